Source: an optimization exercise on an open RTL-to-GDS flow (aim: small area, a short achievable clock period and few clock cycles). Production flows keep margins and buffers that such runs may drop.
Function was checked by simulation only, so behaviour that the tests miss may differ from the original.
The runs stand in the order in which they began. Some may have run side by side, so a run need not build on the results above it, and the first need not be the original design.
Some runs may be left out. An edit can pass the tests and still lose a function that they never use.
Power is estimated from default activity; no workload was simulated.

==> flow/design.v <==
package sa_pkg;
  localparam int ROWS = 4;
  localparam int COLS = 4;
  localparam int W_IN  = 8;
  localparam int W_ACC = 24;
  localparam int AXIL_DATA_W = 32;
  localparam int AXIL_ADDR_W = 8;
  localparam logic [AXIL_ADDR_W-1:0] REG_CTRL    = 8'h00;
  localparam logic [AXIL_ADDR_W-1:0] REG_BEATS   = 8'h04;
  localparam logic [AXIL_ADDR_W-1:0] REG_PACKETS = 8'h08;
  localparam logic [1:0] RESP_OKAY = 2'b00;
endpackage
module axil_csr (
  input  logic                           clk,
  input  logic                           rst,
  input  logic [sa_pkg::AXIL_ADDR_W-1:0] awaddr,
  input  logic                           awvalid,
  input  logic [sa_pkg::AXIL_DATA_W-1:0] wdata,
  input  logic [3:0]                     wstrb,
  input  logic                           wvalid,
  input  logic                           bready,
  input  logic [sa_pkg::AXIL_ADDR_W-1:0] araddr,
  input  logic                           arvalid,
  input  logic                           rready,
  input  logic                           beat_acc,
  input  logic                           pkt_done,
  output logic                           awready,
  output logic                           wready,
  output logic [1:0]                     bresp,
  output logic                           bvalid,
  output logic                           arready,
  output logic [sa_pkg::AXIL_DATA_W-1:0] rdata,
  output logic [1:0]                     rresp,
  output logic                           rvalid,
  output logic                           ctrl_enable,
  output logic                           ctrl_clamp
);
  localparam int AXIL_DATA_W = sa_pkg::AXIL_DATA_W;
  localparam int AXIL_ADDR_W = sa_pkg::AXIL_ADDR_W;
  logic                   awready_q;
  logic                   bvalid_q;
  logic                   arready_q;
  logic                   rvalid_q;
  logic [AXIL_DATA_W-1:0] rdata_q;
  logic [AXIL_DATA_W-1:0] beats_q;
  logic [AXIL_DATA_W-1:0] pkts_q;
  logic [1:0]             ctrl_q;    
  logic                   wr_fire;
  logic                   rd_fire;
  logic [AXIL_ADDR_W-1:0] wr_addr;
  logic [AXIL_ADDR_W-1:0] rd_addr;
  assign wr_addr = {awaddr[AXIL_ADDR_W-1:2], 2'b00};
  assign rd_addr = {araddr[AXIL_ADDR_W-1:2], 2'b00};
  assign wr_fire = awready_q & awvalid & wvalid;
  assign rd_fire = arready_q & arvalid;
  always_ff @(posedge clk) begin
    if (rst) begin
      awready_q <= 1'b0;
      bvalid_q  <= 1'b0;
    end else begin
      awready_q <= ~awready_q & ~bvalid_q & awvalid & wvalid;
      if (wr_fire) begin
        bvalid_q <= 1'b1;
      end else if (bready) begin
        bvalid_q <= 1'b0;
      end
    end
  end
  always_ff @(posedge clk) begin
    if (rst) begin
      ctrl_q <= '0;
    end else if (wr_fire && wr_addr == sa_pkg::REG_CTRL && wstrb[0]) begin
      ctrl_q <= wdata[1:0];
    end
  end
  always_ff @(posedge clk) begin
    if (rst) begin
      beats_q <= '0;
      pkts_q  <= '0;
    end else begin
      if (beat_acc) begin
        beats_q <= beats_q + 1'b1;
      end
      if (pkt_done) begin
        pkts_q <= pkts_q + 1'b1;
      end
    end
  end
  always_ff @(posedge clk) begin
    if (rst) begin
      arready_q <= 1'b0;
      rvalid_q  <= 1'b0;
    end else begin
      arready_q <= ~arready_q & ~rvalid_q & arvalid;
      if (rd_fire) begin
        rvalid_q <= 1'b1;
      end else if (rready) begin
        rvalid_q <= 1'b0;
      end
    end
  end
  always_ff @(posedge clk) begin
    if (rd_fire) begin
      case (rd_addr)
        sa_pkg::REG_CTRL:    rdata_q <= {30'b0, ctrl_q};
        sa_pkg::REG_BEATS:   rdata_q <= beats_q;
        sa_pkg::REG_PACKETS: rdata_q <= pkts_q;
        default:             rdata_q <= '0;
      endcase
    end
  end
  assign awready     = awready_q;
  assign wready      = awready_q;
  assign bresp       = sa_pkg::RESP_OKAY;
  assign bvalid      = bvalid_q;
  assign arready     = arready_q;
  assign rdata       = rdata_q;
  assign rresp       = sa_pkg::RESP_OKAY;
  assign rvalid      = rvalid_q;
  assign ctrl_enable = ctrl_q[0];
  assign ctrl_clamp  = ctrl_q[1];
endmodule
module mac_grid #(
  parameter int ROWS = sa_pkg::ROWS,
  parameter int COLS = sa_pkg::COLS
) (
  input  logic                                         clk,
  input  logic                                         rst,
  input  logic                                         ctrl_enable,
  input  logic [COLS-1:0][sa_pkg::W_IN-1:0]            k_data,
  input  logic                                         k_last,
  input  logic                                         k_valid,
  output logic                                         k_ready,
  input  logic [ROWS-1:0][sa_pkg::W_IN-1:0]            x_data,
  input  logic                                         x_last,
  input  logic                                         x_valid,
  output logic                                         x_ready,
  output logic                                         beat_acc,
  output logic [ROWS-1:0][COLS-1:0][sa_pkg::W_ACC-1:0] bank,
  output logic                                         bank_valid,
  input  logic                                         bank_ready
);
  localparam int W_IN  = sa_pkg::W_IN;
  localparam int W_ACC = sa_pkg::W_ACC;
  logic join_valid;
  logic join_last;
  logic join_ready;
  logic fire;
  logic first_q;
  logic bank_valid_q;
  assign join_valid = k_valid & x_valid;
  assign join_last  = k_last & x_last;
  assign join_ready = ctrl_enable & (~bank_valid_q | (bank_ready & ~join_last));
  assign k_ready  = join_ready & x_valid;
  assign x_ready  = join_ready & k_valid;
  assign fire     = join_valid & join_ready;
  assign beat_acc = fire;
  always_ff @(posedge clk) begin
    if (rst) begin
      first_q      <= 1'b1;
      bank_valid_q <= 1'b0;
    end else begin
      if (fire) begin
        first_q <= join_last;
      end
      if (fire && join_last) begin
        bank_valid_q <= 1'b1;
      end else if (bank_ready) begin
        bank_valid_q <= 1'b0;
      end
    end
  end
  always_ff @(posedge clk) begin
    if (fire) begin
      for (int r = 0; r < ROWS; r++) begin
        for (int c = 0; c < COLS; c++) begin
          bank[r][c] <= (first_q ? '0 : bank[r][c])
                      + W_ACC'($signed(x_data[r]) * $signed(k_data[c]));
        end
      end
    end
  end
  assign bank_valid = bank_valid_q;
endmodule
module column_drain #(
  parameter int ROWS = sa_pkg::ROWS,
  parameter int COLS = sa_pkg::COLS
) (
  input  logic                                         clk,
  input  logic                                         rst,
  input  logic                                         ctrl_clamp,
  input  logic [ROWS-1:0][COLS-1:0][sa_pkg::W_ACC-1:0] bank,
  input  logic                                         bank_valid,
  output logic                                         bank_ready,
  input  logic [ROWS-1:0][sa_pkg::W_ACC-1:0]           a_data,
  input  logic                                         a_valid,
  output logic                                         a_ready,
  output logic [ROWS-1:0][sa_pkg::W_ACC-1:0]           y_data,
  output logic                                         y_last,
  output logic                                         y_valid,
  input  logic                                         y_ready,
  output logic                                         pkt_done
);
  localparam int W_ACC = sa_pkg::W_ACC;
  localparam int CW = (COLS > 1) ? $clog2(COLS) : 1;
  logic [ROWS-1:0][COLS-1:0][W_ACC-1:0] snap;
  logic [ROWS-1:0][W_ACC-1:0]           sum;
  logic                                 busy_q;
  logic [CW-1:0]                        col_q;
  logic                                 last_col;
  logic                                 y_fire;
  assign bank_ready = ~busy_q;
  assign last_col   = (col_q == CW'(COLS - 1));
  assign y_valid  = busy_q & a_valid;
  assign a_ready  = busy_q & y_ready;
  assign y_last   = busy_q & last_col;
  assign y_fire   = y_valid & y_ready;
  assign pkt_done = y_fire & last_col;
  always_ff @(posedge clk) begin
    if (rst) begin
      busy_q <= 1'b0;
      col_q  <= '0;
    end else if (!busy_q) begin
      if (bank_valid) begin
        busy_q <= 1'b1;
        col_q  <= '0;
      end
    end else if (y_fire) begin
      if (last_col) begin
        busy_q <= 1'b0;
      end else begin
        col_q <= col_q + 1'b1;
      end
    end
  end
  always_ff @(posedge clk) begin
    if (bank_valid && bank_ready) begin
      snap <= bank;
    end
  end
  always_comb begin
    for (int r = 0; r < ROWS; r++) begin
      sum[r]    = snap[r][col_q] + a_data[r];
      y_data[r] = (ctrl_clamp && sum[r][W_ACC-1]) ? '0 : sum[r];
    end
  end
endmodule
module sa_top #(
  parameter int ROWS = sa_pkg::ROWS,
  parameter int COLS = sa_pkg::COLS
) (
  input  logic                               clk,
  input  logic                               rst,
  input  logic [sa_pkg::AXIL_ADDR_W-1:0]     axil_awaddr,
  input  logic                               axil_awvalid,
  output logic                               axil_awready,
  input  logic [sa_pkg::AXIL_DATA_W-1:0]     axil_wdata,
  input  logic [3:0]                         axil_wstrb,
  input  logic                               axil_wvalid,
  output logic                               axil_wready,
  output logic [1:0]                         axil_bresp,
  output logic                               axil_bvalid,
  input  logic                               axil_bready,
  input  logic [sa_pkg::AXIL_ADDR_W-1:0]     axil_araddr,
  input  logic                               axil_arvalid,
  output logic                               axil_arready,
  output logic [sa_pkg::AXIL_DATA_W-1:0]     axil_rdata,
  output logic [1:0]                         axil_rresp,
  output logic                               axil_rvalid,
  input  logic                               axil_rready,
  input  logic [COLS-1:0][sa_pkg::W_IN-1:0]  k_data,
  input  logic                               k_last,
  input  logic                               k_valid,
  output logic                               k_ready,
  input  logic [ROWS-1:0][sa_pkg::W_IN-1:0]  x_data,
  input  logic                               x_last,
  input  logic                               x_valid,
  output logic                               x_ready,
  input  logic [ROWS-1:0][sa_pkg::W_ACC-1:0] a_data,
  input  logic                               a_valid,
  output logic                               a_ready,
  output logic [ROWS-1:0][sa_pkg::W_ACC-1:0] y_data,
  output logic                               y_last,
  output logic                               y_valid,
  input  logic                               y_ready
);
  localparam int W_ACC = sa_pkg::W_ACC;
  logic                                 ctrl_enable;
  logic                                 ctrl_clamp;
  logic                                 beat_acc;
  logic                                 pkt_done;
  logic [ROWS-1:0][COLS-1:0][W_ACC-1:0] bank;
  logic                                 bank_valid;
  logic                                 bank_ready;
  axil_csr csr_i (
    .clk         (clk),
    .rst         (rst),
    .awaddr      (axil_awaddr),
    .awvalid     (axil_awvalid),
    .wdata       (axil_wdata),
    .wstrb       (axil_wstrb),
    .wvalid      (axil_wvalid),
    .bready      (axil_bready),
    .araddr      (axil_araddr),
    .arvalid     (axil_arvalid),
    .rready      (axil_rready),
    .beat_acc    (beat_acc),
    .pkt_done    (pkt_done),
    .awready     (axil_awready),
    .wready      (axil_wready),
    .bresp       (axil_bresp),
    .bvalid      (axil_bvalid),
    .arready     (axil_arready),
    .rdata       (axil_rdata),
    .rresp       (axil_rresp),
    .rvalid      (axil_rvalid),
    .ctrl_enable (ctrl_enable),
    .ctrl_clamp  (ctrl_clamp)
  );
  mac_grid #(
    .ROWS (ROWS),
    .COLS (COLS)
  ) grid_i (
    .clk         (clk),
    .rst         (rst),
    .ctrl_enable (ctrl_enable),
    .k_data      (k_data),
    .k_last      (k_last),
    .k_valid     (k_valid),
    .k_ready     (k_ready),
    .x_data      (x_data),
    .x_last      (x_last),
    .x_valid     (x_valid),
    .x_ready     (x_ready),
    .beat_acc    (beat_acc),
    .bank        (bank),
    .bank_valid  (bank_valid),
    .bank_ready  (bank_ready)
  );
  column_drain #(
    .ROWS (ROWS),
    .COLS (COLS)
  ) drain_i (
    .clk        (clk),
    .rst        (rst),
    .ctrl_clamp (ctrl_clamp),
    .bank       (bank),
    .bank_valid (bank_valid),
    .bank_ready (bank_ready),
    .a_data     (a_data),
    .a_valid    (a_valid),
    .a_ready    (a_ready),
    .y_data     (y_data),
    .y_last     (y_last),
    .y_valid    (y_valid),
    .y_ready    (y_ready),
    .pkt_done   (pkt_done)
  );
endmodule
==> flow/run.sh <==
#!/bin/bash
# synth_recipe.tcl (not shown) runs the flow's synth.tcl, then flattens the netlist and writes it again
# the make line also repeats each setting of config.mk as NAME=value (left out here)
make -C /OpenROAD-flow-scripts/flow DESIGN_CONFIG=/design/flow/config.mk WORK_HOME=/design/flow/orfs CLKGATE_MAP_FILE= SYNTH_SCRIPT=/design/flow/synth_recipe.tcl finish
==> flow/config.mk <==
export PLATFORM = sky130hd
export DESIGN_NAME = sa_top
export DESIGN_NICKNAME = sa_top
export VERILOG_FILES = /design/flow/design.v
export SDC_FILE = /design/flow/constraint.sdc
export NUM_CORES = 4
export LEC_CHECK = 0
export CAP_MARGIN = 20
export CORE_MARGIN = 2
export CORE_UTILIZATION = 40
export PLACE_DENSITY = 0.6
export SLEW_MARGIN = 20
==> flow/constraint.sdc <==
create_clock -name core_clock -period 10.5 [get_ports {clk}]
set_input_delay 2.1000 -clock core_clock [delete_from_list [all_inputs] [get_ports {clk}]]
set_output_delay 2.1000 -clock core_clock [all_outputs]
set_load 0.01 [all_outputs]
==> flow_metrics.tcl, run 1 <==
set metrics [dict create \
    dpl.hpwl_um 235000 \
    p_per_area_nw_per_um2 274 \
    grt_pass1_wl_um 450000 \
    grt_pass1_vias 74300 \
    fp.dieH_um 506 \
    hold_violations 0 \
    routedWlPerCell_um 21.4 \
    ctsResizeCount 0 \
    post_cts_buffers 0 \
    path_max_fanout 34 \
    finalCritPeriodShare_pct 96.6 \
    nets 12500 \
    grt_usage_pct 22.8 \
    setup_viol 0 \
    dp_slack_ns 0.327 \
    antenna_found_initial 47 \
    synth_ff_type "edfxtp_1" \
    synth_edf_count 800 \
    yosys_register_bits 875 \
    vias 75300 \
    power.total_mw 30.6 \
    cp-start-kind "register" \
    yosys_warnings 3 \
    rsz0062_at_grt "no" \
    setup_ws_ns 0.353 \
    cp-end-kind "primary output" \
    yosysUniqueCellTypes 94 \
    cts_buffers 89 \
    synth_commonest_cells "inv_1 (1,478), ha_1 (903), fa_1 (900)" \
    ys_seq_area_share_pct 25.3 \
    yosys.area.top_type "edfxtp_1" \
    max_slew_margin_pct 23.3 \
    crit_chain "inv_2, ha_4, mux2i_1, o21ai_0, mux2_2, a221oi_1, a21oi_1, ha_1, a21o_1, a21oi_1, o21bai_1, a21oi_1, o21a_1, o21ai_1, a2111oi_0, o211ai_1, and4_1, nor2_1, and3_1, clkdlybuf4s50_1" \
    syn_inst 10200 \
    wl_um 296000 \
    cts.root.buffer_cell "clkbuf_16" \
    placementRows 184 \
    fp.dieW_um 506 \
    cp.required_ns 8.40 \
    max_freq_mhz 98.6 \
    drv_cap 0 \
    h-tree-depth 3 \
    cts_tree "done" \
    hold_buffers 0 \
    synth.most_common_cell "inv_1" \
    clkLatencyLatePin_ns 0.74 \
    grt_max_degree 149 \
    clk_pin_slew_worst_paths_ns 0.07 \
    ios 367 \
    port_buffers 325 \
    netlist_area_um2 101000 \
    synthArstFlopShare_pct 0 \
    gr-total-overflow 0 \
    worst_clock_skew_ns 0.0430 \
    p_leak_nw 49.0 \
    cts_buffer_depth 3 \
    worstMarginPinSlew_ns 1.14 \
    path_class "reg -> out" \
    synth.top_cell.area_share_pct 23.8 \
    cts_num_sinks 875 \
    synth.avg_cell_area_um2 9.87 \
    min_period_ns 10.15 \
    drt-initial-drc-count 6564 \
    core-area_um2 251000 \
    area_delta_synth_final_pct 10.5 \
    die_area_um2 256000 \
    viasPerCell 5.44 \
    gp_congestion 0.948 \
    drive_above_1_share_pct 6.13 \
    initial_core_util_pct 40.2 \
    final_antenna_net_count 0 \
    drc_errors 0 \
    yosys-top-cells-area "edfxtp_1 (24%), fa_1 (18%), ha_1 (11%)" \
    finalMaxSlewViolations 0 \
    crit_path_frequent_cell "a21oi_1" \
    status "complete, no violations" \
    peakVddDrop_uv 231 \
    cp_data_arrival_time_ns 8.05 \
    finalSetupTns_ns 0 \
    crit_slowest_cell "o21ai_0" \
    firstDrtPassIters 5 \
    cpPeakStageDelay_ns 0.82 \
    hold_class "reg -> reg" \
]
-- power by group --
group	leakage [nW]	internal [mW]	total (mW)	switching (mW)
sequential	7.86	4.70	4.70	0.00122
clock	1.49	1.91	3.41	1.50
combinational	39.7	9.03	22.5	13.4
-- through the flow --
step	area (um^2)	instances	utilization, %	hold WS (ns)
after floorplan	101000	10200	-	0.418
after global placement	109000	13700	43.2	0.423
after detailed placement	109000	13700	43.2	0.424
after CTS	112000	13800	44.4	0.418
after global routing	112000	13800	44.4	0.427
final	112000	13900	44.4	0.429
-- routing by layer --
layer / GRT usage (%) / up-vias / wire length (um) / part of all wire (%)
met3: 4.32 / 378 / 25500 / 8.6
li1: - / 34900 / - / -
met2: 33.3 / 2546 / 124000 / 42
met5: 0 / - / 316 / 0.11
met1: 34.3 / 37500 / 139000 / 47
met4: 6.07 / 50 / 8460 / 2.9
-- path summary, 6_finish.rpt --
path | from | end | slack [ns] | cells after the start
worst max-delay path | drain_i.col_q[0]$_SDFFE_PP0P_ | y_data[29] | 0.35 | 20
worst min-delay path | grid_i.bank[258]$_DFFE_PP_ | drain_i.snap[258]$_DFFE_PP_ | 0.43 | 0
worst max register to register | grid_i.first_q$_SDFFE_PP1P_ | grid_i.bank[334]$_DFFE_PP_ | 4.99 | 16
worst min register to register | grid_i.bank[258]$_DFFE_PP_ | drain_i.snap[258]$_DFFE_PP_ | 0.43 | 0
-- worst max-delay path, delay by kind of cell (launching register included) --
family / cells / cell delay [ns]
multiplexers: 2 / 0.45
AO/OA/AOI/OAI: 11 / 3.60
buffers and inverters: 2 / 0.62
adder cells (fa/ha/maj): 2 / 1.00
AND/OR/NAND/NOR: 3 / 1.25
flip-flops: 1 / 0.38
-- flip-flops by register name, indices dropped and copies added (netlist names), 2 cells and up --
register,count
csr_i.pkts_q,32
drain_i.col_q,2
grid_i.bank,384
drain_i.snap,384
csr_i.ctrl_q,2
csr_i.beats_q,32
csr_i.rdata_q,32
-- layout by cell type, fill, tap and decap left out, types with 96 or more instances in the layout --
cell and instances:
nor2b_1 541, nand3_1 102, xnor2_1 508, a21oi_1 492, nand2_1 558, and2_1 732
nor2_1 442, buf_4 171, a21o_1 179, o21bai_1 107, mux2i_1 144, o21ai_0 309
edfxtp_1 800, inv_1 1476, nor3_1 96, ha_1 901, xor2_1 230, mux4_2 160
a211oi_1 96, clkdlybuf4s50_1 320, fa_1 900
-- cell families after synthesis --
| group | synth area share [%] |
|---|---|
| AND/OR/NAND/NOR | 14.9 |
| buffers and inverters | 7.09 |
| AO/OA/AOI/OAI | 11.0 |
| other | 0.00371 |
| adder cells (fa/ha/maj) | 29.1 |
| multiplexers | 5.63 |
| XOR/XNOR | 7.02 |
| flip-flops | 25.3 |
-- final cells by class --
cell class | instances | area, um^2
Sequential cell | 875 | 25500
Clock buffer | 108 | 2430
Clock inverter | 54 | 627
Tap cell | 3348 | 4190
Inverter | 1485 | 5580
Antenna cell | 7 | 17.5
Timing Repair Buffer | 514 | 4860
Multi-Input combinational cell | 7464 | 68400
Fill cell | 23700 | 140000
Testbench counts, summed over its fixed seeds: cycles 5,363.
==> run 2: changes to the inputs <==
--- a/flow/design.v
+++ b/flow/design.v
@@ -41,16 +41,12 @@
   logic                   bvalid_q;
   logic                   arready_q;
   logic                   rvalid_q;
-  logic [AXIL_DATA_W-1:0] rdata_q;
+  logic [1:0]             rsel_q;    
   logic [AXIL_DATA_W-1:0] beats_q;
   logic [AXIL_DATA_W-1:0] pkts_q;
   logic [1:0]             ctrl_q;    
   logic                   wr_fire;
   logic                   rd_fire;
-  logic [AXIL_ADDR_W-1:0] wr_addr;
-  logic [AXIL_ADDR_W-1:0] rd_addr;
-  assign wr_addr = {awaddr[AXIL_ADDR_W-1:2], 2'b00};
-  assign rd_addr = {araddr[AXIL_ADDR_W-1:2], 2'b00};
   assign wr_fire = awready_q & awvalid & wvalid;
   assign rd_fire = arready_q & arvalid;
   always_ff @(posedge clk) begin
@@ -69,7 +65,7 @@
   always_ff @(posedge clk) begin
     if (rst) begin
       ctrl_q <= '0;
-    end else if (wr_fire && wr_addr == sa_pkg::REG_CTRL && wstrb[0]) begin
+    end else if (wr_fire && awaddr[AXIL_ADDR_W-1:2] == '0 && wstrb[0]) begin
       ctrl_q <= wdata[1:0];
     end
   end
@@ -101,20 +97,31 @@
   end
   always_ff @(posedge clk) begin
     if (rd_fire) begin
-      case (rd_addr)
-        sa_pkg::REG_CTRL:    rdata_q <= {30'b0, ctrl_q};
-        sa_pkg::REG_BEATS:   rdata_q <= beats_q;
-        sa_pkg::REG_PACKETS: rdata_q <= pkts_q;
-        default:             rdata_q <= '0;
-      endcase
+      if (araddr[AXIL_ADDR_W-1:4] != '0) begin
+        rsel_q <= 2'd0;
+      end else begin
+        case (araddr[3:2])
+          2'd0:    rsel_q <= 2'd1;
+          2'd1:    rsel_q <= 2'd2;
+          2'd2:    rsel_q <= 2'd3;
+          default: rsel_q <= 2'd0;
+        endcase
+      end
     end
   end
+  always_comb begin
+    case (rsel_q)
+      2'd1:    rdata = {30'b0, ctrl_q};
+      2'd2:    rdata = beats_q;
+      2'd3:    rdata = pkts_q;
+      default: rdata = '0;
+    endcase
+  end
   assign awready     = awready_q;
   assign wready      = awready_q;
   assign bresp       = sa_pkg::RESP_OKAY;
   assign bvalid      = bvalid_q;
   assign arready     = arready_q;
-  assign rdata       = rdata_q;
   assign rresp       = sa_pkg::RESP_OKAY;
   assign rvalid      = rvalid_q;
   assign ctrl_enable = ctrl_q[0];
@@ -132,116 +139,379 @@
   input  logic                                         k_valid,
   output logic                                         k_ready,
   input  logic [ROWS-1:0][sa_pkg::W_IN-1:0]            x_data,
-  input  logic                                         x_last,
-  input  logic                                         x_valid,
   output logic                                         x_ready,
-  output logic                                         beat_acc,
+  input  logic [ROWS-1:0][sa_pkg::W_ACC-1:0]           a_data,
+  input  logic                                         a_valid,
+  output logic                                         a_ready,
+  input  logic                                         y_ready,
+  output logic                                         y_valid,
+  output logic                                         y_last,
+  output logic [COLS-1:0]                              out_sel,
   output logic [ROWS-1:0][COLS-1:0][sa_pkg::W_ACC-1:0] bank,
-  output logic                                         bank_valid,
-  input  logic                                         bank_ready
+  output logic                                         beat_acc,
+  output logic                                         pkt_done
 );
   localparam int W_IN  = sa_pkg::W_IN;
   localparam int W_ACC = sa_pkg::W_ACC;
-  logic join_valid;
-  logic join_last;
-  logic join_ready;
-  logic fire;
-  logic first_q;
-  logic bank_valid_q;
-  assign join_valid = k_valid & x_valid;
-  assign join_last  = k_last & x_last;
-  assign join_ready = ctrl_enable & (~bank_valid_q | (bank_ready & ~join_last));
-  assign k_ready  = join_ready & x_valid;
-  assign x_ready  = join_ready & k_valid;
-  assign fire     = join_valid & join_ready;
-  assign beat_acc = fire;
+  logic [COLS-1:0]                      d_v;
+  logic [COLS-1:0]                      d_first;
+  logic [COLS-1:0]                      d_last;
+  logic [COLS-1:0][ROWS-1:0][W_IN-1:0]  d_x;
+  logic [COLS-1:0][COLS-1:0][W_IN-1:0]  d_k;
+  logic [COLS-1:0]                      s_v;
+  logic [COLS-1:0]                      s_first;
+  logic [COLS-1:0]                      s_last;
+  logic [COLS-1:0][ROWS-1:0][W_IN-1:0]  s_x;
+  logic [COLS-1:0][COLS-1:0][W_IN-1:0]  s_k;
+  logic                                 first_q;
+  logic [COLS-1:0]                      done_q;
+  logic [COLS-1:0]                      out_oh_q;    
+  logic [1:0]                           a_col_q;
+  logic [COLS-1:0]                      take;
+  logic [COLS-1:0]                      go;
+  logic                                 y_fire;
+  logic                                 a_fire;
+  logic                                 in_fire;
+  always_comb begin
+    for (int c = 0; c < COLS; c++) begin
+      d_v[c]     = s_v[c];
+      d_first[c] = s_first[c];
+      d_last[c]  = s_last[c];
+      d_x[c]     = s_x[c];
+      d_k[c]     = s_k[c];
+    end
+  end
+  function automatic logic [COLS+1:0] flow (input logic yr, input logic av,
+                                            input logic [COLS-1:0] v,
+                                            input logic [COLS-1:0] first,
+                                            input logic [COLS-1:0] done,
+                                            input logic [COLS-1:0] ocol,
+                                            input logic [1:0] acol,
+                                            input logic en);
+    logic [COLS-1:0] free;
+    logic [COLS-1:0] ok;
+    logic [COLS-1:0] a_ok;
+    logic [COLS:0]   move;
+    logic [COLS-1:0] g;
+    logic            ar;
+    for (int c = 0; c < COLS; c++) begin
+      free[c] = ~done[c] | (yr & ocol[c]);
+      a_ok[c] = free[c] & (acol == 2'(c));
+      ok[c]   = ~first[c] | (a_ok[c] & av);
+    end
+    move[COLS] = 1'b1;
+    for (int c = COLS - 1; c >= 0; c--) begin
+      move[c] = ~v[c] | (ok[c] & move[c+1]);
+    end
+    ar = 1'b0;
+    for (int c = 0; c < COLS; c++) begin
+      ar = ar | (v[c] & first[c] & a_ok[c] & move[c+1]);
+      g[c] = v[c] & ok[c] & move[c+1];
+    end
+    flow = {en & move[0], ar, g};
+  endfunction
+  logic [COLS+1:0] f00, f01, f10, f11, f;
+  assign f00 = flow(1'b0, 1'b0, d_v, d_first, done_q, out_oh_q, a_col_q, ctrl_enable);
+  assign f01 = flow(1'b0, 1'b1, d_v, d_first, done_q, out_oh_q, a_col_q, ctrl_enable);
+  assign f10 = flow(1'b1, 1'b0, d_v, d_first, done_q, out_oh_q, a_col_q, ctrl_enable);
+  assign f11 = flow(1'b1, 1'b1, d_v, d_first, done_q, out_oh_q, a_col_q, ctrl_enable);
+  assign f   = y_ready ? (a_valid ? f11 : f10) : (a_valid ? f01 : f00);
+  assign go      = f[COLS-1:0];
+  assign a_ready = f[COLS];
+  assign k_ready = f[COLS+1];
+  assign x_ready = f[COLS+1];
+  assign y_valid  = |(done_q & out_oh_q);
+  assign y_last   = out_oh_q[COLS-1];
+  assign y_fire   = y_valid & y_ready;
+  assign a_fire   = a_valid & a_ready;
+  assign out_sel  = out_oh_q;
+  assign pkt_done = y_fire & y_last;
+  assign in_fire  = k_valid & k_ready;
+  assign beat_acc = in_fire;
+  always_comb begin
+    for (int c = 0; c < COLS; c++) begin
+      take[c] = y_fire & out_oh_q[c];
+    end
+  end
+  always_ff @(posedge clk) begin
+    if (rst) begin
+      first_q   <= 1'b1;
+      done_q    <= '0;
+      out_oh_q  <= COLS'(1);
+      a_col_q   <= '0;
+    end else begin
+      if (in_fire) begin
+        first_q <= k_last;
+      end
+      done_q <= (done_q & ~take) | (go & d_last);
+      if (y_fire) begin
+        out_oh_q <= {out_oh_q[COLS-2:0], out_oh_q[COLS-1]};
+      end
+      if (a_fire) begin
+        a_col_q <= a_col_q + 1'b1;
+      end
+    end
+  end
+  logic [COLS-1:0] s_move;
+  always_comb begin
+    for (int c = 0; c < COLS; c++) begin
+      s_move[c] = ~s_v[c] | go[c];
+    end
+  end
   always_ff @(posedge clk) begin
     if (rst) begin
-      first_q      <= 1'b1;
-      bank_valid_q <= 1'b0;
+      s_v <= '0;
     end else begin
-      if (fire) begin
-        first_q <= join_last;
+      if (s_move[0]) s_v[0] <= in_fire;
+      for (int c = 1; c < COLS; c++) begin
+        if (s_move[c]) s_v[c] <= go[c-1];
       end
-      if (fire && join_last) begin
-        bank_valid_q <= 1'b1;
-      end else if (bank_ready) begin
-        bank_valid_q <= 1'b0;
+    end
+  end
+  always_ff @(posedge clk) begin
+    if (s_move[0]) begin
+      s_first[0] <= first_q;
+      s_last[0]  <= k_last;
+      s_x[0]     <= x_data;
+      s_k[0]     <= k_data;
+    end
+    for (int c = 1; c < COLS; c++) begin
+      if (s_move[c]) begin
+        s_first[c] <= d_first[c-1];
+        s_last[c]  <= d_last[c-1];
+        s_x[c]     <= d_x[c-1];
+        s_k[c]     <= d_k[c-1];
       end
     end
   end
+  logic [COLS-1:0][ROWS-1:0][W_ACC-1:0] nxt;
+  for (genvar c = 0; c < COLS; c++) begin : g_col
+    for (genvar r = 0; r < ROWS; r++) begin : g_row
+      mac_unit mac_i (
+        .base (d_first[c] ? a_data[r] : bank[r][c]),
+        .x    (d_x[c][r]),
+        .k    (d_k[c][c]),
+        .y    (nxt[c][r])
+      );
+    end
+  end
   always_ff @(posedge clk) begin
-    if (fire) begin
-      for (int r = 0; r < ROWS; r++) begin
-        for (int c = 0; c < COLS; c++) begin
-          bank[r][c] <= (first_q ? '0 : bank[r][c])
-                      + W_ACC'($signed(x_data[r]) * $signed(k_data[c]));
+    for (int c = 0; c < COLS; c++) begin
+      if (go[c]) begin
+        for (int r = 0; r < ROWS; r++) begin
+          bank[r][c] <= nxt[c][r];
         end
       end
     end
   end
-  assign bank_valid = bank_valid_q;
+endmodule
+module mac_unit (
+  input  logic [23:0] base,
+  input  logic [7:0]  x,
+  input  logic [7:0]  k,
+  output logic [23:0] y
+);
+  logic [8:0] xe; assign xe = {x[7], x};
+  logic one0, two0, neg0;
+  assign one0 = k[0] ^ 1'b0;
+  assign two0 = (k[1] & ~k[0] & ~1'b0) | (~k[1] & k[0] & 1'b0);
+  assign neg0 = k[1] & ~(k[0] & 1'b0);
+  logic t0_0; assign t0_0 = ((one0 & xe[0]) | (two0 & 1'b0)) ^ neg0;
+  logic t0_1; assign t0_1 = ((one0 & xe[1]) | (two0 & xe[0])) ^ neg0;
+  logic t0_2; assign t0_2 = ((one0 & xe[2]) | (two0 & xe[1])) ^ neg0;
+  logic t0_3; assign t0_3 = ((one0 & xe[3]) | (two0 & xe[2])) ^ neg0;
+  logic t0_4; assign t0_4 = ((one0 & xe[4]) | (two0 & xe[3])) ^ neg0;
+  logic t0_5; assign t0_5 = ((one0 & xe[5]) | (two0 & xe[4])) ^ neg0;
+  logic t0_6; assign t0_6 = ((one0 & xe[6]) | (two0 & xe[5])) ^ neg0;
+  logic t0_7; assign t0_7 = ((one0 & xe[7]) | (two0 & xe[6])) ^ neg0;
+  logic t0_8; assign t0_8 = ~(((one0 & xe[8]) | (two0 & xe[7])) ^ neg0);
+  logic one1, two1, neg1;
+  assign one1 = k[2] ^ k[1];
+  assign two1 = (k[3] & ~k[2] & ~k[1]) | (~k[3] & k[2] & k[1]);
+  assign neg1 = k[3] & ~(k[2] & k[1]);
+  logic t1_0; assign t1_0 = ((one1 & xe[0]) | (two1 & 1'b0)) ^ neg1;
+  logic t1_1; assign t1_1 = ((one1 & xe[1]) | (two1 & xe[0])) ^ neg1;
+  logic t1_2; assign t1_2 = ((one1 & xe[2]) | (two1 & xe[1])) ^ neg1;
+  logic t1_3; assign t1_3 = ((one1 & xe[3]) | (two1 & xe[2])) ^ neg1;
+  logic t1_4; assign t1_4 = ((one1 & xe[4]) | (two1 & xe[3])) ^ neg1;
+  logic t1_5; assign t1_5 = ((one1 & xe[5]) | (two1 & xe[4])) ^ neg1;
+  logic t1_6; assign t1_6 = ((one1 & xe[6]) | (two1 & xe[5])) ^ neg1;
+  logic t1_7; assign t1_7 = ((one1 & xe[7]) | (two1 & xe[6])) ^ neg1;
+  logic t1_8; assign t1_8 = ~(((one1 & xe[8]) | (two1 & xe[7])) ^ neg1);
+  logic one2, two2, neg2;
+  assign one2 = k[4] ^ k[3];
+  assign two2 = (k[5] & ~k[4] & ~k[3]) | (~k[5] & k[4] & k[3]);
+  assign neg2 = k[5] & ~(k[4] & k[3]);
+  logic t2_0; assign t2_0 = ((one2 & xe[0]) | (two2 & 1'b0)) ^ neg2;
+  logic t2_1; assign t2_1 = ((one2 & xe[1]) | (two2 & xe[0])) ^ neg2;
+  logic t2_2; assign t2_2 = ((one2 & xe[2]) | (two2 & xe[1])) ^ neg2;
+  logic t2_3; assign t2_3 = ((one2 & xe[3]) | (two2 & xe[2])) ^ neg2;
+  logic t2_4; assign t2_4 = ((one2 & xe[4]) | (two2 & xe[3])) ^ neg2;
+  logic t2_5; assign t2_5 = ((one2 & xe[5]) | (two2 & xe[4])) ^ neg2;
+  logic t2_6; assign t2_6 = ((one2 & xe[6]) | (two2 & xe[5])) ^ neg2;
+  logic t2_7; assign t2_7 = ((one2 & xe[7]) | (two2 & xe[6])) ^ neg2;
+  logic t2_8; assign t2_8 = ~(((one2 & xe[8]) | (two2 & xe[7])) ^ neg2);
+  logic one3, two3, neg3;
+  assign one3 = k[6] ^ k[5];
+  assign two3 = (k[7] & ~k[6] & ~k[5]) | (~k[7] & k[6] & k[5]);
+  assign neg3 = k[7] & ~(k[6] & k[5]);
+  logic t3_0; assign t3_0 = ((one3 & xe[0]) | (two3 & 1'b0)) ^ neg3;
+  logic t3_1; assign t3_1 = ((one3 & xe[1]) | (two3 & xe[0])) ^ neg3;
+  logic t3_2; assign t3_2 = ((one3 & xe[2]) | (two3 & xe[1])) ^ neg3;
+  logic t3_3; assign t3_3 = ((one3 & xe[3]) | (two3 & xe[2])) ^ neg3;
+  logic t3_4; assign t3_4 = ((one3 & xe[4]) | (two3 & xe[3])) ^ neg3;
+  logic t3_5; assign t3_5 = ((one3 & xe[5]) | (two3 & xe[4])) ^ neg3;
+  logic t3_6; assign t3_6 = ((one3 & xe[6]) | (two3 & xe[5])) ^ neg3;
+  logic t3_7; assign t3_7 = ((one3 & xe[7]) | (two3 & xe[6])) ^ neg3;
+  logic t3_8; assign t3_8 = ~(((one3 & xe[8]) | (two3 & xe[7])) ^ neg3);
+  logic hs1, hc1; assign hs1 = t0_4 ^ t1_2; assign hc1 = t0_4 & t1_2;
+  logic hs2, hc2; assign hs2 = t0_5 ^ t1_3; assign hc2 = t0_5 & t1_3;
+  logic fs3, fc3; assign fs3 = t0_6 ^ t1_4 ^ t2_2; assign fc3 = (t0_6 & t1_4) | (t0_6 & t2_2) | (t1_4 & t2_2);
+  logic hs4, hc4; assign hs4 = t3_0 ^ neg3; assign hc4 = t3_0 & neg3;
+  logic fs5, fc5; assign fs5 = t0_7 ^ t1_5 ^ t2_3; assign fc5 = (t0_7 & t1_5) | (t0_7 & t2_3) | (t1_5 & t2_3);
+  logic hs6, hc6; assign hs6 = t3_1 ^ base[7]; assign hc6 = t3_1 & base[7];
+  logic fs7, fc7; assign fs7 = t0_8 ^ t1_6 ^ t2_4; assign fc7 = (t0_8 & t1_6) | (t0_8 & t2_4) | (t1_6 & t2_4);
+  logic fs8, fc8; assign fs8 = t3_2 ^ base[8] ^ 1'b1; assign fc8 = (t3_2 & base[8]) | (t3_2 & 1'b1) | (base[8] & 1'b1);
+  logic fs9, fc9; assign fs9 = t1_7 ^ t2_5 ^ t3_3; assign fc9 = (t1_7 & t2_5) | (t1_7 & t3_3) | (t2_5 & t3_3);
+  logic hs10, hc10; assign hs10 = base[9] ^ 1'b1; assign hc10 = base[9] & 1'b1;
+  logic fs11, fc11; assign fs11 = t1_8 ^ t2_6 ^ t3_4; assign fc11 = (t1_8 & t2_6) | (t1_8 & t3_4) | (t2_6 & t3_4);
+  logic hs12, hc12; assign hs12 = t2_7 ^ t3_5; assign hc12 = t2_7 & t3_5;
+  logic hs13, hc13; assign hs13 = t0_2 ^ t1_0; assign hc13 = t0_2 & t1_0;
+  logic hs14, hc14; assign hs14 = t0_3 ^ t1_1; assign hc14 = t0_3 & t1_1;
+  logic fs15, fc15; assign fs15 = hs1 ^ t2_0 ^ neg2; assign fc15 = (hs1 & t2_0) | (hs1 & neg2) | (t2_0 & neg2);
+  logic fs16, fc16; assign fs16 = hc1 ^ hs2 ^ t2_1; assign fc16 = (hc1 & hs2) | (hc1 & t2_1) | (hs2 & t2_1);
+  logic fs17, fc17; assign fs17 = hc2 ^ fs3 ^ hs4; assign fc17 = (hc2 & fs3) | (hc2 & hs4) | (fs3 & hs4);
+  logic fs18, fc18; assign fs18 = fc3 ^ hc4 ^ fs5; assign fc18 = (fc3 & hc4) | (fc3 & fs5) | (hc4 & fs5);
+  logic fs19, fc19; assign fs19 = fc5 ^ hc6 ^ fs7; assign fc19 = (fc5 & hc6) | (fc5 & fs7) | (hc6 & fs7);
+  logic fs20, fc20; assign fs20 = fc7 ^ fc8 ^ fs9; assign fc20 = (fc7 & fc8) | (fc7 & fs9) | (fc8 & fs9);
+  logic fs21, fc21; assign fs21 = fc9 ^ hc10 ^ fs11; assign fc21 = (fc9 & hc10) | (fc9 & fs11) | (hc10 & fs11);
+  logic fs22, fc22; assign fs22 = fc11 ^ hs12 ^ base[11]; assign fc22 = (fc11 & hs12) | (fc11 & base[11]) | (hs12 & base[11]);
+  logic fs23, fc23; assign fs23 = hc12 ^ t2_8 ^ t3_6; assign fc23 = (hc12 & t2_8) | (hc12 & t3_6) | (t2_8 & t3_6);
+  logic hs24, hc24; assign hs24 = t3_7 ^ base[13]; assign hc24 = t3_7 & base[13];
+  logic hs25, hc25; assign hs25 = t0_0 ^ neg0; assign hc25 = t0_0 & neg0;
+  logic hs26, hc26; assign hs26 = t0_1 ^ base[1]; assign hc26 = t0_1 & base[1];
+  logic fs27, fc27; assign fs27 = hs13 ^ neg1 ^ base[2]; assign fc27 = (hs13 & neg1) | (hs13 & base[2]) | (neg1 & base[2]);
+  logic fs28, fc28; assign fs28 = hc13 ^ hs14 ^ base[3]; assign fc28 = (hc13 & hs14) | (hc13 & base[3]) | (hs14 & base[3]);
+  logic fs29, fc29; assign fs29 = hc14 ^ fs15 ^ base[4]; assign fc29 = (hc14 & fs15) | (hc14 & base[4]) | (fs15 & base[4]);
+  logic fs30, fc30; assign fs30 = fc15 ^ fs16 ^ base[5]; assign fc30 = (fc15 & fs16) | (fc15 & base[5]) | (fs16 & base[5]);
+  logic fs31, fc31; assign fs31 = fc16 ^ fs17 ^ base[6]; assign fc31 = (fc16 & fs17) | (fc16 & base[6]) | (fs17 & base[6]);
+  logic fs32, fc32; assign fs32 = fc17 ^ fs18 ^ hs6; assign fc32 = (fc17 & fs18) | (fc17 & hs6) | (fs18 & hs6);
+  logic fs33, fc33; assign fs33 = fc18 ^ fs19 ^ fs8; assign fc33 = (fc18 & fs19) | (fc18 & fs8) | (fs19 & fs8);
+  logic fs34, fc34; assign fs34 = fc19 ^ fs20 ^ hs10; assign fc34 = (fc19 & fs20) | (fc19 & hs10) | (fs20 & hs10);
+  logic fs35, fc35; assign fs35 = fc20 ^ fs21 ^ base[10]; assign fc35 = (fc20 & fs21) | (fc20 & base[10]) | (fs21 & base[10]);
+  logic fs36, fc36; assign fs36 = fc21 ^ fs22 ^ 1'b1; assign fc36 = (fc21 & fs22) | (fc21 & 1'b1) | (fs22 & 1'b1);
+  logic fs37, fc37; assign fs37 = fc22 ^ fs23 ^ base[12]; assign fc37 = (fc22 & fs23) | (fc22 & base[12]) | (fs23 & base[12]);
+  logic fs38, fc38; assign fs38 = fc23 ^ hs24 ^ 1'b1; assign fc38 = (fc23 & hs24) | (fc23 & 1'b1) | (hs24 & 1'b1);
+  logic fs39, fc39; assign fs39 = hc24 ^ t3_8 ^ base[14]; assign fc39 = (hc24 & t3_8) | (hc24 & base[14]) | (t3_8 & base[14]);
+  logic hs40, hc40; assign hs40 = base[15] ^ 1'b1; assign hc40 = base[15] & 1'b1;
+  logic hs41, hc41; assign hs41 = base[16] ^ 1'b1; assign hc41 = base[16] & 1'b1;
+  logic hs42, hc42; assign hs42 = base[17] ^ 1'b1; assign hc42 = base[17] & 1'b1;
+  logic hs43, hc43; assign hs43 = base[18] ^ 1'b1; assign hc43 = base[18] & 1'b1;
+  logic hs44, hc44; assign hs44 = base[19] ^ 1'b1; assign hc44 = base[19] & 1'b1;
+  logic hs45, hc45; assign hs45 = base[20] ^ 1'b1; assign hc45 = base[20] & 1'b1;
+  logic hs46, hc46; assign hs46 = base[21] ^ 1'b1; assign hc46 = base[21] & 1'b1;
+  logic hs47, hc47; assign hs47 = base[22] ^ 1'b1; assign hc47 = base[22] & 1'b1;
+  logic hs48, hc48; assign hs48 = base[23] ^ 1'b1; assign hc48 = base[23] & 1'b1;
+  logic [23:0] ra, rb;
+  assign ra = {hc47, hc46, hc45, hc44, hc43, hc42, hc41, hc40, fc39, fc38, fc37, fc36, fc35, fc34, fc33, fc32, fc31, fc30, fc29, fc28, fc27, hc26, hc25, hs25};
+  assign rb = {hs48, hs47, hs46, hs45, hs44, hs43, hs42, hs41, hs40, fs39, fs38, fs37, fs36, fs35, fs34, fs33, fs32, fs31, fs30, fs29, fs28, fs27, hs26, base[0]};
+  logic [23:0] g0, p0;
+  assign g0 = ra & rb; assign p0 = ra ^ rb;
+  logic sg1_1, sp1_1; assign sg1_1 = g0[1] | (p0[1] & g0[0]); assign sp1_1 = p0[1] & p0[0];
+  logic sg1_3, sp1_3; assign sg1_3 = g0[3] | (p0[3] & g0[2]); assign sp1_3 = p0[3] & p0[2];
+  logic sg1_5, sp1_5; assign sg1_5 = g0[5] | (p0[5] & g0[4]); assign sp1_5 = p0[5] & p0[4];
+  logic sg1_7, sp1_7; assign sg1_7 = g0[7] | (p0[7] & g0[6]); assign sp1_7 = p0[7] & p0[6];
+  logic sg1_9, sp1_9; assign sg1_9 = g0[9] | (p0[9] & g0[8]); assign sp1_9 = p0[9] & p0[8];
+  logic sg1_11, sp1_11; assign sg1_11 = g0[11] | (p0[11] & g0[10]); assign sp1_11 = p0[11] & p0[10];
+  logic sg1_13, sp1_13; assign sg1_13 = g0[13] | (p0[13] & g0[12]); assign sp1_13 = p0[13] & p0[12];
+  logic sg1_15, sp1_15; assign sg1_15 = g0[15] | (p0[15] & g0[14]); assign sp1_15 = p0[15] & p0[14];
+  logic sg1_17, sp1_17; assign sg1_17 = g0[17] | (p0[17] & g0[16]); assign sp1_17 = p0[17] & p0[16];
+  logic sg1_19, sp1_19; assign sg1_19 = g0[19] | (p0[19] & g0[18]); assign sp1_19 = p0[19] & p0[18];
+  logic sg1_21, sp1_21; assign sg1_21 = g0[21] | (p0[21] & g0[20]); assign sp1_21 = p0[21] & p0[20];
+  logic sg1_23, sp1_23; assign sg1_23 = g0[23] | (p0[23] & g0[22]); assign sp1_23 = p0[23] & p0[22];
+  logic sg2_2, sp2_2; assign sg2_2 = g0[2] | (p0[2] & sg1_1); assign sp2_2 = p0[2] & sp1_1;
+  logic sg2_3, sp2_3; assign sg2_3 = sg1_3 | (sp1_3 & sg1_1); assign sp2_3 = sp1_3 & sp1_1;
+  logic sg2_6, sp2_6; assign sg2_6 = g0[6] | (p0[6] & sg1_5); assign sp2_6 = p0[6] & sp1_5;
+  logic sg2_7, sp2_7; assign sg2_7 = sg1_7 | (sp1_7 & sg1_5); assign sp2_7 = sp1_7 & sp1_5;
+  logic sg2_10, sp2_10; assign sg2_10 = g0[10] | (p0[10] & sg1_9); assign sp2_10 = p0[10] & sp1_9;
+  logic sg2_11, sp2_11; assign sg2_11 = sg1_11 | (sp1_11 & sg1_9); assign sp2_11 = sp1_11 & sp1_9;
+  logic sg2_14, sp2_14; assign sg2_14 = g0[14] | (p0[14] & sg1_13); assign sp2_14 = p0[14] & sp1_13;
+  logic sg2_15, sp2_15; assign sg2_15 = sg1_15 | (sp1_15 & sg1_13); assign sp2_15 = sp1_15 & sp1_13;
+  logic sg2_18, sp2_18; assign sg2_18 = g0[18] | (p0[18] & sg1_17); assign sp2_18 = p0[18] & sp1_17;
+  logic sg2_19, sp2_19; assign sg2_19 = sg1_19 | (sp1_19 & sg1_17); assign sp2_19 = sp1_19 & sp1_17;
+  logic sg2_22, sp2_22; assign sg2_22 = g0[22] | (p0[22] & sg1_21); assign sp2_22 = p0[22] & sp1_21;
+  logic sg2_23, sp2_23; assign sg2_23 = sg1_23 | (sp1_23 & sg1_21); assign sp2_23 = sp1_23 & sp1_21;
+  logic sg3_4, sp3_4; assign sg3_4 = g0[4] | (p0[4] & sg2_3); assign sp3_4 = p0[4] & sp2_3;
+  logic sg3_5, sp3_5; assign sg3_5 = sg1_5 | (sp1_5 & sg2_3); assign sp3_5 = sp1_5 & sp2_3;
+  logic sg3_6, sp3_6; assign sg3_6 = sg2_6 | (sp2_6 & sg2_3); assign sp3_6 = sp2_6 & sp2_3;
+  logic sg3_7, sp3_7; assign sg3_7 = sg2_7 | (sp2_7 & sg2_3); assign sp3_7 = sp2_7 & sp2_3;
+  logic sg3_12, sp3_12; assign sg3_12 = g0[12] | (p0[12] & sg2_11); assign sp3_12 = p0[12] & sp2_11;
+  logic sg3_13, sp3_13; assign sg3_13 = sg1_13 | (sp1_13 & sg2_11); assign sp3_13 = sp1_13 & sp2_11;
+  logic sg3_14, sp3_14; assign sg3_14 = sg2_14 | (sp2_14 & sg2_11); assign sp3_14 = sp2_14 & sp2_11;
+  logic sg3_15, sp3_15; assign sg3_15 = sg2_15 | (sp2_15 & sg2_11); assign sp3_15 = sp2_15 & sp2_11;
+  logic sg3_20, sp3_20; assign sg3_20 = g0[20] | (p0[20] & sg2_19); assign sp3_20 = p0[20] & sp2_19;
+  logic sg3_21, sp3_21; assign sg3_21 = sg1_21 | (sp1_21 & sg2_19); assign sp3_21 = sp1_21 & sp2_19;
+  logic sg3_22, sp3_22; assign sg3_22 = sg2_22 | (sp2_22 & sg2_19); assign sp3_22 = sp2_22 & sp2_19;
+  logic sg3_23, sp3_23; assign sg3_23 = sg2_23 | (sp2_23 & sg2_19); assign sp3_23 = sp2_23 & sp2_19;
+  logic sg4_8, sp4_8; assign sg4_8 = g0[8] | (p0[8] & sg3_7); assign sp4_8 = p0[8] & sp3_7;
+  logic sg4_9, sp4_9; assign sg4_9 = sg1_9 | (sp1_9 & sg3_7); assign sp4_9 = sp1_9 & sp3_7;
+  logic sg4_10, sp4_10; assign sg4_10 = sg2_10 | (sp2_10 & sg3_7); assign sp4_10 = sp2_10 & sp3_7;
+  logic sg4_11, sp4_11; assign sg4_11 = sg2_11 | (sp2_11 & sg3_7); assign sp4_11 = sp2_11 & sp3_7;
+  logic sg4_12, sp4_12; assign sg4_12 = sg3_12 | (sp3_12 & sg3_7); assign sp4_12 = sp3_12 & sp3_7;
+  logic sg4_13, sp4_13; assign sg4_13 = sg3_13 | (sp3_13 & sg3_7); assign sp4_13 = sp3_13 & sp3_7;
+  logic sg4_14, sp4_14; assign sg4_14 = sg3_14 | (sp3_14 & sg3_7); assign sp4_14 = sp3_14 & sp3_7;
+  logic sg4_15, sp4_15; assign sg4_15 = sg3_15 | (sp3_15 & sg3_7); assign sp4_15 = sp3_15 & sp3_7;
+  logic sg5_16, sp5_16; assign sg5_16 = g0[16] | (p0[16] & sg4_15); assign sp5_16 = p0[16] & sp4_15;
+  logic sg5_17, sp5_17; assign sg5_17 = sg1_17 | (sp1_17 & sg4_15); assign sp5_17 = sp1_17 & sp4_15;
+  logic sg5_18, sp5_18; assign sg5_18 = sg2_18 | (sp2_18 & sg4_15); assign sp5_18 = sp2_18 & sp4_15;
+  logic sg5_19, sp5_19; assign sg5_19 = sg2_19 | (sp2_19 & sg4_15); assign sp5_19 = sp2_19 & sp4_15;
+  logic sg5_20, sp5_20; assign sg5_20 = sg3_20 | (sp3_20 & sg4_15); assign sp5_20 = sp3_20 & sp4_15;
+  logic sg5_21, sp5_21; assign sg5_21 = sg3_21 | (sp3_21 & sg4_15); assign sp5_21 = sp3_21 & sp4_15;
+  logic sg5_22, sp5_22; assign sg5_22 = sg3_22 | (sp3_22 & sg4_15); assign sp5_22 = sp3_22 & sp4_15;
+  logic sg5_23, sp5_23; assign sg5_23 = sg3_23 | (sp3_23 & sg4_15); assign sp5_23 = sp3_23 & sp4_15;
+  assign y[0] = p0[0];
+  assign y[1] = p0[1] ^ g0[0];
+  assign y[2] = p0[2] ^ sg1_1;
+  assign y[3] = p0[3] ^ sg2_2;
+  assign y[4] = p0[4] ^ sg2_3;
+  assign y[5] = p0[5] ^ sg3_4;
+  assign y[6] = p0[6] ^ sg3_5;
+  assign y[7] = p0[7] ^ sg3_6;
+  assign y[8] = p0[8] ^ sg3_7;
+  assign y[9] = p0[9] ^ sg4_8;
+  assign y[10] = p0[10] ^ sg4_9;
+  assign y[11] = p0[11] ^ sg4_10;
+  assign y[12] = p0[12] ^ sg4_11;
+  assign y[13] = p0[13] ^ sg4_12;
+  assign y[14] = p0[14] ^ sg4_13;
+  assign y[15] = p0[15] ^ sg4_14;
+  assign y[16] = p0[16] ^ sg4_15;
+  assign y[17] = p0[17] ^ sg5_16;
+  assign y[18] = p0[18] ^ sg5_17;
+  assign y[19] = p0[19] ^ sg5_18;
+  assign y[20] = p0[20] ^ sg5_19;
+  assign y[21] = p0[21] ^ sg5_20;
+  assign y[22] = p0[22] ^ sg5_21;
+  assign y[23] = p0[23] ^ sg5_22;
 endmodule
 module column_drain #(
   parameter int ROWS = sa_pkg::ROWS,
   parameter int COLS = sa_pkg::COLS
 ) (
-  input  logic                                         clk,
-  input  logic                                         rst,
   input  logic                                         ctrl_clamp,
   input  logic [ROWS-1:0][COLS-1:0][sa_pkg::W_ACC-1:0] bank,
-  input  logic                                         bank_valid,
-  output logic                                         bank_ready,
-  input  logic [ROWS-1:0][sa_pkg::W_ACC-1:0]           a_data,
-  input  logic                                         a_valid,
-  output logic                                         a_ready,
-  output logic [ROWS-1:0][sa_pkg::W_ACC-1:0]           y_data,
-  output logic                                         y_last,
-  output logic                                         y_valid,
-  input  logic                                         y_ready,
-  output logic                                         pkt_done
+  input  logic [COLS-1:0]                              out_sel,
+  output logic [ROWS-1:0][sa_pkg::W_ACC-1:0]           y_data
 );
   localparam int W_ACC = sa_pkg::W_ACC;
-  localparam int CW = (COLS > 1) ? $clog2(COLS) : 1;
-  logic [ROWS-1:0][COLS-1:0][W_ACC-1:0] snap;
-  logic [ROWS-1:0][W_ACC-1:0]           sum;
-  logic                                 busy_q;
-  logic [CW-1:0]                        col_q;
-  logic                                 last_col;
-  logic                                 y_fire;
-  assign bank_ready = ~busy_q;
-  assign last_col   = (col_q == CW'(COLS - 1));
-  assign y_valid  = busy_q & a_valid;
-  assign a_ready  = busy_q & y_ready;
-  assign y_last   = busy_q & last_col;
-  assign y_fire   = y_valid & y_ready;
-  assign pkt_done = y_fire & last_col;
-  always_ff @(posedge clk) begin
-    if (rst) begin
-      busy_q <= 1'b0;
-      col_q  <= '0;
-    end else if (!busy_q) begin
-      if (bank_valid) begin
-        busy_q <= 1'b1;
-        col_q  <= '0;
-      end
-    end else if (y_fire) begin
-      if (last_col) begin
-        busy_q <= 1'b0;
-      end else begin
-        col_q <= col_q + 1'b1;
-      end
-    end
-  end
-  always_ff @(posedge clk) begin
-    if (bank_valid && bank_ready) begin
-      snap <= bank;
-    end
-  end
+  logic [ROWS-1:0][COLS-1:0] sel;
   always_comb begin
     for (int r = 0; r < ROWS; r++) begin
-      sum[r]    = snap[r][col_q] + a_data[r];
-      y_data[r] = (ctrl_clamp && sum[r][W_ACC-1]) ? '0 : sum[r];
+      y_data[r] = '0;
+      for (int c = 0; c < COLS; c++) begin
+        sel[r][c] = out_sel[c] & ~(ctrl_clamp & bank[r][c][W_ACC-1]);
+        y_data[r] = y_data[r] | ({W_ACC{sel[r][c]}} & bank[r][c]);
+      end
     end
   end
 endmodule
@@ -290,8 +560,7 @@
   logic                                 beat_acc;
   logic                                 pkt_done;
   logic [ROWS-1:0][COLS-1:0][W_ACC-1:0] bank;
-  logic                                 bank_valid;
-  logic                                 bank_ready;
+  logic [COLS-1:0]                      out_sel;
   axil_csr csr_i (
     .clk         (clk),
     .rst         (rst),
@@ -325,35 +594,29 @@
     .rst         (rst),
     .ctrl_enable (ctrl_enable),
     .k_data      (k_data),
-    .k_last      (k_last),
-    .k_valid     (k_valid),
+    .k_last      (k_last & x_last),
+    .k_valid     (k_valid & x_valid),
     .k_ready     (k_ready),
     .x_data      (x_data),
-    .x_last      (x_last),
-    .x_valid     (x_valid),
     .x_ready     (x_ready),
-    .beat_acc    (beat_acc),
+    .a_data      (a_data),
+    .a_valid     (a_valid),
+    .a_ready     (a_ready),
+    .y_ready     (y_ready),
+    .y_valid     (y_valid),
+    .y_last      (y_last),
+    .out_sel     (out_sel),
     .bank        (bank),
-    .bank_valid  (bank_valid),
-    .bank_ready  (bank_ready)
+    .beat_acc    (beat_acc),
+    .pkt_done    (pkt_done)
   );
   column_drain #(
     .ROWS (ROWS),
     .COLS (COLS)
   ) drain_i (
-    .clk        (clk),
-    .rst        (rst),
     .ctrl_clamp (ctrl_clamp),
     .bank       (bank),
-    .bank_valid (bank_valid),
-    .bank_ready (bank_ready),
-    .a_data     (a_data),
-    .a_valid    (a_valid),
-    .a_ready    (a_ready),
-    .y_data     (y_data),
-    .y_last     (y_last),
-    .y_valid    (y_valid),
-    .y_ready    (y_ready),
-    .pkt_done   (pkt_done)
+    .out_sel    (out_sel),
+    .y_data     (y_data)
   );
 endmodule
--- a/flow/config.mk
+++ b/flow/config.mk
@@ -5,8 +5,10 @@
 export SDC_FILE = /design/flow/constraint.sdc
 export NUM_CORES = 4
 export LEC_CHECK = 0
-export CAP_MARGIN = 20
+export CAP_MARGIN = 5
 export CORE_MARGIN = 2
 export CORE_UTILIZATION = 40
 export PLACE_DENSITY = 0.6
-export SLEW_MARGIN = 20
+export SETUP_SLACK_MARGIN = 5
+export SLEW_MARGIN = 5
+export TNS_END_PERCENT = 5
==> run 2 against run 1 <==
  * Utilization rose by 2.0 points
  * Synthesized area decreased by 34%
  * Sequential power fell by 18%
  * Total power decreased by 43%
  * Worst hold slack worse by 0.013 ns
  * Critical path type is now in -> out
  * Largest cell class unchanged
==> flow_metrics.tcl, run 2 <==
set metrics [dict create \
    fillers 15500 \
    seqCellArea_um2 19800 \
    cp-end-kind "primary output" \
    gr-total-overflow 0 \
    postLayoutCoreUtil_pct 46.4 \
    drive_above_1_share_pct 10.2 \
    firstDrtPassIters 6 \
    path_max_fanout 11 \
    die_area_um2 171000 \
    cts_buffers 94 \
    crit_slowest_cell "clkdlybuf4s50_1" \
    clk_pin_slew_worst_paths_ns 0.05 \
    min_period_ns 5.49 \
    grt_pass1_vias 53100 \
    viasPerCell 5.68 \
    grt_max_degree 90 \
    top_regs "grid_i.bank x384, grid_i.s_x x128, grid_i.s_k x80" \
    finalCritPeriodShare_pct 52.3 \
    p_per_area_nw_per_um2 224 \
    netlist_area_um2 67000 \
    yosys.area.top_type "edfxtp_1" \
    switchingPower_mw 7.06 \
    gp_congestion 0.886 \
    h-tree-depth 3 \
    vias 51500 \
    cts_tree "done" \
    initial_core_util_pct 40.2 \
    max_slew_margin_pct 24.1 \
    routedWlPerCell_um 24.0 \
    hold_class "reg -> reg" \
    crit_path_frequent_cell "a21oi_1" \
    clkPwrFrac_pct 19.7 \
    cts_buffer_depth 3 \
    peakVddDrop_uv 150 \
    dp_slack_ns 3.34 \
    finalMaxSlewViolations 0 \
    synth.top_cell.area_share_pct 27.0 \
    worstMarginPinSlew_ns 1.13 \
    setup_viol 0 \
    drc_errors 0 \
    synth_edf_count 602 \
    path_buf_inv 2 \
    finalSetupTns_ns 0 \
    multi_input_area_um2 43500 \
    cp.required_ns 8.40 \
    ios 367 \
    synth_ff_type "edfxtp_1" \
    cts_num_sinks 687 \
    fp.dieW_um 413 \
    crit_chain "clkbuf_4, o21ai_0, a21oi_1, a21oi_1, o21a_1, clkdlybuf4s50_1" \
    path_class "in -> out" \
    fp.dieH_um 413 \
    final_cell_mix "inv_1 (748), edfxtp_1 (602), ha_1 (574)" \
    drt-initial-drc-count 3766 \
    status "complete, no violations" \
    worst_clock_skew_ns 0.0413 \
    antenna_found_initial 25 \
    cp-start-kind "primary input" \
    ys_seq_area_share_pct 29.5 \
    synth.most_common_cell "inv_1" \
    wl_um 218000 \
    synth_commonest_cells "inv_1 (750), edfxtp_1 (602), ha_1 (580)" \
    top_register "grid_i.bank" \
    cts.root.buffer_cell "clkbuf_16" \
    cpPeakStageDelay_ns 0.55 \
    synth.avg_cell_area_um2 10.1 \
    cp_data_arrival_time_ns 3.39 \
    nets 8057 \
    max_freq_mhz 182 \
    rsz0062_at_grt "yes" \
    yosys_register_bits 687 \
    yosys-top-cells-area "edfxtp_1 (27%), fa_1 (14%), ha_1 (11%)" \
    syn_inst 6616 \
    dpl.hpwl_um 156000 \
    cp_top_family "buffers and inverters" \
    core-area_um2 167000 \
    drv_cap 0 \
    largest_register_ffs 384 \
    placementRows 150 \
    synthArstFlopShare_pct 0 \
    yosysUniqueCellTypes 70 \
    hold_violations 0 \
    p_leak_nw 33.1 \
    final_common_cell "inv_1" \
    grt_usage_pct 24.7 \
    yosys_warnings 3 \
    clkLatencyLatePin_ns 0.74 \
    internal_power_mw 10.2 \
    combPwrFrac_pct 58.1 \
    final_antenna_net_count 0 \
    grt_pass1_wl_um 320000 \
    pwr-share-seq_pct 22.2 \
    setup_ws_ns 5.01 \
    port_buffers 325 \
    switching_share_pct 40.8 \
    area_delta_synth_final_pct 15.6 \
]
run 2: cells by family (layout without fill, tap and decap cells):
kind of cell             Yosys count  count (layout)  synth area share [%]
multiplexers                     469             469                  7.35
adder cells (fa/ha/maj)         1044            1044                  24.7
other                              1              13               0.00560
buffers and inverters           1185            1427                  6.72
XOR/XNOR                         794             794                  10.4
flip-flops                       687             687                  29.5
AND/OR/NAND/NOR                 1060            1061                  7.61
AO/OA/AOI/OAI                   1376            1379                  13.7
run 2: worst paths after layout:
check	cells past startpoint	slack [ns]	start	endpoint
setup / recovery	6	5.01	a_valid	a_ready
hold / removal	0	0.42	grid_i.s_k[13]$_DFFE_PP_	grid_i.s_k[45]$_DFFE_PP_
setup reg to reg	20	5.07	grid_i.s_k[123]$_DFFE_PP_	grid_i.bank[281]$_DFFE_PP_
hold reg to reg	0	0.42	grid_i.s_k[13]$_DFFE_PP_	grid_i.s_k[45]$_DFFE_PP_
run 2: per-stage QoR:
stage / power, mW / instance area (um^2) / std cells / hold WS, ns
after global routing: 18.7 / 77400 / 9074 / 0.425
after floorplan: 11.2 / 67000 / 6619 / 0.400
after CTS: 17.0 / 76200 / 9008 / 0.418
after global placement: 13.0 / 72300 / 8813 / 0.403
after detailed placement: 13.3 / 72300 / 8813 / 0.405
final: 17.3 / 77400 / 9078 / 0.416
run 2: power by group through the flow:
stage / registers [mW] / logic (mW) / clock network (mW)
finish: 3.84 / 10.0 / 3.41
global route: 3.85 / 11.3 / 3.57
global placement: 3.90 / 9.13 / 0
floorplan: 3.82 / 7.42 / 0
detailed placement: 3.90 / 9.39 / 0
CTS: 3.84 / 9.69 / 3.49
run 2: layout make-up:
class                   instances  area share (%)
multi-input cells            4751            56.2
clock inverters                65           0.991
inverters                     754            3.71
well taps                    2204            3.56
flip-flops and latches        687            25.6
repair buffers                500            6.75
diodes                          9          0.0291
clock buffers                 108            3.16
run 2: repair_timing:
action | 4_1_cts | 5_1_grt
hold buffers | 0 | 0
gates cloned | 6 | 8
gates resized for setup | 146 | 166
pin swaps | 6 | 35
setup endpoints to repair | 260 | 97
setup buffers | 16 | 53
run 2: per-layer routing:
layer,global-route usage [%],wire length [um],vias to the layer above,share of wire [%]
met2,42.5,107000,1801,49
met5,0,69,-,0.032
met4,11.7,9530,10,4.4
li1,-,-,23400,-
met3,4.53,14300,408,6.6
met1,29.8,87400,25900,40
Testbench counts for the RTL of run 2, summed over its fixed seeds: cycles 5,239.
==> run 3: changes to the inputs <==
==> flow/flow/run.sh (new file) <==
#!/bin/bash
# The standard layout, with the smallest buffer on each input and output port
# (every port still gets its own buffer; the repair steps resize them where
# timing needs it). make's full output goes to standard.log.
set -euo pipefail
bash standard.sh "BUFFER_PORTS_ARGS=-buffer_cell sky130_fd_sc_hd__buf_1" finish > standard.log 2>&1
==> flow/standard.sh (new file) <==
#!/bin/bash
# synth_recipe.tcl (not shown) runs the flow's synth.tcl, then flattens the netlist and writes it again
# the make line also repeats each setting of config.mk as NAME=value (left out here)
make -C /OpenROAD-flow-scripts/flow DESIGN_CONFIG=/design/flow/config.mk WORK_HOME=/design/flow/orfs CLKGATE_MAP_FILE= SYNTH_SCRIPT=/design/flow/synth_recipe.tcl "${@:-finish}"
--- a/flow/config.mk
+++ b/flow/config.mk
@@ -5,10 +5,10 @@
 export SDC_FILE = /design/flow/constraint.sdc
 export NUM_CORES = 4
 export LEC_CHECK = 0
-export CAP_MARGIN = 5
+export CAP_MARGIN = 20
 export CORE_MARGIN = 2
 export CORE_UTILIZATION = 40
 export PLACE_DENSITY = 0.6
 export SETUP_SLACK_MARGIN = 5
-export SLEW_MARGIN = 5
+export SLEW_MARGIN = 20
 export TNS_END_PERCENT = 5
removed: flow/run.sh
==> run 3 against run 2 <==
  * Combinational power is essentially flat
  * Sequential share of layout area grew 0.51 points
  * Cell area shrank 2.0%
  * Worst setup slack lost 0.0056 ns
  * Maximum frequency shrank 0.10%
  * Sequential power is essentially flat
  * Synthesized cell count is the same
  * Largest cell class unchanged
==> flow_metrics.tcl, run 3 <==
set metrics [dict create \
    status "complete, no violations" \
    synth_commonest_cells "inv_1 (750), edfxtp_1 (602), ha_1 (580)" \
    synth_comb_area_leader "adder cells" \
    initial_core_util_pct 40.2 \
    placementRows 150 \
    max_slew_margin_pct 21.2 \
    synth_ff_type "edfxtp_1" \
    cp.required_ns 10.98 \
    cp_data_arrival_time_ns 5.97 \
    grt_max_degree 90 \
    synth.top_cell.area_share_pct 27.0 \
    rsz0062_at_grt "yes" \
    cp-start-kind "register" \
    synthXorXnorAreaFrac_pct 10.4 \
    vias 51500 \
    grt_usage_pct 24.6 \
    synth_compound_area_share_pct 13.7 \
    antenna_found_initial 32 \
    die_area_um2 171000 \
    largest_register_ffs 384 \
    dpl.hpwl_um 156000 \
    final_cell_mix "inv_1 (748), edfxtp_1 (602), ha_1 (565)" \
    worst_clock_skew_ns 0.0423 \
    viasPerCell 5.66 \
    top_regs "grid_i.bank x384, grid_i.s_x x128, grid_i.s_k x80" \
    p_per_area_nw_per_um2 228 \
    min_period_ns 5.49 \
    yosys_warnings 3 \
    top_register "grid_i.bank" \
    gr-total-overflow 0 \
    syn_inst 6616 \
    worstMarginPinSlew_ns 1.18 \
    synthAdderAreaFrac_pct 24.7 \
    grt_pass1_vias 52900 \
    yosys_register_bits 687 \
    core-area_um2 167000 \
    ios 367 \
    path_class "reg -> reg" \
    cts_tree "done" \
    port_buffers 325 \
    synth.avg_cell_area_um2 10.1 \
    grt_pass1_wl_um 318000 \
    cp-end-kind "register" \
    cts_buffer_depth 3 \
    synth_edf_count 602 \
    nets 8079 \
    wl_um 221000 \
    postLayoutCoreUtil_pct 45.5 \
    finalSetupTns_ns 0 \
    fp.dieW_um 413 \
    cts_num_sinks 687 \
    h-tree-depth 3 \
    yosys-top-cells-area "edfxtp_1 (27%), fa_1 (14%), ha_1 (11%)" \
    drt-initial-drc-count 3827 \
    drive_above_1_share_pct 10.4 \
    area_delta_synth_final_pct 13.3 \
    hold_violations 0 \
    finalMaxSlewViolations 0 \
    firstDrtPassIters 6 \
    holdWs_ns 0.407 \
    path_max_fanout 36 \
    fp.dieH_um 413 \
    peakVddDrop_uv 173 \
    yosys.area.top_type "edfxtp_1" \
    fillers 15600 \
    netlist_area_um2 67000 \
    drc_errors 0 \
    synth_simple_gate_area_share_pct 7.61 \
    drv_cap 0 \
    place_inst 8818 \
    final_antenna_net_count 0 \
    max_freq_mhz 182 \
    cts_buffers 92 \
    p_leak_nw 32.5 \
    finalCritPeriodShare_pct 52.3 \
    synthArstFlopShare_pct 0 \
    yosysUniqueCellTypes 70 \
    final_common_cell "inv_1" \
    cts.root.buffer_cell "clkbuf_16" \
    ys_seq_area_share_pct 29.5 \
    synth.most_common_cell "inv_1" \
    hold_class "reg -> reg" \
    synthMuxAreaShare_pct 7.35 \
    gp_congestion 0.910 \
    clk_pin_slew_worst_paths_ns 0.06 \
    routedWlPerCell_um 24.3 \
    setup_viol 0 \
    layoutNonFillerInstCount 9104 \
    clkLatencyLatePin_ns 0.75 \
]
==> run 3: cell counts after synthesis <==
Identical to the previous run, type by type.
==> run 3: logic make-up after synthesis <==
| group | count (synthesis) |
|---|---|
| compound gates | 1376 |
| mux | 469 |
| simple gates | 1060 |
| fa+ha+maj | 1044 |
| buf+inv | 1185 |
| other cells | 1 |
| xor+xnor | 794 |
| flops | 687 |
==> run 3: stage by stage <==
step	total power [mW]	worst slack, ns	area [um^2]
after global placement	12.9	3.94	70200
after floorplan	11.2	4.74	67000
after global routing	18.8	4.87	75800
after detailed placement	13.2	3.83	70300
after CTS	17.0	4.91	74200
final	17.3	5.01	75800
==> run 3: critical path, stage by stage, from the launching register on <==
cell,delay [ns]
edfxtp_1,0.41
buf_4,0.18
ha_4,0.15
nand2b_2,0.19
buf_12,0.19
xor2_1,0.24
fa_1,0.42
fa_1,0.56
inv_1,0.06
fa_1,0.51
inv_1,0.04
ha_1,0.34
a21oi_2,0.20
o21ai_0,0.13
a31oi_2,0.27
a21oi_4,0.16
or2_2,0.35
a21o_1,0.20
fa_1,0.38
xor2_1,0.16
==> run 3: final cells by class <==
class | instances | area, um^2 | area share [%]
Clock inverter | 61 | 805 | 1.06
Antenna cell | 16 | 40.0 | 0.0528
Sequential cell | 687 | 19800 | 26.1
Tap cell | 2204 | 2760 | 3.64
Inverter | 754 | 2870 | 3.78
Timing Repair inverter | 1 | 8.76 | 0.0115
Clock buffer | 107 | 2380 | 3.14
Timing Repair Buffer | 526 | 3620 | 4.78
Multi-Input combinational cell | 4748 | 43600 | 57.5
==> run 3: per-layer routing <==
| layer | up-vias | part of all wire (%) | track usage (%) |
|---|---|---|---|
| met4 | 0 | 4.9 | 10.8 |
| li1 | 23500 | - | - |
| met2 | 1973 | 48 | 41.9 |
| met1 | 25600 | 40 | 30.5 |
| met3 | 460 | 7.5 | 4.33 |
| met5 | - | 0 | 0 |
==> run 3: what timing repair did <==
item                                    in CTS  in global routing
resized for setup                          125                157
setup buffers                               14                 69
pin swaps                                   10                 42
endpoints found under the setup margin     175                 86
hold buffers                                 0                  0
cloned                                       5                 14
==> run 3: power by group <==
part / internal, mW / total, mW / switching (mW)
logic: 4.48 / 10.1 / 5.59
registers: 3.75 / 3.84 / 0.0963
clock network: 2.01 / 3.41 / 1.41
==> run 3: path summary, 6_finish.rpt <==
kind                                  start                    endpoint  slack (ns)  cells after the start
setup / recovery  grid_i.s_k[123]$_DFFE_PP_  grid_i.bank[281]$_DFFE_PP_        5.01                     19
hold / removal     grid_i.s_k[55]$_DFFE_PP_    grid_i.s_k[87]$_DFFE_PP_        0.41                      0
setup reg to reg  grid_i.s_k[123]$_DFFE_PP_  grid_i.bank[281]$_DFFE_PP_        5.01                     19
hold reg to reg    grid_i.s_k[55]$_DFFE_PP_    grid_i.s_k[87]$_DFFE_PP_        0.41                      0
==> run 4: changes to the inputs <==
--- a/flow/design.v
+++ b/flow/design.v
@@ -364,10 +364,10 @@
   logic t3_6; assign t3_6 = ((one3 & xe[6]) | (two3 & xe[5])) ^ neg3;
   logic t3_7; assign t3_7 = ((one3 & xe[7]) | (two3 & xe[6])) ^ neg3;
   logic t3_8; assign t3_8 = ~(((one3 & xe[8]) | (two3 & xe[7])) ^ neg3);
-  logic hs1, hc1; assign hs1 = t0_4 ^ t1_2; assign hc1 = t0_4 & t1_2;
-  logic hs2, hc2; assign hs2 = t0_5 ^ t1_3; assign hc2 = t0_5 & t1_3;
+  logic fs1, fc1; assign fs1 = t0_4 ^ t1_2 ^ t2_0; assign fc1 = (t0_4 & t1_2) | (t0_4 & t2_0) | (t1_2 & t2_0);
+  logic fs2, fc2; assign fs2 = t0_5 ^ t1_3 ^ t2_1; assign fc2 = (t0_5 & t1_3) | (t0_5 & t2_1) | (t1_3 & t2_1);
   logic fs3, fc3; assign fs3 = t0_6 ^ t1_4 ^ t2_2; assign fc3 = (t0_6 & t1_4) | (t0_6 & t2_2) | (t1_4 & t2_2);
-  logic hs4, hc4; assign hs4 = t3_0 ^ neg3; assign hc4 = t3_0 & neg3;
+  logic fs4, fc4; assign fs4 = t3_0 ^ neg3 ^ base[6]; assign fc4 = (t3_0 & neg3) | (t3_0 & base[6]) | (neg3 & base[6]);
   logic fs5, fc5; assign fs5 = t0_7 ^ t1_5 ^ t2_3; assign fc5 = (t0_7 & t1_5) | (t0_7 & t2_3) | (t1_5 & t2_3);
   logic hs6, hc6; assign hs6 = t3_1 ^ base[7]; assign hc6 = t3_1 & base[7];
   logic fs7, fc7; assign fs7 = t0_8 ^ t1_6 ^ t2_4; assign fc7 = (t0_8 & t1_6) | (t0_8 & t2_4) | (t1_6 & t2_4);
@@ -375,34 +375,34 @@
   logic fs9, fc9; assign fs9 = t1_7 ^ t2_5 ^ t3_3; assign fc9 = (t1_7 & t2_5) | (t1_7 & t3_3) | (t2_5 & t3_3);
   logic hs10, hc10; assign hs10 = base[9] ^ 1'b1; assign hc10 = base[9] & 1'b1;
   logic fs11, fc11; assign fs11 = t1_8 ^ t2_6 ^ t3_4; assign fc11 = (t1_8 & t2_6) | (t1_8 & t3_4) | (t2_6 & t3_4);
-  logic hs12, hc12; assign hs12 = t2_7 ^ t3_5; assign hc12 = t2_7 & t3_5;
-  logic hs13, hc13; assign hs13 = t0_2 ^ t1_0; assign hc13 = t0_2 & t1_0;
-  logic hs14, hc14; assign hs14 = t0_3 ^ t1_1; assign hc14 = t0_3 & t1_1;
-  logic fs15, fc15; assign fs15 = hs1 ^ t2_0 ^ neg2; assign fc15 = (hs1 & t2_0) | (hs1 & neg2) | (t2_0 & neg2);
-  logic fs16, fc16; assign fs16 = hc1 ^ hs2 ^ t2_1; assign fc16 = (hc1 & hs2) | (hc1 & t2_1) | (hs2 & t2_1);
-  logic fs17, fc17; assign fs17 = hc2 ^ fs3 ^ hs4; assign fc17 = (hc2 & fs3) | (hc2 & hs4) | (fs3 & hs4);
-  logic fs18, fc18; assign fs18 = fc3 ^ hc4 ^ fs5; assign fc18 = (fc3 & hc4) | (fc3 & fs5) | (hc4 & fs5);
+  logic fs12, fc12; assign fs12 = t2_7 ^ t3_5 ^ base[11]; assign fc12 = (t2_7 & t3_5) | (t2_7 & base[11]) | (t3_5 & base[11]);
+  logic fs13, fc13; assign fs13 = t0_2 ^ t1_0 ^ neg1; assign fc13 = (t0_2 & t1_0) | (t0_2 & neg1) | (t1_0 & neg1);
+  logic fs14, fc14; assign fs14 = t0_3 ^ t1_1 ^ base[3]; assign fc14 = (t0_3 & t1_1) | (t0_3 & base[3]) | (t1_1 & base[3]);
+  logic fs15, fc15; assign fs15 = fs1 ^ neg2 ^ base[4]; assign fc15 = (fs1 & neg2) | (fs1 & base[4]) | (neg2 & base[4]);
+  logic fs16, fc16; assign fs16 = fc1 ^ fs2 ^ base[5]; assign fc16 = (fc1 & fs2) | (fc1 & base[5]) | (fs2 & base[5]);
+  logic fs17, fc17; assign fs17 = fc2 ^ fs3 ^ fs4; assign fc17 = (fc2 & fs3) | (fc2 & fs4) | (fs3 & fs4);
+  logic fs18, fc18; assign fs18 = fc3 ^ fc4 ^ fs5; assign fc18 = (fc3 & fc4) | (fc3 & fs5) | (fc4 & fs5);
   logic fs19, fc19; assign fs19 = fc5 ^ hc6 ^ fs7; assign fc19 = (fc5 & hc6) | (fc5 & fs7) | (hc6 & fs7);
   logic fs20, fc20; assign fs20 = fc7 ^ fc8 ^ fs9; assign fc20 = (fc7 & fc8) | (fc7 & fs9) | (fc8 & fs9);
   logic fs21, fc21; assign fs21 = fc9 ^ hc10 ^ fs11; assign fc21 = (fc9 & hc10) | (fc9 & fs11) | (hc10 & fs11);
-  logic fs22, fc22; assign fs22 = fc11 ^ hs12 ^ base[11]; assign fc22 = (fc11 & hs12) | (fc11 & base[11]) | (hs12 & base[11]);
-  logic fs23, fc23; assign fs23 = hc12 ^ t2_8 ^ t3_6; assign fc23 = (hc12 & t2_8) | (hc12 & t3_6) | (t2_8 & t3_6);
-  logic hs24, hc24; assign hs24 = t3_7 ^ base[13]; assign hc24 = t3_7 & base[13];
-  logic hs25, hc25; assign hs25 = t0_0 ^ neg0; assign hc25 = t0_0 & neg0;
+  logic fs22, fc22; assign fs22 = fc11 ^ fs12 ^ 1'b1; assign fc22 = (fc11 & fs12) | (fc11 & 1'b1) | (fs12 & 1'b1);
+  logic fs23, fc23; assign fs23 = fc12 ^ t2_8 ^ t3_6; assign fc23 = (fc12 & t2_8) | (fc12 & t3_6) | (t2_8 & t3_6);
+  logic fs24, fc24; assign fs24 = t3_7 ^ base[13] ^ 1'b1; assign fc24 = (t3_7 & base[13]) | (t3_7 & 1'b1) | (base[13] & 1'b1);
+  logic fs25, fc25; assign fs25 = t0_0 ^ neg0 ^ base[0]; assign fc25 = (t0_0 & neg0) | (t0_0 & base[0]) | (neg0 & base[0]);
   logic hs26, hc26; assign hs26 = t0_1 ^ base[1]; assign hc26 = t0_1 & base[1];
-  logic fs27, fc27; assign fs27 = hs13 ^ neg1 ^ base[2]; assign fc27 = (hs13 & neg1) | (hs13 & base[2]) | (neg1 & base[2]);
-  logic fs28, fc28; assign fs28 = hc13 ^ hs14 ^ base[3]; assign fc28 = (hc13 & hs14) | (hc13 & base[3]) | (hs14 & base[3]);
-  logic fs29, fc29; assign fs29 = hc14 ^ fs15 ^ base[4]; assign fc29 = (hc14 & fs15) | (hc14 & base[4]) | (fs15 & base[4]);
-  logic fs30, fc30; assign fs30 = fc15 ^ fs16 ^ base[5]; assign fc30 = (fc15 & fs16) | (fc15 & base[5]) | (fs16 & base[5]);
-  logic fs31, fc31; assign fs31 = fc16 ^ fs17 ^ base[6]; assign fc31 = (fc16 & fs17) | (fc16 & base[6]) | (fs17 & base[6]);
+  logic hs27, hc27; assign hs27 = fs13 ^ base[2]; assign hc27 = fs13 & base[2];
+  logic hs28, hc28; assign hs28 = fc13 ^ fs14; assign hc28 = fc13 & fs14;
+  logic hs29, hc29; assign hs29 = fc14 ^ fs15; assign hc29 = fc14 & fs15;
+  logic hs30, hc30; assign hs30 = fc15 ^ fs16; assign hc30 = fc15 & fs16;
+  logic hs31, hc31; assign hs31 = fc16 ^ fs17; assign hc31 = fc16 & fs17;
   logic fs32, fc32; assign fs32 = fc17 ^ fs18 ^ hs6; assign fc32 = (fc17 & fs18) | (fc17 & hs6) | (fs18 & hs6);
   logic fs33, fc33; assign fs33 = fc18 ^ fs19 ^ fs8; assign fc33 = (fc18 & fs19) | (fc18 & fs8) | (fs19 & fs8);
   logic fs34, fc34; assign fs34 = fc19 ^ fs20 ^ hs10; assign fc34 = (fc19 & fs20) | (fc19 & hs10) | (fs20 & hs10);
   logic fs35, fc35; assign fs35 = fc20 ^ fs21 ^ base[10]; assign fc35 = (fc20 & fs21) | (fc20 & base[10]) | (fs21 & base[10]);
-  logic fs36, fc36; assign fs36 = fc21 ^ fs22 ^ 1'b1; assign fc36 = (fc21 & fs22) | (fc21 & 1'b1) | (fs22 & 1'b1);
+  logic hs36, hc36; assign hs36 = fc21 ^ fs22; assign hc36 = fc21 & fs22;
   logic fs37, fc37; assign fs37 = fc22 ^ fs23 ^ base[12]; assign fc37 = (fc22 & fs23) | (fc22 & base[12]) | (fs23 & base[12]);
-  logic fs38, fc38; assign fs38 = fc23 ^ hs24 ^ 1'b1; assign fc38 = (fc23 & hs24) | (fc23 & 1'b1) | (hs24 & 1'b1);
-  logic fs39, fc39; assign fs39 = hc24 ^ t3_8 ^ base[14]; assign fc39 = (hc24 & t3_8) | (hc24 & base[14]) | (t3_8 & base[14]);
+  logic hs38, hc38; assign hs38 = fc23 ^ fs24; assign hc38 = fc23 & fs24;
+  logic fs39, fc39; assign fs39 = fc24 ^ t3_8 ^ base[14]; assign fc39 = (fc24 & t3_8) | (fc24 & base[14]) | (t3_8 & base[14]);
   logic hs40, hc40; assign hs40 = base[15] ^ 1'b1; assign hc40 = base[15] & 1'b1;
   logic hs41, hc41; assign hs41 = base[16] ^ 1'b1; assign hc41 = base[16] & 1'b1;
   logic hs42, hc42; assign hs42 = base[17] ^ 1'b1; assign hc42 = base[17] & 1'b1;
@@ -412,87 +412,118 @@
   logic hs46, hc46; assign hs46 = base[21] ^ 1'b1; assign hc46 = base[21] & 1'b1;
   logic hs47, hc47; assign hs47 = base[22] ^ 1'b1; assign hc47 = base[22] & 1'b1;
   logic hs48, hc48; assign hs48 = base[23] ^ 1'b1; assign hc48 = base[23] & 1'b1;
-  logic [23:0] ra, rb;
-  assign ra = {hc47, hc46, hc45, hc44, hc43, hc42, hc41, hc40, fc39, fc38, fc37, fc36, fc35, fc34, fc33, fc32, fc31, fc30, fc29, fc28, fc27, hc26, hc25, hs25};
-  assign rb = {hs48, hs47, hs46, hs45, hs44, hs43, hs42, hs41, hs40, fs39, fs38, fs37, fs36, fs35, fs34, fs33, fs32, fs31, fs30, fs29, fs28, fs27, hs26, base[0]};
+  logic [23:0] ra, rb, lo;
+  assign ra = {hc47, hc46, hc45, hc44, hc43, hc42, hc41, hc40, fc39, hc38, fc37, hc36, fc35, fc34, fc33, fc32, hc31, hc30, hc29, hc28, hc27, hc26, fc25, fs25};
+  assign rb = {hs48, hs47, hs46, hs45, hs44, hs43, hs42, hs41, hs40, fs39, hs38, fs37, hs36, fs35, fs34, fs33, fs32, hs31, hs30, hs29, hs28, hs27, hs26, 1'b0};
   logic [23:0] g0, p0;
   assign g0 = ra & rb; assign p0 = ra ^ rb;
-  logic sg1_1, sp1_1; assign sg1_1 = g0[1] | (p0[1] & g0[0]); assign sp1_1 = p0[1] & p0[0];
-  logic sg1_3, sp1_3; assign sg1_3 = g0[3] | (p0[3] & g0[2]); assign sp1_3 = p0[3] & p0[2];
-  logic sg1_5, sp1_5; assign sg1_5 = g0[5] | (p0[5] & g0[4]); assign sp1_5 = p0[5] & p0[4];
-  logic sg1_7, sp1_7; assign sg1_7 = g0[7] | (p0[7] & g0[6]); assign sp1_7 = p0[7] & p0[6];
-  logic sg1_9, sp1_9; assign sg1_9 = g0[9] | (p0[9] & g0[8]); assign sp1_9 = p0[9] & p0[8];
-  logic sg1_11, sp1_11; assign sg1_11 = g0[11] | (p0[11] & g0[10]); assign sp1_11 = p0[11] & p0[10];
-  logic sg1_13, sp1_13; assign sg1_13 = g0[13] | (p0[13] & g0[12]); assign sp1_13 = p0[13] & p0[12];
-  logic sg1_15, sp1_15; assign sg1_15 = g0[15] | (p0[15] & g0[14]); assign sp1_15 = p0[15] & p0[14];
-  logic sg1_17, sp1_17; assign sg1_17 = g0[17] | (p0[17] & g0[16]); assign sp1_17 = p0[17] & p0[16];
-  logic sg1_19, sp1_19; assign sg1_19 = g0[19] | (p0[19] & g0[18]); assign sp1_19 = p0[19] & p0[18];
-  logic sg1_21, sp1_21; assign sg1_21 = g0[21] | (p0[21] & g0[20]); assign sp1_21 = p0[21] & p0[20];
-  logic sg1_23, sp1_23; assign sg1_23 = g0[23] | (p0[23] & g0[22]); assign sp1_23 = p0[23] & p0[22];
-  logic sg2_2, sp2_2; assign sg2_2 = g0[2] | (p0[2] & sg1_1); assign sp2_2 = p0[2] & sp1_1;
-  logic sg2_3, sp2_3; assign sg2_3 = sg1_3 | (sp1_3 & sg1_1); assign sp2_3 = sp1_3 & sp1_1;
-  logic sg2_6, sp2_6; assign sg2_6 = g0[6] | (p0[6] & sg1_5); assign sp2_6 = p0[6] & sp1_5;
-  logic sg2_7, sp2_7; assign sg2_7 = sg1_7 | (sp1_7 & sg1_5); assign sp2_7 = sp1_7 & sp1_5;
-  logic sg2_10, sp2_10; assign sg2_10 = g0[10] | (p0[10] & sg1_9); assign sp2_10 = p0[10] & sp1_9;
-  logic sg2_11, sp2_11; assign sg2_11 = sg1_11 | (sp1_11 & sg1_9); assign sp2_11 = sp1_11 & sp1_9;
-  logic sg2_14, sp2_14; assign sg2_14 = g0[14] | (p0[14] & sg1_13); assign sp2_14 = p0[14] & sp1_13;
-  logic sg2_15, sp2_15; assign sg2_15 = sg1_15 | (sp1_15 & sg1_13); assign sp2_15 = sp1_15 & sp1_13;
-  logic sg2_18, sp2_18; assign sg2_18 = g0[18] | (p0[18] & sg1_17); assign sp2_18 = p0[18] & sp1_17;
-  logic sg2_19, sp2_19; assign sg2_19 = sg1_19 | (sp1_19 & sg1_17); assign sp2_19 = sp1_19 & sp1_17;
-  logic sg2_22, sp2_22; assign sg2_22 = g0[22] | (p0[22] & sg1_21); assign sp2_22 = p0[22] & sp1_21;
-  logic sg2_23, sp2_23; assign sg2_23 = sg1_23 | (sp1_23 & sg1_21); assign sp2_23 = sp1_23 & sp1_21;
-  logic sg3_4, sp3_4; assign sg3_4 = g0[4] | (p0[4] & sg2_3); assign sp3_4 = p0[4] & sp2_3;
-  logic sg3_5, sp3_5; assign sg3_5 = sg1_5 | (sp1_5 & sg2_3); assign sp3_5 = sp1_5 & sp2_3;
-  logic sg3_6, sp3_6; assign sg3_6 = sg2_6 | (sp2_6 & sg2_3); assign sp3_6 = sp2_6 & sp2_3;
-  logic sg3_7, sp3_7; assign sg3_7 = sg2_7 | (sp2_7 & sg2_3); assign sp3_7 = sp2_7 & sp2_3;
-  logic sg3_12, sp3_12; assign sg3_12 = g0[12] | (p0[12] & sg2_11); assign sp3_12 = p0[12] & sp2_11;
-  logic sg3_13, sp3_13; assign sg3_13 = sg1_13 | (sp1_13 & sg2_11); assign sp3_13 = sp1_13 & sp2_11;
-  logic sg3_14, sp3_14; assign sg3_14 = sg2_14 | (sp2_14 & sg2_11); assign sp3_14 = sp2_14 & sp2_11;
-  logic sg3_15, sp3_15; assign sg3_15 = sg2_15 | (sp2_15 & sg2_11); assign sp3_15 = sp2_15 & sp2_11;
-  logic sg3_20, sp3_20; assign sg3_20 = g0[20] | (p0[20] & sg2_19); assign sp3_20 = p0[20] & sp2_19;
-  logic sg3_21, sp3_21; assign sg3_21 = sg1_21 | (sp1_21 & sg2_19); assign sp3_21 = sp1_21 & sp2_19;
-  logic sg3_22, sp3_22; assign sg3_22 = sg2_22 | (sp2_22 & sg2_19); assign sp3_22 = sp2_22 & sp2_19;
-  logic sg3_23, sp3_23; assign sg3_23 = sg2_23 | (sp2_23 & sg2_19); assign sp3_23 = sp2_23 & sp2_19;
-  logic sg4_8, sp4_8; assign sg4_8 = g0[8] | (p0[8] & sg3_7); assign sp4_8 = p0[8] & sp3_7;
-  logic sg4_9, sp4_9; assign sg4_9 = sg1_9 | (sp1_9 & sg3_7); assign sp4_9 = sp1_9 & sp3_7;
-  logic sg4_10, sp4_10; assign sg4_10 = sg2_10 | (sp2_10 & sg3_7); assign sp4_10 = sp2_10 & sp3_7;
-  logic sg4_11, sp4_11; assign sg4_11 = sg2_11 | (sp2_11 & sg3_7); assign sp4_11 = sp2_11 & sp3_7;
-  logic sg4_12, sp4_12; assign sg4_12 = sg3_12 | (sp3_12 & sg3_7); assign sp4_12 = sp3_12 & sp3_7;
-  logic sg4_13, sp4_13; assign sg4_13 = sg3_13 | (sp3_13 & sg3_7); assign sp4_13 = sp3_13 & sp3_7;
-  logic sg4_14, sp4_14; assign sg4_14 = sg3_14 | (sp3_14 & sg3_7); assign sp4_14 = sp3_14 & sp3_7;
-  logic sg4_15, sp4_15; assign sg4_15 = sg3_15 | (sp3_15 & sg3_7); assign sp4_15 = sp3_15 & sp3_7;
-  logic sg5_16, sp5_16; assign sg5_16 = g0[16] | (p0[16] & sg4_15); assign sp5_16 = p0[16] & sp4_15;
-  logic sg5_17, sp5_17; assign sg5_17 = sg1_17 | (sp1_17 & sg4_15); assign sp5_17 = sp1_17 & sp4_15;
-  logic sg5_18, sp5_18; assign sg5_18 = sg2_18 | (sp2_18 & sg4_15); assign sp5_18 = sp2_18 & sp4_15;
-  logic sg5_19, sp5_19; assign sg5_19 = sg2_19 | (sp2_19 & sg4_15); assign sp5_19 = sp2_19 & sp4_15;
-  logic sg5_20, sp5_20; assign sg5_20 = sg3_20 | (sp3_20 & sg4_15); assign sp5_20 = sp3_20 & sp4_15;
-  logic sg5_21, sp5_21; assign sg5_21 = sg3_21 | (sp3_21 & sg4_15); assign sp5_21 = sp3_21 & sp4_15;
-  logic sg5_22, sp5_22; assign sg5_22 = sg3_22 | (sp3_22 & sg4_15); assign sp5_22 = sp3_22 & sp4_15;
-  logic sg5_23, sp5_23; assign sg5_23 = sg3_23 | (sp3_23 & sg4_15); assign sp5_23 = sp3_23 & sp4_15;
-  assign y[0] = p0[0];
-  assign y[1] = p0[1] ^ g0[0];
-  assign y[2] = p0[2] ^ sg1_1;
-  assign y[3] = p0[3] ^ sg2_2;
-  assign y[4] = p0[4] ^ sg2_3;
-  assign y[5] = p0[5] ^ sg3_4;
-  assign y[6] = p0[6] ^ sg3_5;
-  assign y[7] = p0[7] ^ sg3_6;
-  assign y[8] = p0[8] ^ sg3_7;
-  assign y[9] = p0[9] ^ sg4_8;
-  assign y[10] = p0[10] ^ sg4_9;
-  assign y[11] = p0[11] ^ sg4_10;
-  assign y[12] = p0[12] ^ sg4_11;
-  assign y[13] = p0[13] ^ sg4_12;
-  assign y[14] = p0[14] ^ sg4_13;
-  assign y[15] = p0[15] ^ sg4_14;
-  assign y[16] = p0[16] ^ sg4_15;
-  assign y[17] = p0[17] ^ sg5_16;
-  assign y[18] = p0[18] ^ sg5_17;
-  assign y[19] = p0[19] ^ sg5_18;
-  assign y[20] = p0[20] ^ sg5_19;
-  assign y[21] = p0[21] ^ sg5_20;
-  assign y[22] = p0[22] ^ sg5_21;
-  assign y[23] = p0[23] ^ sg5_22;
+  logic pg1; assign pg1 = g0[1] | (p0[1] & g0[0]);
+  logic pp1; assign pp1 = p0[1] & p0[0];
+  logic pg2; assign pg2 = g0[3] | (p0[3] & g0[2]);
+  logic pp2; assign pp2 = p0[3] & p0[2];
+  logic pg3; assign pg3 = g0[5] | (p0[5] & g0[4]);
+  logic pp3; assign pp3 = p0[5] & p0[4];
+  logic pg4; assign pg4 = g0[7] | (p0[7] & g0[6]);
+  logic pp4; assign pp4 = p0[7] & p0[6];
+  logic pg5; assign pg5 = g0[9] | (p0[9] & g0[8]);
+  logic pp5; assign pp5 = p0[9] & p0[8];
+  logic pg6; assign pg6 = g0[11] | (p0[11] & g0[10]);
+  logic pp6; assign pp6 = p0[11] & p0[10];
+  logic pg7; assign pg7 = g0[13] | (p0[13] & g0[12]);
+  logic pp7; assign pp7 = p0[13] & p0[12];
+  logic pg8; assign pg8 = g0[15] | (p0[15] & g0[14]);
+  logic pp8; assign pp8 = p0[15] & p0[14];
+  logic pg9; assign pg9 = g0[17] | (p0[17] & g0[16]);
+  logic pp9; assign pp9 = p0[17] & p0[16];
+  logic pg10; assign pg10 = g0[19] | (p0[19] & g0[18]);
+  logic pp10; assign pp10 = p0[19] & p0[18];
+  logic pg11; assign pg11 = g0[21] | (p0[21] & g0[20]);
+  logic pp11; assign pp11 = p0[21] & p0[20];
+  logic pg12; assign pg12 = g0[23] | (p0[23] & g0[22]);
+  logic pp12; assign pp12 = p0[23] & p0[22];
+  logic pg13; assign pg13 = pg2 | (pp2 & pg1);
+  logic pp13; assign pp13 = pp2 & pp1;
+  logic pg14; assign pg14 = pg4 | (pp4 & pg3);
+  logic pp14; assign pp14 = pp4 & pp3;
+  logic pg15; assign pg15 = pg6 | (pp6 & pg5);
+  logic pp15; assign pp15 = pp6 & pp5;
+  logic pg16; assign pg16 = pg8 | (pp8 & pg7);
+  logic pp16; assign pp16 = pp8 & pp7;
+  logic pg17; assign pg17 = pg10 | (pp10 & pg9);
+  logic pp17; assign pp17 = pp10 & pp9;
+  logic pg18; assign pg18 = pg12 | (pp12 & pg11);
+  logic pp18; assign pp18 = pp12 & pp11;
+  logic pg19; assign pg19 = pg14 | (pp14 & pg13);
+  logic pp19; assign pp19 = pp14 & pp13;
+  logic pg20; assign pg20 = pg16 | (pp16 & pg15);
+  logic pp20; assign pp20 = pp16 & pp15;
+  logic pg21; assign pg21 = pg18 | (pp18 & pg17);
+  logic pp21; assign pp21 = pp18 & pp17;
+  logic pg22; assign pg22 = pg20 | (pp20 & pg19);
+  logic pp22; assign pp22 = pp20 & pp19;
+  logic pg23; assign pg23 = pg21 | (pp21 & pg22);
+  logic pp23; assign pp23 = pp21 & pp22;
+  logic pg24; assign pg24 = pg15 | (pp15 & pg19);
+  logic pp24; assign pp24 = pp15 & pp19;
+  logic pg25; assign pg25 = pg17 | (pp17 & pg22);
+  logic pp25; assign pp25 = pp17 & pp22;
+  logic pg26; assign pg26 = pg3 | (pp3 & pg13);
+  logic pp26; assign pp26 = pp3 & pp13;
+  logic pg27; assign pg27 = pg5 | (pp5 & pg19);
+  logic pp27; assign pp27 = pp5 & pp19;
+  logic pg28; assign pg28 = pg7 | (pp7 & pg24);
+  logic pp28; assign pp28 = pp7 & pp24;
+  logic pg29; assign pg29 = pg9 | (pp9 & pg22);
+  logic pp29; assign pp29 = pp9 & pp22;
+  logic pg30; assign pg30 = pg11 | (pp11 & pg25);
+  logic pp30; assign pp30 = pp11 & pp25;
+  logic pg31; assign pg31 = g0[2] | (p0[2] & pg1);
+  logic pp31; assign pp31 = p0[2] & pp1;
+  logic pg32; assign pg32 = g0[4] | (p0[4] & pg13);
+  logic pp32; assign pp32 = p0[4] & pp13;
+  logic pg33; assign pg33 = g0[6] | (p0[6] & pg26);
+  logic pp33; assign pp33 = p0[6] & pp26;
+  logic pg34; assign pg34 = g0[8] | (p0[8] & pg19);
+  logic pp34; assign pp34 = p0[8] & pp19;
+  logic pg35; assign pg35 = g0[10] | (p0[10] & pg27);
+  logic pp35; assign pp35 = p0[10] & pp27;
+  logic pg36; assign pg36 = g0[12] | (p0[12] & pg24);
+  logic pp36; assign pp36 = p0[12] & pp24;
+  logic pg37; assign pg37 = g0[14] | (p0[14] & pg28);
+  logic pp37; assign pp37 = p0[14] & pp28;
+  logic pg38; assign pg38 = g0[16] | (p0[16] & pg22);
+  logic pp38; assign pp38 = p0[16] & pp22;
+  logic pg39; assign pg39 = g0[18] | (p0[18] & pg29);
+  logic pp39; assign pp39 = p0[18] & pp29;
+  logic pg40; assign pg40 = g0[20] | (p0[20] & pg25);
+  logic pp40; assign pp40 = p0[20] & pp25;
+  logic pg41; assign pg41 = g0[22] | (p0[22] & pg30);
+  logic pp41; assign pp41 = p0[22] & pp30;
+  assign lo[0] = p0[0];
+  assign lo[1] = p0[1] ^ g0[0];
+  assign lo[2] = p0[2] ^ pg1;
+  assign lo[3] = p0[3] ^ pg31;
+  assign lo[4] = p0[4] ^ pg13;
+  assign lo[5] = p0[5] ^ pg32;
+  assign lo[6] = p0[6] ^ pg26;
+  assign lo[7] = p0[7] ^ pg33;
+  assign lo[8] = p0[8] ^ pg19;
+  assign lo[9] = p0[9] ^ pg34;
+  assign lo[10] = p0[10] ^ pg27;
+  assign lo[11] = p0[11] ^ pg35;
+  assign lo[12] = p0[12] ^ pg24;
+  assign lo[13] = p0[13] ^ pg36;
+  assign lo[14] = p0[14] ^ pg28;
+  assign lo[15] = p0[15] ^ pg37;
+  assign lo[16] = p0[16] ^ pg22;
+  assign lo[17] = p0[17] ^ pg38;
+  assign lo[18] = p0[18] ^ pg29;
+  assign lo[19] = p0[19] ^ pg39;
+  assign lo[20] = p0[20] ^ pg25;
+  assign lo[21] = p0[21] ^ pg40;
+  assign lo[22] = p0[22] ^ pg30;
+  assign lo[23] = p0[23] ^ pg41;
+  assign y = lo;
 endmodule
 module column_drain #(
   parameter int ROWS = sa_pkg::ROWS,
==> flow/run.sh (new file) <==
#!/bin/bash
# synth_recipe.tcl (not shown) runs the flow's synth.tcl, then flattens the netlist and writes it again
# the make line also repeats each setting of config.mk as NAME=value (left out here)
make -C /OpenROAD-flow-scripts/flow DESIGN_CONFIG=/design/flow/config.mk WORK_HOME=/design/flow/orfs CLKGATE_MAP_FILE= SYNTH_SCRIPT=/design/flow/synth_recipe.tcl finish
removed: flow/flow/run.sh
removed: flow/standard.sh
==> run 4 against run 3 <==
  * Largest cell class unchanged
  * Critical path depth up 4
  * Maximum frequency down 3.7%
  * Die area down 0.95%
==> flow_metrics.tcl, run 4 <==
set metrics [dict create \
    drv_cap 0 \
    fillers 14900 \
    initial_core_util_pct 40.2 \
    cp-start-kind "register" \
    cts_buffers 92 \
    switchingPower_mw 6.99 \
    nets 7957 \
    min_period_ns 5.70 \
    finalCritPeriodShare_pct 54.3 \
    max_freq_mhz 175 \
    grt_max_degree 97 \
    crit_chain "buf_6, ha_4, nor2b_4, buf_12, inv_4, buf_12, buf_12, xnor2_1, fa_1, inv_1, fa_1, fa_1, ha_1, and3_1, o211ai_1, a21boi_1, o211ai_1, buf_4, a21oi_4, a31oi_4, o21a_1, fa_2, inv_1" \
    gp_congestion 0.906 \
    final_antenna_net_count 0 \
    grt.met2_usage_pct 42.7 \
    combPwrFrac_pct 59.3 \
    cts_num_sinks 687 \
    yosys_register_bits 687 \
    setup_viol 0 \
    synth.most_common_cell "inv_1" \
    postLayoutCoreUtil_pct 48.3 \
    rsz0062_at_grt "yes" \
    cp-end-kind "register" \
    use_met1_pct 33.3 \
    gr-total-overflow 0 \
    path_buf_inv 8 \
    grt_util_met3_pct 4.19 \
    grt_pass1_wl_um 329000 \
    path_class "reg -> reg" \
    drt-initial-drc-count 3970 \
    core-area_um2 165000 \
    p_per_area_nw_per_um2 220 \
    clk_pin_slew_worst_paths_ns 0.06 \
    finalSetupTns_ns 0 \
    yosys-top-cells-area "edfxtp_1 (27%), fa_1 (16%), ha_1 (10%)" \
    cp.required_ns 10.97 \
    cp_data_arrival_time_ns 6.17 \
    die_area_um2 169000 \
    final_area_um2 79600 \
    ios 367 \
    cts_buffer_depth 3 \
    yosysUniqueCellTypes 69 \
    top_register "grid_i.bank" \
    internal_power_mw 10.5 \
    synth_ff_type "edfxtp_1" \
    dpl-instance-area_um2 71700 \
    cp_top_family "adder cells" \
    top_regs "grid_i.bank x384, grid_i.s_x x128, grid_i.s_k x80" \
    drc_errors 0 \
    switching_share_pct 39.8 \
    status "complete, no violations" \
    hold_class "reg -> reg" \
    yosys_warnings 3 \
    wl_um 229000 \
    netlist_area_um2 66300 \
    antenna_found_initial 24 \
    clkPwrFrac_pct 19.0 \
    max_slew_margin_pct 33.2 \
    hold_violations 0 \
    drive_above_1_share_pct 14.2 \
    routedWlPerCell_um 25.7 \
    area_delta_synth_final_pct 20.1 \
    clkLatencyLatePin_ns 0.74 \
    cts.root.buffer_cell "clkbuf_16" \
    dpl.hpwl_um 157000 \
    grt_usage_pct 26.0 \
    worst_clock_skew_ns 0.0423 \
    port_buffers 325 \
    synth_commonest_cells "inv_1 (757), edfxtp_1 (602), ha_1 (548)" \
    worstMarginPinSlew_ns 0.994 \
    pwr-share-seq_pct 21.7 \
    synth_edf_count 602 \
    ys_seq_area_share_pct 29.8 \
    firstDrtPassIters 6 \
    viasPerCell 5.66 \
    crit_slowest_cell "edfxtp_1" \
    p_leak_nw 34.7 \
    placementRows 149 \
    synth.avg_cell_area_um2 10.5 \
    finalMaxSlewViolations 0 \
    yosys.area.top_type "edfxtp_1" \
    fp.dieH_um 411 \
    synth.top_cell.area_share_pct 27.3 \
    grt_pass1_vias 51700 \
    cts_tree "done" \
    vias 50500 \
    path_max_fanout 6 \
    syn_inst 6326 \
    largest_register_ffs 384 \
    fp.dieW_um 411 \
    synthArstFlopShare_pct 0 \
    h-tree-depth 3 \
    final_cell_mix "inv_1 (749), edfxtp_1 (602), fa_1 (516)" \
    peakVddDrop_uv 202 \
    cpPeakStageDelay_ns 0.52 \
    final_common_cell "inv_1" \
    grt_busiest_layer "met2" \
]
[run 4: cell types whose count changed after synthesis, sizes merged, moves of 24 or more]
cell	delta
a31oi	-25
clkbuf	-27
fa	+80
ha	-32
mux2	-33
mux2i	+24
nand2	-34
nand3	-82
nor2	-56
o21ai	-65
xnor2	-103
xor2	+51
[run 4: repair_timing]
action	in CTS	in global routing
cloned	21	12
gates resized for setup	365	215
endpoints found under the hold margin	0	0
hold buffers	0	0
pin swaps	74	146
setup buffers	104	85
setup endpoints to repair	258	148
[run 4: worst paths after layout]
kind	from	end	slack [ns]	cells after the start
worst max-delay path	grid_i.s_k[44]$_DFFE_PP_	grid_i.bank[334]$_DFFE_PP_	4.80	23
worst max register to register	grid_i.s_k[44]$_DFFE_PP_	grid_i.bank[334]$_DFFE_PP_	4.80	23
worst min register to register	grid_i.s_k[16]$_DFFE_PP_	grid_i.s_k[48]$_DFFE_PP_	0.40	0
worst min-delay path	grid_i.s_k[16]$_DFFE_PP_	grid_i.s_k[48]$_DFFE_PP_	0.40	0
[run 4: logic make-up (layout without fill, tap and decap cells)]
family,after synthesis,after routing,share of synthesized area (%)
flip-flops,687,687,29.8
XOR/XNOR,742,742,9.80
adder cells (fa/ha/maj),1092,1092,26.8
AND/OR/NAND/NOR,856,856,6.28
other,1,13,0.00566
AO/OA/AOI/OAI,1301,1301,13.3
multiplexers,460,460,7.22
buffers and inverters,1187,1574,6.79
[run 4: layer usage]
metal	wire length [um]	vias to the layer above
met5	62	-
met4	14400	10
met3	16600	539
met2	106000	1957
met1	91400	25400
li1	-	22500
[run 4: layout make-up]
class	instances	area, um^2	area share, %
multi-input cells	4455	43900	55.1
flip-flops and latches	687	19800	24.8
repair buffers	643	7220	9.07
inverters	761	2870	3.60
well taps	2189	2740	3.44
clock buffers	118	2460	3.09
clock inverters	52	654	0.822
diodes	9	22.5	0.0283
[run 4: power by group through the flow]
stage | Sequential (mW) | Combinational, mW | Clock (mW)
3_3_place_gp | 3.86 | 8.78 | 0
5_1_grt | 3.82 | 11.7 | 3.48
6_report | 3.81 | 10.4 | 3.32
2_1_floorplan | 3.78 | 7.07 | 0
4_1_cts | 3.81 | 9.77 | 3.39
3_5_place_dp | 3.86 | 9.13 | 0
[run 4: stage by stage]
stage / total power, mW / setup WS (ns) / hold slack (ns) / instances
2_1_floorplan: 10.8 / 4.62 / 0.400 / 6329
3_3_place_gp: 12.6 / 2.81 / 0.406 / 8513
3_5_place_dp: 13.0 / 2.80 / 0.405 / 8513
4_1_cts: 17.0 / 4.83 / 0.402 / 8808
5_1_grt: 19.0 / 4.66 / 0.419 / 8911
6_report: 17.5 / 4.80 / 0.404 / 8914
Testbench counts for the RTL of run 4, summed over its fixed seeds: cycles 5,239.
==> run 5: changes to the inputs <==
==> flow/design.v: back to that of run 2 <==
==> flow/flow/run.sh (new file) <==
#!/bin/bash
set -euo pipefail
bash standard.sh "BUFFER_PORTS_ARGS=-buffer_cell sky130_fd_sc_hd__buf_1" SETUP_SLACK_MARGIN=5.4 finish > standard.log 2>&1
==> flow/standard.sh (new file) <==
#!/bin/bash
# synth_recipe.tcl (not shown) runs the flow's synth.tcl, then flattens the netlist and writes it again
# the make line also repeats each setting of config.mk as NAME=value (left out here)
make -C /OpenROAD-flow-scripts/flow DESIGN_CONFIG=/design/flow/config.mk WORK_HOME=/design/flow/orfs CLKGATE_MAP_FILE= SYNTH_SCRIPT=/design/flow/synth_recipe.tcl "${@:-finish}"
--- a/flow/config.mk
+++ b/flow/config.mk
@@ -9,6 +9,5 @@
 export CORE_MARGIN = 2
 export CORE_UTILIZATION = 40
 export PLACE_DENSITY = 0.6
-export SETUP_SLACK_MARGIN = 5
 export SLEW_MARGIN = 20
 export TNS_END_PERCENT = 5
removed: flow/run.sh
==> run 5 against run 4 <==
  * Routed wire length is 0.53% higher
  * Still clean on timing, DRC and antenna
  * Flip-flop and latch count stayed put
  * Total power is 5.9% higher
  * Synthesized cell count is 4.6% higher
  * Via count is 3.9% higher
  * Combinational power is 9% higher
  * Register-to-register slack better by 0.41 ns
==> flow_metrics.tcl, run 5 <==
set metrics [dict create \
    drv_cap 0 \
    cts_num_sinks 687 \
    yosys_register_bits 687 \
    hold_buffers 0 \
    path_max_fanout 4 \
    gp_congestion 0.910 \
    r2r-end "grid_i.bank[257]$_DFFE_PP_" \
    internal_power_mw 11.0 \
    gr-total-overflow 0 \
    drive_above_1_share_pct 13.6 \
    synth_commonest_cells "inv_1 (750), edfxtp_1 (602), ha_1 (580)" \
    port_buffers 325 \
    crit_path_frequent_cell "fa_1" \
    cts_tree "done" \
    cpPeakStageDelay_ns 0.53 \
    final_cell_mix "inv_1 (744), edfxtp_1 (602), ha_1 (520)" \
    worst_clock_skew_ns 0.0432 \
    routedWlPerCell_um 25.0 \
    clkPwrFrac_pct 18.4 \
    drc_errors 0 \
    crit_start "a_data[79]" \
    crit_slowest_cell "fa_1" \
    synth.most_common_cell "inv_1" \
    top_regs "grid_i.bank x384, grid_i.s_x x128, grid_i.s_k x80" \
    drt-initial-drc-count 3965 \
    wl_um 230000 \
    cts_buffer_depth 3 \
    final_common_cell "inv_1" \
    layoutNonFillerInstCount 9194 \
    hold_violations 0 \
    fillers 15300 \
    clkLatencyLatePin_ns 0.76 \
    hold-path-cell-count 0 \
    synth.top_cell.area_share_pct 27.0 \
    hold_class "reg -> reg" \
    hold_path_startpoint "grid_i.s_k[55]$_DFFE_PP_" \
    top_register "grid_i.bank" \
    largest_register_ffs 384 \
    fp.dieH_um 413 \
    switchingPower_mw 7.58 \
    nets 8167 \
    rsz0062_at_grt "yes" \
    synthArstFlopShare_pct 0 \
    cts_buffers 92 \
    h-tree-depth 3 \
    synth.avg_cell_area_um2 10.1 \
    cp-end-kind "register" \
    die_area_um2 171000 \
    switching_share_pct 40.8 \
    p_per_area_nw_per_um2 237 \
    max_slew_margin_pct 20.0 \
    core-area_um2 167000 \
    grt_usage_pct 25.7 \
    cp_top_family "adder cells" \
    area_delta_synth_final_pct 16.9 \
    place_inst 8818 \
    yosys.area.top_type "edfxtp_1" \
    fp.dieW_um 413 \
    final_antenna_net_count 0 \
    combPwrFrac_pct 60.8 \
    path_buf_inv 3 \
    cp-start-kind "primary input" \
    status "complete, no violations" \
    grt_pass1_vias 54000 \
    yosys-top-cells-area "edfxtp_1 (27%), fa_1 (14%), ha_1 (11%)" \
    syn_inst 6616 \
    yosysUniqueCellTypes 70 \
    rr_worst_depth 21 \
    cp.required_ns 10.98 \
    finalCritPeriodShare_pct 50.9 \
    cp_data_arrival_time_ns 5.83 \
    vias 52400 \
    placementRows 150 \
    grt_max_degree 90 \
    final_area_um2 78300 \
    yosys_warnings 3 \
    cts.root.buffer_cell "clkbuf_16" \
    synth_ff_type "edfxtp_1" \
    netlist_area_um2 67000 \
    grt_pass1_wl_um 330000 \
    r2r_setup_slack_ns 5.21 \
    firstDrtPassIters 6 \
    rr_startpoint "grid_i.s_k[81]$_DFFE_PP_" \
    viasPerCell 5.70 \
    p_leak_nw 33.2 \
    crit_chain "buf_2, mux2_2, ha_1, fa_1, inv_1, fa_1, inv_1, ha_1, nand4_1, o21ai_0, a31oi_1, a21o_2, nand2_1, a21o_1, fa_1, xor2_1" \
    peakVddDrop_uv 176 \
    finalSetupTns_ns 0 \
    min_period_ns 5.34 \
    dpl.hpwl_um 156000 \
    min_to "grid_i.s_k[87]$_DFFE_PP_" \
    antenna_found_initial 33 \
    clk_pin_slew_worst_paths_ns 0.06 \
    finalMaxSlewViolations 0 \
    max_freq_mhz 187 \
    dpl-instance-area_um2 70300 \
    initial_core_util_pct 40.2 \
    ios 367 \
    ys_seq_area_share_pct 29.5 \
    path_class "in -> reg" \
    pwr-share-seq_pct 20.7 \
    synth_edf_count 602 \
    worstMarginPinSlew_ns 1.20 \
    setup_viol 0 \
]
-- run 5: cell count changes in the layout (fill, tap and decap cells not counted), moves of 48 or more --
cell	previous run	this run
buf_1	0	316
clkdlybuf4s50_1	290	0
xnor2_1	361	457
nand3_1	75	160
fa_1	516	449
nor2_1	117	172
o21ai_0	142	190
xor2_1	372	324
-- run 5: layer usage --
layer / global-route usage, % / up-vias / wire (um)
met5: 0 / - / 0
met4: 13.3 / 0 / 14800
met3: 4.77 / 581 / 18000
met2: 43.3 / 2038 / 109000
met1: 31.4 / 26200 / 88400
li1: - / 23700 / -
-- run 5: per-stage QoR --
stage,util [%],power (mW),worst slack (ns),hold WS (ns)
global route,46.9,20.0,5.07,0.408
CTS,45.8,17.7,5.23,0.399
detailed placement,42.2,13.2,3.83,0.405
finish,47.0,18.6,5.16,0.403
floorplan,-,11.2,4.74,0.400
global placement,42.1,12.9,3.94,0.406
-- run 5: what timing repair did --
| action | 4_1_cts | 5_1_grt |
|---|---|---|
| setup buffers | 97 | 61 |
| cloned | 19 | 13 |
| pin swaps | 89 | 135 |
| endpoints found under the setup margin | 272 | 136 |
| resized for setup | 333 | 197 |
-- run 5: kinds of logic (layout without fill, tap and decap cells) --
kind of cell,count (synthesis),in the layout,share of synthesized area (%)
muxes,469,469,7.35
DFF,687,687,29.5
and+or+nand+nor,1060,1061,7.61
adders and majority gates,1044,1044,24.7
buffers and inverters,1185,1536,6.72
xor gates and xnor gates,794,794,10.4
AOI/OAI and AO/OA,1376,1377,13.7
other,1,22,0.00560
-- run 5: final cells by class --
| class | instances | area [um^2] | share of cell area [%] |
|---|---|---|---|
| sequential | 687 | 19800 | 25.3 |
| tap | 2204 | 2760 | 3.52 |
| timing repair inverter | 1 | 8.76 | 0.0112 |
| clock buffer | 107 | 2380 | 3.04 |
| antenna | 18 | 45.0 | 0.0576 |
| inverter | 754 | 2890 | 3.69 |
| clock inverter | 61 | 805 | 1.03 |
| multi-input combinational | 4749 | 44800 | 57.2 |
| timing repair buffer | 613 | 4830 | 6.17 |
-- run 5: worst max path at each step --
| stage | end | slack, ns | depth (start not counted) |
|---|---|---|---|
| 2_1_floorplan | grid_i.bank[257]$_DFFE_PP_ | 4.74 | 15 |
| 3_3_place_gp | grid_i.bank[256]$_DFFE_PP_ | 3.94 | 15 |
| 3_5_place_dp | grid_i.bank[256]$_DFFE_PP_ | 3.83 | 15 |
| 4_1_cts | grid_i.bank[305]$_DFFE_PP_ | 5.23 | 16 |
| 5_1_grt | grid_i.bank[257]$_DFFE_PP_ | 5.07 | 21 |
| 6_report | grid_i.bank[329]$_DFFE_PP_ | 5.16 | 16 |
-- run 5: worst register-to-register path: cells and delay by family, from the launching register on --
kind / cells / cell delay, ns
simple gates: 2 / 0.19
compound gates: 7 / 1.26
buf+inv: 5 / 0.68
flops: 1 / 0.44
fa+ha+maj: 5 / 2.18
xor+xnor: 2 / 0.27
-- run 5: power by group through the flow --
stage	sequential (mW)	combinational (mW)	clock, mW
after floorplan	3.82	7.42	0
final	3.85	11.3	3.42
after global placement	3.90	9.05	0
after global routing	3.85	12.6	3.57
after CTS	3.84	10.4	3.48
after detailed placement	3.90	9.34	0
Testbench counts for the RTL of run 5, summed over its fixed seeds: cycles 5,239.
==> run 6: changes to the inputs <==
==> flow/flow/run.sh (replaced) <==
#!/bin/bash
# The standard layout, with the smallest buffer on each input and output port
# (every port still gets its own buffer; the repair steps resize them where
# timing needs it). make's full output goes to standard.log.
set -euo pipefail
bash standard.sh "BUFFER_PORTS_ARGS=-buffer_cell sky130_fd_sc_hd__buf_1" finish > standard.log 2>&1
--- a/flow/config.mk
+++ b/flow/config.mk
@@ -8,6 +8,8 @@
 export CAP_MARGIN = 20
 export CORE_MARGIN = 2
 export CORE_UTILIZATION = 40
+export CTS_CLUSTER_SIZE = 25
 export PLACE_DENSITY = 0.6
+export SETUP_SLACK_MARGIN = 5
 export SLEW_MARGIN = 20
 export TNS_END_PERCENT = 5
==> run 6 against run 5 <==
  * Register-to-register slack worse by 0.17 ns
  * Still clean
  * Highest routed layer is now met5
  * Largest cell class unchanged
  * Sequential power hardly changed
  * Utilization is 1.5 points lower
  * Non-clock buffer count is 99 lower
==> flow_metrics.tcl, run 6 <==
set metrics [dict create \
    status "complete, no violations" \
    max_freq_mhz 182 \
    gr-total-overflow 0 \
    synthAdderAreaFrac_pct 24.7 \
    gp_congestion 0.910 \
    peakVddDrop_uv 155 \
    drc_errors 0 \
    placementRows 150 \
    initial_core_util_pct 40.2 \
    cts_buffers 92 \
    hold_violations 0 \
    yosys_warnings 3 \
    path_max_fanout 28 \
    hold_class "reg -> reg" \
    netlist_area_um2 67000 \
    grt_usage_pct 24.6 \
    layoutNonFillerInstCount 9094 \
    synth_edf_count 602 \
    drive_above_1_share_pct 10.3 \
    cp-start-kind "primary input" \
    yosys_register_bits 687 \
    wl_um 219000 \
    fp.dieH_um 413 \
    synth_ff_type "edfxtp_1" \
    wl_met1_um 86900 \
    worstMarginPinSlew_ns 1.20 \
    synthXorXnorAreaFrac_pct 10.4 \
    synth.most_common_cell "inv_1" \
    cts.root.buffer_cell "clkbuf_16" \
    place_inst 8818 \
    route.met3.wl_um 15800 \
    worst_clock_skew_ns 0.0406 \
    synth_simple_gate_area_share_pct 7.61 \
    final_area_um2 75700 \
    path_class "in -> out" \
    synthMuxAreaShare_pct 7.35 \
    dpl-instance-area_um2 70300 \
    routedWlPerCell_um 24.1 \
    fp.dieW_um 413 \
    p_per_area_nw_per_um2 230 \
    synth_commonest_cells "inv_1 (750), edfxtp_1 (602), ha_1 (580)" \
    die_area_um2 171000 \
    setup_viol 0 \
    synthArstFlopShare_pct 0 \
    multi_input_area_um2 43600 \
    final_cell_mix "inv_1 (748), edfxtp_1 (602), ha_1 (565)" \
    port_buffers 325 \
    dr_wl_met2_um 106000 \
    dpl.hpwl_um 156000 \
    yosys-top-cells-area "edfxtp_1 (27%), fa_1 (14%), ha_1 (11%)" \
    drt-initial-drc-count 3830 \
    finalMaxSlewViolations 0 \
    ys_seq_area_share_pct 29.5 \
    min_period_ns 5.48 \
    viasPerCell 5.66 \
    seqCellArea_um2 19800 \
    synth.avg_cell_area_um2 10.1 \
    ios 367 \
    clk_pin_slew_worst_paths_ns 0.06 \
    firstDrtPassIters 8 \
    cts_buffer_depth 3 \
    final_antenna_net_count 0 \
    top_register "grid_i.bank" \
    finalCritPeriodShare_pct 52.2 \
    top_regs "grid_i.bank x384, grid_i.s_x x128, grid_i.s_k x80" \
    synth.top_cell.area_share_pct 27.0 \
    syn_inst 6616 \
    nets 8067 \
    antenna_found_initial 33 \
    final_common_cell "inv_1" \
    cp-end-kind "primary output" \
    setup_ws_ns 5.02 \
    dp_slack_ns 3.83 \
    fillers 15600 \
    grt_max_degree 90 \
    finalSetupTns_ns 0 \
    p_leak_nw 32.4 \
    h-tree-depth 3 \
    cp_data_arrival_time_ns 3.38 \
    postLayoutCoreUtil_pct 45.5 \
    vias 51500 \
    grt_pass1_vias 52900 \
    max_slew_margin_pct 20.2 \
    area_delta_synth_final_pct 13.1 \
    yosys.area.top_type "edfxtp_1" \
    rsz0062_at_grt "yes" \
    cts_num_sinks 687 \
    cp.required_ns 8.40 \
    yosysUniqueCellTypes 70 \
    routed.top_layer "met5" \
    synth_compound_area_share_pct 13.7 \
    core-area_um2 167000 \
    grt_pass1_wl_um 318000 \
    drv_cap 0 \
    cts_tree "done" \
    clkLatencyLatePin_ns 0.75 \
    synth_comb_area_leader "adder cells" \
    largest_register_ffs 384 \
]
==> run 6: cell counts after synthesis <==
Identical to the previous run, type by type.
==> run 6: area by class of cell <==
class | instances | share of cell area [%]
Antenna cell | 15 | 0.0496
Timing Repair Buffer | 514 | 4.63
Tap cell | 2204 | 3.64
Inverter | 754 | 3.79
Sequential cell | 687 | 26.1
Multi-Input combinational cell | 4748 | 57.5
Clock buffer | 109 | 3.15
Timing Repair inverter | 1 | 0.0116
Clock inverter | 62 | 1.11
==> run 6: logic make-up after synthesis <==
group                      after synthesis
adders and majority gates             1044
xor gates and xnor gates               794
buffers and inverters                 1185
DFF                                    687
and+or+nand+nor                       1060
AOI/OAI and AO/OA                     1376
other                                    1
muxes                                  469
==> run 6: power by group <==
| group | leakage, nW | switching [mW] | internal [mW] |
|---|---|---|---|
| Sequential | 6.44 | 0.0960 | 3.75 |
| Combinational | 24.4 | 5.59 | 4.50 |
| Clock | 1.56 | 1.42 | 2.04 |
| Total | 32.4 | 7.11 | 10.3 |
==> run 6: worst paths after layout <==
path	from	to	slack (ns)	cells past startpoint
max	y_ready	k_ready	5.02	7
min	grid_i.s_k[55]$_DFFE_PP_	grid_i.s_k[87]$_DFFE_PP_	0.41	0
max reg2reg	grid_i.s_k[83]$_DFFE_PP_	grid_i.bank[161]$_DFFE_PP_	5.04	21
min reg2reg	grid_i.s_k[55]$_DFFE_PP_	grid_i.s_k[87]$_DFFE_PP_	0.41	0
==> run 6: metal layers <==
| layer | vias up | GRT usage (%) |
|---|---|---|
| met1 | 25700 | 30.5 |
| met3 | 455 | 4.24 |
| li1 | 23400 | - |
| met2 | 1916 | 41.7 |
| met5 | - | 0 |
| met4 | 2 | 11.2 |
==> run 6: worst max-delay path, cell delays in order <==
cell      delay (ns)
buf_4           0.16
a21boi_0        0.31
o21ai_1         0.16
a31oi_4         0.17
buf_6           0.26
nor2_4          0.07
buf_1           0.13
==> run 6: through the flow <==
stage	power, mW	hold slack [ns]
global placement	12.9	0.406
floorplan	11.2	0.400
detailed placement	13.2	0.405
CTS	17.0	0.405
finish	17.4	0.410
global route	18.8	0.419
==> run 6: timing repair <==
item                                    in CTS  in global routing
pin swaps                                   15                 39
endpoints found under the setup margin     175                 87
cloned                                       5                 12
setup buffers                               13                 60
resized for setup                          130                148
hold buffers                                 0                  0
endpoints found under the hold margin        0                  0
==> run 7: changes to the inputs <==
--- a/flow/config.mk
+++ b/flow/config.mk
@@ -8,7 +8,8 @@
 export CAP_MARGIN = 20
 export CORE_MARGIN = 2
 export CORE_UTILIZATION = 40
-export CTS_CLUSTER_SIZE = 25
+export CTS_CLUSTER_DIAMETER = 140
+export CTS_CLUSTER_SIZE = 24
 export PLACE_DENSITY = 0.6
 export SETUP_SLACK_MARGIN = 5
 export SLEW_MARGIN = 20
==> run 7 against run 6 <==
  * Worst setup slack worse by 0.028 ns
  * Still clean
  * First-iteration DRC count fell by 4.7%
  * Largest power group unchanged
  * Via count fell by 1.6%
  * Register-to-register slack about the same
  * Global-route usage shrank 0.27 points
  * Critical path depth is the same
  * Sequential power is essentially flat
  * Total power is 9.1% lower
  * Clock power shrank 46%
  * Flip-flop and latch count stayed put
==> flow_metrics.tcl, run 7 <==
set metrics [dict create \
    status "complete, no violations" \
    cp-end-kind "primary output" \
    synth.avg_cell_area_um2 10.1 \
    yosys.area.top_type "edfxtp_1" \
    drc_errors 0 \
    synthArstFlopShare_pct 0 \
    antenna_found_initial 29 \
    finalCritPeriodShare_pct 52.5 \
    worst_clock_skew_ns 0.0329 \
    max_slew_margin_pct 20.7 \
    multi_input_area_um2 43600 \
    vias 50700 \
    h-tree-depth 2 \
    hold_violations 0 \
    grt_pass1_wl_um 315000 \
    largest_register_ffs 384 \
    fp.dieW_um 413 \
    rsz0062_at_grt "yes" \
    peakVddDrop_uv 146 \
    fillers 15800 \
    cts_tree "done" \
    path_class "in -> out" \
    clk_pin_slew_worst_paths_ns 0.10 \
    cp-start-kind "primary input" \
    synth.most_common_cell "inv_1" \
    setup_viol 0 \
    final_cell_mix "inv_1 (748), edfxtp_1 (602), ha_1 (567)" \
    yosys_register_bits 687 \
    finalMaxSlewViolations 0 \
    yosysUniqueCellTypes 70 \
    viasPerCell 5.65 \
    fp.dieH_um 413 \
    cts_buffer_depth 3 \
    dpl-instance-area_um2 70300 \
    core-area_um2 167000 \
    top_regs "grid_i.bank x384, grid_i.s_x x128, grid_i.s_k x80" \
    ios 367 \
    synth_edf_count 602 \
    finalSetupTns_ns 0 \
    netlist_area_um2 67000 \
    top_register "grid_i.bank" \
    nets 8007 \
    crit_slowest_cell "a21boi_0" \
    cp.required_ns 8.40 \
    port_buffers 325 \
    synth_ff_type "edfxtp_1" \
    seqCellArea_um2 19800 \
    final_common_cell "inv_1" \
    cts_buffers 37 \
    crit_chain "buf_4, a21boi_0, o21ai_1, a31oi_4, buf_6, nor2_4, buf_1" \
    dpl.hpwl_um 156000 \
    placementRows 150 \
    routedWlPerCell_um 23.8 \
    holdWs_ns 0.421 \
    p_leak_nw 31.4 \
    gp_congestion 0.910 \
    syn_inst 6616 \
    drv_cap 0 \
    cp_data_arrival_time_ns 3.41 \
    hold_buffers 0 \
    synth.top_cell.area_share_pct 27.0 \
    synth_commonest_cells "inv_1 (750), edfxtp_1 (602), ha_1 (580)" \
    initial_core_util_pct 40.2 \
    area_delta_synth_final_pct 9.98 \
    min_period_ns 5.51 \
    worstMarginPinSlew_ns 1.19 \
    final_area_um2 73600 \
    firstDrtPassIters 5 \
    cts_num_sinks 687 \
    grt_usage_pct 24.3 \
    p_per_area_nw_per_um2 215 \
    final_antenna_net_count 0 \
    ys_seq_area_share_pct 29.5 \
    postLayoutCoreUtil_pct 44.2 \
    cts.root.buffer_cell "clkbuf_16" \
    grt_max_degree 90 \
    drive_above_1_share_pct 9.09 \
    hold_class "reg -> reg" \
    path_max_fanout 28 \
    yosys-top-cells-area "edfxtp_1 (27%), fa_1 (14%), ha_1 (11%)" \
    yosys_warnings 3 \
    gr-total-overflow 0 \
    wl_um 214000 \
    max_freq_mhz 182 \
    clkLatencyLatePin_ns 0.67 \
    grt_pass1_vias 52200 \
    cpPeakStageDelay_ns 0.32 \
    die_area_um2 171000 \
    drt-initial-drc-count 3651 \
]
==> run 7: cell counts after synthesis <==
Identical to the previous run, type by type.
==> run 7: worst paths after layout <==
kind,startpoint,to,slack (ns),depth (start not counted)
worst max-delay path,y_ready,k_ready,4.99,7
worst min-delay path,grid_i.s_k[29]$_DFFE_PP_,grid_i.s_k[61]$_DFFE_PP_,0.42,0
worst max register to register,grid_i.s_k[123]$_DFFE_PP_,grid_i.bank[281]$_DFFE_PP_,5.03,18
worst min register to register,grid_i.s_k[29]$_DFFE_PP_,grid_i.s_k[61]$_DFFE_PP_,0.42,0
==> run 7: power breakdown <==
part / internal (mW) / total, mW / switching, mW
combinational: 4.53 / 10.1 / 5.57
clock: 0.812 / 1.88 / 1.07
sequential: 3.74 / 3.84 / 0.0962
==> run 7: cells by family (layout without fill, tap and decap cells) <==
logic type	after synthesis	in the layout	share of synthesized area, %
AO/OA/AOI/OAI	1376	1376	13.7
buffers and inverters	1185	1322	6.72
AND/OR/NAND/NOR	1060	1061	7.61
adder cells (fa/ha/maj)	1044	1044	24.7
XOR/XNOR	794	794	10.4
flip-flops	687	687	29.5
multiplexers	469	469	7.35
other	1	21	0.00560
==> run 7: final cells by class <==
class / instances / share of cell area [%]
diodes: 17 / 0.0578
clock buffers: 45 / 1.38
clock inverters: 13 / 0.282
inverters: 754 / 3.91
multi-input cells: 4748 / 59.2
flip-flops and latches: 687 / 26.9
well taps: 2204 / 3.74
repair buffers: 510 / 4.61
==> run 7: critical path, delay by kind of cell <==
| family | cells | cell delay, ns |
|---|---|---|
| AND/OR/NAND/NOR | 1 | 0.07 |
| AO/OA/AOI/OAI | 3 | 0.66 |
| buffers and inverters | 3 | 0.56 |
==> run 7: stage by stage <==
stage | cells | total power, mW | worst slack (ns)
floorplan | 6619 | 11.2 | 4.74
detailed placement | 8818 | 13.2 | 3.83
global placement | 8817 | 12.9 | 3.94
CTS | 8897 | 15.5 | 4.89
finish | 8978 | 15.8 | 4.99
global route | 8971 | 17.2 | 4.87
==> run 7: repair_timing <==
action,CTS,global route
cloned,5,7
pin swaps,12,43
setup buffers,16,57
setup endpoints to repair,175,80
resized for setup,130,150
==> run 7: per-layer routing <==
| metal | track usage (%) | up-vias | share of wire, % |
|---|---|---|---|
| li1 | - | 23300 | - |
| met2 | 41.9 | 1767 | 49 |
| met1 | 30.8 | 25300 | 40 |
| met3 | 3.25 | 357 | 6.8 |
| met5 | 0 | - | 0 |
| met4 | 9.69 | 0 | 4.1 |
==> run 8: changes to the inputs <==
--- a/flow/design.v
+++ b/flow/design.v
@@ -364,10 +364,10 @@
   logic t3_6; assign t3_6 = ((one3 & xe[6]) | (two3 & xe[5])) ^ neg3;
   logic t3_7; assign t3_7 = ((one3 & xe[7]) | (two3 & xe[6])) ^ neg3;
   logic t3_8; assign t3_8 = ~(((one3 & xe[8]) | (two3 & xe[7])) ^ neg3);
-  logic hs1, hc1; assign hs1 = t0_4 ^ t1_2; assign hc1 = t0_4 & t1_2;
-  logic hs2, hc2; assign hs2 = t0_5 ^ t1_3; assign hc2 = t0_5 & t1_3;
+  logic fs1, fc1; assign fs1 = t0_4 ^ t1_2 ^ t2_0; assign fc1 = (t0_4 & t1_2) | (t0_4 & t2_0) | (t1_2 & t2_0);
+  logic fs2, fc2; assign fs2 = t0_5 ^ t1_3 ^ t2_1; assign fc2 = (t0_5 & t1_3) | (t0_5 & t2_1) | (t1_3 & t2_1);
   logic fs3, fc3; assign fs3 = t0_6 ^ t1_4 ^ t2_2; assign fc3 = (t0_6 & t1_4) | (t0_6 & t2_2) | (t1_4 & t2_2);
-  logic hs4, hc4; assign hs4 = t3_0 ^ neg3; assign hc4 = t3_0 & neg3;
+  logic fs4, fc4; assign fs4 = t3_0 ^ neg3 ^ base[6]; assign fc4 = (t3_0 & neg3) | (t3_0 & base[6]) | (neg3 & base[6]);
   logic fs5, fc5; assign fs5 = t0_7 ^ t1_5 ^ t2_3; assign fc5 = (t0_7 & t1_5) | (t0_7 & t2_3) | (t1_5 & t2_3);
   logic hs6, hc6; assign hs6 = t3_1 ^ base[7]; assign hc6 = t3_1 & base[7];
   logic fs7, fc7; assign fs7 = t0_8 ^ t1_6 ^ t2_4; assign fc7 = (t0_8 & t1_6) | (t0_8 & t2_4) | (t1_6 & t2_4);
@@ -375,34 +375,34 @@
   logic fs9, fc9; assign fs9 = t1_7 ^ t2_5 ^ t3_3; assign fc9 = (t1_7 & t2_5) | (t1_7 & t3_3) | (t2_5 & t3_3);
   logic hs10, hc10; assign hs10 = base[9] ^ 1'b1; assign hc10 = base[9] & 1'b1;
   logic fs11, fc11; assign fs11 = t1_8 ^ t2_6 ^ t3_4; assign fc11 = (t1_8 & t2_6) | (t1_8 & t3_4) | (t2_6 & t3_4);
-  logic hs12, hc12; assign hs12 = t2_7 ^ t3_5; assign hc12 = t2_7 & t3_5;
-  logic hs13, hc13; assign hs13 = t0_2 ^ t1_0; assign hc13 = t0_2 & t1_0;
-  logic hs14, hc14; assign hs14 = t0_3 ^ t1_1; assign hc14 = t0_3 & t1_1;
-  logic fs15, fc15; assign fs15 = hs1 ^ t2_0 ^ neg2; assign fc15 = (hs1 & t2_0) | (hs1 & neg2) | (t2_0 & neg2);
-  logic fs16, fc16; assign fs16 = hc1 ^ hs2 ^ t2_1; assign fc16 = (hc1 & hs2) | (hc1 & t2_1) | (hs2 & t2_1);
-  logic fs17, fc17; assign fs17 = hc2 ^ fs3 ^ hs4; assign fc17 = (hc2 & fs3) | (hc2 & hs4) | (fs3 & hs4);
-  logic fs18, fc18; assign fs18 = fc3 ^ hc4 ^ fs5; assign fc18 = (fc3 & hc4) | (fc3 & fs5) | (hc4 & fs5);
+  logic fs12, fc12; assign fs12 = t2_7 ^ t3_5 ^ base[11]; assign fc12 = (t2_7 & t3_5) | (t2_7 & base[11]) | (t3_5 & base[11]);
+  logic fs13, fc13; assign fs13 = t0_2 ^ t1_0 ^ neg1; assign fc13 = (t0_2 & t1_0) | (t0_2 & neg1) | (t1_0 & neg1);
+  logic fs14, fc14; assign fs14 = t0_3 ^ t1_1 ^ base[3]; assign fc14 = (t0_3 & t1_1) | (t0_3 & base[3]) | (t1_1 & base[3]);
+  logic fs15, fc15; assign fs15 = fs1 ^ neg2 ^ base[4]; assign fc15 = (fs1 & neg2) | (fs1 & base[4]) | (neg2 & base[4]);
+  logic fs16, fc16; assign fs16 = fc1 ^ fs2 ^ base[5]; assign fc16 = (fc1 & fs2) | (fc1 & base[5]) | (fs2 & base[5]);
+  logic fs17, fc17; assign fs17 = fc2 ^ fs3 ^ fs4; assign fc17 = (fc2 & fs3) | (fc2 & fs4) | (fs3 & fs4);
+  logic fs18, fc18; assign fs18 = fc3 ^ fc4 ^ fs5; assign fc18 = (fc3 & fc4) | (fc3 & fs5) | (fc4 & fs5);
   logic fs19, fc19; assign fs19 = fc5 ^ hc6 ^ fs7; assign fc19 = (fc5 & hc6) | (fc5 & fs7) | (hc6 & fs7);
   logic fs20, fc20; assign fs20 = fc7 ^ fc8 ^ fs9; assign fc20 = (fc7 & fc8) | (fc7 & fs9) | (fc8 & fs9);
   logic fs21, fc21; assign fs21 = fc9 ^ hc10 ^ fs11; assign fc21 = (fc9 & hc10) | (fc9 & fs11) | (hc10 & fs11);
-  logic fs22, fc22; assign fs22 = fc11 ^ hs12 ^ base[11]; assign fc22 = (fc11 & hs12) | (fc11 & base[11]) | (hs12 & base[11]);
-  logic fs23, fc23; assign fs23 = hc12 ^ t2_8 ^ t3_6; assign fc23 = (hc12 & t2_8) | (hc12 & t3_6) | (t2_8 & t3_6);
-  logic hs24, hc24; assign hs24 = t3_7 ^ base[13]; assign hc24 = t3_7 & base[13];
-  logic hs25, hc25; assign hs25 = t0_0 ^ neg0; assign hc25 = t0_0 & neg0;
+  logic fs22, fc22; assign fs22 = fc11 ^ fs12 ^ 1'b1; assign fc22 = (fc11 & fs12) | (fc11 & 1'b1) | (fs12 & 1'b1);
+  logic fs23, fc23; assign fs23 = fc12 ^ t2_8 ^ t3_6; assign fc23 = (fc12 & t2_8) | (fc12 & t3_6) | (t2_8 & t3_6);
+  logic fs24, fc24; assign fs24 = t3_7 ^ base[13] ^ 1'b1; assign fc24 = (t3_7 & base[13]) | (t3_7 & 1'b1) | (base[13] & 1'b1);
+  logic fs25, fc25; assign fs25 = t0_0 ^ neg0 ^ base[0]; assign fc25 = (t0_0 & neg0) | (t0_0 & base[0]) | (neg0 & base[0]);
   logic hs26, hc26; assign hs26 = t0_1 ^ base[1]; assign hc26 = t0_1 & base[1];
-  logic fs27, fc27; assign fs27 = hs13 ^ neg1 ^ base[2]; assign fc27 = (hs13 & neg1) | (hs13 & base[2]) | (neg1 & base[2]);
-  logic fs28, fc28; assign fs28 = hc13 ^ hs14 ^ base[3]; assign fc28 = (hc13 & hs14) | (hc13 & base[3]) | (hs14 & base[3]);
-  logic fs29, fc29; assign fs29 = hc14 ^ fs15 ^ base[4]; assign fc29 = (hc14 & fs15) | (hc14 & base[4]) | (fs15 & base[4]);
-  logic fs30, fc30; assign fs30 = fc15 ^ fs16 ^ base[5]; assign fc30 = (fc15 & fs16) | (fc15 & base[5]) | (fs16 & base[5]);
-  logic fs31, fc31; assign fs31 = fc16 ^ fs17 ^ base[6]; assign fc31 = (fc16 & fs17) | (fc16 & base[6]) | (fs17 & base[6]);
+  logic hs27, hc27; assign hs27 = fs13 ^ base[2]; assign hc27 = fs13 & base[2];
+  logic hs28, hc28; assign hs28 = fc13 ^ fs14; assign hc28 = fc13 & fs14;
+  logic hs29, hc29; assign hs29 = fc14 ^ fs15; assign hc29 = fc14 & fs15;
+  logic hs30, hc30; assign hs30 = fc15 ^ fs16; assign hc30 = fc15 & fs16;
+  logic hs31, hc31; assign hs31 = fc16 ^ fs17; assign hc31 = fc16 & fs17;
   logic fs32, fc32; assign fs32 = fc17 ^ fs18 ^ hs6; assign fc32 = (fc17 & fs18) | (fc17 & hs6) | (fs18 & hs6);
   logic fs33, fc33; assign fs33 = fc18 ^ fs19 ^ fs8; assign fc33 = (fc18 & fs19) | (fc18 & fs8) | (fs19 & fs8);
   logic fs34, fc34; assign fs34 = fc19 ^ fs20 ^ hs10; assign fc34 = (fc19 & fs20) | (fc19 & hs10) | (fs20 & hs10);
   logic fs35, fc35; assign fs35 = fc20 ^ fs21 ^ base[10]; assign fc35 = (fc20 & fs21) | (fc20 & base[10]) | (fs21 & base[10]);
-  logic fs36, fc36; assign fs36 = fc21 ^ fs22 ^ 1'b1; assign fc36 = (fc21 & fs22) | (fc21 & 1'b1) | (fs22 & 1'b1);
+  logic hs36, hc36; assign hs36 = fc21 ^ fs22; assign hc36 = fc21 & fs22;
   logic fs37, fc37; assign fs37 = fc22 ^ fs23 ^ base[12]; assign fc37 = (fc22 & fs23) | (fc22 & base[12]) | (fs23 & base[12]);
-  logic fs38, fc38; assign fs38 = fc23 ^ hs24 ^ 1'b1; assign fc38 = (fc23 & hs24) | (fc23 & 1'b1) | (hs24 & 1'b1);
-  logic fs39, fc39; assign fs39 = hc24 ^ t3_8 ^ base[14]; assign fc39 = (hc24 & t3_8) | (hc24 & base[14]) | (t3_8 & base[14]);
+  logic hs38, hc38; assign hs38 = fc23 ^ fs24; assign hc38 = fc23 & fs24;
+  logic fs39, fc39; assign fs39 = fc24 ^ t3_8 ^ base[14]; assign fc39 = (fc24 & t3_8) | (fc24 & base[14]) | (t3_8 & base[14]);
   logic hs40, hc40; assign hs40 = base[15] ^ 1'b1; assign hc40 = base[15] & 1'b1;
   logic hs41, hc41; assign hs41 = base[16] ^ 1'b1; assign hc41 = base[16] & 1'b1;
   logic hs42, hc42; assign hs42 = base[17] ^ 1'b1; assign hc42 = base[17] & 1'b1;
@@ -412,87 +412,140 @@
   logic hs46, hc46; assign hs46 = base[21] ^ 1'b1; assign hc46 = base[21] & 1'b1;
   logic hs47, hc47; assign hs47 = base[22] ^ 1'b1; assign hc47 = base[22] & 1'b1;
   logic hs48, hc48; assign hs48 = base[23] ^ 1'b1; assign hc48 = base[23] & 1'b1;
-  logic [23:0] ra, rb;
-  assign ra = {hc47, hc46, hc45, hc44, hc43, hc42, hc41, hc40, fc39, fc38, fc37, fc36, fc35, fc34, fc33, fc32, fc31, fc30, fc29, fc28, fc27, hc26, hc25, hs25};
-  assign rb = {hs48, hs47, hs46, hs45, hs44, hs43, hs42, hs41, hs40, fs39, fs38, fs37, fs36, fs35, fs34, fs33, fs32, fs31, fs30, fs29, fs28, fs27, hs26, base[0]};
+  logic [23:0] ra, rb, lo;
+  assign ra = {hc47, hc46, hc45, hc44, hc43, hc42, hc41, hc40, fc39, hc38, fc37, hc36, fc35, fc34, fc33, fc32, hc31, hc30, hc29, hc28, hc27, hc26, fc25, fs25};
+  assign rb = {hs48, hs47, hs46, hs45, hs44, hs43, hs42, hs41, hs40, fs39, hs38, fs37, hs36, fs35, fs34, fs33, fs32, hs31, hs30, hs29, hs28, hs27, hs26, 1'b0};
   logic [23:0] g0, p0;
   assign g0 = ra & rb; assign p0 = ra ^ rb;
-  logic sg1_1, sp1_1; assign sg1_1 = g0[1] | (p0[1] & g0[0]); assign sp1_1 = p0[1] & p0[0];
-  logic sg1_3, sp1_3; assign sg1_3 = g0[3] | (p0[3] & g0[2]); assign sp1_3 = p0[3] & p0[2];
-  logic sg1_5, sp1_5; assign sg1_5 = g0[5] | (p0[5] & g0[4]); assign sp1_5 = p0[5] & p0[4];
-  logic sg1_7, sp1_7; assign sg1_7 = g0[7] | (p0[7] & g0[6]); assign sp1_7 = p0[7] & p0[6];
-  logic sg1_9, sp1_9; assign sg1_9 = g0[9] | (p0[9] & g0[8]); assign sp1_9 = p0[9] & p0[8];
-  logic sg1_11, sp1_11; assign sg1_11 = g0[11] | (p0[11] & g0[10]); assign sp1_11 = p0[11] & p0[10];
-  logic sg1_13, sp1_13; assign sg1_13 = g0[13] | (p0[13] & g0[12]); assign sp1_13 = p0[13] & p0[12];
-  logic sg1_15, sp1_15; assign sg1_15 = g0[15] | (p0[15] & g0[14]); assign sp1_15 = p0[15] & p0[14];
-  logic sg1_17, sp1_17; assign sg1_17 = g0[17] | (p0[17] & g0[16]); assign sp1_17 = p0[17] & p0[16];
-  logic sg1_19, sp1_19; assign sg1_19 = g0[19] | (p0[19] & g0[18]); assign sp1_19 = p0[19] & p0[18];
-  logic sg1_21, sp1_21; assign sg1_21 = g0[21] | (p0[21] & g0[20]); assign sp1_21 = p0[21] & p0[20];
-  logic sg1_23, sp1_23; assign sg1_23 = g0[23] | (p0[23] & g0[22]); assign sp1_23 = p0[23] & p0[22];
-  logic sg2_2, sp2_2; assign sg2_2 = g0[2] | (p0[2] & sg1_1); assign sp2_2 = p0[2] & sp1_1;
-  logic sg2_3, sp2_3; assign sg2_3 = sg1_3 | (sp1_3 & sg1_1); assign sp2_3 = sp1_3 & sp1_1;
-  logic sg2_6, sp2_6; assign sg2_6 = g0[6] | (p0[6] & sg1_5); assign sp2_6 = p0[6] & sp1_5;
-  logic sg2_7, sp2_7; assign sg2_7 = sg1_7 | (sp1_7 & sg1_5); assign sp2_7 = sp1_7 & sp1_5;
-  logic sg2_10, sp2_10; assign sg2_10 = g0[10] | (p0[10] & sg1_9); assign sp2_10 = p0[10] & sp1_9;
-  logic sg2_11, sp2_11; assign sg2_11 = sg1_11 | (sp1_11 & sg1_9); assign sp2_11 = sp1_11 & sp1_9;
-  logic sg2_14, sp2_14; assign sg2_14 = g0[14] | (p0[14] & sg1_13); assign sp2_14 = p0[14] & sp1_13;
-  logic sg2_15, sp2_15; assign sg2_15 = sg1_15 | (sp1_15 & sg1_13); assign sp2_15 = sp1_15 & sp1_13;
-  logic sg2_18, sp2_18; assign sg2_18 = g0[18] | (p0[18] & sg1_17); assign sp2_18 = p0[18] & sp1_17;
-  logic sg2_19, sp2_19; assign sg2_19 = sg1_19 | (sp1_19 & sg1_17); assign sp2_19 = sp1_19 & sp1_17;
-  logic sg2_22, sp2_22; assign sg2_22 = g0[22] | (p0[22] & sg1_21); assign sp2_22 = p0[22] & sp1_21;
-  logic sg2_23, sp2_23; assign sg2_23 = sg1_23 | (sp1_23 & sg1_21); assign sp2_23 = sp1_23 & sp1_21;
-  logic sg3_4, sp3_4; assign sg3_4 = g0[4] | (p0[4] & sg2_3); assign sp3_4 = p0[4] & sp2_3;
-  logic sg3_5, sp3_5; assign sg3_5 = sg1_5 | (sp1_5 & sg2_3); assign sp3_5 = sp1_5 & sp2_3;
-  logic sg3_6, sp3_6; assign sg3_6 = sg2_6 | (sp2_6 & sg2_3); assign sp3_6 = sp2_6 & sp2_3;
-  logic sg3_7, sp3_7; assign sg3_7 = sg2_7 | (sp2_7 & sg2_3); assign sp3_7 = sp2_7 & sp2_3;
-  logic sg3_12, sp3_12; assign sg3_12 = g0[12] | (p0[12] & sg2_11); assign sp3_12 = p0[12] & sp2_11;
-  logic sg3_13, sp3_13; assign sg3_13 = sg1_13 | (sp1_13 & sg2_11); assign sp3_13 = sp1_13 & sp2_11;
-  logic sg3_14, sp3_14; assign sg3_14 = sg2_14 | (sp2_14 & sg2_11); assign sp3_14 = sp2_14 & sp2_11;
-  logic sg3_15, sp3_15; assign sg3_15 = sg2_15 | (sp2_15 & sg2_11); assign sp3_15 = sp2_15 & sp2_11;
-  logic sg3_20, sp3_20; assign sg3_20 = g0[20] | (p0[20] & sg2_19); assign sp3_20 = p0[20] & sp2_19;
-  logic sg3_21, sp3_21; assign sg3_21 = sg1_21 | (sp1_21 & sg2_19); assign sp3_21 = sp1_21 & sp2_19;
-  logic sg3_22, sp3_22; assign sg3_22 = sg2_22 | (sp2_22 & sg2_19); assign sp3_22 = sp2_22 & sp2_19;
-  logic sg3_23, sp3_23; assign sg3_23 = sg2_23 | (sp2_23 & sg2_19); assign sp3_23 = sp2_23 & sp2_19;
-  logic sg4_8, sp4_8; assign sg4_8 = g0[8] | (p0[8] & sg3_7); assign sp4_8 = p0[8] & sp3_7;
-  logic sg4_9, sp4_9; assign sg4_9 = sg1_9 | (sp1_9 & sg3_7); assign sp4_9 = sp1_9 & sp3_7;
-  logic sg4_10, sp4_10; assign sg4_10 = sg2_10 | (sp2_10 & sg3_7); assign sp4_10 = sp2_10 & sp3_7;
-  logic sg4_11, sp4_11; assign sg4_11 = sg2_11 | (sp2_11 & sg3_7); assign sp4_11 = sp2_11 & sp3_7;
-  logic sg4_12, sp4_12; assign sg4_12 = sg3_12 | (sp3_12 & sg3_7); assign sp4_12 = sp3_12 & sp3_7;
-  logic sg4_13, sp4_13; assign sg4_13 = sg3_13 | (sp3_13 & sg3_7); assign sp4_13 = sp3_13 & sp3_7;
-  logic sg4_14, sp4_14; assign sg4_14 = sg3_14 | (sp3_14 & sg3_7); assign sp4_14 = sp3_14 & sp3_7;
-  logic sg4_15, sp4_15; assign sg4_15 = sg3_15 | (sp3_15 & sg3_7); assign sp4_15 = sp3_15 & sp3_7;
-  logic sg5_16, sp5_16; assign sg5_16 = g0[16] | (p0[16] & sg4_15); assign sp5_16 = p0[16] & sp4_15;
-  logic sg5_17, sp5_17; assign sg5_17 = sg1_17 | (sp1_17 & sg4_15); assign sp5_17 = sp1_17 & sp4_15;
-  logic sg5_18, sp5_18; assign sg5_18 = sg2_18 | (sp2_18 & sg4_15); assign sp5_18 = sp2_18 & sp4_15;
-  logic sg5_19, sp5_19; assign sg5_19 = sg2_19 | (sp2_19 & sg4_15); assign sp5_19 = sp2_19 & sp4_15;
-  logic sg5_20, sp5_20; assign sg5_20 = sg3_20 | (sp3_20 & sg4_15); assign sp5_20 = sp3_20 & sp4_15;
-  logic sg5_21, sp5_21; assign sg5_21 = sg3_21 | (sp3_21 & sg4_15); assign sp5_21 = sp3_21 & sp4_15;
-  logic sg5_22, sp5_22; assign sg5_22 = sg3_22 | (sp3_22 & sg4_15); assign sp5_22 = sp3_22 & sp4_15;
-  logic sg5_23, sp5_23; assign sg5_23 = sg3_23 | (sp3_23 & sg4_15); assign sp5_23 = sp3_23 & sp4_15;
-  assign y[0] = p0[0];
-  assign y[1] = p0[1] ^ g0[0];
-  assign y[2] = p0[2] ^ sg1_1;
-  assign y[3] = p0[3] ^ sg2_2;
-  assign y[4] = p0[4] ^ sg2_3;
-  assign y[5] = p0[5] ^ sg3_4;
-  assign y[6] = p0[6] ^ sg3_5;
-  assign y[7] = p0[7] ^ sg3_6;
-  assign y[8] = p0[8] ^ sg3_7;
-  assign y[9] = p0[9] ^ sg4_8;
-  assign y[10] = p0[10] ^ sg4_9;
-  assign y[11] = p0[11] ^ sg4_10;
-  assign y[12] = p0[12] ^ sg4_11;
-  assign y[13] = p0[13] ^ sg4_12;
-  assign y[14] = p0[14] ^ sg4_13;
-  assign y[15] = p0[15] ^ sg4_14;
-  assign y[16] = p0[16] ^ sg4_15;
-  assign y[17] = p0[17] ^ sg5_16;
-  assign y[18] = p0[18] ^ sg5_17;
-  assign y[19] = p0[19] ^ sg5_18;
-  assign y[20] = p0[20] ^ sg5_19;
-  assign y[21] = p0[21] ^ sg5_20;
-  assign y[22] = p0[22] ^ sg5_21;
-  assign y[23] = p0[23] ^ sg5_22;
+  logic pg1; assign pg1 = g0[1] | (p0[1] & g0[0]);
+  logic pp1; assign pp1 = p0[1] & p0[0];
+  logic pg2; assign pg2 = g0[3] | (p0[3] & g0[2]);
+  logic pp2; assign pp2 = p0[3] & p0[2];
+  logic pg3; assign pg3 = g0[5] | (p0[5] & g0[4]);
+  logic pp3; assign pp3 = p0[5] & p0[4];
+  logic pg4; assign pg4 = g0[7] | (p0[7] & g0[6]);
+  logic pp4; assign pp4 = p0[7] & p0[6];
+  logic pg5; assign pg5 = g0[9] | (p0[9] & g0[8]);
+  logic pp5; assign pp5 = p0[9] & p0[8];
+  logic pg6; assign pg6 = g0[11] | (p0[11] & g0[10]);
+  logic pp6; assign pp6 = p0[11] & p0[10];
+  logic pg7; assign pg7 = g0[13] | (p0[13] & g0[12]);
+  logic pp7; assign pp7 = p0[13] & p0[12];
+  logic pg8; assign pg8 = g0[15] | (p0[15] & g0[14]);
+  logic pp8; assign pp8 = p0[15] & p0[14];
+  logic pg9; assign pg9 = g0[17] | (p0[17] & g0[16]);
+  logic pp9; assign pp9 = p0[17] & p0[16];
+  logic pg10; assign pg10 = g0[19] | (p0[19] & g0[18]);
+  logic pp10; assign pp10 = p0[19] & p0[18];
+  logic pg11; assign pg11 = g0[21] | (p0[21] & g0[20]);
+  logic pp11; assign pp11 = p0[21] & p0[20];
+  logic pg12; assign pg12 = g0[23] | (p0[23] & g0[22]);
+  logic pp12; assign pp12 = p0[23] & p0[22];
+  logic pg13; assign pg13 = g0[2] | (p0[2] & pg1);
+  logic pp13; assign pp13 = p0[2] & pp1;
+  logic pg14; assign pg14 = pg2 | (pp2 & pg1);
+  logic pp14; assign pp14 = pp2 & pp1;
+  logic pg15; assign pg15 = g0[6] | (p0[6] & pg3);
+  logic pp15; assign pp15 = p0[6] & pp3;
+  logic pg16; assign pg16 = pg4 | (pp4 & pg3);
+  logic pp16; assign pp16 = pp4 & pp3;
+  logic pg17; assign pg17 = g0[10] | (p0[10] & pg5);
+  logic pp17; assign pp17 = p0[10] & pp5;
+  logic pg18; assign pg18 = pg6 | (pp6 & pg5);
+  logic pp18; assign pp18 = pp6 & pp5;
+  logic pg19; assign pg19 = g0[14] | (p0[14] & pg7);
+  logic pp19; assign pp19 = p0[14] & pp7;
+  logic pg20; assign pg20 = pg8 | (pp8 & pg7);
+  logic pp20; assign pp20 = pp8 & pp7;
+  logic pg21; assign pg21 = g0[18] | (p0[18] & pg9);
+  logic pp21; assign pp21 = p0[18] & pp9;
+  logic pg22; assign pg22 = pg10 | (pp10 & pg9);
+  logic pp22; assign pp22 = pp10 & pp9;
+  logic pg23; assign pg23 = g0[22] | (p0[22] & pg11);
+  logic pp23; assign pp23 = p0[22] & pp11;
+  logic pg24; assign pg24 = pg12 | (pp12 & pg11);
+  logic pp24; assign pp24 = pp12 & pp11;
+  logic pg25; assign pg25 = g0[4] | (p0[4] & pg14);
+  logic pp25; assign pp25 = p0[4] & pp14;
+  logic pg26; assign pg26 = pg3 | (pp3 & pg14);
+  logic pp26; assign pp26 = pp3 & pp14;
+  logic pg27; assign pg27 = pg15 | (pp15 & pg14);
+  logic pp27; assign pp27 = pp15 & pp14;
+  logic pg28; assign pg28 = pg16 | (pp16 & pg14);
+  logic pp28; assign pp28 = pp16 & pp14;
+  logic pg29; assign pg29 = g0[12] | (p0[12] & pg18);
+  logic pp29; assign pp29 = p0[12] & pp18;
+  logic pg30; assign pg30 = pg7 | (pp7 & pg18);
+  logic pp30; assign pp30 = pp7 & pp18;
+  logic pg31; assign pg31 = pg19 | (pp19 & pg18);
+  logic pp31; assign pp31 = pp19 & pp18;
+  logic pg32; assign pg32 = pg20 | (pp20 & pg18);
+  logic pp32; assign pp32 = pp20 & pp18;
+  logic pg33; assign pg33 = g0[20] | (p0[20] & pg22);
+  logic pp33; assign pp33 = p0[20] & pp22;
+  logic pg34; assign pg34 = pg11 | (pp11 & pg22);
+  logic pp34; assign pp34 = pp11 & pp22;
+  logic pg35; assign pg35 = pg23 | (pp23 & pg22);
+  logic pp35; assign pp35 = pp23 & pp22;
+  logic pg36; assign pg36 = pg24 | (pp24 & pg22);
+  logic pp36; assign pp36 = pp24 & pp22;
+  logic pg37; assign pg37 = g0[8] | (p0[8] & pg28);
+  logic pp37; assign pp37 = p0[8] & pp28;
+  logic pg38; assign pg38 = pg5 | (pp5 & pg28);
+  logic pp38; assign pp38 = pp5 & pp28;
+  logic pg39; assign pg39 = pg17 | (pp17 & pg28);
+  logic pp39; assign pp39 = pp17 & pp28;
+  logic pg40; assign pg40 = pg18 | (pp18 & pg28);
+  logic pp40; assign pp40 = pp18 & pp28;
+  logic pg41; assign pg41 = pg29 | (pp29 & pg28);
+  logic pp41; assign pp41 = pp29 & pp28;
+  logic pg42; assign pg42 = pg30 | (pp30 & pg28);
+  logic pp42; assign pp42 = pp30 & pp28;
+  logic pg43; assign pg43 = pg31 | (pp31 & pg28);
+  logic pp43; assign pp43 = pp31 & pp28;
+  logic pg44; assign pg44 = pg32 | (pp32 & pg28);
+  logic pp44; assign pp44 = pp32 & pp28;
+  logic pg45; assign pg45 = g0[16] | (p0[16] & pg44);
+  logic pp45; assign pp45 = p0[16] & pp44;
+  logic pg46; assign pg46 = pg9 | (pp9 & pg44);
+  logic pp46; assign pp46 = pp9 & pp44;
+  logic pg47; assign pg47 = pg21 | (pp21 & pg44);
+  logic pp47; assign pp47 = pp21 & pp44;
+  logic pg48; assign pg48 = pg22 | (pp22 & pg44);
+  logic pp48; assign pp48 = pp22 & pp44;
+  logic pg49; assign pg49 = pg33 | (pp33 & pg44);
+  logic pp49; assign pp49 = pp33 & pp44;
+  logic pg50; assign pg50 = pg34 | (pp34 & pg44);
+  logic pp50; assign pp50 = pp34 & pp44;
+  logic pg51; assign pg51 = pg35 | (pp35 & pg44);
+  logic pp51; assign pp51 = pp35 & pp44;
+  logic pg52; assign pg52 = pg36 | (pp36 & pg44);
+  logic pp52; assign pp52 = pp36 & pp44;
+  assign lo[0] = p0[0];
+  assign lo[1] = p0[1] ^ g0[0];
+  assign lo[2] = p0[2] ^ pg1;
+  assign lo[3] = p0[3] ^ pg13;
+  assign lo[4] = p0[4] ^ pg14;
+  assign lo[5] = p0[5] ^ pg25;
+  assign lo[6] = p0[6] ^ pg26;
+  assign lo[7] = p0[7] ^ pg27;
+  assign lo[8] = p0[8] ^ pg28;
+  assign lo[9] = p0[9] ^ pg37;
+  assign lo[10] = p0[10] ^ pg38;
+  assign lo[11] = p0[11] ^ pg39;
+  assign lo[12] = p0[12] ^ pg40;
+  assign lo[13] = p0[13] ^ pg41;
+  assign lo[14] = p0[14] ^ pg42;
+  assign lo[15] = p0[15] ^ pg43;
+  assign lo[16] = p0[16] ^ pg44;
+  assign lo[17] = p0[17] ^ pg45;
+  assign lo[18] = p0[18] ^ pg46;
+  assign lo[19] = p0[19] ^ pg47;
+  assign lo[20] = p0[20] ^ pg48;
+  assign lo[21] = p0[21] ^ pg49;
+  assign lo[22] = p0[22] ^ pg50;
+  assign lo[23] = p0[23] ^ pg51;
+  assign y = lo;
 endmodule
 module column_drain #(
   parameter int ROWS = sa_pkg::ROWS,
--- a/flow/config.mk
+++ b/flow/config.mk
@@ -8,8 +8,6 @@
 export CAP_MARGIN = 20
 export CORE_MARGIN = 2
 export CORE_UTILIZATION = 40
-export CTS_CLUSTER_DIAMETER = 140
-export CTS_CLUSTER_SIZE = 24
 export PLACE_DENSITY = 0.6
 export SETUP_SLACK_MARGIN = 5
 export SLEW_MARGIN = 20
==> run 8 against run 7 <==
  * Sequential power about the same
  * Routed wire length up 4.1%
  * Largest power group unchanged
  * Clock power up 78%
  * Still clean on timing, DRC and antenna
  * Cell area up 1.4%
  * Utilization up 1.0 points
  * Total power up 7.6%
  * Critical endpoint is now grid_i.bank[311]$_DFFE_PP_
  * Synthesized area down 0.50%
  * Worst setup slack worse by 0.096 ns
  * Register-to-register slack worse by 0.06 ns
  * Clock skew about the same
==> flow_metrics.tcl, run 8 <==
set metrics [dict create \
    status "complete, no violations" \
    ios 367 \
    synth_commonest_cells "inv_1 (699), edfxtp_1 (602), ha_1 (564)" \
    synth_edf_count 602 \
    rsz0062_at_grt "yes" \
    fp.dieH_um 412 \
    top_register "grid_i.bank" \
    r2r_setup_slack_ns 4.97 \
    netlist_area_um2 66600 \
    cpPeakStageDelay_ns 0.46 \
    grt_pass1_wl_um 325000 \
    worst_clock_skew_ns 0.0330 \
    final_antenna_net_count 0 \
    hold_buffers 0 \
    initial_core_util_pct 40.3 \
    yosys-top-cells-area "edfxtp_1 (27%), fa_1 (13%), ha_1 (11%)" \
    cp-end-kind "register" \
    cts_buffers 93 \
    largest_register_ffs 384 \
    endpoint "grid_i.bank[311]$_DFFE_PP_" \
    min_period_ns 5.61 \
    syn_inst 6609 \
    antenna_found_initial 31 \
    yosysUniqueCellTypes 69 \
    worstMarginPinSlew_ns 1.18 \
    hold_class "reg -> reg" \
    die_area_um2 170000 \
    drv_cap 0 \
    crit_slowest_cell "a2111oi_0" \
    gr-total-overflow 0 \
    rr_startpoint "grid_i.s_k[40]$_DFFE_PP_" \
    firstDrtPassIters 7 \
    cp.required_ns 11.12 \
    cts_buffer_depth 3 \
    crit_chain "buf_1, mux2_2, fa_1, inv_1, fa_1, fa_1, inv_1, ha_1, a21o_1, a21o_1, a221o_1, nor3_1, o21ai_2, a2111oi_0, or3b_2" \
    finalMaxSlewViolations 0 \
    finalCritPeriodShare_pct 53.4 \
    grt_max_degree 102 \
    holdWs_ns 0.417 \
    setup_viol 0 \
    dpl.hpwl_um 157000 \
    synth.most_common_cell "inv_1" \
    grt_pass1_vias 53900 \
    drc_errors 0 \
    routedWlPerCell_um 24.7 \
    cts_num_sinks 687 \
    synthArstFlopShare_pct 0 \
    ys_seq_area_share_pct 29.7 \
    cp_data_arrival_time_ns 6.22 \
    synth.top_cell.area_share_pct 27.1 \
    max_freq_mhz 178 \
    grt_usage_pct 25.2 \
    crit_start "a_data[83]" \
    h-tree-depth 3 \
    gp_congestion 0.907 \
    port_buffers 325 \
    finalSetupTns_ns 0 \
    p_leak_nw 32.6 \
    vias 52600 \
    synth_ff_type "edfxtp_1" \
    crit_path_frequent_cell "fa_1" \
    path_class "in -> reg" \
    core-area_um2 165000 \
    clkLatencyLatePin_ns 0.74 \
    area_delta_synth_final_pct 12.1 \
    clk_pin_slew_worst_paths_ns 0.06 \
    top_regs "grid_i.bank x384, grid_i.s_x x128, grid_i.s_k x80" \
    rr_worst_depth 19 \
    cp-start-kind "primary input" \
    postLayoutCoreUtil_pct 45.2 \
    final_cell_mix "inv_1 (696), edfxtp_1 (602), ha_1 (557)" \
    p_per_area_nw_per_um2 228 \
    final_common_cell "inv_1" \
    viasPerCell 5.82 \
    yosys_warnings 3 \
    path_max_fanout 4 \
    placementRows 149 \
    hold_violations 0 \
    hold-path-cell-count 0 \
    r2r-end "grid_i.bank[137]$_DFFE_PP_" \
    nets 7975 \
    yosys_register_bits 687 \
    drt-initial-drc-count 4478 \
    cts_tree "done" \
    yosys.area.top_type "edfxtp_1" \
    peakVddDrop_uv 164 \
    wl_um 223000 \
    synth.avg_cell_area_um2 10.1 \
    max_slew_margin_pct 21.1 \
    drive_above_1_share_pct 9.08 \
    cts.root.buffer_cell "clkbuf_16" \
    fp.dieW_um 412 \
]
-- run 8: cell count changes after synthesis, sizes merged, moves of 19 or more --
cell    delta
a21oi     -78
and3      +21
fa        -32
inv       -55
mux2      -58
mux2i     +70
nand3     +29
nor3      +27
o21bai    +19
o311ai    +23
or2       +29
xnor2     -78
xor2      +30
-- run 8: cells by family after synthesis --
group	share of synthesized area, %
compound gates	14.1
other cells	0.00563
flops	29.7
fa+ha+maj	23.6
simple gates	8.79
xor+xnor	9.81
buf+inv	6.59
mux	7.46
-- run 8: final cells by class --
type | instances | area (um^2)
diodes | 17 | 42.5
clock buffers | 115 | 2520
clock inverters | 52 | 606
fillers | 15600 | 90500
inverters | 703 | 2700
multi-input cells | 4780 | 43100
flip-flops and latches | 687 | 19800
well taps | 2189 | 2740
repair buffers | 488 | 3220
repair inverters | 1 | 8.76
-- run 8: what timing repair did --
item | 4_1_cts | 5_1_grt
cloned | 6 | 12
gates resized for setup | 115 | 119
pin swaps | 5 | 9
endpoints found under the setup margin | 181 | 69
setup buffers | 9 | 40
-- run 8: worst min-delay path by stage --
stage	start	endpoint	slack, ns
6_report	grid_i.s_k[54]$_DFFE_PP_	grid_i.s_k[86]$_DFFE_PP_	0.42
5_1_grt	grid_i.s_k[25]$_DFFE_PP_	grid_i.s_k[57]$_DFFE_PP_	0.42
4_1_cts	grid_i.s_k[52]$_DFFE_PP_	grid_i.s_k[84]$_DFFE_PP_	0.42
3_5_place_dp	grid_i.s_k[55]$_DFFE_PP_	grid_i.s_k[87]$_DFFE_PP_	0.41
3_3_place_gp	grid_i.s_k[25]$_DFFE_PP_	grid_i.s_k[57]$_DFFE_PP_	0.40
2_1_floorplan	grid_i.s_k[88]$_DFFE_PP_	grid_i.s_k[120]$_DFFE_PP_	0.40
-- run 8: per-layer routing --
metal	global-route usage [%]	vias up	routed length [um]
li1	-	23600	-
met1	30.0	26400	86500
met2	44.0	2039	109000
met3	4.07	553	16000
met4	12.0	4	11200
met5	0	-	149
-- run 8: where the power goes --
| part | leakage (nW) | internal, mW | total (mW) | switching (mW) |
|---|---|---|---|---|
| sequential | 6.44 | 3.72 | 3.82 | 0.105 |
| combinational | 24.6 | 4.25 | 9.86 | 5.60 |
| clock | 1.53 | 1.97 | 3.34 | 1.36 |
-- run 8: per-stage QoR --
step           instance area, um^2  worst slack [ns]  cells  total power, mW
2_1_floorplan                66600              3.63   6612             11.0
3_3_place_gp                 69900              3.23   8781             12.9
3_5_place_dp                 69900              3.23   8781             13.2
4_1_cts                      73600              4.88   8963             16.7
5_1_grt                      74700              4.86   9028             18.4
6_report                     74700              4.89   9032             17.0
-- run 8: critical path, delay by kind of cell --
family	cells	cell delay, ns
compound gates	5	1.38
fa+ha+maj	4	1.53
buf+inv	3	0.42
mux	1	0.37
simple gates	2	0.41
Testbench counts for the RTL of run 8, summed over its fixed seeds: cycles 5,239.
==> run 9: changes to the inputs <==
==> flow/design.v: back to that of run 2 <==
--- a/flow/config.mk
+++ b/flow/config.mk
@@ -7,8 +7,10 @@
 export LEC_CHECK = 0
 export CAP_MARGIN = 20
 export CORE_MARGIN = 2
-export CORE_UTILIZATION = 40
-export PLACE_DENSITY = 0.6
+export CORE_UTILIZATION = 55
+export CTS_CLUSTER_DIAMETER = 120
+export CTS_CLUSTER_SIZE = 24
+export PLACE_DENSITY = 0.7
 export SETUP_SLACK_MARGIN = 5
 export SLEW_MARGIN = 20
 export TNS_END_PERCENT = 5
==> run 9 against run 8 <==
  * Critical endpoint is now grid_i.bank[377]$_DFFE_PP_
  * Clock skew up 0.020 ns
  * Worst setup slack better by 0.11 ns
  * Highest routed layer unchanged
  * Sequential power about the same
  * Still clean on timing, DRC and antenna
  * Count of clock-buffer cells in the layout down 73
  * Flip-flop and latch count unchanged
  * Die area down 27%
==> flow_metrics.tcl, run 9 <==
set metrics [dict create \
    synth_simple_gate_area_share_pct 7.61 \
    routedWlPerCell_um 24.5 \
    placementRows 128 \
    place_inst 8230 \
    worst_clock_skew_ns 0.0533 \
    netlist_area_um2 67000 \
    initial_core_util_pct 55.2 \
    cts_buffers 37 \
    finalCritPeriodShare_pct 52.4 \
    antenna_found_initial 13 \
    area_delta_synth_final_pct 8.45 \
    switching_share_pct 43.1 \
    nets 8006 \
    crit_chain "buf_12, ha_4, buf_12, a22oi_1, xnor2_1, fa_1, fa_1, inv_1, fa_1, inv_1, ha_1, a21oi_1, o21ai_0, a31oi_2, a21o_1, nand2_1, a21o_1, fa_1, xor2_1" \
    min_period_ns 5.50 \
    p_leak_nw 31.3 \
    grt_max_degree 106 \
    top_register "grid_i.bank" \
    hold_violations 0 \
    p_per_area_nw_per_um2 215 \
    multi_input_area_um2 43400 \
    path_buf_inv 4 \
    clkLatencyLatePin_ns 0.68 \
    port_buffers 325 \
    grt_pass1_wl_um 303000 \
    grt_usage_pct 31.5 \
    peakVddDrop_uv 142 \
    synthXorXnorAreaFrac_pct 10.4 \
    cts_tree "done" \
    ios 367 \
    viasPerCell 6.20 \
    synth_compound_area_share_pct 13.7 \
    cp-start-kind "register" \
    largest_register_ffs 384 \
    synth.avg_cell_area_um2 10.1 \
    status "complete, no violations" \
    synth_edf_count 602 \
    max_slew_margin_pct 27.4 \
    synth_commonest_cells "inv_1 (750), edfxtp_1 (602), ha_1 (580)" \
    yosys_warnings 3 \
    fp.dieW_um 353 \
    pwr-share-seq_pct 24.6 \
    cts.root.buffer_cell "clkbuf_16" \
    crit_path_frequent_cell "fa_1" \
    seqCellArea_um2 19800 \
    rsz0062_at_grt "yes" \
    combPwrFrac_pct 64.4 \
    gp_congestion 0.952 \
    yosys_register_bits 687 \
    fp.dieH_um 353 \
    drt-initial-drc-count 5080 \
    cp-end-kind "register" \
    synth_ff_type "edfxtp_1" \
    path_max_fanout 18 \
    ys_seq_area_share_pct 29.5 \
    fillers 10100 \
    yosysUniqueCellTypes 70 \
    die_area_um2 125000 \
    wl_um 206000 \
    crit_slowest_cell "fa_1" \
    cp_top_family "adder cells" \
    firstDrtPassIters 6 \
    synthMuxAreaShare_pct 7.35 \
    dpl.hpwl_um 145000 \
    final_cell_mix "inv_1 (748), edfxtp_1 (602), ha_1 (566)" \
    cts_buffer_depth 3 \
    top_regs "grid_i.bank x384, grid_i.s_x x128, grid_i.s_k x80" \
    layoutNonFillerInstCount 8389 \
    grt_pass1_vias 52300 \
    gr-total-overflow 0 \
    clk_pin_slew_worst_paths_ns 0.10 \
    switchingPower_mw 6.72 \
    final_antenna_net_count 0 \
    path_class "reg -> reg" \
    final_common_cell "inv_1" \
    finalMaxSlewViolations 0 \
    yosys-top-cells-area "edfxtp_1 (27%), fa_1 (14%), ha_1 (11%)" \
    drc_errors 0 \
    h-tree-depth 2 \
    synthAdderAreaFrac_pct 24.7 \
    cp.required_ns 10.92 \
    cp_data_arrival_time_ns 5.92 \
    synth.most_common_cell "inv_1" \
    core-area_um2 121000 \
    setup_viol 0 \
    cpPeakStageDelay_ns 0.50 \
    max_freq_mhz 182 \
    worstMarginPinSlew_ns 1.09 \
    synth.top_cell.area_share_pct 27.0 \
    yosys.area.top_type "edfxtp_1" \
    cts_num_sinks 687 \
    synthArstFlopShare_pct 0 \
    hold_class "reg -> reg" \
    internal_power_mw 8.89 \
    syn_inst 6616 \
    drive_above_1_share_pct 8.55 \
    clkPwrFrac_pct 11.0 \
    drv_cap 0 \
    vias 52000 \
    finalSetupTns_ns 0 \
    synth_comb_area_leader "adder cells" \
]
-- run 9: cell count changes in the layout (fill, tap and decap cells not counted), sizes merged, moves of 29 or more --
cell	previous run	this run
mux2i	358	288
xnor2	391	469
fa	432	464
xor2	355	325
a21oi	189	267
inv	705	762
clkinv	38	3
clkbuf	129	57
or2	39	10
nand3	190	161
mux2	123	181
-- run 9: cell type report --
type / instances / area share (%)
Clock buffer: 42 / 1.33
Clock inverter: 12 / 0.155
Sequential cell: 687 / 27.2
Timing Repair Buffer: 507 / 4.72
Tap cell: 1625 / 2.80
Multi-Input combinational cell: 4750 / 59.8
Inverter: 754 / 3.95
Antenna cell: 12 / 0.0414
-- run 9: worst register-to-register path, stage by stage, from the launching register on --
cell and delay [ns]:
edfxtp_1 0.46, buf_12 0.20, ha_4 0.36, buf_12 0.22, a22oi_1 0.14, xnor2_1 0.23
fa_1 0.47, fa_1 0.49, inv_1 0.05, fa_1 0.50, inv_1 0.04, ha_1 0.32
a21oi_1 0.20, o21ai_0 0.15, a31oi_2 0.23, a21o_1 0.26, nand2_1 0.14, a21o_1 0.23
fa_1 0.39, xor2_1 0.17
-- run 9: repair_timing --
item	4_1_cts	5_1_grt
hold buffers	0	0
setup endpoints to repair	219	98
cloned	7	10
gates resized for setup	102	122
setup buffers	26	49
pin swaps	8	41
-- run 9: power groups by stage --
stage                     Sequential, mW  Clock, mW  Combinational, mW
after global routing                3.84       1.82               11.2
after global placement              3.90          0               8.96
final                               3.84       1.72               10.1
after floorplan                     3.82          0               7.42
after detailed placement            3.90          0               9.36
after CTS                           3.83       1.75               9.56
-- run 9: logic make-up (layout without fill, tap and decap cells) --
logic type	Yosys count	in the layout
other	1	16
DFF	687	687
and+or+nand+nor	1060	1062
xor gates and xnor gates	794	794
muxes	469	469
AOI/OAI and AO/OA	1376	1377
adders and majority gates	1044	1044
buffers and inverters	1185	1315
-- run 9: path summary, 6_finish.rpt --
check,slack [ns],to,depth (start not counted),start
max,5.00,grid_i.bank[377]$_DFFE_PP_,19,grid_i.s_k[121]$_DFFE_PP_
min reg2reg,0.43,grid_i.s_k[80]$_DFFE_PP_,0,grid_i.s_k[48]$_DFFE_PP_
max reg2reg,5.00,grid_i.bank[377]$_DFFE_PP_,19,grid_i.s_k[121]$_DFFE_PP_
min,0.43,grid_i.s_k[80]$_DFFE_PP_,0,grid_i.s_k[48]$_DFFE_PP_
-- run 9: metrics by stage --
stage	setup WS, ns	hold slack, ns	util [%]	area [um^2]	total power, mW
floorplan	4.74	0.400	-	67000	11.2
finish	5.00	0.426	59.9	72600	15.6
global placement	3.66	0.404	57.3	69500	12.9
detailed placement	3.61	0.405	57.3	69500	13.3
CTS	4.77	0.424	58.8	71300	15.1
global route	4.82	0.434	59.9	72600	16.9
-- run 9: routing by layer --
| layer | part of all wire, % | GRT usage [%] | up-vias |
|---|---|---|---|
| met4 | 5.6 | 14.3 | 10 |
| li1 | - | - | 23300 |
| met1 | 38 | 39.6 | 25800 |
| met2 | 47 | 53.2 | 2418 |
| met3 | 9.3 | 5.25 | 550 |
| met5 | 0.034 | 0 | - |
Testbench counts for the RTL of run 9, summed over its fixed seeds: cycles 5,239.
==> run 10: changes to the inputs <==
--- a/flow/config.mk
+++ b/flow/config.mk
@@ -8,8 +8,8 @@
 export CAP_MARGIN = 20
 export CORE_MARGIN = 2
 export CORE_UTILIZATION = 55
-export CTS_CLUSTER_DIAMETER = 120
-export CTS_CLUSTER_SIZE = 24
+export CTS_CLUSTER_DIAMETER = 130
+export CTS_CLUSTER_SIZE = 30
 export PLACE_DENSITY = 0.7
 export SETUP_SLACK_MARGIN = 5
 export SLEW_MARGIN = 20
==> run 10 against run 9 <==
  * Largest cell class unchanged
  * Critical path type unchanged
  * Count of clock-buffer cells in the layout fell by 2
  * Sequential power barely moved
  * Non-clock buffer count rose by 5
  * Total power rose by 0.46%
  * Via count fell by 0.22%
  * Cell count barely moved
  * Routed wire length rose by 0.37%
  * Maximum frequency fell by 0.29%
==> flow_metrics.tcl, run 10 <==
set metrics [dict create \
    status "complete, no violations" \
    crit_start "grid_i.s_k[81]$_DFFE_PP_" \
    cp.required_ns 11.00 \
    grt_pass1_wl_um 303000 \
    cts.root.buffer_cell "clkbuf_16" \
    synth_edf_count 602 \
    ys_seq_area_share_pct 29.5 \
    hold_path_startpoint "grid_i.s_k[60]$_DFFE_PP_" \
    setup_viol 0 \
    cts_buffer_depth 3 \
    path_class "reg -> reg" \
    worstMarginPinSlew_ns 1.09 \
    gp_congestion 0.952 \
    postLayoutCoreUtil_pct 60.0 \
    netlist_area_um2 67000 \
    viasPerCell 6.18 \
    synth_ff_type "edfxtp_1" \
    gr-total-overflow 0 \
    layoutNonFillerInstCount 8396 \
    worst_clock_skew_ns 0.0270 \
    routedWlPerCell_um 24.6 \
    max_freq_mhz 181 \
    multi_input_area_um2 43300 \
    h-tree-depth 2 \
    finalCritPeriodShare_pct 52.5 \
    syn_inst 6616 \
    grt_max_degree 106 \
    drive_above_1_share_pct 8.59 \
    final_cell_mix "inv_1 (748), edfxtp_1 (602), ha_1 (569)" \
    path_max_fanout 7 \
    yosys_warnings 3 \
    cts_buffers 34 \
    dpl.hpwl_um 145000 \
    synthArstFlopShare_pct 0 \
    cts_tree "done" \
    top_register "grid_i.bank" \
    finalMaxSlewViolations 0 \
    largest_register_ffs 384 \
    grt_pass1_vias 52500 \
    finalSetupTns_ns 0 \
    hold_class "reg -> reg" \
    grt_usage_pct 31.5 \
    yosys-top-cells-area "edfxtp_1 (27%), fa_1 (14%), ha_1 (11%)" \
    hold_buffers 0 \
    clk_pin_slew_worst_paths_ns 0.12 \
    p_per_area_nw_per_um2 215 \
    firstDrtPassIters 6 \
    seqCellArea_um2 19800 \
    fp.dieH_um 353 \
    rr_startpoint "grid_i.s_k[81]$_DFFE_PP_" \
    min_period_ns 5.51 \
    wl_um 207000 \
    peakVddDrop_uv 145 \
    synth.avg_cell_area_um2 10.1 \
    dpl-instance-area_um2 69500 \
    synth_commonest_cells "inv_1 (750), edfxtp_1 (602), ha_1 (580)" \
    clkLatencyLatePin_ns 0.66 \
    max_slew_margin_pct 27.5 \
    clkPwrFrac_pct 11.6 \
    vias 51900 \
    switchingPower_mw 6.75 \
    yosys.area.top_type "edfxtp_1" \
    combPwrFrac_pct 63.9 \
    fillers 10000 \
    internal_power_mw 8.93 \
    final_common_cell "inv_1" \
    final_antenna_net_count 0 \
    antenna_found_initial 19 \
    area_delta_synth_final_pct 8.69 \
    final_area_um2 72800 \
    power.total_mw 15.7 \
    rsz0062_at_grt "yes" \
    initial_core_util_pct 55.2 \
    drt-initial-drc-count 4582 \
    place_inst 8230 \
    yosysUniqueCellTypes 70 \
    drc_errors 0 \
    cts_num_sinks 687 \
    drv_cap 0 \
    hold_violations 0 \
    fp.dieW_um 353 \
    synth.most_common_cell "inv_1" \
    yosys_register_bits 687 \
    cp-end-kind "register" \
    ios 367 \
    port_buffers 325 \
    cp_data_arrival_time_ns 6.02 \
    top_regs "grid_i.bank x384, grid_i.s_x x128, grid_i.s_k x80" \
    die_area_um2 125000 \
    pwr-share-seq_pct 24.5 \
    core-area_um2 121000 \
    switching_share_pct 43.0 \
    synth.top_cell.area_share_pct 27.0 \
    p_leak_nw 31.4 \
    nets 8008 \
    cp-start-kind "register" \
    placementRows 128 \
]
run 10: path summary, 6_finish.rpt:
check	end	slack, ns	cells past startpoint
worst max-delay path	grid_i.bank[263]$_DFFE_PP_	4.99	23
worst min-delay path	grid_i.s_k[92]$_DFFE_PP_	0.43	0
worst max register to register	grid_i.bank[263]$_DFFE_PP_	4.99	23
worst min register to register	grid_i.s_k[92]$_DFFE_PP_	0.43	0
run 10: area by class of cell:
class                           instances  area share [%]
Tap cell                             1625            2.79
Inverter                              754            3.94
Timing Repair Buffer                  512            4.83
Antenna cell                            9          0.0309
Clock inverter                         19           0.380
Clock buffer                           40            1.29
Sequential cell                       687            27.2
Multi-Input combinational cell       4750            59.6
run 10: timing repair:
item / CTS / global route
endpoints found under the hold margin: 0 / 0
setup buffers: 25 / 52
gates cloned: 7 / 13
resized for setup: 101 / 116
setup endpoints to repair: 219 / 95
pin swaps: 8 / 32
run 10: per-stage QoR:
step | setup WS, ns | hold slack [ns]
2_1_floorplan | 4.74 | 0.400
3_5_place_dp | 3.61 | 0.405
5_1_grt | 4.80 | 0.432
4_1_cts | 4.77 | 0.428
3_3_place_gp | 3.66 | 0.404
6_report | 4.99 | 0.429
run 10: power groups by stage:
stage	logic (mW)	clock network, mW	registers, mW
2_1_floorplan	7.42	0	3.82
3_3_place_gp	8.96	0	3.90
3_5_place_dp	9.36	0	3.90
4_1_cts	9.57	1.85	3.83
5_1_grt	11.2	1.91	3.84
6_report	10.0	1.82	3.84
run 10: metal layers:
layer | part of all wire [%] | track usage (%) | vias to the layer above
met5 | 0.065 | 0 | -
met4 | 5.8 | 14.0 | 20
met3 | 9.4 | 5.17 | 594
met2 | 47 | 53.5 | 2435
met1 | 38 | 39.6 | 25600
li1 | - | - | 23300
run 10: worst max-delay path, stage by stage (launching register included):
cell      delay (ns)
edfxtp_1        0.45
buf_4           0.19
ha_4            0.14
nand2b_1        0.17
buf_12          0.16
inv_6           0.10
buf_12          0.17
buf_4           0.13
xnor2_1         0.13
fa_1            0.47
fa_1            0.50
inv_1           0.05
fa_1            0.52
inv_1           0.05
ha_1            0.29
nand2_2         0.08
nor2_1          0.14
o211ai_1        0.18
a21boi_1        0.19
buf_4           0.22
buf_4           0.13
a41oi_1         0.17
or4_1           0.58
o211ai_1        0.11
run 10: logic make-up (layout without fill, tap and decap cells):
| group | Yosys count | count (layout) | share of synthesized area, % |
|---|---|---|---|
| fa+ha+maj | 1044 | 1044 | 24.7 |
| mux | 469 | 469 | 7.35 |
| flops | 687 | 687 | 29.5 |
| buf+inv | 1185 | 1325 | 6.72 |
| xor+xnor | 794 | 794 | 10.4 |
| compound gates | 1376 | 1377 | 13.7 |
| other cells | 1 | 13 | 0.00560 |
| simple gates | 1060 | 1062 | 7.61 |
==> run 11: changes to the inputs <==
==> flow/config.mk (replaced) <==
export PLATFORM = sky130hd
export DESIGN_NAME = sa_top
export DESIGN_NICKNAME = sa_top
export VERILOG_FILES = /design/flow/design.v
export SDC_FILE = /design/flow/constraint.sdc
export NUM_CORES = 4
export LEC_CHECK = 0
export CAP_MARGIN = 20
export CORE_MARGIN = 2
export CORE_UTILIZATION = 40
export CTS_CLUSTER_DIAMETER = 140
export CTS_CLUSTER_SIZE = 24
export PLACE_DENSITY = 0.6
export SETUP_SLACK_MARGIN = 5
export SLEW_MARGIN = 20
export TNS_END_PERCENT = 0
==> run 11 against run 10 <==
  * Global-route usage is 6.9 points lower
  * Routed wire length is 3.7% higher
  * Synthesized area stayed put
  * Non-clock buffer count is 24 lower
  * Sequential power hardly changed
  * Clock power is 6% lower
  * Clock skew is 0.013 ns higher
  * Still clean
  * Combinational power hardly changed
  * Sequential share of layout area is 0.094 points lower
==> flow_metrics.tcl, run 11 <==
set metrics [dict create \
    status "complete, no violations" \
    placementRows 150 \
    power.total_mw 15.4 \
    drc_errors 0 \
    initial_core_util_pct 40.2 \
    synth.most_common_cell "inv_1" \
    fp.dieH_um 413 \
    peakVddDrop_uv 148 \
    fp.dieW_um 413 \
    ys_seq_area_share_pct 29.5 \
    grt_usage_pct 24.6 \
    place_inst 8808 \
    final_antenna_net_count 0 \
    area_delta_synth_final_pct 9.06 \
    path_max_fanout 13 \
    largest_register_ffs 384 \
    vias 50800 \
    wl_um 214000 \
    final_cell_mix "inv_1 (748), edfxtp_1 (602), ha_1 (573)" \
    max_slew_margin_pct 24.4 \
    dp_slack_ns 3.69 \
    synth_edf_count 602 \
    p_leak_nw 31.2 \
    ios 367 \
    drt-initial-drc-count 3790 \
    top_regs "grid_i.bank x384, grid_i.s_x x128, grid_i.s_k x80" \
    p_per_area_nw_per_um2 211 \
    top_register "grid_i.bank" \
    port_buffers 325 \
    setup_ws_ns 4.97 \
    final_area_um2 73000 \
    worstMarginPinSlew_ns 1.13 \
    synth.top_cell.area_share_pct 27.0 \
    gr-total-overflow 0 \
    hold_class "reg -> reg" \
    synthArstFlopShare_pct 0 \
    rsz0062_at_grt "yes" \
    yosys-top-cells-area "edfxtp_1 (27%), fa_1 (14%), ha_1 (11%)" \
    nets 7987 \
    netlist_area_um2 67000 \
    holdWs_ns 0.419 \
    drv_cap 0 \
    clk_pin_slew_worst_paths_ns 0.10 \
    finalCritPeriodShare_pct 52.7 \
    worst_clock_skew_ns 0.0401 \
    layoutNonFillerInstCount 8955 \
    yosys_register_bits 687 \
    cts_buffer_depth 3 \
    cp-end-kind "primary output" \
    postLayoutCoreUtil_pct 43.8 \
    cp-start-kind "primary input" \
    gp_congestion 0.892 \
    cts_buffers 36 \
    finalSetupTns_ns 0 \
    grt_max_degree 91 \
    cp.required_ns 8.40 \
    synth_ff_type "edfxtp_1" \
    seqCellArea_um2 19800 \
    hold_violations 0 \
    dpl.hpwl_um 156000 \
    synth.avg_cell_area_um2 10.1 \
    core-area_um2 167000 \
    setup_viol 0 \
    grt_pass1_vias 52400 \
    yosys_warnings 3 \
    path_class "in -> out" \
    yosysUniqueCellTypes 70 \
    cts.root.buffer_cell "clkbuf_16" \
    max_freq_mhz 181 \
    firstDrtPassIters 6 \
    synth_commonest_cells "inv_1 (750), edfxtp_1 (602), ha_1 (580)" \
    min_period_ns 5.53 \
    yosys.area.top_type "edfxtp_1" \
    drive_above_1_share_pct 8.24 \
    clkLatencyLatePin_ns 0.67 \
    cp_data_arrival_time_ns 3.43 \
    dpl-instance-area_um2 70200 \
    final_common_cell "inv_1" \
    syn_inst 6616 \
    grt_pass1_wl_um 319000 \
    fillers 15900 \
    multi_input_area_um2 43400 \
    finalMaxSlewViolations 0 \
    routedWlPerCell_um 23.9 \
    viasPerCell 5.67 \
    cts_num_sinks 687 \
    die_area_um2 171000 \
    h-tree-depth 2 \
    antenna_found_initial 26 \
    cts_tree "done" \
]
==> run 11: changes by cell type in the layout (fill, tap and decap cells not counted), moves of 4 or more <==
cell and delta:
buf_6 -5, a21boi_4 +4, o21ai_0 -6, ha_4 -5, clkbuf_8 +4, diode_2 +9, a21oi_1 -5, clkbuf_16 -9
buf_16 -4, buf_4 -14, ha_1 +4
==> run 11: layout make-up <==
class,count,share of cell area (%)
multi-input cells,4750,59.4
well taps,2204,3.78
clock buffers,43,1.30
flip-flops and latches,687,27.1
clock inverters,10,0.135
diodes,18,0.0617
inverters,754,3.92
repair buffers,488,4.26
repair inverters,1,0.0223
==> run 11: what timing repair did <==
item,4_1_cts,5_1_grt
hold endpoints to repair,0,0
setup endpoints to repair,222,90
setup buffers,28,38
cloned,6,4
pin swaps,8,28
hold buffers,0,0
gates resized for setup,121,103
==> run 11: metal layers <==
metal  vias up  routed length, um  global-route usage, %
li1      23200                  -                      -
met5         -                 70                      0
met3       363              15700                   3.38
met4        12               8850                   9.92
met2      1819             104000                   42.4
met1     25400              85400                   30.9
==> run 11: cells by family after synthesis <==
kind of cell,synth area share (%)
AO/OA/AOI/OAI,13.7
buffers and inverters,6.72
AND/OR/NAND/NOR,7.61
adder cells (fa/ha/maj),24.7
XOR/XNOR,10.4
flip-flops,29.5
multiplexers,7.35
other,0.00560
==> run 11: worst max-delay path, stage by stage <==
cell and delay (ns):
buf_2 0.24, a21boi_0 0.20, o21ai_2 0.28, a31oi_4 0.13, nor2_1 0.30, buf_1 0.19
==> run 11: report_power, final <==
group	switching [mW]	internal, mW	total [mW]
clock network	1.03	0.683	1.71
registers	0.0961	3.74	3.84
logic	5.50	4.35	9.86
total	6.63	8.78	15.4
==> run 11: path summary, 6_finish.rpt <==
check	cells past startpoint	start	to	slack [ns]
min	0	grid_i.s_k[60]$_DFFE_PP_	grid_i.s_k[92]$_DFFE_PP_	0.42
max reg2reg	15	grid_i.s_k[43]$_DFFE_PP_	grid_i.bank[47]$_DFFE_PP_	5.02
min reg2reg	0	grid_i.s_k[60]$_DFFE_PP_	grid_i.s_k[92]$_DFFE_PP_	0.42
max	6	y_ready	x_ready	4.97
==> run 12: changes to the inputs <==
==> flow/design.v: back to that of run 8 <==
--- a/flow/config.mk
+++ b/flow/config.mk
@@ -13,4 +13,4 @@
 export PLACE_DENSITY = 0.6
 export SETUP_SLACK_MARGIN = 5
 export SLEW_MARGIN = 20
-export TNS_END_PERCENT = 0
+export TNS_END_PERCENT = 5
==> run 12 against run 11 <==
  * Via count grew 2.6%
  * Non-clock buffer count grew 12
  * Clock power is essentially flat
  * Clock skew rose by 0.0079 ns
  * Critical path type unchanged
  * Maximum frequency is 0.28% higher
  * Global-route usage grew 0.27 points
  * Combinational power up 0.9%
  * Worst hold slack lost 0.0037 ns
  * Count of clock-buffer cells in the layout increased by 2
  * Flip-flop and latch count did not move
==> flow_metrics.tcl, run 12 <==
set metrics [dict create \
    status "complete, no violations" \
    fp.dieW_um 412 \
    grt_pass1_wl_um 322000 \
    worstMarginPinSlew_ns 1.17 \
    r2r-end "grid_i.bank[137]$_DFFE_PP_" \
    core-area_um2 165000 \
    synthXorXnorAreaFrac_pct 9.81 \
    cts.root.buffer_cell "clkbuf_16" \
    hold_violations 0 \
    cts_num_sinks 687 \
    hold_class "reg -> reg" \
    crit_cells 7 \
    hold_buffers 0 \
    synth_ff_type "edfxtp_1" \
    port_buffers 325 \
    gp_congestion 0.907 \
    largest_register_ffs 384 \
    syn_inst 6609 \
    switchingPower_mw 6.77 \
    antenna_found_initial 29 \
    synth_simple_gate_area_share_pct 8.79 \
    h-tree-depth 2 \
    crit_chain "buf_2, inv_1, a311oi_4, o21a_4, inv_16, and2_1, buf_1" \
    synth_commonest_cells "inv_1 (699), edfxtp_1 (602), ha_1 (564)" \
    cpPeakStageDelay_ns 0.31 \
    dr_wl_met2_um 109000 \
    top_regs "grid_i.bank x384, grid_i.s_x x128, grid_i.s_k x80" \
    switching_share_pct 43.7 \
    cp-start-kind "primary input" \
    cts_buffer_depth 3 \
    viasPerCell 5.84 \
    drv_cap 0 \
    grt_pass1_vias 53300 \
    drt-initial-drc-count 4297 \
    p_leak_nw 31.6 \
    crit_slowest_cell "a311oi_4" \
    top_register "grid_i.bank" \
    synth.most_common_cell "inv_1" \
    dpl.hpwl_um 157000 \
    combPwrFrac_pct 64.2 \
    path_max_fanout 11 \
    routed.top_layer "met5" \
    final_common_cell "inv_1" \
    yosys_register_bits 687 \
    final_cell_mix "inv_1 (696), edfxtp_1 (602), ha_1 (558)" \
    cp.required_ns 8.40 \
    yosysUniqueCellTypes 69 \
    p_per_area_nw_per_um2 213 \
    r2r_setup_slack_ns 5.00 \
    wl_met1_um 86200 \
    endpoint "k_ready" \
    min_period_ns 5.52 \
    rr_startpoint "grid_i.s_k[40]$_DFFE_PP_" \
    clkPwrFrac_pct 11.1 \
    fp.dieH_um 412 \
    grt_max_degree 102 \
    yosys-top-cells-area "edfxtp_1 (27%), fa_1 (13%), ha_1 (11%)" \
    area_delta_synth_final_pct 9.25 \
    max_slew_margin_pct 21.5 \
    route.met3.wl_um 14900 \
    yosys_warnings 3 \
    crit_start "a_valid" \
    finalMaxSlewViolations 0 \
    synth_edf_count 602 \
    initial_core_util_pct 40.3 \
    path_buf_inv 4 \
    grt_usage_pct 24.9 \
    gr-total-overflow 0 \
    cp-end-kind "primary output" \
    final_antenna_net_count 0 \
    dpl-instance-area_um2 69900 \
    synthArstFlopShare_pct 0 \
    die_area_um2 170000 \
    ios 367 \
    routedWlPerCell_um 24.7 \
    drc_errors 0 \
    max_freq_mhz 181 \
    vias 52100 \
    clk_pin_slew_worst_paths_ns 0.11 \
    worst_clock_skew_ns 0.0480 \
    drive_above_1_share_pct 8.44 \
    hold_path_startpoint "grid_i.s_k[8]$_DFFE_PP_" \
    synth_comb_area_leader "adder cells" \
    cp_data_arrival_time_ns 3.42 \
    internal_power_mw 8.72 \
    yosys.area.top_type "edfxtp_1" \
    pwr-share-seq_pct 24.6 \
    cp_top_family "compound AO/OA/AOI/OAI gates" \
    cts_buffers 36 \
    firstDrtPassIters 9 \
    fillers 15800 \
    nets 7930 \
    rsz0062_at_grt "yes" \
    cts_tree "done" \
    ys_seq_area_share_pct 29.7 \
    finalCritPeriodShare_pct 52.5 \
    netlist_area_um2 66600 \
    synth.top_cell.area_share_pct 27.1 \
    synth_compound_area_share_pct 14.1 \
    placementRows 149 \
    final_area_um2 72800 \
    rr_worst_depth 19 \
    synthAdderAreaFrac_pct 23.6 \
    setup_viol 0 \
    path_class "in -> out" \
    clkLatencyLatePin_ns 0.67 \
    synthMuxAreaShare_pct 7.46 \
    peakVddDrop_uv 149 \
    wl_um 220000 \
    finalSetupTns_ns 0 \
    synth.avg_cell_area_um2 10.1 \
]
-- run 12: cell count changes after synthesis, moves of 29 or more --
cell | before | now
a21oi_1 | 267 | 189
xnor2_1 | 469 | 391
mux2i_1 | 288 | 358
mux2_2 | 181 | 123
inv_1 | 750 | 699
fa_1 | 464 | 432
nand3_1 | 160 | 190
xor2_1 | 325 | 355
or2_2 | 10 | 39
-- run 12: cells by family (layout without fill, tap and decap cells) --
group,Yosys count,count (layout)
AOI/OAI and AO/OA,1371,1373
and+or+nand+nor,1180,1180
buffers and inverters,1147,1259
adders and majority gates,996,996
xor gates and xnor gates,746,746
DFF,687,687
muxes,481,481
other,1,19
-- run 12: final cells by class --
class                      instances  area (um^2)  share of cell area [%]
clock inverter                    10         90.1                   0.124
timing repair inverter             1         8.76                  0.0120
antenna                           15         37.5                  0.0516
inverter                         703         2690                    3.70
multi-input combinational       4780        43200                    59.3
sequential                       687        19800                    27.2
timing repair buffer             500         3270                    4.49
tap                             2189         2740                    3.76
clock buffer                      45          977                    1.34
-- run 12: power by group through the flow --
stage,clock (mW),combinational [mW],sequential (mW)
floorplan,0,7.19,3.79
CTS,1.77,9.52,3.81
detailed placement,0,9.32,3.88
global placement,0,9.04,3.88
finish,1.72,9.95,3.82
global route,1.84,11.2,3.82
-- run 12: worst min-delay path by stage --
stage | end | slack (ns) | depth (start not counted)
6_report | grid_i.s_k[40]$_DFFE_PP_ | 0.42 | 0
5_1_grt | grid_i.s_k[40]$_DFFE_PP_ | 0.43 | 0
4_1_cts | grid_i.s_k[40]$_DFFE_PP_ | 0.42 | 0
3_5_place_dp | grid_i.s_k[87]$_DFFE_PP_ | 0.41 | 0
3_3_place_gp | grid_i.s_k[57]$_DFFE_PP_ | 0.40 | 0
2_1_floorplan | grid_i.s_k[120]$_DFFE_PP_ | 0.40 | 0
-- run 12: through the flow --
stage	std cells	total power, mW	util, %	hold WS, ns	setup WS [ns]
after global routing	8929	16.8	44.1	0.429	4.89
after global placement	8781	12.9	42.3	0.404	3.23
after detailed placement	8781	13.2	42.3	0.405	3.23
final	8930	15.5	44.1	0.415	4.98
after floorplan	6612	11.0	-	0.400	3.63
after CTS	8850	15.1	43.3	0.425	4.88
-- run 12: layer usage --
| metal | GRT usage (%) | up-vias |
|---|---|---|
| li1 | - | 23500 |
| met1 | 30.0 | 26200 |
| met2 | 43.8 | 1938 |
| met3 | 3.46 | 487 |
| met4 | 11.0 | 4 |
| met5 | 0 | - |
-- run 12: timing repair --
action,4_1_cts,5_1_grt
pin swaps,4,12
setup endpoints to repair,180,68
cloned,6,9
endpoints found under the hold margin,0,0
gates resized for setup,113,138
setup buffers,8,56
Testbench counts for the RTL of run 12, summed over its fixed seeds: cycles 5,239.
==> run 13: changes to the inputs <==
--- a/flow/config.mk
+++ b/flow/config.mk
@@ -7,10 +7,10 @@
 export LEC_CHECK = 0
 export CAP_MARGIN = 20
 export CORE_MARGIN = 2
-export CORE_UTILIZATION = 40
-export CTS_CLUSTER_DIAMETER = 140
+export CORE_UTILIZATION = 55
+export CTS_CLUSTER_DIAMETER = 120
 export CTS_CLUSTER_SIZE = 24
-export PLACE_DENSITY = 0.6
+export PLACE_DENSITY = 0.7
 export SETUP_SLACK_MARGIN = 5
 export SLEW_MARGIN = 20
 export TNS_END_PERCENT = 5
==> run 13 against run 12 <==
  * Still clean
  * Largest power group unchanged
  * Register-to-register slack worse by 0.08 ns
  * Cell area down 1.4%
  * Maximum frequency down 1.2%
==> flow_metrics.tcl, run 13 <==
set metrics [dict create \
    cp_data_arrival_time_ns 5.99 \
    path_class "in -> reg" \
    status "complete, no violations" \
    nets 7911 \
    hold_violations 0 \
    clkLatencyLatePin_ns 0.67 \
    firstDrtPassIters 6 \
    h-tree-depth 2 \
    crit_path_frequent_cell "fa_1" \
    area_delta_synth_final_pct 7.74 \
    die_area_um2 124000 \
    synthArstFlopShare_pct 0 \
    core-area_um2 120000 \
    cpPeakStageDelay_ns 0.50 \
    final_antenna_net_count 0 \
    cts.root.buffer_cell "clkbuf_16" \
    fp.dieH_um 352 \
    ios 367 \
    syn_inst 6609 \
    layoutNonFillerInstCount 8333 \
    synth.most_common_cell "inv_1" \
    peakVddDrop_uv 290 \
    crit_chain "buf_2, mux2_2, ha_2, fa_1, inv_1, fa_1, inv_1, ha_1, and4_2, a221oi_2, o21ai_1, a31oi_1, buf_4, o21ai_2, a21o_1, fa_1, xor2_1" \
    synth.avg_cell_area_um2 10.1 \
    clk_pin_slew_worst_paths_ns 0.10 \
    dpl-instance-area_um2 69100 \
    max_freq_mhz 179 \
    yosys_warnings 3 \
    yosys-top-cells-area "edfxtp_1 (27%), fa_1 (13%), ha_1 (11%)" \
    yosys_register_bits 687 \
    yosysUniqueCellTypes 69 \
    vias 52600 \
    dpl.hpwl_um 148000 \
    routedWlPerCell_um 24.9 \
    p_per_area_nw_per_um2 216 \
    grt_max_degree 94 \
    hold_buffers 0 \
    port_buffers 325 \
    path_max_fanout 4 \
    cp-end-kind "register" \
    cp-start-kind "primary input" \
    max_slew_margin_pct 23.6 \
    top_register "grid_i.bank" \
    top_regs "grid_i.bank x384, grid_i.s_x x128, grid_i.s_k x80" \
    worst_clock_skew_ns 0.0243 \
    drv_cap 0 \
    drt-initial-drc-count 5187 \
    grt_pass1_wl_um 310000 \
    synth_ff_type "edfxtp_1" \
    synth.top_cell.area_share_pct 27.1 \
    placementRows 127 \
    rsz0062_at_grt "yes" \
    final_common_cell "inv_1" \
    drive_above_1_share_pct 7.90 \
    viasPerCell 6.31 \
    place_inst 8199 \
    drc_errors 0 \
    synth_commonest_cells "inv_1 (699), edfxtp_1 (602), ha_1 (564)" \
    cts_tree "done" \
    largest_register_ffs 384 \
    grt_usage_pct 32.3 \
    gp_congestion 0.945 \
    p_leak_nw 31.5 \
    fp.dieW_um 352 \
    cts_buffers 37 \
    yosys.area.top_type "edfxtp_1" \
    wl_um 207000 \
    cts_buffer_depth 3 \
    antenna_found_initial 23 \
    holdWs_ns 0.414 \
    synth_edf_count 602 \
    ys_seq_area_share_pct 29.7 \
    cp.required_ns 10.91 \
    power.total_mw 15.5 \
    setup_viol 0 \
    worstMarginPinSlew_ns 1.14 \
    grt_pass1_vias 53700 \
    finalSetupTns_ns 0 \
    crit_slowest_cell "fa_1" \
    initial_core_util_pct 55.5 \
    min_period_ns 5.58 \
    final_area_um2 71800 \
    finalMaxSlewViolations 0 \
    netlist_area_um2 66600 \
    cts_num_sinks 687 \
    final_cell_mix "inv_1 (695), edfxtp_1 (602), ha_1 (556)" \
    fillers 10100 \
    hold_class "reg -> reg" \
    gr-total-overflow 0 \
    finalCritPeriodShare_pct 53.2 \
]
==> run 13: report_power, final <==
part	switching [mW]	total, mW	internal [mW]
Combinational	5.65	9.97	4.32
Sequential	0.100	3.81	3.71
Clock	1.03	1.76	0.725
==> run 13: kinds of logic (layout without fill, tap and decap cells) <==
group           after synthesis  count (layout)  synth area share (%)
xor+xnor                    746             746                  9.81
mux                         481             481                  7.46
other cells                   1              15               0.00563
buf+inv                    1147            1245                  6.59
compound gates             1371            1371                  14.1
simple gates               1180            1180                  8.79
fa+ha+maj                   996             996                  23.6
flops                       687             687                  29.7
==> run 13: timing repair <==
| action | in CTS | in global routing |
|---|---|---|
| pin swaps | 9 | 10 |
| gates cloned | 5 | 6 |
| resized for setup | 106 | 100 |
| setup buffers | 18 | 35 |
| hold endpoints to repair | 0 | 0 |
| endpoints found under the setup margin | 234 | 81 |
==> run 13: path summary, 6_finish.rpt <==
check / start / end / slack (ns) / cells past startpoint
max: a_data[79] / grid_i.bank[377]$_DFFE_PP_ / 4.92 / 17
min: grid_i.s_k[13]$_DFFE_PP_ / grid_i.s_k[45]$_DFFE_PP_ / 0.41 / 0
max reg2reg: grid_i.s_k[43]$_DFFE_PP_ / grid_i.bank[143]$_DFFE_PP_ / 4.92 / 18
min reg2reg: grid_i.s_k[13]$_DFFE_PP_ / grid_i.s_k[45]$_DFFE_PP_ / 0.41 / 0
==> run 13: metrics by stage <==
stage	utilization [%]	setup WS, ns
2_1_floorplan	-	3.63
3_3_place_gp	57.6	3.47
3_5_place_dp	57.6	3.48
4_1_cts	59.2	4.85
5_1_grt	59.8	4.76
6_report	59.8	4.92
==> run 13: critical path, delay by kind of cell <==
kind / cells / cell delay (ns)
muxes: 1 / 0.28
buffers and inverters: 4 / 0.45
adders and majority gates: 5 / 1.83
and+or+nand+nor: 1 / 0.27
AOI/OAI and AO/OA: 5 / 0.88
xor gates and xnor gates: 1 / 0.17
==> run 13: per-layer routing <==
layer / up-vias / share of wire (%) / global-route usage, %
met5: - / 0.029 / 0
met4: 10 / 6.5 / 19.3
met3: 658 / 9.1 / 5.51
met2: 2577 / 48 / 55.0
met1: 25900 / 37 / 38.4
li1: 23400 / - / -
==> run 13: area by class of cell <==
cell class / count / area, um^2 / area share (%)
inverter: 703 / 2680 / 3.73
sequential: 687 / 19800 / 27.6
timing repair buffer: 483 / 3040 / 4.24
tap: 1612 / 2020 / 2.81
antenna: 11 / 27.5 / 0.0384
clock inverter: 13 / 138 / 0.192
clock buffer: 46 / 1000 / 1.40
multi-input combinational: 4778 / 43100 / 60.0
==> run 14: changes to the inputs <==
--- a/flow/design.v
+++ b/flow/design.v
@@ -364,46 +364,46 @@
   logic t3_6; assign t3_6 = ((one3 & xe[6]) | (two3 & xe[5])) ^ neg3;
   logic t3_7; assign t3_7 = ((one3 & xe[7]) | (two3 & xe[6])) ^ neg3;
   logic t3_8; assign t3_8 = ~(((one3 & xe[8]) | (two3 & xe[7])) ^ neg3);
-  logic fs1, fc1; assign fs1 = t0_4 ^ t1_2 ^ t2_0; assign fc1 = (t0_4 & t1_2) | (t0_4 & t2_0) | (t1_2 & t2_0);
-  logic fs2, fc2; assign fs2 = t0_5 ^ t1_3 ^ t2_1; assign fc2 = (t0_5 & t1_3) | (t0_5 & t2_1) | (t1_3 & t2_1);
-  logic fs3, fc3; assign fs3 = t0_6 ^ t1_4 ^ t2_2; assign fc3 = (t0_6 & t1_4) | (t0_6 & t2_2) | (t1_4 & t2_2);
-  logic fs4, fc4; assign fs4 = t3_0 ^ neg3 ^ base[6]; assign fc4 = (t3_0 & neg3) | (t3_0 & base[6]) | (neg3 & base[6]);
-  logic fs5, fc5; assign fs5 = t0_7 ^ t1_5 ^ t2_3; assign fc5 = (t0_7 & t1_5) | (t0_7 & t2_3) | (t1_5 & t2_3);
-  logic hs6, hc6; assign hs6 = t3_1 ^ base[7]; assign hc6 = t3_1 & base[7];
-  logic fs7, fc7; assign fs7 = t0_8 ^ t1_6 ^ t2_4; assign fc7 = (t0_8 & t1_6) | (t0_8 & t2_4) | (t1_6 & t2_4);
-  logic fs8, fc8; assign fs8 = t3_2 ^ base[8] ^ 1'b1; assign fc8 = (t3_2 & base[8]) | (t3_2 & 1'b1) | (base[8] & 1'b1);
-  logic fs9, fc9; assign fs9 = t1_7 ^ t2_5 ^ t3_3; assign fc9 = (t1_7 & t2_5) | (t1_7 & t3_3) | (t2_5 & t3_3);
-  logic hs10, hc10; assign hs10 = base[9] ^ 1'b1; assign hc10 = base[9] & 1'b1;
-  logic fs11, fc11; assign fs11 = t1_8 ^ t2_6 ^ t3_4; assign fc11 = (t1_8 & t2_6) | (t1_8 & t3_4) | (t2_6 & t3_4);
-  logic fs12, fc12; assign fs12 = t2_7 ^ t3_5 ^ base[11]; assign fc12 = (t2_7 & t3_5) | (t2_7 & base[11]) | (t3_5 & base[11]);
-  logic fs13, fc13; assign fs13 = t0_2 ^ t1_0 ^ neg1; assign fc13 = (t0_2 & t1_0) | (t0_2 & neg1) | (t1_0 & neg1);
-  logic fs14, fc14; assign fs14 = t0_3 ^ t1_1 ^ base[3]; assign fc14 = (t0_3 & t1_1) | (t0_3 & base[3]) | (t1_1 & base[3]);
-  logic fs15, fc15; assign fs15 = fs1 ^ neg2 ^ base[4]; assign fc15 = (fs1 & neg2) | (fs1 & base[4]) | (neg2 & base[4]);
-  logic fs16, fc16; assign fs16 = fc1 ^ fs2 ^ base[5]; assign fc16 = (fc1 & fs2) | (fc1 & base[5]) | (fs2 & base[5]);
-  logic fs17, fc17; assign fs17 = fc2 ^ fs3 ^ fs4; assign fc17 = (fc2 & fs3) | (fc2 & fs4) | (fs3 & fs4);
-  logic fs18, fc18; assign fs18 = fc3 ^ fc4 ^ fs5; assign fc18 = (fc3 & fc4) | (fc3 & fs5) | (fc4 & fs5);
-  logic fs19, fc19; assign fs19 = fc5 ^ hc6 ^ fs7; assign fc19 = (fc5 & hc6) | (fc5 & fs7) | (hc6 & fs7);
-  logic fs20, fc20; assign fs20 = fc7 ^ fc8 ^ fs9; assign fc20 = (fc7 & fc8) | (fc7 & fs9) | (fc8 & fs9);
-  logic fs21, fc21; assign fs21 = fc9 ^ hc10 ^ fs11; assign fc21 = (fc9 & hc10) | (fc9 & fs11) | (hc10 & fs11);
-  logic fs22, fc22; assign fs22 = fc11 ^ fs12 ^ 1'b1; assign fc22 = (fc11 & fs12) | (fc11 & 1'b1) | (fs12 & 1'b1);
-  logic fs23, fc23; assign fs23 = fc12 ^ t2_8 ^ t3_6; assign fc23 = (fc12 & t2_8) | (fc12 & t3_6) | (t2_8 & t3_6);
-  logic fs24, fc24; assign fs24 = t3_7 ^ base[13] ^ 1'b1; assign fc24 = (t3_7 & base[13]) | (t3_7 & 1'b1) | (base[13] & 1'b1);
-  logic fs25, fc25; assign fs25 = t0_0 ^ neg0 ^ base[0]; assign fc25 = (t0_0 & neg0) | (t0_0 & base[0]) | (neg0 & base[0]);
-  logic hs26, hc26; assign hs26 = t0_1 ^ base[1]; assign hc26 = t0_1 & base[1];
-  logic hs27, hc27; assign hs27 = fs13 ^ base[2]; assign hc27 = fs13 & base[2];
-  logic hs28, hc28; assign hs28 = fc13 ^ fs14; assign hc28 = fc13 & fs14;
-  logic hs29, hc29; assign hs29 = fc14 ^ fs15; assign hc29 = fc14 & fs15;
-  logic hs30, hc30; assign hs30 = fc15 ^ fs16; assign hc30 = fc15 & fs16;
-  logic hs31, hc31; assign hs31 = fc16 ^ fs17; assign hc31 = fc16 & fs17;
-  logic fs32, fc32; assign fs32 = fc17 ^ fs18 ^ hs6; assign fc32 = (fc17 & fs18) | (fc17 & hs6) | (fs18 & hs6);
-  logic fs33, fc33; assign fs33 = fc18 ^ fs19 ^ fs8; assign fc33 = (fc18 & fs19) | (fc18 & fs8) | (fs19 & fs8);
-  logic fs34, fc34; assign fs34 = fc19 ^ fs20 ^ hs10; assign fc34 = (fc19 & fs20) | (fc19 & hs10) | (fs20 & hs10);
-  logic fs35, fc35; assign fs35 = fc20 ^ fs21 ^ base[10]; assign fc35 = (fc20 & fs21) | (fc20 & base[10]) | (fs21 & base[10]);
-  logic hs36, hc36; assign hs36 = fc21 ^ fs22; assign hc36 = fc21 & fs22;
-  logic fs37, fc37; assign fs37 = fc22 ^ fs23 ^ base[12]; assign fc37 = (fc22 & fs23) | (fc22 & base[12]) | (fs23 & base[12]);
-  logic hs38, hc38; assign hs38 = fc23 ^ fs24; assign hc38 = fc23 & fs24;
-  logic fs39, fc39; assign fs39 = fc24 ^ t3_8 ^ base[14]; assign fc39 = (fc24 & t3_8) | (fc24 & base[14]) | (t3_8 & base[14]);
-  logic hs40, hc40; assign hs40 = base[15] ^ 1'b1; assign hc40 = base[15] & 1'b1;
+  logic fs1, fc1; assign fs1 = t0_0 ^ neg0 ^ base[0]; assign fc1 = (t0_0 & neg0) | (t0_0 & base[0]) | (neg0 & base[0]);
+  logic fs2, fc2; assign fs2 = t0_2 ^ t1_0 ^ neg1; assign fc2 = (t0_2 & t1_0) | (t0_2 & neg1) | (t1_0 & neg1);
+  logic fs3, fc3; assign fs3 = t0_3 ^ t1_1 ^ base[3]; assign fc3 = (t0_3 & t1_1) | (t0_3 & base[3]) | (t1_1 & base[3]);
+  logic fs4, fc4; assign fs4 = t0_4 ^ t1_2 ^ t2_0; assign fc4 = (t0_4 & t1_2) | (t0_4 & t2_0) | (t1_2 & t2_0);
+  logic fs5, fc5; assign fs5 = t0_5 ^ t1_3 ^ t2_1; assign fc5 = (t0_5 & t1_3) | (t0_5 & t2_1) | (t1_3 & t2_1);
+  logic fs6, fc6; assign fs6 = t0_6 ^ t1_4 ^ t2_2; assign fc6 = (t0_6 & t1_4) | (t0_6 & t2_2) | (t1_4 & t2_2);
+  logic fs7, fc7; assign fs7 = t3_0 ^ neg3 ^ base[6]; assign fc7 = (t3_0 & neg3) | (t3_0 & base[6]) | (neg3 & base[6]);
+  logic fs8, fc8; assign fs8 = t0_7 ^ t1_5 ^ t2_3; assign fc8 = (t0_7 & t1_5) | (t0_7 & t2_3) | (t1_5 & t2_3);
+  logic fs9, fc9; assign fs9 = t0_8 ^ t1_6 ^ t2_4; assign fc9 = (t0_8 & t1_6) | (t0_8 & t2_4) | (t1_6 & t2_4);
+  logic fs10, fc10; assign fs10 = t3_2 ^ base[8] ^ 1'b1; assign fc10 = (t3_2 & base[8]) | (t3_2 & 1'b1) | (base[8] & 1'b1);
+  logic fs11, fc11; assign fs11 = t1_7 ^ t2_5 ^ t3_3; assign fc11 = (t1_7 & t2_5) | (t1_7 & t3_3) | (t2_5 & t3_3);
+  logic fs12, fc12; assign fs12 = t1_8 ^ t2_6 ^ t3_4; assign fc12 = (t1_8 & t2_6) | (t1_8 & t3_4) | (t2_6 & t3_4);
+  logic fs13, fc13; assign fs13 = t2_7 ^ t3_5 ^ base[11]; assign fc13 = (t2_7 & t3_5) | (t2_7 & base[11]) | (t3_5 & base[11]);
+  logic fs14, fc14; assign fs14 = t2_8 ^ t3_6 ^ base[12]; assign fc14 = (t2_8 & t3_6) | (t2_8 & base[12]) | (t3_6 & base[12]);
+  logic fs15, fc15; assign fs15 = t3_7 ^ base[13] ^ 1'b1; assign fc15 = (t3_7 & base[13]) | (t3_7 & 1'b1) | (base[13] & 1'b1);
+  logic fs16, fc16; assign fs16 = t0_1 ^ base[1] ^ fc1; assign fc16 = (t0_1 & base[1]) | (t0_1 & fc1) | (base[1] & fc1);
+  logic fs17, fc17; assign fs17 = neg2 ^ base[4] ^ fc3; assign fc17 = (neg2 & base[4]) | (neg2 & fc3) | (base[4] & fc3);
+  logic fs18, fc18; assign fs18 = base[5] ^ fc4 ^ fs5; assign fc18 = (base[5] & fc4) | (base[5] & fs5) | (fc4 & fs5);
+  logic fs19, fc19; assign fs19 = fc5 ^ fs6 ^ fs7; assign fc19 = (fc5 & fs6) | (fc5 & fs7) | (fs6 & fs7);
+  logic fs20, fc20; assign fs20 = t3_1 ^ base[7] ^ fc6; assign fc20 = (t3_1 & base[7]) | (t3_1 & fc6) | (base[7] & fc6);
+  logic fs21, fc21; assign fs21 = fc8 ^ fs9 ^ fs10; assign fc21 = (fc8 & fs9) | (fc8 & fs10) | (fs9 & fs10);
+  logic fs22, fc22; assign fs22 = base[9] ^ 1'b1 ^ fc9; assign fc22 = (base[9] & 1'b1) | (base[9] & fc9) | (1'b1 & fc9);
+  logic fs23, fc23; assign fs23 = base[10] ^ fc11 ^ fs12; assign fc23 = (base[10] & fc11) | (base[10] & fs12) | (fc11 & fs12);
+  logic fs24, fc24; assign fs24 = 1'b1 ^ fc12 ^ fs13; assign fc24 = (1'b1 & fc12) | (1'b1 & fs13) | (fc12 & fs13);
+  logic fs25, fc25; assign fs25 = t3_8 ^ base[14] ^ fc15; assign fc25 = (t3_8 & base[14]) | (t3_8 & fc15) | (base[14] & fc15);
+  logic fs26, fc26; assign fs26 = base[2] ^ fs2 ^ fc16; assign fc26 = (base[2] & fs2) | (base[2] & fc16) | (fs2 & fc16);
+  logic fs27, fc27; assign fs27 = fc7 ^ fs8 ^ fc19; assign fc27 = (fc7 & fs8) | (fc7 & fc19) | (fs8 & fc19);
+  logic fs28, fc28; assign fs28 = fc10 ^ fs11 ^ fc21; assign fc28 = (fc10 & fs11) | (fc10 & fc21) | (fs11 & fc21);
+  logic fs29, fc29; assign fs29 = fc13 ^ fs14 ^ fc24; assign fc29 = (fc13 & fs14) | (fc13 & fc24) | (fs14 & fc24);
+  logic fs30, fc30; assign fs30 = base[15] ^ 1'b1 ^ fc25; assign fc30 = (base[15] & 1'b1) | (base[15] & fc25) | (1'b1 & fc25);
+  logic hs31, hc31; assign hs31 = fc2 ^ fs3; assign hc31 = fc2 & fs3;
+  logic hs32, hc32; assign hs32 = fs4 ^ fs17; assign hc32 = fs4 & fs17;
+  logic hs33, hc33; assign hs33 = fc17 ^ fs18; assign hc33 = fc17 & fs18;
+  logic hs34, hc34; assign hs34 = fc18 ^ fs19; assign hc34 = fc18 & fs19;
+  logic hs35, hc35; assign hs35 = fs20 ^ fs27; assign hc35 = fs20 & fs27;
+  logic fs36, fc36; assign fs36 = fc20 ^ fs21 ^ fc27; assign fc36 = (fc20 & fs21) | (fc20 & fc27) | (fs21 & fc27);
+  logic hs37, hc37; assign hs37 = fs22 ^ fs28; assign hc37 = fs22 & fs28;
+  logic fs38, fc38; assign fs38 = fc22 ^ fs23 ^ fc28; assign fc38 = (fc22 & fs23) | (fc22 & fc28) | (fs23 & fc28);
+  logic hs39, hc39; assign hs39 = fc23 ^ fs24; assign hc39 = fc23 & fs24;
+  logic hs40, hc40; assign hs40 = fc14 ^ fs15; assign hc40 = fc14 & fs15;
   logic hs41, hc41; assign hs41 = base[16] ^ 1'b1; assign hc41 = base[16] & 1'b1;
   logic hs42, hc42; assign hs42 = base[17] ^ 1'b1; assign hc42 = base[17] & 1'b1;
   logic hs43, hc43; assign hs43 = base[18] ^ 1'b1; assign hc43 = base[18] & 1'b1;
@@ -413,8 +413,8 @@
   logic hs47, hc47; assign hs47 = base[22] ^ 1'b1; assign hc47 = base[22] & 1'b1;
   logic hs48, hc48; assign hs48 = base[23] ^ 1'b1; assign hc48 = base[23] & 1'b1;
   logic [23:0] ra, rb, lo;
-  assign ra = {hc47, hc46, hc45, hc44, hc43, hc42, hc41, hc40, fc39, hc38, fc37, hc36, fc35, fc34, fc33, fc32, hc31, hc30, hc29, hc28, hc27, hc26, fc25, fs25};
-  assign rb = {hs48, hs47, hs46, hs45, hs44, hs43, hs42, hs41, hs40, fs39, hs38, fs37, hs36, fs35, fs34, fs33, fs32, hs31, hs30, hs29, hs28, hs27, hs26, 1'b0};
+  assign ra = {hc47, hc46, hc45, hc44, hc43, hc42, hc41, hs41, fs30, hc40, hs40, hc39, fc38, hc37, fc36, hc35, hc34, hc33, hc32, hc31, hs31, fs26, fs16, fs1};
+  assign rb = {hs48, hs47, hs46, hs45, hs44, hs43, hs42, fc30, 1'b0, fs25, fc29, fs29, hs39, fs38, hs37, fs36, hs35, hs34, hs33, hs32, fc26, 1'b0, 1'b0, 1'b0};
   logic [23:0] g0, p0;
   assign g0 = ra & rb; assign p0 = ra ^ rb;
   logic pg1; assign pg1 = g0[1] | (p0[1] & g0[0]);
--- a/flow/config.mk
+++ b/flow/config.mk
@@ -7,10 +7,10 @@
 export LEC_CHECK = 0
 export CAP_MARGIN = 20
 export CORE_MARGIN = 2
-export CORE_UTILIZATION = 55
-export CTS_CLUSTER_DIAMETER = 120
+export CORE_UTILIZATION = 40
+export CTS_CLUSTER_DIAMETER = 140
 export CTS_CLUSTER_SIZE = 24
-export PLACE_DENSITY = 0.7
+export PLACE_DENSITY = 0.6
 export SETUP_SLACK_MARGIN = 5
 export SLEW_MARGIN = 20
 export TNS_END_PERCENT = 5
==> run 14 against run 13 <==
  * Still clean
  * Maximum frequency fell by 0.33%
  * Cell area grew 1.4%
  * Synthesized cell count is 3.7% lower
  * Cell count increased by 4.7%
  * Sequential share of layout area decreased by 0.37 points
  * Total power is 0.71% lower
  * Non-clock buffer count up 76
  * Synthesized area is 2.7% lower
  * Count of clock-buffer cells in the layout stayed put
  * Register-to-register slack got worse by 0.02 ns
  * Largest power group unchanged
  * Highest routed layer unchanged
==> flow_metrics.tcl, run 14 <==
set metrics [dict create \
    seqCellArea_um2 19800 \
    hold_class "reg -> reg" \
    initial_core_util_pct 40.3 \
    yosys-top-cells-area "edfxtp_1 (28%), fa_1 (13%), ha_1 (10%)" \
    finalSetupTns_ns 0 \
    synthAdderAreaFrac_pct 23.6 \
    layoutNonFillerInstCount 8726 \
    max_freq_mhz 179 \
    cp.required_ns 10.92 \
    final_common_cell "inv_1" \
    synthMuxAreaShare_pct 6.94 \
    hold_violations 0 \
    placementRows 147 \
    finalMaxSlewViolations 0 \
    cpPeakStageDelay_ns 0.52 \
    synth.most_common_cell "inv_1" \
    final_cell_mix "inv_1 (743), edfxtp_1 (602), a22oi_1 (510)" \
    worstMarginPinSlew_ns 1.10 \
    fp.dieH_um 407 \
    routedWlPerCell_um 25.6 \
    fp.dieW_um 407 \
    yosys_register_bits 687 \
    grt_max_degree 85 \
    cp_data_arrival_time_ns 6.02 \
    gp_congestion 0.911 \
    top_register "grid_i.bank" \
    synth_comb_area_leader "adder cells" \
    crit_slowest_cell "fa_1" \
    ios 367 \
    synthArstFlopShare_pct 0 \
    synth_commonest_cells "inv_1 (748), edfxtp_1 (602), a22oi_1 (534)" \
    clkLatencyLatePin_ns 0.69 \
    hold_buffers 0 \
    gr-total-overflow 0 \
    power.total_mw 15.4 \
    viasPerCell 5.73 \
    cts_buffer_depth 3 \
    cts_buffers 36 \
    finalCritPeriodShare_pct 53.3 \
    path_buf_inv 4 \
    core-area_um2 161000 \
    synthXorXnorAreaFrac_pct 11.4 \
    cp_top_family "adder cells" \
    antenna_found_initial 30 \
    cts_num_sinks 687 \
    place_inst 8525 \
    setup_viol 0 \
    port_buffers 325 \
    drv_cap 0 \
    p_per_area_nw_per_um2 212 \
    yosysUniqueCellTypes 74 \
    cts_tree "done" \
    dpl.hpwl_um 157000 \
    final_antenna_net_count 0 \
    peakVddDrop_uv 135 \
    worst_clock_skew_ns 0.0695 \
    die_area_um2 165000 \
    ys_seq_area_share_pct 30.5 \
    path_class "reg -> reg" \
    p_leak_nw 31.7 \
    drive_above_1_share_pct 9.78 \
    synth_edf_count 602 \
    cp-start-kind "register" \
    synth_ff_type "edfxtp_1" \
    synth_simple_gate_area_share_pct 7.32 \
    crit_chain "buf_12, buf_16, nand3b_1, o21ai_4, buf_12, a22oi_2, xor2_1, fa_1, fa_2, fa_2, fa_1, inv_2, ha_4, or3_4, o311ai_4, a21bo_2, a21oi_2, or3_4, a21o_1, xor2_1" \
    path_max_fanout 7 \
    largest_register_ffs 384 \
    top_regs "grid_i.bank x384, grid_i.s_x x128, grid_i.s_k x80" \
    max_slew_margin_pct 25.7 \
    rsz0062_at_grt "yes" \
    status "complete, no violations" \
    synth.avg_cell_area_um2 10.2 \
    fillers 15100 \
    vias 50000 \
    netlist_area_um2 64800 \
    yosys.area.top_type "edfxtp_1" \
    area_delta_synth_final_pct 12.2 \
    firstDrtPassIters 6 \
    grt_pass1_vias 50400 \
    drc_errors 0 \
    grt_pass1_wl_um 321000 \
    syn_inst 6364 \
    h-tree-depth 2 \
    clk_pin_slew_worst_paths_ns 0.10 \
    yosys_warnings 3 \
    wl_um 223000 \
    drt-initial-drc-count 5058 \
    synth_compound_area_share_pct 13.4 \
    nets 7726 \
    cp-end-kind "register" \
    synth.top_cell.area_share_pct 27.9 \
    multi_input_area_um2 42100 \
    cts.root.buffer_cell "clkbuf_16" \
    min_period_ns 5.60 \
    grt_usage_pct 26.0 \
]
==> run 14: cell count changes after synthesis, moves of 34 or more <==
cell	change
a21o_1	-34
a21oi_1	+93
buf_1	+39
inv_1	+49
mux2_2	-56
nand2_1	-61
nand2b_1	-84
nand3_1	-147
nor2_1	+57
nor3_1	-39
nor3b_1	+76
o21ai_0	-65
xnor2_1	+73
==> run 14: final cells by class <==
class | count | share of cell area, %
antenna | 13 | 0.0447
clock buffer | 46 | 1.38
timing repair buffer | 559 | 5.73
sequential | 687 | 27.2
clock inverter | 8 | 0.115
multi-input combinational | 4501 | 57.9
tap | 2160 | 3.71
inverter | 752 | 3.92
==> run 14: repair_timing <==
action | 4_1_cts | 5_1_grt
setup buffers | 53 | 59
endpoints found under the setup margin | 199 | 128
resized for setup | 256 | 126
cloned | 12 | 10
pin swaps | 74 | 120
==> run 14: per-stage QoR <==
step           setup WS [ns]  hold slack [ns]  utilization (%)  instance area [um^2]
2_1_floorplan           4.77            0.400                -                 65000
3_3_place_gp            3.27            0.404             42.4                 68200
3_5_place_dp            3.23            0.405             42.4                 68200
4_1_cts                 4.94            0.411             44.4                 71300
5_1_grt                 4.78            0.416             45.2                 72700
6_report                4.90            0.389             45.3                 72700
==> run 14: layer usage <==
| layer | track usage [%] | up-vias | share of wire [%] | wire (um) |
|---|---|---|---|---|
| met2 | 41.6 | 2257 | 45 | 99700 |
| met5 | 0 | - | 0.029 | 64 |
| met1 | 34.7 | 24900 | 40 | 90300 |
| li1 | - | 22400 | - | - |
| met4 | 9.55 | 12 | 4.5 | 9960 |
| met3 | 5.25 | 467 | 10 | 23200 |
==> run 14: cells by family (layout without fill, tap and decap cells) <==
group	after synthesis	count (layout)
xor+xnor	841	841
simple gates	953	954
buf+inv	1180	1365
fa+ha+maj	964	964
other cells	1	17
flops	687	687
compound gates	1297	1297
mux	441	441
==> run 14: where the power goes <==
group	internal (mW)	switching, mW	total, mW
registers	3.68	0.101	3.78
clock network	0.694	1.05	1.74
logic	4.53	5.38	9.91
total	8.90	6.53	15.4
==> run 14: worst paths after layout <==
kind                            depth (start not counted)  slack [ns]                          to                startpoint
worst max-delay path                                   20        4.90  grid_i.bank[238]$_DFFE_PP_  grid_i.s_k[41]$_DFFE_PP_
worst min-delay path                                    0        0.39    grid_i.s_k[93]$_DFFE_PP_  grid_i.s_k[61]$_DFFE_PP_
worst max register to register                         20        4.90  grid_i.bank[238]$_DFFE_PP_  grid_i.s_k[41]$_DFFE_PP_
worst min register to register                          0        0.39    grid_i.s_k[93]$_DFFE_PP_  grid_i.s_k[61]$_DFFE_PP_
==> run 14: worst reg2reg max path, cell delays in order, from the launching register on <==
cell and delay (ns):
edfxtp_1 0.45, buf_12 0.16, buf_16 0.13, nand3b_1 0.14
o21ai_4 0.13, buf_12 0.19, a22oi_2 0.17, xor2_1 0.21
fa_1 0.48, fa_2 0.41, fa_2 0.37, fa_1 0.52
inv_2 0.06, ha_4 0.15, or3_4 0.40, o311ai_4 0.34
a21bo_2 0.26, a21oi_2 0.09, or3_4 0.38, a21o_1 0.18
xor2_1 0.14
Testbench counts for the RTL of run 14, summed over its fixed seeds: cycles 5,239.
==> run 15: changes to the inputs <==
--- a/flow/design.v
+++ b/flow/design.v
@@ -394,18 +394,18 @@
   logic fs28, fc28; assign fs28 = fc10 ^ fs11 ^ fc21; assign fc28 = (fc10 & fs11) | (fc10 & fc21) | (fs11 & fc21);
   logic fs29, fc29; assign fs29 = fc13 ^ fs14 ^ fc24; assign fc29 = (fc13 & fs14) | (fc13 & fc24) | (fs14 & fc24);
   logic fs30, fc30; assign fs30 = base[15] ^ 1'b1 ^ fc25; assign fc30 = (base[15] & 1'b1) | (base[15] & fc25) | (1'b1 & fc25);
-  logic hs31, hc31; assign hs31 = fc2 ^ fs3; assign hc31 = fc2 & fs3;
-  logic hs32, hc32; assign hs32 = fs4 ^ fs17; assign hc32 = fs4 & fs17;
-  logic hs33, hc33; assign hs33 = fc17 ^ fs18; assign hc33 = fc17 & fs18;
-  logic hs34, hc34; assign hs34 = fc18 ^ fs19; assign hc34 = fc18 & fs19;
-  logic hs35, hc35; assign hs35 = fs20 ^ fs27; assign hc35 = fs20 & fs27;
-  logic fs36, fc36; assign fs36 = fc20 ^ fs21 ^ fc27; assign fc36 = (fc20 & fs21) | (fc20 & fc27) | (fs21 & fc27);
-  logic hs37, hc37; assign hs37 = fs22 ^ fs28; assign hc37 = fs22 & fs28;
-  logic fs38, fc38; assign fs38 = fc22 ^ fs23 ^ fc28; assign fc38 = (fc22 & fs23) | (fc22 & fc28) | (fs23 & fc28);
-  logic hs39, hc39; assign hs39 = fc23 ^ fs24; assign hc39 = fc23 & fs24;
-  logic hs40, hc40; assign hs40 = fc14 ^ fs15; assign hc40 = fc14 & fs15;
-  logic hs41, hc41; assign hs41 = base[16] ^ 1'b1; assign hc41 = base[16] & 1'b1;
-  logic hs42, hc42; assign hs42 = base[17] ^ 1'b1; assign hc42 = base[17] & 1'b1;
+  logic fs31, fc31; assign fs31 = fc2 ^ fs3 ^ fc26; assign fc31 = (fc2 & fs3) | (fc2 & fc26) | (fs3 & fc26);
+  logic fs32, fc32; assign fs32 = fc20 ^ fs21 ^ fc27; assign fc32 = (fc20 & fs21) | (fc20 & fc27) | (fs21 & fc27);
+  logic fs33, fc33; assign fs33 = fc22 ^ fs23 ^ fc28; assign fc33 = (fc22 & fs23) | (fc22 & fc28) | (fs23 & fc28);
+  logic fs34, fc34; assign fs34 = fc14 ^ fs15 ^ fc29; assign fc34 = (fc14 & fs15) | (fc14 & fc29) | (fs15 & fc29);
+  logic fs35, fc35; assign fs35 = base[16] ^ 1'b1 ^ fc30; assign fc35 = (base[16] & 1'b1) | (base[16] & fc30) | (1'b1 & fc30);
+  logic fs36, fc36; assign fs36 = fs4 ^ fs17 ^ fc31; assign fc36 = (fs4 & fs17) | (fs4 & fc31) | (fs17 & fc31);
+  logic fs37, fc37; assign fs37 = fs22 ^ fs28 ^ fc32; assign fc37 = (fs22 & fs28) | (fs22 & fc32) | (fs28 & fc32);
+  logic fs38, fc38; assign fs38 = fc23 ^ fs24 ^ fc33; assign fc38 = (fc23 & fs24) | (fc23 & fc33) | (fs24 & fc33);
+  logic fs39, fc39; assign fs39 = base[17] ^ 1'b1 ^ fc35; assign fc39 = (base[17] & 1'b1) | (base[17] & fc35) | (1'b1 & fc35);
+  logic hs40, hc40; assign hs40 = fc17 ^ fs18; assign hc40 = fc17 & fs18;
+  logic hs41, hc41; assign hs41 = fc18 ^ fs19; assign hc41 = fc18 & fs19;
+  logic hs42, hc42; assign hs42 = fs20 ^ fs27; assign hc42 = fs20 & fs27;
   logic hs43, hc43; assign hs43 = base[18] ^ 1'b1; assign hc43 = base[18] & 1'b1;
   logic hs44, hc44; assign hs44 = base[19] ^ 1'b1; assign hc44 = base[19] & 1'b1;
   logic hs45, hc45; assign hs45 = base[20] ^ 1'b1; assign hc45 = base[20] & 1'b1;
@@ -413,8 +413,8 @@
   logic hs47, hc47; assign hs47 = base[22] ^ 1'b1; assign hc47 = base[22] & 1'b1;
   logic hs48, hc48; assign hs48 = base[23] ^ 1'b1; assign hc48 = base[23] & 1'b1;
   logic [23:0] ra, rb, lo;
-  assign ra = {hc47, hc46, hc45, hc44, hc43, hc42, hc41, hs41, fs30, hc40, hs40, hc39, fc38, hc37, fc36, hc35, hc34, hc33, hc32, hc31, hs31, fs26, fs16, fs1};
-  assign rb = {hs48, hs47, hs46, hs45, hs44, hs43, hs42, fc30, 1'b0, fs25, fc29, fs29, hs39, fs38, hs37, fs36, hs35, hs34, hs33, hs32, fc26, 1'b0, 1'b0, 1'b0};
+  assign ra = {hc47, hc46, hc45, hc44, hc43, hs43, fs39, fs35, fs30, fs25, fs34, fs29, fs38, fs33, fs37, hc42, hc41, hc40, hs40, fs36, fs31, fs26, fs16, fs1};
+  assign rb = {hs48, hs47, hs46, hs45, hs44, fc39, 1'b0, 1'b0, 1'b0, fc34, 1'b0, fc38, 1'b0, fc37, 1'b0, fs32, hs42, hs41, fc36, 1'b0, 1'b0, 1'b0, 1'b0, 1'b0};
   logic [23:0] g0, p0;
   assign g0 = ra & rb; assign p0 = ra ^ rb;
   logic pg1; assign pg1 = g0[1] | (p0[1] & g0[0]);
==> run 15 against run 14 <==
  * Utilization is 0.41 points lower
  * Sequential power about the same
  * Global-route usage shrank 0.81 points
  * Register-to-register slack worse by 0.02 ns
  * Highest routed layer unchanged
  * Critical endpoint is now grid_i.bank[287]$_DFFE_PP_
  * Total power down 6.9%
  * Clock power about the same
  * Routed wire length fell by 7.0%
  * Worst hold slack better by 0.037 ns
  * Critical path depth down 4
  * Worst setup slack worse by 0.042 ns
  * Maximum frequency is 0.74% lower
  * Sequential share of layout area rose by 1.0 points
==> flow_metrics.tcl, run 15 <==
set metrics [dict create \
    status "complete, no violations" \
    initial_core_util_pct 40.3 \
    synth.avg_cell_area_um2 10.5 \
    combPwrFrac_pct 61.7 \
    antenna_found_initial 30 \
    wl_um 208000 \
    core-area_um2 156000 \
    viasPerCell 5.75 \
    cts_tree "done" \
    path_buf_inv 3 \
    drive_above_1_share_pct 9.51 \
    min_period_ns 5.64 \
    grt_pass1_wl_um 308000 \
    power.total_mw 14.4 \
    pwr-share-seq_pct 26.4 \
    placementRows 145 \
    cp-end-kind "register" \
    hold_class "reg -> reg" \
    hold_buffers 0 \
    synth_commonest_cells "inv_1 (688), edfxtp_1 (602), a22oi_1 (535)" \
    port_buffers 325 \
    dpl-instance-area_um2 66400 \
    final_common_cell "inv_1" \
    p_per_area_nw_per_um2 205 \
    final_cell_mix "inv_1 (685), edfxtp_1 (602), a22oi_1 (519)" \
    top_register "grid_i.bank" \
    cp-start-kind "primary input" \
    synth.top_cell.area_share_pct 28.6 \
    vias 47600 \
    cts_buffer_depth 3 \
    yosys_register_bits 687 \
    drc_errors 0 \
    hold-path-cell-count 0 \
    fillers 14700 \
    drt-initial-drc-count 3727 \
    fp.dieW_um 401 \
    synthArstFlopShare_pct 0 \
    clkPwrFrac_pct 11.9 \
    netlist_area_um2 63100 \
    cp_top_family "adder cells" \
    final_antenna_net_count 0 \
    nets 7294 \
    yosys_warnings 3 \
    routedWlPerCell_um 25.1 \
    worstMarginPinSlew_ns 1.10 \
    finalSetupTns_ns 0 \
    cp.required_ns 11.02 \
    yosys-top-cells-area "edfxtp_1 (29%), fa_1 (16%), ha_1 (7.7%)" \
    gr-total-overflow 0 \
    gp_congestion 0.899 \
    switchingPower_mw 6.04 \
    path_max_fanout 4 \
    firstDrtPassIters 6 \
    cpPeakStageDelay_ns 0.59 \
    r2r_setup_slack_ns 4.88 \
    dpl.hpwl_um 147000 \
    max_slew_margin_pct 26.6 \
    ys_seq_area_share_pct 31.3 \
    hold_path_startpoint "grid_i.s_k[50]$_DFFE_PP_" \
    cts_buffers 36 \
    holdWs_ns 0.425 \
    finalMaxSlewViolations 0 \
    grt_pass1_vias 48600 \
    p_leak_nw 29.5 \
    drv_cap 0 \
    hold_violations 0 \
    h-tree-depth 2 \
    clk_pin_slew_worst_paths_ns 0.11 \
    grt_max_degree 101 \
    grt_usage_pct 25.2 \
    rsz0062_at_grt "yes" \
    ios 367 \
    crit_path_frequent_cell "fa_1" \
    yosys.area.top_type "edfxtp_1" \
    switching_share_pct 42.1 \
    clkLatencyLatePin_ns 0.68 \
    finalCritPeriodShare_pct 53.7 \
    internal_power_mw 8.32 \
    yosysUniqueCellTypes 73 \
    rr_worst_depth 18 \
    r2r-end "grid_i.bank[287]$_DFFE_PP_" \
    setup_viol 0 \
    syn_inst 6030 \
    cts.root.buffer_cell "clkbuf_16" \
    path_class "in -> reg" \
    largest_register_ffs 384 \
    top_regs "grid_i.bank x384, grid_i.s_x x128, grid_i.s_k x80" \
    dp_slack_ns 3.61 \
    worst_clock_skew_ns 0.0481 \
    peakVddDrop_uv 140 \
    min_to "grid_i.s_k[82]$_DFFE_PP_" \
    synth.most_common_cell "inv_1" \
    die_area_um2 161000 \
    synth_edf_count 602 \
    crit_slowest_cell "fa_1" \
    fp.dieH_um 401 \
    max_freq_mhz 177 \
    area_delta_synth_final_pct 11.2 \
    cp_data_arrival_time_ns 6.16 \
    setup_ws_ns 4.86 \
    crit_chain "buf_1, mux2i_1, ha_1, inv_1, fa_1, inv_1, fa_1, fa_1, fa_1, nor2_1, a32oi_2, a21o_1, a2111oi_4, a2111o_1, a2111o_1, o211ai_1" \
    rr_startpoint "grid_i.s_k[121]$_DFFE_PP_" \
    final_area_um2 70100 \
    synth_ff_type "edfxtp_1" \
    cts_num_sinks 687 \
]
## run 15: cell count changes in the layout (fill, tap and decap cells not counted), sizes merged, moves of 28 or more
cell	before	now
ha	532	388
o21ai	183	118
fa	432	496
inv	750	691
nor2	217	161
mux2	67	110
a21o	73	37
a211oi	36	7
mux2i	374	346
## run 15: worst max path at each step
stage                                             to  slack (ns)                startpoint  depth (start not counted)
after floorplan                              x_ready        4.27                   y_ready                          5
after global placement    grid_i.bank[359]$_DFFE_PP_        3.66                a_data[78]                         16
after detailed placement  grid_i.bank[359]$_DFFE_PP_        3.61                a_data[78]                         16
after CTS                 grid_i.bank[119]$_DFFE_PP_        4.91   grid_i.s_k[1]$_DFFE_PP_                         19
after global routing      grid_i.bank[143]$_DFFE_PP_        4.66  grid_i.s_k[41]$_DFFE_PP_                         22
final                     grid_i.bank[287]$_DFFE_PP_        4.86                a_data[56]                         16
## run 15: layout make-up
class	instances	area [um^2]	area share, %
Sequential cell	687	19800	28.2
Clock inverter	9	113	0.161
Timing Repair Buffer	545	3770	5.37
Antenna cell	13	32.5	0.0464
Multi-Input combinational cell	4227	40300	57.5
Tap cell	2058	2570	3.67
Inverter	688	2580	3.69
Clock buffer	46	960	1.37
## run 15: metrics by stage
| stage | cells | util (%) |
|---|---|---|
| floorplan | 6033 | - |
| global placement | 8094 | 42.4 |
| detailed placement | 8094 | 42.4 |
| CTS | 8232 | 44.4 |
| global route | 8269 | 44.8 |
| finish | 8273 | 44.9 |
## run 15: repair_timing
item	CTS	global route
pin swaps	41	41
setup buffers	72	24
cloned	11	4
setup endpoints to repair	175	102
gates resized for setup	220	86
## run 15: power groups by stage
| stage | clock network (mW) | logic (mW) | registers, mW |
|---|---|---|---|
| after CTS | 1.76 | 8.51 | 3.79 |
| final | 1.71 | 8.85 | 3.80 |
| after global routing | 1.83 | 10.0 | 3.80 |
| after detailed placement | 0 | 8.07 | 3.85 |
| after global placement | 0 | 7.80 | 3.85 |
| after floorplan | 0 | 6.43 | 3.77 |
## run 15: kinds of logic after synthesis
kind of cell	share of synthesized area, %
other	0.00594
adder cells (fa/ha/maj)	23.4
AND/OR/NAND/NOR	6.83
buffers and inverters	6.72
flip-flops	31.3
AO/OA/AOI/OAI	12.6
XOR/XNOR	11.6
multiplexers	7.45
## run 15: routing by layer
| metal | part of all wire, % | GRT usage [%] | vias to the layer above |
|---|---|---|---|
| met1 | 40 | 32.6 | 24100 |
| met4 | 4.7 | 10.8 | 16 |
| li1 | - | - | 21200 |
| met2 | 47 | 41.4 | 1863 |
| met3 | 8.2 | 4.41 | 410 |
| met5 | 0.053 | 0 | - |
Testbench counts for the RTL of run 15, summed over its fixed seeds: cycles 5,239.
==> run 16: changes to the inputs <==
--- a/flow/design.v
+++ b/flow/design.v
@@ -403,18 +403,18 @@
   logic fs37, fc37; assign fs37 = fs22 ^ fs28 ^ fc32; assign fc37 = (fs22 & fs28) | (fs22 & fc32) | (fs28 & fc32);
   logic fs38, fc38; assign fs38 = fc23 ^ fs24 ^ fc33; assign fc38 = (fc23 & fs24) | (fc23 & fc33) | (fs24 & fc33);
   logic fs39, fc39; assign fs39 = base[17] ^ 1'b1 ^ fc35; assign fc39 = (base[17] & 1'b1) | (base[17] & fc35) | (1'b1 & fc35);
-  logic hs40, hc40; assign hs40 = fc17 ^ fs18; assign hc40 = fc17 & fs18;
-  logic hs41, hc41; assign hs41 = fc18 ^ fs19; assign hc41 = fc18 & fs19;
-  logic hs42, hc42; assign hs42 = fs20 ^ fs27; assign hc42 = fs20 & fs27;
-  logic hs43, hc43; assign hs43 = base[18] ^ 1'b1; assign hc43 = base[18] & 1'b1;
-  logic hs44, hc44; assign hs44 = base[19] ^ 1'b1; assign hc44 = base[19] & 1'b1;
-  logic hs45, hc45; assign hs45 = base[20] ^ 1'b1; assign hc45 = base[20] & 1'b1;
-  logic hs46, hc46; assign hs46 = base[21] ^ 1'b1; assign hc46 = base[21] & 1'b1;
-  logic hs47, hc47; assign hs47 = base[22] ^ 1'b1; assign hc47 = base[22] & 1'b1;
-  logic hs48, hc48; assign hs48 = base[23] ^ 1'b1; assign hc48 = base[23] & 1'b1;
+  logic fs40, fc40; assign fs40 = fc17 ^ fs18 ^ fc36; assign fc40 = (fc17 & fs18) | (fc17 & fc36) | (fs18 & fc36);
+  logic fs41, fc41; assign fs41 = base[18] ^ 1'b1 ^ fc39; assign fc41 = (base[18] & 1'b1) | (base[18] & fc39) | (1'b1 & fc39);
+  logic fs42, fc42; assign fs42 = fc18 ^ fs19 ^ fc40; assign fc42 = (fc18 & fs19) | (fc18 & fc40) | (fs19 & fc40);
+  logic fs43, fc43; assign fs43 = base[19] ^ 1'b1 ^ fc41; assign fc43 = (base[19] & 1'b1) | (base[19] & fc41) | (1'b1 & fc41);
+  logic fs44, fc44; assign fs44 = fs20 ^ fs27 ^ fc42; assign fc44 = (fs20 & fs27) | (fs20 & fc42) | (fs27 & fc42);
+  logic fs45, fc45; assign fs45 = base[20] ^ 1'b1 ^ fc43; assign fc45 = (base[20] & 1'b1) | (base[20] & fc43) | (1'b1 & fc43);
+  logic fs46, fc46; assign fs46 = base[21] ^ 1'b1 ^ fc45; assign fc46 = (base[21] & 1'b1) | (base[21] & fc45) | (1'b1 & fc45);
+  logic fs47, fc47; assign fs47 = base[22] ^ 1'b1 ^ fc46; assign fc47 = (base[22] & 1'b1) | (base[22] & fc46) | (1'b1 & fc46);
+  logic fs48, fc48; assign fs48 = base[23] ^ 1'b1 ^ fc47; assign fc48 = (base[23] & 1'b1) | (base[23] & fc47) | (1'b1 & fc47);
   logic [23:0] ra, rb, lo;
-  assign ra = {hc47, hc46, hc45, hc44, hc43, hs43, fs39, fs35, fs30, fs25, fs34, fs29, fs38, fs33, fs37, hc42, hc41, hc40, hs40, fs36, fs31, fs26, fs16, fs1};
-  assign rb = {hs48, hs47, hs46, hs45, hs44, fc39, 1'b0, 1'b0, 1'b0, fc34, 1'b0, fc38, 1'b0, fc37, 1'b0, fs32, hs42, hs41, fc36, 1'b0, 1'b0, 1'b0, 1'b0, 1'b0};
+  assign ra = {fs48, fs47, fs46, fs45, fs43, fs41, fs39, fs35, fs30, fs25, fs34, fs29, fs38, fs33, fs37, fs32, fs44, fs42, fs40, fs36, fs31, fs26, fs16, fs1};
+  assign rb = {1'b0, 1'b0, 1'b0, 1'b0, 1'b0, 1'b0, 1'b0, 1'b0, 1'b0, fc34, 1'b0, fc38, 1'b0, fc37, 1'b0, fc44, 1'b0, 1'b0, 1'b0, 1'b0, 1'b0, 1'b0, 1'b0, 1'b0};
   logic [23:0] g0, p0;
   assign g0 = ra & rb; assign p0 = ra ^ rb;
   logic pg1; assign pg1 = g0[1] | (p0[1] & g0[0]);
==> run 16 against run 15 <==
  * Still clean
  * Critical path type unchanged
  * Synthesized cell count is 8.1% lower
  * Critical path depth rose by 6
  * Largest power group unchanged
  * Synthesized area decreased by 4.7%
==> flow_metrics.tcl, run 16 <==
set metrics [dict create \
    status "complete, no violations" \
    cts_buffers 36 \
    grt_pass1_vias 44200 \
    cp-end-kind "register" \
    synth_ff_type "edfxtp_1" \
    postLayoutCoreUtil_pct 44.4 \
    cp-start-kind "primary input" \
    fp.dieH_um 392 \
    die_area_um2 154000 \
    hold_violations 0 \
    place_inst 7546 \
    crit_cells 22 \
    netlist_area_um2 60200 \
    ys_seq_area_share_pct 32.9 \
    core-area_um2 150000 \
    routed.top_layer "met5" \
    path_class "in -> reg" \
    path_max_fanout 4 \
    finalCritPeriodShare_pct 57.7 \
    area_delta_synth_final_pct 10.4 \
    p_leak_nw 26.9 \
    peakVddDrop_uv 109 \
    final_cell_mix "edfxtp_1 (602), inv_1 (567), a22oi_1 (535)" \
    gr-total-overflow 0 \
    viasPerCell 5.61 \
    yosysUniqueCellTypes 67 \
    drc_errors 0 \
    syn_inst 5540 \
    min_period_ns 6.06 \
    cts.root.buffer_cell "clkbuf_16" \
    crit_chain "buf_12, mux2i_4, nor2_2, a21oi_2, fa_2, inv_1, fa_2, fa_2, fa_2, fa_2, fa_2, fa_2, ha_4, ha_4, a21oi_4, o31ai_4, a31oi_2, buf_4, nor3_2, nand3b_1, nor2_1, xnor2_1" \
    worst_clock_skew_ns 0.0583 \
    clk_pin_slew_worst_paths_ns 0.11 \
    crit_slowest_cell "fa_2" \
    antenna_found_initial 28 \
    drive_above_1_share_pct 11.3 \
    top_register "grid_i.bank" \
    layoutNonFillerInstCount 7675 \
    largest_register_ffs 384 \
    cts_tree "done" \
    wl_met1_um 77900 \
    cp.required_ns 10.88 \
    synth.avg_cell_area_um2 10.9 \
    yosys.area.top_type "edfxtp_1" \
    firstDrtPassIters 6 \
    grt_pass1_wl_um 279000 \
    grt_max_degree 90 \
    fp.dieW_um 392 \
    cp_top_family "adder cells" \
    yosys-top-cells-area "edfxtp_1 (30%), fa_1 (18%), a22oi_1 (6.7%)" \
    gp_congestion 0.871 \
    fillers 14000 \
    nets 6717 \
    path_buf_inv 3 \
    final_antenna_net_count 0 \
    hold-path-cell-count 0 \
    finalSetupTns_ns 0 \
    vias 43100 \
    dpl.hpwl_um 137000 \
    cp_data_arrival_time_ns 6.44 \
    dpl-instance-area_um2 63700 \
    port_buffers 325 \
    yosys_warnings 3 \
    switching_share_pct 40.5 \
    yosys_register_bits 687 \
    cts_num_sinks 687 \
    synthArstFlopShare_pct 0 \
    pwr-share-seq_pct 28.4 \
    initial_core_util_pct 40.2 \
    cpPeakStageDelay_ns 0.43 \
    final_area_um2 66400 \
    synth.top_cell.area_share_pct 30.1 \
    hold_class "reg -> reg" \
    crit_path_frequent_cell "fa_2" \
    synth_commonest_cells "edfxtp_1 (602), inv_1 (576), fa_1 (544)" \
    hold_buffers 0 \
    cts_buffer_depth 3 \
    clkLatencyLatePin_ns 0.68 \
    wl_um 188000 \
    clkPwrFrac_pct 13.3 \
    internal_power_mw 7.81 \
    top_regs "grid_i.bank x384, grid_i.s_x x128, grid_i.s_k x80" \
    finalMaxSlewViolations 0 \
    drt-initial-drc-count 3322 \
    routedWlPerCell_um 24.5 \
    synth_edf_count 602 \
    placementRows 142 \
    synth.most_common_cell "edfxtp_1" \
    max_slew_margin_pct 25.0 \
    grt_usage_pct 24.1 \
    switchingPower_mw 5.31 \
    dr_wl_met2_um 89100 \
    ios 367 \
    drv_cap 0 \
    setup_viol 0 \
    rr_worst_depth 24 \
    combPwrFrac_pct 58.2 \
    h-tree-depth 2 \
    p_per_area_nw_per_um2 198 \
    worstMarginPinSlew_ns 1.13 \
    max_freq_mhz 165 \
    final_common_cell "edfxtp_1" \
    rsz0062_at_grt "yes" \
    route.met3.wl_um 14700 \
]
[run 16: cell type report]
type,count,area [um^2],share of cell area [%]
Sequential cell,687,19800,29.8
Timing Repair Buffer,488,2690,4.05
Antenna cell,3,7.51,0.0113
Clock buffer,45,977,1.47
Multi-Input combinational cell,3851,38100,57.4
Tap cell,2016,2520,3.80
Inverter,576,2170,3.27
Clock inverter,9,135,0.204
[run 16: what timing repair did]
item	CTS	global route
resized for setup	111	106
hold endpoints to repair	0	0
setup buffers	55	17
pin swaps	45	38
setup endpoints to repair	218	212
[run 16: metrics by stage]
| stage | power (mW) | hold WS, ns | setup WS [ns] |
|---|---|---|---|
| after global placement | 10.1 | 0.405 | 3.09 |
| final | 13.1 | 0.411 | 4.44 |
| after CTS | 12.8 | 0.420 | 4.43 |
| after floorplan | 8.81 | 0.400 | 4.19 |
| after detailed placement | 10.4 | 0.405 | 3.03 |
| after global routing | 14.3 | 0.436 | 4.29 |
[run 16: cells by family (layout without fill, tap and decap cells)]
family	Yosys count	count (layout)	synth area share, %
other cells	1	7	0.00623
fa+ha+maj	852	852	24.5
mux	463	463	7.91
compound gates	926	926	10.4
flops	687	687	32.9
buf+inv	1005	1118	6.36
xor+xnor	765	765	11.1
simple gates	841	841	6.82
[run 16: metal layers]
layer | track usage [%] | vias up
met5 | 0 | -
met4 | 8.22 | 34
met3 | 4.60 | 300
met2 | 39.8 | 1679
met1 | 31.7 | 21900
li1 | - | 19200
[run 16: path summary, 6_finish.rpt]
| kind | startpoint | endpoint | slack (ns) |
|---|---|---|---|
| setup / recovery | a_data[24] | grid_i.bank[167]$_DFFE_PP_ | 4.44 |
| hold / removal | grid_i.s_k[61]$_DFFE_PP_ | grid_i.s_k[93]$_DFFE_PP_ | 0.41 |
| setup reg to reg | grid_i.s_k[1]$_DFFE_PP_ | grid_i.bank[118]$_DFFE_PP_ | 4.58 |
| hold reg to reg | grid_i.s_k[61]$_DFFE_PP_ | grid_i.s_k[93]$_DFFE_PP_ | 0.41 |
[run 16: power by group through the flow]
stage / Clock [mW] / Sequential [mW] / Combinational [mW]
after floorplan: 0 / 3.70 / 5.11
after global placement: 0 / 3.79 / 6.34
after detailed placement: 0 / 3.79 / 6.64
after CTS: 1.81 / 3.73 / 7.26
after global routing: 1.88 / 3.73 / 8.67
final: 1.75 / 3.73 / 7.64
Testbench counts for the RTL of run 16, summed over its fixed seeds: cycles 5,239.
==> run 17: changes to the inputs <==
--- a/flow/design.v
+++ b/flow/design.v
@@ -399,22 +399,22 @@
   logic fs33, fc33; assign fs33 = fc22 ^ fs23 ^ fc28; assign fc33 = (fc22 & fs23) | (fc22 & fc28) | (fs23 & fc28);
   logic fs34, fc34; assign fs34 = fc14 ^ fs15 ^ fc29; assign fc34 = (fc14 & fs15) | (fc14 & fc29) | (fs15 & fc29);
   logic fs35, fc35; assign fs35 = base[16] ^ 1'b1 ^ fc30; assign fc35 = (base[16] & 1'b1) | (base[16] & fc30) | (1'b1 & fc30);
-  logic fs36, fc36; assign fs36 = fs4 ^ fs17 ^ fc31; assign fc36 = (fs4 & fs17) | (fs4 & fc31) | (fs17 & fc31);
-  logic fs37, fc37; assign fs37 = fs22 ^ fs28 ^ fc32; assign fc37 = (fs22 & fs28) | (fs22 & fc32) | (fs28 & fc32);
-  logic fs38, fc38; assign fs38 = fc23 ^ fs24 ^ fc33; assign fc38 = (fc23 & fs24) | (fc23 & fc33) | (fs24 & fc33);
-  logic fs39, fc39; assign fs39 = base[17] ^ 1'b1 ^ fc35; assign fc39 = (base[17] & 1'b1) | (base[17] & fc35) | (1'b1 & fc35);
-  logic fs40, fc40; assign fs40 = fc17 ^ fs18 ^ fc36; assign fc40 = (fc17 & fs18) | (fc17 & fc36) | (fs18 & fc36);
-  logic fs41, fc41; assign fs41 = base[18] ^ 1'b1 ^ fc39; assign fc41 = (base[18] & 1'b1) | (base[18] & fc39) | (1'b1 & fc39);
-  logic fs42, fc42; assign fs42 = fc18 ^ fs19 ^ fc40; assign fc42 = (fc18 & fs19) | (fc18 & fc40) | (fs19 & fc40);
-  logic fs43, fc43; assign fs43 = base[19] ^ 1'b1 ^ fc41; assign fc43 = (base[19] & 1'b1) | (base[19] & fc41) | (1'b1 & fc41);
-  logic fs44, fc44; assign fs44 = fs20 ^ fs27 ^ fc42; assign fc44 = (fs20 & fs27) | (fs20 & fc42) | (fs27 & fc42);
-  logic fs45, fc45; assign fs45 = base[20] ^ 1'b1 ^ fc43; assign fc45 = (base[20] & 1'b1) | (base[20] & fc43) | (1'b1 & fc43);
-  logic fs46, fc46; assign fs46 = base[21] ^ 1'b1 ^ fc45; assign fc46 = (base[21] & 1'b1) | (base[21] & fc45) | (1'b1 & fc45);
-  logic fs47, fc47; assign fs47 = base[22] ^ 1'b1 ^ fc46; assign fc47 = (base[22] & 1'b1) | (base[22] & fc46) | (1'b1 & fc46);
-  logic fs48, fc48; assign fs48 = base[23] ^ 1'b1 ^ fc47; assign fc48 = (base[23] & 1'b1) | (base[23] & fc47) | (1'b1 & fc47);
+  logic hs36, hc36; assign hs36 = fs4 ^ fs17; assign hc36 = fs4 & fs17;
+  logic hs37, hc37; assign hs37 = fc17 ^ fs18; assign hc37 = fc17 & fs18;
+  logic hs38, hc38; assign hs38 = fc18 ^ fs19; assign hc38 = fc18 & fs19;
+  logic hs39, hc39; assign hs39 = fs20 ^ fs27; assign hc39 = fs20 & fs27;
+  logic hs40, hc40; assign hs40 = fs22 ^ fs28; assign hc40 = fs22 & fs28;
+  logic hs41, hc41; assign hs41 = fc23 ^ fs24; assign hc41 = fc23 & fs24;
+  logic hs42, hc42; assign hs42 = base[17] ^ 1'b1; assign hc42 = base[17] & 1'b1;
+  logic hs43, hc43; assign hs43 = base[18] ^ 1'b1; assign hc43 = base[18] & 1'b1;
+  logic hs44, hc44; assign hs44 = base[19] ^ 1'b1; assign hc44 = base[19] & 1'b1;
+  logic hs45, hc45; assign hs45 = base[20] ^ 1'b1; assign hc45 = base[20] & 1'b1;
+  logic hs46, hc46; assign hs46 = base[21] ^ 1'b1; assign hc46 = base[21] & 1'b1;
+  logic hs47, hc47; assign hs47 = base[22] ^ 1'b1; assign hc47 = base[22] & 1'b1;
+  logic hs48, hc48; assign hs48 = base[23] ^ 1'b1; assign hc48 = base[23] & 1'b1;
   logic [23:0] ra, rb, lo;
-  assign ra = {fs48, fs47, fs46, fs45, fs43, fs41, fs39, fs35, fs30, fs25, fs34, fs29, fs38, fs33, fs37, fs32, fs44, fs42, fs40, fs36, fs31, fs26, fs16, fs1};
-  assign rb = {1'b0, 1'b0, 1'b0, 1'b0, 1'b0, 1'b0, 1'b0, 1'b0, 1'b0, fc34, 1'b0, fc38, 1'b0, fc37, 1'b0, fc44, 1'b0, 1'b0, 1'b0, 1'b0, 1'b0, 1'b0, 1'b0, 1'b0};
+  assign ra = {hc47, hc46, hc45, hc44, hc43, hc42, hs42, fs35, fs30, fs25, fs34, hc41, hs41, hc40, hs40, hc39, hc38, hc37, hc36, hs36, fs31, fs26, fs16, fs1};
+  assign rb = {hs48, hs47, hs46, hs45, hs44, hs43, fc35, 1'b0, 1'b0, fc34, 1'b0, fs29, fc33, fs33, fc32, fs32, hs39, hs38, hs37, fc31, 1'b0, 1'b0, 1'b0, 1'b0};
   logic [23:0] g0, p0;
   assign g0 = ra & rb; assign p0 = ra ^ rb;
   logic pg1; assign pg1 = g0[1] | (p0[1] & g0[0]);
==> run 17 against run 16 <==
  * Sequential share of layout area is 2.1 points lower
  * Synthesized area is 6.6% higher
  * Largest power group unchanged
  * Non-clock buffer count is 54 higher
  * Die area is 6.5% higher
  * Via count is 13% higher
  * Synthesized cell count is 12% higher
  * Register-to-register slack better by 0.38 ns
  * Clock power is 7% higher
  * Flip-flop and latch count stayed put
  * Worst setup slack better by 0.50 ns
  * Still clean on timing, DRC and antenna
==> flow_metrics.tcl, run 17 <==
set metrics [dict create \
    status "complete, no violations" \
    drt-initial-drc-count 4267 \
    grt_pass1_wl_um 306000 \
    grt_usage_pct 24.7 \
    hold_violations 0 \
    netlist_area_um2 64100 \
    viasPerCell 5.73 \
    grt_pass1_vias 49000 \
    core-area_um2 159000 \
    gp_congestion 0.899 \
    final_common_cell "inv_1" \
    hold_class "reg -> reg" \
    path_max_fanout 4 \
    antenna_found_initial 35 \
    yosys.area.top_type "edfxtp_1" \
    layoutNonFillerInstCount 8474 \
    fp.dieH_um 404 \
    cp.required_ns 10.91 \
    cp_data_arrival_time_ns 5.97 \
    clk_pin_slew_worst_paths_ns 0.10 \
    yosys-top-cells-area "edfxtp_1 (28%), fa_1 (14%), ha_1 (9.1%)" \
    dpl.hpwl_um 146000 \
    ios 367 \
    synth.avg_cell_area_um2 10.3 \
    nets 7520 \
    yosys_register_bits 687 \
    finalMaxSlewViolations 0 \
    seqCellArea_um2 19800 \
    worst_clock_skew_ns 0.0357 \
    cts_buffers 38 \
    r2r_setup_slack_ns 4.96 \
    postLayoutCoreUtil_pct 45.0 \
    yosysUniqueCellTypes 75 \
    drive_above_1_share_pct 9.54 \
    p_per_area_nw_per_um2 208 \
    worstMarginPinSlew_ns 1.07 \
    finalSetupTns_ns 0 \
    wl_um 213000 \
    synth_commonest_cells "inv_1 (745), edfxtp_1 (602), a22oi_1 (531)" \
    clkLatencyLatePin_ns 0.67 \
    area_delta_synth_final_pct 11.4 \
    firstDrtPassIters 6 \
    multi_input_area_um2 41000 \
    syn_inst 6207 \
    ys_seq_area_share_pct 30.9 \
    drc_errors 0 \
    cp-end-kind "register" \
    hold_buffers 0 \
    vias 48500 \
    top_regs "grid_i.bank x384, grid_i.s_x x128, grid_i.s_k x80" \
    max_slew_margin_pct 28.6 \
    drv_cap 0 \
    p_leak_nw 31.0 \
    die_area_um2 163000 \
    setup_viol 0 \
    placementRows 146 \
    synthArstFlopShare_pct 0 \
    initial_core_util_pct 40.4 \
    yosys_warnings 3 \
    synth_edf_count 602 \
    largest_register_ffs 384 \
    fillers 14800 \
    grt_max_degree 101 \
    synth.top_cell.area_share_pct 28.2 \
    synth_ff_type "edfxtp_1" \
    synth.most_common_cell "inv_1" \
    peakVddDrop_uv 116 \
    final_cell_mix "inv_1 (741), edfxtp_1 (602), a22oi_1 (516)" \
    cts_tree "done" \
    gr-total-overflow 0 \
    cp-start-kind "primary input" \
    rsz0062_at_grt "yes" \
    place_inst 8265 \
    final_antenna_net_count 0 \
    top_register "grid_i.bank" \
    min_period_ns 5.56 \
    port_buffers 325 \
    fp.dieW_um 404 \
    max_freq_mhz 180 \
    cts.root.buffer_cell "clkbuf_16" \
    finalCritPeriodShare_pct 53.0 \
    routedWlPerCell_um 25.1 \
    path_class "in -> reg" \
    holdWs_ns 0.418 \
    cts_buffer_depth 3 \
    h-tree-depth 2 \
    cts_num_sinks 687 \
]
-- run 17: cell count changes after synthesis, sizes merged, moves of 22 or more --
| cell | delta |
|---|---|
| inv | +169 |
| fa | -80 |
| nor4 | -22 |
| mux2i | -22 |
| a31oi | +45 |
| ha | +160 |
| nor2b | +30 |
| o21ai | +33 |
| a21o | +76 |
| a21oi | +63 |
| xor2 | +43 |
-- run 17: cell families after synthesis --
logic type / count (synthesis) / share of synthesized area, %
AOI/OAI and AO/OA: 1232 / 12.9
buffers and inverters: 1179 / 7.00
xor gates and xnor gates: 820 / 11.2
and+or+nand+nor: 903 / 7.11
other: 1 / 0.00585
muxes: 453 / 7.29
DFF: 687 / 30.9
adders and majority gates: 932 / 23.6
-- run 17: power by group --
group	internal [mW]	leakage, nW	switching, mW
logic	4.05	23.9	5.11
registers	3.70	6.44	0.102
clock network	0.794	0.600	1.08
-- run 17: timing repair --
action | in CTS | in global routing
pin swaps | 13 | 58
setup endpoints to repair | 179 | 85
setup buffers | 41 | 64
gates cloned | 10 | 14
gates resized for setup | 151 | 148
-- run 17: area by class of cell --
class                           instances  area share (%)
Timing Repair Buffer                  542            5.35
Antenna cell                           16          0.0561
Sequential cell                       687            27.7
Clock inverter                         11           0.252
Inverter                              746            3.97
Tap cell                             2072            3.63
Multi-Input combinational cell       4346            57.5
Timing Repair inverter                  2          0.0456
Clock buffer                           52            1.49
-- run 17: worst max-delay path, stage by stage --
cell and delay [ns]:
buf_2 0.16, mux2_2 0.30, fa_2 0.34, fa_1 0.45
ha_1 0.29, ha_2 0.19, fa_2 0.34, a21o_1 0.19
a311o_1 0.40, o311a_4 0.41, or2_4 0.24, and3_4 0.19
a311oi_2 0.28, nor2_1 0.08
-- run 17: final timing paths --
| check | startpoint | endpoint | depth (start not counted) |
|---|---|---|---|
| min reg2reg | grid_i.s_k[89]$_DFFE_PP_ | grid_i.s_k[121]$_DFFE_PP_ | 0 |
| min | grid_i.s_k[89]$_DFFE_PP_ | grid_i.s_k[121]$_DFFE_PP_ | 0 |
| max reg2reg | grid_i.s_k[81]$_DFFE_PP_ | grid_i.bank[68]$_DFFE_PP_ | 18 |
| max | a_data[3] | grid_i.bank[68]$_DFFE_PP_ | 14 |
-- run 17: layer usage --
metal  vias up  wire, um  global-route usage [%]
met3       430     16700                    3.45
met2      1920    100000                    40.7
met4        20     10900                    10.8
met1     24400     85300                    32.3
li1      21800         -                       -
met5         -       126                       0
-- run 17: stage by stage --
step           setup WS (ns)  cell area (um^2)  total power, mW
3_5_place_dp            3.39             67200             12.2
5_1_grt                 4.82             71400             16.2
2_1_floorplan           4.78             64200             10.4
3_3_place_gp            3.40             67200             11.9
6_report                4.94             71400             14.8
4_1_cts                 4.95             69700             14.4
Testbench counts for the RTL of run 17, summed over its fixed seeds: cycles 5,239.
==> run 18: changes to the inputs <==
--- a/flow/design.v
+++ b/flow/design.v
@@ -399,22 +399,22 @@
   logic fs33, fc33; assign fs33 = fc22 ^ fs23 ^ fc28; assign fc33 = (fc22 & fs23) | (fc22 & fc28) | (fs23 & fc28);
   logic fs34, fc34; assign fs34 = fc14 ^ fs15 ^ fc29; assign fc34 = (fc14 & fs15) | (fc14 & fc29) | (fs15 & fc29);
   logic fs35, fc35; assign fs35 = base[16] ^ 1'b1 ^ fc30; assign fc35 = (base[16] & 1'b1) | (base[16] & fc30) | (1'b1 & fc30);
-  logic hs36, hc36; assign hs36 = fs4 ^ fs17; assign hc36 = fs4 & fs17;
-  logic hs37, hc37; assign hs37 = fc17 ^ fs18; assign hc37 = fc17 & fs18;
-  logic hs38, hc38; assign hs38 = fc18 ^ fs19; assign hc38 = fc18 & fs19;
-  logic hs39, hc39; assign hs39 = fs20 ^ fs27; assign hc39 = fs20 & fs27;
-  logic hs40, hc40; assign hs40 = fs22 ^ fs28; assign hc40 = fs22 & fs28;
-  logic hs41, hc41; assign hs41 = fc23 ^ fs24; assign hc41 = fc23 & fs24;
-  logic hs42, hc42; assign hs42 = base[17] ^ 1'b1; assign hc42 = base[17] & 1'b1;
-  logic hs43, hc43; assign hs43 = base[18] ^ 1'b1; assign hc43 = base[18] & 1'b1;
+  logic fs36, fc36; assign fs36 = fs4 ^ fs17 ^ fc31; assign fc36 = (fs4 & fs17) | (fs4 & fc31) | (fs17 & fc31);
+  logic fs37, fc37; assign fs37 = fs22 ^ fs28 ^ fc32; assign fc37 = (fs22 & fs28) | (fs22 & fc32) | (fs28 & fc32);
+  logic fs38, fc38; assign fs38 = fc23 ^ fs24 ^ fc33; assign fc38 = (fc23 & fs24) | (fc23 & fc33) | (fs24 & fc33);
+  logic fs39, fc39; assign fs39 = base[17] ^ 1'b1 ^ fc35; assign fc39 = (base[17] & 1'b1) | (base[17] & fc35) | (1'b1 & fc35);
+  logic fs40, fc40; assign fs40 = fc17 ^ fs18 ^ fc36; assign fc40 = (fc17 & fs18) | (fc17 & fc36) | (fs18 & fc36);
+  logic fs41, fc41; assign fs41 = base[18] ^ 1'b1 ^ fc39; assign fc41 = (base[18] & 1'b1) | (base[18] & fc39) | (1'b1 & fc39);
+  logic hs42, hc42; assign hs42 = fc18 ^ fs19; assign hc42 = fc18 & fs19;
+  logic hs43, hc43; assign hs43 = fs20 ^ fs27; assign hc43 = fs20 & fs27;
   logic hs44, hc44; assign hs44 = base[19] ^ 1'b1; assign hc44 = base[19] & 1'b1;
   logic hs45, hc45; assign hs45 = base[20] ^ 1'b1; assign hc45 = base[20] & 1'b1;
   logic hs46, hc46; assign hs46 = base[21] ^ 1'b1; assign hc46 = base[21] & 1'b1;
   logic hs47, hc47; assign hs47 = base[22] ^ 1'b1; assign hc47 = base[22] & 1'b1;
   logic hs48, hc48; assign hs48 = base[23] ^ 1'b1; assign hc48 = base[23] & 1'b1;
   logic [23:0] ra, rb, lo;
-  assign ra = {hc47, hc46, hc45, hc44, hc43, hc42, hs42, fs35, fs30, fs25, fs34, hc41, hs41, hc40, hs40, hc39, hc38, hc37, hc36, hs36, fs31, fs26, fs16, fs1};
-  assign rb = {hs48, hs47, hs46, hs45, hs44, hs43, fc35, 1'b0, 1'b0, fc34, 1'b0, fs29, fc33, fs33, fc32, fs32, hs39, hs38, hs37, fc31, 1'b0, 1'b0, 1'b0, 1'b0};
+  assign ra = {hc47, hc46, hc45, hc44, hs44, fs41, fs39, fs35, fs30, fs25, fs34, fs29, fs38, fs33, fs37, hc43, hc42, hs42, fs40, fs36, fs31, fs26, fs16, fs1};
+  assign rb = {hs48, hs47, hs46, hs45, fc41, 1'b0, 1'b0, 1'b0, 1'b0, fc34, 1'b0, fc38, 1'b0, fc37, 1'b0, fs32, hs43, fc40, 1'b0, 1'b0, 1'b0, 1'b0, 1'b0, 1'b0};
   logic [23:0] g0, p0;
   assign g0 = ra & rb; assign p0 = ra ^ rb;
   logic pg1; assign pg1 = g0[1] | (p0[1] & g0[0]);
==> run 18 against run 17 <==
  * Still clean on timing, DRC and antenna
  * Synthesized area shrank 3.3%
  * Worst setup slack lost 0.0064 ns
  * Via count shrank 6.5%
  * Cell area shrank 3.9%
  * Combinational power shrank 3.3%
  * Register-to-register slack gained 0.10 ns
  * Critical endpoint is now grid_i.bank[71]$_DFFE_PP_
  * Highest routed layer unchanged
==> flow_metrics.tcl, run 18 <==
set metrics [dict create \
    cts_tree "done" \
    hold_buffers 0 \
    synth_commonest_cells "edfxtp_1 (602), inv_1 (593), fa_1 (512)" \
    cts_num_sinks 687 \
    path_max_fanout 4 \
    wl_um 203000 \
    cp.required_ns 10.93 \
    cts_buffer_depth 3 \
    synth_edf_count 602 \
    drt-initial-drc-count 4159 \
    rr_worst_depth 20 \
    grt_max_degree 107 \
    syn_inst 5744 \
    firstDrtPassIters 9 \
    min_to "grid_i.s_k[52]$_DFFE_PP_" \
    hold-path-cell-count 0 \
    clk_pin_slew_worst_paths_ns 0.11 \
    cts.root.buffer_cell "clkbuf_16" \
    finalSetupTns_ns 0 \
    status "complete, no violations" \
    max_freq_mhz 180 \
    fillers 14300 \
    routedWlPerCell_um 25.6 \
    clkLatencyLatePin_ns 0.66 \
    multi_input_area_um2 39900 \
    yosys_register_bits 687 \
    peakVddDrop_uv 142 \
    seqCellArea_um2 19800 \
    gr-total-overflow 0 \
    cp-start-kind "primary input" \
    power.total_mw 14.3 \
    p_per_area_nw_per_um2 209 \
    initial_core_util_pct 40.3 \
    h-tree-depth 2 \
    yosysUniqueCellTypes 77 \
    finalCritPeriodShare_pct 53.1 \
    port_buffers 325 \
    drv_cap 0 \
    worst_clock_skew_ns 0.0279 \
    netlist_area_um2 62000 \
    hold_violations 0 \
    yosys_warnings 3 \
    antenna_found_initial 35 \
    placementRows 144 \
    finalMaxSlewViolations 0 \
    path_class "in -> reg" \
    die_area_um2 158000 \
    top_register "grid_i.bank" \
    rsz0062_at_grt "yes" \
    top_regs "grid_i.bank x384, grid_i.s_x x128, grid_i.s_k x80" \
    synth.top_cell.area_share_pct 29.2 \
    largest_register_ffs 384 \
    viasPerCell 5.73 \
    synthArstFlopShare_pct 0 \
    hold_class "reg -> reg" \
    cts_buffers 36 \
    postLayoutCoreUtil_pct 44.6 \
    nets 6918 \
    synth_ff_type "edfxtp_1" \
    fp.dieW_um 398 \
    dpl.hpwl_um 146000 \
    cp-end-kind "register" \
    fp.dieH_um 398 \
    synth.most_common_cell "edfxtp_1" \
    yosys.area.top_type "edfxtp_1" \
    setup_viol 0 \
    core-area_um2 154000 \
    ys_seq_area_share_pct 31.9 \
    grt_pass1_wl_um 296000 \
    final_cell_mix "edfxtp_1 (602), inv_1 (590), fa_1 (466)" \
    rr_startpoint "grid_i.s_k[121]$_DFFE_PP_" \
    vias 45400 \
    drc_errors 0 \
    grt_usage_pct 24.9 \
    drive_above_1_share_pct 10.7 \
    r2r_setup_slack_ns 5.06 \
    cp_data_arrival_time_ns 6.00 \
    hold_path_startpoint "grid_i.s_k[20]$_DFFE_PP_" \
    gp_congestion 0.915 \
    area_delta_synth_final_pct 10.8 \
    yosys-top-cells-area "edfxtp_1 (29%), fa_1 (17%), ha_1 (6.9%)" \
    holdWs_ns 0.419 \
    r2r-end "grid_i.bank[191]$_DFFE_PP_" \
    grt_pass1_vias 45000 \
    ios 367 \
    min_period_ns 5.57 \
    final_antenna_net_count 0 \
    synth.avg_cell_area_um2 10.8 \
    p_leak_nw 28.0 \
    worstMarginPinSlew_ns 1.21 \
    max_slew_margin_pct 19.3 \
    final_common_cell "edfxtp_1" \
]
## run 18: changes by cell type after synthesis, sizes merged, moves of 81 or more
cell,before,now
a22oi,532,339
ha,468,340
a22o,6,102
xor2,447,348
inv,745,593
xnor2,373,454
a221o,0,96
nand2,299,206
## run 18: worst max-delay path by stage
stage / from / to / cells after the start
after global routing: grid_i.s_k[83]$_DFFE_PP_ / grid_i.bank[262]$_DFFE_PP_ / 17
after CTS: grid_i.s_k[1]$_DFFE_PP_ / grid_i.bank[117]$_DFFE_PP_ / 18
final: a_data[3] / grid_i.bank[71]$_DFFE_PP_ / 14
after global placement: a_data[32] / grid_i.bank[141]$_DFFE_PP_ / 17
after detailed placement: a_data[32] / grid_i.bank[141]$_DFFE_PP_ / 17
after floorplan: a_data[51] / grid_i.bank[239]$_DFFE_PP_ / 13
## run 18: timing repair
| item | CTS | global route |
|---|---|---|
| setup buffers | 17 | 53 |
| endpoints found under the hold margin | 0 | 0 |
| setup endpoints to repair | 206 | 154 |
| pin swaps | 32 | 81 |
| cloned | 3 | 8 |
| gates resized for setup | 159 | 215 |
## run 18: stage by stage
step	setup WS, ns	cells	area (um^2)
after floorplan	4.61	5747	62000
final	4.93	7916	68600
after global placement	3.58	7766	65000
after detailed placement	3.55	7766	65000
after global routing	4.85	7911	68600
after CTS	4.84	7838	67000
## run 18: area by class of cell
class / count / area share, %
clock buffers: 43 / 1.38
inverters: 593 / 3.25
repair buffers: 492 / 4.56
clock inverters: 9 / 0.139
multi-input cells: 4031 / 58.1
flip-flops and latches: 687 / 28.8
diodes: 17 / 0.0620
well taps: 2044 / 3.73
## run 18: logic make-up (layout without fill, tap and decap cells)
group | Yosys count | in the layout | synth area share [%]
and+or+nand+nor | 840 | 840 | 6.93
muxes | 461 | 461 | 7.69
DFF | 687 | 687 | 31.9
AOI/OAI and AO/OA | 1072 | 1072 | 12.3
other | 1 | 21 | 0.00605
adders and majority gates | 852 | 852 | 23.4
xor gates and xnor gates | 802 | 802 | 11.3
buffers and inverters | 1029 | 1137 | 6.36
## run 18: per-layer routing
metal,track usage [%],vias up,routed length (um)
li1,-,20200,-
met1,35.3,22900,86700
met2,37.3,1983,89300
met3,5.73,311,19500
met4,8.15,12,7330
met5,0,-,90
## run 18: critical path, stage by stage
cell     delay [ns]
buf_2          0.14
mux2_2         0.29
fa_2           0.35
fa_1           0.48
fa_1           0.42
fa_1           0.39
ha_2           0.19
fa_2           0.38
a21oi_4        0.20
o311a_4        0.30
o31ai_4        0.11
or3_1          0.33
a31oi_1        0.21
xnor2_1        0.08
## run 18: report_power, final
group,switching (mW),internal (mW),total [mW]
sequential,0.102,3.67,3.77
clock,1.04,0.664,1.70
combinational,4.99,3.87,8.86
total,6.13,8.20,14.3
Testbench counts for the RTL of run 18, summed over its fixed seeds: cycles 5,239.
==> run 19: changes to the inputs <==
--- a/flow/design.v
+++ b/flow/design.v
@@ -405,16 +405,16 @@
   logic fs39, fc39; assign fs39 = base[17] ^ 1'b1 ^ fc35; assign fc39 = (base[17] & 1'b1) | (base[17] & fc35) | (1'b1 & fc35);
   logic fs40, fc40; assign fs40 = fc17 ^ fs18 ^ fc36; assign fc40 = (fc17 & fs18) | (fc17 & fc36) | (fs18 & fc36);
   logic fs41, fc41; assign fs41 = base[18] ^ 1'b1 ^ fc39; assign fc41 = (base[18] & 1'b1) | (base[18] & fc39) | (1'b1 & fc39);
-  logic hs42, hc42; assign hs42 = fc18 ^ fs19; assign hc42 = fc18 & fs19;
-  logic hs43, hc43; assign hs43 = fs20 ^ fs27; assign hc43 = fs20 & fs27;
-  logic hs44, hc44; assign hs44 = base[19] ^ 1'b1; assign hc44 = base[19] & 1'b1;
+  logic fs42, fc42; assign fs42 = fc18 ^ fs19 ^ fc40; assign fc42 = (fc18 & fs19) | (fc18 & fc40) | (fs19 & fc40);
+  logic fs43, fc43; assign fs43 = base[19] ^ 1'b1 ^ fc41; assign fc43 = (base[19] & 1'b1) | (base[19] & fc41) | (1'b1 & fc41);
+  logic hs44, hc44; assign hs44 = fs20 ^ fs27; assign hc44 = fs20 & fs27;
   logic hs45, hc45; assign hs45 = base[20] ^ 1'b1; assign hc45 = base[20] & 1'b1;
   logic hs46, hc46; assign hs46 = base[21] ^ 1'b1; assign hc46 = base[21] & 1'b1;
   logic hs47, hc47; assign hs47 = base[22] ^ 1'b1; assign hc47 = base[22] & 1'b1;
   logic hs48, hc48; assign hs48 = base[23] ^ 1'b1; assign hc48 = base[23] & 1'b1;
   logic [23:0] ra, rb, lo;
-  assign ra = {hc47, hc46, hc45, hc44, hs44, fs41, fs39, fs35, fs30, fs25, fs34, fs29, fs38, fs33, fs37, hc43, hc42, hs42, fs40, fs36, fs31, fs26, fs16, fs1};
-  assign rb = {hs48, hs47, hs46, hs45, fc41, 1'b0, 1'b0, 1'b0, 1'b0, fc34, 1'b0, fc38, 1'b0, fc37, 1'b0, fs32, hs43, fc40, 1'b0, 1'b0, 1'b0, 1'b0, 1'b0, 1'b0};
+  assign ra = {hc47, hc46, hc45, hs45, fs43, fs41, fs39, fs35, fs30, fs25, fs34, fs29, fs38, fs33, fs37, hc44, hs44, fs42, fs40, fs36, fs31, fs26, fs16, fs1};
+  assign rb = {hs48, hs47, hs46, fc43, 1'b0, 1'b0, 1'b0, 1'b0, 1'b0, fc34, 1'b0, fc38, 1'b0, fc37, 1'b0, fs32, fc42, 1'b0, 1'b0, 1'b0, 1'b0, 1'b0, 1'b0, 1'b0};
   logic [23:0] g0, p0;
   assign g0 = ra & rb; assign p0 = ra ^ rb;
   logic pg1; assign pg1 = g0[1] | (p0[1] & g0[0]);
==> run 19 against run 18 <==
  * Die area down 0.28%
  * Sequential share of layout area increased by 0.10 points
  * Maximum frequency fell by 4.4%
  * Highest routed layer unchanged
  * Flip-flop and latch count did not move
  * Synthesized cell count increased by 1.3%
  * First-iteration DRC count is 6.9% higher
  * Worst setup slack lost 0.26 ns
  * Combinational power decreased by 7.9%
  * Still clean on timing, DRC and antenna
  * Via count increased by 2.5%
==> flow_metrics.tcl, run 19 <==
set metrics [dict create \
    synthArstFlopShare_pct 0 \
    area_delta_synth_final_pct 10.7 \
    h-tree-depth 2 \
    path_max_fanout 4 \
    ios 367 \
    cp.required_ns 10.89 \
    cp-start-kind "primary input" \
    cts_num_sinks 687 \
    final_area_um2 68400 \
    core-area_um2 154000 \
    rr_startpoint "grid_i.s_k[3]$_DFFE_PP_" \
    finalCritPeriodShare_pct 55.5 \
    drc_errors 0 \
    postLayoutCoreUtil_pct 44.5 \
    path_buf_inv 4 \
    hold_violations 0 \
    cts_buffer_depth 3 \
    finalMaxSlewViolations 0 \
    status "complete, no violations" \
    cts.root.buffer_cell "clkbuf_16" \
    netlist_area_um2 61800 \
    cts_buffers 36 \
    r2r-end "grid_i.bank[311]$_DFFE_PP_" \
    yosys.area.top_type "edfxtp_1" \
    final_antenna_net_count 0 \
    path_class "in -> reg" \
    max_freq_mhz 172 \
    synth.avg_cell_area_um2 10.6 \
    nets 6997 \
    grt_max_degree 97 \
    fp.dieH_um 397 \
    yosys_register_bits 687 \
    hold_class "reg -> reg" \
    crit_chain "buf_4, mux2i_4, nor2_1, a21oi_2, fa_2, inv_1, fa_1, inv_1, fa_1, inv_1, fa_2, fa_2, fa_2, ha_2, a21o_1, a2111o_1, o211a_1, or3_4, a21oi_2, xnor2_1" \
    clkLatencyLatePin_ns 0.66 \
    grt_util_met3_pct 4.80 \
    drive_above_1_share_pct 10.8 \
    grt_pass1_wl_um 304000 \
    crit_slowest_cell "a2111o_1" \
    top_regs "grid_i.bank x384, grid_i.s_x x128, grid_i.s_k x80" \
    synth_commonest_cells "edfxtp_1 (602), inv_1 (584), a22oi_1 (532)" \
    cp_data_arrival_time_ns 6.22 \
    layoutNonFillerInstCount 8003 \
    gr-total-overflow 0 \
    dpl-instance-area_um2 65600 \
    grt_pass1_vias 47200 \
    vias 46500 \
    synth_ff_type "edfxtp_1" \
    grt_busiest_layer "met2" \
    die_area_um2 158000 \
    rr_worst_depth 18 \
    crit_path_frequent_cell "fa_2" \
    cts_tree "done" \
    finalSetupTns_ns 0 \
    peakVddDrop_uv 131 \
    gp_congestion 0.890 \
    initial_core_util_pct 40.2 \
    min_to "grid_i.s_k[48]$_DFFE_PP_" \
    setup_ws_ns 4.67 \
    synth.most_common_cell "edfxtp_1" \
    dp_slack_ns 3.59 \
    drt-initial-drc-count 4446 \
    rsz0062_at_grt "yes" \
    cp-end-kind "register" \
    top_register "grid_i.bank" \
    largest_register_ffs 384 \
    grt.met2_usage_pct 42.2 \
    hold_buffers 0 \
    antenna_found_initial 28 \
    use_met1_pct 33.9 \
    cp_top_family "adder cells" \
    ys_seq_area_share_pct 32.0 \
    syn_inst 5821 \
    synth_edf_count 602 \
    p_per_area_nw_per_um2 200 \
    viasPerCell 5.81 \
    fillers 14400 \
    holdWs_ns 0.418 \
    grt_usage_pct 25.8 \
    wl_um 211000 \
    hold_path_startpoint "grid_i.s_k[16]$_DFFE_PP_" \
    port_buffers 325 \
    place_inst 7848 \
    cpPeakStageDelay_ns 0.47 \
    worstMarginPinSlew_ns 1.02 \
    p_leak_nw 27.9 \
    power.total_mw 13.7 \
    fp.dieW_um 397 \
    yosysUniqueCellTypes 79 \
    routedWlPerCell_um 26.4 \
    hold-path-cell-count 0 \
    final_common_cell "edfxtp_1" \
    final_cell_mix "edfxtp_1 (602), inv_1 (570), a22oi_1 (532)" \
    yosys_warnings 3 \
    drv_cap 0 \
    firstDrtPassIters 6 \
    worst_clock_skew_ns 0.0357 \
    min_period_ns 5.83 \
    placementRows 144 \
    setup_viol 0 \
    dpl.hpwl_um 147000 \
    synth.top_cell.area_share_pct 29.3 \
    yosys-top-cells-area "edfxtp_1 (29%), fa_1 (17%), ha_1 (6.6%)" \
    clk_pin_slew_worst_paths_ns 0.12 \
    r2r_setup_slack_ns 4.75 \
    max_slew_margin_pct 31.9 \
]
[run 19: metal layers]
layer	share of wire, %	vias up
li1	-	20400
met1	40	23600
met2	47	2096
met3	9.2	409
met4	3.9	12
met5	0.039	-
[run 19: cell type report]
| class | count | area, um^2 | share of cell area (%) |
|---|---|---|---|
| tap | 2044 | 2560 | 3.74 |
| multi-input combinational | 4111 | 39500 | 57.7 |
| clock inverter | 7 | 98.8 | 0.145 |
| inverter | 585 | 2240 | 3.27 |
| sequential | 687 | 19800 | 28.9 |
| antenna | 10 | 25.0 | 0.0366 |
| clock buffer | 44 | 952 | 1.39 |
| timing repair buffer | 515 | 3280 | 4.79 |
[run 19: cells by family (layout without fill, tap and decap cells)]
family                   after synthesis  count (layout)  synth area share (%)
AO/OA/AOI/OAI                       1087            1087                  12.3
XOR/XNOR                             709             709                  10.1
adder cells (fa/ha/maj)              836             836                  23.2
buffers and inverters               1026            1151                  6.42
flip-flops                           687             687                  32.0
multiplexers                         476             476                  7.96
other                                  1              14               0.00607
AND/OR/NAND/NOR                      999             999                  8.08
[run 19: how the worst max path moves through the flow]
stage,start,to,cells after the start
floorplan,a_data[48],grid_i.bank[239]$_DFFE_PP_,19
global placement,grid_i.s_k[123]$_DFFE_PP_,grid_i.bank[383]$_DFFE_PP_,20
detailed placement,grid_i.s_k[123]$_DFFE_PP_,grid_i.bank[383]$_DFFE_PP_,20
CTS,a_data[24],grid_i.bank[119]$_DFFE_PP_,20
global route,a_data[0],grid_i.bank[17]$_DFFE_PP_,21
finish,a_data[0],grid_i.bank[71]$_DFFE_PP_,20
[run 19: what timing repair did]
item | 4_1_cts | 5_1_grt
pin swaps | 53 | 43
gates resized for setup | 125 | 103
setup endpoints to repair | 211 | 169
setup buffers | 40 | 44
cloned | 1 | 9
[run 19: power by group]
group          switching (mW)  total, mW  internal, mW  leakage, nW
Combinational            4.50       8.16          3.67         21.0
Clock                    1.03       1.72         0.685        0.502
Sequential              0.107       3.78          3.67         6.44
Testbench counts for the RTL of run 19, summed over its fixed seeds: cycles 5,239.
==> run 20: changes to the inputs <==
--- a/flow/design.v
+++ b/flow/design.v
@@ -407,14 +407,14 @@
   logic fs41, fc41; assign fs41 = base[18] ^ 1'b1 ^ fc39; assign fc41 = (base[18] & 1'b1) | (base[18] & fc39) | (1'b1 & fc39);
   logic fs42, fc42; assign fs42 = fc18 ^ fs19 ^ fc40; assign fc42 = (fc18 & fs19) | (fc18 & fc40) | (fs19 & fc40);
   logic fs43, fc43; assign fs43 = base[19] ^ 1'b1 ^ fc41; assign fc43 = (base[19] & 1'b1) | (base[19] & fc41) | (1'b1 & fc41);
-  logic hs44, hc44; assign hs44 = fs20 ^ fs27; assign hc44 = fs20 & fs27;
-  logic hs45, hc45; assign hs45 = base[20] ^ 1'b1; assign hc45 = base[20] & 1'b1;
+  logic fs44, fc44; assign fs44 = fs20 ^ fs27 ^ fc42; assign fc44 = (fs20 & fs27) | (fs20 & fc42) | (fs27 & fc42);
+  logic fs45, fc45; assign fs45 = base[20] ^ 1'b1 ^ fc43; assign fc45 = (base[20] & 1'b1) | (base[20] & fc43) | (1'b1 & fc43);
   logic hs46, hc46; assign hs46 = base[21] ^ 1'b1; assign hc46 = base[21] & 1'b1;
   logic hs47, hc47; assign hs47 = base[22] ^ 1'b1; assign hc47 = base[22] & 1'b1;
   logic hs48, hc48; assign hs48 = base[23] ^ 1'b1; assign hc48 = base[23] & 1'b1;
   logic [23:0] ra, rb, lo;
-  assign ra = {hc47, hc46, hc45, hs45, fs43, fs41, fs39, fs35, fs30, fs25, fs34, fs29, fs38, fs33, fs37, hc44, hs44, fs42, fs40, fs36, fs31, fs26, fs16, fs1};
-  assign rb = {hs48, hs47, hs46, fc43, 1'b0, 1'b0, 1'b0, 1'b0, 1'b0, fc34, 1'b0, fc38, 1'b0, fc37, 1'b0, fs32, fc42, 1'b0, 1'b0, 1'b0, 1'b0, 1'b0, 1'b0, 1'b0};
+  assign ra = {hc47, hc46, hs46, fs45, fs43, fs41, fs39, fs35, fs30, fs25, fs34, fs29, fs38, fs33, fs37, fs32, fs44, fs42, fs40, fs36, fs31, fs26, fs16, fs1};
+  assign rb = {hs48, hs47, fc45, 1'b0, 1'b0, 1'b0, 1'b0, 1'b0, 1'b0, fc34, 1'b0, fc38, 1'b0, fc37, 1'b0, fc44, 1'b0, 1'b0, 1'b0, 1'b0, 1'b0, 1'b0, 1'b0, 1'b0};
   logic [23:0] g0, p0;
   assign g0 = ra & rb; assign p0 = ra ^ rb;
   logic pg1; assign pg1 = g0[1] | (p0[1] & g0[0]);
==> run 20 against run 19 <==
  * Clock power is 3% lower
  * Worst hold slack better by 0.0077 ns
  * Register-to-register slack worse by 0.17 ns
  * Global-route usage shrank 2.3 points
  * Cell area down 2.5%
  * First-iteration DRC count shrank 27%
  * Highest routed layer unchanged
==> flow_metrics.tcl, run 20 <==
set metrics [dict create \
    fp.dieH_um 393 \
    gp_congestion 0.875 \
    cp_data_arrival_time_ns 6.48 \
    synthArstFlopShare_pct 0 \
    p_leak_nw 27.0 \
    port_buffers 325 \
    final_common_cell "edfxtp_1" \
    setup_viol 0 \
    grt_usage_pct 23.5 \
    p_per_area_nw_per_um2 190 \
    cp-start-kind "primary input" \
    yosys-top-cells-area "edfxtp_1 (30%), fa_1 (18%), a22oi_1 (6.6%)" \
    final_antenna_net_count 0 \
    switchingPower_mw 5.02 \
    path_max_fanout 5 \
    yosys_register_bits 687 \
    largest_register_ffs 384 \
    holdWs_ns 0.425 \
    status "complete, no violations" \
    routedWlPerCell_um 23.8 \
    drive_above_1_share_pct 11.0 \
    nets 6748 \
    seqCellArea_um2 19800 \
    grt_pass1_wl_um 275000 \
    drv_cap 0 \
    yosys.area.top_type "edfxtp_1" \
    fp.dieW_um 393 \
    initial_core_util_pct 40.3 \
    synth.avg_cell_area_um2 10.8 \
    grt_max_degree 102 \
    fillers 14000 \
    max_slew_margin_pct 22.4 \
    top_register "grid_i.bank" \
    vias 43100 \
    synth_commonest_cells "edfxtp_1 (602), inv_1 (600), fa_1 (544)" \
    top_regs "grid_i.bank x384, grid_i.s_x x128, grid_i.s_k x80" \
    cp.required_ns 10.91 \
    max_freq_mhz 165 \
    netlist_area_um2 60500 \
    multi_input_area_um2 38400 \
    synth_ff_type "edfxtp_1" \
    cts_tree "done" \
    pwr-share-seq_pct 29.5 \
    drt-initial-drc-count 3238 \
    drc_errors 0 \
    peakVddDrop_uv 114 \
    hold_buffers 0 \
    final_cell_mix "edfxtp_1 (602), inv_1 (595), a22oi_1 (534)" \
    cts_num_sinks 687 \
    finalSetupTns_ns 0 \
    grt_pass1_vias 44000 \
    layoutNonFillerInstCount 7711 \
    finalCritPeriodShare_pct 57.7 \
    min_period_ns 6.06 \
    rsz0062_at_grt "yes" \
    place_inst 7587 \
    cp-end-kind "register" \
    yosys_warnings 3 \
    setup_ws_ns 4.44 \
    firstDrtPassIters 5 \
    placementRows 142 \
    antenna_found_initial 25 \
    power.total_mw 12.6 \
    ys_seq_area_share_pct 32.7 \
    wl_um 183000 \
    internal_power_mw 7.62 \
    synth.most_common_cell "edfxtp_1" \
    cts_buffers 35 \
    switching_share_pct 39.7 \
    h-tree-depth 2 \
    finalMaxSlewViolations 0 \
    hold_class "reg -> reg" \
    synth.top_cell.area_share_pct 29.9 \
    synth_edf_count 602 \
    clkPwrFrac_pct 13.1 \
    dp_slack_ns 3.33 \
    hold_violations 0 \
    syn_inst 5582 \
    ios 367 \
    dpl-instance-area_um2 64200 \
    worstMarginPinSlew_ns 1.16 \
    die_area_um2 154000 \
    cts.root.buffer_cell "clkbuf_16" \
    yosysUniqueCellTypes 63 \
    cts_buffer_depth 3 \
    dpl.hpwl_um 131000 \
    clk_pin_slew_worst_paths_ns 0.10 \
    postLayoutCoreUtil_pct 44.5 \
    area_delta_synth_final_pct 10.2 \
    final_area_um2 66700 \
    core-area_um2 150000 \
    clkLatencyLatePin_ns 0.66 \
    viasPerCell 5.59 \
    path_class "in -> reg" \
    worst_clock_skew_ns 0.0507 \
    gr-total-overflow 0 \
    combPwrFrac_pct 57.4 \
]
==> run 20: final cells by class <==
| type | count | share of cell area, % |
|---|---|---|
| well taps | 2016 | 3.78 |
| clock inverters | 6 | 0.137 |
| inverters | 600 | 3.38 |
| diodes | 9 | 0.0338 |
| repair buffers | 482 | 4.08 |
| flip-flops and latches | 687 | 29.7 |
| clock buffers | 46 | 1.41 |
| multi-input cells | 3865 | 57.5 |
==> run 20: what timing repair did <==
| action | CTS | global route |
|---|---|---|
| gates resized for setup | 101 | 98 |
| setup buffers | 31 | 29 |
| gates cloned | 1 | 2 |
| endpoints found under the setup margin | 221 | 213 |
| pin swaps | 76 | 63 |
==> run 20: cells by family after synthesis <==
kind of cell | Yosys count | share of synthesized area, %
fa+ha+maj | 852 | 24.4
compound gates | 1010 | 11.3
flops | 687 | 32.7
xor+xnor | 746 | 10.8
simple gates | 788 | 6.41
other cells | 1 | 0.00620
buf+inv | 1034 | 6.53
mux | 464 | 7.89
==> run 20: path summary, 6_finish.rpt <==
| path | from | endpoint | slack, ns | cells after the start |
|---|---|---|---|---|
| max | a_data[72] | grid_i.bank[335]$_DFFE_PP_ | 4.44 | 20 |
| min | grid_i.s_k[61]$_DFFE_PP_ | grid_i.s_k[93]$_DFFE_PP_ | 0.43 | 0 |
| max reg2reg | grid_i.s_first[1]$_DFFE_PP_ | grid_i.bank[335]$_DFFE_PP_ | 4.58 | 21 |
| min reg2reg | grid_i.s_k[61]$_DFFE_PP_ | grid_i.s_k[93]$_DFFE_PP_ | 0.43 | 0 |
==> run 20: power by group through the flow <==
stage	clock network [mW]	registers [mW]	logic, mW
after global routing	1.79	3.74	8.39
after global placement	0	3.79	6.34
final	1.66	3.73	7.25
after floorplan	0	3.71	5.19
after CTS	1.72	3.72	7.05
after detailed placement	0	3.79	6.61
==> run 20: worst max-delay path, cell delays in order <==
cell	delay, ns
buf_8	0.13
mux2i_4	0.15
nor2_1	0.07
a21oi_2	0.14
fa_2	0.20
inv_1	0.05
fa_2	0.35
fa_2	0.37
fa_2	0.35
fa_2	0.35
fa_2	0.35
fa_1	0.38
ha_1	0.21
ha_2	0.20
a21oi_4	0.18
o31a_1	0.25
or4_4	0.19
nor3_2	0.08
a221oi_2	0.27
xnor2_1	0.11
==> run 20: per-layer routing <==
| metal | GRT usage [%] | up-vias | routed length [um] |
|---|---|---|---|
| met3 | 4.81 | 263 | 15100 |
| met2 | 38.1 | 1507 | 85200 |
| met4 | 7.59 | 22 | 5810 |
| li1 | - | 19400 | - |
| met5 | 0 | - | 138 |
| met1 | 31.4 | 21900 | 76900 |
Testbench counts for the RTL of run 20, summed over its fixed seeds: cycles 5,239.
==> run 21: changes to the inputs <==
--- a/flow/design.v
+++ b/flow/design.v
@@ -405,16 +405,16 @@
   logic fs39, fc39; assign fs39 = base[17] ^ 1'b1 ^ fc35; assign fc39 = (base[17] & 1'b1) | (base[17] & fc35) | (1'b1 & fc35);
   logic fs40, fc40; assign fs40 = fc17 ^ fs18 ^ fc36; assign fc40 = (fc17 & fs18) | (fc17 & fc36) | (fs18 & fc36);
   logic fs41, fc41; assign fs41 = base[18] ^ 1'b1 ^ fc39; assign fc41 = (base[18] & 1'b1) | (base[18] & fc39) | (1'b1 & fc39);
-  logic fs42, fc42; assign fs42 = fc18 ^ fs19 ^ fc40; assign fc42 = (fc18 & fs19) | (fc18 & fc40) | (fs19 & fc40);
-  logic fs43, fc43; assign fs43 = base[19] ^ 1'b1 ^ fc41; assign fc43 = (base[19] & 1'b1) | (base[19] & fc41) | (1'b1 & fc41);
-  logic fs44, fc44; assign fs44 = fs20 ^ fs27 ^ fc42; assign fc44 = (fs20 & fs27) | (fs20 & fc42) | (fs27 & fc42);
-  logic fs45, fc45; assign fs45 = base[20] ^ 1'b1 ^ fc43; assign fc45 = (base[20] & 1'b1) | (base[20] & fc43) | (1'b1 & fc43);
+  logic hs42, hc42; assign hs42 = fc18 ^ fs19; assign hc42 = fc18 & fs19;
+  logic hs43, hc43; assign hs43 = fs20 ^ fs27; assign hc43 = fs20 & fs27;
+  logic hs44, hc44; assign hs44 = base[19] ^ 1'b1; assign hc44 = base[19] & 1'b1;
+  logic hs45, hc45; assign hs45 = base[20] ^ 1'b1; assign hc45 = base[20] & 1'b1;
   logic hs46, hc46; assign hs46 = base[21] ^ 1'b1; assign hc46 = base[21] & 1'b1;
   logic hs47, hc47; assign hs47 = base[22] ^ 1'b1; assign hc47 = base[22] & 1'b1;
   logic hs48, hc48; assign hs48 = base[23] ^ 1'b1; assign hc48 = base[23] & 1'b1;
   logic [23:0] ra, rb, lo;
-  assign ra = {hc47, hc46, hs46, fs45, fs43, fs41, fs39, fs35, fs30, fs25, fs34, fs29, fs38, fs33, fs37, fs32, fs44, fs42, fs40, fs36, fs31, fs26, fs16, fs1};
-  assign rb = {hs48, hs47, fc45, 1'b0, 1'b0, 1'b0, 1'b0, 1'b0, 1'b0, fc34, 1'b0, fc38, 1'b0, fc37, 1'b0, fc44, 1'b0, 1'b0, 1'b0, 1'b0, 1'b0, 1'b0, 1'b0, 1'b0};
+  assign ra = {hc47, hc46, hc45, hc44, hs44, fs41, fs39, fs35, fs30, fs25, fs34, fs29, fs38, fs33, fs37, hc43, hc42, hs42, fs40, fs36, fs31, fs26, fs16, fs1};
+  assign rb = {hs48, hs47, hs46, hs45, fc41, 1'b0, 1'b0, 1'b0, 1'b0, fc34, 1'b0, fc38, 1'b0, fc37, 1'b0, fs32, hs43, fc40, 1'b0, 1'b0, 1'b0, 1'b0, 1'b0, 1'b0};
   logic [23:0] g0, p0;
   assign g0 = ra & rb; assign p0 = ra ^ rb;
   logic pg1; assign pg1 = g0[1] | (p0[1] & g0[0]);
--- a/flow/config.mk
+++ b/flow/config.mk
@@ -13,4 +13,4 @@
 export PLACE_DENSITY = 0.6
 export SETUP_SLACK_MARGIN = 5
 export SLEW_MARGIN = 20
-export TNS_END_PERCENT = 5
+export TNS_END_PERCENT = 0
==> run 21 against run 20 <==
  * Sequential share of layout area decreased by 0.64 points
  * Total power increased by 13%
  * Still clean on timing, DRC and antenna
  * Clock skew decreased by 0.0098 ns
  * Synthesized cell count increased by 2.9%
  * Via count increased by 5.3%
  * Cell area increased by 2.2%
  * Synthesized area increased by 2.4%
  * Die area increased by 2.4%
  * Worst hold slack got worse by 0.0038 ns
  * Largest cell class unchanged
  * Register-to-register slack improved by 0.39 ns
  * Routed wire length increased by 11%
  * Combinational power increased by 21%
==> flow_metrics.tcl, run 21 <==
set metrics [dict create \
    largest_register_ffs 384 \
    seqCellArea_um2 19800 \
    cp.required_ns 10.90 \
    cp-end-kind "register" \
    syn_inst 5744 \
    placementRows 144 \
    top_regs "grid_i.bank x384, grid_i.s_x x128, grid_i.s_k x80" \
    dpl.hpwl_um 147000 \
    max_freq_mhz 179 \
    wl_um 204000 \
    grt_pass1_vias 45400 \
    cp-start-kind "primary input" \
    grt_util_met3_pct 6.20 \
    synth_ff_type "edfxtp_1" \
    cts.root.buffer_cell "clkbuf_16" \
    grt.met2_usage_pct 38.8 \
    synth_comb_area_leader "adder cells" \
    synthMuxAreaShare_pct 7.69 \
    path_max_fanout 5 \
    drv_cap 0 \
    finalMaxSlewViolations 0 \
    drc_errors 0 \
    grt_usage_pct 24.9 \
    cts_buffers 35 \
    postLayoutCoreUtil_pct 44.3 \
    worst_clock_skew_ns 0.0409 \
    setup_viol 0 \
    final_antenna_net_count 0 \
    routedWlPerCell_um 25.8 \
    synth.top_cell.area_share_pct 29.2 \
    synth_simple_gate_area_share_pct 6.93 \
    gp_congestion 0.919 \
    ys_seq_area_share_pct 31.9 \
    die_area_um2 158000 \
    cp_data_arrival_time_ns 6.00 \
    yosysUniqueCellTypes 77 \
    synth.most_common_cell "edfxtp_1" \
    viasPerCell 5.74 \
    cts_buffer_depth 3 \
    netlist_area_um2 62000 \
    clkLatencyLatePin_ns 0.67 \
    hold_violations 0 \
    core-area_um2 154000 \
    synth.avg_cell_area_um2 10.8 \
    hold_buffers 0 \
    p_leak_nw 27.8 \
    initial_core_util_pct 40.3 \
    hold_class "reg -> reg" \
    cts_num_sinks 687 \
    yosys-top-cells-area "edfxtp_1 (29%), fa_1 (17%), ha_1 (6.9%)" \
    grt_max_degree 68 \
    grt_busiest_layer "met2" \
    peakVddDrop_uv 156 \
    finalSetupTns_ns 0 \
    clk_pin_slew_worst_paths_ns 0.10 \
    vias 45400 \
    ios 367 \
    status "complete, no violations" \
    synth_edf_count 602 \
    p_per_area_nw_per_um2 209 \
    yosys.area.top_type "edfxtp_1" \
    port_buffers 325 \
    use_met1_pct 34.3 \
    fp.dieW_um 398 \
    h-tree-depth 2 \
    synth_commonest_cells "edfxtp_1 (602), inv_1 (593), fa_1 (512)" \
    synth_compound_area_share_pct 12.3 \
    final_cell_mix "edfxtp_1 (602), inv_1 (590), fa_1 (487)" \
    nets 6905 \
    worstMarginPinSlew_ns 1.15 \
    path_class "in -> reg" \
    synthXorXnorAreaFrac_pct 11.3 \
    holdWs_ns 0.422 \
    final_common_cell "edfxtp_1" \
    yosys_register_bits 687 \
    fp.dieH_um 398 \
    yosys_warnings 3 \
    cts_tree "done" \
    firstDrtPassIters 5 \
    multi_input_area_um2 39600 \
    max_slew_margin_pct 22.9 \
    area_delta_synth_final_pct 10.0 \
    grt_pass1_wl_um 296000 \
    drive_above_1_share_pct 9.69 \
    gr-total-overflow 0 \
    drt-initial-drc-count 3785 \
    rsz0062_at_grt "yes" \
    top_register "grid_i.bank" \
    fillers 14500 \
    min_period_ns 5.60 \
    finalCritPeriodShare_pct 53.3 \
    antenna_found_initial 28 \
    synthAdderAreaFrac_pct 23.4 \
    synthArstFlopShare_pct 0 \
]
[run 21: changes by cell type in the layout (fill, tap and decap cells not counted), sizes merged, moves of 36 or more]
| cell | previous run | this run |
|---|---|---|
| xnor2 | 362 | 454 |
| a221o | 1 | 96 |
| a22oi | 534 | 339 |
| nand2 | 278 | 206 |
| a22o | 6 | 102 |
| a21oi | 235 | 287 |
| xor2 | 384 | 348 |
| nor2 | 170 | 240 |
[run 21: area by class of cell]
class                   count  area share, %
multi-input cells        4032           58.1
flip-flops and latches    687           29.0
repair buffers            479           4.25
well taps                2044           3.75
inverters                 593           3.27
clock buffers              43           1.36
clock inverters             7          0.173
diodes                     14         0.0514
[run 21: what timing repair did]
item                                   CTS  global route
gates cloned                             1             8
endpoints found under the hold margin    0             0
setup buffers                           11            40
gates resized for setup                104           223
setup endpoints to repair              188           179
pin swaps                               13            67
[run 21: kinds of logic after synthesis]
group / count (synthesis)
AOI/OAI and AO/OA: 1072
xor gates and xnor gates: 802
adders and majority gates: 852
buffers and inverters: 1029
DFF: 687
muxes: 461
other: 1
and+or+nand+nor: 840
[run 21: stage by stage]
stage / setup WS, ns / total power [mW] / std cells / cell area, um^2
CTS: 4.81 / 13.6 / 7837 / 66600
floorplan: 4.61 / 9.62 / 5747 / 62000
global placement: 3.60 / 11.3 / 7775 / 65000
finish: 4.90 / 14.3 / 7899 / 68200
detailed placement: 3.55 / 11.5 / 7775 / 65000
global route: 4.84 / 15.4 / 7893 / 68100
[run 21: path summary, 6_finish.rpt]
path / from / endpoint / slack, ns / cells after the start
setup / recovery: a_data[27] / grid_i.bank[119]$_DFFE_PP_ / 4.90 / 14
hold / removal: grid_i.s_k[60]$_DFFE_PP_ / grid_i.s_k[92]$_DFFE_PP_ / 0.42 / 0
setup reg to reg: grid_i.s_k[3]$_DFFE_PP_ / grid_i.bank[117]$_DFFE_PP_ / 4.97 / 17
hold reg to reg: grid_i.s_k[60]$_DFFE_PP_ / grid_i.s_k[92]$_DFFE_PP_ / 0.42 / 0
[run 21: layer usage]
metal	vias up	share of wire [%]	routed length [um]
li1	20200	-	-
met1	22900	42	85100
met2	1976	45	91800
met3	285	10	21100
met4	6	3.0	6200
met5	-	0.020	41
[run 21: critical path, stage by stage]
cell and delay, ns:
buf_2 0.16, mux2_2 0.31, fa_1 0.38, fa_1 0.46, fa_1 0.41, fa_1 0.37
ha_1 0.20, fa_1 0.42, a21oi_2 0.21, o211a_4 0.29, nor2_4 0.10, a211o_1 0.30
a21oi_1 0.19, xnor2_1 0.08
[run 21: where the power goes]
part / switching (mW) / total, mW / internal [mW]
Sequential: 0.102 / 3.77 / 3.67
Combinational: 4.97 / 8.77 / 3.80
Clock: 1.03 / 1.72 / 0.691
Total: 6.10 / 14.3 / 8.16
Testbench counts for the RTL of run 21, summed over its fixed seeds: cycles 5,239.
==> run 22: changes to the inputs <==
--- a/flow/config.mk
+++ b/flow/config.mk
@@ -7,10 +7,10 @@
 export LEC_CHECK = 0
 export CAP_MARGIN = 20
 export CORE_MARGIN = 2
-export CORE_UTILIZATION = 40
-export CTS_CLUSTER_DIAMETER = 140
+export CORE_UTILIZATION = 55
+export CTS_CLUSTER_DIAMETER = 120
 export CTS_CLUSTER_SIZE = 24
-export PLACE_DENSITY = 0.6
+export PLACE_DENSITY = 0.7
 export SETUP_SLACK_MARGIN = 5
 export SLEW_MARGIN = 20
-export TNS_END_PERCENT = 0
+export TNS_END_PERCENT = 5
==> run 22 against run 21 <==
  * Die area fell by 27%
  * Combinational power rose by 1%
  * Critical path depth did not move
  * Utilization rose by 17 points
  * Worst hold slack improved by 0.0055 ns
  * Clock power barely moved
  * Synthesized area did not move
==> flow_metrics.tcl, run 22 <==
set metrics [dict create \
    synthMuxAreaShare_pct 7.69 \
    crit_chain "buf_2, mux2_2, fa_2, fa_1, fa_2, fa_1, ha_2, fa_2, a21oi_4, o311a_4, o31ai_4, or3_1, a31oi_1, xnor2_1" \
    place_inst 7222 \
    cpPeakStageDelay_ns 0.50 \
    ys_seq_area_share_pct 31.9 \
    gp_congestion 0.936 \
    viasPerCell 6.36 \
    grt_util_met3_pct 8.69 \
    die_area_um2 115000 \
    nets 6968 \
    netlist_area_um2 62000 \
    cts_tree "done" \
    max_slew_margin_pct 21.6 \
    r2r-end "grid_i.bank[359]$_DFFE_PP_" \
    ios 367 \
    path_class "in -> reg" \
    cts.root.buffer_cell "clkbuf_16" \
    yosys_warnings 3 \
    p_leak_nw 28.3 \
    finalMaxSlewViolations 0 \
    yosys-top-cells-area "edfxtp_1 (29%), fa_1 (17%), ha_1 (6.9%)" \
    crit_path_frequent_cell "fa_2" \
    initial_core_util_pct 55.3 \
    area_delta_synth_final_pct 10.4 \
    rr_worst_depth 17 \
    grt.met2_usage_pct 54.4 \
    max_freq_mhz 180 \
    grt_usage_pct 33.7 \
    grt_max_degree 80 \
    final_area_um2 68400 \
    drv_cap 0 \
    dpl-instance-area_um2 64300 \
    status "complete, no violations" \
    h-tree-depth 2 \
    hold_buffers 0 \
    clk_pin_slew_worst_paths_ns 0.10 \
    synth_compound_area_share_pct 12.3 \
    synth_ff_type "edfxtp_1" \
    use_met1_pct 42.4 \
    postLayoutCoreUtil_pct 61.0 \
    drc_errors 0 \
    largest_register_ffs 384 \
    peakVddDrop_uv 205 \
    vias 47200 \
    cp_data_arrival_time_ns 5.96 \
    drt-initial-drc-count 4832 \
    hold-path-cell-count 0 \
    rr_startpoint "grid_i.s_k[85]$_DFFE_PP_" \
    cts_buffer_depth 3 \
    cts_num_sinks 687 \
    yosys_register_bits 687 \
    cp.required_ns 10.91 \
    cp-start-kind "primary input" \
    rsz0062_at_grt "yes" \
    grt_pass1_vias 47900 \
    worst_clock_skew_ns 0.0432 \
    gr-total-overflow 0 \
    synth_edf_count 602 \
    path_max_fanout 4 \
    worstMarginPinSlew_ns 1.18 \
    placementRows 123 \
    wl_um 203000 \
    top_regs "grid_i.bank x384, grid_i.s_x x128, grid_i.s_k x80" \
    port_buffers 325 \
    antenna_found_initial 21 \
    min_to "grid_i.s_k[47]$_DFFE_PP_" \
    finalCritPeriodShare_pct 52.8 \
    fp.dieW_um 340 \
    top_register "grid_i.bank" \
    cp-end-kind "register" \
    r2r_setup_slack_ns 5.01 \
    final_antenna_net_count 0 \
    finalSetupTns_ns 0 \
    firstDrtPassIters 7 \
    hold_violations 0 \
    yosys.area.top_type "edfxtp_1" \
    hold_class "reg -> reg" \
    routedWlPerCell_um 27.3 \
    crit_cells 14 \
    setup_viol 0 \
    synthXorXnorAreaFrac_pct 11.3 \
    cp_top_family "adder cells" \
    syn_inst 5744 \
    grt_busiest_layer "met2" \
    layoutNonFillerInstCount 7423 \
    synth.top_cell.area_share_pct 29.2 \
    final_cell_mix "edfxtp_1 (602), inv_1 (590), fa_1 (480)" \
    fillers 9237 \
    final_common_cell "edfxtp_1" \
    holdWs_ns 0.427 \
    fp.dieH_um 340 \
    synth.avg_cell_area_um2 10.8 \
    cts_buffers 37 \
    dpl.hpwl_um 137000 \
    dp_slack_ns 3.77 \
    synth.most_common_cell "edfxtp_1" \
    power.total_mw 14.3 \
    drive_above_1_share_pct 10.8 \
    grt_pass1_wl_um 293000 \
    synth_simple_gate_area_share_pct 6.93 \
    synthArstFlopShare_pct 0 \
    crit_slowest_cell "fa_1" \
    path_buf_inv 1 \
    synth_commonest_cells "edfxtp_1 (602), inv_1 (593), fa_1 (512)" \
    hold_path_startpoint "grid_i.s_k[15]$_DFFE_PP_" \
    clkLatencyLatePin_ns 0.67 \
    core-area_um2 112000 \
    min_period_ns 5.54 \
    p_per_area_nw_per_um2 210 \
    synth_comb_area_leader "adder cells" \
    yosysUniqueCellTypes 77 \
    setup_ws_ns 4.96 \
    synthAdderAreaFrac_pct 23.4 \
]
-- run 22: changes by cell type in the layout (fill, tap and decap cells not counted), moves of 6 or more --
cell    delta
buf_4     +44
fa_2       +7
buf_8      -6
ha_1       -9
buf_12    +21
fa_1       -7
ha_4       +6
-- run 22: worst max-delay path by stage --
stage | startpoint | to | slack [ns]
after floorplan | a_data[51] | grid_i.bank[239]$_DFFE_PP_ | 4.61
final | a_data[51] | grid_i.bank[239]$_DFFE_PP_ | 4.96
after global routing | grid_i.s_k[1]$_DFFE_PP_ | grid_i.bank[213]$_DFFE_PP_ | 4.86
after CTS | a_data[48] | grid_i.bank[233]$_DFFE_PP_ | 4.87
after global placement | a_data[32] | grid_i.bank[141]$_DFFE_PP_ | 3.81
after detailed placement | a_data[32] | grid_i.bank[141]$_DFFE_PP_ | 3.77
-- run 22: final cells by class --
| type | count | area (um^2) | area share, % |
|---|---|---|---|
| multi-input combinational | 4032 | 39700 | 58.0 |
| sequential | 687 | 19800 | 28.9 |
| timing repair buffer | 540 | 3680 | 5.38 |
| inverter | 593 | 2230 | 3.26 |
| tap | 1500 | 1880 | 2.75 |
| clock buffer | 45 | 977 | 1.43 |
| clock inverter | 12 | 109 | 0.159 |
| antenna | 14 | 35.0 | 0.0512 |
-- run 22: per-layer routing --
metal  routed length [um]  share of wire, %
met1                74900                37
met5                  155             0.076
met4                12000               5.9
met2                92400                46
met3                23500                12
-- run 22: power by group --
part	total (mW)	switching, mW	internal, mW	leakage (nW)
sequential	3.77	0.0986	3.67	6.44
combinational	8.86	4.99	3.87	21.3
clock	1.72	1.04	0.686	0.527
total	14.3	6.13	8.22	28.3
-- run 22: what timing repair did --
| item | CTS | global route |
|---|---|---|
| resized for setup | 172 | 151 |
| pin swaps | 45 | 59 |
| setup endpoints to repair | 218 | 156 |
| setup buffers | 41 | 75 |
| cloned | 4 | 10 |
-- run 22: cell families (layout without fill, tap and decap cells) --
kind of cell    after synthesis  after routing
xor+xnor                    802            802
flops                       687            687
other cells                   1             18
simple gates                840            841
fa+ha+maj                   852            852
compound gates             1072           1072
mux                         461            461
buf+inv                    1029           1190
==> run 23: changes to the inputs <==
--- a/flow/design.v
+++ b/flow/design.v
@@ -441,110 +441,88 @@
   logic pp11; assign pp11 = p0[21] & p0[20];
   logic pg12; assign pg12 = g0[23] | (p0[23] & g0[22]);
   logic pp12; assign pp12 = p0[23] & p0[22];
-  logic pg13; assign pg13 = g0[2] | (p0[2] & pg1);
-  logic pp13; assign pp13 = p0[2] & pp1;
-  logic pg14; assign pg14 = pg2 | (pp2 & pg1);
-  logic pp14; assign pp14 = pp2 & pp1;
-  logic pg15; assign pg15 = g0[6] | (p0[6] & pg3);
-  logic pp15; assign pp15 = p0[6] & pp3;
-  logic pg16; assign pg16 = pg4 | (pp4 & pg3);
-  logic pp16; assign pp16 = pp4 & pp3;
-  logic pg17; assign pg17 = g0[10] | (p0[10] & pg5);
-  logic pp17; assign pp17 = p0[10] & pp5;
-  logic pg18; assign pg18 = pg6 | (pp6 & pg5);
-  logic pp18; assign pp18 = pp6 & pp5;
-  logic pg19; assign pg19 = g0[14] | (p0[14] & pg7);
-  logic pp19; assign pp19 = p0[14] & pp7;
-  logic pg20; assign pg20 = pg8 | (pp8 & pg7);
-  logic pp20; assign pp20 = pp8 & pp7;
-  logic pg21; assign pg21 = g0[18] | (p0[18] & pg9);
-  logic pp21; assign pp21 = p0[18] & pp9;
-  logic pg22; assign pg22 = pg10 | (pp10 & pg9);
-  logic pp22; assign pp22 = pp10 & pp9;
-  logic pg23; assign pg23 = g0[22] | (p0[22] & pg11);
-  logic pp23; assign pp23 = p0[22] & pp11;
-  logic pg24; assign pg24 = pg12 | (pp12 & pg11);
-  logic pp24; assign pp24 = pp12 & pp11;
-  logic pg25; assign pg25 = g0[4] | (p0[4] & pg14);
-  logic pp25; assign pp25 = p0[4] & pp14;
-  logic pg26; assign pg26 = pg3 | (pp3 & pg14);
-  logic pp26; assign pp26 = pp3 & pp14;
-  logic pg27; assign pg27 = pg15 | (pp15 & pg14);
-  logic pp27; assign pp27 = pp15 & pp14;
-  logic pg28; assign pg28 = pg16 | (pp16 & pg14);
-  logic pp28; assign pp28 = pp16 & pp14;
-  logic pg29; assign pg29 = g0[12] | (p0[12] & pg18);
-  logic pp29; assign pp29 = p0[12] & pp18;
-  logic pg30; assign pg30 = pg7 | (pp7 & pg18);
-  logic pp30; assign pp30 = pp7 & pp18;
-  logic pg31; assign pg31 = pg19 | (pp19 & pg18);
-  logic pp31; assign pp31 = pp19 & pp18;
-  logic pg32; assign pg32 = pg20 | (pp20 & pg18);
-  logic pp32; assign pp32 = pp20 & pp18;
-  logic pg33; assign pg33 = g0[20] | (p0[20] & pg22);
-  logic pp33; assign pp33 = p0[20] & pp22;
-  logic pg34; assign pg34 = pg11 | (pp11 & pg22);
-  logic pp34; assign pp34 = pp11 & pp22;
-  logic pg35; assign pg35 = pg23 | (pp23 & pg22);
-  logic pp35; assign pp35 = pp23 & pp22;
-  logic pg36; assign pg36 = pg24 | (pp24 & pg22);
-  logic pp36; assign pp36 = pp24 & pp22;
-  logic pg37; assign pg37 = g0[8] | (p0[8] & pg28);
-  logic pp37; assign pp37 = p0[8] & pp28;
-  logic pg38; assign pg38 = pg5 | (pp5 & pg28);
-  logic pp38; assign pp38 = pp5 & pp28;
-  logic pg39; assign pg39 = pg17 | (pp17 & pg28);
-  logic pp39; assign pp39 = pp17 & pp28;
-  logic pg40; assign pg40 = pg18 | (pp18 & pg28);
-  logic pp40; assign pp40 = pp18 & pp28;
-  logic pg41; assign pg41 = pg29 | (pp29 & pg28);
-  logic pp41; assign pp41 = pp29 & pp28;
-  logic pg42; assign pg42 = pg30 | (pp30 & pg28);
-  logic pp42; assign pp42 = pp30 & pp28;
-  logic pg43; assign pg43 = pg31 | (pp31 & pg28);
-  logic pp43; assign pp43 = pp31 & pp28;
-  logic pg44; assign pg44 = pg32 | (pp32 & pg28);
-  logic pp44; assign pp44 = pp32 & pp28;
-  logic pg45; assign pg45 = g0[16] | (p0[16] & pg44);
-  logic pp45; assign pp45 = p0[16] & pp44;
-  logic pg46; assign pg46 = pg9 | (pp9 & pg44);
-  logic pp46; assign pp46 = pp9 & pp44;
-  logic pg47; assign pg47 = pg21 | (pp21 & pg44);
-  logic pp47; assign pp47 = pp21 & pp44;
-  logic pg48; assign pg48 = pg22 | (pp22 & pg44);
-  logic pp48; assign pp48 = pp22 & pp44;
-  logic pg49; assign pg49 = pg33 | (pp33 & pg44);
-  logic pp49; assign pp49 = pp33 & pp44;
-  logic pg50; assign pg50 = pg34 | (pp34 & pg44);
-  logic pp50; assign pp50 = pp34 & pp44;
-  logic pg51; assign pg51 = pg35 | (pp35 & pg44);
-  logic pp51; assign pp51 = pp35 & pp44;
-  logic pg52; assign pg52 = pg36 | (pp36 & pg44);
-  logic pp52; assign pp52 = pp36 & pp44;
+  logic pg13; assign pg13 = pg2 | (pp2 & pg1);
+  logic pp13; assign pp13 = pp2 & pp1;
+  logic pg14; assign pg14 = pg4 | (pp4 & pg3);
+  logic pp14; assign pp14 = pp4 & pp3;
+  logic pg15; assign pg15 = pg6 | (pp6 & pg5);
+  logic pp15; assign pp15 = pp6 & pp5;
+  logic pg16; assign pg16 = pg8 | (pp8 & pg7);
+  logic pp16; assign pp16 = pp8 & pp7;
+  logic pg17; assign pg17 = pg10 | (pp10 & pg9);
+  logic pp17; assign pp17 = pp10 & pp9;
+  logic pg18; assign pg18 = pg12 | (pp12 & pg11);
+  logic pp18; assign pp18 = pp12 & pp11;
+  logic pg19; assign pg19 = pg14 | (pp14 & pg13);
+  logic pp19; assign pp19 = pp14 & pp13;
+  logic pg20; assign pg20 = pg16 | (pp16 & pg15);
+  logic pp20; assign pp20 = pp16 & pp15;
+  logic pg21; assign pg21 = pg18 | (pp18 & pg17);
+  logic pp21; assign pp21 = pp18 & pp17;
+  logic pg22; assign pg22 = pg20 | (pp20 & pg19);
+  logic pp22; assign pp22 = pp20 & pp19;
+  logic pg23; assign pg23 = pg21 | (pp21 & pg22);
+  logic pp23; assign pp23 = pp21 & pp22;
+  logic pg24; assign pg24 = pg15 | (pp15 & pg19);
+  logic pp24; assign pp24 = pp15 & pp19;
+  logic pg25; assign pg25 = pg17 | (pp17 & pg22);
+  logic pp25; assign pp25 = pp17 & pp22;
+  logic pg26; assign pg26 = pg3 | (pp3 & pg13);
+  logic pp26; assign pp26 = pp3 & pp13;
+  logic pg27; assign pg27 = pg5 | (pp5 & pg19);
+  logic pp27; assign pp27 = pp5 & pp19;
+  logic pg28; assign pg28 = pg7 | (pp7 & pg24);
+  logic pp28; assign pp28 = pp7 & pp24;
+  logic pg29; assign pg29 = pg9 | (pp9 & pg22);
+  logic pp29; assign pp29 = pp9 & pp22;
+  logic pg30; assign pg30 = pg11 | (pp11 & pg25);
+  logic pp30; assign pp30 = pp11 & pp25;
+  logic pg31; assign pg31 = g0[2] | (p0[2] & pg1);
+  logic pp31; assign pp31 = p0[2] & pp1;
+  logic pg32; assign pg32 = g0[4] | (p0[4] & pg13);
+  logic pp32; assign pp32 = p0[4] & pp13;
+  logic pg33; assign pg33 = g0[6] | (p0[6] & pg26);
+  logic pp33; assign pp33 = p0[6] & pp26;
+  logic pg34; assign pg34 = g0[8] | (p0[8] & pg19);
+  logic pp34; assign pp34 = p0[8] & pp19;
+  logic pg35; assign pg35 = g0[10] | (p0[10] & pg27);
+  logic pp35; assign pp35 = p0[10] & pp27;
+  logic pg36; assign pg36 = g0[12] | (p0[12] & pg24);
+  logic pp36; assign pp36 = p0[12] & pp24;
+  logic pg37; assign pg37 = g0[14] | (p0[14] & pg28);
+  logic pp37; assign pp37 = p0[14] & pp28;
+  logic pg38; assign pg38 = g0[16] | (p0[16] & pg22);
+  logic pp38; assign pp38 = p0[16] & pp22;
+  logic pg39; assign pg39 = g0[18] | (p0[18] & pg29);
+  logic pp39; assign pp39 = p0[18] & pp29;
+  logic pg40; assign pg40 = g0[20] | (p0[20] & pg25);
+  logic pp40; assign pp40 = p0[20] & pp25;
+  logic pg41; assign pg41 = g0[22] | (p0[22] & pg30);
+  logic pp41; assign pp41 = p0[22] & pp30;
   assign lo[0] = p0[0];
   assign lo[1] = p0[1] ^ g0[0];
   assign lo[2] = p0[2] ^ pg1;
-  assign lo[3] = p0[3] ^ pg13;
-  assign lo[4] = p0[4] ^ pg14;
-  assign lo[5] = p0[5] ^ pg25;
+  assign lo[3] = p0[3] ^ pg31;
+  assign lo[4] = p0[4] ^ pg13;
+  assign lo[5] = p0[5] ^ pg32;
   assign lo[6] = p0[6] ^ pg26;
-  assign lo[7] = p0[7] ^ pg27;
-  assign lo[8] = p0[8] ^ pg28;
-  assign lo[9] = p0[9] ^ pg37;
-  assign lo[10] = p0[10] ^ pg38;
-  assign lo[11] = p0[11] ^ pg39;
-  assign lo[12] = p0[12] ^ pg40;
-  assign lo[13] = p0[13] ^ pg41;
-  assign lo[14] = p0[14] ^ pg42;
-  assign lo[15] = p0[15] ^ pg43;
-  assign lo[16] = p0[16] ^ pg44;
-  assign lo[17] = p0[17] ^ pg45;
-  assign lo[18] = p0[18] ^ pg46;
-  assign lo[19] = p0[19] ^ pg47;
-  assign lo[20] = p0[20] ^ pg48;
-  assign lo[21] = p0[21] ^ pg49;
-  assign lo[22] = p0[22] ^ pg50;
-  assign lo[23] = p0[23] ^ pg51;
+  assign lo[7] = p0[7] ^ pg33;
+  assign lo[8] = p0[8] ^ pg19;
+  assign lo[9] = p0[9] ^ pg34;
+  assign lo[10] = p0[10] ^ pg27;
+  assign lo[11] = p0[11] ^ pg35;
+  assign lo[12] = p0[12] ^ pg24;
+  assign lo[13] = p0[13] ^ pg36;
+  assign lo[14] = p0[14] ^ pg28;
+  assign lo[15] = p0[15] ^ pg37;
+  assign lo[16] = p0[16] ^ pg22;
+  assign lo[17] = p0[17] ^ pg38;
+  assign lo[18] = p0[18] ^ pg29;
+  assign lo[19] = p0[19] ^ pg39;
+  assign lo[20] = p0[20] ^ pg25;
+  assign lo[21] = p0[21] ^ pg40;
+  assign lo[22] = p0[22] ^ pg30;
+  assign lo[23] = p0[23] ^ pg41;
   assign y = lo;
 endmodule
 module column_drain #(
--- a/flow/config.mk
+++ b/flow/config.mk
@@ -7,10 +7,10 @@
 export LEC_CHECK = 0
 export CAP_MARGIN = 20
 export CORE_MARGIN = 2
-export CORE_UTILIZATION = 55
-export CTS_CLUSTER_DIAMETER = 120
+export CORE_UTILIZATION = 40
+export CTS_CLUSTER_DIAMETER = 140
 export CTS_CLUSTER_SIZE = 24
-export PLACE_DENSITY = 0.7
+export PLACE_DENSITY = 0.6
 export SETUP_SLACK_MARGIN = 5
 export SLEW_MARGIN = 20
-export TNS_END_PERCENT = 5
+export TNS_END_PERCENT = 0
==> run 23 against run 22 <==
  * Non-clock buffer count is 23 higher
  * Routed wire length rose by 6.2%
  * First-iteration DRC count fell by 9.6%
  * Die area rose by 37%
  * Worst hold slack lost 0.0018 ns
  * Maximum frequency fell by 7.8%
  * Flip-flop and latch count unchanged
  * Via count down 2.3%
  * Critical path type unchanged
  * Critical endpoint is now grid_i.bank[214]$_DFFE_PP_
==> flow_metrics.tcl, run 23 <==
set metrics [dict create \
    ios 367 \
    use_met1_pct 31.3 \
    drt-initial-drc-count 4367 \
    worstMarginPinSlew_ns 1.04 \
    cts_num_sinks 687 \
    synth_comb_area_leader "adder cells" \
    fp.dieH_um 397 \
    synthMuxAreaShare_pct 7.62 \
    synth_commonest_cells "inv_1 (614), edfxtp_1 (602), fa_1 (592)" \
    finalMaxSlewViolations 0 \
    rsz0062_at_grt "yes" \
    initial_core_util_pct 40.2 \
    gp_congestion 0.914 \
    yosys.area.top_type "edfxtp_1" \
    clkLatencyLatePin_ns 0.67 \
    top_regs "grid_i.bank x384, grid_i.s_x x128, grid_i.s_k x80" \
    drive_above_1_share_pct 12.7 \
    antenna_found_initial 39 \
    dpl-instance-area_um2 65300 \
    synthAdderAreaFrac_pct 26.1 \
    grt_pass1_vias 48300 \
    yosysUniqueCellTypes 66 \
    final_common_cell "inv_1" \
    cts_buffers 36 \
    cp.required_ns 11.01 \
    worst_clock_skew_ns 0.0375 \
    min_period_ns 6.01 \
    vias 46100 \
    grt.met2_usage_pct 45.1 \
    grt_usage_pct 26.0 \
    synthXorXnorAreaFrac_pct 10.2 \
    cp-start-kind "primary input" \
    path_max_fanout 4 \
    final_area_um2 69100 \
    netlist_area_um2 61800 \
    syn_inst 5670 \
    die_area_um2 158000 \
    cpPeakStageDelay_ns 0.51 \
    p_leak_nw 28.3 \
    cts_tree "done" \
    clk_pin_slew_worst_paths_ns 0.09 \
    ys_seq_area_share_pct 32.0 \
    peakVddDrop_uv 134 \
    area_delta_synth_final_pct 11.8 \
    synth_compound_area_share_pct 10.7 \
    synth.avg_cell_area_um2 10.9 \
    cts_buffer_depth 3 \
    max_freq_mhz 166 \
    synth.most_common_cell "inv_1" \
    fp.dieW_um 397 \
    drv_cap 0 \
    status "complete, no violations" \
    viasPerCell 5.82 \
    yosys_register_bits 687 \
    finalSetupTns_ns 0 \
    wl_um 215000 \
    yosys-top-cells-area "edfxtp_1 (29%), fa_1 (19%), ha_1 (6.9%)" \
    crit_slowest_cell "fa_1" \
    finalCritPeriodShare_pct 57.2 \
    yosys_warnings 3 \
    grt_util_met3_pct 5.83 \
    cts.root.buffer_cell "clkbuf_16" \
    grt_busiest_layer "met2" \
    final_antenna_net_count 0 \
    p_per_area_nw_per_um2 199 \
    port_buffers 325 \
    seqCellArea_um2 19800 \
    firstDrtPassIters 6 \
    synth_simple_gate_area_share_pct 6.89 \
    fillers 14300 \
    gr-total-overflow 0 \
    synthArstFlopShare_pct 0 \
    grt_max_degree 87 \
    largest_register_ffs 384 \
    synth_edf_count 602 \
    placementRows 144 \
    hold_class "reg -> reg" \
    multi_input_area_um2 39600 \
    max_slew_margin_pct 30.9 \
    nets 7000 \
    power.total_mw 13.8 \
    grt_pass1_wl_um 305000 \
    top_register "grid_i.bank" \
    crit_chain "buf_8, mux2_4, fa_2, fa_1, fa_2, fa_2, ha_4, fa_2, a21oi_4, nor3b_4, o21ai_2, a311oi_2, a31oi_2, nor2_1, a211oi_2, fa_2, inv_1" \
    h-tree-depth 2 \
    dpl.hpwl_um 151000 \
    final_cell_mix "inv_1 (606), edfxtp_1 (602), a22oi_1 (532)" \
    hold_violations 0 \
    cp_data_arrival_time_ns 6.52 \
    core-area_um2 154000 \
    hold_buffers 0 \
    crit_path_frequent_cell "fa_2" \
    drc_errors 0 \
    synth_ff_type "edfxtp_1" \
    synth.top_cell.area_share_pct 29.2 \
    setup_viol 0 \
    path_class "in -> reg" \
    cp-end-kind "register" \
    routedWlPerCell_um 27.2 \
]
-- run 23: what timing repair did --
item / 4_1_cts / 5_1_grt
resized for setup: 206 / 115
hold endpoints to repair: 0 / 0
setup buffers: 53 / 82
cloned: 1 / 11
pin swaps: 112 / 108
endpoints found under the setup margin: 207 / 121
-- run 23: through the flow --
step / cells / worst slack, ns / hold WS [ns] / utilization, %
after floorplan: 5673 / 4.48 / 0.400 / -
after global placement: 7701 / 3.16 / 0.405 / 42.5
after detailed placement: 7702 / 3.14 / 0.405 / 42.5
after CTS: 7804 / 4.61 / 0.428 / 44.0
after global routing: 7904 / 4.38 / 0.429 / 44.9
final: 7917 / 4.49 / 0.425 / 45.0
-- run 23: critical path, delay by kind of cell --
family                   cells  cell delay [ns]
AO/OA/AOI/OAI                5             1.09
multiplexers                 1             0.26
AND/OR/NAND/NOR              2             0.16
adder cells (fa/ha/maj)      7             2.74
buffers and inverters        2             0.16
-- run 23: layout make-up --
cell class	count	share of cell area, %
multi-input cells	3940	57.3
inverters	615	3.35
clock inverters	7	0.165
well taps	2044	3.70
repair buffers	563	5.40
diodes	20	0.0724
clock buffers	41	1.36
flip-flops and latches	687	28.6
-- run 23: logic make-up after synthesis --
logic type / count (synthesis)
AOI/OAI and AO/OA: 991
adders and majority gates: 932
other: 1
xor gates and xnor gates: 719
muxes: 456
DFF: 687
and+or+nand+nor: 837
buffers and inverters: 1047
-- run 23: worst paths after layout --
| path | from | to | slack (ns) | depth (start not counted) |
|---|---|---|---|---|
| worst min register to register | grid_i.s_k[10]$_DFFE_PP_ | grid_i.s_k[42]$_DFFE_PP_ | 0.43 | 0 |
| worst max register to register | grid_i.s_k[1]$_DFFE_PP_ | grid_i.bank[214]$_DFFE_PP_ | 4.54 | 22 |
| worst min-delay path | grid_i.s_k[10]$_DFFE_PP_ | grid_i.s_k[42]$_DFFE_PP_ | 0.43 | 0 |
| worst max-delay path | a_data[51] | grid_i.bank[214]$_DFFE_PP_ | 4.49 | 17 |
-- run 23: layer usage --
metal	vias up	wire length, um
li1	19800	-
met1	23300	79700
met2	2218	103000
met3	702	21700
met4	24	10600
met5	-	375
-- run 23: power by group --
part	switching (mW)	internal, mW
sequential	0.109	3.67
combinational	4.52	3.73
clock	1.04	0.696
Testbench counts for the RTL of run 23, summed over its fixed seeds: cycles 5,239.
==> run 24: changes to the inputs <==
==> flow/design.v: back to that of run 18 <==
==> flow/run.sh (new file) <==
#!/bin/bash
# synth_recipe.tcl (not shown) runs the flow's synth.tcl, then flattens the netlist and writes it again
# the make line also repeats each setting of config.mk as NAME=value (left out here)
make -C /OpenROAD-flow-scripts/flow DESIGN_CONFIG=/design/flow/config.mk WORK_HOME=/design/flow/orfs CLKGATE_MAP_FILE= SYNTH_SCRIPT=/design/flow/synth_recipe.tcl finish
--- a/flow/config.mk
+++ b/flow/config.mk
@@ -13,4 +13,4 @@
 export PLACE_DENSITY = 0.6
 export SETUP_SLACK_MARGIN = 5
 export SLEW_MARGIN = 20
-export TNS_END_PERCENT = 0
+export TNS_END_PERCENT = 5
removed: flow/flow/run.sh
removed: flow/standard.sh
==> run 24 against run 23 <==
  * Critical path type unchanged
  * Cell area is 2.7% higher
  * Total power is 4.3% higher
  * Highest routed layer unchanged
  * Flip-flop and latch count stayed put
  * Still clean
  * Worst hold slack worse by 0.0075 ns
  * Largest cell class unchanged
==> flow_metrics.tcl, run 24 <==
set metrics [dict create \
    switchingPower_mw 6.11 \
    top_register "grid_i.bank" \
    area_delta_synth_final_pct 14.5 \
    p_per_area_nw_per_um2 202 \
    clk_pin_slew_worst_paths_ns 0.11 \
    nets 6972 \
    grt_usage_pct 25.4 \
    initial_core_util_pct 40.3 \
    dpl.hpwl_um 149000 \
    ys_seq_area_share_pct 31.9 \
    drc_errors 0 \
    clkPwrFrac_pct 11.4 \
    hold_violations 0 \
    postLayoutCoreUtil_pct 46.1 \
    yosys_warnings 3 \
    pwr-share-seq_pct 26.3 \
    cp.required_ns 10.91 \
    syn_inst 5744 \
    finalCritPeriodShare_pct 53.2 \
    fp.dieH_um 398 \
    drive_above_1_share_pct 11.8 \
    crit_slowest_cell "buf_2" \
    yosys-top-cells-area "edfxtp_1 (29%), fa_1 (17%), ha_1 (6.9%)" \
    drv_cap 0 \
    viasPerCell 5.78 \
    cp-end-kind "register" \
    status "complete, no violations" \
    cp_top_family "buffers and inverters" \
    synth.avg_cell_area_um2 10.8 \
    crit_cells 31 \
    core-area_um2 154000 \
    rsz0062_at_grt "yes" \
    cp-start-kind "primary input" \
    holdWs_ns 0.418 \
    largest_register_ffs 384 \
    synth.top_cell.area_share_pct 29.2 \
    p_leak_nw 28.9 \
    cts_tree "done" \
    rr_worst_depth 17 \
    port_buffers 325 \
    path_max_fanout 4 \
    cpPeakStageDelay_ns 0.19 \
    cts_buffer_depth 3 \
    crit_path_frequent_cell "buf_4" \
    finalSetupTns_ns 0 \
    r2r_setup_slack_ns 5.06 \
    vias 46000 \
    path_buf_inv 29 \
    synth_edf_count 602 \
    final_antenna_net_count 0 \
    place_inst 7770 \
    cp_data_arrival_time_ns 6.01 \
    switching_share_pct 42.6 \
    firstDrtPassIters 6 \
    power.total_mw 14.4 \
    max_slew_margin_pct 34.3 \
    placementRows 144 \
    gp_congestion 0.897 \
    clkLatencyLatePin_ns 0.67 \
    final_common_cell "edfxtp_1" \
    yosys_register_bits 687 \
    grt_max_degree 83 \
    grt_pass1_wl_um 300000 \
    hold-path-cell-count 0 \
    worstMarginPinSlew_ns 0.980 \
    finalMaxSlewViolations 0 \
    final_area_um2 71000 \
    drt-initial-drc-count 4104 \
    cts_num_sinks 687 \
    internal_power_mw 8.24 \
    fillers 14200 \
    yosysUniqueCellTypes 77 \
    combPwrFrac_pct 62.3 \
    yosys.area.top_type "edfxtp_1" \
    final_cell_mix "edfxtp_1 (602), inv_1 (590), fa_1 (466)" \
    antenna_found_initial 27 \
    peakVddDrop_uv 122 \
    wl_um 207000 \
    fp.dieW_um 398 \
    grt_pass1_vias 45900 \
    synthArstFlopShare_pct 0 \
    hold_class "reg -> reg" \
    dp_slack_ns 3.20 \
    min_period_ns 5.59 \
    cts.root.buffer_cell "clkbuf_16" \
    gr-total-overflow 0 \
    max_freq_mhz 179 \
    synth.most_common_cell "edfxtp_1" \
    cts_buffers 35 \
    ios 367 \
    setup_ws_ns 4.91 \
    setup_viol 0 \
    synth_ff_type "edfxtp_1" \
    dpl-instance-area_um2 67100 \
    routedWlPerCell_um 26.0 \
    h-tree-depth 2 \
    synth_commonest_cells "edfxtp_1 (602), inv_1 (593), fa_1 (512)" \
    top_regs "grid_i.bank x384, grid_i.s_x x128, grid_i.s_k x80" \
    worst_clock_skew_ns 0.0490 \
    layoutNonFillerInstCount 7962 \
    netlist_area_um2 62000 \
    die_area_um2 158000 \
    path_class "in -> reg" \
]
run 24: cell types whose count changed after synthesis, sizes merged, moves of 42 or more:
cell and delta:
nor2 +56, xor2 +53, a22oi -199, a21oi +42
nand2 -65, fa -80, a22o +95, a221o +96
run 24: power by group through the flow:
stage / Combinational, mW / Clock, mW / Sequential, mW
after detailed placement: 7.74 / 0 / 3.83
after floorplan: 5.88 / 0 / 3.74
after global routing: 10.0 / 1.76 / 3.78
after CTS: 8.55 / 1.69 / 3.77
after global placement: 7.53 / 0 / 3.83
final: 8.94 / 1.64 / 3.77
run 24: layer usage:
metal / vias to the layer above / track usage, % / wire length (um)
met1: 23400 / 35.4 / 88000
met3: 305 / 5.71 / 19600
met2: 1982 / 39.1 / 93100
met4: 12 / 7.63 / 6490
li1: 20300 / - / -
met5: - / 0 / 82
run 24: repair_timing:
item	in CTS	in global routing
cloned	5	8
resized for setup	317	190
pin swaps	62	66
setup buffers	68	50
hold buffers	0	0
endpoints found under the setup margin	256	167
run 24: cells by family (layout without fill, tap and decap cells):
family	after synthesis	in the layout	share of synthesized area (%)
adders and majority gates	852	852	23.4
other	1	15	0.00605
DFF	687	687	31.9
AOI/OAI and AO/OA	1072	1075	12.3
muxes	461	461	7.69
and+or+nand+nor	840	840	6.93
buffers and inverters	1029	1186	6.36
xor gates and xnor gates	802	802	11.3
run 24: area by class of cell:
type                       count  area, um^2  share of cell area, %
multi-input combinational   4034       40000                   56.3
sequential                   687       19800                   27.9
timing repair buffer         544        5430                   7.65
tap                         2044        2560                   3.60
inverter                     593        2230                   3.15
clock buffer                  43         906                   1.28
clock inverter                 6        75.1                  0.106
antenna                       11        27.5                 0.0388
run 24: final timing paths:
path / start / to
worst max-delay path: a_data[24] / grid_i.bank[168]$_DFFE_PP_
worst min-delay path: grid_i.s_k[24]$_DFFE_PP_ / grid_i.s_k[56]$_DFFE_PP_
worst max register to register: grid_i.s_k[3]$_DFFE_PP_ / grid_i.bank[117]$_DFFE_PP_
worst min register to register: grid_i.s_k[24]$_DFFE_PP_ / grid_i.s_k[56]$_DFFE_PP_
run 24: worst register-to-register path: stages, from the launching register on:
cell	delay (ns)
edfxtp_1	0.46
ha_1	0.36
buf_12	0.19
a22oi_1	0.28
xor2_1	0.22
fa_1	0.48
fa_1	0.42
fa_1	0.41
fa_1	0.40
fa_1	0.37
inv_1	0.06
ha_1	0.16
or3b_1	0.37
o211a_4	0.30
nor2_4	0.21
a21oi_1	0.13
nand2b_1	0.16
a221oi_1	0.26
Testbench counts for the RTL of run 24, summed over its fixed seeds: cycles 5,239.

[static timing again, ports no longer ideal]
Ports are ideal in the flow. The routed layouts listed here were re-timed in OpenROAD.
Step 1, drivers: a clkbuf_16 drives clk and a buf_2 each remaining input, both assumed.
Step 2 moves the port delays by t, midway between the first and last clock arrival at a register: inputs arrive t later, outputs are due t later. That takes back most of the time a late clock gives input paths.
a / b / c = ideal ports / drivers / drivers and shift; a / b = the first two.
run | t, ns | slack for setup (ns) | slew at the worst register clock pin (ns) | worst data-port slew with drivers (ns)
run 1 | 0.811 | 0.353 / 0.258 / 0.102 | 0.08 / 0.08 | 0.25
run 2 | 0.815 | 5.013 / 4.962 / 4.271 | 0.07 / 0.07 | 0.24
run 3 | 0.815 | 5.008 / 4.952 / 4.209 | 0.07 / 0.07 | 0.24
run 4 | 0.802 | 4.799 / 4.773 / 3.971 | 0.06 / 0.06 | 0.29
run 5 | 0.821 | 5.157 / 5.172 / 4.362 | 0.07 / 0.07 | 0.24
run 6 | 0.815 | 5.019 / 4.953 / 4.219 | 0.07 / 0.07 | 0.24
run 7 | 0.744 | 4.990 / 4.946 / 4.280 | 0.12 / 0.12 | 0.24
run 8 | 0.825 | 4.895 / 4.952 / 4.138 | 0.06 / 0.06 | 0.17
run 9 | 0.729 | 5.002 / 4.967 / 4.299 | 0.11 / 0.11 | 0.22
run 10 | 0.732 | 4.986 / 4.967 / 4.279 | 0.12 / 0.12 | 0.24
run 11 | 0.734 | 4.969 / 4.921 / 4.271 | 0.12 / 0.12 | 0.26
run 12 | 0.728 | 4.984 / 4.924 / 4.295 | 0.12 / 0.12 | 0.16
run 13 | 0.734 | 4.919 / 4.922 / 4.243 | 0.12 / 0.12 | 0.16
run 14 | 0.741 | 4.901 / 4.823 / 4.082 | 0.12 / 0.12 | 0.30
run 15 | 0.739 | 4.859 / 4.763 / 4.024 | 0.12 / 0.12 | 0.22
run 16 | 0.727 | 4.440 / 4.469 / 3.742 | 0.11 / 0.11 | 0.22
run 17 | 0.740 | 4.936 / 4.884 / 4.144 | 0.12 / 0.12 | 0.21
run 18 | 0.725 | 4.930 / 4.901 / 4.176 | 0.11 / 0.11 | 0.21
run 19 | 0.722 | 4.672 / 4.619 / 3.896 | 0.12 / 0.12 | 0.24
run 20 | 0.718 | 4.437 / 4.354 / 3.636 | 0.11 / 0.11 | 0.27
run 21 | 0.728 | 4.902 / 4.883 / 4.155 | 0.12 / 0.12 | 0.21
run 22 | 0.727 | 4.957 / 4.901 / 4.174 | 0.11 / 0.11 | 0.26
run 23 | 0.736 | 4.489 / 4.415 / 3.679 | 0.12 / 0.12 | 0.30
run 24 | 0.732 | 4.909 / 4.893 / 4.176 | 0.11 / 0.11 | 0.22
After both steps every run listed still meets setup and hold. The setup slack of run 15, which loses most, moves by -0.096 ns with the drivers and by -0.835 ns with both steps.
